From an optimization exercise on the open Yosys and OpenROAD flow, aimed at small area, a short achievable clock period and few clock cycles per item; shortcuts taken in it are not production practice.
RTL that was checked went through simulation tests only; none was proved equivalent to the original.
Order is by start time. A run may have started before the one above it ended, and the first run may already hold edits.
The series may have gaps, and a smaller design here may also do less where the tests do not look.
Only the layout flow was run in run 2; the RTL was not checked for function there.

==> design/flow/design.v <==
package mfrs_pkg;
	localparam int WINDOW      = 5;
	localparam int SAMPLE_BITS = 10;
	localparam int REG_W       = 11;
	localparam int VAL_W       = 12;
	localparam int SLOT_W = (WINDOW > 1) ? $clog2(WINDOW) : 1;
	localparam int CNT_W  = $clog2(WINDOW + 1);
	localparam int MEDIAN_RANK = WINDOW / 2;
	localparam int CMP_W    = (SAMPLE_BITS > REG_W) ? SAMPLE_BITS : REG_W;
	localparam int PROD_W   = SAMPLE_BITS + REG_W;
	localparam int DIV_W    = PROD_W + (PROD_W % 2);
	localparam int DIV_STEPS = DIV_W / 2;
	localparam int STEP_W   = $clog2(DIV_STEPS);
	localparam int VAL_MAX_I = 2 ** (VAL_W - 1) - 1;
	localparam int VAL_MIN_MAG = 2 ** (VAL_W - 1);
	localparam int QUEUE_DEPTH = 2;
	localparam int QPTR_W = $clog2(QUEUE_DEPTH);
	localparam int QCNT_W = $clog2(QUEUE_DEPTH + 1);
	localparam int APB_DATA_W = 32;
	localparam int APB_ADDR_W = 5;
	localparam int REG_IDX_W  = 3;
	localparam logic [REG_IDX_W-1:0] REG_INPUT_LOW     = 3'd0;
	localparam logic [REG_IDX_W-1:0] REG_INPUT_HIGH    = 3'd1;
	localparam logic [REG_IDX_W-1:0] REG_OUTPUT_LOW    = 3'd2;
	localparam logic [REG_IDX_W-1:0] REG_OUTPUT_HIGH   = 3'd3;
	localparam logic [REG_IDX_W-1:0] REG_INVERT_ENABLE = 3'd4;
	localparam logic [REG_IDX_W-1:0] REG_DIGITAL_MODE  = 3'd5;
	localparam logic [REG_W-1:0] RST_INPUT_LOW   = 11'd0;
	localparam logic [REG_W-1:0] RST_INPUT_HIGH  = 11'd1024;
	localparam logic [REG_W-1:0] RST_OUTPUT_LOW  = 11'd0;
	localparam logic [REG_W-1:0] RST_OUTPUT_HIGH = 11'd127;
	typedef struct packed {
		logic [REG_W-1:0] input_low;
		logic [REG_W-1:0] input_high;
		logic [REG_W-1:0] output_low;
		logic [REG_W-1:0] output_high;
		logic             invert_enable;
		logic             digital_mode;
	} mfrs_cfg_t;
	localparam logic [1:0] F_IDLE = 2'd0;
	localparam logic [1:0] F_RANK = 2'd1;
	localparam logic [1:0] F_PUSH = 2'd2;
	localparam logic [2:0] B_IDLE = 3'd0;
	localparam logic [2:0] B_MUL  = 3'd1;
	localparam logic [2:0] B_DIV  = 3'd2;
	localparam logic [2:0] B_FIX  = 3'd3;
	localparam logic [2:0] B_OUT  = 3'd4;
endpackage
import mfrs_pkg::*;
module mfrs_front
(
	input  logic              clk,
	input  logic              arst_n,
	input  logic                   sample_valid,
	output logic                   sample_ready,
	input  logic [SAMPLE_BITS-1:0] sample,
	output logic                   med_valid,
	input  logic                   med_ready,
	output logic [SAMPLE_BITS-1:0] med_median
);
	logic [1:0] state_q, state_d;
	logic [WINDOW-1:0][SAMPLE_BITS-1:0] window_q;
	logic [SLOT_W-1:0]      slot_q;
	logic [SLOT_W-1:0]      cand_q;
	logic [SAMPLE_BITS-1:0] median_q;
	logic [SAMPLE_BITS-1:0] cand;
	logic [CNT_W-1:0]       less_cnt;
	logic [CNT_W-1:0]       leq_cnt;
	logic                   hit;
	logic                   last_cand;
	logic                   take;
	always_comb begin
		cand     = window_q[cand_q];
		less_cnt = '0;
		leq_cnt  = '0;
		for (int j = 0; j < WINDOW; j++) begin
			less_cnt = less_cnt + CNT_W'(window_q[j] < cand);
			leq_cnt  = leq_cnt + CNT_W'(window_q[j] <= cand);
		end
		hit = (less_cnt <= CNT_W'(MEDIAN_RANK)) && (CNT_W'(MEDIAN_RANK) < leq_cnt);
		last_cand = (cand_q == SLOT_W'(WINDOW - 1));
	end
	always_comb begin
		state_d = state_q;
		unique case (state_q)
			F_IDLE: begin
				if (sample_valid) state_d = F_RANK;
			end
			F_RANK: begin
				if (hit || last_cand) state_d = F_PUSH;
			end
			F_PUSH: begin
				if (med_ready) state_d = F_IDLE;
			end
			default: state_d = F_IDLE;
		endcase
	end
	always_comb begin
		sample_ready = (state_q == F_IDLE);
		med_valid    = (state_q == F_PUSH);
		med_median   = median_q;
		take            = sample_valid && sample_ready;
	end
	always_ff @(posedge clk or negedge arst_n) begin
		if (!arst_n) begin
			state_q <= F_IDLE;
			slot_q  <= '0;
			cand_q  <= '0;
			for (int i = 0; i < WINDOW; i++) window_q[i] <= '0;
		end else begin
			state_q <= state_d;
			if (take) begin
				window_q[slot_q] <= sample;
				slot_q <= (slot_q == SLOT_W'(WINDOW - 1)) ? '0 : SLOT_W'(slot_q + 1'b1);
				cand_q <= '0;
			end else if (state_q == F_RANK) begin
				cand_q <= SLOT_W'(cand_q + 1'b1);
			end
		end
	end
	always_ff @(posedge clk) begin
		if (state_q == F_RANK && (hit || last_cand)) median_q <= cand;
	end
endmodule
import mfrs_pkg::*;
module mfrs_queue
(
	input  logic       clk,
	input  logic       arst_n,
	input  logic                   wr_valid,
	output logic                   wr_ready,
	input  logic [SAMPLE_BITS-1:0] wr_median,
	output logic                   rd_valid,
	input  logic                   rd_ready,
	output logic [SAMPLE_BITS-1:0] rd_median
);
	logic [QUEUE_DEPTH-1:0][SAMPLE_BITS-1:0] data_q;
	logic [QPTR_W-1:0]      wr_ptr_q;
	logic [QPTR_W-1:0]      rd_ptr_q;
	logic [QCNT_W-1:0]      count_q;
	logic                   push;
	logic                   pop;
	always_comb begin
		wr_ready  = (count_q != QCNT_W'(QUEUE_DEPTH));
		rd_valid  = (count_q != '0);
		rd_median = data_q[rd_ptr_q];
		push         = wr_valid && wr_ready;
		pop          = rd_valid && rd_ready;
	end
	always_ff @(posedge clk or negedge arst_n) begin
		if (!arst_n) begin
			wr_ptr_q <= '0;
			rd_ptr_q <= '0;
			count_q  <= '0;
		end else begin
			if (push) wr_ptr_q <= QPTR_W'(wr_ptr_q + 1'b1);
			if (pop) rd_ptr_q <= QPTR_W'(rd_ptr_q + 1'b1);
			if (push && !pop) count_q <= QCNT_W'(count_q + 1'b1);
			else if (pop && !push) count_q <= QCNT_W'(count_q - 1'b1);
		end
	end
	always_ff @(posedge clk) begin
		if (push) data_q[wr_ptr_q] <= wr_median;
	end
endmodule
import mfrs_pkg::*;
module mfrs_back
(
	input  logic        clk,
	input  logic        arst_n,
	input  mfrs_pkg::mfrs_cfg_t cfg,
	input  logic                    med_valid,
	output logic                    med_ready,
	input  logic [SAMPLE_BITS-1:0]  med_median,
	output logic                    result_valid,
	input  logic                    result_ready,
	output logic [SAMPLE_BITS-1:0]  result_filtered,
	output logic signed [VAL_W-1:0] result_value,
	output logic                    result_valid_res
);
	logic [2:0] state_q, state_d;
	logic [SAMPLE_BITS-1:0]  med_q;
	logic [SAMPLE_BITS-1:0]  diff_q;
	logic [REG_W-1:0]        mag_q;
	logic                    neg_q;
	logic [REG_W-1:0]        den_q;
	logic [DIV_W-1:0]        dq_q;
	logic [REG_W-1:0]        rem_q;
	logic [STEP_W-1:0]       step_q;
	logic signed [VAL_W-1:0] res_q;
	logic                    vres_q;
	logic                    scaled_q;
	logic                    out_valid_q;
	logic [SAMPLE_BITS-1:0]  out_filt_q;
	logic signed [VAL_W-1:0] out_value_q;
	logic                    out_vres_q;
	logic                    pop;
	logic                    in_range;
	logic                    span_zero;
	logic [CMP_W-1:0]        med_ext;
	logic signed [REG_W:0]   out_span;
	logic [DIV_W-1:0]        dq_next;
	logic [REG_W-1:0]        rem_next;
	logic [REG_W:0]          rem_try;
	logic [DIV_W:0]          neg_mag;
	logic signed [VAL_W-1:0] fix_val;
	logic signed [VAL_W:0]   inv_diff;
	logic [VAL_W:0]          inv_abs;
	logic signed [VAL_W-1:0] final_val;
	logic                    last_step;
	logic                    load_out;
	always_comb begin
		med_ext   = CMP_W'(med_median);
		in_range  = (med_ext >= CMP_W'(cfg.input_low)) && (med_ext <= CMP_W'(cfg.input_high));
		span_zero = (cfg.input_high == cfg.input_low);
		out_span  = $signed({1'b0, cfg.output_high}) - $signed({1'b0, cfg.output_low});
		last_step = (step_q == STEP_W'(DIV_STEPS - 1));
	end
	always_comb begin
		dq_next  = dq_q;
		rem_next = rem_q;
		rem_try  = '0;
		for (int k = 0; k < 2; k++) begin
			rem_try = {rem_next, dq_next[DIV_W-1]};
			dq_next = {dq_next[DIV_W-2:0], 1'b0};
			if (rem_try >= {1'b0, den_q}) begin
				rem_try    = rem_try - {1'b0, den_q};
				dq_next[0] = 1'b1;
			end
			rem_next = rem_try[REG_W-1:0];
		end
	end
	always_comb begin
		neg_mag = {1'b0, dq_q} + (DIV_W + 1)'(rem_q != '0);
		if (neg_q) begin
			if (neg_mag > (DIV_W + 1)'(VAL_MIN_MAG)) fix_val = VAL_W'(-VAL_MIN_MAG);
			else fix_val = VAL_W'(-$signed(neg_mag));
		end else begin
			if (dq_q > DIV_W'(VAL_MAX_I)) fix_val = VAL_W'(VAL_MAX_I);
			else fix_val = $signed(dq_q[VAL_W-1:0]);
		end
	end
	always_comb begin
		inv_diff = $signed({res_q[VAL_W-1], res_q}) - $signed({2'b00, cfg.output_high});
		inv_abs  = inv_diff[VAL_W] ? (VAL_W + 1)'(-inv_diff) : inv_diff;
		if (scaled_q && cfg.invert_enable) begin
			if (inv_abs > (VAL_W + 1)'(VAL_MAX_I)) final_val = VAL_W'(VAL_MAX_I);
			else final_val = $signed(inv_abs[VAL_W-1:0]);
		end else begin
			final_val = res_q;
		end
	end
	always_comb begin
		state_d = state_q;
		unique case (state_q)
			B_IDLE: begin
				if (med_valid) begin
					if (!cfg.digital_mode && in_range && !span_zero) state_d = B_MUL;
					else state_d = B_OUT;
				end
			end
			B_MUL: state_d = B_DIV;
			B_DIV: begin
				if (last_step) state_d = B_FIX;
			end
			B_FIX: state_d = B_OUT;
			B_OUT: begin
				if (!out_valid_q || result_ready) state_d = B_IDLE;
			end
			default: state_d = B_IDLE;
		endcase
	end
	always_comb begin
		med_ready        = (state_q == B_IDLE);
		pop                 = med_valid && med_ready;
		load_out            = (state_q == B_OUT) && (!out_valid_q || result_ready);
		result_valid     = out_valid_q;
		result_filtered  = out_filt_q;
		result_value     = out_value_q;
		result_valid_res = out_vres_q;
	end
	always_ff @(posedge clk or negedge arst_n) begin
		if (!arst_n) begin
			state_q     <= B_IDLE;
			step_q      <= '0;
			out_valid_q <= 1'b0;
		end else begin
			state_q <= state_d;
			if (state_q == B_MUL) step_q <= '0;
			else if (state_q == B_DIV) step_q <= STEP_W'(step_q + 1'b1);
			if (load_out) out_valid_q <= 1'b1;
			else if (result_ready) out_valid_q <= 1'b0;
		end
	end
	always_ff @(posedge clk) begin
		if (pop) begin
			med_q    <= med_median;
			diff_q   <= SAMPLE_BITS'(med_ext - CMP_W'(cfg.input_low));
			mag_q    <= out_span[REG_W] ? REG_W'(-out_span) : out_span[REG_W-1:0];
			neg_q    <= out_span[REG_W];
			den_q    <= REG_W'(cfg.input_high - cfg.input_low);
			scaled_q <= 1'b0;
			if (cfg.digital_mode) begin
				res_q  <= (med_median != '0) ? VAL_W'(1) : VAL_W'(-1);
				vres_q <= 1'b1;
			end else begin
				res_q  <= VAL_W'(-1);
				vres_q <= 1'b0;
			end
		end
		if (state_q == B_MUL) begin
			dq_q  <= DIV_W'(diff_q * mag_q);
			rem_q <= '0;
		end
		if (state_q == B_DIV) begin
			dq_q  <= dq_next;
			rem_q <= rem_next;
		end
		if (state_q == B_FIX) begin
			res_q    <= fix_val;
			vres_q   <= 1'b1;
			scaled_q <= 1'b1;
		end
		if (load_out) begin
			out_filt_q  <= med_q;
			out_value_q <= final_val;
			out_vres_q  <= vres_q;
		end
	end
endmodule
import mfrs_pkg::*;
module median_filter_range_scaler
(
	input  logic                  clk,
	input  logic                  arst_n,
	input  logic                  sample_valid,
	output logic                  sample_ready,
	input  logic [SAMPLE_BITS-1:0] sample,
	output logic                  result_valid,
	input  logic                  result_ready,
	output logic [SAMPLE_BITS-1:0] result_filtered,
	output logic signed [VAL_W-1:0] result_value,
	output logic                  result_valid_res,
	input  logic                  psel,
	input  logic                  penable,
	input  logic                  pwrite,
	input  logic [APB_ADDR_W-1:0] paddr,
	input  logic [APB_DATA_W-1:0] pwdata,
	output logic [APB_DATA_W-1:0] prdata,
	output logic                  pready
);
	mfrs_pkg::mfrs_cfg_t cfg_q;
	logic [REG_IDX_W-1:0] reg_idx;
	logic                 cfg_wr;
	logic                   front_med_valid;
	logic                   front_med_ready;
	logic [SAMPLE_BITS-1:0] front_med_median;
	logic                   back_med_valid;
	logic                   back_med_ready;
	logic [SAMPLE_BITS-1:0] back_med_median;
	assign pready  = 1'b1;
	assign reg_idx = paddr[APB_ADDR_W-1:2];
	assign cfg_wr  = psel && penable && pwrite && pready;
	always_comb begin
		unique case (reg_idx)
			REG_INPUT_LOW:     prdata = APB_DATA_W'(cfg_q.input_low);
			REG_INPUT_HIGH:    prdata = APB_DATA_W'(cfg_q.input_high);
			REG_OUTPUT_LOW:    prdata = APB_DATA_W'(cfg_q.output_low);
			REG_OUTPUT_HIGH:   prdata = APB_DATA_W'(cfg_q.output_high);
			REG_INVERT_ENABLE: prdata = APB_DATA_W'(cfg_q.invert_enable);
			REG_DIGITAL_MODE:  prdata = APB_DATA_W'(cfg_q.digital_mode);
			default:           prdata = '0;
		endcase
	end
	always_ff @(posedge clk or negedge arst_n) begin
		if (!arst_n) begin
			cfg_q.input_low     <= RST_INPUT_LOW;
			cfg_q.input_high    <= RST_INPUT_HIGH;
			cfg_q.output_low    <= RST_OUTPUT_LOW;
			cfg_q.output_high   <= RST_OUTPUT_HIGH;
			cfg_q.invert_enable <= 1'b0;
			cfg_q.digital_mode  <= 1'b0;
		end else if (cfg_wr) begin
			unique case (reg_idx)
				REG_INPUT_LOW:     cfg_q.input_low     <= pwdata[REG_W-1:0];
				REG_INPUT_HIGH:    cfg_q.input_high    <= pwdata[REG_W-1:0];
				REG_OUTPUT_LOW:    cfg_q.output_low    <= pwdata[REG_W-1:0];
				REG_OUTPUT_HIGH:   cfg_q.output_high   <= pwdata[REG_W-1:0];
				REG_INVERT_ENABLE: cfg_q.invert_enable <= pwdata[0];
				REG_DIGITAL_MODE:  cfg_q.digital_mode  <= pwdata[0];
				default: ;
			endcase
		end
	end
	mfrs_front u_front (
		.clk       (clk),
		.arst_n    (arst_n),
		.sample_valid (sample_valid),
		.sample_ready (sample_ready),
		.sample       (sample),
		.med_valid    (front_med_valid),
		.med_ready    (front_med_ready),
		.med_median   (front_med_median)
	);
	mfrs_queue u_queue (
		.clk    (clk),
		.arst_n (arst_n),
		.wr_valid  (front_med_valid),
		.wr_ready  (front_med_ready),
		.wr_median (front_med_median),
		.rd_valid  (back_med_valid),
		.rd_ready  (back_med_ready),
		.rd_median (back_med_median)
	);
	mfrs_back u_back (
		.clk       (clk),
		.arst_n    (arst_n),
		.cfg       (cfg_q),
		.med_valid        (back_med_valid),
		.med_ready        (back_med_ready),
		.med_median       (back_med_median),
		.result_valid     (result_valid),
		.result_ready     (result_ready),
		.result_filtered  (result_filtered),
		.result_value     (result_value),
		.result_valid_res (result_valid_res)
	);
endmodule
==> design/flow/run.sh <==
#!/bin/bash
# synth_recipe.tcl (not shown) runs the flow's synth.tcl, then flattens the netlist and writes it again
# the make line also repeats each setting of config.mk as NAME=value (left out here)
make -C /OpenROAD-flow-scripts/flow DESIGN_CONFIG=/design/flow/config.mk WORK_HOME=/design/flow/orfs CLKGATE_MAP_FILE= SYNTH_SCRIPT=/design/flow/synth_recipe.tcl finish
==> design/flow/config.mk <==
export PLATFORM = sky130hd
export DESIGN_NAME = median_filter_range_scaler
export DESIGN_NICKNAME = median_filter_range_scaler
export VERILOG_FILES = /design/flow/design.v
export SDC_FILE = /design/flow/constraint.sdc
export NUM_CORES = 4
export LEC_CHECK = 0
export CAP_MARGIN = 20
export CORE_MARGIN = 2
export CORE_UTILIZATION = 40
export PLACE_DENSITY = 0.6
export SLEW_MARGIN = 20
==> design/flow/constraint.sdc <==
create_clock -name core_clock -period 7.5 [get_ports {clk}]
set_input_delay 1.5000 -clock core_clock [delete_from_list [all_inputs] [get_ports {clk}]]
set_output_delay 1.5000 -clock core_clock [all_outputs]
set_load 0.01 [all_outputs]
==> impl_results.md, run 1 <==
* Layout net count at around 2,600
* Most common cell after layout, fill and taps aside: nand2_1
* Synthesis-to-finish area growth at 10.5%
* Final critical-path share of the clock period at 81.3%
* Yosys warning count at 4
* CTS tree: built
* Slew Viols, Final at 0
* Port bufs at 66
* Total Routing Usage GR at a little over a fifth
* H-Tree Depth at 1
* Initial antenna violation count at 1
* Most frequent cells in the layout: 259 x nand2_1, 204 x inv_1, 201 x ha_1
* Worst-Skew Late Latency at between 0.5 and 0.6 ns
* FFs w/ async S/R, synth at 44.8%
* DRT antenna net count at 0
* Post-CTS setup buffer count at 0
* Max Freq at around 160 MHz
* Final setup fails at 0
* Synth top area cells: edfxtp_1 20%, dfrtp_1 13%, ha_1 12%
* Total clock sinks at 259
* Min Tclk post-route at ~6.1 ns
* CTS clk-pin slew, worst paths at roughly 0.060 ns
* Outcome: finished clean
* CTS root buffer: clkbuf_16
* Initial core utilization at 40.3%
* Seq cells post-synth at 259
* Routed vias at about 16,000
* Clk buf depth at 3
* Die span in y at 234 microns
* Core footprint at roughly 52,000 sq um
* Mapped Avg Cell Area at between 9 and 10 sq um
* Initial DRC count at about 1,200
* Critical Path Start Type: flop
* Critical path class: reg -> reg
* CTS Hold Bufs at 0
* Fin Setup TNS at 0 ns
* TritonCTS Buffers at 29
* Worst Tran Pin Value at 1.13 ns
* Yosys top cell area share at between 20% and 30%
* Clk_skew at around 0.018 ns
* HP Class: reg -> reg
* Hpwl dp at roughly 45 mm
* Post-synth EDFFs at around 140
* Drt first pass iters at 6
* Die X at around 230 microns
* Die area at approximately 55,000 sq um
* Design Area, Final at ~23,000 sq um
* Synth unique cells at 96
* Final core occ at between 40% and 50%
* Crit Path Max Fanout at 14
* Gate count of the mapped netlist at ~2,200
* Placer Congestion at 0.940
* Routed wire per std cell at about 19 microns
* Register area share after synthesis at between 30% and 40%
* First-pass GRT wire length at 89.9 mm
* Largest area contributor in the netlist: edfxtp_1
* Synthesized area at around 21,000 sq um
* Endpoints failing hold at 0
* Vias in the first global route at 16,300
* Largest net degree at the start of global routing at between 70 and 80
* Post-CTS resize count at 0
* Worst relative slew slack at between 20 and 25%
* RSZ-0062 raised after global routing: no
* # fillers at around 5,000
* Ratio of cells with drive above 1 in the final layout at 7.07%
* Critical Path End Type: flop
* Critical path arrival at around 6.4 ns
* FP Rows at 84
* DRT Wirelength at around 56 mm
* Drt via density at 5.55
* IO Count at about 110
* Main flop type after synthesis: edfxtp_1
* Gr ovfl total at 0
* Req. time, crit path at about 8 ns
* Maxcap violations at 0
* DRC viols at 0
* Placed cell area at approximately 22,000 sq um
[cell type report]
type                            instances  area (sq um)  share of cell area (%)
Multi-Input combinational cell       1676         12700                    54.6
Sequential cell                       259          7190                    30.8
Tap cell                              688           861                    3.69
Clock buffer                           39           835                    3.58
Timing Repair Buffer                   82           778                    3.34
Inverter                              205           769                    3.30
Clock inverter                         15           159                   0.682
Antenna cell                            1          2.50                  0.0107
[logic make-up (layout without fill, tap and decap cells)]
kind of cell	count (synthesis)	count (layout)	synth area share [%]
AND/OR/NAND/NOR	717	717	16.3
adder cells (fa/ha/maj)	281	281	19.5
multiplexers	89	89	5.18
AO/OA/AOI/OAI	467	467	14.7
XOR/XNOR	100	100	4.15
buffers and inverters	313	341	6.06
other	2	23	0.0356
flip-flops	259	259	34.1
[sequential cells by signal, summed over array words and instances (netlist names), 4 cells and up, named ones only]
signal,count
u_front.window_q,50
u_back.mag_q,11
u_back.den_q,11
u_back.diff_q,10
u_back.out_value_q,12
u_back.res_q,12
u_back.rem_q,11
u_back.step_q,4
u_back.out_filt_q,10
cfg_q,46
u_back.med_q,10
u_back.dq_q,22
u_front.median_q,10
[final timing paths]
check,from,to,slack (ns),cells after the start
worst max-delay path,u_back.dq_q[21]$_SDFFCE_PN0P_,u_back.rem_q[2]$_SDFFCE_PN0P_,1.40,22
worst min-delay path,u_back.med_q[6]$_DFFE_PP_,u_back.out_filt_q[6]$_DFFE_PP_,0.42,0
worst max register to register,u_back.dq_q[21]$_SDFFCE_PN0P_,u_back.rem_q[2]$_SDFFCE_PN0P_,1.40,22
worst min register to register,u_back.med_q[6]$_DFFE_PP_,u_back.out_filt_q[6]$_DFFE_PP_,0.42,0
max in group asynchronous,arst_n,u_front.window_q[5]$_DFFE_PN0P_,5.19,2
min in group asynchronous,arst_n,cfg_q[12]$_DFFE_PN0P_,0.94,1
[metal layers]
layer | GRT usage [%] | vias up | part of all wire (%)
li1 | - | 7833 | -
met4 | 4.37 | 2 | 1.6
met2 | 34.0 | 464 | 46
met5 | 0 | - | 0.023
met3 | 2.66 | 63 | 5.7
met1 | 29.6 | 8089 | 47
[synthesized netlist by cell type (6+ instances only)]
master	count
nand2_1	259
inv_1	205
ha_1	201
nor2_1	157
edfxtp_1	141
o21ai_0	117
dfrtp_1	108
a21oi_1	99
fa_1	80
clkbuf_1	71
and2_1	62
xnor2_1	59
nand3_1	54
nor2b_1	41
xor2_1	41
mux2_2	38
mux2i_1	36
a21o_1	29
a22o_1	29
nor3_1	29
o21a_1	28
buf_4	23
nand4_1	23
nand2b_1	20
o21ai_1	17
o21bai_1	15
a211oi_1	13
a31oi_1	12
mux4_2	12
and3_1	11
nor4_1	11
a21oi_2	10
a21boi_0	9
o22a_1	9
o22ai_1	9
or3_1	9
dfstp_2	8
a22oi_1	7
or4_1	7
buf_1	6
buf_2	6
nor3b_1	6
o211ai_1	6
[stage by stage]
stage / hold WS (ns) / std cells / worst slack (ns)
2_1_floorplan: 0.400 / 2248 / 1.93
3_3_place_gp: 0.405 / 2910 / 1.61
3_5_place_dp: 0.405 / 2910 / 1.55
4_1_cts: 0.418 / 2964 / 1.49
5_1_grt: 0.425 / 2964 / 0.943
6_report: 0.417 / 2965 / 1.40
[critical path, cell delays in order (launching register included)]
cell and delay, ns:
edfxtp_1 0.37, inv_1 0.20, ha_1 0.20, inv_1 0.05
fa_1 0.40, a21o_1 0.18, a21oi_2 0.21, o21bai_1 0.10
o221a_1 0.26, o21ai_0 0.26, nand2b_1 0.45, mux2i_1 0.40
inv_1 0.10, fa_1 0.44, nor2b_1 0.11, o21ai_0 0.09
a21boi_0 0.29, o21ai_0 0.23, a21oi_1 0.36, a41oi_1 0.21
nand2_1 0.56, mux2i_1 0.26, nor2_1 0.06
Testbench counts, summed over its fixed seeds: cycles 56,869, items 3,840.
Power of run 1 is left out: the tool's default activity adds up to more than one toggle a clock period on the data nets, which glitch-free logic cannot reach.
==> inputs of run 2 (changes only) <==
==> design/flow/design.v (replaced) <==
package mfrs_pkg;
	localparam int WINDOW      = 5;
	localparam int SAMPLE_BITS = 10;
	localparam int REG_W       = 11;
	localparam int VAL_W       = 12;
	localparam int SLOT_W = (WINDOW > 1) ? $clog2(WINDOW) : 1;
	localparam int CNT_W  = $clog2(WINDOW + 1);
	localparam int MEDIAN_RANK = WINDOW / 2;
	localparam int CMP_W    = (SAMPLE_BITS > REG_W) ? SAMPLE_BITS : REG_W;
	localparam int PROD_W   = SAMPLE_BITS + REG_W;
	localparam int DIV_W    = PROD_W + (PROD_W % 2);
	localparam int DIV_STEPS = DIV_W / 2;
	localparam int STEP_W   = $clog2(DIV_STEPS);
	localparam int VAL_MAX_I = 2 ** (VAL_W - 1) - 1;
	localparam int VAL_MIN_MAG = 2 ** (VAL_W - 1);
	localparam int QUEUE_DEPTH = 2;
	localparam int QPTR_W = $clog2(QUEUE_DEPTH);
	localparam int QCNT_W = $clog2(QUEUE_DEPTH + 1);
	localparam int APB_DATA_W = 32;
	localparam int APB_ADDR_W = 5;
	localparam int REG_IDX_W  = 3;
	localparam logic [REG_IDX_W-1:0] REG_INPUT_LOW     = 3'd0;
	localparam logic [REG_IDX_W-1:0] REG_INPUT_HIGH    = 3'd1;
	localparam logic [REG_IDX_W-1:0] REG_OUTPUT_LOW    = 3'd2;
	localparam logic [REG_IDX_W-1:0] REG_OUTPUT_HIGH   = 3'd3;
	localparam logic [REG_IDX_W-1:0] REG_INVERT_ENABLE = 3'd4;
	localparam logic [REG_IDX_W-1:0] REG_DIGITAL_MODE  = 3'd5;
	localparam logic [REG_W-1:0] RST_INPUT_LOW   = 11'd0;
	localparam logic [REG_W-1:0] RST_INPUT_HIGH  = 11'd1024;
	localparam logic [REG_W-1:0] RST_OUTPUT_LOW  = 11'd0;
	localparam logic [REG_W-1:0] RST_OUTPUT_HIGH = 11'd127;
	typedef struct packed {
		logic [REG_W-1:0] input_low;
		logic [REG_W-1:0] input_high;
		logic [REG_W-1:0] output_low;
		logic [REG_W-1:0] output_high;
		logic             invert_enable;
		logic             digital_mode;
	} mfrs_cfg_t;
	localparam logic [1:0] F_IDLE = 2'd0;
	localparam logic [1:0] F_RANK = 2'd1;
	localparam logic [1:0] F_PUSH = 2'd2;
	localparam logic [2:0] B_IDLE = 3'd0;
	localparam logic [2:0] B_MUL  = 3'd1;
	localparam logic [2:0] B_DIV  = 3'd2;
	localparam logic [2:0] B_FIX  = 3'd3;
	localparam logic [2:0] B_OUT  = 3'd4;
endpackage
import mfrs_pkg::*;
module median_filter_range_scaler
(
	input  logic                  clk,
	input  logic                  arst_n,
	input  logic                  sample_valid,
	output logic                  sample_ready,
	input  logic [SAMPLE_BITS-1:0] sample,
	output logic                  result_valid,
	input  logic                  result_ready,
	output logic [SAMPLE_BITS-1:0] result_filtered,
	output logic signed [VAL_W-1:0] result_value,
	output logic                  result_valid_res,
	input  logic                  psel,
	input  logic                  penable,
	input  logic                  pwrite,
	input  logic [APB_ADDR_W-1:0] paddr,
	input  logic [APB_DATA_W-1:0] pwdata,
	output logic [APB_DATA_W-1:0] prdata,
	output logic                  pready
);
	localparam logic [10:0] CUT     = 11'b00010001000;
	localparam bit          CUT_MUL = 1'b1;
	mfrs_pkg::mfrs_cfg_t cfg_q;
	logic [REG_IDX_W-1:0] reg_idx;
	logic                 cfg_wr;
	assign pready  = 1'b1;
	assign reg_idx = paddr[APB_ADDR_W-1:2];
	assign cfg_wr  = psel && penable && pwrite;
	always_comb begin
		unique case (reg_idx)
			REG_INPUT_LOW:     prdata = APB_DATA_W'(cfg_q.input_low);
			REG_INPUT_HIGH:    prdata = APB_DATA_W'(cfg_q.input_high);
			REG_OUTPUT_LOW:    prdata = APB_DATA_W'(cfg_q.output_low);
			REG_OUTPUT_HIGH:   prdata = APB_DATA_W'(cfg_q.output_high);
			REG_INVERT_ENABLE: prdata = APB_DATA_W'(cfg_q.invert_enable);
			REG_DIGITAL_MODE:  prdata = APB_DATA_W'(cfg_q.digital_mode);
			default:           prdata = '0;
		endcase
	end
	always_ff @(posedge clk or negedge arst_n) begin
		if (!arst_n) begin
			cfg_q.input_low     <= RST_INPUT_LOW;
			cfg_q.input_high    <= RST_INPUT_HIGH;
			cfg_q.output_low    <= RST_OUTPUT_LOW;
			cfg_q.output_high   <= RST_OUTPUT_HIGH;
			cfg_q.invert_enable <= 1'b0;
			cfg_q.digital_mode  <= 1'b0;
		end else if (cfg_wr) begin
			unique case (reg_idx)
				REG_INPUT_LOW:     cfg_q.input_low     <= pwdata[REG_W-1:0];
				REG_INPUT_HIGH:    cfg_q.input_high    <= pwdata[REG_W-1:0];
				REG_OUTPUT_LOW:    cfg_q.output_low    <= pwdata[REG_W-1:0];
				REG_OUTPUT_HIGH:   cfg_q.output_high   <= pwdata[REG_W-1:0];
				REG_INVERT_ENABLE: cfg_q.invert_enable <= pwdata[0];
				REG_DIGITAL_MODE:  cfg_q.digital_mode  <= pwdata[0];
				default: ;
			endcase
		end
	end
	logic [REG_W-1:0] den_q;     
	logic [REG_W-1:0] mag_q;     
	logic             neg_q;     
	logic             szero_q;   
	logic [REG_W:0]   out_span;
	assign out_span = {1'b0, cfg_q.output_high} - {1'b0, cfg_q.output_low};
	always_ff @(posedge clk) begin
		den_q   <= cfg_q.input_high - cfg_q.input_low;
		mag_q   <= out_span[REG_W] ? REG_W'(-out_span) : out_span[REG_W-1:0];
		neg_q   <= out_span[REG_W];
		szero_q <= (cfg_q.input_high == cfg_q.input_low);
	end
	logic en;
	logic out_valid_q;
	assign en           = !out_valid_q || result_ready;
	assign sample_ready = en;
	logic take;
	assign take = sample_valid && en;
	logic [3:0][SAMPLE_BITS-1:0] win_q;
	logic [3:0][3:0]             ord_q;
	logic [3:0]                  le;      
	logic [4:0]                  pick;
	logic [SAMPLE_BITS-1:0]      med_in;
	function automatic logic two_of_four(input logic [3:0] b);
		two_of_four = ($countones(b) == 2);
	endfunction
	always_comb begin
		logic [3:0] bef;
		for (int j = 0; j < 4; j++)
			le[j] = (sample <= win_q[j]);
		pick[4] = two_of_four(~le);
		for (int i = 0; i < 4; i++) begin
			for (int j = 0; j < 4; j++) begin
				if (j == i)     bef[j] = le[i];
				else if (j < i) bef[j] = ord_q[j][i];
				else            bef[j] = !ord_q[i][j];
			end
			pick[i] = two_of_four(bef);
		end
		med_in = '0;
		for (int i = 0; i < 4; i++)
			med_in = med_in | (win_q[i] & {SAMPLE_BITS{pick[i]}});
		med_in = med_in | (sample & {SAMPLE_BITS{pick[4]}});
	end
	always_ff @(posedge clk or negedge arst_n) begin
		if (!arst_n) begin
			win_q <= '0;
			ord_q <= '1;
		end else if (take) begin
			win_q <= {win_q[2:0], sample};
			for (int i = 0; i < 3; i++)
				for (int j = i + 1; j < 3; j++)
					ord_q[i + 1][j + 1] <= ord_q[i][j];
			for (int j = 0; j < 3; j++)
				ord_q[0][j + 1] <= le[j];
		end
	end
	logic                   v1_q;
	logic [SAMPLE_BITS-1:0] med1_q;
	always_ff @(posedge clk or negedge arst_n) begin
		if (!arst_n) v1_q <= 1'b0;
		else if (en) v1_q <= take;
	end
	always_ff @(posedge clk) begin
		if (en) med1_q <= med_in;
	end
	localparam int SW = 1 + SAMPLE_BITS + 2 * REG_W;
	logic [SAMPLE_BITS-1:0] off1;
	logic                   inr1;
	logic [PROD_W-1:0]      prod1;
	logic [SW-1:0]          st [0:11];
	logic                   sv [0:11];
	always_comb begin
		off1  = med1_q - SAMPLE_BITS'(cfg_q.input_low);
		inr1  = ({1'b0, med1_q} >= cfg_q.input_low) && ({1'b0, med1_q} <= cfg_q.input_high) && !szero_q;
		prod1 = off1 * mag_q;
	end
	logic [SW-1:0] st0_d;
	assign st0_d = {inr1, med1_q, 1'b0, prod1[PROD_W-1:REG_W], prod1[REG_W-1:0]};
	if (CUT_MUL) begin : g_cut_mul
		always_ff @(posedge clk or negedge arst_n) begin
			if (!arst_n) sv[0] <= 1'b0;
			else if (en) sv[0] <= v1_q;
		end
		always_ff @(posedge clk) begin
			if (en) st[0] <= st0_d;
		end
	end else begin : g_nocut_mul
		assign sv[0] = v1_q;
		assign st[0] = st0_d;
	end
	for (genvar k = 0; k < 11; k++) begin : g_div
		logic [REG_W:0]   t;
		logic [REG_W+1:0] dif;
		logic             ge;
		logic [SW-1:0]    nxt;
		always_comb begin
			t   = {st[k][2*REG_W-1:REG_W], st[k][REG_W-1]};
			dif = {1'b0, t} - {2'b00, den_q};
			ge  = !dif[REG_W+1];
			nxt = {st[k][SW-1:2*REG_W],
			       ge ? dif[REG_W-1:0] : t[REG_W-1:0],
			       st[k][REG_W-2:0], ge};
		end
		if (CUT[k]) begin : g_reg
			always_ff @(posedge clk or negedge arst_n) begin
				if (!arst_n) sv[k + 1] <= 1'b0;
				else if (en) sv[k + 1] <= sv[k];
			end
			always_ff @(posedge clk) begin
				if (en) st[k + 1] <= nxt;
			end
		end else begin : g_wire
			assign sv[k + 1] = sv[k];
			assign st[k + 1] = nxt;
		end
	end
	logic                    scl;
	logic [SAMPLE_BITS-1:0]  medf;
	logic [REG_W-1:0]        quo;
	logic                    rnz;
	logic signed [VAL_W-1:0] qv;
	logic signed [VAL_W:0]   idf;
	logic [VAL_W:0]          iab;
	logic signed [VAL_W-1:0] fval;
	logic                    fvres;
	always_comb begin
		scl  = st[11][SW-1];
		medf = st[11][SW-2 -: SAMPLE_BITS];
		quo  = st[11][REG_W-1:0];
		rnz  = (st[11][2*REG_W-1:REG_W] != '0);
		qv   = neg_q ? VAL_W'(~{1'b0, quo} + VAL_W'(!rnz)) : $signed({1'b0, quo});
		idf  = $signed({qv[VAL_W-1], qv}) - $signed({2'b00, cfg_q.output_high});
		iab  = idf[VAL_W] ? (VAL_W + 1)'(-idf) : idf;
		if (cfg_q.digital_mode) begin
			fval  = (medf != '0) ? VAL_W'(1) : VAL_W'(-1);
			fvres = 1'b1;
		end else if (scl) begin
			if (cfg_q.invert_enable)
				fval = (iab > (VAL_W + 1)'(VAL_MAX_I)) ? VAL_W'(VAL_MAX_I) : $signed(iab[VAL_W-1:0]);
			else
				fval = qv;
			fvres = 1'b1;
		end else begin
			fval  = VAL_W'(-1);
			fvres = 1'b0;
		end
	end
	logic [SAMPLE_BITS-1:0]  out_filt_q;
	logic signed [VAL_W-1:0] out_value_q;
	logic                    out_vres_q;
	always_ff @(posedge clk or negedge arst_n) begin
		if (!arst_n) out_valid_q <= 1'b0;
		else if (en) out_valid_q <= sv[11];
	end
	always_ff @(posedge clk) begin
		if (en) begin
			out_filt_q  <= medf;
			out_value_q <= fval;
			out_vres_q  <= fvres;
		end
	end
	assign result_valid     = out_valid_q;
	assign result_filtered  = out_filt_q;
	assign result_value     = out_value_q;
	assign result_valid_res = out_vres_q;
endmodule
==> run 2 against run 1 <==
Effect of this change:
- now fails the layout checks on setup timing
- sequential cell count shrank 7
- count of clock-buffer cells in the layout down 5
- cell count rose by 28%
- critical path depth is 25 higher
- via count rose by 22%
- first-iteration DRC count shrank 10%
- critical endpoint is now out_value_q[6]$_DFFE_PN_
- largest cell class unchanged
- highest routed layer is now met4
==> impl_results.md, run 2 <==
* Outcome: failed layout checks
* Layout check faults: setup timing
* CTS tree: built
* Design Area, Final at 30,800 sq um (+32%)
* Total clock sinks at 252 (-2.7%)
* Ratio of cells with drive above 1 in the final layout at 28.6% (+22 points)
* Total Routing Usage GR at 21.6% (+0.79 points)
* Die span in y at 245 microns (+4.9%)
* Worst-Skew Late Latency at 0.60 ns (+0.02 ns)
* Most used cell, CP: buf_4
* Synthesized area at 23,200 sq um (+10%)
* Yosys top cell area share at 16.9% (-3.2 points)
* CTS clk-pin slew, worst paths at 0.06 ns (about the same)
* Largest area contributor in the netlist: edfxtp_1
* Final critical-path share of the clock period at 120% (+39 points)
* Crit Path Max Fanout at 8 (-6)
* Clk buf depth at 3 (unchanged)
* Initial DRC count at 1,087 (-10%)
* Placed cell area at 28,100 sq um (+26%)
* First-pass GRT wire length at 105 mm (+17%)
* DRT Wirelength at 65.6 mm (+16%)
* Most frequent cells in the layout: 472 x buf_4, 269 x inv_1, 258 x ha_1
* IO Count at 112 (unchanged)
* H-Tree Depth at 1 (unchanged)
* DRC viols at 0 (unchanged)
* Slack of the critical path at -1.49 ns (-2.89 ns)
* Gate count of the mapped netlist at 2,479 (+11%)
* Mapped Avg Cell Area at 9.38 sq um (-0.93%)
* Main flop type after synthesis: edfxtp_1
* Core footprint at 57,600 sq um (+10%)
* Critical path arrival at 9.29 ns (+2.88 ns)
* Most common cell in the netlist: ha_1
* CP bufs+invs at 15 (+12)
* Most common cell after layout, fill and taps aside: buf_4
* FP Rows at 88 (+4.8%)
* Slowest stage delay, CP at 0.50 ns (-0.06 ns)
* Worst Tran Pin Value at 1.05 ns (-0.0760 ns)
* RSZ-0062 raised after global routing: yes
* Register area share after synthesis at 29.5% (-4.6 points)
* Critical path class: reg -> reg
* Crit-path slowest cell: or4_4
* Clk_skew at 0.0286 ns (+0.0103 ns)
* Initial antenna violation count at 0 (-1)
* Synth top cells by count: 284 x ha_1, 278 x inv_1, 233 x nand2_1
* HP Class: reg -> reg
* CTS Hold Bufs at 0 (unchanged)
* Slew Viols, Final at 0 (unchanged)
* Initial core utilization at 40.4% (+0.078 points)
* Gr ovfl total at 0 (unchanged)
* Routed vias at 20,100 (+22%)
* FFs w/ async S/R, synth at 38.5% (-6.3 points)
* Die area at 60,100 sq um (+10%)
* Placed Cells at 3,658 (+26%)
* Ant diodes at 0 (-1)
* Synthesis-to-finish area growth at 32.3%
* Finished Layout Cells at 3,802 (+28%)
* Most flop-heavy register: st
* Worst relative slew slack at 29.4% (+4.9 points)
* Yosys warning count at 21 (+17)
* Max Freq at 111 MHz (-32%)
* Hpwl dp at 50.9 mm (+14%)
* Die X at 245 microns (+4.9%)
* Largest net degree at the start of global routing at 79 (+11%)
* Placer Congestion at 0.903 (-4.0%)
* Critical Path End Type: flop
* Vias in the first global route at 20,600 (+26%)
* Seq cells post-synth at 252 (-2.7%)
* Port bufs at 66 (unchanged)
* Final setup fails at 35 (+35)
* Req. time, crit path at 7.80 ns (about the same)
* Top delay family on crit path: compound AO/OA/AOI/OAI gates
* Maxcap violations at 0 (unchanged)
* DRT antenna net count at 0 (unchanged)
* Max FFs per register at 98 (+96%)
* Endpoints failing hold at 0 (unchanged)
* CTS root buffer: clkbuf_16
* Drt via density at 5.28 (-4.9%)
* Synth top area cells: edfxtp_1 17%, ha_1 15%, dfrtp_1 8.9%
* Top flop regs: st x98, cfg_q x46, win_q x40
* Post-synth EDFFs at 131 (-7.1%)
* Drt first pass iters at 7 (+1)
* TritonCTS Buffers at 30 (+3.4%)
* Layout net count at 3,441 (+33%)
* Min Tclk post-route at 8.99 ns (+2.89 ns)
* Synth unique cells at 95 (-1.0%)
* Critical Path Start Type: flop
* Fin Setup TNS at -30.14 ns (-30.14 ns)
* Routed wire per std cell at 17.3 microns (-9.3%)
[run 2: changes by cell type after synthesis, sizes merged, moves of 18 or more]
cell,before,now
dfrtp,108,83
dfxtp,2,24
ha,201,284
inv,205,279
clkbuf,72,53
a22o,29,1
nand2,259,233
mux2,41,64
xnor2,59,96
o21ai,134,165
a22oi,8,26
nor2,157,125
nor2b,41,65
[run 2: timing repair]
| item | CTS | global route |
|---|---|---|
| pin swaps | 80 | 65 |
| setup endpoints to repair | 35 | 39 |
| setup buffers | 62 | 24 |
| gates cloned | 2 | 1 |
| gates resized for setup | 141 | 86 |
[run 2: layer usage]
metal  track usage (%)  wire length [microns]
met1              26.7                  27900
met2              39.0                  32800
met3              2.45                   2590
met4              7.25                   2370
met5                 0                      0
[run 2: final timing paths]
kind                                     start                  endpoint  slack [ns]  depth (start not counted)
max in group asynchronous               arst_n     cfg_q[25]$_DFFE_PN0P_        5.43                          2
setup / recovery           st[8][15]$_DFFE_PN_  out_value_q[6]$_DFFE_PN_       -1.49                         47
min in group asynchronous               arst_n   out_valid_q$_DFFE_PN0N_        0.84                          1
setup reg to reg           st[8][15]$_DFFE_PN_  out_value_q[6]$_DFFE_PN_       -1.49                         47
hold / removal             st[4][27]$_DFFE_PN_       st[8][27]$_DFFE_PN_        0.42                          0
hold reg to reg            st[4][27]$_DFFE_PN_       st[8][27]$_DFFE_PN_        0.42                          0
[run 2: cell type report]
class / count / area [sq um]
Clock buffer: 34 / 807
Clock inverter: 22 / 205
Fill cell: 5095 / 26800
Inverter: 280 / 1060
Multi-Input combinational cell: 1880 / 16300
Sequential cell: 252 / 6860
Tap cell: 765 / 957
Timing Repair Buffer: 569 / 4620
[run 2: per-stage QoR]
step	worst slack, ns	hold slack (ns)	util (%)
after floorplan	-1.08	0.400	-
after global placement	-1.33	0.401	48.7
after detailed placement	-1.69	0.405	48.7
after CTS	-1.28	0.416	52.5
after global routing	-1.86	0.425	53.4
final	-1.49	0.416	53.4
[run 2: cell families (layout without fill, tap and decap cells)]
| logic type | Yosys count | count (layout) | share of synthesized area (%) |
|---|---|---|---|
| and+or+nand+nor | 701 | 701 | 14.9 |
| AOI/OAI and AO/OA | 548 | 549 | 15.7 |
| adders and majority gates | 374 | 374 | 23.0 |
| buffers and inverters | 368 | 905 | 6.45 |
| DFF | 252 | 252 | 29.5 |
| xor gates and xnor gates | 138 | 138 | 5.23 |
| muxes | 96 | 96 | 5.11 |
| other | 2 | 22 | 0.0323 |
[run 2: worst reg2reg max path: cells and delay by family (launching register included)]
kind                     cells  cell delay, ns
buffers and inverters       15            1.90
multiplexers                 1            0.17
flip-flops                   1            0.45
XOR/XNOR                     2            0.24
AO/OA/AOI/OAI               14            2.78
adder cells (fa/ha/maj)      4            0.99
AND/OR/NAND/NOR             11            2.19
Power of run 2 is left out for the same reason.
==> inputs of run 3 (changes only) <==
--- a/design/flow/design.v
+++ b/design/flow/design.v
@@ -68,5 +68,5 @@
 	output logic                  pready
 );
-	localparam logic [10:0] CUT     = 11'b00010001000;
+	localparam logic [10:0] CUT     = 11'b01010101010;
 	localparam bit          CUT_MUL = 1'b1;
 	mfrs_pkg::mfrs_cfg_t cfg_q;
@@ -131,5 +131,5 @@
 	logic [SAMPLE_BITS-1:0]      med_in;
 	function automatic logic two_of_four(input logic [3:0] b);
-		two_of_four = ($countones(b) == 2);
+		two_of_four = ((3'(b[0]) + 3'(b[1]) + 3'(b[2]) + 3'(b[3])) == 3'd2);
 	endfunction
 	always_comb begin
@@ -228,7 +228,10 @@
 	logic [REG_W-1:0]        quo;
 	logic                    rnz;
-	logic signed [VAL_W-1:0] qv;
-	logic signed [VAL_W:0]   idf;
-	logic [VAL_W:0]          iab;
+	logic [VAL_W-1:0]        neg_plain;    
+	logic [VAL_W-1:0]        neg_inv;      
+	logic [VAL_W-1:0]        pos_inv;      
+	logic [VAL_W:0]          sum0, sum1;
+	logic [VAL_W-1:0]        inc;
+	logic [VAL_W:0]          dqo, doq;
 	logic signed [VAL_W-1:0] fval;
 	logic                    fvres;
@@ -238,15 +241,23 @@
 		quo  = st[11][REG_W-1:0];
 		rnz  = (st[11][2*REG_W-1:REG_W] != '0);
-		qv   = neg_q ? VAL_W'(~{1'b0, quo} + VAL_W'(!rnz)) : $signed({1'b0, quo});
-		idf  = $signed({qv[VAL_W-1], qv}) - $signed({2'b00, cfg_q.output_high});
-		iab  = idf[VAL_W] ? (VAL_W + 1)'(-idf) : idf;
+		inc       = ~{1'b0, quo} + 1'b1;
+		neg_plain = rnz ? ~{1'b0, quo} : inc;
+		sum0      = {2'b00, quo} + {2'b00, cfg_q.output_high};
+		sum1      = {2'b00, quo} + {2'b00, cfg_q.output_high} + 1'b1;
+		neg_inv   = (rnz ? sum1[VAL_W-1] : sum0[VAL_W-1]) ? VAL_W'(VAL_MAX_I) :
+		            (rnz ? sum1[VAL_W-1:0] : sum0[VAL_W-1:0]);
+		dqo       = {2'b00, quo} - {2'b00, cfg_q.output_high};
+		doq       = {2'b00, cfg_q.output_high} - {2'b00, quo};
+		pos_inv   = dqo[VAL_W] ? doq[VAL_W-1:0] : dqo[VAL_W-1:0];
 		if (cfg_q.digital_mode) begin
 			fval  = (medf != '0) ? VAL_W'(1) : VAL_W'(-1);
 			fvres = 1'b1;
 		end else if (scl) begin
-			if (cfg_q.invert_enable)
-				fval = (iab > (VAL_W + 1)'(VAL_MAX_I)) ? VAL_W'(VAL_MAX_I) : $signed(iab[VAL_W-1:0]);
-			else
-				fval = qv;
+			unique case ({neg_q, cfg_q.invert_enable})
+				2'b00: fval = $signed({1'b0, quo});
+				2'b01: fval = pos_inv;
+				2'b10: fval = neg_plain;
+				default: fval = neg_inv;
+			endcase
 			fvres = 1'b1;
 		end else begin
==> run 3 against run 2 <==
Effect of this change:
- the run now finishes clean
- count of clock-buffer cells in the layout up 19
- sequential cell count up 102
- critical endpoint is now st[0][19]$_DFFE_PN_
- fmax up 29%
- die area up 15%
- critical path type unchanged
- cell count down 4.5%
==> impl_results.md, run 3 <==
* Yosys warning count at 15 (-29%)
* DRT antenna net count at 0 (unchanged)
* Min Tclk post-route at 6.99 ns (-2.01 ns)
* Critical path arrival at 7.28 ns (-2.01 ns)
* Worst relative slew slack at 23.7% (-5.7 points)
* Post-CTS setup buffer count at 0 (-100%)
* Synthesized area at 26,800 sq um (+15%)
* Die span in y at 263 microns (+7.2%)
* H-Tree Depth at 2 (+1)
* Core footprint at 66,100 sq um (+15%)
* Drt first pass iters at 6 (-1)
* Fin Setup TNS at 0 ns (+30.14 ns)
* Vias in the first global route at 19,700 (-4.3%)
* Largest net degree at the start of global routing at 147 (+86%)
* Maxcap violations at 0 (unchanged)
* Design Area, Final at 29,900 sq um (-3.0%)
* Mapped Avg Cell Area at 10.1 sq um (+7.2%)
* Routed wire per std cell at 17.0 microns (-1.4%)
* Final setup fails at 0 (-100%)
* FF-to-FF setup slack at 0.51 ns (+2.01 ns)
* Hpwl dp at 46.8 mm (-8.1%)
* Reg2reg start: med1_q[1]$_DFFE_PN_
* TritonCTS Buffers at 41 (+37%)
* Outcome: finished clean
* Layout net count at 3,183 (-7.5%)
* Req. time, crit path at 7.80 ns (about the same)
* Routed vias at 19,400 (-3.4%)
* Critical path class: reg -> reg
* Placer Congestion at 0.889 (-1.6%)
* IO Count at 112 (unchanged)
* Hold Crit Start: st[6][2]$_DFFE_PN_
* CTS Hold Bufs at 0 (unchanged)
* Top flop regs: st x197, cfg_q x46, win_q x40
* Most common cell after layout, fill and taps aside: inv_1
* Register area share after synthesis at 37.0% (+7.5 points)
* Slew Viols, Final at 0 (unchanged)
* Initial antenna violation count at 1 (+1)
* HP Class: reg -> reg
* Worst hold margin at 0.416 ns (-0.000437 ns)
* CTS root buffer: clkbuf_16
* # fillers at 6,150 (+21%)
* Worst-Skew Late Latency at 0.56 ns (-0.04 ns)
* FF-to-FF End: st[0][19]$_DFFE_PN_
* Worst R2R Path Depth at 27 (-43%)
* Drt via density at 5.34 (+1.1%)
* Most flop-heavy register: st
* Final critical-path share of the clock period at 93.1% (-27 points)
* FP Rows at 94 (+6.8%)
* Worst Tran Pin Value at 1.14 ns (+0.0871 ns)
* Endpoints failing hold at 0 (unchanged)
* Synth top cells by count: 320 x inv_1, 304 x ha_1, 234 x nand2_1
* Synthesis-to-finish area growth at 11.4%
* Gr ovfl total at 0 (unchanged)
* Seq cells post-synth at 354 (+40%)
* Initial DRC count at 1,318 (+21%)
* Ratio of cells with drive above 1 in the final layout at 9.08% (-20 points)
* CTS tree: built
* FFs w/ async S/R, synth at 28.2% (-10 points)
* Critical Path Start Type: flop
* Main flop type after synthesis: edfxtp_1
* Port bufs at 66 (unchanged)
* Most common cell in the netlist: inv_1
* DRT Wirelength at 61.8 mm (-5.9%)
* Gate count of the mapped netlist at 2,666 (+7.5%)
* Post-synth EDFFs at 230 (+76%)
* Total Routing Usage GR at 18.0% (-3.6 points)
* Placed cell area at 28,400 sq um (+1.3%)
* CTS clk-pin slew, worst paths at 0.06 ns (about the same)
* Die area at 69,100 sq um (+15%)
* Hold worst-path end: st[8][4]$_DFFE_PN_
* DRC viols at 0 (unchanged)
* Yosys top cell area share at 25.8% (+8.8 points)
* Synth unique cells at 86 (-9.5%)
* Most frequent cells in the layout: 320 x inv_1, 304 x ha_1, 233 x nand2_1
* Critical Path End Type: flop
* Initial core utilization at 40.5% (+0.17 points)
* First-pass GRT wire length at 102 mm (-3.2%)
* Hold Path Depth at 0 (unchanged)
* Die X at 263 microns (+7.2%)
* Max FFs per register at 197 (+100%)
* Crit Path Max Fanout at 8 (unchanged)
* Clk_skew at 0.0217 ns (-0.00696 ns)
* RSZ-0062 raised after global routing: no
* Clk buf depth at 3 (unchanged)
* Synth top area cells: edfxtp_1 26%, ha_1 14%, dfrtp_1 8.0%
* Total clock sinks at 354 (+40%)
* Largest area contributor in the netlist: edfxtp_1
* Max Freq at 143 MHz (+29%)
==> run 3: cell types whose count changed after synthesis, moves of 10 or more <==
| cell | previous run | this run |
|---|---|---|
| a21boi_0 | 11 | 29 |
| a21o_1 | 29 | 41 |
| a21oi_1 | 100 | 122 |
| a22oi_1 | 26 | 15 |
| edfxtp_1 | 131 | 230 |
| ha_1 | 284 | 304 |
| inv_1 | 278 | 320 |
| mux2_2 | 57 | 89 |
| nand2b_1 | 23 | 33 |
| nand3_1 | 45 | 23 |
| nor2_1 | 123 | 135 |
| o21a_1 | 43 | 27 |
| o21ai_0 | 164 | 183 |
==> run 3: routing by layer <==
layer	GRT usage, %	wire (microns)	up-vias	part of all wire, %
met5	0	0	-	0
met2	30.5	29400	411	48
li1	-	-	9437	-
met1	23.9	28100	9433	45
met3	2.47	2770	91	4.5
met4	5.85	1510	0	2.4
==> run 3: worst max-delay path, stage by stage (launching register included) <==
cell and delay, ns:
edfxtp_1 0.45, ha_1 0.32, nor2b_1 0.13, o21ai_1 0.08, a21boi_0 0.30, o21ai_1 0.14, a21boi_0 0.26, o21ai_1 0.11
a21boi_1 0.27, or4_1 0.17, nand3_2 0.12, buf_4 0.19, and2_1 0.17, fa_1 0.53, inv_1 0.06, fa_1 0.50
fa_1 0.55, inv_1 0.05, fa_1 0.47, ha_1 0.31, ha_1 0.26, nor3_1 0.22, o2111ai_1 0.16, a31oi_1 0.31
nor2b_1 0.08, o21ai_0 0.23, a211oi_1 0.12, xor2_1 0.16
==> run 3: final cells by class <==
class	count	area (sq um)	share of cell area (%)
antenna	1	2.50	0.00838
inverter	321	1200	4.04
multi-input combinational	1920	15400	51.5
sequential	354	9910	33.2
clock inverter	22	287	0.960
tap	864	1080	3.62
clock buffer	53	1120	3.76
timing repair buffer	95	888	2.98
==> run 3: through the flow <==
stage,utilization (%),cells,setup WS [ns]
floorplan,-,2686,0.685
global placement,43.0,3553,0.331
detailed placement,43.0,3554,0.201
CTS,45.1,3629,0.156
global route,45.2,3629,0.0188
finish,45.2,3630,0.514
==> run 3: logic make-up after synthesis <==
kind of cell | synth area share (%)
simple gates | 12.4
other cells | 0.0280
xor+xnor | 4.25
fa+ha+maj | 21.1
flops | 37.0
buf+inv | 6.25
mux | 5.51
compound gates | 13.5
==> run 3: how the worst max path moves through the flow <==
stage                     startpoint  slack [ns]             endpoint
2_1_floorplan  cfg_q[36]$_DFFE_PN0P_        0.69  st[0][18]$_DFFE_PN_
3_3_place_gp     med1_q[1]$_DFFE_PN_        0.33  st[0][18]$_DFFE_PN_
3_5_place_dp     med1_q[1]$_DFFE_PN_        0.20  st[0][20]$_DFFE_PN_
4_1_cts          med1_q[1]$_DFFE_PN_        0.16  st[0][20]$_DFFE_PN_
5_1_grt          med1_q[1]$_DFFE_PN_        0.02  st[0][17]$_DFFE_PN_
6_report         med1_q[1]$_DFFE_PN_        0.51  st[0][19]$_DFFE_PN_
==> run 3: repair_timing <==
action	CTS	global route
gates resized for setup	0	8
endpoints found under the hold margin	0	0
endpoints found under the setup margin	0	4
Testbench counts for the RTL of run 3, summed over its fixed seeds: cycles 4,096, items 3,840.
Power of run 3 is left out for the same reason.
==> inputs of run 4 (changes only) <==
--- a/design/flow/design.v
+++ b/design/flow/design.v
@@ -68,6 +68,8 @@
 	output logic                  pready
 );
-	localparam logic [10:0] CUT     = 11'b01010101010;
-	localparam bit          CUT_MUL = 1'b1;
+	localparam bit CUT_P = 1'b1;
+	localparam int KSTEPS = 3;
+	localparam int KXW    = 33;
+	localparam int KCYC   = KXW / KSTEPS;
 	mfrs_pkg::mfrs_cfg_t cfg_q;
 	logic [REG_IDX_W-1:0] reg_idx;
@@ -121,8 +123,58 @@
 	logic en;
 	logic out_valid_q;
+	logic kbusy_q;
 	assign en           = !out_valid_q || result_ready;
-	assign sample_ready = en;
+	assign sample_ready = en && !kbusy_q;
 	logic take;
-	assign take = sample_valid && en;
+	assign take = sample_valid && sample_ready;
+	logic [REG_W-1:0] kr_q;
+	logic [KXW-1:0]   kx_q;
+	logic [3:0]       kcnt_q;
+	logic             kpend_q, kinit_q;
+	logic             kwr;
+	logic [REG_W-1:0] kr_n;
+	logic [KXW-1:0]   kx_n;
+	assign kwr = cfg_wr && !reg_idx[2];
+	always_comb begin
+		logic [REG_W:0]   t;
+		logic [REG_W+1:0] dif;
+		if (kinit_q) begin
+			kr_n = '0;
+			kx_n = {1'b0, mag_q, 10'b0, neg_q ? REG_W'(0) : REG_W'(den_q - 1'b1)};
+		end else begin
+			kr_n = kr_q;
+			kx_n = kx_q;
+		end
+		for (int k = 0; k < KSTEPS; k++) begin
+			t    = {kr_n, kx_n[KXW-1]};
+			dif  = {1'b0, t} - {2'b00, den_q};
+			kx_n = {kx_n[KXW-2:0], !dif[REG_W+1]};
+			kr_n = dif[REG_W+1] ? t[REG_W-1:0] : dif[REG_W-1:0];
+		end
+	end
+	always_ff @(posedge clk or negedge arst_n) begin
+		if (!arst_n) begin
+			kpend_q <= 1'b1;
+			kinit_q <= 1'b0;
+			kbusy_q <= 1'b1;
+			kcnt_q  <= '0;
+		end else begin
+			kpend_q <= kwr;
+			kinit_q <= kpend_q && !kwr;
+			if (kwr) begin
+				kbusy_q <= 1'b1;
+				kcnt_q  <= '0;
+			end else if (kbusy_q && !kpend_q) begin
+				kcnt_q <= kcnt_q + 1'b1;
+				if (kcnt_q == 4'(KCYC - 1)) kbusy_q <= 1'b0;
+			end
+		end
+	end
+	always_ff @(posedge clk) begin
+		if (kbusy_q && !kpend_q) begin
+			kr_q <= kr_n;
+			kx_q <= kx_n;
+		end
+	end
 	logic [3:0][SAMPLE_BITS-1:0] win_q;
 	logic [3:0][3:0]             ord_q;
@@ -173,54 +225,27 @@
 		if (en) med1_q <= med_in;
 	end
-	localparam int SW = 1 + SAMPLE_BITS + 2 * REG_W;
 	logic [SAMPLE_BITS-1:0] off1;
 	logic                   inr1;
-	logic [PROD_W-1:0]      prod1;
-	logic [SW-1:0]          st [0:11];
-	logic                   sv [0:11];
+	logic [31:0]            prod1;
+	logic [22:0]            p_d;     
+	logic [22:0]            p_q;
+	logic                   pv;
 	always_comb begin
 		off1  = med1_q - SAMPLE_BITS'(cfg_q.input_low);
 		inr1  = ({1'b0, med1_q} >= cfg_q.input_low) && ({1'b0, med1_q} <= cfg_q.input_high) && !szero_q;
-		prod1 = off1 * mag_q;
-	end
-	logic [SW-1:0] st0_d;
-	assign st0_d = {inr1, med1_q, 1'b0, prod1[PROD_W-1:REG_W], prod1[REG_W-1:0]};
-	if (CUT_MUL) begin : g_cut_mul
+		prod1 = {22'b0, off1} * kx_q[31:0];
+		p_d   = {inr1, med1_q, prod1[31:21], (prod1[20:0] != '0)};
+	end
+	if (CUT_P) begin : g_cut_p
 		always_ff @(posedge clk or negedge arst_n) begin
-			if (!arst_n) sv[0] <= 1'b0;
-			else if (en) sv[0] <= v1_q;
+			if (!arst_n) pv <= 1'b0;
+			else if (en) pv <= v1_q;
 		end
 		always_ff @(posedge clk) begin
-			if (en) st[0] <= st0_d;
-		end
-	end else begin : g_nocut_mul
-		assign sv[0] = v1_q;
-		assign st[0] = st0_d;
-	end
-	for (genvar k = 0; k < 11; k++) begin : g_div
-		logic [REG_W:0]   t;
-		logic [REG_W+1:0] dif;
-		logic             ge;
-		logic [SW-1:0]    nxt;
-		always_comb begin
-			t   = {st[k][2*REG_W-1:REG_W], st[k][REG_W-1]};
-			dif = {1'b0, t} - {2'b00, den_q};
-			ge  = !dif[REG_W+1];
-			nxt = {st[k][SW-1:2*REG_W],
-			       ge ? dif[REG_W-1:0] : t[REG_W-1:0],
-			       st[k][REG_W-2:0], ge};
-		end
-		if (CUT[k]) begin : g_reg
-			always_ff @(posedge clk or negedge arst_n) begin
-				if (!arst_n) sv[k + 1] <= 1'b0;
-				else if (en) sv[k + 1] <= sv[k];
-			end
-			always_ff @(posedge clk) begin
-				if (en) st[k + 1] <= nxt;
-			end
-		end else begin : g_wire
-			assign sv[k + 1] = sv[k];
-			assign st[k + 1] = nxt;
-		end
+			if (en) p_q <= p_d;
+		end
+	end else begin : g_nocut_p
+		assign pv  = v1_q;
+		assign p_q = p_d;
 	end
 	logic                    scl;
@@ -237,8 +262,8 @@
 	logic                    fvres;
 	always_comb begin
-		scl  = st[11][SW-1];
-		medf = st[11][SW-2 -: SAMPLE_BITS];
-		quo  = st[11][REG_W-1:0];
-		rnz  = (st[11][2*REG_W-1:REG_W] != '0);
+		scl  = p_q[22];
+		medf = p_q[21:12];
+		quo  = p_q[11:1];
+		rnz  = p_q[0];
 		inc       = ~{1'b0, quo} + 1'b1;
 		neg_plain = rnz ? ~{1'b0, quo} : inc;
@@ -271,5 +296,5 @@
 	always_ff @(posedge clk or negedge arst_n) begin
 		if (!arst_n) out_valid_q <= 1'b0;
-		else if (en) out_valid_q <= sv[11];
+		else if (en) out_valid_q <= pv;
 	end
 	always_ff @(posedge clk) begin
==> run 4 against run 3 <==
Effect of this change:
- still clean on timing, DRC and antenna
- routed wire length up 0.27%
- synthesized cell count is 4.8% lower
- sequential cell count shrank 128
- sequential share of layout area shrank 11 points
- die area is 11% lower
- global-route usage rose by 2.4 points
- hold slack gained 0.047 ns
- cell count fell by 4.8%
- highest routed layer unchanged
==> impl_results.md, run 4 <==
* Critical Path Start Type: flop
* DRT antenna net count at 0 (unchanged)
* Vias in the first global route at 18,800 (-4.6%)
* Most common cell after layout, fill and taps aside: inv_1
* First-pass GRT wire length at 100 mm (-1.3%)
* Top flop regs: cfg_q x46, win_q x40, kx_q x33
* FFs w/ async S/R, synth at 45.1% (+17 points)
* Gr ovfl total at 0 (unchanged)
* Worst R2R Path Depth at 28 (+3.7%)
* Pre-CTS setup slack at -0.200 ns (-0.401 ns)
* Die X at 248 microns (-5.7%)
* Maxcap violations at 0 (unchanged)
* Most used cell, CP: fa_1
* Mapped Avg Cell Area at 9.37 sq um (-6.8%)
* Max FFs per register at 46 (-77%)
* Slew Viols, Final at 0 (unchanged)
* Ant diodes at 0 (-1)
* Hold Path Depth at 2 (+2)
* Main flop type after synthesis: edfxtp_1
* Placer Congestion at 0.877 (-1.4%)
* Most common cell in the netlist: inv_1
* Seq cells post-synth at 226 (-36%)
* H-Tree Depth at 1 (-1)
* Slowest stage delay, CP at 0.56 ns (about the same)
* Yosys top cell area share at 17.8% (-7.9 points)
* Synth unique cells at 87 (+1.2%)
* CTS clk-pin slew, worst paths at 0.06 ns (about the same)
* HP Class: reg -> reg
* Critical Path End Type: flop
* Min Tclk post-route at 7.22 ns (+0.237 ns)
* Total clock sinks at 226 (-36%)
* Outcome: finished clean
* Final critical-path share of the clock period at 96.3% (+3.2 points)
* Synth top area cells: fa_1 18%, edfxtp_1 13%, ha_1 11%
* Most flop-heavy register: cfg_q
* TritonCTS Buffers at 25 (-39%)
* Slack of the critical path at 0.277 ns (-0.237 ns)
* Crit-path slowest cell: fa_1
* Req. time, crit path at 7.81 ns (about the same)
* FP Rows at 89 (-5.3%)
* Hpwl dp at 48.7 mm (+4.1%)
* Clk buf depth at 3 (unchanged)
* Reg2reg start: cfg_q[37]$_DFFE_PN0P_
* Crit Path Max Fanout at 12 (+4)
* Endpoints failing hold at 0 (unchanged)
* Core footprint at 58,900 sq um (-11%)
* Worst relative slew slack at 31.1% (+7.4 points)
* Yosys warning count at 1 (-14)
* FF-to-FF setup slack at 0.28 ns (-0.24 ns)
* Fin Setup TNS at 0 ns (unchanged)
* Synthesized area at 23,800 sq um (-11%)
* Initial DRC count at 1,066 (-19%)
* Finished Layout Cells at 3,457 (-4.8%)
* Gate count of the mapped netlist at 2,539 (-4.8%)
* Port bufs at 66 (unchanged)
* Critical path arrival at 7.53 ns (+0.25 ns)
* Routed wire per std cell at 17.9 microns (+5.3%)
* Routed vias at 18,100 (-6.8%)
* FF-to-FF End: p_q[4]$_DFFE_PN_
* Clk_skew at 0.0207 ns (-0.000980 ns)
* IO Count at 112 (unchanged)
* Initial core utilization at 40.4% (-0.17 points)
* Worst-Skew Late Latency at 0.57 ns (about the same)
* Ratio of cells with drive above 1 in the final layout at 13.0% (+3.9 points)
* CTS tree: built
* Hold Crit Start: pv$_DFFE_PN0N_
* Placed Cells at 3,407 (-4.1%)
* Final setup fails at 0 (unchanged)
* Worst Tran Pin Value at 1.03 ns (-0.113 ns)
* DRT Wirelength at 62.0 mm (+0.27%)
* Max Freq at 138 MHz (-3.3%)
* CTS root buffer: clkbuf_16
* Final core occ at 46.1% (+0.98 points)
* Layout net count at 3,140 (-1.4%)
* Post-synth EDFFs at 100 (-57%)
* Largest net degree at the start of global routing at 82 (-44%)
* Drt first pass iters at 5 (-1)
* Initial antenna violation count at 0 (-1)
* DRC viols at 0 (unchanged)
* Die span in y at 248 microns (-5.7%)
* Hold worst-path end: pv$_DFFE_PN0N_
* Total Routing Usage GR at 20.5% (+2.4 points)
* Synthesis-to-finish area growth at 14.3%
* Register area share after synthesis at 25.5% (-12 points)
* Largest area contributor in the netlist: fa_1
* # fillers at 5,629 (-8.5%)
* Drt via density at 5.22 (-2.1%)
* Critical path class: reg -> reg
* Die area at 61,400 sq um (-11%)
* Most frequent cells in the layout: 398 x inv_1, 213 x nand2_1, 210 x fa_1
* Synth top cells by count: 399 x inv_1, 215 x nand2_1, 212 x fa_1
==> run 4: cell types whose count changed after synthesis, moves of 19 or more <==
cell	previous run	this run
a21oi_1	122	100
and2_1	54	127
clkbuf_1	52	83
edfxtp_1	230	100
fa_1	92	212
ha_1	304	209
inv_1	320	399
mux2_2	89	65
nand2_1	234	215
nand2b_1	33	59
nor2_1	135	90
nor3_1	51	31
o21ai_0	183	141
==> run 4: logic make-up (layout without fill, tap and decap cells) <==
| family | count (synthesis) | after routing | share of synthesized area (%) |
|---|---|---|---|
| and+or+nand+nor | 716 | 716 | 15.5 |
| other | 2 | 22 | 0.0316 |
| adders and majority gates | 421 | 421 | 28.8 |
| AOI/OAI and AO/OA | 438 | 438 | 11.9 |
| xor gates and xnor gates | 120 | 120 | 4.57 |
| muxes | 98 | 98 | 5.09 |
| DFF | 226 | 226 | 25.5 |
| buffers and inverters | 518 | 643 | 8.67 |
==> run 4: worst max-delay path by stage <==
stage / startpoint / end
floorplan: kinit_q$_DFF_PN0_ / kr_q[10]$_DFFE_PP_
global placement: cfg_q[37]$_DFFE_PN0P_ / p_q[0]$_DFFE_PN_
detailed placement: cfg_q[37]$_DFFE_PN0P_ / p_q[0]$_DFFE_PN_
CTS: cfg_q[35]$_DFFE_PN0P_ / p_q[0]$_DFFE_PN_
global route: cfg_q[35]$_DFFE_PN0P_ / p_q[0]$_DFFE_PN_
finish: cfg_q[37]$_DFFE_PN0P_ / p_q[4]$_DFFE_PN_
==> run 4: cell type report <==
type                    instances  area, sq um  share of cell area, %
flip-flops and latches        226         6060                   22.3
well taps                     773          967                   3.56
inverters                     400         1500                   5.52
multi-input cells            1815        16000                   59.0
clock buffers                  29          714                   2.63
repair buffers                197         1720                   6.34
clock inverters                17          184                  0.677
==> run 4: stage by stage <==
step	cell area, sq um	hold slack [ns]
after global placement	26000	0.438
after global routing	27200	0.474
final	27200	0.463
after floorplan	23900	0.426
after CTS	26900	0.464
after detailed placement	26000	0.445
==> run 4: critical path: cells and delay by family, from the launching register on <==
| kind | cells | cell delay [ns] |
|---|---|---|
| compound gates | 7 | 1.23 |
| xor+xnor | 1 | 0.14 |
| fa+ha+maj | 7 | 2.97 |
| buf+inv | 8 | 0.99 |
| flops | 1 | 0.36 |
| simple gates | 5 | 1.25 |
==> run 4: per-layer routing <==
layer / share of wire, % / up-vias / global-route usage, %
li1: - / 8602 / -
met1: 45 / 9004 / 27.8
met2: 49 / 386 / 35.6
met3: 4.5 / 67 / 1.94
met4: 1.7 / 0 / 4.07
met5: 0 / - / 0
==> run 4: timing repair <==
action | CTS | global route
hold buffers | 0 | 0
gates cloned | 0 | 1
resized for setup | 14 | 53
pin swaps | 2 | 23
setup endpoints to repair | 16 | 21
setup buffers | 0 | 4
Testbench counts for the RTL of run 4, summed over its fixed seeds: cycles 4,096, items 3,840.
Power of run 4 is left out for the same reason.
==> inputs of run 5 (changes only) <==
--- a/design/flow/config.mk
+++ b/design/flow/config.mk
@@ -10,3 +10,4 @@
 export CORE_UTILIZATION = 40
 export PLACE_DENSITY = 0.6
+export SETUP_SLACK_MARGIN = 1.5
 export SLEW_MARGIN = 20
==> run 5 against run 4 <==
Effect of this change:
- hold slack got worse by 0.011 ns
- critical path type unchanged
- first-iteration DRC count up 2.5%
- count of clock-buffer cells in the layout increased by 1
- routed wire length hardly changed
==> impl_results.md, run 5 <==
* Outcome: finished clean
* Register area share after synthesis at 25.5% (unchanged)
* Maxcap violations at 0 (unchanged)
* Req. time, crit path at 7.75 ns (-0.06 ns)
* Die span in y at 248 microns (unchanged)
* Crit-path slowest cell: or4_4
* Worst Tran Pin Value at 0.970 ns (-0.0587 ns)
* Synth unique cells at 87 (unchanged)
* Critical path arrival at 7.27 ns (-0.26 ns)
* IO Count at 112 (unchanged)
* Gr ovfl total at 0 (unchanged)
* Initial DRC count at 1,093 (+2.5%)
* Synthesized area at 23,800 sq um (unchanged)
* Most common cell after layout, fill and taps aside: inv_1
* Final setup fails at 0 (unchanged)
* Total Routing Usage GR at 20.6% (+0.10 points)
* Drt first pass iters at 5 (unchanged)
* Ratio of cells with drive above 1 in the final layout at 17.5% (+4.5 points)
* Synth top cells by count: 399 x inv_1, 215 x nand2_1, 212 x fa_1
* Placer Congestion at 0.907 (+3.4%)
* FFs w/ async S/R, synth at 45.1% (unchanged)
* Seq cells post-synth at 226 (unchanged)
* Fin Setup TNS at 0 ns (unchanged)
* Max Freq at 142 MHz (+2.9%)
* Clk buf depth at 3 (unchanged)
* Yosys top cell area share at 17.8% (unchanged)
* First-pass GRT wire length at 101 mm (+0.65%)
* Hpwl dp at 47.7 mm (-2.0%)
* # fillers at 5,522 (-1.9%)
* Final critical-path share of the clock period at 93.6% (-2.7 points)
* Critical Path Start Type: flop
* Initial core utilization at 40.4% (unchanged)
* Top flop regs: cfg_q x46, win_q x40, kx_q x33
* Crit Path Max Fanout at 4 (-8)
* Synthesis-to-finish area growth at 18.2%
* Gate count of the mapped netlist at 2,539 (unchanged)
* Slew Viols, Final at 0 (unchanged)
* Clk_skew at 0.0273 ns (+0.00665 ns)
* Reg2reg start: med1_q[1]$_DFFE_PN_
* RSZ-0062 raised after global routing: yes
* Critical Path End Type: flop
* Crit path from: med1_q[1]$_DFFE_PN_
* Port bufs at 66 (unchanged)
* Largest net degree at the start of global routing at 82 (unchanged)
* FP Rows at 89 (unchanged)
* Min Tclk post-route at 7.02 ns (-0.204 ns)
* Max FFs per register at 46 (unchanged)
* Most frequent cells in the layout: 384 x inv_1, 209 x nand2_1, 202 x fa_1
* Most flop-heavy register: cfg_q
* HP Class: reg -> reg
* CTS clk-pin slew, worst paths at 0.07 ns (about the same)
* Largest area contributor in the netlist: fa_1
* Routed vias at 18,400 (+1.6%)
* Synth top area cells: fa_1 18%, edfxtp_1 13%, ha_1 11%
* Critical path class: reg -> reg
* DRT antenna net count at 0 (unchanged)
* Initial antenna violation count at 1 (+1)
* FF/Latch Area at 6060 sq um (unchanged)
* Vias in the first global route at 19,000 (+1.0%)
* H-Tree Depth at 1 (unchanged)
* TritonCTS Buffers at 26 (+4.0%)
* Mapped Avg Cell Area at 9.37 sq um (unchanged)
* Drt via density at 5.27 (+0.86%)
* Main flop type after synthesis: edfxtp_1
* Hold Crit Start: p_q[18]$_DFFE_PN_
* Total clock sinks at 226 (unchanged)
* Worst relative slew slack at 35.0% (+3.9 points)
* Die area at 61,400 sq um (unchanged)
* Most common cell in the netlist: inv_1
* Multi-input gate area at 16,800 sq um (+4.8%)
* CTS tree: built
* Die X at 248 microns (unchanged)
* Endpoints failing hold at 0 (unchanged)
* CTS root buffer: clkbuf_16
* Worst-Skew Late Latency at 0.56 ns (about the same)
* DRC viols at 0 (unchanged)
* Core footprint at 58,900 sq um (unchanged)
* Post-synth EDFFs at 100 (unchanged)
* Yosys warning count at 1 (unchanged)
* Most used cell, CP: fa_1
* DRT Wirelength at 62.0 mm (about the same)
* Routed wire per std cell at 17.8 microns (-0.70%)
* Slowest stage delay, CP at 0.56 ns (about the same)
* Layout net count at 3,164 (+0.76%)
==> run 5: cell counts after synthesis <==
Identical to the previous run, type by type.
==> run 5: kinds of logic (layout without fill, tap and decap cells) <==
logic type	count (synthesis)	in the layout	synth area share, %
adders and majority gates	421	421	28.8
AOI/OAI and AO/OA	438	439	11.9
muxes	98	98	5.09
xor gates and xnor gates	120	120	4.57
buffers and inverters	518	667	8.67
and+or+nand+nor	716	716	15.5
other	2	23	0.0316
DFF	226	226	25.5
==> run 5: per-stage QoR <==
stage / util [%] / hold slack [ns] / std cells / setup slack, ns / area [sq um]
floorplan: - / 0.426 / 2559 / 0.852 / 24200
CTS: 46.9 / 0.452 / 3457 / 0.458 / 27700
detailed placement: 44.0 / 0.438 / 3365 / 0.0836 / 25900
global placement: 44.0 / 0.441 / 3365 / 0.131 / 25900
finish: 47.7 / 0.452 / 3483 / 0.482 / 28100
global route: 47.7 / 0.460 / 3482 / 0.161 / 28100
==> run 5: layout make-up <==
class | instances | area share (%)
clock buffers | 30 | 2.52
repair buffers | 219 | 6.87
multi-input cells | 1816 | 59.8
flip-flops and latches | 226 | 21.5
diodes | 1 | 0.00890
inverters | 400 | 5.34
clock inverters | 18 | 0.450
well taps | 773 | 3.44
==> run 5: worst max-delay path: cells and delay by family, from the launching register on <==
kind	cells	cell delay, ns
flops	1	0.48
compound gates	9	1.57
simple gates	7	1.59
buf+inv	4	0.19
fa+ha+maj	7	2.89
==> run 5: layer usage <==
layer	up-vias	part of all wire [%]	track usage, %
met5	-	0.021	0
met4	2	2.6	5.85
met3	90	5.0	2.31
met2	437	48	35.0
met1	9164	44	27.7
li1	8658	-	-
==> run 5: timing repair <==
action / CTS / global route
setup buffers: 43 / 24
endpoints found under the setup margin: 24 / 24
resized for setup: 113 / 48
cloned: 1 / 0
pin swaps: 59 / 58
hold buffers: 0 / 0
==> run 5: worst paths after layout <==
check                                           to  slack, ns  depth (start not counted)
max                               p_q[0]$_DFFE_PN_       0.48                         27
min                        out_filt_q[6]$_DFFE_PN_       0.45                          0
max reg2reg                       p_q[0]$_DFFE_PN_       0.48                         27
min reg2reg                out_filt_q[6]$_DFFE_PN_       0.45                          0
max in group asynchronous    cfg_q[35]$_DFFE_PN0P_       5.34                          2
min in group asynchronous    win_q[25]$_DFFE_PN0P_       0.91                          1
Power of run 5 is left out for the same reason.
==> inputs of run 6 (changes only) <==
--- a/design/flow/design.v
+++ b/design/flow/design.v
@@ -47,4 +47,879 @@
 	localparam logic [2:0] B_OUT  = 3'd4;
 endpackage
+module mfrs_mul
+(
+	input  logic [9:0] d,
+	input  logic [31:0] k,
+	output logic [10:0] ta,
+	output logic [10:0] tb,
+	output logic        tc,
+	output logic        frac
+);
+	logic [9:0][31:0] pp;
+	always_comb begin
+		for (int i = 0; i < 10; i++)
+			pp[i] = k & {32{d[i]}};
+	end
+	logic w1;
+	logic w2;
+	logic w3;
+	logic w4;
+	logic w5;
+	logic w6;
+	logic w7;
+	logic w8;
+	logic w9;
+	logic w10;
+	logic w11;
+	logic w12;
+	logic w13;
+	logic w14;
+	logic w15;
+	logic w16;
+	logic w17;
+	logic w18;
+	logic w19;
+	logic w20;
+	logic w21;
+	logic w22;
+	logic w23;
+	logic w24;
+	logic w25;
+	logic w26;
+	logic w27;
+	logic w28;
+	logic w29;
+	logic w30;
+	logic w31;
+	logic w32;
+	logic w33;
+	logic w34;
+	logic w35;
+	logic w36;
+	logic w37;
+	logic w38;
+	logic w39;
+	logic w40;
+	logic w41;
+	logic w42;
+	logic w43;
+	logic w44;
+	logic w45;
+	logic w46;
+	logic w47;
+	logic w48;
+	logic w49;
+	logic w50;
+	logic w51;
+	logic w52;
+	logic w53;
+	logic w54;
+	logic w55;
+	logic w56;
+	logic w57;
+	logic w58;
+	logic w59;
+	logic w60;
+	logic w61;
+	logic w62;
+	logic w63;
+	logic w64;
+	logic w65;
+	logic w66;
+	logic w67;
+	logic w68;
+	logic w69;
+	logic w70;
+	logic w71;
+	logic w72;
+	logic w73;
+	logic w74;
+	logic w75;
+	logic w76;
+	logic w77;
+	logic w78;
+	logic w79;
+	logic w80;
+	logic w81;
+	logic w82;
+	logic w83;
+	logic w84;
+	logic w85;
+	logic w86;
+	logic w87;
+	logic w88;
+	logic w89;
+	logic w90;
+	logic w91;
+	logic w92;
+	logic w93;
+	logic w94;
+	logic w95;
+	logic w96;
+	logic w97;
+	logic w98;
+	logic w99;
+	logic w100;
+	logic w101;
+	logic w102;
+	logic w103;
+	logic w104;
+	logic w105;
+	logic w106;
+	logic w107;
+	logic w108;
+	logic w109;
+	logic w110;
+	logic w111;
+	logic w112;
+	logic w113;
+	logic w114;
+	logic w115;
+	logic w116;
+	logic w117;
+	logic w118;
+	logic w119;
+	logic w120;
+	logic w121;
+	logic w122;
+	logic w123;
+	logic w124;
+	logic w125;
+	logic w126;
+	logic w127;
+	logic w128;
+	logic w129;
+	logic w130;
+	logic w131;
+	logic w132;
+	logic w133;
+	logic w134;
+	logic w135;
+	logic w136;
+	logic w137;
+	logic w138;
+	logic w139;
+	logic w140;
+	logic w141;
+	logic w142;
+	logic w143;
+	logic w144;
+	logic w145;
+	logic w146;
+	logic w147;
+	logic w148;
+	logic w149;
+	logic w150;
+	logic w151;
+	logic w152;
+	logic w153;
+	logic w154;
+	logic w155;
+	logic w156;
+	logic w157;
+	logic w158;
+	logic w159;
+	logic w160;
+	logic w161;
+	logic w162;
+	logic w163;
+	logic w164;
+	logic w165;
+	logic w166;
+	logic w167;
+	logic w168;
+	logic w169;
+	logic w170;
+	logic w171;
+	logic w172;
+	logic w173;
+	logic w174;
+	logic w175;
+	logic w176;
+	logic w177;
+	logic w178;
+	logic w179;
+	logic w180;
+	logic w181;
+	logic w182;
+	logic w183;
+	logic w184;
+	logic w185;
+	logic w186;
+	logic w187;
+	logic w188;
+	logic w189;
+	logic w190;
+	logic w191;
+	logic w192;
+	logic w193;
+	logic w194;
+	logic w195;
+	logic w196;
+	logic w197;
+	logic w198;
+	logic w199;
+	logic w200;
+	logic w201;
+	logic w202;
+	logic w203;
+	logic w204;
+	logic w205;
+	logic w206;
+	logic w207;
+	logic w208;
+	logic w209;
+	logic w210;
+	logic w211;
+	logic w212;
+	logic w213;
+	logic w214;
+	logic w215;
+	logic w216;
+	logic w217;
+	logic w218;
+	logic w219;
+	logic w220;
+	logic w221;
+	logic w222;
+	logic w223;
+	logic w224;
+	logic w225;
+	logic w226;
+	logic w227;
+	logic w228;
+	logic w229;
+	logic w230;
+	logic w231;
+	logic w232;
+	logic w233;
+	logic w234;
+	logic w235;
+	logic w236;
+	logic w237;
+	logic w238;
+	logic w239;
+	logic w240;
+	logic w241;
+	logic w242;
+	logic w243;
+	logic w244;
+	logic w245;
+	logic w246;
+	logic w247;
+	logic w248;
+	logic w249;
+	logic w250;
+	logic w251;
+	logic w252;
+	logic w253;
+	logic w254;
+	logic w255;
+	logic w256;
+	logic w257;
+	logic w258;
+	logic w259;
+	logic w260;
+	logic w261;
+	logic w262;
+	logic w263;
+	logic w264;
+	logic w265;
+	logic w266;
+	logic w267;
+	logic w268;
+	logic w269;
+	logic w270;
+	logic w271;
+	logic w272;
+	logic w273;
+	logic w274;
+	logic w275;
+	logic w276;
+	logic w277;
+	logic w278;
+	logic w279;
+	logic w280;
+	logic w281;
+	logic w282;
+	logic w283;
+	logic w284;
+	logic w285;
+	logic w286;
+	logic w287;
+	logic w288;
+	logic w289;
+	logic w290;
+	logic w291;
+	logic w292;
+	logic w293;
+	logic w294;
+	logic w295;
+	logic w296;
+	logic w297;
+	logic w298;
+	logic w299;
+	logic w300;
+	logic w301;
+	logic w302;
+	logic w303;
+	logic w304;
+	logic w305;
+	logic w306;
+	logic w307;
+	logic w308;
+	logic w309;
+	logic w310;
+	logic w311;
+	logic w312;
+	logic w313;
+	logic w314;
+	logic w315;
+	logic w316;
+	logic w317;
+	logic w318;
+	logic w319;
+	logic w320;
+	logic w321;
+	logic w322;
+	logic w323;
+	logic w324;
+	logic w325;
+	logic w326;
+	logic w327;
+	logic w328;
+	logic w329;
+	logic w330;
+	logic w331;
+	logic w332;
+	logic w333;
+	logic w334;
+	logic w335;
+	logic w336;
+	logic w337;
+	logic w338;
+	logic w339;
+	logic w340;
+	logic w341;
+	logic w342;
+	logic w343;
+	logic w344;
+	logic w345;
+	logic w346;
+	logic w347;
+	logic w348;
+	logic w349;
+	logic w350;
+	logic w351;
+	logic w352;
+	logic w353;
+	logic w354;
+	logic w355;
+	logic w356;
+	logic w357;
+	logic w358;
+	logic w359;
+	logic w360;
+	logic w361;
+	logic w362;
+	logic w363;
+	logic w364;
+	logic w365;
+	logic w366;
+	logic w367;
+	logic w368;
+	logic w369;
+	logic w370;
+	logic w371;
+	logic w372;
+	logic w373;
+	logic w374;
+	logic w375;
+	logic w376;
+	logic w377;
+	logic w378;
+	logic w379;
+	logic w380;
+	logic w381;
+	logic w382;
+	logic w383;
+	logic w384;
+	logic w385;
+	logic w386;
+	logic w387;
+	logic w388;
+	logic w389;
+	logic w390;
+	logic w391;
+	logic w392;
+	logic w393;
+	logic w394;
+	logic w395;
+	logic w396;
+	logic w397;
+	logic w398;
+	logic w399;
+	logic w400;
+	logic w401;
+	logic w402;
+	logic w403;
+	logic w404;
+	logic w405;
+	logic w406;
+	logic w407;
+	logic w408;
+	logic w409;
+	logic w410;
+	logic w411;
+	logic w412;
+	logic w413;
+	logic w414;
+	logic w415;
+	logic w416;
+	logic w417;
+	logic w418;
+	logic w419;
+	logic w420;
+	logic w421;
+	logic w422;
+	logic w423;
+	logic w424;
+	assign w1 = pp[0][9] ^ pp[1][8];
+	assign w2 = pp[0][9] & pp[1][8];
+	assign w3 = pp[0][10] ^ pp[1][9] ^ pp[2][8];
+	assign w4 = (pp[0][10] & pp[1][9]) | (pp[0][10] & pp[2][8]) | (pp[1][9] & pp[2][8]);
+	assign w5 = pp[0][11] ^ pp[1][10] ^ pp[2][9];
+	assign w6 = (pp[0][11] & pp[1][10]) | (pp[0][11] & pp[2][9]) | (pp[1][10] & pp[2][9]);
+	assign w7 = pp[0][12] ^ pp[1][11] ^ pp[2][10];
+	assign w8 = (pp[0][12] & pp[1][11]) | (pp[0][12] & pp[2][10]) | (pp[1][11] & pp[2][10]);
+	assign w9 = pp[0][13] ^ pp[1][12] ^ pp[2][11];
+	assign w10 = (pp[0][13] & pp[1][12]) | (pp[0][13] & pp[2][11]) | (pp[1][12] & pp[2][11]);
+	assign w11 = pp[0][14] ^ pp[1][13] ^ pp[2][12];
+	assign w12 = (pp[0][14] & pp[1][13]) | (pp[0][14] & pp[2][12]) | (pp[1][13] & pp[2][12]);
+	assign w13 = pp[0][15] ^ pp[1][14] ^ pp[2][13];
+	assign w14 = (pp[0][15] & pp[1][14]) | (pp[0][15] & pp[2][13]) | (pp[1][14] & pp[2][13]);
+	assign w15 = pp[0][16] ^ pp[1][15] ^ pp[2][14];
+	assign w16 = (pp[0][16] & pp[1][15]) | (pp[0][16] & pp[2][14]) | (pp[1][15] & pp[2][14]);
+	assign w17 = pp[0][17] ^ pp[1][16] ^ pp[2][15];
+	assign w18 = (pp[0][17] & pp[1][16]) | (pp[0][17] & pp[2][15]) | (pp[1][16] & pp[2][15]);
+	assign w19 = pp[0][18] ^ pp[1][17] ^ pp[2][16];
+	assign w20 = (pp[0][18] & pp[1][17]) | (pp[0][18] & pp[2][16]) | (pp[1][17] & pp[2][16]);
+	assign w21 = pp[0][19] ^ pp[1][18] ^ pp[2][17];
+	assign w22 = (pp[0][19] & pp[1][18]) | (pp[0][19] & pp[2][17]) | (pp[1][18] & pp[2][17]);
+	assign w23 = pp[0][20] ^ pp[1][19] ^ pp[2][18];
+	assign w24 = (pp[0][20] & pp[1][19]) | (pp[0][20] & pp[2][18]) | (pp[1][19] & pp[2][18]);
+	assign w25 = pp[0][21] ^ pp[1][20] ^ pp[2][19];
+	assign w26 = (pp[0][21] & pp[1][20]) | (pp[0][21] & pp[2][19]) | (pp[1][20] & pp[2][19]);
+	assign w27 = pp[0][22] ^ pp[1][21] ^ pp[2][20];
+	assign w28 = (pp[0][22] & pp[1][21]) | (pp[0][22] & pp[2][20]) | (pp[1][21] & pp[2][20]);
+	assign w29 = pp[0][23] ^ pp[1][22] ^ pp[2][21];
+	assign w30 = (pp[0][23] & pp[1][22]) | (pp[0][23] & pp[2][21]) | (pp[1][22] & pp[2][21]);
+	assign w31 = pp[0][24] ^ pp[1][23] ^ pp[2][22];
+	assign w32 = (pp[0][24] & pp[1][23]) | (pp[0][24] & pp[2][22]) | (pp[1][23] & pp[2][22]);
+	assign w33 = pp[0][25] ^ pp[1][24] ^ pp[2][23];
+	assign w34 = (pp[0][25] & pp[1][24]) | (pp[0][25] & pp[2][23]) | (pp[1][24] & pp[2][23]);
+	assign w35 = pp[0][26] ^ pp[1][25] ^ pp[2][24];
+	assign w36 = (pp[0][26] & pp[1][25]) | (pp[0][26] & pp[2][24]) | (pp[1][25] & pp[2][24]);
+	assign w37 = pp[0][27] ^ pp[1][26] ^ pp[2][25];
+	assign w38 = (pp[0][27] & pp[1][26]) | (pp[0][27] & pp[2][25]) | (pp[1][26] & pp[2][25]);
+	assign w39 = pp[0][28] ^ pp[1][27] ^ pp[2][26];
+	assign w40 = (pp[0][28] & pp[1][27]) | (pp[0][28] & pp[2][26]) | (pp[1][27] & pp[2][26]);
+	assign w41 = pp[0][29] ^ pp[1][28] ^ pp[2][27];
+	assign w42 = (pp[0][29] & pp[1][28]) | (pp[0][29] & pp[2][27]) | (pp[1][28] & pp[2][27]);
+	assign w43 = pp[0][30] ^ pp[1][29] ^ pp[2][28];
+	assign w44 = (pp[0][30] & pp[1][29]) | (pp[0][30] & pp[2][28]) | (pp[1][29] & pp[2][28]);
+	assign w45 = pp[0][31] ^ pp[1][30] ^ pp[2][29];
+	assign w46 = (pp[0][31] & pp[1][30]) | (pp[0][31] & pp[2][29]) | (pp[1][30] & pp[2][29]);
+	assign w47 = pp[0][6] ^ pp[1][5];
+	assign w48 = pp[0][6] & pp[1][5];
+	assign w49 = pp[0][7] ^ pp[1][6] ^ pp[2][5];
+	assign w50 = (pp[0][7] & pp[1][6]) | (pp[0][7] & pp[2][5]) | (pp[1][6] & pp[2][5]);
+	assign w51 = pp[3][4] ^ pp[4][3];
+	assign w52 = pp[3][4] & pp[4][3];
+	assign w53 = pp[0][8] ^ pp[1][7] ^ pp[2][6];
+	assign w54 = (pp[0][8] & pp[1][7]) | (pp[0][8] & pp[2][6]) | (pp[1][7] & pp[2][6]);
+	assign w55 = pp[3][5] ^ pp[4][4] ^ pp[5][3];
+	assign w56 = (pp[3][5] & pp[4][4]) | (pp[3][5] & pp[5][3]) | (pp[4][4] & pp[5][3]);
+	assign w57 = pp[6][2] ^ pp[7][1];
+	assign w58 = pp[6][2] & pp[7][1];
+	assign w59 = w1 ^ pp[2][7] ^ pp[3][6];
+	assign w60 = (w1 & pp[2][7]) | (w1 & pp[3][6]) | (pp[2][7] & pp[3][6]);
+	assign w61 = pp[4][5] ^ pp[5][4] ^ pp[6][3];
+	assign w62 = (pp[4][5] & pp[5][4]) | (pp[4][5] & pp[6][3]) | (pp[5][4] & pp[6][3]);
+	assign w63 = pp[7][2] ^ pp[8][1] ^ pp[9][0];
+	assign w64 = (pp[7][2] & pp[8][1]) | (pp[7][2] & pp[9][0]) | (pp[8][1] & pp[9][0]);
+	assign w65 = w2 ^ w3 ^ pp[3][7];
+	assign w66 = (w2 & w3) | (w2 & pp[3][7]) | (w3 & pp[3][7]);
+	assign w67 = pp[4][6] ^ pp[5][5] ^ pp[6][4];
+	assign w68 = (pp[4][6] & pp[5][5]) | (pp[4][6] & pp[6][4]) | (pp[5][5] & pp[6][4]);
+	assign w69 = pp[7][3] ^ pp[8][2] ^ pp[9][1];
+	assign w70 = (pp[7][3] & pp[8][2]) | (pp[7][3] & pp[9][1]) | (pp[8][2] & pp[9][1]);
+	assign w71 = w4 ^ w5 ^ pp[3][8];
+	assign w72 = (w4 & w5) | (w4 & pp[3][8]) | (w5 & pp[3][8]);
+	assign w73 = pp[4][7] ^ pp[5][6] ^ pp[6][5];
+	assign w74 = (pp[4][7] & pp[5][6]) | (pp[4][7] & pp[6][5]) | (pp[5][6] & pp[6][5]);
+	assign w75 = pp[7][4] ^ pp[8][3] ^ pp[9][2];
+	assign w76 = (pp[7][4] & pp[8][3]) | (pp[7][4] & pp[9][2]) | (pp[8][3] & pp[9][2]);
+	assign w77 = w6 ^ w7 ^ pp[3][9];
+	assign w78 = (w6 & w7) | (w6 & pp[3][9]) | (w7 & pp[3][9]);
+	assign w79 = pp[4][8] ^ pp[5][7] ^ pp[6][6];
+	assign w80 = (pp[4][8] & pp[5][7]) | (pp[4][8] & pp[6][6]) | (pp[5][7] & pp[6][6]);
+	assign w81 = pp[7][5] ^ pp[8][4] ^ pp[9][3];
+	assign w82 = (pp[7][5] & pp[8][4]) | (pp[7][5] & pp[9][3]) | (pp[8][4] & pp[9][3]);
+	assign w83 = w8 ^ w9 ^ pp[3][10];
+	assign w84 = (w8 & w9) | (w8 & pp[3][10]) | (w9 & pp[3][10]);
+	assign w85 = pp[4][9] ^ pp[5][8] ^ pp[6][7];
+	assign w86 = (pp[4][9] & pp[5][8]) | (pp[4][9] & pp[6][7]) | (pp[5][8] & pp[6][7]);
+	assign w87 = pp[7][6] ^ pp[8][5] ^ pp[9][4];
+	assign w88 = (pp[7][6] & pp[8][5]) | (pp[7][6] & pp[9][4]) | (pp[8][5] & pp[9][4]);
+	assign w89 = w10 ^ w11 ^ pp[3][11];
+	assign w90 = (w10 & w11) | (w10 & pp[3][11]) | (w11 & pp[3][11]);
+	assign w91 = pp[4][10] ^ pp[5][9] ^ pp[6][8];
+	assign w92 = (pp[4][10] & pp[5][9]) | (pp[4][10] & pp[6][8]) | (pp[5][9] & pp[6][8]);
+	assign w93 = pp[7][7] ^ pp[8][6] ^ pp[9][5];
+	assign w94 = (pp[7][7] & pp[8][6]) | (pp[7][7] & pp[9][5]) | (pp[8][6] & pp[9][5]);
+	assign w95 = w12 ^ w13 ^ pp[3][12];
+	assign w96 = (w12 & w13) | (w12 & pp[3][12]) | (w13 & pp[3][12]);
+	assign w97 = pp[4][11] ^ pp[5][10] ^ pp[6][9];
+	assign w98 = (pp[4][11] & pp[5][10]) | (pp[4][11] & pp[6][9]) | (pp[5][10] & pp[6][9]);
+	assign w99 = pp[7][8] ^ pp[8][7] ^ pp[9][6];
+	assign w100 = (pp[7][8] & pp[8][7]) | (pp[7][8] & pp[9][6]) | (pp[8][7] & pp[9][6]);
+	assign w101 = w14 ^ w15 ^ pp[3][13];
+	assign w102 = (w14 & w15) | (w14 & pp[3][13]) | (w15 & pp[3][13]);
+	assign w103 = pp[4][12] ^ pp[5][11] ^ pp[6][10];
+	assign w104 = (pp[4][12] & pp[5][11]) | (pp[4][12] & pp[6][10]) | (pp[5][11] & pp[6][10]);
+	assign w105 = pp[7][9] ^ pp[8][8] ^ pp[9][7];
+	assign w106 = (pp[7][9] & pp[8][8]) | (pp[7][9] & pp[9][7]) | (pp[8][8] & pp[9][7]);
+	assign w107 = w16 ^ w17 ^ pp[3][14];
+	assign w108 = (w16 & w17) | (w16 & pp[3][14]) | (w17 & pp[3][14]);
+	assign w109 = pp[4][13] ^ pp[5][12] ^ pp[6][11];
+	assign w110 = (pp[4][13] & pp[5][12]) | (pp[4][13] & pp[6][11]) | (pp[5][12] & pp[6][11]);
+	assign w111 = pp[7][10] ^ pp[8][9] ^ pp[9][8];
+	assign w112 = (pp[7][10] & pp[8][9]) | (pp[7][10] & pp[9][8]) | (pp[8][9] & pp[9][8]);
+	assign w113 = w18 ^ w19 ^ pp[3][15];
+	assign w114 = (w18 & w19) | (w18 & pp[3][15]) | (w19 & pp[3][15]);
+	assign w115 = pp[4][14] ^ pp[5][13] ^ pp[6][12];
+	assign w116 = (pp[4][14] & pp[5][13]) | (pp[4][14] & pp[6][12]) | (pp[5][13] & pp[6][12]);
+	assign w117 = pp[7][11] ^ pp[8][10] ^ pp[9][9];
+	assign w118 = (pp[7][11] & pp[8][10]) | (pp[7][11] & pp[9][9]) | (pp[8][10] & pp[9][9]);
+	assign w119 = w20 ^ w21 ^ pp[3][16];
+	assign w120 = (w20 & w21) | (w20 & pp[3][16]) | (w21 & pp[3][16]);
+	assign w121 = pp[4][15] ^ pp[5][14] ^ pp[6][13];
+	assign w122 = (pp[4][15] & pp[5][14]) | (pp[4][15] & pp[6][13]) | (pp[5][14] & pp[6][13]);
+	assign w123 = pp[7][12] ^ pp[8][11] ^ pp[9][10];
+	assign w124 = (pp[7][12] & pp[8][11]) | (pp[7][12] & pp[9][10]) | (pp[8][11] & pp[9][10]);
+	assign w125 = w22 ^ w23 ^ pp[3][17];
+	assign w126 = (w22 & w23) | (w22 & pp[3][17]) | (w23 & pp[3][17]);
+	assign w127 = pp[4][16] ^ pp[5][15] ^ pp[6][14];
+	assign w128 = (pp[4][16] & pp[5][15]) | (pp[4][16] & pp[6][14]) | (pp[5][15] & pp[6][14]);
+	assign w129 = pp[7][13] ^ pp[8][12] ^ pp[9][11];
+	assign w130 = (pp[7][13] & pp[8][12]) | (pp[7][13] & pp[9][11]) | (pp[8][12] & pp[9][11]);
+	assign w131 = w24 ^ w25 ^ pp[3][18];
+	assign w132 = (w24 & w25) | (w24 & pp[3][18]) | (w25 & pp[3][18]);
+	assign w133 = pp[4][17] ^ pp[5][16] ^ pp[6][15];
+	assign w134 = (pp[4][17] & pp[5][16]) | (pp[4][17] & pp[6][15]) | (pp[5][16] & pp[6][15]);
+	assign w135 = pp[7][14] ^ pp[8][13] ^ pp[9][12];
+	assign w136 = (pp[7][14] & pp[8][13]) | (pp[7][14] & pp[9][12]) | (pp[8][13] & pp[9][12]);
+	assign w137 = w26 ^ w27 ^ pp[3][19];
+	assign w138 = (w26 & w27) | (w26 & pp[3][19]) | (w27 & pp[3][19]);
+	assign w139 = pp[4][18] ^ pp[5][17] ^ pp[6][16];
+	assign w140 = (pp[4][18] & pp[5][17]) | (pp[4][18] & pp[6][16]) | (pp[5][17] & pp[6][16]);
+	assign w141 = pp[7][15] ^ pp[8][14] ^ pp[9][13];
+	assign w142 = (pp[7][15] & pp[8][14]) | (pp[7][15] & pp[9][13]) | (pp[8][14] & pp[9][13]);
+	assign w143 = w28 ^ w29 ^ pp[3][20];
+	assign w144 = (w28 & w29) | (w28 & pp[3][20]) | (w29 & pp[3][20]);
+	assign w145 = pp[4][19] ^ pp[5][18] ^ pp[6][17];
+	assign w146 = (pp[4][19] & pp[5][18]) | (pp[4][19] & pp[6][17]) | (pp[5][18] & pp[6][17]);
+	assign w147 = pp[7][16] ^ pp[8][15] ^ pp[9][14];
+	assign w148 = (pp[7][16] & pp[8][15]) | (pp[7][16] & pp[9][14]) | (pp[8][15] & pp[9][14]);
+	assign w149 = w30 ^ w31 ^ pp[3][21];
+	assign w150 = (w30 & w31) | (w30 & pp[3][21]) | (w31 & pp[3][21]);
+	assign w151 = pp[4][20] ^ pp[5][19] ^ pp[6][18];
+	assign w152 = (pp[4][20] & pp[5][19]) | (pp[4][20] & pp[6][18]) | (pp[5][19] & pp[6][18]);
+	assign w153 = pp[7][17] ^ pp[8][16] ^ pp[9][15];
+	assign w154 = (pp[7][17] & pp[8][16]) | (pp[7][17] & pp[9][15]) | (pp[8][16] & pp[9][15]);
+	assign w155 = w32 ^ w33 ^ pp[3][22];
+	assign w156 = (w32 & w33) | (w32 & pp[3][22]) | (w33 & pp[3][22]);
+	assign w157 = pp[4][21] ^ pp[5][20] ^ pp[6][19];
+	assign w158 = (pp[4][21] & pp[5][20]) | (pp[4][21] & pp[6][19]) | (pp[5][20] & pp[6][19]);
+	assign w159 = pp[7][18] ^ pp[8][17] ^ pp[9][16];
+	assign w160 = (pp[7][18] & pp[8][17]) | (pp[7][18] & pp[9][16]) | (pp[8][17] & pp[9][16]);
+	assign w161 = w34 ^ w35 ^ pp[3][23];
+	assign w162 = (w34 & w35) | (w34 & pp[3][23]) | (w35 & pp[3][23]);
+	assign w163 = pp[4][22] ^ pp[5][21] ^ pp[6][20];
+	assign w164 = (pp[4][22] & pp[5][21]) | (pp[4][22] & pp[6][20]) | (pp[5][21] & pp[6][20]);
+	assign w165 = pp[7][19] ^ pp[8][18] ^ pp[9][17];
+	assign w166 = (pp[7][19] & pp[8][18]) | (pp[7][19] & pp[9][17]) | (pp[8][18] & pp[9][17]);
+	assign w167 = w36 ^ w37 ^ pp[3][24];
+	assign w168 = (w36 & w37) | (w36 & pp[3][24]) | (w37 & pp[3][24]);
+	assign w169 = pp[4][23] ^ pp[5][22] ^ pp[6][21];
+	assign w170 = (pp[4][23] & pp[5][22]) | (pp[4][23] & pp[6][21]) | (pp[5][22] & pp[6][21]);
+	assign w171 = pp[7][20] ^ pp[8][19] ^ pp[9][18];
+	assign w172 = (pp[7][20] & pp[8][19]) | (pp[7][20] & pp[9][18]) | (pp[8][19] & pp[9][18]);
+	assign w173 = w38 ^ w39 ^ pp[3][25];
+	assign w174 = (w38 & w39) | (w38 & pp[3][25]) | (w39 & pp[3][25]);
+	assign w175 = pp[4][24] ^ pp[5][23] ^ pp[6][22];
+	assign w176 = (pp[4][24] & pp[5][23]) | (pp[4][24] & pp[6][22]) | (pp[5][23] & pp[6][22]);
+	assign w177 = pp[7][21] ^ pp[8][20] ^ pp[9][19];
+	assign w178 = (pp[7][21] & pp[8][20]) | (pp[7][21] & pp[9][19]) | (pp[8][20] & pp[9][19]);
+	assign w179 = w40 ^ w41 ^ pp[3][26];
+	assign w180 = (w40 & w41) | (w40 & pp[3][26]) | (w41 & pp[3][26]);
+	assign w181 = pp[4][25] ^ pp[5][24] ^ pp[6][23];
+	assign w182 = (pp[4][25] & pp[5][24]) | (pp[4][25] & pp[6][23]) | (pp[5][24] & pp[6][23]);
+	assign w183 = pp[7][22] ^ pp[8][21] ^ pp[9][20];
+	assign w184 = (pp[7][22] & pp[8][21]) | (pp[7][22] & pp[9][20]) | (pp[8][21] & pp[9][20]);
+	assign w185 = w42 ^ w43 ^ pp[3][27];
+	assign w186 = (w42 & w43) | (w42 & pp[3][27]) | (w43 & pp[3][27]);
+	assign w187 = pp[4][26] ^ pp[5][25] ^ pp[6][24];
+	assign w188 = (pp[4][26] & pp[5][25]) | (pp[4][26] & pp[6][24]) | (pp[5][25] & pp[6][24]);
+	assign w189 = pp[7][23] ^ pp[8][22] ^ pp[9][21];
+	assign w190 = (pp[7][23] & pp[8][22]) | (pp[7][23] & pp[9][21]) | (pp[8][22] & pp[9][21]);
+	assign w191 = w44 ^ w45 ^ pp[3][28];
+	assign w192 = (w44 & w45) | (w44 & pp[3][28]) | (w45 & pp[3][28]);
+	assign w193 = pp[4][27] ^ pp[5][26] ^ pp[6][25];
+	assign w194 = (pp[4][27] & pp[5][26]) | (pp[4][27] & pp[6][25]) | (pp[5][26] & pp[6][25]);
+	assign w195 = pp[7][24] ^ pp[8][23] ^ pp[9][22];
+	assign w196 = (pp[7][24] & pp[8][23]) | (pp[7][24] & pp[9][22]) | (pp[8][23] & pp[9][22]);
+	assign w197 = pp[0][4] ^ pp[1][3];
+	assign w198 = pp[0][4] & pp[1][3];
+	assign w199 = pp[0][5] ^ pp[1][4] ^ pp[2][3];
+	assign w200 = (pp[0][5] & pp[1][4]) | (pp[0][5] & pp[2][3]) | (pp[1][4] & pp[2][3]);
+	assign w201 = pp[3][2] ^ pp[4][1];
+	assign w202 = pp[3][2] & pp[4][1];
+	assign w203 = w47 ^ pp[2][4] ^ pp[3][3];
+	assign w204 = (w47 & pp[2][4]) | (w47 & pp[3][3]) | (pp[2][4] & pp[3][3]);
+	assign w205 = pp[4][2] ^ pp[5][1] ^ pp[6][0];
+	assign w206 = (pp[4][2] & pp[5][1]) | (pp[4][2] & pp[6][0]) | (pp[5][1] & pp[6][0]);
+	assign w207 = w48 ^ w49 ^ w51;
+	assign w208 = (w48 & w49) | (w48 & w51) | (w49 & w51);
+	assign w209 = pp[5][2] ^ pp[6][1] ^ pp[7][0];
+	assign w210 = (pp[5][2] & pp[6][1]) | (pp[5][2] & pp[7][0]) | (pp[6][1] & pp[7][0]);
+	assign w211 = w50 ^ w52 ^ w53;
+	assign w212 = (w50 & w52) | (w50 & w53) | (w52 & w53);
+	assign w213 = w55 ^ w57 ^ pp[8][0];
+	assign w214 = (w55 & w57) | (w55 & pp[8][0]) | (w57 & pp[8][0]);
+	assign w215 = w54 ^ w56 ^ w58;
+	assign w216 = (w54 & w56) | (w54 & w58) | (w56 & w58);
+	assign w217 = w59 ^ w61 ^ w63;
+	assign w218 = (w59 & w61) | (w59 & w63) | (w61 & w63);
+	assign w219 = w60 ^ w62 ^ w64;
+	assign w220 = (w60 & w62) | (w60 & w64) | (w62 & w64);
+	assign w221 = w65 ^ w67 ^ w69;
+	assign w222 = (w65 & w67) | (w65 & w69) | (w67 & w69);
+	assign w223 = w66 ^ w68 ^ w70;
+	assign w224 = (w66 & w68) | (w66 & w70) | (w68 & w70);
+	assign w225 = w71 ^ w73 ^ w75;
+	assign w226 = (w71 & w73) | (w71 & w75) | (w73 & w75);
+	assign w227 = w72 ^ w74 ^ w76;
+	assign w228 = (w72 & w74) | (w72 & w76) | (w74 & w76);
+	assign w229 = w77 ^ w79 ^ w81;
+	assign w230 = (w77 & w79) | (w77 & w81) | (w79 & w81);
+	assign w231 = w78 ^ w80 ^ w82;
+	assign w232 = (w78 & w80) | (w78 & w82) | (w80 & w82);
+	assign w233 = w83 ^ w85 ^ w87;
+	assign w234 = (w83 & w85) | (w83 & w87) | (w85 & w87);
+	assign w235 = w84 ^ w86 ^ w88;
+	assign w236 = (w84 & w86) | (w84 & w88) | (w86 & w88);
+	assign w237 = w89 ^ w91 ^ w93;
+	assign w238 = (w89 & w91) | (w89 & w93) | (w91 & w93);
+	assign w239 = w90 ^ w92 ^ w94;
+	assign w240 = (w90 & w92) | (w90 & w94) | (w92 & w94);
+	assign w241 = w95 ^ w97 ^ w99;
+	assign w242 = (w95 & w97) | (w95 & w99) | (w97 & w99);
+	assign w243 = w96 ^ w98 ^ w100;
+	assign w244 = (w96 & w98) | (w96 & w100) | (w98 & w100);
+	assign w245 = w101 ^ w103 ^ w105;
+	assign w246 = (w101 & w103) | (w101 & w105) | (w103 & w105);
+	assign w247 = w102 ^ w104 ^ w106;
+	assign w248 = (w102 & w104) | (w102 & w106) | (w104 & w106);
+	assign w249 = w107 ^ w109 ^ w111;
+	assign w250 = (w107 & w109) | (w107 & w111) | (w109 & w111);
+	assign w251 = w108 ^ w110 ^ w112;
+	assign w252 = (w108 & w110) | (w108 & w112) | (w110 & w112);
+	assign w253 = w113 ^ w115 ^ w117;
+	assign w254 = (w113 & w115) | (w113 & w117) | (w115 & w117);
+	assign w255 = w114 ^ w116 ^ w118;
+	assign w256 = (w114 & w116) | (w114 & w118) | (w116 & w118);
+	assign w257 = w119 ^ w121 ^ w123;
+	assign w258 = (w119 & w121) | (w119 & w123) | (w121 & w123);
+	assign w259 = w120 ^ w122 ^ w124;
+	assign w260 = (w120 & w122) | (w120 & w124) | (w122 & w124);
+	assign w261 = w125 ^ w127 ^ w129;
+	assign w262 = (w125 & w127) | (w125 & w129) | (w127 & w129);
+	assign w263 = w126 ^ w128 ^ w130;
+	assign w264 = (w126 & w128) | (w126 & w130) | (w128 & w130);
+	assign w265 = w131 ^ w133 ^ w135;
+	assign w266 = (w131 & w133) | (w131 & w135) | (w133 & w135);
+	assign w267 = w132 ^ w134 ^ w136;
+	assign w268 = (w132 & w134) | (w132 & w136) | (w134 & w136);
+	assign w269 = w137 ^ w139 ^ w141;
+	assign w270 = (w137 & w139) | (w137 & w141) | (w139 & w141);
+	assign w271 = w138 ^ w140 ^ w142;
+	assign w272 = (w138 & w140) | (w138 & w142) | (w140 & w142);
+	assign w273 = w143 ^ w145 ^ w147;
+	assign w274 = (w143 & w145) | (w143 & w147) | (w145 & w147);
+	assign w275 = w144 ^ w146 ^ w148;
+	assign w276 = (w144 & w146) | (w144 & w148) | (w146 & w148);
+	assign w277 = w149 ^ w151 ^ w153;
+	assign w278 = (w149 & w151) | (w149 & w153) | (w151 & w153);
+	assign w279 = w150 ^ w152 ^ w154;
+	assign w280 = (w150 & w152) | (w150 & w154) | (w152 & w154);
+	assign w281 = w155 ^ w157 ^ w159;
+	assign w282 = (w155 & w157) | (w155 & w159) | (w157 & w159);
+	assign w283 = w156 ^ w158 ^ w160;
+	assign w284 = (w156 & w158) | (w156 & w160) | (w158 & w160);
+	assign w285 = w161 ^ w163 ^ w165;
+	assign w286 = (w161 & w163) | (w161 & w165) | (w163 & w165);
+	assign w287 = w162 ^ w164 ^ w166;
+	assign w288 = (w162 & w164) | (w162 & w166) | (w164 & w166);
+	assign w289 = w167 ^ w169 ^ w171;
+	assign w290 = (w167 & w169) | (w167 & w171) | (w169 & w171);
+	assign w291 = w168 ^ w170 ^ w172;
+	assign w292 = (w168 & w170) | (w168 & w172) | (w170 & w172);
+	assign w293 = w173 ^ w175 ^ w177;
+	assign w294 = (w173 & w175) | (w173 & w177) | (w175 & w177);
+	assign w295 = w174 ^ w176 ^ w178;
+	assign w296 = (w174 & w176) | (w174 & w178) | (w176 & w178);
+	assign w297 = w179 ^ w181 ^ w183;
+	assign w298 = (w179 & w181) | (w179 & w183) | (w181 & w183);
+	assign w299 = w180 ^ w182 ^ w184;
+	assign w300 = (w180 & w182) | (w180 & w184) | (w182 & w184);
+	assign w301 = w185 ^ w187 ^ w189;
+	assign w302 = (w185 & w187) | (w185 & w189) | (w187 & w189);
+	assign w303 = w186 ^ w188 ^ w190;
+	assign w304 = (w186 & w188) | (w186 & w190) | (w188 & w190);
+	assign w305 = w191 ^ w193 ^ w195;
+	assign w306 = (w191 & w193) | (w191 & w195) | (w193 & w195);
+	assign w307 = pp[0][3] ^ pp[1][2];
+	assign w308 = pp[0][3] & pp[1][2];
+	assign w309 = w197 ^ pp[2][2] ^ pp[3][1];
+	assign w310 = (w197 & pp[2][2]) | (w197 & pp[3][1]) | (pp[2][2] & pp[3][1]);
+	assign w311 = w198 ^ w199 ^ w201;
+	assign w312 = (w198 & w199) | (w198 & w201) | (w199 & w201);
+	assign w313 = w200 ^ w202 ^ w203;
+	assign w314 = (w200 & w202) | (w200 & w203) | (w202 & w203);
+	assign w315 = w204 ^ w206 ^ w207;
+	assign w316 = (w204 & w206) | (w204 & w207) | (w206 & w207);
+	assign w317 = w208 ^ w210 ^ w211;
+	assign w318 = (w208 & w210) | (w208 & w211) | (w210 & w211);
+	assign w319 = w212 ^ w214 ^ w215;
+	assign w320 = (w212 & w214) | (w212 & w215) | (w214 & w215);
+	assign w321 = w216 ^ w218 ^ w219;
+	assign w322 = (w216 & w218) | (w216 & w219) | (w218 & w219);
+	assign w323 = w220 ^ w222 ^ w223;
+	assign w324 = (w220 & w222) | (w220 & w223) | (w222 & w223);
+	assign w325 = w224 ^ w226 ^ w227;
+	assign w326 = (w224 & w226) | (w224 & w227) | (w226 & w227);
+	assign w327 = w228 ^ w230 ^ w231;
+	assign w328 = (w228 & w230) | (w228 & w231) | (w230 & w231);
+	assign w329 = w232 ^ w234 ^ w235;
+	assign w330 = (w232 & w234) | (w232 & w235) | (w234 & w235);
+	assign w331 = w236 ^ w238 ^ w239;
+	assign w332 = (w236 & w238) | (w236 & w239) | (w238 & w239);
+	assign w333 = w240 ^ w242 ^ w243;
+	assign w334 = (w240 & w242) | (w240 & w243) | (w242 & w243);
+	assign w335 = w244 ^ w246 ^ w247;
+	assign w336 = (w244 & w246) | (w244 & w247) | (w246 & w247);
+	assign w337 = w248 ^ w250 ^ w251;
+	assign w338 = (w248 & w250) | (w248 & w251) | (w250 & w251);
+	assign w339 = w252 ^ w254 ^ w255;
+	assign w340 = (w252 & w254) | (w252 & w255) | (w254 & w255);
+	assign w341 = w256 ^ w258 ^ w259;
+	assign w342 = (w256 & w258) | (w256 & w259) | (w258 & w259);
+	assign w343 = w260 ^ w262 ^ w263;
+	assign w344 = (w260 & w262) | (w260 & w263) | (w262 & w263);
+	assign w345 = w264 ^ w266 ^ w267;
+	assign w346 = (w264 & w266) | (w264 & w267) | (w266 & w267);
+	assign w347 = w268 ^ w270 ^ w271;
+	assign w348 = (w268 & w270) | (w268 & w271) | (w270 & w271);
+	assign w349 = w272 ^ w274 ^ w275;
+	assign w350 = (w272 & w274) | (w272 & w275) | (w274 & w275);
+	assign w351 = w276 ^ w278 ^ w279;
+	assign w352 = (w276 & w278) | (w276 & w279) | (w278 & w279);
+	assign w353 = w280 ^ w282 ^ w283;
+	assign w354 = (w280 & w282) | (w280 & w283) | (w282 & w283);
+	assign w355 = w284 ^ w286 ^ w287;
+	assign w356 = (w284 & w286) | (w284 & w287) | (w286 & w287);
+	assign w357 = w288 ^ w290 ^ w291;
+	assign w358 = (w288 & w290) | (w288 & w291) | (w290 & w291);
+	assign w359 = w292 ^ w294 ^ w295;
+	assign w360 = (w292 & w294) | (w292 & w295) | (w294 & w295);
+	assign w361 = w296 ^ w298 ^ w299;
+	assign w362 = (w296 & w298) | (w296 & w299) | (w298 & w299);
+	assign w363 = w300 ^ w302 ^ w303;
+	assign w364 = (w300 & w302) | (w300 & w303) | (w302 & w303);
+	assign w365 = pp[0][2] ^ pp[1][1];
+	assign w366 = pp[0][2] & pp[1][1];
+	assign w367 = w307 ^ pp[2][1] ^ pp[3][0];
+	assign w368 = (w307 & pp[2][1]) | (w307 & pp[3][0]) | (pp[2][1] & pp[3][0]);
+	assign w369 = w308 ^ w309 ^ pp[4][0];
+	assign w370 = (w308 & w309) | (w308 & pp[4][0]) | (w309 & pp[4][0]);
+	assign w371 = w310 ^ w311 ^ pp[5][0];
+	assign w372 = (w310 & w311) | (w310 & pp[5][0]) | (w311 & pp[5][0]);
+	assign w373 = w312 ^ w313 ^ w205;
+	assign w374 = (w312 & w313) | (w312 & w205) | (w313 & w205);
+	assign w375 = w314 ^ w315 ^ w209;
+	assign w376 = (w314 & w315) | (w314 & w209) | (w315 & w209);
+	assign w377 = w316 ^ w317 ^ w213;
+	assign w378 = (w316 & w317) | (w316 & w213) | (w317 & w213);
+	assign w379 = w318 ^ w319 ^ w217;
+	assign w380 = (w318 & w319) | (w318 & w217) | (w319 & w217);
+	assign w381 = w320 ^ w321 ^ w221;
+	assign w382 = (w320 & w321) | (w320 & w221) | (w321 & w221);
+	assign w383 = w322 ^ w323 ^ w225;
+	assign w384 = (w322 & w323) | (w322 & w225) | (w323 & w225);
+	assign w385 = w324 ^ w325 ^ w229;
+	assign w386 = (w324 & w325) | (w324 & w229) | (w325 & w229);
+	assign w387 = w326 ^ w327 ^ w233;
+	assign w388 = (w326 & w327) | (w326 & w233) | (w327 & w233);
+	assign w389 = w328 ^ w329 ^ w237;
+	assign w390 = (w328 & w329) | (w328 & w237) | (w329 & w237);
+	assign w391 = w330 ^ w331 ^ w241;
+	assign w392 = (w330 & w331) | (w330 & w241) | (w331 & w241);
+	assign w393 = w332 ^ w333 ^ w245;
+	assign w394 = (w332 & w333) | (w332 & w245) | (w333 & w245);
+	assign w395 = w334 ^ w335 ^ w249;
+	assign w396 = (w334 & w335) | (w334 & w249) | (w335 & w249);
+	assign w397 = w336 ^ w337 ^ w253;
+	assign w398 = (w336 & w337) | (w336 & w253) | (w337 & w253);
+	assign w399 = w338 ^ w339 ^ w257;
+	assign w400 = (w338 & w339) | (w338 & w257) | (w339 & w257);
+	assign w401 = w340 ^ w341 ^ w261;
+	assign w402 = (w340 & w341) | (w340 & w261) | (w341 & w261);
+	assign w403 = w342 ^ w343 ^ w265;
+	assign w404 = (w342 & w343) | (w342 & w265) | (w343 & w265);
+	assign w405 = w344 ^ w345 ^ w269;
+	assign w406 = (w344 & w345) | (w344 & w269) | (w345 & w269);
+	assign w407 = w346 ^ w347 ^ w273;
+	assign w408 = (w346 & w347) | (w346 & w273) | (w347 & w273);
+	assign w409 = w348 ^ w349 ^ w277;
+	assign w410 = (w348 & w349) | (w348 & w277) | (w349 & w277);
+	assign w411 = w350 ^ w351 ^ w281;
+	assign w412 = (w350 & w351) | (w350 & w281) | (w351 & w281);
+	assign w413 = w352 ^ w353 ^ w285;
+	assign w414 = (w352 & w353) | (w352 & w285) | (w353 & w285);
+	assign w415 = w354 ^ w355 ^ w289;
+	assign w416 = (w354 & w355) | (w354 & w289) | (w355 & w289);
+	assign w417 = w356 ^ w357 ^ w293;
+	assign w418 = (w356 & w357) | (w356 & w293) | (w357 & w293);
+	assign w419 = w358 ^ w359 ^ w297;
+	assign w420 = (w358 & w359) | (w358 & w297) | (w359 & w297);
+	assign w421 = w360 ^ w361 ^ w301;
+	assign w422 = (w360 & w361) | (w360 & w301) | (w361 & w301);
+	assign w423 = w362 ^ w363 ^ w305;
+	assign w424 = (w362 & w363) | (w362 & w305) | (w363 & w305);
+	logic [31:0] ra, rb;
+	assign ra = {w422, w420, w418, w416, w414, w412, w410, w408, w406, w404, w402, w400, w398, w396, w394, w392, w390, w388, w386, w384, w382, w380, w378, w376, w374, w372, w370, w368, w366, w365, pp[0][1], pp[0][0]};
+	assign rb = {w423, w421, w419, w417, w415, w413, w411, w409, w407, w405, w403, w401, w399, w397, w395, w393, w391, w389, w387, w385, w383, w381, w379, w377, w375, w373, w371, w369, w367, pp[2][0], pp[1][0], 1'b0};
+	logic [21:0] lo_sum;
+	logic [20:0] lo_x, lo_o;
+	assign lo_sum = {1'b0, ra[20:0]} + {1'b0, rb[20:0]};
+	assign lo_x   = ra[20:0] ^ rb[20:0];
+	assign lo_o   = {ra[19:0] | rb[19:0], 1'b0};
+	assign frac   = (lo_x != lo_o);
+	assign ta     = ra[31:21];
+	assign tb     = rb[31:21];
+	assign tc     = lo_sum[21];
+endmodule
 import mfrs_pkg::*;
 module median_filter_range_scaler
@@ -68,7 +943,6 @@
 	output logic                  pready
 );
-	localparam bit CUT_P = 1'b1;
-	localparam int KSTEPS = 3;
-	localparam int KXW    = 33;
+	localparam int KSTEPS = 2;
+	localparam int KXW    = 32;
 	localparam int KCYC   = KXW / KSTEPS;
 	mfrs_pkg::mfrs_cfg_t cfg_q;
@@ -110,5 +984,4 @@
 	end
 	logic [REG_W-1:0] den_q;     
-	logic [REG_W-1:0] mag_q;     
 	logic             neg_q;     
 	logic             szero_q;   
@@ -117,5 +990,4 @@
 	always_ff @(posedge clk) begin
 		den_q   <= cfg_q.input_high - cfg_q.input_low;
-		mag_q   <= out_span[REG_W] ? REG_W'(-out_span) : out_span[REG_W-1:0];
 		neg_q   <= out_span[REG_W];
 		szero_q <= (cfg_q.input_high == cfg_q.input_low);
@@ -124,26 +996,28 @@
 	logic out_valid_q;
 	logic kbusy_q;
+	logic kready;
 	assign en           = !out_valid_q || result_ready;
-	assign sample_ready = en && !kbusy_q;
+	assign sample_ready = en && kready;
 	logic take;
 	assign take = sample_valid && sample_ready;
 	logic [REG_W-1:0] kr_q;
 	logic [KXW-1:0]   kx_q;
-	logic [3:0]       kcnt_q;
-	logic             kpend_q, kinit_q;
+	logic [4:0]       kcnt_q;
+	logic             kpend_q;
 	logic             kwr;
 	logic [REG_W-1:0] kr_n;
 	logic [KXW-1:0]   kx_n;
+	logic [REG_W-1:0] kmag, kdm1;
 	assign kwr = cfg_wr && !reg_idx[2];
+	assign kready = !kbusy_q || (!kpend_q && (kcnt_q >= 5'(KCYC - 2)));
+	always_comb begin
+		kmag = out_span[REG_W] ? REG_W'(-out_span) : out_span[REG_W-1:0];
+		kdm1 = cfg_q.input_high - cfg_q.input_low - 1'b1;
+	end
 	always_comb begin
 		logic [REG_W:0]   t;
 		logic [REG_W+1:0] dif;
-		if (kinit_q) begin
-			kr_n = '0;
-			kx_n = {1'b0, mag_q, 10'b0, neg_q ? REG_W'(0) : REG_W'(den_q - 1'b1)};
-		end else begin
-			kr_n = kr_q;
-			kx_n = kx_q;
-		end
+		kr_n = kr_q;
+		kx_n = kx_q;
 		for (int k = 0; k < KSTEPS; k++) begin
 			t    = {kr_n, kx_n[KXW-1]};
@@ -156,10 +1030,8 @@
 		if (!arst_n) begin
 			kpend_q <= 1'b1;
-			kinit_q <= 1'b0;
 			kbusy_q <= 1'b1;
 			kcnt_q  <= '0;
 		end else begin
 			kpend_q <= kwr;
-			kinit_q <= kpend_q && !kwr;
 			if (kwr) begin
 				kbusy_q <= 1'b1;
@@ -167,10 +1039,13 @@
 			end else if (kbusy_q && !kpend_q) begin
 				kcnt_q <= kcnt_q + 1'b1;
-				if (kcnt_q == 4'(KCYC - 1)) kbusy_q <= 1'b0;
+				if (kcnt_q == 5'(KCYC - 1)) kbusy_q <= 1'b0;
 			end
 		end
 	end
 	always_ff @(posedge clk) begin
-		if (kbusy_q && !kpend_q) begin
+		if (kpend_q) begin
+			kr_q <= '0;
+			kx_q <= {kmag, 10'b0, out_span[REG_W] ? REG_W'(0) : kdm1};
+		end else if (kbusy_q) begin
 			kr_q <= kr_n;
 			kx_q <= kx_n;
@@ -225,27 +1100,47 @@
 		if (en) med1_q <= med_in;
 	end
-	logic [SAMPLE_BITS-1:0] off1;
-	logic                   inr1;
-	logic [31:0]            prod1;
-	logic [22:0]            p_d;     
-	logic [22:0]            p_q;
+	logic                   va_q;
+	logic                   inra_q;
+	logic [SAMPLE_BITS-1:0] meda_q;
+	logic [SAMPLE_BITS-1:0] offa_q;
+	always_ff @(posedge clk or negedge arst_n) begin
+		if (!arst_n) va_q <= 1'b0;
+		else if (en) va_q <= v1_q;
+	end
+	always_ff @(posedge clk) begin
+		if (en) begin
+			inra_q <= ({1'b0, med1_q} >= cfg_q.input_low) && ({1'b0, med1_q} <= cfg_q.input_high) && !szero_q;
+			meda_q <= med1_q;
+			offa_q <= med1_q - SAMPLE_BITS'(cfg_q.input_low);
+		end
+	end
+	logic [REG_W-1:0] ta2, tb2;
+	logic             tc2, frac2;
+	mfrs_mul u_mul (
+		.d    (offa_q),
+		.k    (kx_q),
+		.ta   (ta2),
+		.tb   (tb2),
+		.tc   (tc2),
+		.frac (frac2)
+	);
 	logic                   pv;
-	always_comb begin
-		off1  = med1_q - SAMPLE_BITS'(cfg_q.input_low);
-		inr1  = ({1'b0, med1_q} >= cfg_q.input_low) && ({1'b0, med1_q} <= cfg_q.input_high) && !szero_q;
-		prod1 = {22'b0, off1} * kx_q[31:0];
-		p_d   = {inr1, med1_q, prod1[31:21], (prod1[20:0] != '0)};
-	end
-	if (CUT_P) begin : g_cut_p
-		always_ff @(posedge clk or negedge arst_n) begin
-			if (!arst_n) pv <= 1'b0;
-			else if (en) pv <= v1_q;
-		end
-		always_ff @(posedge clk) begin
-			if (en) p_q <= p_d;
-		end
-	end else begin : g_nocut_p
-		assign pv  = v1_q;
-		assign p_q = p_d;
+	logic                   inrp_q;
+	logic [SAMPLE_BITS-1:0] medp_q;
+	logic [REG_W-1:0]       tap_q, tbp_q;
+	logic                   tcp_q, fracp_q;
+	always_ff @(posedge clk or negedge arst_n) begin
+		if (!arst_n) pv <= 1'b0;
+		else if (en) pv <= va_q;
+	end
+	always_ff @(posedge clk) begin
+		if (en) begin
+			inrp_q  <= inra_q;
+			medp_q  <= meda_q;
+			tap_q   <= ta2;
+			tbp_q   <= tb2;
+			tcp_q   <= tc2;
+			fracp_q <= frac2;
+		end
 	end
 	logic                    scl;
@@ -262,8 +1157,8 @@
 	logic                    fvres;
 	always_comb begin
-		scl  = p_q[22];
-		medf = p_q[21:12];
-		quo  = p_q[11:1];
-		rnz  = p_q[0];
+		scl  = inrp_q;
+		medf = medp_q;
+		quo  = tap_q + tbp_q + REG_W'(tcp_q);
+		rnz  = fracp_q;
 		inc       = ~{1'b0, quo} + 1'b1;
 		neg_plain = rnz ? ~{1'b0, quo} : inc;
--- a/design/flow/config.mk
+++ b/design/flow/config.mk
@@ -10,4 +10,3 @@
 export CORE_UTILIZATION = 40
 export PLACE_DENSITY = 0.6
-export SETUP_SLACK_MARGIN = 1.5
 export SLEW_MARGIN = 20
==> run 6 against run 5 <==
Effect of this change:
- still clean
- routed wire length down 0.34%
- sequential cell count rose by 22
- setup slack improved by 1.2 ns
- critical path depth fell by 9
- cell area fell by 5.4%
- cell count is 3.0% lower
- die area grew 2.4%
- hold slack lost 0.034 ns
- sequential share of layout area rose by 3.3 points
- fmax grew 20%
- largest cell class unchanged
==> impl_results.md, run 6 <==
* Most common cell in the netlist: inv_1
* Maxcap violations at 0 (unchanged)
* Mapped Avg Cell Area at 9.49 sq um (+1.3%)
* CTS Hold Bufs at 0 (unchanged)
* Post-synth EDFFs at 111 (+11%)
* Placer Congestion at 0.910 (+0.35%)
* Most common cell after layout, fill and taps aside: inv_1
* Critical Path, Cell by Cell: fa_1, inv_1, fa_1, nor2b_1, o2111ai_1, nand4_1, nand2_1, xnor2_1, ha_1, nand4b_1, a211oi_1, a211o_1, mux2i_1, o31ai_1, a2111oi_2, xnor2_1, o221a_1, o22ai_1
* Critical Path End Type: flop
* Placed cell area at 25,600 sq um (-1.2%)
* FFs w/ async S/R, synth at 41.5% (-3.6 points)
* Multi-input gate area at 15,700 sq um (-6.5%)
* RSZ-0062 raised after global routing: no
* Drt first pass iters at 6 (+1)
* Slew Viols, Final at 0 (unchanged)
* CTS tree: built
* Final critical-path share of the clock period at 77.7% (-16 points)
* Main flop type after synthesis: edfxtp_1
* Min Tclk post-route at 5.83 ns (-1.19 ns)
* Ant diodes at 0 (-1)
* Design Area, Final at 26,600 sq um (-5.4%)
* Routed wire per std cell at 18.3 microns (+2.7%)
* FF/Latch Area at 6610 sq um (+9.2%)
* H-Tree Depth at 1 (unchanged)
* Critical path class: reg -> reg
* Crit path from: tap_q[0]$_DFFE_PP_
* Synth unique cells at 94 (+8.0%)
* Layout net count at 3,047 (-3.7%)
* Most flop-heavy register: cfg_q
* Die area at 62,900 sq um (+2.4%)
* Worst-Skew Late Latency at 0.59 ns (+0.03 ns)
* Slowest stage delay, CP at 0.60 ns (+0.04 ns)
* Ratio of cells with drive above 1 in the final layout at 7.12% (-10 points)
* Core footprint at 60,200 sq um (+2.3%)
* Clk_skew at 0.0140 ns (-0.0133 ns)
* Top flop regs: cfg_q x46, win_q x40, kx_q x32
* TritonCTS Buffers at 29 (+12%)
* Register area share after synthesis at 27.1% (+1.7 points)
* DRT antenna net count at 0 (unchanged)
* Worst R2R Path Depth at 18 (-33%)
* Worst Tran Pin Value at 1.12 ns (+0.147 ns)
* Max FFs per register at 46 (unchanged)
* Synthesized area at 24,400 sq um (+2.4%)
* Worst relative slew slack at 25.5% (-9.5 points)
* Req. time, crit path at 7.80 ns (+0.05 ns)
* Initial core utilization at 40.4% (+0.061 points)
* Endpoints failing hold at 0 (unchanged)
* Outcome: finished clean
* Largest net degree at the start of global routing at 82 (unchanged)
* Die span in y at 251 microns (+1.2%)
* CTS root buffer: clkbuf_16
* Vias in the first global route at 18,800 (-1.2%)
* DRT Wirelength at 61.8 mm (-0.34%)
* Synth top cells by count: 410 x inv_1, 238 x nand2_1, 211 x fa_1
* Initial antenna violation count at 3 (+2)
* DRC viols at 0 (unchanged)
* First-pass GRT wire length at 100 mm (-0.63%)
* Critical path arrival at 6.13 ns (-1.14 ns)
* Largest area contributor in the netlist: fa_1
* Yosys top cell area share at 17.3% (-0.50 points)
* Most frequent cells in the layout: 410 x inv_1, 237 x nand2_1, 211 x fa_1
* Routed vias at 18,000 (-2.0%)
* Final setup fails at 0 (unchanged)
* FP Rows at 90 (+1.1%)
* Hold Crit Start: meda_q[4]$_DFFE_PP_
* CTS clk-pin slew, worst paths at 0.06 ns (about the same)
* IO Count at 112 (unchanged)
* Initial DRC count at 1,135 (+3.8%)
* Crit-path slowest cell: a211o_1
* Post-CTS setup buffer count at 0 (-100%)
* Die X at 251 microns (+1.2%)
* Gate count of the mapped netlist at 2,567 (+1.1%)
* Clk buf depth at 3 (unchanged)
* Port bufs at 66 (unchanged)
* Synth top area cells: fa_1 17%, edfxtp_1 14%, ha_1 11%
* Post-CTS resize count at 0 (-100%)
* Max Freq at 172 MHz (+20%)
* Synthesis-to-finish area growth at 9.16%
* Hpwl dp at 46.9 mm (-1.7%)
* HP Class: reg -> reg
* Hold Path Depth at 0 (unchanged)
* Gr ovfl total at 0 (unchanged)
* Reg2reg start: tap_q[0]$_DFFE_PP_
* Total Routing Usage GR at 19.9% (-0.69 points)
* Fin Setup TNS at 0 ns (unchanged)
* Yosys warning count at 2 (+1)
* Drt via density at 5.32 (+1.1%)
* Seq cells post-synth at 248 (+9.7%)
* # fillers at 5,689 (+3.0%)
* Critical Path Start Type: flop
* Crit Path Max Fanout at 16 (+12)
* Total clock sinks at 248 (+9.7%)
## run 6: metal layers
| metal | global-route usage, % | vias up | routed length, microns |
|---|---|---|---|
| li1 | - | 8496 | - |
| met1 | 27.2 | 8943 | 27600 |
| met2 | 33.8 | 468 | 29700 |
| met3 | 2.50 | 83 | 2990 |
| met4 | 4.53 | 2 | 1470 |
| met5 | 0 | - | 13 |
## run 6: area by class of cell
class / instances / share of cell area, %
Clock buffer: 41 / 3.26
Clock inverter: 13 / 0.334
Inverter: 412 / 5.82
Multi-Input combinational cell: 1800 / 59.1
Tap cell: 782 / 3.68
Sequential cell: 248 / 24.9
Timing Repair Buffer: 83 / 2.94
## run 6: worst paths after layout
path | to | slack (ns)
max | out_value_q[9]$_DFFE_PP_ | 1.67
min | medp_q[4]$_DFFE_PP_ | 0.42
max reg2reg | out_value_q[9]$_DFFE_PP_ | 1.67
min reg2reg | medp_q[4]$_DFFE_PP_ | 0.42
max in group asynchronous | cfg_q[28]$_DFFE_PN0P_ | 5.36
min in group asynchronous | win_q[27]$_DFFE_PN0P_ | 0.94
## run 6: per-stage QoR
step / worst slack, ns / hold slack [ns] / std cells / util, %
3_3_place_gp: 1.34 / 0.400 / 3325 / 42.6
2_1_floorplan: 1.87 / 0.400 / 2587 / -
6_report: 1.67 / 0.418 / 3379 / 44.1
4_1_cts: 1.69 / 0.420 / 3379 / 44.1
3_5_place_dp: 1.40 / 0.405 / 3325 / 42.6
5_1_grt: 1.24 / 0.420 / 3379 / 44.1
## run 6: logic make-up after synthesis
| kind of cell | after synthesis | share of synthesized area (%) |
|---|---|---|
| simple gates | 739 | 15.6 |
| buf+inv | 539 | 8.83 |
| fa+ha+maj | 419 | 28.0 |
| compound gates | 417 | 11.8 |
| flops | 248 | 27.1 |
| xor+xnor | 117 | 4.27 |
| mux | 86 | 4.35 |
| other cells | 2 | 0.0308 |
## run 6: critical path, delay by kind of cell (launching register included)
family,cells,cell delay (ns)
compound gates,7,1.98
xor+xnor,2,0.76
fa+ha+maj,3,1.11
buf+inv,1,0.07
flops,1,0.35
mux,1,0.31
simple gates,4,0.94
Testbench counts for the RTL of run 6, summed over its fixed seeds: cycles 4,224, items 3,840.
Power of run 6 is left out for the same reason.
==> inputs of run 7 (changes only) <==
--- a/design/flow/design.v
+++ b/design/flow/design.v
@@ -1052,29 +1052,10 @@
 		end
 	end
-	logic [3:0][SAMPLE_BITS-1:0] win_q;
-	logic [3:0][3:0]             ord_q;
+	logic [4:0][SAMPLE_BITS-1:0] win_q;
+	logic [4:0][4:0]             ord_q;
 	logic [3:0]                  le;      
-	logic [4:0]                  pick;
-	logic [SAMPLE_BITS-1:0]      med_in;
-	function automatic logic two_of_four(input logic [3:0] b);
-		two_of_four = ((3'(b[0]) + 3'(b[1]) + 3'(b[2]) + 3'(b[3])) == 3'd2);
-	endfunction
 	always_comb begin
-		logic [3:0] bef;
 		for (int j = 0; j < 4; j++)
 			le[j] = (sample <= win_q[j]);
-		pick[4] = two_of_four(~le);
-		for (int i = 0; i < 4; i++) begin
-			for (int j = 0; j < 4; j++) begin
-				if (j == i)     bef[j] = le[i];
-				else if (j < i) bef[j] = ord_q[j][i];
-				else            bef[j] = !ord_q[i][j];
-			end
-			pick[i] = two_of_four(bef);
-		end
-		med_in = '0;
-		for (int i = 0; i < 4; i++)
-			med_in = med_in | (win_q[i] & {SAMPLE_BITS{pick[i]}});
-		med_in = med_in | (sample & {SAMPLE_BITS{pick[4]}});
 	end
 	always_ff @(posedge clk or negedge arst_n) begin
@@ -1083,20 +1064,34 @@
 			ord_q <= '1;
 		end else if (take) begin
-			win_q <= {win_q[2:0], sample};
-			for (int i = 0; i < 3; i++)
-				for (int j = i + 1; j < 3; j++)
+			win_q <= {win_q[3:0], sample};
+			for (int i = 0; i < 4; i++)
+				for (int j = i + 1; j < 4; j++)
 					ord_q[i + 1][j + 1] <= ord_q[i][j];
-			for (int j = 0; j < 3; j++)
+			for (int j = 0; j < 4; j++)
 				ord_q[0][j + 1] <= le[j];
 		end
 	end
-	logic                   v1_q;
-	logic [SAMPLE_BITS-1:0] med1_q;
+	logic v1_q;
 	always_ff @(posedge clk or negedge arst_n) begin
 		if (!arst_n) v1_q <= 1'b0;
 		else if (en) v1_q <= take;
 	end
-	always_ff @(posedge clk) begin
-		if (en) med1_q <= med_in;
+	logic [4:0]             pick;
+	logic [SAMPLE_BITS-1:0] med1;
+	function automatic logic two_of_four(input logic [3:0] b);
+		two_of_four = ((3'(b[0]) + 3'(b[1]) + 3'(b[2]) + 3'(b[3])) == 3'd2);
+	endfunction
+	always_comb begin
+		logic [3:0] bef;
+		for (int i = 0; i < 5; i++) begin
+			for (int j = 0; j < 4; j++) begin
+				if (j < i) bef[j] = ord_q[j][i];
+				else       bef[j] = !ord_q[i][j + 1];
+			end
+			pick[i] = two_of_four(bef);
+		end
+		med1 = '0;
+		for (int i = 0; i < 5; i++)
+			med1 = med1 | (win_q[i] & {SAMPLE_BITS{pick[i]}});
 	end
 	logic                   va_q;
@@ -1110,7 +1105,7 @@
 	always_ff @(posedge clk) begin
 		if (en) begin
-			inra_q <= ({1'b0, med1_q} >= cfg_q.input_low) && ({1'b0, med1_q} <= cfg_q.input_high) && !szero_q;
-			meda_q <= med1_q;
-			offa_q <= med1_q - SAMPLE_BITS'(cfg_q.input_low);
+			inra_q <= ({1'b0, med1} >= cfg_q.input_low) && ({1'b0, med1} <= cfg_q.input_high) && !szero_q;
+			meda_q <= med1;
+			offa_q <= med1 - SAMPLE_BITS'(cfg_q.input_low);
 		end
 	end
@@ -1148,10 +1143,6 @@
 	logic [REG_W-1:0]        quo;
 	logic                    rnz;
-	logic [VAL_W-1:0]        neg_plain;    
-	logic [VAL_W-1:0]        neg_inv;      
-	logic [VAL_W-1:0]        pos_inv;      
-	logic [VAL_W:0]          sum0, sum1;
-	logic [VAL_W-1:0]        inc;
-	logic [VAL_W:0]          dqo, doq;
+	logic [VAL_W:0]          xa, xb, xs, zs;
+	logic                    xc;
 	logic signed [VAL_W-1:0] fval;
 	logic                    fvres;
@@ -1161,23 +1152,20 @@
 		quo  = tap_q + tbp_q + REG_W'(tcp_q);
 		rnz  = fracp_q;
-		inc       = ~{1'b0, quo} + 1'b1;
-		neg_plain = rnz ? ~{1'b0, quo} : inc;
-		sum0      = {2'b00, quo} + {2'b00, cfg_q.output_high};
-		sum1      = {2'b00, quo} + {2'b00, cfg_q.output_high} + 1'b1;
-		neg_inv   = (rnz ? sum1[VAL_W-1] : sum0[VAL_W-1]) ? VAL_W'(VAL_MAX_I) :
-		            (rnz ? sum1[VAL_W-1:0] : sum0[VAL_W-1:0]);
-		dqo       = {2'b00, quo} - {2'b00, cfg_q.output_high};
-		doq       = {2'b00, cfg_q.output_high} - {2'b00, quo};
-		pos_inv   = dqo[VAL_W] ? doq[VAL_W-1:0] : dqo[VAL_W-1:0];
+		xa   = (neg_q && !cfg_q.invert_enable) ? ~{2'b00, quo} : {2'b00, quo};
+		xb   = !cfg_q.invert_enable ? '0 :
+		       neg_q ? {2'b00, cfg_q.output_high} : ~{2'b00, cfg_q.output_high};
+		xc   = neg_q ? (cfg_q.invert_enable ? rnz : !rnz) : cfg_q.invert_enable;
+		xs   = xa + xb + (VAL_W + 1)'(xc);
+		zs   = {2'b00, cfg_q.output_high} - {2'b00, quo};
 		if (cfg_q.digital_mode) begin
 			fval  = (medf != '0) ? VAL_W'(1) : VAL_W'(-1);
 			fvres = 1'b1;
 		end else if (scl) begin
-			unique case ({neg_q, cfg_q.invert_enable})
-				2'b00: fval = $signed({1'b0, quo});
-				2'b01: fval = pos_inv;
-				2'b10: fval = neg_plain;
-				default: fval = neg_inv;
-			endcase
+			if (!cfg_q.invert_enable)
+				fval = xs[VAL_W-1:0];
+			else if (!neg_q)
+				fval = xs[VAL_W] ? zs[VAL_W-1:0] : xs[VAL_W-1:0];
+			else
+				fval = (xs[VAL_W] || xs[VAL_W-1]) ? VAL_W'(VAL_MAX_I) : xs[VAL_W-1:0];
 			fvres = 1'b1;
 		end else begin
==> run 7 against run 6 <==
Effect of this change:
- sequential share of layout area rose by 1.1 points
- sequential cell count increased by 4
- non-clock buffer count grew 6
- utilization up 0.42 points
- routed wire length decreased by 9.2%
- fmax rose by 1.5%
- critical path depth down 3
- die area decreased by 4.1%
- hold slack worse by 0.0023 ns
- count of clock-buffer cells in the layout decreased by 3
- highest routed layer unchanged
==> impl_results.md, run 7 <==
* Outcome: finished clean
* Total clock sinks at 252 (+1.6%)
* Die area at 60,300 sq um (-4.1%)
* First-pass GRT wire length at 92.0 mm (-8.4%)
* Most common cell in the netlist: inv_1
* Synth unique cells at 82 (-13%)
* CTS root buffer: clkbuf_16
* Initial DRC count at 799 (-30%)
* Ratio of cells with drive above 1 in the final layout at 7.00% (-0.13 points)
* CTS tree: built
* IO Count at 112 (unchanged)
* Port bufs at 66 (unchanged)
* Most frequent cells in the layout: 358 x inv_1, 233 x nand2_1, 211 x fa_1
* Synthesized area at 23,400 sq um (-4.1%)
* Drt first pass iters at 5 (-1)
* Crit-path slowest cell: edfxtp_1
* Yosys warning count at 2 (unchanged)
* Largest family of logic cells by synthesized area: adder cells
* Worst-Skew Late Latency at 0.61 ns (+0.02 ns)
* Die span in y at 246 microns (-2.1%)
* DRT antenna net count at 0 (unchanged)
* Compound-Gate Fraction of Synth Area at 10.4% (-1.4 points)
* Critical Path Start Type: flop
* Xor/xnor share of the synthesized area at 5.34% (+1.1 points)
* Synth top area cells: fa_1 18%, edfxtp_1 13%, ha_1 11%
* Drt via density at 5.18 (-2.8%)
* CTS Hold Bufs at 0 (unchanged)
* Core footprint at 57,700 sq um (-4.2%)
* Adder-Cell Fraction of Synth Area at 28.6% (+0.62 points)
* Critical Path, Cell by Cell: buf_4, and2_1, fa_1, fa_1, fa_1, inv_1, fa_1, fa_1, ha_1, and3_1, nand3_1, nor2_1, a2111oi_0, o311ai_0, a221o_1
* Req. time, crit path at 7.79 ns (about the same)
* Maxcap violations at 0 (unchanged)
* Worst hold margin at 0.415 ns (-0.00233 ns)
* Mapped Avg Cell Area at 9.68 sq um (+2.0%)
* Critical path class: reg -> reg
* Fin Setup TNS at 0 ns (unchanged)
* CTS clk-pin slew, worst paths at 0.06 ns (about the same)
* Final critical-path share of the clock period at 76.6% (-1.1 points)
* Top delay family on crit path: adder cells
* Gr ovfl total at 0 (unchanged)
* Post-CTS setup buffer count at 0 (unchanged)
* Post-CTS resize count at 0 (unchanged)
* Worst Tran Pin Value at 0.976 ns (-0.141 ns)
* Yosys top cell area share at 18.1% (+0.75 points)
* Total Routing Usage GR at 19.0% (-0.90 points)
* Register area share after synthesis at 28.5% (+1.4 points)
* Placer Congestion at 0.898 (-1.3%)
* Seq cells post-synth at 252 (+1.6%)
* Most common cell after layout, fill and taps aside: inv_1
* Post-synth EDFFs at 101 (-9.0%)
* Main flop type after synthesis: edfxtp_1
* RSZ-0062 raised after global routing: no
* Die X at 246 microns (-2.1%)
* Top flop regs: win_q x50, cfg_q x46, kx_q x32
* Hpwl dp at 42.5 mm (-9.4%)
* Initial core utilization at 40.5% (about the same)
* Synthesis-to-finish area growth at 10.1%
* Slowest stage delay, CP at 0.65 ns (+0.05 ns)
* Crit Path Max Fanout at 19 (+3)
* Routed vias at 16,700 (-7.2%)
* Most used cell, CP: fa_1
* FP Rows at 88 (-2.2%)
* Endpoints failing hold at 0 (unchanged)
* TritonCTS Buffers at 28 (-3.4%)
* Final core occ at 44.6% (+0.42 points)
* Most flop-heavy register: win_q
* Worst relative slew slack at 34.9% (+9.4 points)
* Critical Path End Type: flop
* # fillers at 5,545 (-2.5%)
* Synth top cells by count: 358 x inv_1, 234 x nand2_1, 211 x fa_1
* Max Freq at 174 MHz (+1.5%)
* Largest area contributor in the netlist: fa_1
* Max FFs per register at 50 (+8.7%)
* HP Class: reg -> reg
* CP bufs+invs at 2 (+1)
* Initial antenna violation count at 4 (+1)
* FFs w/ async S/R, synth at 46.4% (+4.9 points)
* Min Tclk post-route at 5.74 ns (-0.0841 ns)
* Critical path arrival at 6.04 ns (-0.09 ns)
* Simple-Gate Fraction of Synth Area at 14.7% (-0.92 points)
* Layout net count at 2,898 (-4.9%)
* Vias in the first global route at 17,800 (-5.3%)
* Slew Viols, Final at 0 (unchanged)
* Clk buf depth at 3 (unchanged)
* Routed wire per std cell at 17.4 microns (-4.9%)
* Clk_skew at 0.0626 ns (+0.0486 ns)
* DRC viols at 0 (unchanged)
* Mux share of post-synthesis cell area at 4.35% (-0.0048 points)
* Gate count of the mapped netlist at 2,412 (-6.0%)
* DRT Wirelength at 56.1 mm (-9.2%)
* Final setup fails at 0 (unchanged)
* Largest net degree at the start of global routing at 95 (+16%)
* H-Tree Depth at 1 (unchanged)
## run 7: cell types whose count changed after synthesis, sizes merged, moves of 11 or more
cell	change
nor3	-18
nor2	+12
ha	-11
xnor2	+11
inv	-53
a21oi	-19
clkbuf	-11
## run 7: kinds of logic (layout without fill, tap and decap cells)
kind of cell	count (synthesis)	after routing
other	2	24
flip-flops	252	252
multiplexers	81	81
AO/OA/AOI/OAI	371	371
AND/OR/NAND/NOR	686	686
adder cells (fa/ha/maj)	408	408
XOR/XNOR	139	139
buffers and inverters	473	499
## run 7: stage by stage
step / setup slack, ns / area [sq um] / cells
final: 1.76 / 25700 / 3225
after global routing: 1.36 / 25700 / 3224
after CTS: 1.71 / 25700 / 3223
after detailed placement: 1.69 / 24700 / 3171
after global placement: 1.77 / 24700 / 3171
after floorplan: 2.12 / 23400 / 2432
## run 7: worst paths after layout
| kind | cells past startpoint | slack, ns | to | startpoint |
|---|---|---|---|---|
| min | 0 | 0.42 | medp_q[7]$_DFFE_PP_ | meda_q[7]$_DFFE_PP_ |
| min reg2reg | 0 | 0.42 | medp_q[7]$_DFFE_PP_ | meda_q[7]$_DFFE_PP_ |
| max reg2reg | 15 | 1.76 | tcp_q$_DFFE_PP_ | offa_q[2]$_DFFE_PP_ |
| min in group asynchronous | 1 | 0.94 | va_q$_DFFE_PN0P_ | arst_n |
| max | 15 | 1.76 | tcp_q$_DFFE_PP_ | offa_q[2]$_DFFE_PP_ |
| max in group asynchronous | 2 | 5.24 | cfg_q[19]$_DFFE_PN0P_ | arst_n |
## run 7: final cells by class
class | instances | area, sq um | area share [%]
antenna | 2 | 5.00 | 0.0195
multi-input combinational | 1707 | 14900 | 58.0
tap | 765 | 957 | 3.72
timing repair buffer | 89 | 826 | 3.21
clock inverter | 14 | 226 | 0.881
clock buffer | 38 | 779 | 3.03
inverter | 358 | 1340 | 5.23
sequential | 252 | 6670 | 25.9
## run 7: routing by layer
layer	share of wire, %	vias to the layer above	track usage (%)
met3	4.5	120	3.30
met5	0.054	-	0
met4	3.3	4	5.79
met1	44	8273	24.3
met2	48	350	32.7
li1	-	7944	-
Testbench counts for the RTL of run 7, summed over its fixed seeds: cycles 4,224, items 3,840.
Power of run 7 is left out for the same reason.
==> inputs of run 8 (changes only) <==
--- a/design/flow/config.mk
+++ b/design/flow/config.mk
@@ -10,3 +10,4 @@
 export CORE_UTILIZATION = 40
 export PLACE_DENSITY = 0.6
+export SETUP_SLACK_MARGIN = 2.0
 export SLEW_MARGIN = 20
==> run 8 against run 7 <==
Effect of this change:
- still clean
- routed wire length is 0.23% higher
- sequential share of layout area decreased by 0.13 points
- die area unchanged
- first-iteration DRC count shrank 0.63%
==> impl_results.md, run 8 <==
* IO Count at 112 (unchanged)
* Most common cell in the netlist: inv_1
* Compound-Gate Fraction of Synth Area at 10.4% (unchanged)
* Drt first pass iters at 6 (+1)
* Largest net degree at the start of global routing at 95 (unchanged)
* Ratio of cells with drive above 1 in the final layout at 7.58% (+0.58 points)
* Initial antenna violation count at 4 (unchanged)
* H-Tree Depth at 1 (unchanged)
* Port bufs at 66 (unchanged)
* Gr ovfl total at 0 (unchanged)
* Initial core utilization at 40.5% (unchanged)
* Register area share after synthesis at 28.5% (unchanged)
* Largest area contributor in the netlist: fa_1
* Most flop-heavy register: win_q
* Fin Setup TNS at 0 ns (unchanged)
* DRT antenna net count at 0 (unchanged)
* Synthesized area at 23,400 sq um (unchanged)
* Yosys top cell area share at 18.1% (unchanged)
* Main flop type after synthesis: edfxtp_1
* Synth unique cells at 82 (unchanged)
* FP Rows at 88 (unchanged)
* Yosys warning count at 2 (unchanged)
* First-pass GRT wire length at 92.0 mm (about the same)
* Xor/xnor share of the synthesized area at 5.34% (unchanged)
* Die X at 246 microns (unchanged)
* Total Routing Usage GR at 19.0% (about the same)
* Critical Path Start Type: input port
* Initial DRC count at 794 (-0.63%)
* RSZ-0062 raised after global routing: no
* Routed vias at 16,700 (+0.16%)
* Most used cell, CP: clkdlybuf4s50_1
* Most frequent cells in the layout: 358 x inv_1, 233 x nand2_1, 211 x fa_1
* Met3 Track Usage GR at 3.30% (unchanged)
* Clk buf depth at 3 (unchanged)
* FFs w/ async S/R, synth at 46.4% (unchanged)
* Gate count of the mapped netlist at 2,412 (unchanged)
* Mux share of post-synthesis cell area at 4.35% (unchanged)
* Mapped Avg Cell Area at 9.68 sq um (unchanged)
* Seq cells post-synth at 252 (unchanged)
* Crit-path slowest cell: clkdlybuf4s50_1
* Synth top cells by count: 358 x inv_1, 234 x nand2_1, 211 x fa_1
* Global Route met2 Usage at 32.7% (about the same)
* Synth top area cells: fa_1 18%, edfxtp_1 13%, ha_1 11%
* Endpoints failing hold at 0 (unchanged)
* Req. time, crit path at 6.00 ns (-1.79 ns)
* CTS tree: built
* Min Tclk post-route at 5.36 ns (-0.382 ns)
* GR Util met1 at 24.4% (about the same)
* Outcome: finished clean
* Simple-Gate Fraction of Synth Area at 14.7% (unchanged)
* DRT Wirelength at 56.2 mm (+0.23%)
* Routed wire per std cell at 17.4 microns (about the same)
* Critical path arrival at 3.86 ns (-2.18 ns)
* Die area at 60,300 sq um (unchanged)
* Slew Viols, Final at 0 (unchanged)
* CTS clk-pin slew, worst paths at 0.06 ns (about the same)
* Critical Path End Type: primary output
* Layout net count at 2,908 (+0.35%)
* Global routing's busiest layer: met2
* Maxcap violations at 0 (unchanged)
* CTS Hold Bufs at 0 (unchanged)
* TritonCTS Buffers at 28 (unchanged)
* Largest family of logic cells by synthesized area: adder cells
* Critical Path, Cell by Cell: clkdlybuf4s50_1, mux4_2, nor2b_1, clkdlybuf4s50_1
* Core footprint at 57,700 sq um (unchanged)
* CTS root buffer: clkbuf_16
* Max Freq at 186 MHz (+7.1%)
* Max FFs per register at 50 (unchanged)
* Top flop regs: win_q x50, cfg_q x46, kx_q x32
* Most common cell after layout, fill and taps aside: inv_1
* Adder-Cell Fraction of Synth Area at 28.6% (unchanged)
* # fillers at 5,545 (unchanged)
* Crit Path Max Fanout at 17 (-2)
* Critical path class: in -> out
* Final setup fails at 0 (unchanged)
* Final critical-path share of the clock period at 71.5% (-5.1 points)
* Clk_skew at 0.0594 ns (-0.00315 ns)
* Post-synth EDFFs at 101 (unchanged)
* Worst Tran Pin Value at 0.975 ns (-0.000710 ns)
* DRC viols at 0 (unchanged)
* Synthesis-to-finish area growth at 10.6%
* Slowest stage delay, CP at 1.07 ns (+0.42 ns)
* Vias in the first global route at 17,800 (-0.017%)
* HP Class: reg -> reg
* Worst relative slew slack at 35.0% (+0.047 points)
* Die span in y at 246 microns (unchanged)
* Worst-Skew Late Latency at 0.61 ns (about the same)
* Drt via density at 5.17 (-0.15%)
* Placer Congestion at 0.898 (unchanged)
* Total clock sinks at 252 (unchanged)
* Hpwl dp at 42.5 mm (unchanged)
run 8: cell counts after synthesis:
No cell type changed its count.
run 8: path summary, 6_finish.rpt:
check,from,cells after the start,end,slack [ns]
min in group asynchronous,arst_n,1,win_q[12]$_DFFE_PN0P_,0.94
setup / recovery,paddr[3],4,prdata[6],2.14
setup reg to reg,cfg_q[1]$_DFFE_PN0P_,13,out_value_q[5]$_DFFE_PP_,2.29
hold reg to reg,meda_q[7]$_DFFE_PP_,0,medp_q[7]$_DFFE_PP_,0.42
hold / removal,meda_q[7]$_DFFE_PP_,0,medp_q[7]$_DFFE_PP_,0.42
max in group asynchronous,arst_n,2,cfg_q[1]$_DFFE_PN0P_,5.23
run 8: cells by family (layout without fill, tap and decap cells):
group                    after synthesis  count (layout)
flip-flops                           252             252
adder cells (fa/ha/maj)              408             408
AND/OR/NAND/NOR                      686             686
AO/OA/AOI/OAI                        371             371
other                                  2              24
multiplexers                          81              81
XOR/XNOR                             139             139
buffers and inverters                473             509
run 8: per-stage QoR:
stage	hold WS, ns	util [%]	std cells	cell area [sq um]	setup slack [ns]
after detailed placement	0.405	42.8	3171	24700	1.69
after CTS	0.420	44.6	3225	25700	1.99
after floorplan	0.400	-	2432	23400	2.12
after global placement	0.405	42.8	3171	24700	1.77
final	0.415	44.8	3235	25800	2.14
after global routing	0.425	44.8	3234	25800	2.02
run 8: repair_timing:
action	CTS	global route
pin swaps	1	4
cloned	0	0
gates resized for setup	2	11
endpoints found under the setup margin	8	14
setup buffers	2	8
run 8: layout make-up:
class                      count  area [sq um]  area share, %
multi-input combinational   1707         14900           57.8
sequential                   252          6670           25.8
inverter                     358          1340           5.20
tap                          765           957           3.70
timing repair buffer          99           921           3.56
clock buffer                  38           779           3.02
clock inverter                14           226          0.877
antenna                        2          5.00         0.0194
run 8: critical path: cells and delay by family:
family                 cells  cell delay, ns
buffers and inverters      2            1.58
muxes                      1            0.62
and+or+nand+nor            1            0.15
run 8: routing by layer:
layer  wire, microns  part of all wire, %  vias up
met1           24600                   44     8313
met4            1750                  3.1        4
met5              30                0.053        -
met2           27200                   48      332
li1                -                    -     7960
met3            2560                  4.6      109
Power of run 8 is left out for the same reason.
==> inputs of run 9 (changes only) <==
--- a/design/flow/config.mk
+++ b/design/flow/config.mk
@@ -10,4 +10,4 @@
 export CORE_UTILIZATION = 40
 export PLACE_DENSITY = 0.6
-export SETUP_SLACK_MARGIN = 2.0
+export SETUP_SLACK_MARGIN = 3.0
 export SLEW_MARGIN = 20
==> run 9 against run 8 <==
Effect of this change:
- cell count increased by 2.0%
- utilization increased by 2.4 points
- non-clock buffer count increased by 61
- routed wire length increased by 6.2%
- still clean
- die area unchanged
- sequential cell count unchanged
- via count increased by 4.0%
- register-to-register slack improved by 0.26 ns
- sequential share of layout area decreased by 1.3 points
- area after synthesis unchanged
- critical endpoint is now tcp_q$_DFFE_PP_
- fmax increased by 8.3%
- cell area increased by 5.4%
==> impl_results.md, run 9 <==
* Initial core utilization at 40.5% (unchanged)
* Clk_skew at 0.0583 ns (-0.00110 ns)
* Layout net count at 2,972 (+2.2%)
* HP Class: reg -> reg
* Hpwl dp at 42.4 mm (-0.26%)
* Top flop regs: win_q x50, cfg_q x46, kx_q x32
* Gate count of the mapped netlist at 2,412 (unchanged)
* Max FFs per register at 50 (unchanged)
* Slew Viols, Final at 0 (unchanged)
* Ratio of cells with drive above 1 in the final layout at 15.3% (+7.7 points)
* Critical Path End Type: flop
* Initial antenna violation count at 2 (-2)
* Maxcap violations at 0 (unchanged)
* H-Tree Depth at 1 (unchanged)
* Vias in the first global route at 18,000 (+1.4%)
* Worst R2R Path Depth at 15 (+2)
* IO Count at 112 (unchanged)
* Pre-CTS setup slack at 1.97 ns (+0.287 ns)
* Yosys top cell area share at 18.1% (unchanged)
* Most used cell, CP: fa_1
* Synth top cells by count: 358 x inv_1, 234 x nand2_1, 211 x fa_1
* Die span in y at 246 microns (unchanged)
* First-pass GRT wire length at 95.5 mm (+3.8%)
* Largest area contributor in the netlist: fa_1
* Most common cell in the netlist: inv_1
* Critical Path Start Type: flop
* Ant diodes at 0 (-2)
* Die area at 60,300 sq um (unchanged)
* Fin Setup TNS at 0 ns (unchanged)
* RSZ-0062 raised after global routing: yes
* # fillers at 5,483 (-1.1%)
* Final setup fails at 0 (unchanged)
* Port bufs at 66 (unchanged)
* Crit-path slowest cell: fa_2
* Synth unique cells at 82 (unchanged)
* Drt first pass iters at 5 (-1)
* FFs w/ async S/R, synth at 46.4% (unchanged)
* FP Rows at 88 (unchanged)
* Worst relative slew slack at 36.7% (+1.7 points)
* Worst Tran Pin Value at 0.949 ns (-0.0261 ns)
* Most common cell after layout, fill and taps aside: inv_1
* Initial DRC count at 962 (+21%)
* Mapped Avg Cell Area at 9.68 sq um (unchanged)
* Final critical-path share of the clock period at 66.0% (-5.5 points)
* DRT antenna net count at 0 (unchanged)
* DRT Wirelength at 59.7 mm (+6.2%)
* Endpoints failing hold at 0 (unchanged)
* Seq cells post-synth at 252 (unchanged)
* DRC viols at 0 (unchanged)
* Critical path class: reg -> reg
* Yosys warning count at 2 (unchanged)
* Most frequent cells in the layout: 345 x inv_1, 232 x nand2_1, 193 x fa_1
* CTS tree: built
* Hold Path Depth at 0 (unchanged)
* Total Routing Usage GR at 19.8% (+0.75 points)
* Gr ovfl total at 0 (unchanged)
* Max Freq at 202 MHz (+8.3%)
* Routed wire per std cell at 18.1 microns (+4.2%)
* CTS root buffer: clkbuf_16
* Post-synth EDFFs at 101 (unchanged)
* Drt via density at 5.27 (+2.0%)
* Clk buf depth at 3 (unchanged)
* Largest net degree at the start of global routing at 109 (+15%)
* Multi-input gate area at 15,700 sq um (+5.0%)
* Synthesized area at 23,400 sq um (unchanged)
* Synthesis-to-finish area growth at 16.6%
* Core footprint at 57,700 sq um (unchanged)
* Most flop-heavy register: win_q
* Main flop type after synthesis: edfxtp_1
* Critical Path, Cell by Cell: buf_12, and2_1, fa_2, fa_1, inv_1, fa_1, fa_1, fa_2, ha_4, and3_4, nand3_2, nor2_2, a2111oi_4, o311ai_2, a221o_1
* Critical path arrival at 5.25 ns (+1.39 ns)
* Synth top area cells: fa_1 18%, edfxtp_1 13%, ha_1 11%
* Outcome: finished clean
* Die X at 246 microns (unchanged)
* Req. time, crit path at 7.80 ns (+1.80 ns)
* Routed vias at 17,400 (+4.0%)
* Placer Congestion at 0.875 (-2.5%)
* TritonCTS Buffers at 30 (+7.1%)
* Crit Path Max Fanout at 5 (-12)
* CTS Hold Bufs at 0 (unchanged)
* Worst-Skew Late Latency at 0.62 ns (about the same)
* Slack of the critical path at 2.55 ns (+0.413 ns)
* Register area share after synthesis at 28.5% (unchanged)
* Min Tclk post-route at 4.95 ns (-0.413 ns)
* Slowest stage delay, CP at 0.64 ns (-0.43 ns)
* Total clock sinks at 252 (unchanged)
* FF/Latch Area at 6670 sq um (about the same)
* Worst hold margin at 0.420 ns (+0.00517 ns)
* CTS clk-pin slew, worst paths at 0.07 ns (about the same)
==> run 9: layout make-up <==
class,count,area share [%]
clock buffers,31,2.77
clock inverters,25,0.914
inverters,358,4.96
multi-input cells,1708,57.6
flip-flops and latches,252,24.5
well taps,765,3.51
repair buffers,160,5.74
==> run 9: cells by family (layout without fill, tap and decap cells) <==
| kind of cell | Yosys count | count (layout) | share of synthesized area [%] |
|---|---|---|---|
| DFF | 252 | 252 | 28.5 |
| AOI/OAI and AO/OA | 371 | 371 | 10.4 |
| buffers and inverters | 473 | 574 | 8.02 |
| xor gates and xnor gates | 139 | 139 | 5.34 |
| and+or+nand+nor | 686 | 687 | 14.7 |
| adders and majority gates | 408 | 408 | 28.6 |
| muxes | 81 | 81 | 4.35 |
| other | 2 | 22 | 0.0322 |
==> run 9: what timing repair did <==
item,CTS,global route
cloned,3,0
gates resized for setup,150,53
pin swaps,77,51
setup buffers,56,17
endpoints found under the setup margin,42,34
==> run 9: critical path, delay by kind of cell (launching register included) <==
kind,cells,cell delay [ns]
buffers and inverters,2,0.26
AOI/OAI and AO/OA,3,0.92
adders and majority gates,6,2.57
DFF,1,0.43
and+or+nand+nor,4,0.47
==> run 9: layer usage <==
layer	track usage [%]	wire length (microns)
met2	34.6	29600
met5	0	28
met3	2.75	2580
met4	5.60	1840
met1	25.4	25600
==> run 9: path summary, 6_finish.rpt <==
path                                    endpoint                 from  slack, ns
max                              tcp_q$_DFFE_PP_  offa_q[1]$_DFFE_PP_       2.55
min                          medp_q[5]$_DFFE_PP_  meda_q[5]$_DFFE_PP_       0.42
max reg2reg                      tcp_q$_DFFE_PP_  offa_q[1]$_DFFE_PP_       2.55
min reg2reg                  medp_q[5]$_DFFE_PP_  meda_q[5]$_DFFE_PP_       0.42
max in group asynchronous   cfg_q[1]$_DFFE_PN0P_               arst_n       5.18
min in group asynchronous  win_q[14]$_DFFE_PN0P_               arst_n       0.96
==> run 9: metrics by stage <==
stage	area, sq um	util, %	std cells
after floorplan	23500	-	2432
after global placement	24700	42.9	3167
after detailed placement	24700	42.9	3167
after CTS	26900	46.6	3282
after global routing	27200	47.2	3299
final	27200	47.2	3299
Power of run 9 is left out for the same reason.
==> inputs of run 10 (changes only) <==
--- a/design/flow/design.v
+++ b/design/flow/design.v
@@ -943,7 +943,6 @@
 	output logic                  pready
 );
-	localparam int KSTEPS = 2;
 	localparam int KXW    = 32;
-	localparam int KCYC   = KXW / KSTEPS;
+	localparam int KCYC   = KXW / 2;
 	mfrs_pkg::mfrs_cfg_t cfg_q;
 	logic [REG_IDX_W-1:0] reg_idx;
@@ -984,10 +983,14 @@
 	end
 	logic [REG_W-1:0] den_q;     
+	logic [REG_W+1:0] den3_q;    
+	logic [REG_W-1:0] den_c;
 	logic             neg_q;     
 	logic             szero_q;   
 	logic [REG_W:0]   out_span;
 	assign out_span = {1'b0, cfg_q.output_high} - {1'b0, cfg_q.output_low};
+	assign den_c = cfg_q.input_high - cfg_q.input_low;
 	always_ff @(posedge clk) begin
-		den_q   <= cfg_q.input_high - cfg_q.input_low;
+		den_q   <= den_c;
+		den3_q  <= {2'b00, den_c} + {1'b0, den_c, 1'b0};
 		neg_q   <= out_span[REG_W];
 		szero_q <= (cfg_q.input_high == cfg_q.input_low);
@@ -1016,13 +1019,22 @@
 	end
 	always_comb begin
-		logic [REG_W:0]   t;
-		logic [REG_W+1:0] dif;
-		kr_n = kr_q;
-		kx_n = kx_q;
-		for (int k = 0; k < KSTEPS; k++) begin
-			t    = {kr_n, kx_n[KXW-1]};
-			dif  = {1'b0, t} - {2'b00, den_q};
-			kx_n = {kx_n[KXW-2:0], !dif[REG_W+1]};
-			kr_n = dif[REG_W+1] ? t[REG_W-1:0] : dif[REG_W-1:0];
+		logic [REG_W+1:0] t;
+		logic [REG_W+2:0] s1, s2, s3;
+		t  = {kr_q, kx_q[KXW-1 -: 2]};
+		s1 = {1'b0, t} - {3'b000, den_q};
+		s2 = {1'b0, t} - {2'b00, den_q, 1'b0};
+		s3 = {1'b0, t} - {1'b0, den3_q};
+		if (!s3[REG_W+2]) begin
+			kr_n = s3[REG_W-1:0];
+			kx_n = {kx_q[KXW-3:0], 2'd3};
+		end else if (!s2[REG_W+2]) begin
+			kr_n = s2[REG_W-1:0];
+			kx_n = {kx_q[KXW-3:0], 2'd2};
+		end else if (!s1[REG_W+2]) begin
+			kr_n = s1[REG_W-1:0];
+			kx_n = {kx_q[KXW-3:0], 2'd1};
+		end else begin
+			kr_n = t[REG_W-1:0];
+			kx_n = {kx_q[KXW-3:0], 2'd0};
 		end
 	end
@@ -1045,11 +1057,12 @@
 	always_ff @(posedge clk) begin
 		if (kpend_q) begin
-			kr_q <= '0;
 			kx_q <= {kmag, 10'b0, out_span[REG_W] ? REG_W'(0) : kdm1};
 		end else if (kbusy_q) begin
-			kr_q <= kr_n;
 			kx_q <= kx_n;
 		end
 	end
+	always_ff @(posedge clk) begin
+		kr_q <= kpend_q ? '0 : kr_n;
+	end
 	logic [4:0][SAMPLE_BITS-1:0] win_q;
 	logic [4:0][4:0]             ord_q;
==> run 10 against run 9 <==
Effect of this change:
- still clean on timing, DRC and antenna
- first-iteration DRC count is 4.6% higher
- area after synthesis is 5.2% higher
- critical path depth is 1 higher
- sequential cell count is 12 higher
- cell area is 3.2% higher
- die area is 5.1% higher
- fmax is 3.8% higher
- utilization is 0.83 points lower
- critical endpoint unchanged
- largest cell class unchanged
==> impl_results.md, run 10 <==
* Outcome: finished clean
* HP Class: reg -> reg
* Hpwl dp at 45.2 mm (+6.8%)
* Max FFs per register at 50 (unchanged)
* Gate count of the mapped netlist at 2,579 (+6.9%)
* Fin Setup TNS at 0 ns (unchanged)
* Largest area contributor in the netlist: fa_1
* Maxcap violations at 0 (unchanged)
* Seq cells post-synth at 264 (+4.8%)
* Critical Path Start Type: flop
* Die area at 63,400 sq um (+5.1%)
* Critical path class: reg -> reg
* Ratio of cells with drive above 1 in the final layout at 12.6% (-2.7 points)
* Crit-path slowest cell: fa_1
* Most flop-heavy register: win_q
* Critical path arrival at 5.06 ns (-0.19 ns)
* Max Freq at 210 MHz (+3.8%)
* TritonCTS Buffers at 30 (unchanged)
* Clk_skew at 0.0464 ns (-0.0119 ns)
* Initial core utilization at 40.6% (+0.082 points)
* Largest net degree at the start of global routing at 109 (unchanged)
* Total clock sinks at 264 (+4.8%)
* Min Tclk post-route at 4.77 ns (-0.183 ns)
* CTS root buffer: clkbuf_16
* Routed vias at 18,100 (+4.4%)
* Initial antenna violation count at 1 (-1)
* First-pass GRT wire length at 99.3 mm (+4.0%)
* Worst-Skew Late Latency at 0.60 ns (-0.02 ns)
* Total Routing Usage GR at 19.6% (-0.15 points)
* H-Tree Depth at 1 (unchanged)
* Slew Viols, Final at 0 (unchanged)
* # fillers at 5,664 (+3.3%)
* Post-synth EDFFs at 101 (unchanged)
* Worst Tran Pin Value at 0.959 ns (+0.00959 ns)
* IO Count at 112 (unchanged)
* Initial DRC count at 1,006 (+4.6%)
* CTS clk-pin slew, worst paths at 0.06 ns (about the same)
* Synthesized area at 24,600 sq um (+5.2%)
* Mapped Avg Cell Area at 9.53 sq um (-1.6%)
* Gr ovfl total at 0 (unchanged)
* DRC viols at 0 (unchanged)
* Port bufs at 66 (unchanged)
* Drt via density at 5.24 (-0.55%)
* Most common cell in the netlist: inv_1
* Clk buf depth at 3 (unchanged)
* CTS Hold Bufs at 0 (unchanged)
* Vias in the first global route at 18,800 (+4.2%)
* Die span in y at 252 microns (+2.5%)
* Yosys warning count at 2 (unchanged)
* Main flop type after synthesis: edfxtp_1
* Placer Congestion at 0.865 (-1.2%)
* Synth top cells by count: 377 x inv_1, 254 x nand2_1, 230 x ha_1
* Req. time, crit path at 7.79 ns (about the same)
* Final critical-path share of the clock period at 63.6% (-2.4 points)
* DRT Wirelength at 62.5 mm (+4.7%)
* Synth top area cells: fa_1 17%, edfxtp_1 12%, ha_1 12%
* Most frequent cells in the layout: 362 x inv_1, 250 x nand2_1, 206 x ha_1
* CTS tree: built
* Drt first pass iters at 5 (unchanged)
* Core footprint at 60,600 sq um (+5.0%)
* Synthesis-to-finish area growth at 14.3%
* Yosys top cell area share at 17.4% (-0.73 points)
* FP Rows at 90 (+2.3%)
* Routed wire per std cell at 18.0 microns (-0.25%)
* Top delay family on crit path: adder cells
* Most common cell after layout, fill and taps aside: inv_1
* Die X at 252 microns (+2.5%)
* Worst relative slew slack at 36.1% (-0.64 points)
* RSZ-0062 raised after global routing: yes
* Critical Path, Cell by Cell: buf_12, buf_6, buf_4, and2_1, ha_1, fa_1, inv_1, fa_1, fa_1, inv_1, fa_1, ha_4, a21o_1, a211oi_2, o211ai_1, o22a_2
* CP bufs+invs at 5 (+3)
* Slowest stage delay, CP at 0.60 ns (-0.04 ns)
* Top flop regs: win_q x50, cfg_q x46, kx_q x32
* Endpoints failing hold at 0 (unchanged)
* Most used cell, CP: fa_1
* FF/Latch Area at 6910 sq um (+3.6%)
* FFs w/ async S/R, synth at 44.3% (-2.1 points)
* Crit Path Max Fanout at 6 (+1)
* Synth unique cells at 79 (-3.7%)
* Register area share after synthesis at 28.1% (-0.44 points)
* Multi-input gate area at 16,400 sq um (+4.6%)
* Layout net count at 3,153 (+6.1%)
* Final setup fails at 0 (unchanged)
* DRT antenna net count at 0 (unchanged)
* Critical Path End Type: flop
run 10: changes by cell type after synthesis, sizes merged, moves of 7 or more:
cell	previous run	this run
mux2	53	44
xnor2	91	82
buf	35	28
dfxtp	34	46
inv	358	377
and3	4	13
xor2	46	62
a21oi	57	81
o21ai	117	151
a22o	11	3
ha	197	230
nand2	234	255
nor3	25	32
run 10: logic make-up after synthesis:
logic type                 count (synthesis)  synth area share (%)
and+or+nand+nor                          736                  14.8
buffers and inverters                    492                  7.88
adders and majority gates                443                  29.1
AOI/OAI and AO/OA                        423                  11.1
DFF                                      264                  28.1
xor gates and xnor gates                 146                  5.33
muxes                                     73                  3.71
other                                      2                0.0306
run 10: what timing repair did:
item	4_1_cts	5_1_grt
setup buffers	42	8
endpoints found under the hold margin	0	0
gates resized for setup	101	69
pin swaps	57	52
cloned	4	1
endpoints found under the setup margin	32	22
run 10: through the flow:
stage	hold WS [ns]	area, sq um	cells	setup WS, ns	utilization [%]
after global placement	0.404	25900	3350	1.92	42.8
after CTS	0.422	27800	3452	2.70	45.8
final	0.419	28100	3462	2.73	46.4
after global routing	0.422	28100	3461	2.58	46.4
after floorplan	0.400	24700	2599	3.01	-
after detailed placement	0.407	26000	3351	1.92	42.9
run 10: final cells by class:
type	count	area share [%]
sequential	264	24.6
clock buffer	40	2.88
multi-input combinational	1844	58.4
tap	782	3.48
inverter	378	5.10
clock inverter	15	0.673
timing repair buffer	138	4.84
antenna	1	0.00891
run 10: metal layers:
layer	vias up	global-route usage [%]	routed length, microns
li1	8625	-	-
met1	9023	25.6	26900
met2	400	34.2	31100
met3	93	2.54	2850
met4	0	5.48	1680
met5	-	0	0
run 10: path summary, 6_finish.rpt:
check,startpoint,end,slack (ns),cells after the start
worst min-delay path,meda_q[6]$_DFFE_PP_,medp_q[6]$_DFFE_PP_,0.42,0
min in group asynchronous,arst_n,win_q[9]$_DFFE_PN0P_,0.89,1
worst max-delay path,offa_q[0]$_DFFE_PP_,tcp_q$_DFFE_PP_,2.73,16
worst max register to register,offa_q[0]$_DFFE_PP_,tcp_q$_DFFE_PP_,2.73,16
max in group asynchronous,arst_n,cfg_q[1]$_DFFE_PN0P_,5.15,2
worst min register to register,meda_q[6]$_DFFE_PP_,medp_q[6]$_DFFE_PP_,0.42,0
run 10: worst register-to-register path, delay by kind of cell (launching register included):
| family | cells | cell delay, ns |
|---|---|---|
| and+or+nand+nor | 1 | 0.16 |
| AOI/OAI and AO/OA | 4 | 0.82 |
| buffers and inverters | 5 | 0.62 |
| DFF | 1 | 0.43 |
| adders and majority gates | 6 | 2.47 |
Testbench counts for the RTL of run 10, summed over its fixed seeds: cycles 4,224, items 3,840.
Power of run 10 is left out for the same reason.
==> inputs of run 11 (changes only) <==
--- a/design/flow/design.v
+++ b/design/flow/design.v
@@ -53,6 +53,7 @@
 	output logic [10:0] ta,
 	output logic [10:0] tb,
-	output logic        tc,
-	output logic        frac
+	output logic [2:0]  g,
+	output logic [2:0]  p,
+	output logic [2:0]  z
 );
 	logic [9:0][31:0] pp;
@@ -912,13 +913,16 @@
 	assign ra = {w422, w420, w418, w416, w414, w412, w410, w408, w406, w404, w402, w400, w398, w396, w394, w392, w390, w388, w386, w384, w382, w380, w378, w376, w374, w372, w370, w368, w366, w365, pp[0][1], pp[0][0]};
 	assign rb = {w423, w421, w419, w417, w415, w413, w411, w409, w407, w405, w403, w401, w399, w397, w395, w393, w391, w389, w387, w385, w383, w381, w379, w377, w375, w373, w371, w369, w367, pp[2][0], pp[1][0], 1'b0};
-	logic [21:0] lo_sum;
-	logic [20:0] lo_x, lo_o;
-	assign lo_sum = {1'b0, ra[20:0]} + {1'b0, rb[20:0]};
-	assign lo_x   = ra[20:0] ^ rb[20:0];
-	assign lo_o   = {ra[19:0] | rb[19:0], 1'b0};
-	assign frac   = (lo_x != lo_o);
-	assign ta     = ra[31:21];
-	assign tb     = rb[31:21];
-	assign tc     = lo_sum[21];
+	for (genvar i = 0; i < 3; i++) begin : g_grp
+		logic [6:0] ga, gb;
+		logic [7:0] gs;
+		assign ga   = ra[7 * i +: 7];
+		assign gb   = rb[7 * i +: 7];
+		assign gs   = {1'b0, ga} + {1'b0, gb};
+		assign g[i] = gs[7];
+		assign p[i] = &(ga ^ gb);
+		assign z[i] = ((ga ^ gb) == {ga[5:0] | gb[5:0], 1'b0});
+	end
+	assign ta = ra[31:21];
+	assign tb = rb[31:21];
 endmodule
 import mfrs_pkg::*;
@@ -943,6 +947,7 @@
 	output logic                  pready
 );
+	localparam int KSTEPS = 2;
 	localparam int KXW    = 32;
-	localparam int KCYC   = KXW / 2;
+	localparam int KCYC   = KXW / KSTEPS;
 	mfrs_pkg::mfrs_cfg_t cfg_q;
 	logic [REG_IDX_W-1:0] reg_idx;
@@ -983,14 +988,10 @@
 	end
 	logic [REG_W-1:0] den_q;     
-	logic [REG_W+1:0] den3_q;    
-	logic [REG_W-1:0] den_c;
 	logic             neg_q;     
 	logic             szero_q;   
 	logic [REG_W:0]   out_span;
 	assign out_span = {1'b0, cfg_q.output_high} - {1'b0, cfg_q.output_low};
-	assign den_c = cfg_q.input_high - cfg_q.input_low;
 	always_ff @(posedge clk) begin
-		den_q   <= den_c;
-		den3_q  <= {2'b00, den_c} + {1'b0, den_c, 1'b0};
+		den_q   <= cfg_q.input_high - cfg_q.input_low;
 		neg_q   <= out_span[REG_W];
 		szero_q <= (cfg_q.input_high == cfg_q.input_low);
@@ -1019,22 +1020,13 @@
 	end
 	always_comb begin
-		logic [REG_W+1:0] t;
-		logic [REG_W+2:0] s1, s2, s3;
-		t  = {kr_q, kx_q[KXW-1 -: 2]};
-		s1 = {1'b0, t} - {3'b000, den_q};
-		s2 = {1'b0, t} - {2'b00, den_q, 1'b0};
-		s3 = {1'b0, t} - {1'b0, den3_q};
-		if (!s3[REG_W+2]) begin
-			kr_n = s3[REG_W-1:0];
-			kx_n = {kx_q[KXW-3:0], 2'd3};
-		end else if (!s2[REG_W+2]) begin
-			kr_n = s2[REG_W-1:0];
-			kx_n = {kx_q[KXW-3:0], 2'd2};
-		end else if (!s1[REG_W+2]) begin
-			kr_n = s1[REG_W-1:0];
-			kx_n = {kx_q[KXW-3:0], 2'd1};
-		end else begin
-			kr_n = t[REG_W-1:0];
-			kx_n = {kx_q[KXW-3:0], 2'd0};
+		logic [REG_W:0]   t;
+		logic [REG_W+1:0] dif;
+		kr_n = kr_q;
+		kx_n = kx_q;
+		for (int k = 0; k < KSTEPS; k++) begin
+			t    = {kr_n, kx_n[KXW-1]};
+			dif  = {1'b0, t} - {2'b00, den_q};
+			kx_n = {kx_n[KXW-2:0], !dif[REG_W+1]};
+			kr_n = dif[REG_W+1] ? t[REG_W-1:0] : dif[REG_W-1:0];
 		end
 	end
@@ -1124,12 +1116,13 @@
 	end
 	logic [REG_W-1:0] ta2, tb2;
-	logic             tc2, frac2;
+	logic [2:0]       g2, p2, z2;
 	mfrs_mul u_mul (
-		.d    (offa_q),
-		.k    (kx_q),
-		.ta   (ta2),
-		.tb   (tb2),
-		.tc   (tc2),
-		.frac (frac2)
+		.d  (offa_q),
+		.k  (kx_q),
+		.ta (ta2),
+		.tb (tb2),
+		.g  (g2),
+		.p  (p2),
+		.z  (z2)
 	);
 	logic                   pv;
@@ -1137,5 +1130,5 @@
 	logic [SAMPLE_BITS-1:0] medp_q;
 	logic [REG_W-1:0]       tap_q, tbp_q;
-	logic                   tcp_q, fracp_q;
+	logic [2:0]             gp_q, pp_q, zp_q;
 	always_ff @(posedge clk or negedge arst_n) begin
 		if (!arst_n) pv <= 1'b0;
@@ -1148,13 +1141,17 @@
 			tap_q   <= ta2;
 			tbp_q   <= tb2;
-			tcp_q   <= tc2;
-			fracp_q <= frac2;
+			gp_q    <= g2;
+			pp_q    <= p2;
+			zp_q    <= z2;
 		end
 	end
 	logic                    scl;
 	logic [SAMPLE_BITS-1:0]  medf;
-	logic [REG_W-1:0]        quo;
-	logic                    rnz;
-	logic [VAL_W:0]          xa, xb, xs, zs;
+	logic                    tc;           
+	logic                    rnz;          
+	logic                    c7, c14;
+	logic                    ia;
+	logic [VAL_W:0]          xa, xb, xxb, xs, xcy;
+	logic [VAL_W:0]          za, zb, zo, zs, zcy;
 	logic                    xc;
 	logic signed [VAL_W-1:0] fval;
@@ -1163,12 +1160,21 @@
 		scl  = inrp_q;
 		medf = medp_q;
-		quo  = tap_q + tbp_q + REG_W'(tcp_q);
-		rnz  = fracp_q;
-		xa   = (neg_q && !cfg_q.invert_enable) ? ~{2'b00, quo} : {2'b00, quo};
-		xb   = !cfg_q.invert_enable ? '0 :
+		c7   = gp_q[0];
+		c14  = gp_q[1] || (pp_q[1] && c7);
+		tc   = gp_q[2] || (pp_q[2] && c14);
+		rnz  = !(zp_q[0] && (c7 ? pp_q[1] : zp_q[1]) && (c14 ? pp_q[2] : zp_q[2]));
+		ia   = neg_q && !cfg_q.invert_enable;
+		xa   = ia ? ~{2'b00, tap_q} : {2'b00, tap_q};
+		xb   = ia ? ~{2'b00, tbp_q} : {2'b00, tbp_q};
+		xxb  = !cfg_q.invert_enable ? '0 :
 		       neg_q ? {2'b00, cfg_q.output_high} : ~{2'b00, cfg_q.output_high};
 		xc   = neg_q ? (cfg_q.invert_enable ? rnz : !rnz) : cfg_q.invert_enable;
-		xs   = xa + xb + (VAL_W + 1)'(xc);
-		zs   = {2'b00, cfg_q.output_high} - {2'b00, quo};
+		xcy  = {(xa[VAL_W-1:0] & xb[VAL_W-1:0]) | (xa[VAL_W-1:0] & xxb[VAL_W-1:0]) | (xb[VAL_W-1:0] & xxb[VAL_W-1:0]), ia ? !tc : tc};
+		xs   = (xa ^ xb ^ xxb) + xcy + (VAL_W + 1)'(xc);
+		za   = ~{2'b00, tap_q};
+		zb   = ~{2'b00, tbp_q};
+		zo   = {2'b00, cfg_q.output_high};
+		zcy  = {(za[VAL_W-1:0] & zb[VAL_W-1:0]) | (za[VAL_W-1:0] & zo[VAL_W-1:0]) | (zb[VAL_W-1:0] & zo[VAL_W-1:0]), !tc};
+		zs   = (za ^ zb ^ zo) + zcy + 1'b1;
 		if (cfg_q.digital_mode) begin
 			fval  = (medf != '0) ? VAL_W'(1) : VAL_W'(-1);
==> run 11 against run 10 <==
Effect of this change:
- count of clock-buffer cells in the layout is 2 higher
- via count is 3.7% lower
- die area is 3.0% lower
- first-iteration DRC count is 17% lower
- critical endpoint is now zp_q[2]$_DFFE_PP_
- cell count is 3.1% lower
- hold slack hardly changed
- fmax is 2.1% higher
- non-clock buffer count is 4 lower
- critical path depth stayed put
- routed wire length is 5.0% lower
==> impl_results.md, run 11 <==
* Initial antenna violation count at 0 (-1)
* Final setup fails at 0 (unchanged)
* Die area at 61,500 sq um (-3.0%)
* Die X at 248 microns (-1.5%)
* Synth top area cells: fa_1 18%, edfxtp_1 13%, ha_1 10%
* Port bufs at 66 (unchanged)
* Most common cell in the netlist: inv_1
* Critical path arrival at 5.08 ns (+0.02 ns)
* Max Freq at 214 MHz (+2.1%)
* Critical path class: reg -> reg
* Synth unique cells at 81 (+2.5%)
* # fillers at 5,498 (-2.9%)
* Register area share after synthesis at 28.7% (+0.62 points)
* Top flop regs: win_q x50, cfg_q x46, kx_q x32
* Clk buf depth at 3 (unchanged)
* Synthesized area at 23,800 sq um (-3.0%)
* FFs w/ async S/R, synth at 45.3% (+1.0 points)
* Pre-CTS setup slack at 2.07 ns (+0.146 ns)
* CTS clk-pin slew, worst paths at 0.06 ns (about the same)
* Post-synth EDFFs at 107 (+5.9%)
* Ant diodes at 0 (-1)
* Most flop-heavy register: win_q
* H-Tree Depth at 1 (unchanged)
* DRC viols at 0 (unchanged)
* Worst R2R Path Depth at 16 (unchanged)
* Worst hold margin at 0.420 ns (+0.000419 ns)
* Most frequent cells in the layout: 369 x inv_1, 260 x nand2_1, 209 x fa_1
* Gr ovfl total at 0 (unchanged)
* Critical Path End Type: flop
* Fin Setup TNS at 0 ns (unchanged)
* Req. time, crit path at 7.91 ns (+0.12 ns)
* Initial core utilization at 40.4% (-0.11 points)
* RSZ-0062 raised after global routing: yes
* Mapped Avg Cell Area at 9.59 sq um (+0.64%)
* Final critical-path share of the clock period at 62.2% (-1.3 points)
* CTS root buffer: clkbuf_16
* Slack of the critical path at 2.83 ns (+0.0996 ns)
* CTS tree: built
* Drt first pass iters at 5 (unchanged)
* Clk_skew at 0.0360 ns (-0.0105 ns)
* Largest net degree at the start of global routing at 108 (-0.92%)
* TritonCTS Buffers at 30 (unchanged)
* Die span in y at 248 microns (-1.5%)
* First-pass GRT wire length at 94.3 mm (-5.1%)
* FP Rows at 89 (-1.1%)
* CTS Hold Bufs at 0 (unchanged)
* Max FFs per register at 50 (unchanged)
* Routed wire per std cell at 17.7 microns (-1.9%)
* Gate count of the mapped netlist at 2,485 (-3.6%)
* Largest area contributor in the netlist: fa_1
* Placer Congestion at 0.861 (-0.39%)
* Total clock sinks at 258 (-2.3%)
* Most common cell after layout, fill and taps aside: inv_1
* Seq cells post-synth at 258 (-2.3%)
* Total Routing Usage GR at 19.4% (-0.26 points)
* Min Tclk post-route at 4.67 ns (-0.0996 ns)
* Slew Viols, Final at 0 (unchanged)
* HP Class: reg -> reg
* Finished Layout Cells at 3,353 (-3.1%)
* Routed vias at 17,500 (-3.7%)
* Yosys top cell area share at 18.5% (+1.1 points)
* Worst Tran Pin Value at 1.09 ns (+0.133 ns)
* Outcome: finished clean
* Crit Path Max Fanout at 6 (unchanged)
* Core footprint at 58,900 sq um (-2.8%)
* Endpoints failing hold at 0 (unchanged)
* Worst relative slew slack at 26.9% (-9.2 points)
* Critical Path Start Type: flop
* Ratio of cells with drive above 1 in the final layout at 11.7% (-0.91 points)
* Worst-Skew Late Latency at 0.61 ns (about the same)
* Synthesis-to-finish area growth at 14.5%
* Hold Path Depth at 0 (unchanged)
* DRT antenna net count at 0 (unchanged)
* Drt via density at 5.21 (-0.58%)
* Main flop type after synthesis: edfxtp_1
* IO Count at 112 (unchanged)
* DRT Wirelength at 59.3 mm (-5.0%)
* Yosys warning count at 2 (unchanged)
* Maxcap violations at 0 (unchanged)
* Placed Cells at 3,247 (-3.1%)
* Hpwl dp at 43.3 mm (-4.4%)
* Vias in the first global route at 17,900 (-4.8%)
* Initial DRC count at 834 (-17%)
* Synth top cells by count: 378 x inv_1, 264 x nand2_1, 220 x fa_1
* Layout net count at 3,028 (-4.0%)
-- run 11: changes by cell type in the layout (fill, tap and decap cells not counted), sizes merged, moves of 7 or more --
| cell | delta |
|---|---|
| a21o | -13 |
| a21oi | -23 |
| and3 | -8 |
| dfxtp | -12 |
| fa | +7 |
| ha | -32 |
| nand2 | +9 |
| nor2 | -15 |
| nor2b | -9 |
| xnor2 | +7 |
| xor2 | -24 |
-- run 11: logic make-up (layout without fill, tap and decap cells) --
| logic type | Yosys count | in the layout | synth area share (%) |
|---|---|---|---|
| fa+ha+maj | 418 | 418 | 28.9 |
| other cells | 2 | 22 | 0.0315 |
| buf+inv | 496 | 570 | 8.18 |
| simple gates | 732 | 733 | 15.3 |
| xor+xnor | 127 | 127 | 4.76 |
| compound gates | 373 | 373 | 10.0 |
| mux | 79 | 79 | 4.09 |
| flops | 258 | 258 | 28.7 |
-- run 11: repair_timing --
action,in CTS,in global routing
pin swaps,25,42
setup buffers,30,14
gates cloned,5,1
setup endpoints to repair,44,34
gates resized for setup,70,78
-- run 11: metal layers --
metal	global-route usage [%]	part of all wire, %
met1	25.2	44
met3	2.45	4.0
met2	33.5	49
met4	5.95	3.1
met5	0	0
-- run 11: final cells by class --
| type | instances | area [sq um] | area share, % |
|---|---|---|---|
| clock inverter | 14 | 158 | 0.578 |
| clock buffer | 42 | 878 | 3.22 |
| tap | 773 | 967 | 3.55 |
| multi-input combinational | 1752 | 15600 | 57.2 |
| inverter | 380 | 1430 | 5.25 |
| sequential | 258 | 6850 | 25.1 |
| timing repair buffer | 134 | 1380 | 5.05 |
-- run 11: critical path: stages, from the launching register on --
cell	delay, ns
edfxtp_1	0.39
buf_4	0.14
buf_6	0.09
buf_12	0.11
nand2_2	0.06
fa_1	0.50
inv_1	0.05
fa_2	0.35
fa_1	0.52
inv_2	0.04
fa_1	0.51
inv_2	0.04
fa_2	0.60
ha_4	0.22
xnor2_2	0.14
or4_4	0.55
nor4_4	0.14
-- run 11: worst paths after layout --
path | startpoint | endpoint | slack [ns]
max | offa_q[2]$_DFFE_PP_ | zp_q[2]$_DFFE_PP_ | 2.83
min | meda_q[7]$_DFFE_PP_ | medp_q[7]$_DFFE_PP_ | 0.42
max reg2reg | offa_q[2]$_DFFE_PP_ | zp_q[2]$_DFFE_PP_ | 2.83
min reg2reg | meda_q[7]$_DFFE_PP_ | medp_q[7]$_DFFE_PP_ | 0.42
max in group asynchronous | arst_n | kcnt_q[2]$_DFFE_PN0P_ | 5.23
min in group asynchronous | arst_n | win_q[47]$_DFFE_PN0P_ | 0.94
-- run 11: through the flow --
| stage | cell area [sq um] | util (%) |
|---|---|---|
| 2_1_floorplan | 23900 | - |
| 3_3_place_gp | 25200 | 42.8 |
| 3_5_place_dp | 25200 | 42.8 |
| 4_1_cts | 26800 | 45.6 |
| 5_1_grt | 27300 | 46.3 |
| 6_report | 27300 | 46.3 |
Testbench counts for the RTL of run 11, summed over its fixed seeds: cycles 4,224, items 3,840.
Power of run 11 is left out for the same reason.
==> inputs of run 12 (changes only) <==
--- a/design/flow/config.mk
+++ b/design/flow/config.mk
@@ -10,4 +10,4 @@
 export CORE_UTILIZATION = 40
 export PLACE_DENSITY = 0.6
-export SETUP_SLACK_MARGIN = 3.0
+export SETUP_SLACK_MARGIN = 3.5
 export SLEW_MARGIN = 20
==> run 12 against run 11 <==
Effect of this change:
- setup slack gained 0.080 ns
- sequential cell count stayed put
- register-to-register slack improved by 0.08 ns
- first-iteration DRC count grew 15%
- via count up 2.3%
- die area unchanged
- area after synthesis stayed put
- critical path depth shrank 2
- cell area rose by 5.0%
- highest routed layer is now met5
==> impl_results.md, run 12 <==
* Most common cell after layout, fill and taps aside: inv_1
* Drt via density at 5.20 (-0.27%)
* Seq cells post-synth at 258 (unchanged)
* Maxcap violations at 0 (unchanged)
* Most frequent cells in the layout: 361 x inv_1, 258 x nand2_1, 201 x fa_1
* Ratio of cells with drive above 1 in the final layout at 18.2% (+6.6 points)
* Mapped Avg Cell Area at 9.59 sq um (unchanged)
* Register area share after synthesis at 28.7% (unchanged)
* Yosys warning count at 2 (unchanged)
* Initial DRC count at 958 (+15%)
* Fin Setup TNS at 0 ns (unchanged)
* Clk_skew at 0.0422 ns (+0.00623 ns)
* Outcome: finished clean
* Gate count of the mapped netlist at 2,485 (unchanged)
* Min Tclk post-route at 4.59 ns (-0.0802 ns)
* Die area at 61,500 sq um (unchanged)
* Synth top area cells: fa_1 18%, edfxtp_1 13%, ha_1 10%
* CTS clk-pin slew, worst paths at 0.06 ns (about the same)
* Core footprint at 58,900 sq um (unchanged)
* CTS tree: built
* Most common cell in the netlist: inv_1
* Critical path arrival at 4.99 ns (-0.09 ns)
* IO Count at 112 (unchanged)
* Die span in y at 248 microns (unchanged)
* DRT Wirelength at 61.7 mm (+4.0%)
* CTS root buffer: clkbuf_16
* Critical Path Start Type: flop
* Synth top cells by count: 378 x inv_1, 264 x nand2_1, 220 x fa_1
* DRC viols at 0 (unchanged)
* Yosys top cell area share at 18.5% (unchanged)
* Worst relative slew slack at 29.7% (+2.8 points)
* Die X at 248 microns (unchanged)
* Endpoints failing hold at 0 (unchanged)
* Port bufs at 66 (unchanged)
* Gr ovfl total at 0 (unchanged)
* Total clock sinks at 258 (unchanged)
* Drt first pass iters at 5 (unchanged)
* Total Routing Usage GR at 20.2% (+0.79 points)
* Largest area contributor in the netlist: fa_1
* Synthesized area at 23,800 sq um (unchanged)
* DRT antenna net count at 0 (unchanged)
* RSZ-0062 raised after global routing: yes
* HP Class: reg -> reg
* Initial core utilization at 40.4% (unchanged)
* Synth unique cells at 81 (unchanged)
* Critical path class: reg -> reg
* Hpwl dp at 42.8 mm (-1.0%)
* Slew Viols, Final at 0 (unchanged)
* Initial antenna violation count at 2 (+2)
* Final critical-path share of the clock period at 61.2% (-1.1 points)
* CTS Hold Bufs at 0 (unchanged)
* Final setup fails at 0 (unchanged)
* Worst Tran Pin Value at 1.05 ns (-0.0400 ns)
* Critical Path End Type: flop
* First-pass GRT wire length at 97.8 mm (+3.8%)
* Worst-Skew Late Latency at 0.61 ns (about the same)
* Req. time, crit path at 7.90 ns (about the same)
* Most flop-heavy register: win_q
* TritonCTS Buffers at 30 (unchanged)
* Layout net count at 3,113 (+2.8%)
* H-Tree Depth at 1 (unchanged)
* Crit Path Max Fanout at 7 (+1)
* Largest net degree at the start of global routing at 71 (-34%)
* FFs w/ async S/R, synth at 45.3% (unchanged)
* Synthesis-to-finish area growth at 20.2%
* Vias in the first global route at 18,300 (+2.6%)
* FP Rows at 89 (unchanged)
* Max Freq at 218 MHz (+1.7%)
* Routed wire per std cell at 18.0 microns (+1.4%)
* Clk buf depth at 3 (unchanged)
* Top flop regs: win_q x50, cfg_q x46, kx_q x32
* Max FFs per register at 50 (unchanged)
* Post-synth EDFFs at 107 (unchanged)
* Ant diodes at 0 (unchanged)
* Main flop type after synthesis: edfxtp_1
* Routed vias at 17,900 (+2.3%)
* Placer Congestion at 0.863 (+0.19%)
==> run 12: cell counts after synthesis <==
No cell type changed its count.
==> run 12: cell type report <==
type / instances / area [sq um]
Fill cell: 5394 / 30300
Tap cell: 773 / 967
Inverter: 380 / 1440
Clock buffer: 41 / 865
Sequential cell: 258 / 6860
Multi-Input combinational cell: 1753 / 16100
Timing Repair Buffer: 218 / 2240
Clock inverter: 15 / 161
==> run 12: stage by stage <==
stage          setup WS [ns]  cell area (sq um)  hold WS (ns)  std cells  util (%)
2_1_floorplan           3.17              24100         0.400       2505         -
3_3_place_gp            2.02              25300         0.404       3244      42.9
3_5_place_dp            2.02              25300         0.405       3244      42.9
4_1_cts                 2.86              27900         0.417       3407      47.4
5_1_grt                 2.76              28600         0.425       3438      48.6
6_report                2.91              28600         0.417       3438      48.6
==> run 12: cell families after synthesis <==
logic type,synth area share (%)
XOR/XNOR,4.76
multiplexers,4.09
flip-flops,28.7
AO/OA/AOI/OAI,10.0
adder cells (fa/ha/maj),28.9
buffers and inverters,8.18
AND/OR/NAND/NOR,15.3
other,0.0315
==> run 12: repair_timing <==
action,CTS,global route
pin swaps,93,72
cloned,6,0
resized for setup,221,111
setup endpoints to repair,62,51
setup buffers,101,31
==> run 12: final timing paths <==
kind,from,endpoint,slack (ns),cells after the start
min in group asynchronous,arst_n,win_q[7]$_DFFE_PN0P_,0.89,1
worst max register to register,offa_q[1]$_DFFE_PP_,zp_q[1]$_DFFE_PP_,2.91,14
worst max-delay path,offa_q[1]$_DFFE_PP_,zp_q[1]$_DFFE_PP_,2.91,14
worst min-delay path,meda_q[0]$_DFFE_PP_,medp_q[0]$_DFFE_PP_,0.42,0
worst min register to register,meda_q[0]$_DFFE_PP_,medp_q[0]$_DFFE_PP_,0.42,0
max in group asynchronous,arst_n,kcnt_q[1]$_DFFE_PN0P_,5.25,2
==> run 12: critical path, cell delays in order (launching register included) <==
cell,delay [ns]
edfxtp_1,0.43
buf_12,0.17
buf_6,0.13
and2_4,0.16
fa_1,0.49
fa_2,0.37
inv_2,0.07
fa_1,0.42
fa_1,0.51
inv_1,0.05
fa_1,0.46
ha_4,0.27
xnor2_1,0.12
or4_4,0.52
nor4_4,0.20
==> run 12: per-layer routing <==
metal  global-route usage, %  vias up  routed length, microns
met1                    26.2     8953                   26700
li1                        -     8415                       -
met3                    2.73      125                    2470
met4                    6.38        4                    2120
met2                    34.7      366                   30400
met5                       0        -                      23
Power of run 12 is left out for the same reason.
==> inputs of run 13 (changes only) <==
--- a/design/flow/config.mk
+++ b/design/flow/config.mk
@@ -10,4 +10,4 @@
 export CORE_UTILIZATION = 40
 export PLACE_DENSITY = 0.6
-export SETUP_SLACK_MARGIN = 3.5
+export SETUP_SLACK_MARGIN = 2.5
 export SLEW_MARGIN = 20
==> run 13 against run 12 <==
Effect of this change:
- still clean on timing, DRC and antenna
- utilization is 3.7 points lower
- via count is 3.7% lower
- fmax is 6.8% lower
- global-route usage is 1.3 points lower
- critical endpoint is now sample_ready
==> impl_results.md, run 13 <==
* Critical Path End Type: primary output
* Max FFs per register at 50 (unchanged)
* Most common cell in the netlist: inv_1
* Critical path arrival at 3.42 ns (-1.57 ns)
* Clk_skew at 0.0167 ns (-0.0255 ns)
* Fin Setup TNS at 0 ns (unchanged)
* Top delay family on crit path: buffers and inverters
* Hpwl dp at 43.2 mm (+0.81%)
* Drt via density at 5.19 (-0.19%)
* First-pass GRT wire length at 92.6 mm (-5.3%)
* Synth top cells by count: 378 x inv_1, 264 x nand2_1, 220 x fa_1
* Initial core utilization at 40.4% (unchanged)
* Routed wire per std cell at 17.2 microns (-4.4%)
* Max Freq at 203 MHz (-6.8%)
* Crit-path slowest cell: clkdlybuf4s50_1
* Worst-Skew Late Latency at 0.59 ns (-0.02 ns)
* Slowest stage delay, CP at 0.63 ns (+0.11 ns)
* Total clock sinks at 258 (unchanged)
* Largest area contributor in the netlist: fa_1
* HP Class: reg -> reg
* Top flop regs: win_q x50, cfg_q x46, kx_q x32
* Final critical-path share of the clock period at 65.6% (+4.5 points)
* Ratio of cells with drive above 1 in the final layout at 7.98% (-10 points)
* CTS Hold Bufs at 0 (unchanged)
* Min Tclk post-route at 4.92 ns (+0.336 ns)
* Synthesis-to-finish area growth at 11.0%
* Seq cells post-synth at 258 (unchanged)
* CP bufs+invs at 2 (-2)
* Synth unique cells at 81 (unchanged)
* Most common cell after layout, fill and taps aside: inv_1
* Initial DRC count at 905 (-5.5%)
* Die area at 61,500 sq um (unchanged)
* Gate count of the mapped netlist at 2,485 (unchanged)
* DRT Wirelength at 56.9 mm (-7.8%)
* CTS tree: built
* Most flop-heavy register: win_q
* CTS clk-pin slew, worst paths at 0.06 ns (about the same)
* Core footprint at 58,900 sq um (unchanged)
* IO Count at 112 (unchanged)
* Die span in y at 248 microns (unchanged)
* Clk buf depth at 3 (unchanged)
* Maxcap violations at 0 (unchanged)
* Main flop type after synthesis: edfxtp_1
* FP Rows at 89 (unchanged)
* Drt first pass iters at 5 (unchanged)
* Port bufs at 66 (unchanged)
* Register area share after synthesis at 28.7% (unchanged)
* Worst Tran Pin Value at 1.09 ns (+0.0406 ns)
* Critical path class: in -> out
* Routed vias at 17,200 (-3.7%)
* Crit Path Max Fanout at 22 (+15)
* Placer Congestion at 0.849 (-1.6%)
* Endpoints failing hold at 0 (unchanged)
* Yosys top cell area share at 18.5% (unchanged)
* Slew Viols, Final at 0 (unchanged)
* Gr ovfl total at 0 (unchanged)
* Req. time, crit path at 6.00 ns (-1.90 ns)
* Initial antenna violation count at 3 (+1)
* Die X at 248 microns (unchanged)
* Synth top area cells: fa_1 18%, edfxtp_1 13%, ha_1 10%
* DRT antenna net count at 0 (unchanged)
* H-Tree Depth at 1 (unchanged)
* Vias in the first global route at 17,900 (-2.3%)
* TritonCTS Buffers at 29 (-3.3%)
* FF-to-FF setup slack at 2.76 ns (-0.15 ns)
* Outcome: finished clean
* Mapped Avg Cell Area at 9.59 sq um (unchanged)
* Critical Path, Cell by Cell: clkdlybuf4s50_1, nand2b_4, a21boi_1, clkdlybuf4s50_1
* FFs w/ async S/R, synth at 45.3% (unchanged)
* Worst relative slew slack at 27.2% (-2.5 points)
* Largest net degree at the start of global routing at 108 (+52%)
* Yosys warning count at 2 (unchanged)
* RSZ-0062 raised after global routing: no
* CTS root buffer: clkbuf_16
* Most frequent cells in the layout: 377 x inv_1, 263 x nand2_1, 219 x fa_1
* Synthesized area at 23,800 sq um (unchanged)
* Layout net count at 2,992 (-3.9%)
* Final setup fails at 0 (unchanged)
* Ant diodes at 0 (unchanged)
* Post-synth EDFFs at 107 (unchanged)
* Most used cell, CP: clkdlybuf4s50_1
* Total Routing Usage GR at 18.9% (-1.3 points)
* DRC viols at 0 (unchanged)
* Critical Path Start Type: input port
run 13: cell count changes in the layout (fill, tap and decap cells not counted), moves of 11 or more:
cell	change
ha_1	+29
ha_4	-21
and2_4	-19
o21ai_0	+11
inv_1	+16
inv_2	-12
buf_6	-60
clkdlybuf4s50_1	+13
fa_1	+18
fa_2	-18
buf_4	-56
and2_1	+19
run 13: cells by family after synthesis:
logic type	Yosys count	share of synthesized area (%)
AND/OR/NAND/NOR	732	15.3
buffers and inverters	496	8.18
adder cells (fa/ha/maj)	418	28.9
AO/OA/AOI/OAI	373	10.0
flip-flops	258	28.7
XOR/XNOR	127	4.76
multiplexers	79	4.09
other	2	0.0315
run 13: final cells by class:
| class | instances | area [sq um] |
|---|---|---|
| fillers | 5557 | 32500 |
| multi-input cells | 1752 | 15200 |
| flip-flops and latches | 258 | 6850 |
| inverters | 380 | 1430 |
| well taps | 773 | 967 |
| repair buffers | 99 | 955 |
| clock buffers | 34 | 797 |
| clock inverters | 20 | 219 |
run 13: worst paths after layout:
kind / startpoint / endpoint / cells past startpoint
max in group asynchronous: arst_n / kcnt_q[2]$_DFFE_PN0P_ / 2
hold reg to reg: meda_q[6]$_DFFE_PP_ / medp_q[6]$_DFFE_PP_ / 0
setup / recovery: result_ready / sample_ready / 4
setup reg to reg: ord_q[1]$_DFFE_PN1P_ / inra_q$_DFFE_PP_ / 20
min in group asynchronous: arst_n / win_q[6]$_DFFE_PN0P_ / 1
hold / removal: meda_q[6]$_DFFE_PP_ / medp_q[6]$_DFFE_PP_ / 0
run 13: routing by layer:
layer	track usage, %	part of all wire [%]	up-vias
met5	0	0.077	-
met4	4.93	2.6	6
met3	2.21	3.6	77
met2	32.9	49	291
met1	24.8	45	8640
li1	-	-	8182
run 13: timing repair:
action | in CTS | in global routing
cloned | 0 | 1
resized for setup | 13 | 17
pin swaps | 1 | 6
endpoints found under the setup margin | 28 | 20
setup buffers | 5 | 6
run 13: stage by stage:
stage          utilization (%)  worst slack [ns]  instance area [sq um]  hold WS (ns)  cells
6_report                  44.9              2.58                  26500         0.418   3316
5_1_grt                   44.9              2.50                  26500         0.424   3316
4_1_cts                   44.7              2.55                  26300         0.421   3307
3_5_place_dp              42.8              2.03                  25200         0.406   3248
3_3_place_gp              42.8              1.94                  25200         0.400   3247
2_1_floorplan                -              2.79                  23900         0.400   2505
Power of run 13 is left out for the same reason.
==> inputs of run 14 (changes only) <==
--- a/design/flow/config.mk
+++ b/design/flow/config.mk
@@ -8,6 +8,6 @@
 export CAP_MARGIN = 20
 export CORE_MARGIN = 2
-export CORE_UTILIZATION = 40
-export PLACE_DENSITY = 0.6
-export SETUP_SLACK_MARGIN = 2.5
+export CORE_UTILIZATION = 55
+export PLACE_DENSITY = 0.75
+export SETUP_SLACK_MARGIN = 3.0
 export SLEW_MARGIN = 20
==> run 14 against run 13 <==
Effect of this change:
- cell area up 1.1%
- sequential cell count stayed put
- non-clock buffer count grew 32
- hold slack is essentially flat
- first-iteration DRC count is 53% higher
- global-route usage rose by 7.1 points
- fmax increased by 6.9%
- clock skew down 0.0015 ns
- critical path depth increased by 10
- highest routed layer is now met4
==> impl_results.md, run 14 <==
* Clk_skew at 0.0152 ns (-0.00154 ns)
* HP Class: reg -> reg
* FF/Latch Area at 6860 sq um (+0.16%)
* Finished Layout Cells at 3,160 (-4.7%)
* Yosys warning count at 2 (unchanged)
* Max FFs per register at 50 (unchanged)
* Most common cell after layout, fill and taps aside: inv_1
* Most common cell in the netlist: inv_1
* Max Freq at 217 MHz (+6.9%)
* Worst Tran Pin Value at 0.843 ns (-0.249 ns)
* Critical Path End Type: flop
* Ant diodes at 0 (unchanged)
* Vias in the first global route at 18,300 (+2.4%)
* Hpwl dp at 41.8 mm (-3.2%)
* Top delay family on crit path: adder cells
* Core footprint at 42,900 sq um (-27%)
* Routed vias at 17,700 (+2.7%)
* Gr ovfl total at 0 (unchanged)
* Critical path class: reg -> reg
* Post-synth EDFFs at 107 (unchanged)
* Yosys top cell area share at 18.5% (unchanged)
* CTS root buffer: clkbuf_16
* Die X at 212 microns (-14%)
* Synthesized area at 23,800 sq um (unchanged)
* Min Tclk post-route at 4.60 ns (-0.319 ns)
* Most frequent cells in the layout: 374 x inv_1, 262 x nand2_1, 212 x fa_1
* Initial antenna violation count at 0 (-3)
* Main flop type after synthesis: edfxtp_1
* # fillers at 3,458 (-38%)
* Gate count of the mapped netlist at 2,485 (unchanged)
* Mapped Avg Cell Area at 9.59 sq um (unchanged)
* Req. time, crit path at 7.88 ns (+1.88 ns)
* Critical path arrival at 4.99 ns (+1.57 ns)
* Crit Path Max Fanout at 8 (-64%)
* Initial core utilization at 55.6% (+15 points)
* FP Rows at 76 (-15%)
* Synth top cells by count: 378 x inv_1, 264 x nand2_1, 220 x fa_1
* Register area share after synthesis at 28.7% (unchanged)
* Worst hold margin at 0.418 ns (-0.0000940 ns)
* CTS tree: built
* FFs w/ async S/R, synth at 45.3% (unchanged)
* TritonCTS Buffers at 29 (unchanged)
* Die span in y at 212 microns (-14%)
* Clk buf depth at 3 (unchanged)
* Final setup fails at 0 (unchanged)
* Most used cell, CP: fa_1
* Largest net degree at the start of global routing at 96 (-11%)
* Pre-CTS setup slack at 2.07 ns (+0.0387 ns)
* Outcome: finished clean
* Worst relative slew slack at 43.8% (+17 points)
* Multi-input gate area at 15,600 sq um (+2.2%)
* Crit-path slowest cell: fa_1
* H-Tree Depth at 1 (unchanged)
* DRT antenna net count at 0 (unchanged)
* Final critical-path share of the clock period at 61.4% (-4.2 points)
* Total Routing Usage GR at 26.0% (+7.1 points)
* DRC viols at 0 (unchanged)
* Drt via density at 5.59 (+7.8%)
* Drt first pass iters at 6 (+1)
* Worst-Skew Late Latency at 0.58 ns (about the same)
* Slowest stage delay, CP at 0.56 ns (-0.07 ns)
* Slack of the critical path at 2.90 ns (+0.319 ns)
* RSZ-0062 raised after global routing: yes
* Initial DRC count at 1,382 (+53%)
* Die area at 45,000 sq um (-27%)
* Placed Cells at 3,056 (-5.9%)
* Seq cells post-synth at 258 (unchanged)
* Endpoints failing hold at 0 (unchanged)
* Slew Viols, Final at 0 (unchanged)
* FF-to-FF setup slack at 2.90 ns (+0.14 ns)
* Synth unique cells at 81 (unchanged)
* Maxcap violations at 0 (unchanged)
* CP bufs+invs at 4 (+2)
* Synth top area cells: fa_1 18%, edfxtp_1 13%, ha_1 10%
* DRT Wirelength at 57.6 mm (+1.1%)
* Layout net count at 3,024 (+1.1%)
* Placer Congestion at 0.872 (+2.6%)
* Ratio of cells with drive above 1 in the final layout at 10.9% (+2.9 points)
* First-pass GRT wire length at 92.6 mm (about the same)
* Synthesis-to-finish area growth at 12.2%
* IO Count at 112 (unchanged)
* Most flop-heavy register: win_q
* Routed wire per std cell at 18.2 microns (+6.1%)
* Port bufs at 66 (unchanged)
* Critical Path, Cell by Cell: buf_4, buf_4, and2_1, fa_1, fa_1, inv_1, fa_1, fa_1, inv_1, fa_1, ha_4, xnor2_1, or4_1, nor4_2
* Total clock sinks at 258 (unchanged)
* Largest area contributor in the netlist: fa_1
* Top flop regs: win_q x50, cfg_q x46, kx_q x32
* Fin Setup TNS at 0 ns (unchanged)
* Critical Path Start Type: flop
* CTS clk-pin slew, worst paths at 0.06 ns (about the same)
-- run 14: worst paths after layout --
check / startpoint / to / depth (start not counted)
worst max-delay path: offa_q[1]$_DFFE_PP_ / zp_q[2]$_DFFE_PP_ / 14
worst min-delay path: meda_q[1]$_DFFE_PP_ / medp_q[1]$_DFFE_PP_ / 0
worst max register to register: offa_q[1]$_DFFE_PP_ / zp_q[2]$_DFFE_PP_ / 14
worst min register to register: meda_q[1]$_DFFE_PP_ / medp_q[1]$_DFFE_PP_ / 0
max in group asynchronous: arst_n / cfg_q[1]$_DFFE_PN0P_ / 2
min in group asynchronous: arst_n / win_q[17]$_DFFE_PN0P_ / 1
-- run 14: logic make-up (layout without fill, tap and decap cells) --
family / after synthesis / count (layout) / share of synthesized area (%)
multiplexers: 79 / 79 / 4.09
flip-flops: 258 / 258 / 28.7
XOR/XNOR: 127 / 127 / 4.76
adder cells (fa/ha/maj): 418 / 418 / 28.9
buffers and inverters: 496 / 565 / 8.18
other: 2 / 22 / 0.0315
AND/OR/NAND/NOR: 732 / 733 / 15.3
AO/OA/AOI/OAI: 373 / 373 / 10.0
-- run 14: per-stage QoR --
stage / area, sq um / util [%]
2_1_floorplan: 23900 / -
3_3_place_gp: 24900 / 58.1
3_5_place_dp: 24900 / 58.1
4_1_cts: 26300 / 61.4
5_1_grt: 26700 / 62.3
6_report: 26700 / 62.3
-- run 14: worst register-to-register path, cell delays in order, from the launching register on --
cell	delay, ns
edfxtp_1	0.35
buf_4	0.18
buf_4	0.16
and2_1	0.16
fa_1	0.48
fa_1	0.40
inv_1	0.08
fa_1	0.44
fa_1	0.54
inv_1	0.05
fa_1	0.56
ha_4	0.23
xnor2_1	0.11
or4_1	0.42
nor4_2	0.26
-- run 14: final cells by class --
cell class	count	area share (%)
multi-input cells	1752	58.3
clock buffers	40	2.98
repair buffers	131	4.60
well taps	585	2.74
clock inverters	14	0.431
flip-flops and latches	258	25.7
inverters	380	5.34
-- run 14: per-layer routing --
| metal | wire, microns | global-route usage [%] | vias to the layer above | share of wire [%] |
|---|---|---|---|---|
| li1 | - | - | 8241 | - |
| met1 | 23200 | 32.4 | 8743 | 40 |
| met2 | 28500 | 45.5 | 519 | 50 |
| met3 | 3020 | 3.38 | 156 | 5.3 |
| met4 | 2820 | 10.8 | 0 | 4.9 |
| met5 | 0 | 0 | - | 0 |
-- run 14: timing repair --
item | CTS | global route
cloned | 3 | 0
hold buffers | 0 | 0
setup buffers | 32 | 15
pin swaps | 19 | 29
endpoints found under the setup margin | 46 | 37
gates resized for setup | 64 | 61
Power of run 14 is left out for the same reason.
==> inputs of run 15 (changes only) <==
==> design/flow/design.v (replaced) <==
package mfrs_pkg;
	localparam int WINDOW      = 5;
	localparam int SAMPLE_BITS = 10;
	localparam int REG_W       = 11;
	localparam int VAL_W       = 12;
	localparam int SLOT_W = (WINDOW > 1) ? $clog2(WINDOW) : 1;
	localparam int CNT_W  = $clog2(WINDOW + 1);
	localparam int MEDIAN_RANK = WINDOW / 2;
	localparam int CMP_W    = (SAMPLE_BITS > REG_W) ? SAMPLE_BITS : REG_W;
	localparam int PROD_W   = SAMPLE_BITS + REG_W;
	localparam int DIV_W    = PROD_W + (PROD_W % 2);
	localparam int DIV_STEPS = DIV_W / 2;
	localparam int STEP_W   = $clog2(DIV_STEPS);
	localparam int VAL_MAX_I = 2 ** (VAL_W - 1) - 1;
	localparam int VAL_MIN_MAG = 2 ** (VAL_W - 1);
	localparam int QUEUE_DEPTH = 2;
	localparam int QPTR_W = $clog2(QUEUE_DEPTH);
	localparam int QCNT_W = $clog2(QUEUE_DEPTH + 1);
	localparam int APB_DATA_W = 32;
	localparam int APB_ADDR_W = 5;
	localparam int REG_IDX_W  = 3;
	localparam logic [REG_IDX_W-1:0] REG_INPUT_LOW     = 3'd0;
	localparam logic [REG_IDX_W-1:0] REG_INPUT_HIGH    = 3'd1;
	localparam logic [REG_IDX_W-1:0] REG_OUTPUT_LOW    = 3'd2;
	localparam logic [REG_IDX_W-1:0] REG_OUTPUT_HIGH   = 3'd3;
	localparam logic [REG_IDX_W-1:0] REG_INVERT_ENABLE = 3'd4;
	localparam logic [REG_IDX_W-1:0] REG_DIGITAL_MODE  = 3'd5;
	localparam logic [REG_W-1:0] RST_INPUT_LOW   = 11'd0;
	localparam logic [REG_W-1:0] RST_INPUT_HIGH  = 11'd1024;
	localparam logic [REG_W-1:0] RST_OUTPUT_LOW  = 11'd0;
	localparam logic [REG_W-1:0] RST_OUTPUT_HIGH = 11'd127;
	typedef struct packed {
		logic [REG_W-1:0] input_low;
		logic [REG_W-1:0] input_high;
		logic [REG_W-1:0] output_low;
		logic [REG_W-1:0] output_high;
		logic             invert_enable;
		logic             digital_mode;
	} mfrs_cfg_t;
	localparam logic [1:0] F_IDLE = 2'd0;
	localparam logic [1:0] F_RANK = 2'd1;
	localparam logic [1:0] F_PUSH = 2'd2;
	localparam logic [2:0] B_IDLE = 3'd0;
	localparam logic [2:0] B_MUL  = 3'd1;
	localparam logic [2:0] B_DIV  = 3'd2;
	localparam logic [2:0] B_FIX  = 3'd3;
	localparam logic [2:0] B_OUT  = 3'd4;
endpackage
module mfrs_mul
(
	input  logic [9:0] d,
	input  logic [32:0] k,
	input  logic        neg,
	output logic [10:0] ta,
	output logic [10:0] tb,
	output logic [1:0]  g,
	output logic [1:0]  p
);
	logic [9:0][32:0] pp;
	always_comb begin
		for (int i = 0; i < 10; i++)
			pp[i] = k & {33{d[i]}};
	end
	logic w1;
	logic w2;
	logic w3;
	logic w4;
	logic w5;
	logic w6;
	logic w7;
	logic w8;
	logic w9;
	logic w10;
	logic w11;
	logic w12;
	logic w13;
	logic w14;
	logic w15;
	logic w16;
	logic w17;
	logic w18;
	logic w19;
	logic w20;
	logic w21;
	logic w22;
	logic w23;
	logic w24;
	logic w25;
	logic w26;
	logic w27;
	logic w28;
	logic w29;
	logic w30;
	logic w31;
	logic w32;
	logic w33;
	logic w34;
	logic w35;
	logic w36;
	logic w37;
	logic w38;
	logic w39;
	logic w40;
	logic w41;
	logic w42;
	logic w43;
	logic w44;
	logic w45;
	logic w46;
	logic w47;
	logic w48;
	logic w49;
	logic w50;
	logic w51;
	logic w52;
	logic w53;
	logic w54;
	logic w55;
	logic w56;
	logic w57;
	logic w58;
	logic w59;
	logic w60;
	logic w61;
	logic w62;
	logic w63;
	logic w64;
	logic w65;
	logic w66;
	logic w67;
	logic w68;
	logic w69;
	logic w70;
	logic w71;
	logic w72;
	logic w73;
	logic w74;
	logic w75;
	logic w76;
	logic w77;
	logic w78;
	logic w79;
	logic w80;
	logic w81;
	logic w82;
	logic w83;
	logic w84;
	logic w85;
	logic w86;
	logic w87;
	logic w88;
	logic w89;
	logic w90;
	logic w91;
	logic w92;
	logic w93;
	logic w94;
	logic w95;
	logic w96;
	logic w97;
	logic w98;
	logic w99;
	logic w100;
	logic w101;
	logic w102;
	logic w103;
	logic w104;
	logic w105;
	logic w106;
	logic w107;
	logic w108;
	logic w109;
	logic w110;
	logic w111;
	logic w112;
	logic w113;
	logic w114;
	logic w115;
	logic w116;
	logic w117;
	logic w118;
	logic w119;
	logic w120;
	logic w121;
	logic w122;
	logic w123;
	logic w124;
	logic w125;
	logic w126;
	logic w127;
	logic w128;
	logic w129;
	logic w130;
	logic w131;
	logic w132;
	logic w133;
	logic w134;
	logic w135;
	logic w136;
	logic w137;
	logic w138;
	logic w139;
	logic w140;
	logic w141;
	logic w142;
	logic w143;
	logic w144;
	logic w145;
	logic w146;
	logic w147;
	logic w148;
	logic w149;
	logic w150;
	logic w151;
	logic w152;
	logic w153;
	logic w154;
	logic w155;
	logic w156;
	logic w157;
	logic w158;
	logic w159;
	logic w160;
	logic w161;
	logic w162;
	logic w163;
	logic w164;
	logic w165;
	logic w166;
	logic w167;
	logic w168;
	logic w169;
	logic w170;
	logic w171;
	logic w172;
	logic w173;
	logic w174;
	logic w175;
	logic w176;
	logic w177;
	logic w178;
	logic w179;
	logic w180;
	logic w181;
	logic w182;
	logic w183;
	logic w184;
	logic w185;
	logic w186;
	logic w187;
	logic w188;
	logic w189;
	logic w190;
	logic w191;
	logic w192;
	logic w193;
	logic w194;
	logic w195;
	logic w196;
	logic w197;
	logic w198;
	logic w199;
	logic w200;
	logic w201;
	logic w202;
	logic w203;
	logic w204;
	logic w205;
	logic w206;
	logic w207;
	logic w208;
	logic w209;
	logic w210;
	logic w211;
	logic w212;
	logic w213;
	logic w214;
	logic w215;
	logic w216;
	logic w217;
	logic w218;
	logic w219;
	logic w220;
	logic w221;
	logic w222;
	logic w223;
	logic w224;
	logic w225;
	logic w226;
	logic w227;
	logic w228;
	logic w229;
	logic w230;
	logic w231;
	logic w232;
	logic w233;
	logic w234;
	logic w235;
	logic w236;
	logic w237;
	logic w238;
	logic w239;
	logic w240;
	logic w241;
	logic w242;
	logic w243;
	logic w244;
	logic w245;
	logic w246;
	logic w247;
	logic w248;
	logic w249;
	logic w250;
	logic w251;
	logic w252;
	logic w253;
	logic w254;
	logic w255;
	logic w256;
	logic w257;
	logic w258;
	logic w259;
	logic w260;
	logic w261;
	logic w262;
	logic w263;
	logic w264;
	logic w265;
	logic w266;
	logic w267;
	logic w268;
	logic w269;
	logic w270;
	logic w271;
	logic w272;
	logic w273;
	logic w274;
	logic w275;
	logic w276;
	logic w277;
	logic w278;
	logic w279;
	logic w280;
	logic w281;
	logic w282;
	logic w283;
	logic w284;
	logic w285;
	logic w286;
	logic w287;
	logic w288;
	logic w289;
	logic w290;
	logic w291;
	logic w292;
	logic w293;
	logic w294;
	logic w295;
	logic w296;
	logic w297;
	logic w298;
	logic w299;
	logic w300;
	logic w301;
	logic w302;
	logic w303;
	logic w304;
	logic w305;
	logic w306;
	logic w307;
	logic w308;
	logic w309;
	logic w310;
	logic w311;
	logic w312;
	logic w313;
	logic w314;
	logic w315;
	logic w316;
	logic w317;
	logic w318;
	logic w319;
	logic w320;
	logic w321;
	logic w322;
	logic w323;
	logic w324;
	logic w325;
	logic w326;
	logic w327;
	logic w328;
	logic w329;
	logic w330;
	logic w331;
	logic w332;
	logic w333;
	logic w334;
	logic w335;
	logic w336;
	logic w337;
	logic w338;
	logic w339;
	logic w340;
	logic w341;
	logic w342;
	logic w343;
	logic w344;
	logic w345;
	logic w346;
	logic w347;
	logic w348;
	logic w349;
	logic w350;
	logic w351;
	logic w352;
	logic w353;
	logic w354;
	logic w355;
	logic w356;
	logic w357;
	logic w358;
	logic w359;
	logic w360;
	logic w361;
	logic w362;
	logic w363;
	logic w364;
	logic w365;
	logic w366;
	logic w367;
	logic w368;
	logic w369;
	logic w370;
	logic w371;
	logic w372;
	logic w373;
	logic w374;
	logic w375;
	logic w376;
	logic w377;
	logic w378;
	logic w379;
	logic w380;
	logic w381;
	logic w382;
	logic w383;
	logic w384;
	logic w385;
	logic w386;
	logic w387;
	logic w388;
	logic w389;
	logic w390;
	logic w391;
	logic w392;
	logic w393;
	logic w394;
	logic w395;
	logic w396;
	logic w397;
	logic w398;
	logic w399;
	logic w400;
	logic w401;
	logic w402;
	logic w403;
	logic w404;
	logic w405;
	logic w406;
	logic w407;
	logic w408;
	logic w409;
	logic w410;
	logic w411;
	logic w412;
	logic w413;
	logic w414;
	logic w415;
	logic w416;
	logic w417;
	logic w418;
	logic w419;
	logic w420;
	logic w421;
	logic w422;
	logic w423;
	logic w424;
	logic w425;
	logic w426;
	logic w427;
	logic w428;
	logic w429;
	logic w430;
	logic w431;
	logic w432;
	logic w433;
	logic w434;
	logic w435;
	logic w436;
	logic w437;
	logic w438;
	logic w439;
	logic w440;
	logic w441;
	logic w442;
	logic w443;
	logic w444;
	logic w445;
	logic w446;
	logic w447;
	logic w448;
	logic w449;
	logic w450;
	logic w451;
	logic w452;
	logic w453;
	logic w454;
	logic w455;
	logic w456;
	logic w457;
	logic w458;
	assign w1 = pp[0][8] ^ pp[1][7];
	assign w2 = pp[0][8] & pp[1][7];
	assign w3 = pp[0][9] ^ pp[1][8] ^ pp[2][7];
	assign w4 = (pp[0][9] & pp[1][8]) | (pp[0][9] & pp[2][7]) | (pp[1][8] & pp[2][7]);
	assign w5 = pp[3][6] ^ pp[4][5];
	assign w6 = pp[3][6] & pp[4][5];
	assign w7 = pp[0][10] ^ pp[1][9] ^ pp[2][8];
	assign w8 = (pp[0][10] & pp[1][9]) | (pp[0][10] & pp[2][8]) | (pp[1][9] & pp[2][8]);
	assign w9 = pp[3][7] ^ pp[4][6] ^ pp[5][5];
	assign w10 = (pp[3][7] & pp[4][6]) | (pp[3][7] & pp[5][5]) | (pp[4][6] & pp[5][5]);
	assign w11 = pp[0][11] ^ pp[1][10] ^ pp[2][9];
	assign w12 = (pp[0][11] & pp[1][10]) | (pp[0][11] & pp[2][9]) | (pp[1][10] & pp[2][9]);
	assign w13 = pp[3][8] ^ pp[4][7] ^ pp[5][6];
	assign w14 = (pp[3][8] & pp[4][7]) | (pp[3][8] & pp[5][6]) | (pp[4][7] & pp[5][6]);
	assign w15 = pp[0][12] ^ pp[1][11] ^ pp[2][10];
	assign w16 = (pp[0][12] & pp[1][11]) | (pp[0][12] & pp[2][10]) | (pp[1][11] & pp[2][10]);
	assign w17 = pp[3][9] ^ pp[4][8] ^ pp[5][7];
	assign w18 = (pp[3][9] & pp[4][8]) | (pp[3][9] & pp[5][7]) | (pp[4][8] & pp[5][7]);
	assign w19 = pp[0][13] ^ pp[1][12] ^ pp[2][11];
	assign w20 = (pp[0][13] & pp[1][12]) | (pp[0][13] & pp[2][11]) | (pp[1][12] & pp[2][11]);
	assign w21 = pp[3][10] ^ pp[4][9] ^ pp[5][8];
	assign w22 = (pp[3][10] & pp[4][9]) | (pp[3][10] & pp[5][8]) | (pp[4][9] & pp[5][8]);
	assign w23 = pp[0][14] ^ pp[1][13] ^ pp[2][12];
	assign w24 = (pp[0][14] & pp[1][13]) | (pp[0][14] & pp[2][12]) | (pp[1][13] & pp[2][12]);
	assign w25 = pp[3][11] ^ pp[4][10] ^ pp[5][9];
	assign w26 = (pp[3][11] & pp[4][10]) | (pp[3][11] & pp[5][9]) | (pp[4][10] & pp[5][9]);
	assign w27 = pp[0][15] ^ pp[1][14] ^ pp[2][13];
	assign w28 = (pp[0][15] & pp[1][14]) | (pp[0][15] & pp[2][13]) | (pp[1][14] & pp[2][13]);
	assign w29 = pp[3][12] ^ pp[4][11] ^ pp[5][10];
	assign w30 = (pp[3][12] & pp[4][11]) | (pp[3][12] & pp[5][10]) | (pp[4][11] & pp[5][10]);
	assign w31 = pp[0][16] ^ pp[1][15] ^ pp[2][14];
	assign w32 = (pp[0][16] & pp[1][15]) | (pp[0][16] & pp[2][14]) | (pp[1][15] & pp[2][14]);
	assign w33 = pp[3][13] ^ pp[4][12] ^ pp[5][11];
	assign w34 = (pp[3][13] & pp[4][12]) | (pp[3][13] & pp[5][11]) | (pp[4][12] & pp[5][11]);
	assign w35 = pp[0][17] ^ pp[1][16] ^ pp[2][15];
	assign w36 = (pp[0][17] & pp[1][16]) | (pp[0][17] & pp[2][15]) | (pp[1][16] & pp[2][15]);
	assign w37 = pp[3][14] ^ pp[4][13] ^ pp[5][12];
	assign w38 = (pp[3][14] & pp[4][13]) | (pp[3][14] & pp[5][12]) | (pp[4][13] & pp[5][12]);
	assign w39 = pp[0][18] ^ pp[1][17] ^ pp[2][16];
	assign w40 = (pp[0][18] & pp[1][17]) | (pp[0][18] & pp[2][16]) | (pp[1][17] & pp[2][16]);
	assign w41 = pp[3][15] ^ pp[4][14] ^ pp[5][13];
	assign w42 = (pp[3][15] & pp[4][14]) | (pp[3][15] & pp[5][13]) | (pp[4][14] & pp[5][13]);
	assign w43 = pp[0][19] ^ pp[1][18] ^ pp[2][17];
	assign w44 = (pp[0][19] & pp[1][18]) | (pp[0][19] & pp[2][17]) | (pp[1][18] & pp[2][17]);
	assign w45 = pp[3][16] ^ pp[4][15] ^ pp[5][14];
	assign w46 = (pp[3][16] & pp[4][15]) | (pp[3][16] & pp[5][14]) | (pp[4][15] & pp[5][14]);
	assign w47 = pp[0][20] ^ pp[1][19] ^ pp[2][18];
	assign w48 = (pp[0][20] & pp[1][19]) | (pp[0][20] & pp[2][18]) | (pp[1][19] & pp[2][18]);
	assign w49 = pp[3][17] ^ pp[4][16] ^ pp[5][15];
	assign w50 = (pp[3][17] & pp[4][16]) | (pp[3][17] & pp[5][15]) | (pp[4][16] & pp[5][15]);
	assign w51 = pp[0][21] ^ pp[1][20] ^ pp[2][19];
	assign w52 = (pp[0][21] & pp[1][20]) | (pp[0][21] & pp[2][19]) | (pp[1][20] & pp[2][19]);
	assign w53 = pp[3][18] ^ pp[4][17] ^ pp[5][16];
	assign w54 = (pp[3][18] & pp[4][17]) | (pp[3][18] & pp[5][16]) | (pp[4][17] & pp[5][16]);
	assign w55 = pp[0][22] ^ pp[1][21] ^ pp[2][20];
	assign w56 = (pp[0][22] & pp[1][21]) | (pp[0][22] & pp[2][20]) | (pp[1][21] & pp[2][20]);
	assign w57 = pp[3][19] ^ pp[4][18];
	assign w58 = pp[3][19] & pp[4][18];
	assign w59 = pp[0][23] ^ pp[1][22] ^ pp[2][21];
	assign w60 = (pp[0][23] & pp[1][22]) | (pp[0][23] & pp[2][21]) | (pp[1][22] & pp[2][21]);
	assign w61 = pp[3][20] ^ pp[4][19];
	assign w62 = pp[3][20] & pp[4][19];
	assign w63 = pp[0][24] ^ pp[1][23] ^ pp[2][22];
	assign w64 = (pp[0][24] & pp[1][23]) | (pp[0][24] & pp[2][22]) | (pp[1][23] & pp[2][22]);
	assign w65 = pp[3][21] ^ pp[4][20];
	assign w66 = pp[3][21] & pp[4][20];
	assign w67 = pp[0][25] ^ pp[1][24] ^ pp[2][23];
	assign w68 = (pp[0][25] & pp[1][24]) | (pp[0][25] & pp[2][23]) | (pp[1][24] & pp[2][23]);
	assign w69 = pp[3][22] ^ pp[4][21];
	assign w70 = pp[3][22] & pp[4][21];
	assign w71 = pp[0][26] ^ pp[1][25] ^ pp[2][24];
	assign w72 = (pp[0][26] & pp[1][25]) | (pp[0][26] & pp[2][24]) | (pp[1][25] & pp[2][24]);
	assign w73 = pp[3][23] ^ pp[4][22];
	assign w74 = pp[3][23] & pp[4][22];
	assign w75 = pp[0][27] ^ pp[1][26] ^ pp[2][25];
	assign w76 = (pp[0][27] & pp[1][26]) | (pp[0][27] & pp[2][25]) | (pp[1][26] & pp[2][25]);
	assign w77 = pp[3][24] ^ pp[4][23];
	assign w78 = pp[3][24] & pp[4][23];
	assign w79 = pp[0][28] ^ pp[1][27] ^ pp[2][26];
	assign w80 = (pp[0][28] & pp[1][27]) | (pp[0][28] & pp[2][26]) | (pp[1][27] & pp[2][26]);
	assign w81 = pp[3][25] ^ pp[4][24];
	assign w82 = pp[3][25] & pp[4][24];
	assign w83 = pp[0][29] ^ pp[1][28] ^ pp[2][27];
	assign w84 = (pp[0][29] & pp[1][28]) | (pp[0][29] & pp[2][27]) | (pp[1][28] & pp[2][27]);
	assign w85 = pp[3][26] ^ pp[4][25];
	assign w86 = pp[3][26] & pp[4][25];
	assign w87 = pp[0][30] ^ pp[1][29] ^ pp[2][28];
	assign w88 = (pp[0][30] & pp[1][29]) | (pp[0][30] & pp[2][28]) | (pp[1][29] & pp[2][28]);
	assign w89 = pp[3][27] ^ pp[4][26];
	assign w90 = pp[3][27] & pp[4][26];
	assign w91 = pp[0][31] ^ pp[1][30] ^ pp[2][29];
	assign w92 = (pp[0][31] & pp[1][30]) | (pp[0][31] & pp[2][29]) | (pp[1][30] & pp[2][29]);
	assign w93 = pp[3][28] ^ pp[4][27];
	assign w94 = pp[3][28] & pp[4][27];
	assign w95 = pp[0][32] ^ pp[1][31] ^ pp[2][30];
	assign w96 = (pp[0][32] & pp[1][31]) | (pp[0][32] & pp[2][30]) | (pp[1][31] & pp[2][30]);
	assign w97 = pp[3][29] ^ pp[4][28];
	assign w98 = pp[3][29] & pp[4][28];
	assign w99 = pp[0][7] ^ pp[1][6] ^ pp[2][5];
	assign w100 = (pp[0][7] & pp[1][6]) | (pp[0][7] & pp[2][5]) | (pp[1][6] & pp[2][5]);
	assign w101 = pp[3][4] ^ pp[4][3];
	assign w102 = pp[3][4] & pp[4][3];
	assign w103 = w1 ^ pp[2][6] ^ pp[3][5];
	assign w104 = (w1 & pp[2][6]) | (w1 & pp[3][5]) | (pp[2][6] & pp[3][5]);
	assign w105 = pp[4][4] ^ pp[5][3] ^ pp[6][2];
	assign w106 = (pp[4][4] & pp[5][3]) | (pp[4][4] & pp[6][2]) | (pp[5][3] & pp[6][2]);
	assign w107 = pp[7][1] ^ pp[8][0];
	assign w108 = pp[7][1] & pp[8][0];
	assign w109 = w2 ^ w3 ^ w5;
	assign w110 = (w2 & w3) | (w2 & w5) | (w3 & w5);
	assign w111 = pp[5][4] ^ pp[6][3] ^ pp[7][2];
	assign w112 = (pp[5][4] & pp[6][3]) | (pp[5][4] & pp[7][2]) | (pp[6][3] & pp[7][2]);
	assign w113 = pp[8][1] ^ pp[9][0] ^ 1'b1;
	assign w114 = (pp[8][1] & pp[9][0]) | (pp[8][1] & 1'b1) | (pp[9][0] & 1'b1);
	assign w115 = w4 ^ w6 ^ w7;
	assign w116 = (w4 & w6) | (w4 & w7) | (w6 & w7);
	assign w117 = w9 ^ pp[6][4] ^ pp[7][3];
	assign w118 = (w9 & pp[6][4]) | (w9 & pp[7][3]) | (pp[6][4] & pp[7][3]);
	assign w119 = pp[8][2] ^ pp[9][1] ^ neg;
	assign w120 = (pp[8][2] & pp[9][1]) | (pp[8][2] & neg) | (pp[9][1] & neg);
	assign w121 = w8 ^ w10 ^ w11;
	assign w122 = (w8 & w10) | (w8 & w11) | (w10 & w11);
	assign w123 = w13 ^ pp[6][5] ^ pp[7][4];
	assign w124 = (w13 & pp[6][5]) | (w13 & pp[7][4]) | (pp[6][5] & pp[7][4]);
	assign w125 = pp[8][3] ^ pp[9][2] ^ neg;
	assign w126 = (pp[8][3] & pp[9][2]) | (pp[8][3] & neg) | (pp[9][2] & neg);
	assign w127 = w12 ^ w14 ^ w15;
	assign w128 = (w12 & w14) | (w12 & w15) | (w14 & w15);
	assign w129 = w17 ^ pp[6][6] ^ pp[7][5];
	assign w130 = (w17 & pp[6][6]) | (w17 & pp[7][5]) | (pp[6][6] & pp[7][5]);
	assign w131 = pp[8][4] ^ pp[9][3] ^ neg;
	assign w132 = (pp[8][4] & pp[9][3]) | (pp[8][4] & neg) | (pp[9][3] & neg);
	assign w133 = w16 ^ w18 ^ w19;
	assign w134 = (w16 & w18) | (w16 & w19) | (w18 & w19);
	assign w135 = w21 ^ pp[6][7] ^ pp[7][6];
	assign w136 = (w21 & pp[6][7]) | (w21 & pp[7][6]) | (pp[6][7] & pp[7][6]);
	assign w137 = pp[8][5] ^ pp[9][4] ^ neg;
	assign w138 = (pp[8][5] & pp[9][4]) | (pp[8][5] & neg) | (pp[9][4] & neg);
	assign w139 = w20 ^ w22 ^ w23;
	assign w140 = (w20 & w22) | (w20 & w23) | (w22 & w23);
	assign w141 = w25 ^ pp[6][8] ^ pp[7][7];
	assign w142 = (w25 & pp[6][8]) | (w25 & pp[7][7]) | (pp[6][8] & pp[7][7]);
	assign w143 = pp[8][6] ^ pp[9][5] ^ neg;
	assign w144 = (pp[8][6] & pp[9][5]) | (pp[8][6] & neg) | (pp[9][5] & neg);
	assign w145 = w24 ^ w26 ^ w27;
	assign w146 = (w24 & w26) | (w24 & w27) | (w26 & w27);
	assign w147 = w29 ^ pp[6][9] ^ pp[7][8];
	assign w148 = (w29 & pp[6][9]) | (w29 & pp[7][8]) | (pp[6][9] & pp[7][8]);
	assign w149 = pp[8][7] ^ pp[9][6] ^ neg;
	assign w150 = (pp[8][7] & pp[9][6]) | (pp[8][7] & neg) | (pp[9][6] & neg);
	assign w151 = w28 ^ w30 ^ w31;
	assign w152 = (w28 & w30) | (w28 & w31) | (w30 & w31);
	assign w153 = w33 ^ pp[6][10] ^ pp[7][9];
	assign w154 = (w33 & pp[6][10]) | (w33 & pp[7][9]) | (pp[6][10] & pp[7][9]);
	assign w155 = pp[8][8] ^ pp[9][7] ^ neg;
	assign w156 = (pp[8][8] & pp[9][7]) | (pp[8][8] & neg) | (pp[9][7] & neg);
	assign w157 = w32 ^ w34 ^ w35;
	assign w158 = (w32 & w34) | (w32 & w35) | (w34 & w35);
	assign w159 = w37 ^ pp[6][11] ^ pp[7][10];
	assign w160 = (w37 & pp[6][11]) | (w37 & pp[7][10]) | (pp[6][11] & pp[7][10]);
	assign w161 = pp[8][9] ^ pp[9][8] ^ neg;
	assign w162 = (pp[8][9] & pp[9][8]) | (pp[8][9] & neg) | (pp[9][8] & neg);
	assign w163 = w36 ^ w38 ^ w39;
	assign w164 = (w36 & w38) | (w36 & w39) | (w38 & w39);
	assign w165 = w41 ^ pp[6][12] ^ pp[7][11];
	assign w166 = (w41 & pp[6][12]) | (w41 & pp[7][11]) | (pp[6][12] & pp[7][11]);
	assign w167 = pp[8][10] ^ pp[9][9] ^ neg;
	assign w168 = (pp[8][10] & pp[9][9]) | (pp[8][10] & neg) | (pp[9][9] & neg);
	assign w169 = w40 ^ w42 ^ w43;
	assign w170 = (w40 & w42) | (w40 & w43) | (w42 & w43);
	assign w171 = w45 ^ pp[6][13] ^ pp[7][12];
	assign w172 = (w45 & pp[6][13]) | (w45 & pp[7][12]) | (pp[6][13] & pp[7][12]);
	assign w173 = pp[8][11] ^ pp[9][10] ^ neg;
	assign w174 = (pp[8][11] & pp[9][10]) | (pp[8][11] & neg) | (pp[9][10] & neg);
	assign w175 = w44 ^ w46 ^ w47;
	assign w176 = (w44 & w46) | (w44 & w47) | (w46 & w47);
	assign w177 = w49 ^ pp[6][14] ^ pp[7][13];
	assign w178 = (w49 & pp[6][14]) | (w49 & pp[7][13]) | (pp[6][14] & pp[7][13]);
	assign w179 = pp[8][12] ^ pp[9][11] ^ neg;
	assign w180 = (pp[8][12] & pp[9][11]) | (pp[8][12] & neg) | (pp[9][11] & neg);
	assign w181 = w48 ^ w50 ^ w51;
	assign w182 = (w48 & w50) | (w48 & w51) | (w50 & w51);
	assign w183 = w53 ^ pp[6][15] ^ pp[7][14];
	assign w184 = (w53 & pp[6][15]) | (w53 & pp[7][14]) | (pp[6][15] & pp[7][14]);
	assign w185 = pp[8][13] ^ pp[9][12] ^ neg;
	assign w186 = (pp[8][13] & pp[9][12]) | (pp[8][13] & neg) | (pp[9][12] & neg);
	assign w187 = w52 ^ w54 ^ w55;
	assign w188 = (w52 & w54) | (w52 & w55) | (w54 & w55);
	assign w189 = w57 ^ pp[5][17] ^ pp[6][16];
	assign w190 = (w57 & pp[5][17]) | (w57 & pp[6][16]) | (pp[5][17] & pp[6][16]);
	assign w191 = pp[7][15] ^ pp[8][14] ^ pp[9][13];
	assign w192 = (pp[7][15] & pp[8][14]) | (pp[7][15] & pp[9][13]) | (pp[8][14] & pp[9][13]);
	assign w193 = w56 ^ w58 ^ w59;
	assign w194 = (w56 & w58) | (w56 & w59) | (w58 & w59);
	assign w195 = w61 ^ pp[5][18] ^ pp[6][17];
	assign w196 = (w61 & pp[5][18]) | (w61 & pp[6][17]) | (pp[5][18] & pp[6][17]);
	assign w197 = pp[7][16] ^ pp[8][15] ^ pp[9][14];
	assign w198 = (pp[7][16] & pp[8][15]) | (pp[7][16] & pp[9][14]) | (pp[8][15] & pp[9][14]);
	assign w199 = w60 ^ w62 ^ w63;
	assign w200 = (w60 & w62) | (w60 & w63) | (w62 & w63);
	assign w201 = w65 ^ pp[5][19] ^ pp[6][18];
	assign w202 = (w65 & pp[5][19]) | (w65 & pp[6][18]) | (pp[5][19] & pp[6][18]);
	assign w203 = pp[7][17] ^ pp[8][16] ^ pp[9][15];
	assign w204 = (pp[7][17] & pp[8][16]) | (pp[7][17] & pp[9][15]) | (pp[8][16] & pp[9][15]);
	assign w205 = w64 ^ w66 ^ w67;
	assign w206 = (w64 & w66) | (w64 & w67) | (w66 & w67);
	assign w207 = w69 ^ pp[5][20] ^ pp[6][19];
	assign w208 = (w69 & pp[5][20]) | (w69 & pp[6][19]) | (pp[5][20] & pp[6][19]);
	assign w209 = pp[7][18] ^ pp[8][17] ^ pp[9][16];
	assign w210 = (pp[7][18] & pp[8][17]) | (pp[7][18] & pp[9][16]) | (pp[8][17] & pp[9][16]);
	assign w211 = w68 ^ w70 ^ w71;
	assign w212 = (w68 & w70) | (w68 & w71) | (w70 & w71);
	assign w213 = w73 ^ pp[5][21] ^ pp[6][20];
	assign w214 = (w73 & pp[5][21]) | (w73 & pp[6][20]) | (pp[5][21] & pp[6][20]);
	assign w215 = pp[7][19] ^ pp[8][18] ^ pp[9][17];
	assign w216 = (pp[7][19] & pp[8][18]) | (pp[7][19] & pp[9][17]) | (pp[8][18] & pp[9][17]);
	assign w217 = w72 ^ w74 ^ w75;
	assign w218 = (w72 & w74) | (w72 & w75) | (w74 & w75);
	assign w219 = w77 ^ pp[5][22] ^ pp[6][21];
	assign w220 = (w77 & pp[5][22]) | (w77 & pp[6][21]) | (pp[5][22] & pp[6][21]);
	assign w221 = pp[7][20] ^ pp[8][19] ^ pp[9][18];
	assign w222 = (pp[7][20] & pp[8][19]) | (pp[7][20] & pp[9][18]) | (pp[8][19] & pp[9][18]);
	assign w223 = w76 ^ w78 ^ w79;
	assign w224 = (w76 & w78) | (w76 & w79) | (w78 & w79);
	assign w225 = w81 ^ pp[5][23] ^ pp[6][22];
	assign w226 = (w81 & pp[5][23]) | (w81 & pp[6][22]) | (pp[5][23] & pp[6][22]);
	assign w227 = pp[7][21] ^ pp[8][20] ^ pp[9][19];
	assign w228 = (pp[7][21] & pp[8][20]) | (pp[7][21] & pp[9][19]) | (pp[8][20] & pp[9][19]);
	assign w229 = w80 ^ w82 ^ w83;
	assign w230 = (w80 & w82) | (w80 & w83) | (w82 & w83);
	assign w231 = w85 ^ pp[5][24] ^ pp[6][23];
	assign w232 = (w85 & pp[5][24]) | (w85 & pp[6][23]) | (pp[5][24] & pp[6][23]);
	assign w233 = pp[7][22] ^ pp[8][21] ^ pp[9][20];
	assign w234 = (pp[7][22] & pp[8][21]) | (pp[7][22] & pp[9][20]) | (pp[8][21] & pp[9][20]);
	assign w235 = w84 ^ w86 ^ w87;
	assign w236 = (w84 & w86) | (w84 & w87) | (w86 & w87);
	assign w237 = w89 ^ pp[5][25] ^ pp[6][24];
	assign w238 = (w89 & pp[5][25]) | (w89 & pp[6][24]) | (pp[5][25] & pp[6][24]);
	assign w239 = pp[7][23] ^ pp[8][22] ^ pp[9][21];
	assign w240 = (pp[7][23] & pp[8][22]) | (pp[7][23] & pp[9][21]) | (pp[8][22] & pp[9][21]);
	assign w241 = w88 ^ w90 ^ w91;
	assign w242 = (w88 & w90) | (w88 & w91) | (w90 & w91);
	assign w243 = w93 ^ pp[5][26] ^ pp[6][25];
	assign w244 = (w93 & pp[5][26]) | (w93 & pp[6][25]) | (pp[5][26] & pp[6][25]);
	assign w245 = pp[7][24] ^ pp[8][23] ^ pp[9][22];
	assign w246 = (pp[7][24] & pp[8][23]) | (pp[7][24] & pp[9][22]) | (pp[8][23] & pp[9][22]);
	assign w247 = w92 ^ w94 ^ w95;
	assign w248 = (w92 & w94) | (w92 & w95) | (w94 & w95);
	assign w249 = w97 ^ pp[5][27] ^ pp[6][26];
	assign w250 = (w97 & pp[5][27]) | (w97 & pp[6][26]) | (pp[5][27] & pp[6][26]);
	assign w251 = pp[7][25] ^ pp[8][24] ^ pp[9][23];
	assign w252 = (pp[7][25] & pp[8][24]) | (pp[7][25] & pp[9][23]) | (pp[8][24] & pp[9][23]);
	assign w253 = w99 ^ w101 ^ pp[5][2];
	assign w254 = (w99 & w101) | (w99 & pp[5][2]) | (w101 & pp[5][2]);
	assign w255 = w100 ^ w102 ^ w103;
	assign w256 = (w100 & w102) | (w100 & w103) | (w102 & w103);
	assign w257 = w105 ^ w107;
	assign w258 = w105 & w107;
	assign w259 = w104 ^ w106 ^ w108;
	assign w260 = (w104 & w106) | (w104 & w108) | (w106 & w108);
	assign w261 = w109 ^ w111 ^ w113;
	assign w262 = (w109 & w111) | (w109 & w113) | (w111 & w113);
	assign w263 = w110 ^ w112 ^ w114;
	assign w264 = (w110 & w112) | (w110 & w114) | (w112 & w114);
	assign w265 = w115 ^ w117 ^ w119;
	assign w266 = (w115 & w117) | (w115 & w119) | (w117 & w119);
	assign w267 = w116 ^ w118 ^ w120;
	assign w268 = (w116 & w118) | (w116 & w120) | (w118 & w120);
	assign w269 = w121 ^ w123 ^ w125;
	assign w270 = (w121 & w123) | (w121 & w125) | (w123 & w125);
	assign w271 = w122 ^ w124 ^ w126;
	assign w272 = (w122 & w124) | (w122 & w126) | (w124 & w126);
	assign w273 = w127 ^ w129 ^ w131;
	assign w274 = (w127 & w129) | (w127 & w131) | (w129 & w131);
	assign w275 = w128 ^ w130 ^ w132;
	assign w276 = (w128 & w130) | (w128 & w132) | (w130 & w132);
	assign w277 = w133 ^ w135 ^ w137;
	assign w278 = (w133 & w135) | (w133 & w137) | (w135 & w137);
	assign w279 = w134 ^ w136 ^ w138;
	assign w280 = (w134 & w136) | (w134 & w138) | (w136 & w138);
	assign w281 = w139 ^ w141 ^ w143;
	assign w282 = (w139 & w141) | (w139 & w143) | (w141 & w143);
	assign w283 = w140 ^ w142 ^ w144;
	assign w284 = (w140 & w142) | (w140 & w144) | (w142 & w144);
	assign w285 = w145 ^ w147 ^ w149;
	assign w286 = (w145 & w147) | (w145 & w149) | (w147 & w149);
	assign w287 = w146 ^ w148 ^ w150;
	assign w288 = (w146 & w148) | (w146 & w150) | (w148 & w150);
	assign w289 = w151 ^ w153 ^ w155;
	assign w290 = (w151 & w153) | (w151 & w155) | (w153 & w155);
	assign w291 = w152 ^ w154 ^ w156;
	assign w292 = (w152 & w154) | (w152 & w156) | (w154 & w156);
	assign w293 = w157 ^ w159 ^ w161;
	assign w294 = (w157 & w159) | (w157 & w161) | (w159 & w161);
	assign w295 = w158 ^ w160 ^ w162;
	assign w296 = (w158 & w160) | (w158 & w162) | (w160 & w162);
	assign w297 = w163 ^ w165 ^ w167;
	assign w298 = (w163 & w165) | (w163 & w167) | (w165 & w167);
	assign w299 = w164 ^ w166 ^ w168;
	assign w300 = (w164 & w166) | (w164 & w168) | (w166 & w168);
	assign w301 = w169 ^ w171 ^ w173;
	assign w302 = (w169 & w171) | (w169 & w173) | (w171 & w173);
	assign w303 = w170 ^ w172 ^ w174;
	assign w304 = (w170 & w172) | (w170 & w174) | (w172 & w174);
	assign w305 = w175 ^ w177 ^ w179;
	assign w306 = (w175 & w177) | (w175 & w179) | (w177 & w179);
	assign w307 = w176 ^ w178 ^ w180;
	assign w308 = (w176 & w178) | (w176 & w180) | (w178 & w180);
	assign w309 = w181 ^ w183 ^ w185;
	assign w310 = (w181 & w183) | (w181 & w185) | (w183 & w185);
	assign w311 = w182 ^ w184 ^ w186;
	assign w312 = (w182 & w184) | (w182 & w186) | (w184 & w186);
	assign w313 = w187 ^ w189 ^ w191;
	assign w314 = (w187 & w189) | (w187 & w191) | (w189 & w191);
	assign w315 = w188 ^ w190 ^ w192;
	assign w316 = (w188 & w190) | (w188 & w192) | (w190 & w192);
	assign w317 = w193 ^ w195 ^ w197;
	assign w318 = (w193 & w195) | (w193 & w197) | (w195 & w197);
	assign w319 = w194 ^ w196 ^ w198;
	assign w320 = (w194 & w196) | (w194 & w198) | (w196 & w198);
	assign w321 = w199 ^ w201 ^ w203;
	assign w322 = (w199 & w201) | (w199 & w203) | (w201 & w203);
	assign w323 = w200 ^ w202 ^ w204;
	assign w324 = (w200 & w202) | (w200 & w204) | (w202 & w204);
	assign w325 = w205 ^ w207 ^ w209;
	assign w326 = (w205 & w207) | (w205 & w209) | (w207 & w209);
	assign w327 = w206 ^ w208 ^ w210;
	assign w328 = (w206 & w208) | (w206 & w210) | (w208 & w210);
	assign w329 = w211 ^ w213 ^ w215;
	assign w330 = (w211 & w213) | (w211 & w215) | (w213 & w215);
	assign w331 = w212 ^ w214 ^ w216;
	assign w332 = (w212 & w214) | (w212 & w216) | (w214 & w216);
	assign w333 = w217 ^ w219 ^ w221;
	assign w334 = (w217 & w219) | (w217 & w221) | (w219 & w221);
	assign w335 = w218 ^ w220 ^ w222;
	assign w336 = (w218 & w220) | (w218 & w222) | (w220 & w222);
	assign w337 = w223 ^ w225 ^ w227;
	assign w338 = (w223 & w225) | (w223 & w227) | (w225 & w227);
	assign w339 = w224 ^ w226 ^ w228;
	assign w340 = (w224 & w226) | (w224 & w228) | (w226 & w228);
	assign w341 = w229 ^ w231 ^ w233;
	assign w342 = (w229 & w231) | (w229 & w233) | (w231 & w233);
	assign w343 = w230 ^ w232 ^ w234;
	assign w344 = (w230 & w232) | (w230 & w234) | (w232 & w234);
	assign w345 = w235 ^ w237 ^ w239;
	assign w346 = (w235 & w237) | (w235 & w239) | (w237 & w239);
	assign w347 = w236 ^ w238 ^ w240;
	assign w348 = (w236 & w238) | (w236 & w240) | (w238 & w240);
	assign w349 = w241 ^ w243 ^ w245;
	assign w350 = (w241 & w243) | (w241 & w245) | (w243 & w245);
	assign w351 = w242 ^ w244 ^ w246;
	assign w352 = (w242 & w244) | (w242 & w246) | (w244 & w246);
	assign w353 = w247 ^ w249 ^ w251;
	assign w354 = (w247 & w249) | (w247 & w251) | (w249 & w251);
	assign w355 = w253 ^ pp[6][1];
	assign w356 = w253 & pp[6][1];
	assign w357 = w254 ^ w255 ^ w257;
	assign w358 = (w254 & w255) | (w254 & w257) | (w255 & w257);
	assign w359 = w256 ^ w258 ^ w259;
	assign w360 = (w256 & w258) | (w256 & w259) | (w258 & w259);
	assign w361 = w260 ^ w262 ^ w263;
	assign w362 = (w260 & w262) | (w260 & w263) | (w262 & w263);
	assign w363 = w264 ^ w266 ^ w267;
	assign w364 = (w264 & w266) | (w264 & w267) | (w266 & w267);
	assign w365 = w268 ^ w270 ^ w271;
	assign w366 = (w268 & w270) | (w268 & w271) | (w270 & w271);
	assign w367 = w272 ^ w274 ^ w275;
	assign w368 = (w272 & w274) | (w272 & w275) | (w274 & w275);
	assign w369 = w276 ^ w278 ^ w279;
	assign w370 = (w276 & w278) | (w276 & w279) | (w278 & w279);
	assign w371 = w280 ^ w282 ^ w283;
	assign w372 = (w280 & w282) | (w280 & w283) | (w282 & w283);
	assign w373 = w284 ^ w286 ^ w287;
	assign w374 = (w284 & w286) | (w284 & w287) | (w286 & w287);
	assign w375 = w288 ^ w290 ^ w291;
	assign w376 = (w288 & w290) | (w288 & w291) | (w290 & w291);
	assign w377 = w292 ^ w294 ^ w295;
	assign w378 = (w292 & w294) | (w292 & w295) | (w294 & w295);
	assign w379 = w296 ^ w298 ^ w299;
	assign w380 = (w296 & w298) | (w296 & w299) | (w298 & w299);
	assign w381 = w300 ^ w302 ^ w303;
	assign w382 = (w300 & w302) | (w300 & w303) | (w302 & w303);
	assign w383 = w304 ^ w306 ^ w307;
	assign w384 = (w304 & w306) | (w304 & w307) | (w306 & w307);
	assign w385 = w308 ^ w310 ^ w311;
	assign w386 = (w308 & w310) | (w308 & w311) | (w310 & w311);
	assign w387 = w312 ^ w314 ^ w315;
	assign w388 = (w312 & w314) | (w312 & w315) | (w314 & w315);
	assign w389 = w316 ^ w318 ^ w319;
	assign w390 = (w316 & w318) | (w316 & w319) | (w318 & w319);
	assign w391 = w320 ^ w322 ^ w323;
	assign w392 = (w320 & w322) | (w320 & w323) | (w322 & w323);
	assign w393 = w324 ^ w326 ^ w327;
	assign w394 = (w324 & w326) | (w324 & w327) | (w326 & w327);
	assign w395 = w328 ^ w330 ^ w331;
	assign w396 = (w328 & w330) | (w328 & w331) | (w330 & w331);
	assign w397 = w332 ^ w334 ^ w335;
	assign w398 = (w332 & w334) | (w332 & w335) | (w334 & w335);
	assign w399 = w336 ^ w338 ^ w339;
	assign w400 = (w336 & w338) | (w336 & w339) | (w338 & w339);
	assign w401 = w340 ^ w342 ^ w343;
	assign w402 = (w340 & w342) | (w340 & w343) | (w342 & w343);
	assign w403 = w344 ^ w346 ^ w347;
	assign w404 = (w344 & w346) | (w344 & w347) | (w346 & w347);
	assign w405 = w348 ^ w350 ^ w351;
	assign w406 = (w348 & w350) | (w348 & w351) | (w350 & w351);
	assign w407 = w355 ^ pp[7][0];
	assign w408 = w355 & pp[7][0];
	assign w409 = w356 ^ w357 ^ 1'b1;
	assign w410 = (w356 & w357) | (w356 & 1'b1) | (w357 & 1'b1);
	assign w411 = w358 ^ w359 ^ w261;
	assign w412 = (w358 & w359) | (w358 & w261) | (w359 & w261);
	assign w413 = w360 ^ w361 ^ w265;
	assign w414 = (w360 & w361) | (w360 & w265) | (w361 & w265);
	assign w415 = w362 ^ w363 ^ w269;
	assign w416 = (w362 & w363) | (w362 & w269) | (w363 & w269);
	assign w417 = w364 ^ w365 ^ w273;
	assign w418 = (w364 & w365) | (w364 & w273) | (w365 & w273);
	assign w419 = w366 ^ w367 ^ w277;
	assign w420 = (w366 & w367) | (w366 & w277) | (w367 & w277);
	assign w421 = w368 ^ w369 ^ w281;
	assign w422 = (w368 & w369) | (w368 & w281) | (w369 & w281);
	assign w423 = w370 ^ w371 ^ w285;
	assign w424 = (w370 & w371) | (w370 & w285) | (w371 & w285);
	assign w425 = w372 ^ w373 ^ w289;
	assign w426 = (w372 & w373) | (w372 & w289) | (w373 & w289);
	assign w427 = w374 ^ w375 ^ w293;
	assign w428 = (w374 & w375) | (w374 & w293) | (w375 & w293);
	assign w429 = w376 ^ w377 ^ w297;
	assign w430 = (w376 & w377) | (w376 & w297) | (w377 & w297);
	assign w431 = w378 ^ w379 ^ w301;
	assign w432 = (w378 & w379) | (w378 & w301) | (w379 & w301);
	assign w433 = w380 ^ w381 ^ w305;
	assign w434 = (w380 & w381) | (w380 & w305) | (w381 & w305);
	assign w435 = w382 ^ w383 ^ w309;
	assign w436 = (w382 & w383) | (w382 & w309) | (w383 & w309);
	assign w437 = w384 ^ w385 ^ w313;
	assign w438 = (w384 & w385) | (w384 & w313) | (w385 & w313);
	assign w439 = w386 ^ w387 ^ w317;
	assign w440 = (w386 & w387) | (w386 & w317) | (w387 & w317);
	assign w441 = w388 ^ w389 ^ w321;
	assign w442 = (w388 & w389) | (w388 & w321) | (w389 & w321);
	assign w443 = w390 ^ w391 ^ w325;
	assign w444 = (w390 & w391) | (w390 & w325) | (w391 & w325);
	assign w445 = w392 ^ w393 ^ w329;
	assign w446 = (w392 & w393) | (w392 & w329) | (w393 & w329);
	assign w447 = w394 ^ w395 ^ w333;
	assign w448 = (w394 & w395) | (w394 & w333) | (w395 & w333);
	assign w449 = w396 ^ w397 ^ w337;
	assign w450 = (w396 & w397) | (w396 & w337) | (w397 & w337);
	assign w451 = w398 ^ w399 ^ w341;
	assign w452 = (w398 & w399) | (w398 & w341) | (w399 & w341);
	assign w453 = w400 ^ w401 ^ w345;
	assign w454 = (w400 & w401) | (w400 & w345) | (w401 & w345);
	assign w455 = w402 ^ w403 ^ w349;
	assign w456 = (w402 & w403) | (w402 & w349) | (w403 & w349);
	assign w457 = w404 ^ w405 ^ w353;
	assign w458 = (w404 & w405) | (w404 & w353) | (w405 & w353);
	logic [32:0] ra, rb;
	assign ra = {w456, w454, w452, w450, w448, w446, w444, w442, w440, w438, w436, w434, w432, w430, w428, w426, w424, w422, w420, w418, w416, w414, w412, w410, w408, w407, 1'b0, 1'b0, 1'b0, 1'b0, 1'b0, 1'b0, 1'b0};
	assign rb = {w457, w455, w453, w451, w449, w447, w445, w443, w441, w439, w437, w435, w433, w431, w429, w427, w425, w423, w421, w419, w417, w415, w413, w411, w409, 1'b1, 1'b0, 1'b0, 1'b0, 1'b0, 1'b0, 1'b0, 1'b0};
	logic [8:0] s0;
	logic [7:0] s1;
	assign s0   = {1'b0, ra[14:7]} + {1'b0, rb[14:7]};
	assign s1   = {1'b0, ra[21:15]} + {1'b0, rb[21:15]};
	assign g[0] = s0[8];
	assign g[1] = s1[7];
	assign p[0] = &(ra[14:7] ^ rb[14:7]);
	assign p[1] = &(ra[21:15] ^ rb[21:15]);
	assign ta   = ra[32:22];
	assign tb   = rb[32:22];
endmodule
import mfrs_pkg::*;
module median_filter_range_scaler
(
	input  logic                  clk,
	input  logic                  arst_n,
	input  logic                  sample_valid,
	output logic                  sample_ready,
	input  logic [SAMPLE_BITS-1:0] sample,
	output logic                  result_valid,
	input  logic                  result_ready,
	output logic [SAMPLE_BITS-1:0] result_filtered,
	output logic signed [VAL_W-1:0] result_value,
	output logic                  result_valid_res,
	input  logic                  psel,
	input  logic                  penable,
	input  logic                  pwrite,
	input  logic [APB_ADDR_W-1:0] paddr,
	input  logic [APB_DATA_W-1:0] pwdata,
	output logic [APB_DATA_W-1:0] prdata,
	output logic                  pready
);
	localparam int KSTEPS = 2;
	localparam int KXW    = 34;
	localparam int KCYC   = KXW / KSTEPS;
	mfrs_pkg::mfrs_cfg_t cfg_q;
	logic [REG_IDX_W-1:0] reg_idx;
	logic                 cfg_wr;
	assign pready  = 1'b1;
	assign reg_idx = paddr[APB_ADDR_W-1:2];
	assign cfg_wr  = psel && penable && pwrite;
	always_comb begin
		unique case (reg_idx)
			REG_INPUT_LOW:     prdata = APB_DATA_W'(cfg_q.input_low);
			REG_INPUT_HIGH:    prdata = APB_DATA_W'(cfg_q.input_high);
			REG_OUTPUT_LOW:    prdata = APB_DATA_W'(cfg_q.output_low);
			REG_OUTPUT_HIGH:   prdata = APB_DATA_W'(cfg_q.output_high);
			REG_INVERT_ENABLE: prdata = APB_DATA_W'(cfg_q.invert_enable);
			REG_DIGITAL_MODE:  prdata = APB_DATA_W'(cfg_q.digital_mode);
			default:           prdata = '0;
		endcase
	end
	always_ff @(posedge clk or negedge arst_n) begin
		if (!arst_n) begin
			cfg_q.input_low     <= RST_INPUT_LOW;
			cfg_q.input_high    <= RST_INPUT_HIGH;
			cfg_q.output_low    <= RST_OUTPUT_LOW;
			cfg_q.output_high   <= RST_OUTPUT_HIGH;
			cfg_q.invert_enable <= 1'b0;
			cfg_q.digital_mode  <= 1'b0;
		end else if (cfg_wr) begin
			unique case (reg_idx)
				REG_INPUT_LOW:     cfg_q.input_low     <= pwdata[REG_W-1:0];
				REG_INPUT_HIGH:    cfg_q.input_high    <= pwdata[REG_W-1:0];
				REG_OUTPUT_LOW:    cfg_q.output_low    <= pwdata[REG_W-1:0];
				REG_OUTPUT_HIGH:   cfg_q.output_high   <= pwdata[REG_W-1:0];
				REG_INVERT_ENABLE: cfg_q.invert_enable <= pwdata[0];
				REG_DIGITAL_MODE:  cfg_q.digital_mode  <= pwdata[0];
				default: ;
			endcase
		end
	end
	logic [REG_W-1:0] den_q;     
	logic             neg_q;     
	logic             szero_q;   
	logic [REG_W:0]   out_span;
	assign out_span = {1'b0, cfg_q.output_high} - {1'b0, cfg_q.output_low};
	always_ff @(posedge clk) begin
		den_q   <= cfg_q.input_high - cfg_q.input_low;
		neg_q   <= out_span[REG_W];
		szero_q <= (cfg_q.input_high == cfg_q.input_low);
	end
	logic en;
	logic out_valid_q;
	logic kbusy_q;
	logic kready;
	assign en           = !out_valid_q || result_ready;
	assign sample_ready = en && kready;
	logic take;
	assign take = sample_valid && sample_ready;
	logic [REG_W-1:0] kr_q;
	logic [KXW-1:0]   kx_q;
	logic [4:0]       kcnt_q;
	logic             kpend_q;
	logic             kwr;
	logic [REG_W-1:0] kr_n;
	logic [KXW-1:0]   kx_n;
	logic [REG_W-1:0] kmag, kdm1;
	assign kwr = cfg_wr && !reg_idx[2];
	assign kready = !kbusy_q || (!kpend_q && (kcnt_q >= 5'(KCYC - 2)));
	always_comb begin
		kmag = out_span[REG_W] ? REG_W'(-out_span) : out_span[REG_W-1:0];
		kdm1 = cfg_q.input_high - cfg_q.input_low - 1'b1;
	end
	always_comb begin
		logic [REG_W:0]   t;
		logic [REG_W+1:0] dif;
		kr_n = kr_q;
		kx_n = kx_q;
		for (int k = 0; k < KSTEPS; k++) begin
			t    = {kr_n, kx_n[KXW-1]};
			dif  = {1'b0, t} - {2'b00, den_q};
			kx_n = {kx_n[KXW-2:0], !dif[REG_W+1]};
			kr_n = dif[REG_W+1] ? t[REG_W-1:0] : dif[REG_W-1:0];
		end
	end
	always_ff @(posedge clk or negedge arst_n) begin
		if (!arst_n) begin
			kpend_q <= 1'b1;
			kbusy_q <= 1'b1;
			kcnt_q  <= '0;
		end else begin
			kpend_q <= kwr;
			if (kwr) begin
				kbusy_q <= 1'b1;
				kcnt_q  <= '0;
			end else if (kbusy_q && !kpend_q) begin
				kcnt_q <= kcnt_q + 1'b1;
				if (kcnt_q == 5'(KCYC - 1)) kbusy_q <= 1'b0;
			end
		end
	end
	always_ff @(posedge clk) begin
		if (kpend_q) begin
			kx_q <= {1'b0, kmag, 11'b0, out_span[REG_W] ? REG_W'(0) : kdm1};
		end else if (kbusy_q) begin
			kx_q <= kx_n;
		end
	end
	always_ff @(posedge clk) begin
		kr_q <= kpend_q ? '0 : kr_n;
	end
	logic [4:0][SAMPLE_BITS-1:0] win_q;
	logic [4:0][4:0]             ord_q;
	logic [3:0]                  le;      
	always_comb begin
		for (int j = 0; j < 4; j++)
			le[j] = (sample <= win_q[j]);
	end
	always_ff @(posedge clk or negedge arst_n) begin
		if (!arst_n) begin
			win_q <= '0;
			ord_q <= '1;
		end else if (take) begin
			win_q <= {win_q[3:0], sample};
			for (int i = 0; i < 4; i++)
				for (int j = i + 1; j < 4; j++)
					ord_q[i + 1][j + 1] <= ord_q[i][j];
			for (int j = 0; j < 4; j++)
				ord_q[0][j + 1] <= le[j];
		end
	end
	logic v1_q;
	always_ff @(posedge clk or negedge arst_n) begin
		if (!arst_n) v1_q <= 1'b0;
		else if (en) v1_q <= take;
	end
	logic [4:0]             pick;
	logic [SAMPLE_BITS-1:0] med1;
	function automatic logic two_of_four(input logic [3:0] b);
		two_of_four = ((3'(b[0]) + 3'(b[1]) + 3'(b[2]) + 3'(b[3])) == 3'd2);
	endfunction
	always_comb begin
		logic [3:0] bef;
		for (int i = 0; i < 5; i++) begin
			for (int j = 0; j < 4; j++) begin
				if (j < i) bef[j] = ord_q[j][i];
				else       bef[j] = !ord_q[i][j + 1];
			end
			pick[i] = two_of_four(bef);
		end
		med1 = '0;
		for (int i = 0; i < 5; i++)
			med1 = med1 | (win_q[i] & {SAMPLE_BITS{pick[i]}});
	end
	logic                   va_q;
	logic                   inra_q;
	logic [SAMPLE_BITS-1:0] meda_q;
	logic [SAMPLE_BITS-1:0] offa_q;
	always_ff @(posedge clk or negedge arst_n) begin
		if (!arst_n) va_q <= 1'b0;
		else if (en) va_q <= v1_q;
	end
	always_ff @(posedge clk) begin
		if (en) begin
			inra_q <= ({1'b0, med1} >= cfg_q.input_low) && ({1'b0, med1} <= cfg_q.input_high) && !szero_q;
			meda_q <= med1;
			offa_q <= med1 - SAMPLE_BITS'(cfg_q.input_low);
		end
	end
	logic [REG_W-1:0] ta2, tb2;
	logic [1:0]       g2, p2;
	mfrs_mul u_mul (
		.d   (offa_q),
		.k   (kx_q[32:0]),
		.neg (neg_q),
		.ta  (ta2),
		.tb  (tb2),
		.g   (g2),
		.p   (p2)
	);
	logic                   pv;
	logic                   inrp_q;
	logic [SAMPLE_BITS-1:0] medp_q;
	logic [REG_W-1:0]       tap_q, tbp_q;
	logic [1:0]             gp_q;
	logic                   pp_q;
	always_ff @(posedge clk or negedge arst_n) begin
		if (!arst_n) pv <= 1'b0;
		else if (en) pv <= va_q;
	end
	always_ff @(posedge clk) begin
		if (en) begin
			inrp_q  <= inra_q;
			medp_q  <= meda_q;
			tap_q   <= ta2;
			tbp_q   <= tb2;
			gp_q    <= g2;
			pp_q    <= p2[1];
		end
	end
	logic                    scl;
	logic [SAMPLE_BITS-1:0]  medf;
	logic                    tc;           
	logic                    ia;
	logic [VAL_W:0]          xa, xb, xxb, xs, xcy;
	logic [VAL_W:0]          za, zb, zo, zs, zcy;
	logic                    xc;
	logic signed [VAL_W-1:0] fval;
	logic                    fvres;
	always_comb begin
		scl  = inrp_q;
		medf = medp_q;
		tc   = gp_q[1] || (pp_q && gp_q[0]);
		ia   = neg_q && !cfg_q.invert_enable;
		xa   = ia ? ~{2'b00, tap_q} : {2'b00, tap_q};
		xb   = ia ? ~{2'b00, tbp_q} : {2'b00, tbp_q};
		xxb  = !cfg_q.invert_enable ? '0 :
		       neg_q ? {2'b00, cfg_q.output_high} : ~{2'b00, cfg_q.output_high};
		xc   = neg_q ^ cfg_q.invert_enable;
		xcy  = {(xa[VAL_W-1:0] & xb[VAL_W-1:0]) | (xa[VAL_W-1:0] & xxb[VAL_W-1:0]) | (xb[VAL_W-1:0] & xxb[VAL_W-1:0]), ia ? !tc : tc};
		xs   = (xa ^ xb ^ xxb) + xcy + (VAL_W + 1)'(xc);
		za   = ~{2'b00, tap_q};
		zb   = ~{2'b00, tbp_q};
		zo   = {2'b00, cfg_q.output_high};
		zcy  = {(za[VAL_W-1:0] & zb[VAL_W-1:0]) | (za[VAL_W-1:0] & zo[VAL_W-1:0]) | (zb[VAL_W-1:0] & zo[VAL_W-1:0]), !tc};
		zs   = (za ^ zb ^ zo) + zcy + 1'b1;
		if (cfg_q.digital_mode) begin
			fval  = (medf != '0) ? VAL_W'(1) : VAL_W'(-1);
			fvres = 1'b1;
		end else if (scl) begin
			if (!cfg_q.invert_enable)
				fval = xs[VAL_W-1:0];
			else if (!neg_q)
				fval = xs[VAL_W] ? zs[VAL_W-1:0] : xs[VAL_W-1:0];
			else
				fval = (xs[VAL_W] || xs[VAL_W-1]) ? VAL_W'(VAL_MAX_I) : xs[VAL_W-1:0];
			fvres = 1'b1;
		end else begin
			fval  = VAL_W'(-1);
			fvres = 1'b0;
		end
	end
	logic [SAMPLE_BITS-1:0]  out_filt_q;
	logic signed [VAL_W-1:0] out_value_q;
	logic                    out_vres_q;
	always_ff @(posedge clk or negedge arst_n) begin
		if (!arst_n) out_valid_q <= 1'b0;
		else if (en) out_valid_q <= pv;
	end
	always_ff @(posedge clk) begin
		if (en) begin
			out_filt_q  <= medf;
			out_value_q <= fval;
			out_vres_q  <= fvres;
		end
	end
	assign result_valid     = out_valid_q;
	assign result_filtered  = out_filt_q;
	assign result_value     = out_value_q;
	assign result_valid_res = out_vres_q;
endmodule
--- a/design/flow/config.mk
+++ b/design/flow/config.mk
@@ -8,6 +8,6 @@
 export CAP_MARGIN = 20
 export CORE_MARGIN = 2
-export CORE_UTILIZATION = 55
-export PLACE_DENSITY = 0.75
+export CORE_UTILIZATION = 40
+export PLACE_DENSITY = 0.6
 export SETUP_SLACK_MARGIN = 3.0
 export SLEW_MARGIN = 20
==> run 15 against run 14 <==
Effect of this change:
- sequential cell count fell by 3
- via count fell by 3.0%
- first-iteration DRC count fell by 33%
- utilization fell by 16 points
- routed wire length rose by 0.96%
- sequential share of layout area fell by 0.42 points
- area after synthesis fell by 1.7%
- global-route usage fell by 6.4 points
- die area rose by 34%
- setup slack improved by 0.15 ns
- non-clock buffer count rose by 5
==> impl_results.md, run 15 <==
* Outcome: finished clean
* CTS tree: built
* Most common cell in the netlist: inv_1
* Drt first pass iters at 5 (-1)
* Layout net count at 2,995 (-0.96%)
* Req. time, crit path at 6.00 ns (-1.88 ns)
* Max FFs per register at 50 (unchanged)
* CTS clk-pin slew, worst paths at 0.06 ns (about the same)
* Max Freq at 224 MHz (+3.3%)
* Crit Path Max Fanout at 19 (+11)
* Drt via density at 5.16 (-7.6%)
* Seq cells post-synth at 255 (-1.2%)
* Worst R2R Path Depth at 17 (+3)
* First-pass GRT wire length at 94.5 mm (+2.1%)
* Port bufs at 66 (unchanged)
* Ratio of cells with drive above 1 in the final layout at 12.1% (+1.2 points)
* Slack of the critical path at 3.04 ns (+0.148 ns)
* Fin Setup TNS at 0 ns (unchanged)
* Gr ovfl total at 0 (unchanged)
* Routed wire per std cell at 17.5 microns (-3.9%)
* Die X at 246 microns (+16%)
* Largest net degree at the start of global routing at 69 (-28%)
* Crit path from: paddr[3]
* Slowest stage delay, CP at 0.56 ns (about the same)
* TritonCTS Buffers at 31 (+6.9%)
* IO Count at 112 (unchanged)
* Worst-Skew Late Latency at 0.60 ns (+0.02 ns)
* Vias in the first global route at 18,100 (-1.4%)
* H-Tree Depth at 1 (unchanged)
* FF-to-FF setup slack at 3.11 ns (+0.21 ns)
* Most common cell after layout, fill and taps aside: inv_1
* Final critical-path share of the clock period at 59.4% (-2.0 points)
* Most flop-heavy register: win_q
* Critical Path End Type: primary output
* Synth top cells by count: 403 x inv_1, 272 x nand2_1, 225 x fa_1
* Placer Congestion at 0.887 (+1.7%)
* Min Tclk post-route at 4.46 ns (-0.148 ns)
* FP Rows at 88 (+16%)
* HP Class: reg -> reg
* FFs w/ async S/R, synth at 45.9% (+0.53 points)
* Die span in y at 246 microns (+16%)
* Top flop regs: win_q x50, cfg_q x46, kx_q x34
* Endpoints failing hold at 0 (unchanged)
* Die area at 60,500 sq um (+34%)
* Main flop type after synthesis: edfxtp_1
* Worst relative slew slack at 37.3% (-6.5 points)
* Ant diodes at 0 (unchanged)
* DRT antenna net count at 0 (unchanged)
* Hpwl dp at 42.4 mm (+1.4%)
* Total Routing Usage GR at 19.6% (-6.4 points)
* Critical path class: in -> out
* Maxcap violations at 0 (unchanged)
* RSZ-0062 raised after global routing: yes
* Synthesis-to-finish area growth at 14.1%
* DRC viols at 0 (unchanged)
* Register area share after synthesis at 28.8% (about the same)
* Clk buf depth at 3 (unchanged)
* Critical Path, Cell by Cell: buf_4, mux4_2, nor2b_1, clkdlybuf4s50_1
* Core footprint at 57,800 sq um (+35%)
* Mapped Avg Cell Area at 9.57 sq um (-0.16%)
* Post-synth EDFFs at 102 (-4.7%)
* CTS root buffer: clkbuf_16
* Final setup fails at 0 (unchanged)
* FF-to-FF End: gp_q[0]$_DFFE_PP_
* Crit-path slowest cell: mux4_2
* Total clock sinks at 255 (-1.2%)
* Worst Tran Pin Value at 0.941 ns (+0.0982 ns)
* Synthesized area at 23,400 sq um (-1.7%)
* Crit path to: prdata[1]
* Initial antenna violation count at 0 (unchanged)
* Initial core utilization at 40.5% (-15 points)
* Yosys warning count at 2 (unchanged)
* Pre-CTS setup slack at 2.02 ns (-0.0467 ns)
* Critical path arrival at 2.96 ns (-2.03 ns)
* Critical Path Start Type: input port
* Reg2reg start: offa_q[0]$_DFFE_PP_
* Largest area contributor in the netlist: fa_1
* Yosys top cell area share at 19.2% (+0.75 points)
* Clk_skew at 0.0217 ns (+0.00647 ns)
* Synth top area cells: fa_1 19%, edfxtp_1 13%, dfrtp_1 10%
* DRT Wirelength at 58.1 mm (+0.96%)
* Initial DRC count at 922 (-33%)
* Gate count of the mapped netlist at 2,447 (-1.5%)
* Synth unique cells at 85 (+4.9%)
* Slew Viols, Final at 0 (unchanged)
* Routed vias at 17,100 (-3.0%)
* Most frequent cells in the layout: 385 x inv_1, 268 x nand2_1, 206 x fa_1
## run 15: cell count changes after synthesis, sizes merged, moves of 10 or more
cell	before	now
o21ai	145	157
inv	379	403
a22o	0	11
nor2b	24	34
and2	189	170
ha	198	186
## run 15: cell type report
type | count | area, sq um
fill | 5411 | 31100
multi-input combinational | 1703 | 15100
sequential | 255 | 6750
inverter | 403 | 1520
timing repair buffer | 136 | 1310
tap | 765 | 957
clock buffer | 38 | 845
clock inverter | 20 | 213
## run 15: kinds of logic (layout without fill, tap and decap cells)
group,count (synthesis),in the layout,synth area share [%]
DFF,255,255,28.8
adders and majority gates,411,411,29.2
other,2,22,0.0321
and+or+nand+nor,704,707,14.9
xor gates and xnor gates,116,116,4.37
muxes,77,77,4.05
AOI/OAI and AO/OA,369,370,10.0
buffers and inverters,513,597,8.72
## run 15: worst min path at each step
stage	startpoint	to	slack, ns	cells after the start
2_1_floorplan	inra_q$_DFFE_PP_	inrp_q$_DFFE_PP_	0.40	0
3_3_place_gp	meda_q[4]$_DFFE_PP_	medp_q[4]$_DFFE_PP_	0.40	0
3_5_place_dp	meda_q[8]$_DFFE_PP_	medp_q[8]$_DFFE_PP_	0.41	0
4_1_cts	meda_q[8]$_DFFE_PP_	medp_q[8]$_DFFE_PP_	0.42	0
5_1_grt	meda_q[5]$_DFFE_PP_	medp_q[5]$_DFFE_PP_	0.42	0
6_report	meda_q[8]$_DFFE_PP_	medp_q[8]$_DFFE_PP_	0.42	0
## run 15: routing by layer
layer / part of all wire [%] / vias to the layer above / track usage (%)
li1: - / 8116 / -
met4: 3.1 / 0 / 6.04
met1: 44 / 8612 / 25.5
met5: 0 / - / 0
met2: 49 / 312 / 34.0
met3: 3.7 / 94 / 2.07
## run 15: per-stage QoR
| stage | instance area, sq um | util (%) | instances | hold slack, ns |
|---|---|---|---|---|
| global route | 26700 | 46.2 | 3320 | 0.423 |
| detailed placement | 24800 | 42.8 | 3206 | 0.407 |
| global placement | 24800 | 42.8 | 3206 | 0.403 |
| floorplan | 23500 | - | 2467 | 0.400 |
| finish | 26700 | 46.2 | 3320 | 0.420 |
| CTS | 26200 | 45.4 | 3297 | 0.423 |
## run 15: worst max-delay path, delay by kind of cell
| kind | cells | cell delay [ns] |
|---|---|---|
| mux | 1 | 0.56 |
| simple gates | 1 | 0.15 |
| buf+inv | 2 | 0.74 |
## run 15: repair_timing
| item | CTS | global route |
|---|---|---|
| pin swaps | 10 | 65 |
| cloned | 5 | 1 |
| setup buffers | 28 | 22 |
| endpoints found under the setup margin | 41 | 34 |
| hold buffers | 0 | 0 |
| gates resized for setup | 47 | 89 |
Testbench counts for the RTL of run 15, summed over its fixed seeds: cycles 4,256, items 3,840.
Power of run 15 is left out for the same reason.
==> inputs of run 16 (changes only) <==
==> design/flow/design.v (replaced) <==
package mfrs_pkg;
	localparam int WINDOW      = 5;
	localparam int SAMPLE_BITS = 10;
	localparam int REG_W       = 11;
	localparam int VAL_W       = 12;
	localparam int SLOT_W = (WINDOW > 1) ? $clog2(WINDOW) : 1;
	localparam int CNT_W  = $clog2(WINDOW + 1);
	localparam int MEDIAN_RANK = WINDOW / 2;
	localparam int CMP_W    = (SAMPLE_BITS > REG_W) ? SAMPLE_BITS : REG_W;
	localparam int PROD_W   = SAMPLE_BITS + REG_W;
	localparam int DIV_W    = PROD_W + (PROD_W % 2);
	localparam int DIV_STEPS = DIV_W / 2;
	localparam int STEP_W   = $clog2(DIV_STEPS);
	localparam int VAL_MAX_I = 2 ** (VAL_W - 1) - 1;
	localparam int VAL_MIN_MAG = 2 ** (VAL_W - 1);
	localparam int QUEUE_DEPTH = 2;
	localparam int QPTR_W = $clog2(QUEUE_DEPTH);
	localparam int QCNT_W = $clog2(QUEUE_DEPTH + 1);
	localparam int APB_DATA_W = 32;
	localparam int APB_ADDR_W = 5;
	localparam int REG_IDX_W  = 3;
	localparam logic [REG_IDX_W-1:0] REG_INPUT_LOW     = 3'd0;
	localparam logic [REG_IDX_W-1:0] REG_INPUT_HIGH    = 3'd1;
	localparam logic [REG_IDX_W-1:0] REG_OUTPUT_LOW    = 3'd2;
	localparam logic [REG_IDX_W-1:0] REG_OUTPUT_HIGH   = 3'd3;
	localparam logic [REG_IDX_W-1:0] REG_INVERT_ENABLE = 3'd4;
	localparam logic [REG_IDX_W-1:0] REG_DIGITAL_MODE  = 3'd5;
	localparam logic [REG_W-1:0] RST_INPUT_LOW   = 11'd0;
	localparam logic [REG_W-1:0] RST_INPUT_HIGH  = 11'd1024;
	localparam logic [REG_W-1:0] RST_OUTPUT_LOW  = 11'd0;
	localparam logic [REG_W-1:0] RST_OUTPUT_HIGH = 11'd127;
	typedef struct packed {
		logic [REG_W-1:0] input_low;
		logic [REG_W-1:0] input_high;
		logic [REG_W-1:0] output_low;
		logic [REG_W-1:0] output_high;
		logic             invert_enable;
		logic             digital_mode;
	} mfrs_cfg_t;
	localparam logic [1:0] F_IDLE = 2'd0;
	localparam logic [1:0] F_RANK = 2'd1;
	localparam logic [1:0] F_PUSH = 2'd2;
	localparam logic [2:0] B_IDLE = 3'd0;
	localparam logic [2:0] B_MUL  = 3'd1;
	localparam logic [2:0] B_DIV  = 3'd2;
	localparam logic [2:0] B_FIX  = 3'd3;
	localparam logic [2:0] B_OUT  = 3'd4;
endpackage
module mfrs_mul
(
	input  logic [9:0] d,
	input  logic [32:0] k,
	input  logic        neg,
	output logic [10:0] ta,
	output logic [10:0] tb,
	output logic [1:0]  g,
	output logic [1:0]  p
);
	logic [4:0]             b_one, b_two, bn;
	logic [4:0][32:0]   bp;
	logic [32:0]             lp;
	logic [10:0] dx;
	assign dx = {d, 1'b0};
	for (genvar i = 0; i < 5; i++) begin : g_booth
		assign b_one[i] = dx[2 * i + 1] ^ dx[2 * i];
		assign b_two[i] = (dx[2 * i + 2] && !dx[2 * i + 1] && !dx[2 * i]) ||
		                  (!dx[2 * i + 2] && dx[2 * i + 1] && dx[2 * i]);
		assign bn[i]    = dx[2 * i + 2] && !(dx[2 * i + 1] && dx[2 * i]);
		assign bp[i]    = ((k & {33{b_one[i]}}) | ({k[31:0], 1'b0} & {33{b_two[i]}})) ^ {33{bn[i]}};
	end
	assign lp = k & {33{d[9]}};
	logic w1;
	logic w2;
	logic w3;
	logic w4;
	logic w5;
	logic w6;
	logic w7;
	logic w8;
	logic w9;
	logic w10;
	logic w11;
	logic w12;
	logic w13;
	logic w14;
	logic w15;
	logic w16;
	logic w17;
	logic w18;
	logic w19;
	logic w20;
	logic w21;
	logic w22;
	logic w23;
	logic w24;
	logic w25;
	logic w26;
	logic w27;
	logic w28;
	logic w29;
	logic w30;
	logic w31;
	logic w32;
	logic w33;
	logic w34;
	logic w35;
	logic w36;
	logic w37;
	logic w38;
	logic w39;
	logic w40;
	logic w41;
	logic w42;
	logic w43;
	logic w44;
	logic w45;
	logic w46;
	logic w47;
	logic w48;
	logic w49;
	logic w50;
	logic w51;
	logic w52;
	logic w53;
	logic w54;
	logic w55;
	logic w56;
	logic w57;
	logic w58;
	logic w59;
	logic w60;
	logic w61;
	logic w62;
	logic w63;
	logic w64;
	logic w65;
	logic w66;
	logic w67;
	logic w68;
	logic w69;
	logic w70;
	logic w71;
	logic w72;
	logic w73;
	logic w74;
	logic w75;
	logic w76;
	logic w77;
	logic w78;
	logic w79;
	logic w80;
	logic w81;
	logic w82;
	logic w83;
	logic w84;
	logic w85;
	logic w86;
	logic w87;
	logic w88;
	logic w89;
	logic w90;
	logic w91;
	logic w92;
	logic w93;
	logic w94;
	logic w95;
	logic w96;
	logic w97;
	logic w98;
	logic w99;
	logic w100;
	logic w101;
	logic w102;
	logic w103;
	logic w104;
	logic w105;
	logic w106;
	logic w107;
	logic w108;
	logic w109;
	logic w110;
	logic w111;
	logic w112;
	logic w113;
	logic w114;
	logic w115;
	logic w116;
	logic w117;
	logic w118;
	logic w119;
	logic w120;
	logic w121;
	logic w122;
	logic w123;
	logic w124;
	logic w125;
	logic w126;
	logic w127;
	logic w128;
	logic w129;
	logic w130;
	logic w131;
	logic w132;
	logic w133;
	logic w134;
	logic w135;
	logic w136;
	logic w137;
	logic w138;
	logic w139;
	logic w140;
	logic w141;
	logic w142;
	logic w143;
	logic w144;
	logic w145;
	logic w146;
	logic w147;
	logic w148;
	logic w149;
	logic w150;
	logic w151;
	logic w152;
	logic w153;
	logic w154;
	logic w155;
	logic w156;
	logic w157;
	logic w158;
	logic w159;
	logic w160;
	logic w161;
	logic w162;
	logic w163;
	logic w164;
	logic w165;
	logic w166;
	logic w167;
	logic w168;
	logic w169;
	logic w170;
	logic w171;
	logic w172;
	logic w173;
	logic w174;
	logic w175;
	logic w176;
	logic w177;
	logic w178;
	logic w179;
	logic w180;
	logic w181;
	logic w182;
	logic w183;
	logic w184;
	logic w185;
	logic w186;
	logic w187;
	logic w188;
	logic w189;
	logic w190;
	logic w191;
	logic w192;
	logic w193;
	logic w194;
	logic w195;
	logic w196;
	logic w197;
	logic w198;
	logic w199;
	logic w200;
	logic w201;
	logic w202;
	logic w203;
	logic w204;
	logic w205;
	logic w206;
	logic w207;
	logic w208;
	logic w209;
	logic w210;
	logic w211;
	logic w212;
	logic w213;
	logic w214;
	logic w215;
	logic w216;
	logic w217;
	logic w218;
	logic w219;
	logic w220;
	logic w221;
	logic w222;
	logic w223;
	logic w224;
	logic w225;
	logic w226;
	logic w227;
	logic w228;
	logic w229;
	logic w230;
	logic w231;
	logic w232;
	logic w233;
	logic w234;
	logic w235;
	logic w236;
	logic w237;
	logic w238;
	logic w239;
	logic w240;
	logic w241;
	logic w242;
	logic w243;
	logic w244;
	logic w245;
	logic w246;
	logic w247;
	logic w248;
	logic w249;
	logic w250;
	logic w251;
	logic w252;
	logic w253;
	logic w254;
	logic w255;
	logic w256;
	assign w1 = bp[0][8] ^ bp[1][6];
	assign w2 = bp[0][8] & bp[1][6];
	assign w3 = bp[0][9] ^ bp[1][7];
	assign w4 = bp[0][9] & bp[1][7];
	assign w5 = bp[0][10] ^ bp[1][8] ^ bp[2][6];
	assign w6 = (bp[0][10] & bp[1][8]) | (bp[0][10] & bp[2][6]) | (bp[1][8] & bp[2][6]);
	assign w7 = bp[0][11] ^ bp[1][9] ^ bp[2][7];
	assign w8 = (bp[0][11] & bp[1][9]) | (bp[0][11] & bp[2][7]) | (bp[1][9] & bp[2][7]);
	assign w9 = bp[0][12] ^ bp[1][10] ^ bp[2][8];
	assign w10 = (bp[0][12] & bp[1][10]) | (bp[0][12] & bp[2][8]) | (bp[1][10] & bp[2][8]);
	assign w11 = bp[0][13] ^ bp[1][11] ^ bp[2][9];
	assign w12 = (bp[0][13] & bp[1][11]) | (bp[0][13] & bp[2][9]) | (bp[1][11] & bp[2][9]);
	assign w13 = bp[0][14] ^ bp[1][12] ^ bp[2][10];
	assign w14 = (bp[0][14] & bp[1][12]) | (bp[0][14] & bp[2][10]) | (bp[1][12] & bp[2][10]);
	assign w15 = bp[0][15] ^ bp[1][13] ^ bp[2][11];
	assign w16 = (bp[0][15] & bp[1][13]) | (bp[0][15] & bp[2][11]) | (bp[1][13] & bp[2][11]);
	assign w17 = bp[0][16] ^ bp[1][14] ^ bp[2][12];
	assign w18 = (bp[0][16] & bp[1][14]) | (bp[0][16] & bp[2][12]) | (bp[1][14] & bp[2][12]);
	assign w19 = bp[0][17] ^ bp[1][15] ^ bp[2][13];
	assign w20 = (bp[0][17] & bp[1][15]) | (bp[0][17] & bp[2][13]) | (bp[1][15] & bp[2][13]);
	assign w21 = bp[0][18] ^ bp[1][16] ^ bp[2][14];
	assign w22 = (bp[0][18] & bp[1][16]) | (bp[0][18] & bp[2][14]) | (bp[1][16] & bp[2][14]);
	assign w23 = bp[0][19] ^ bp[1][17] ^ bp[2][15];
	assign w24 = (bp[0][19] & bp[1][17]) | (bp[0][19] & bp[2][15]) | (bp[1][17] & bp[2][15]);
	assign w25 = bp[0][20] ^ bp[1][18] ^ bp[2][16];
	assign w26 = (bp[0][20] & bp[1][18]) | (bp[0][20] & bp[2][16]) | (bp[1][18] & bp[2][16]);
	assign w27 = bp[0][21] ^ bp[1][19] ^ bp[2][17];
	assign w28 = (bp[0][21] & bp[1][19]) | (bp[0][21] & bp[2][17]) | (bp[1][19] & bp[2][17]);
	assign w29 = bp[0][22] ^ bp[1][20];
	assign w30 = bp[0][22] & bp[1][20];
	assign w31 = bp[0][23] ^ bp[1][21];
	assign w32 = bp[0][23] & bp[1][21];
	assign w33 = bp[0][24] ^ bp[1][22];
	assign w34 = bp[0][24] & bp[1][22];
	assign w35 = bp[0][25] ^ bp[1][23];
	assign w36 = bp[0][25] & bp[1][23];
	assign w37 = bp[0][26] ^ bp[1][24];
	assign w38 = bp[0][26] & bp[1][24];
	assign w39 = bp[0][27] ^ bp[1][25];
	assign w40 = bp[0][27] & bp[1][25];
	assign w41 = bp[0][28] ^ bp[1][26];
	assign w42 = bp[0][28] & bp[1][26];
	assign w43 = bp[0][29] ^ bp[1][27];
	assign w44 = bp[0][29] & bp[1][27];
	assign w45 = bp[0][30] ^ bp[1][28];
	assign w46 = bp[0][30] & bp[1][28];
	assign w47 = bp[0][31] ^ bp[1][29];
	assign w48 = bp[0][31] & bp[1][29];
	assign w49 = bp[0][32] ^ bp[1][30];
	assign w50 = bp[0][32] & bp[1][30];
	assign w51 = bp[0][7] ^ bp[1][5];
	assign w52 = bp[0][7] & bp[1][5];
	assign w53 = w1 ^ bp[2][4] ^ bp[3][2];
	assign w54 = (w1 & bp[2][4]) | (w1 & bp[3][2]) | (bp[2][4] & bp[3][2]);
	assign w55 = bp[4][0] ^ bn[4];
	assign w56 = bp[4][0] & bn[4];
	assign w57 = w2 ^ w3 ^ bp[2][5];
	assign w58 = (w2 & w3) | (w2 & bp[2][5]) | (w3 & bp[2][5]);
	assign w59 = bp[3][3] ^ bp[4][1] ^ 1'b1;
	assign w60 = (bp[3][3] & bp[4][1]) | (bp[3][3] & 1'b1) | (bp[4][1] & 1'b1);
	assign w61 = w4 ^ w5 ^ bp[3][4];
	assign w62 = (w4 & w5) | (w4 & bp[3][4]) | (w5 & bp[3][4]);
	assign w63 = bp[4][2] ^ lp[0] ^ neg;
	assign w64 = (bp[4][2] & lp[0]) | (bp[4][2] & neg) | (lp[0] & neg);
	assign w65 = w6 ^ w7 ^ bp[3][5];
	assign w66 = (w6 & w7) | (w6 & bp[3][5]) | (w7 & bp[3][5]);
	assign w67 = bp[4][3] ^ lp[1] ^ neg;
	assign w68 = (bp[4][3] & lp[1]) | (bp[4][3] & neg) | (lp[1] & neg);
	assign w69 = w8 ^ w9 ^ bp[3][6];
	assign w70 = (w8 & w9) | (w8 & bp[3][6]) | (w9 & bp[3][6]);
	assign w71 = bp[4][4] ^ lp[2] ^ neg;
	assign w72 = (bp[4][4] & lp[2]) | (bp[4][4] & neg) | (lp[2] & neg);
	assign w73 = w10 ^ w11 ^ bp[3][7];
	assign w74 = (w10 & w11) | (w10 & bp[3][7]) | (w11 & bp[3][7]);
	assign w75 = bp[4][5] ^ lp[3] ^ neg;
	assign w76 = (bp[4][5] & lp[3]) | (bp[4][5] & neg) | (lp[3] & neg);
	assign w77 = w12 ^ w13 ^ bp[3][8];
	assign w78 = (w12 & w13) | (w12 & bp[3][8]) | (w13 & bp[3][8]);
	assign w79 = bp[4][6] ^ lp[4] ^ neg;
	assign w80 = (bp[4][6] & lp[4]) | (bp[4][6] & neg) | (lp[4] & neg);
	assign w81 = w14 ^ w15 ^ bp[3][9];
	assign w82 = (w14 & w15) | (w14 & bp[3][9]) | (w15 & bp[3][9]);
	assign w83 = bp[4][7] ^ lp[5] ^ neg;
	assign w84 = (bp[4][7] & lp[5]) | (bp[4][7] & neg) | (lp[5] & neg);
	assign w85 = w16 ^ w17 ^ bp[3][10];
	assign w86 = (w16 & w17) | (w16 & bp[3][10]) | (w17 & bp[3][10]);
	assign w87 = bp[4][8] ^ lp[6] ^ neg;
	assign w88 = (bp[4][8] & lp[6]) | (bp[4][8] & neg) | (lp[6] & neg);
	assign w89 = w18 ^ w19 ^ bp[3][11];
	assign w90 = (w18 & w19) | (w18 & bp[3][11]) | (w19 & bp[3][11]);
	assign w91 = bp[4][9] ^ lp[7] ^ neg;
	assign w92 = (bp[4][9] & lp[7]) | (bp[4][9] & neg) | (lp[7] & neg);
	assign w93 = w20 ^ w21 ^ bp[3][12];
	assign w94 = (w20 & w21) | (w20 & bp[3][12]) | (w21 & bp[3][12]);
	assign w95 = bp[4][10] ^ lp[8] ^ neg;
	assign w96 = (bp[4][10] & lp[8]) | (bp[4][10] & neg) | (lp[8] & neg);
	assign w97 = w22 ^ w23 ^ bp[3][13];
	assign w98 = (w22 & w23) | (w22 & bp[3][13]) | (w23 & bp[3][13]);
	assign w99 = bp[4][11] ^ lp[9] ^ neg;
	assign w100 = (bp[4][11] & lp[9]) | (bp[4][11] & neg) | (lp[9] & neg);
	assign w101 = w24 ^ w25 ^ bp[3][14];
	assign w102 = (w24 & w25) | (w24 & bp[3][14]) | (w25 & bp[3][14]);
	assign w103 = bp[4][12] ^ lp[10] ^ neg;
	assign w104 = (bp[4][12] & lp[10]) | (bp[4][12] & neg) | (lp[10] & neg);
	assign w105 = w26 ^ w27 ^ bp[3][15];
	assign w106 = (w26 & w27) | (w26 & bp[3][15]) | (w27 & bp[3][15]);
	assign w107 = bp[4][13] ^ lp[11] ^ neg;
	assign w108 = (bp[4][13] & lp[11]) | (bp[4][13] & neg) | (lp[11] & neg);
	assign w109 = w28 ^ w29 ^ bp[2][18];
	assign w110 = (w28 & w29) | (w28 & bp[2][18]) | (w29 & bp[2][18]);
	assign w111 = bp[3][16] ^ bp[4][14] ^ lp[12];
	assign w112 = (bp[3][16] & bp[4][14]) | (bp[3][16] & lp[12]) | (bp[4][14] & lp[12]);
	assign w113 = w30 ^ w31 ^ bp[2][19];
	assign w114 = (w30 & w31) | (w30 & bp[2][19]) | (w31 & bp[2][19]);
	assign w115 = bp[3][17] ^ bp[4][15] ^ lp[13];
	assign w116 = (bp[3][17] & bp[4][15]) | (bp[3][17] & lp[13]) | (bp[4][15] & lp[13]);
	assign w117 = w32 ^ w33 ^ bp[2][20];
	assign w118 = (w32 & w33) | (w32 & bp[2][20]) | (w33 & bp[2][20]);
	assign w119 = bp[3][18] ^ bp[4][16] ^ lp[14];
	assign w120 = (bp[3][18] & bp[4][16]) | (bp[3][18] & lp[14]) | (bp[4][16] & lp[14]);
	assign w121 = w34 ^ w35 ^ bp[2][21];
	assign w122 = (w34 & w35) | (w34 & bp[2][21]) | (w35 & bp[2][21]);
	assign w123 = bp[3][19] ^ bp[4][17] ^ lp[15];
	assign w124 = (bp[3][19] & bp[4][17]) | (bp[3][19] & lp[15]) | (bp[4][17] & lp[15]);
	assign w125 = w36 ^ w37 ^ bp[2][22];
	assign w126 = (w36 & w37) | (w36 & bp[2][22]) | (w37 & bp[2][22]);
	assign w127 = bp[3][20] ^ bp[4][18] ^ lp[16];
	assign w128 = (bp[3][20] & bp[4][18]) | (bp[3][20] & lp[16]) | (bp[4][18] & lp[16]);
	assign w129 = w38 ^ w39 ^ bp[2][23];
	assign w130 = (w38 & w39) | (w38 & bp[2][23]) | (w39 & bp[2][23]);
	assign w131 = bp[3][21] ^ bp[4][19] ^ lp[17];
	assign w132 = (bp[3][21] & bp[4][19]) | (bp[3][21] & lp[17]) | (bp[4][19] & lp[17]);
	assign w133 = w40 ^ w41 ^ bp[2][24];
	assign w134 = (w40 & w41) | (w40 & bp[2][24]) | (w41 & bp[2][24]);
	assign w135 = bp[3][22] ^ bp[4][20] ^ lp[18];
	assign w136 = (bp[3][22] & bp[4][20]) | (bp[3][22] & lp[18]) | (bp[4][20] & lp[18]);
	assign w137 = w42 ^ w43 ^ bp[2][25];
	assign w138 = (w42 & w43) | (w42 & bp[2][25]) | (w43 & bp[2][25]);
	assign w139 = bp[3][23] ^ bp[4][21] ^ lp[19];
	assign w140 = (bp[3][23] & bp[4][21]) | (bp[3][23] & lp[19]) | (bp[4][21] & lp[19]);
	assign w141 = w44 ^ w45 ^ bp[2][26];
	assign w142 = (w44 & w45) | (w44 & bp[2][26]) | (w45 & bp[2][26]);
	assign w143 = bp[3][24] ^ bp[4][22] ^ lp[20];
	assign w144 = (bp[3][24] & bp[4][22]) | (bp[3][24] & lp[20]) | (bp[4][22] & lp[20]);
	assign w145 = w46 ^ w47 ^ bp[2][27];
	assign w146 = (w46 & w47) | (w46 & bp[2][27]) | (w47 & bp[2][27]);
	assign w147 = bp[3][25] ^ bp[4][23] ^ lp[21];
	assign w148 = (bp[3][25] & bp[4][23]) | (bp[3][25] & lp[21]) | (bp[4][23] & lp[21]);
	assign w149 = w48 ^ w49 ^ bp[2][28];
	assign w150 = (w48 & w49) | (w48 & bp[2][28]) | (w49 & bp[2][28]);
	assign w151 = bp[3][26] ^ bp[4][24] ^ lp[22];
	assign w152 = (bp[3][26] & bp[4][24]) | (bp[3][26] & lp[22]) | (bp[4][24] & lp[22]);
	assign w153 = w51 ^ bp[2][3];
	assign w154 = w51 & bp[2][3];
	assign w155 = w52 ^ w53 ^ w55;
	assign w156 = (w52 & w53) | (w52 & w55) | (w53 & w55);
	assign w157 = w54 ^ w56 ^ w57;
	assign w158 = (w54 & w56) | (w54 & w57) | (w56 & w57);
	assign w159 = w58 ^ w60 ^ w61;
	assign w160 = (w58 & w60) | (w58 & w61) | (w60 & w61);
	assign w161 = w62 ^ w64 ^ w65;
	assign w162 = (w62 & w64) | (w62 & w65) | (w64 & w65);
	assign w163 = w66 ^ w68 ^ w69;
	assign w164 = (w66 & w68) | (w66 & w69) | (w68 & w69);
	assign w165 = w70 ^ w72 ^ w73;
	assign w166 = (w70 & w72) | (w70 & w73) | (w72 & w73);
	assign w167 = w74 ^ w76 ^ w77;
	assign w168 = (w74 & w76) | (w74 & w77) | (w76 & w77);
	assign w169 = w78 ^ w80 ^ w81;
	assign w170 = (w78 & w80) | (w78 & w81) | (w80 & w81);
	assign w171 = w82 ^ w84 ^ w85;
	assign w172 = (w82 & w84) | (w82 & w85) | (w84 & w85);
	assign w173 = w86 ^ w88 ^ w89;
	assign w174 = (w86 & w88) | (w86 & w89) | (w88 & w89);
	assign w175 = w90 ^ w92 ^ w93;
	assign w176 = (w90 & w92) | (w90 & w93) | (w92 & w93);
	assign w177 = w94 ^ w96 ^ w97;
	assign w178 = (w94 & w96) | (w94 & w97) | (w96 & w97);
	assign w179 = w98 ^ w100 ^ w101;
	assign w180 = (w98 & w100) | (w98 & w101) | (w100 & w101);
	assign w181 = w102 ^ w104 ^ w105;
	assign w182 = (w102 & w104) | (w102 & w105) | (w104 & w105);
	assign w183 = w106 ^ w108 ^ w109;
	assign w184 = (w106 & w108) | (w106 & w109) | (w108 & w109);
	assign w185 = w110 ^ w112 ^ w113;
	assign w186 = (w110 & w112) | (w110 & w113) | (w112 & w113);
	assign w187 = w114 ^ w116 ^ w117;
	assign w188 = (w114 & w116) | (w114 & w117) | (w116 & w117);
	assign w189 = w118 ^ w120 ^ w121;
	assign w190 = (w118 & w120) | (w118 & w121) | (w120 & w121);
	assign w191 = w122 ^ w124 ^ w125;
	assign w192 = (w122 & w124) | (w122 & w125) | (w124 & w125);
	assign w193 = w126 ^ w128 ^ w129;
	assign w194 = (w126 & w128) | (w126 & w129) | (w128 & w129);
	assign w195 = w130 ^ w132 ^ w133;
	assign w196 = (w130 & w132) | (w130 & w133) | (w132 & w133);
	assign w197 = w134 ^ w136 ^ w137;
	assign w198 = (w134 & w136) | (w134 & w137) | (w136 & w137);
	assign w199 = w138 ^ w140 ^ w141;
	assign w200 = (w138 & w140) | (w138 & w141) | (w140 & w141);
	assign w201 = w142 ^ w144 ^ w145;
	assign w202 = (w142 & w144) | (w142 & w145) | (w144 & w145);
	assign w203 = w146 ^ w148 ^ w149;
	assign w204 = (w146 & w148) | (w146 & w149) | (w148 & w149);
	assign w205 = w153 ^ bp[3][1];
	assign w206 = w153 & bp[3][1];
	assign w207 = w154 ^ w155 ^ neg;
	assign w208 = (w154 & w155) | (w154 & neg) | (w155 & neg);
	assign w209 = w156 ^ w157 ^ w59;
	assign w210 = (w156 & w157) | (w156 & w59) | (w157 & w59);
	assign w211 = w158 ^ w159 ^ w63;
	assign w212 = (w158 & w159) | (w158 & w63) | (w159 & w63);
	assign w213 = w160 ^ w161 ^ w67;
	assign w214 = (w160 & w161) | (w160 & w67) | (w161 & w67);
	assign w215 = w162 ^ w163 ^ w71;
	assign w216 = (w162 & w163) | (w162 & w71) | (w163 & w71);
	assign w217 = w164 ^ w165 ^ w75;
	assign w218 = (w164 & w165) | (w164 & w75) | (w165 & w75);
	assign w219 = w166 ^ w167 ^ w79;
	assign w220 = (w166 & w167) | (w166 & w79) | (w167 & w79);
	assign w221 = w168 ^ w169 ^ w83;
	assign w222 = (w168 & w169) | (w168 & w83) | (w169 & w83);
	assign w223 = w170 ^ w171 ^ w87;
	assign w224 = (w170 & w171) | (w170 & w87) | (w171 & w87);
	assign w225 = w172 ^ w173 ^ w91;
	assign w226 = (w172 & w173) | (w172 & w91) | (w173 & w91);
	assign w227 = w174 ^ w175 ^ w95;
	assign w228 = (w174 & w175) | (w174 & w95) | (w175 & w95);
	assign w229 = w176 ^ w177 ^ w99;
	assign w230 = (w176 & w177) | (w176 & w99) | (w177 & w99);
	assign w231 = w178 ^ w179 ^ w103;
	assign w232 = (w178 & w179) | (w178 & w103) | (w179 & w103);
	assign w233 = w180 ^ w181 ^ w107;
	assign w234 = (w180 & w181) | (w180 & w107) | (w181 & w107);
	assign w235 = w182 ^ w183 ^ w111;
	assign w236 = (w182 & w183) | (w182 & w111) | (w183 & w111);
	assign w237 = w184 ^ w185 ^ w115;
	assign w238 = (w184 & w185) | (w184 & w115) | (w185 & w115);
	assign w239 = w186 ^ w187 ^ w119;
	assign w240 = (w186 & w187) | (w186 & w119) | (w187 & w119);
	assign w241 = w188 ^ w189 ^ w123;
	assign w242 = (w188 & w189) | (w188 & w123) | (w189 & w123);
	assign w243 = w190 ^ w191 ^ w127;
	assign w244 = (w190 & w191) | (w190 & w127) | (w191 & w127);
	assign w245 = w192 ^ w193 ^ w131;
	assign w246 = (w192 & w193) | (w192 & w131) | (w193 & w131);
	assign w247 = w194 ^ w195 ^ w135;
	assign w248 = (w194 & w195) | (w194 & w135) | (w195 & w135);
	assign w249 = w196 ^ w197 ^ w139;
	assign w250 = (w196 & w197) | (w196 & w139) | (w197 & w139);
	assign w251 = w198 ^ w199 ^ w143;
	assign w252 = (w198 & w199) | (w198 & w143) | (w199 & w143);
	assign w253 = w200 ^ w201 ^ w147;
	assign w254 = (w200 & w201) | (w200 & w147) | (w201 & w147);
	assign w255 = w202 ^ w203 ^ w151;
	assign w256 = (w202 & w203) | (w202 & w151) | (w203 & w151);
	logic [32:0] ra, rb;
	assign ra = {w254, w252, w250, w248, w246, w244, w242, w240, w238, w236, w234, w232, w230, w228, w226, w224, w222, w220, w218, w216, w214, w212, w210, w208, w206, w205, 1'b0, 1'b0, 1'b0, 1'b0, 1'b0, 1'b0, 1'b0};
	assign rb = {w255, w253, w251, w249, w247, w245, w243, w241, w239, w237, w235, w233, w231, w229, w227, w225, w223, w221, w219, w217, w215, w213, w211, w209, w207, neg, 1'b0, 1'b0, 1'b0, 1'b0, 1'b0, 1'b0, 1'b0};
	logic [8:0] s0;
	logic [7:0] s1;
	assign s0   = {1'b0, ra[14:7]} + {1'b0, rb[14:7]};
	assign s1   = {1'b0, ra[21:15]} + {1'b0, rb[21:15]};
	assign g[0] = s0[8];
	assign g[1] = s1[7];
	assign p[0] = &(ra[14:7] ^ rb[14:7]);
	assign p[1] = &(ra[21:15] ^ rb[21:15]);
	assign ta   = ra[32:22];
	assign tb   = rb[32:22];
endmodule
import mfrs_pkg::*;
module median_filter_range_scaler
(
	input  logic                  clk,
	input  logic                  arst_n,
	input  logic                  sample_valid,
	output logic                  sample_ready,
	input  logic [SAMPLE_BITS-1:0] sample,
	output logic                  result_valid,
	input  logic                  result_ready,
	output logic [SAMPLE_BITS-1:0] result_filtered,
	output logic signed [VAL_W-1:0] result_value,
	output logic                  result_valid_res,
	input  logic                  psel,
	input  logic                  penable,
	input  logic                  pwrite,
	input  logic [APB_ADDR_W-1:0] paddr,
	input  logic [APB_DATA_W-1:0] pwdata,
	output logic [APB_DATA_W-1:0] prdata,
	output logic                  pready
);
	localparam int KSTEPS = 2;
	localparam int KXW    = 34;
	localparam int KCYC   = KXW / KSTEPS;
	mfrs_pkg::mfrs_cfg_t cfg_q;
	logic [REG_IDX_W-1:0] reg_idx;
	logic                 cfg_wr;
	assign pready  = 1'b1;
	assign reg_idx = paddr[APB_ADDR_W-1:2];
	assign cfg_wr  = psel && penable && pwrite;
	always_comb begin
		unique case (reg_idx)
			REG_INPUT_LOW:     prdata = APB_DATA_W'(cfg_q.input_low);
			REG_INPUT_HIGH:    prdata = APB_DATA_W'(cfg_q.input_high);
			REG_OUTPUT_LOW:    prdata = APB_DATA_W'(cfg_q.output_low);
			REG_OUTPUT_HIGH:   prdata = APB_DATA_W'(cfg_q.output_high);
			REG_INVERT_ENABLE: prdata = APB_DATA_W'(cfg_q.invert_enable);
			REG_DIGITAL_MODE:  prdata = APB_DATA_W'(cfg_q.digital_mode);
			default:           prdata = '0;
		endcase
	end
	always_ff @(posedge clk or negedge arst_n) begin
		if (!arst_n) begin
			cfg_q.input_low     <= RST_INPUT_LOW;
			cfg_q.input_high    <= RST_INPUT_HIGH;
			cfg_q.output_low    <= RST_OUTPUT_LOW;
			cfg_q.output_high   <= RST_OUTPUT_HIGH;
			cfg_q.invert_enable <= 1'b0;
			cfg_q.digital_mode  <= 1'b0;
		end else if (cfg_wr) begin
			unique case (reg_idx)
				REG_INPUT_LOW:     cfg_q.input_low     <= pwdata[REG_W-1:0];
				REG_INPUT_HIGH:    cfg_q.input_high    <= pwdata[REG_W-1:0];
				REG_OUTPUT_LOW:    cfg_q.output_low    <= pwdata[REG_W-1:0];
				REG_OUTPUT_HIGH:   cfg_q.output_high   <= pwdata[REG_W-1:0];
				REG_INVERT_ENABLE: cfg_q.invert_enable <= pwdata[0];
				REG_DIGITAL_MODE:  cfg_q.digital_mode  <= pwdata[0];
				default: ;
			endcase
		end
	end
	logic [REG_W-1:0] den_q;     
	logic             neg_q;     
	logic             szero_q;   
	logic [REG_W:0]   out_span;
	assign out_span = {1'b0, cfg_q.output_high} - {1'b0, cfg_q.output_low};
	always_ff @(posedge clk) begin
		den_q   <= cfg_q.input_high - cfg_q.input_low;
		neg_q   <= out_span[REG_W];
		szero_q <= (cfg_q.input_high == cfg_q.input_low);
	end
	logic en;
	logic out_valid_q;
	logic kbusy_q;
	logic kready;
	assign en           = !out_valid_q || result_ready;
	assign sample_ready = en && kready;
	logic take;
	assign take = sample_valid && sample_ready;
	logic [REG_W-1:0] kr_q;
	logic [KXW-1:0]   kx_q;
	logic [4:0]       kcnt_q;
	logic             kpend_q;
	logic             kwr;
	logic [REG_W-1:0] kr_n;
	logic [KXW-1:0]   kx_n;
	logic [REG_W-1:0] kmag, kdm1;
	assign kwr = cfg_wr && !reg_idx[2];
	assign kready = !kbusy_q || (!kpend_q && (kcnt_q >= 5'(KCYC - 2)));
	always_comb begin
		kmag = out_span[REG_W] ? REG_W'(-out_span) : out_span[REG_W-1:0];
		kdm1 = cfg_q.input_high - cfg_q.input_low - 1'b1;
	end
	always_comb begin
		logic [REG_W:0]   t;
		logic [REG_W+1:0] dif;
		kr_n = kr_q;
		kx_n = kx_q;
		for (int k = 0; k < KSTEPS; k++) begin
			t    = {kr_n, kx_n[KXW-1]};
			dif  = {1'b0, t} - {2'b00, den_q};
			kx_n = {kx_n[KXW-2:0], !dif[REG_W+1]};
			kr_n = dif[REG_W+1] ? t[REG_W-1:0] : dif[REG_W-1:0];
		end
	end
	always_ff @(posedge clk or negedge arst_n) begin
		if (!arst_n) begin
			kpend_q <= 1'b1;
			kbusy_q <= 1'b1;
			kcnt_q  <= '0;
		end else begin
			kpend_q <= kwr;
			if (kwr) begin
				kbusy_q <= 1'b1;
				kcnt_q  <= '0;
			end else if (kbusy_q && !kpend_q) begin
				kcnt_q <= kcnt_q + 1'b1;
				if (kcnt_q == 5'(KCYC - 1)) kbusy_q <= 1'b0;
			end
		end
	end
	always_ff @(posedge clk) begin
		if (kpend_q) begin
			kx_q <= {1'b0, kmag, 11'b0, out_span[REG_W] ? REG_W'(0) : kdm1};
		end else if (kbusy_q) begin
			kx_q <= kx_n;
		end
	end
	always_ff @(posedge clk) begin
		kr_q <= kpend_q ? '0 : kr_n;
	end
	logic [4:0][SAMPLE_BITS-1:0] win_q;
	logic [4:0][4:0]             ord_q;
	logic [3:0]                  le;      
	always_comb begin
		for (int j = 0; j < 4; j++)
			le[j] = (sample <= win_q[j]);
	end
	always_ff @(posedge clk or negedge arst_n) begin
		if (!arst_n) begin
			win_q <= '0;
			ord_q <= '1;
		end else if (take) begin
			win_q <= {win_q[3:0], sample};
			for (int i = 0; i < 4; i++)
				for (int j = i + 1; j < 4; j++)
					ord_q[i + 1][j + 1] <= ord_q[i][j];
			for (int j = 0; j < 4; j++)
				ord_q[0][j + 1] <= le[j];
		end
	end
	logic v1_q;
	always_ff @(posedge clk or negedge arst_n) begin
		if (!arst_n) v1_q <= 1'b0;
		else if (en) v1_q <= take;
	end
	logic [4:0]             pick;
	logic [SAMPLE_BITS-1:0] med1;
	function automatic logic two_of_four(input logic [3:0] b);
		two_of_four = ((3'(b[0]) + 3'(b[1]) + 3'(b[2]) + 3'(b[3])) == 3'd2);
	endfunction
	always_comb begin
		logic [3:0] bef;
		for (int i = 0; i < 5; i++) begin
			for (int j = 0; j < 4; j++) begin
				if (j < i) bef[j] = ord_q[j][i];
				else       bef[j] = !ord_q[i][j + 1];
			end
			pick[i] = two_of_four(bef);
		end
		med1 = '0;
		for (int i = 0; i < 5; i++)
			med1 = med1 | (win_q[i] & {SAMPLE_BITS{pick[i]}});
	end
	logic                   va_q;
	logic                   inra_q;
	logic [SAMPLE_BITS-1:0] meda_q;
	logic [SAMPLE_BITS-1:0] offa_q;
	always_ff @(posedge clk or negedge arst_n) begin
		if (!arst_n) va_q <= 1'b0;
		else if (en) va_q <= v1_q;
	end
	always_ff @(posedge clk) begin
		if (en) begin
			inra_q <= ({1'b0, med1} >= cfg_q.input_low) && ({1'b0, med1} <= cfg_q.input_high) && !szero_q;
			meda_q <= med1;
			offa_q <= med1 - SAMPLE_BITS'(cfg_q.input_low);
		end
	end
	logic [REG_W-1:0] ta2, tb2;
	logic [1:0]       g2, p2;
	mfrs_mul u_mul (
		.d   (offa_q),
		.k   (kx_q[32:0]),
		.neg (neg_q),
		.ta  (ta2),
		.tb  (tb2),
		.g   (g2),
		.p   (p2)
	);
	logic                   pv;
	logic                   inrp_q;
	logic [SAMPLE_BITS-1:0] medp_q;
	logic [REG_W-1:0]       tap_q, tbp_q;
	logic [1:0]             gp_q;
	logic                   pp_q;
	always_ff @(posedge clk or negedge arst_n) begin
		if (!arst_n) pv <= 1'b0;
		else if (en) pv <= va_q;
	end
	always_ff @(posedge clk) begin
		if (en) begin
			inrp_q  <= inra_q;
			medp_q  <= meda_q;
			tap_q   <= ta2;
			tbp_q   <= tb2;
			gp_q    <= g2;
			pp_q    <= p2[1];
		end
	end
	logic                    scl;
	logic [SAMPLE_BITS-1:0]  medf;
	logic                    tc;           
	logic [REG_W-1:0]        quo;
	logic [VAL_W:0]          xa, xb, xs, zs;
	logic                    xc;
	logic signed [VAL_W-1:0] fval;
	logic                    fvres;
	always_comb begin
		scl  = inrp_q;
		medf = medp_q;
		tc   = gp_q[1] || (pp_q && gp_q[0]);
		quo  = tap_q + tbp_q + REG_W'(tc);
		xa   = (neg_q && !cfg_q.invert_enable) ? ~{2'b00, quo} : {2'b00, quo};
		xb   = !cfg_q.invert_enable ? '0 :
		       neg_q ? {2'b00, cfg_q.output_high} : ~{2'b00, cfg_q.output_high};
		xc   = neg_q ^ cfg_q.invert_enable;
		xs   = xa + xb + (VAL_W + 1)'(xc);
		zs   = {2'b00, cfg_q.output_high} - {2'b00, quo};
		if (cfg_q.digital_mode) begin
			fval  = (medf != '0) ? VAL_W'(1) : VAL_W'(-1);
			fvres = 1'b1;
		end else if (scl) begin
			if (!cfg_q.invert_enable)
				fval = xs[VAL_W-1:0];
			else if (!neg_q)
				fval = xs[VAL_W] ? zs[VAL_W-1:0] : xs[VAL_W-1:0];
			else
				fval = (xs[VAL_W] || xs[VAL_W-1]) ? VAL_W'(VAL_MAX_I) : xs[VAL_W-1:0];
			fvres = 1'b1;
		end else begin
			fval  = VAL_W'(-1);
			fvres = 1'b0;
		end
	end
	logic [SAMPLE_BITS-1:0]  out_filt_q;
	logic signed [VAL_W-1:0] out_value_q;
	logic                    out_vres_q;
	always_ff @(posedge clk or negedge arst_n) begin
		if (!arst_n) out_valid_q <= 1'b0;
		else if (en) out_valid_q <= pv;
	end
	always_ff @(posedge clk) begin
		if (en) begin
			out_filt_q  <= medf;
			out_value_q <= fval;
			out_vres_q  <= fvres;
		end
	end
	assign result_valid     = out_valid_q;
	assign result_filtered  = out_filt_q;
	assign result_value     = out_value_q;
	assign result_valid_res = out_vres_q;
endmodule
--- a/design/flow/config.mk
+++ b/design/flow/config.mk
@@ -8,6 +8,6 @@
 export CAP_MARGIN = 20
 export CORE_MARGIN = 2
-export CORE_UTILIZATION = 40
-export PLACE_DENSITY = 0.6
+export CORE_UTILIZATION = 55
+export PLACE_DENSITY = 0.75
 export SETUP_SLACK_MARGIN = 3.0
 export SLEW_MARGIN = 20
==> run 16 against run 15 <==
Effect of this change:
- synthesized cell count decreased by 7.7%
- clock skew fell by 0.0091 ns
- highest routed layer unchanged
- register-to-register slack got worse by 0.13 ns
- count of clock-buffer cells in the layout is 7 lower
- cell area decreased by 6.4%
- hold slack hardly changed
- critical endpoint is now gp_q[0]$_DFFE_PP_
- global-route usage is 7.0 points higher
- routed wire length shrank 4.9%
- sequential cell count unchanged
- critical path type is now reg -> reg
- sequential share of layout area rose by 1.7 points
- critical path depth rose by 18
==> impl_results.md, run 16 <==
* Core footprint at 39,500 sq um (-32%)
* Most common cell in the netlist: inv_1
* Die X at 204 microns (-17%)
* Post-synth EDFFs at 102 (unchanged)
* Total clock sinks at 255 (unchanged)
* H-Tree Depth at 1 (unchanged)
* Ratio of cells with drive above 1 in the final layout at 13.6% (+1.5 points)
* Die area at 41,400 sq um (-32%)
* Critical path class: reg -> reg
* Final critical-path share of the clock period at 60.3% (+0.87 points)
* Synthesized area at 21,900 sq um (-6.5%)
* Worst relative slew slack at 30.1% (-7.1 points)
* Design Area, Final at 25,000 sq um (-6.4%)
* Final setup fails at 0 (unchanged)
* Pre-CTS setup slack at 2.05 ns (+0.0323 ns)
* CTS clk-pin slew, worst paths at 0.07 ns (about the same)
* Gate count of the mapped netlist at 2,259 (-7.7%)
* Placed cell area at 22,900 sq um (-7.6%)
* Finished Layout Cells at 2,868 (-14%)
* Clk buf depth at 3 (unchanged)
* Total Routing Usage GR at 26.5% (+7.0 points)
* Most flop-heavy register: win_q
* Fin Setup TNS at 0 ns (unchanged)
* DRT Wirelength at 55.3 mm (-4.9%)
* Crit path from: offa_q[1]$_DFFE_PP_
* Top flop regs: win_q x50, cfg_q x46, kx_q x34
* Initial antenna violation count at 0 (unchanged)
* TritonCTS Buffers at 29 (-6.5%)
* HP Class: reg -> reg
* Slack of the critical path at 2.98 ns (-0.0655 ns)
* Drt via density at 5.98 (+16%)
* Critical path arrival at 4.86 ns (+1.90 ns)
* Maxcap violations at 0 (unchanged)
* Die span in y at 204 microns (-17%)
* CTS root buffer: clkbuf_16
* Worst-Skew Late Latency at 0.58 ns (-0.02 ns)
* Most frequent cells in the layout: 251 x inv_1, 174 x ha_1, 155 x nand2_1
* Yosys top cell area share at 14.0% (-5.2 points)
* Synth top area cells: edfxtp_1 14%, dfrtp_1 11%, fa_1 11%
* Endpoints failing hold at 0 (unchanged)
* Ant diodes at 0 (unchanged)
* First-pass GRT wire length at 88.4 mm (-6.5%)
* Synthesis-to-finish area growth at 14.2% (about the same)
* Max FFs per register at 50 (unchanged)
* Outcome: finished clean
* Slew Viols, Final at 0 (unchanged)
* Clk_skew at 0.0126 ns (-0.00909 ns)
* Synth unique cells at 85 (unchanged)
* Main flop type after synthesis: edfxtp_1
* Max Freq at 221 MHz (-1.4%)
* Reg2reg start: offa_q[1]$_DFFE_PP_
* Largest net degree at the start of global routing at 108 (+57%)
* Crit Path Max Fanout at 4 (-15)
* Synth top cells by count: 254 x inv_1, 184 x ha_1, 158 x nand2_1
* Most common cell after layout, fill and taps aside: inv_1
* FP Rows at 73 (-17%)
* CTS Hold Bufs at 0 (unchanged)
* DRT antenna net count at 0 (unchanged)
* Critical Path End Type: flop
* Routed wire per std cell at 19.3 microns (+10%)
* Gr ovfl total at 0 (unchanged)
* DRC viols at 0 (unchanged)
* Req. time, crit path at 7.84 ns (+1.84 ns)
* Port bufs at 66 (unchanged)
* FFs w/ async S/R, synth at 45.9% (unchanged)
* Initial DRC count at 1,409 (+53%)
* Yosys warning count at 1 (-1)
* Hold Crit Start: inra_q$_DFFE_PP_
* # fillers at 3,037 (-44%)
* Min Tclk post-route at 4.52 ns (+0.0655 ns)
* Largest area contributor in the netlist: edfxtp_1
* Initial core utilization at 55.4% (+15 points)
* IO Count at 112 (unchanged)
* Routed vias at 17,200 (+0.15%)
* Worst Tran Pin Value at 1.05 ns (+0.107 ns)
* Hpwl dp at 38.6 mm (-9.0%)
* Layout net count at 2,679 (-11%)
* Mapped Avg Cell Area at 9.70 sq um (+1.3%)
* Seq cells post-synth at 255 (unchanged)
* Vias in the first global route at 17,300 (-4.0%)
* Drt first pass iters at 6 (+1)
* RSZ-0062 raised after global routing: yes
* Register area share after synthesis at 30.8% (+2.0 points)
* Placed Cells at 2,751 (-14%)
* Placer Congestion at 0.904 (+1.9%)
* CTS tree: built
* Critical Path Start Type: flop
## run 16: cell types whose count changed after synthesis, sizes merged, moves of 85 or more
cell / before / now
xor2: 33 / 118
nand2: 272 / 158
and2: 170 / 17
a22oi: 24 / 124
fa: 225 / 121
inv: 403 / 254
## run 16: path summary, 6_finish.rpt
| path | endpoint | slack [ns] | cells after the start |
|---|---|---|---|
| worst max-delay path | gp_q[0]$_DFFE_PP_ | 2.98 | 22 |
| worst min-delay path | inrp_q$_DFFE_PP_ | 0.42 | 0 |
| worst max register to register | gp_q[0]$_DFFE_PP_ | 2.98 | 22 |
| worst min register to register | inrp_q$_DFFE_PP_ | 0.42 | 0 |
| max in group asynchronous | cfg_q[1]$_DFFE_PN0P_ | 5.22 | 2 |
| min in group asynchronous | win_q[18]$_DFFE_PN0P_ | 1.00 | 1 |
## run 16: worst max-delay path: stages (launching register included)
cell      delay [ns]
edfxtp_1        0.43
buf_12          0.16
nor2_1          0.16
nand2_2         0.10
o21ai_4         0.12
a22oi_2         0.09
xor2_1          0.17
ha_1            0.27
inv_1           0.05
fa_1            0.52
inv_1           0.05
fa_1            0.49
inv_1           0.05
fa_1            0.47
inv_1           0.04
ha_1            0.28
a31o_2          0.22
a21oi_2         0.11
nor2b_1         0.05
o21ai_1         0.14
nand2b_1        0.09
a21oi_2         0.12
o21ai_1         0.08
## run 16: cell type report
class / instances / area (sq um) / share of cell area [%]
Clock buffer: 31 / 733 / 2.93
Clock inverter: 23 / 193 / 0.770
Sequential cell: 255 / 6740 / 26.9
Multi-Input combinational cell: 1630 / 14200 / 56.7
Timing Repair Buffer: 150 / 1560 / 6.22
Inverter: 254 / 957 / 3.83
Tap cell: 525 / 657 / 2.63
## run 16: through the flow
stage          util (%)  hold WS (ns)
2_1_floorplan         -         0.400
3_3_place_gp       57.9         0.402
3_5_place_dp       57.9         0.407
4_1_cts            61.4         0.421
5_1_grt            63.3         0.436
6_report           63.3         0.420
## run 16: cell families (layout without fill, tap and decap cells)
logic type / Yosys count / after routing / synth area share [%]
mux: 85 / 85 / 4.75
flops: 255 / 255 / 30.8
fa+ha+maj: 305 / 305 / 21.6
other cells: 2 / 22 / 0.0343
simple gates: 487 / 488 / 10.7
compound gates: 492 / 492 / 15.3
buf+inv: 395 / 458 / 7.25
xor+xnor: 238 / 238 / 9.68
## run 16: what timing repair did
| action | in CTS | in global routing |
|---|---|---|
| resized for setup | 56 | 79 |
| endpoints found under the setup margin | 48 | 33 |
| pin swaps | 17 | 49 |
| gates cloned | 2 | 3 |
| setup buffers | 21 | 37 |
## run 16: per-layer routing
layer	part of all wire [%]	GRT usage, %
met5	0	0
met4	3.8	9.05
met3	6.1	3.52
met2	50	46.6
met1	40	33.6
Testbench counts for the RTL of run 16, summed over its fixed seeds: cycles 4,256, items 3,840.
Power of run 16 is left out for the same reason.
==> inputs of run 17 (changes only) <==
--- a/design/flow/design.v
+++ b/design/flow/design.v
@@ -52,8 +52,5 @@
 	input  logic [32:0] k,
 	input  logic        neg,
-	output logic [10:0] ta,
-	output logic [10:0] tb,
-	output logic [1:0]  g,
-	output logic [1:0]  p
+	output logic [10:0] quo
 );
 	logic [4:0]             b_one, b_two, bn;
@@ -585,14 +582,7 @@
 	assign ra = {w254, w252, w250, w248, w246, w244, w242, w240, w238, w236, w234, w232, w230, w228, w226, w224, w222, w220, w218, w216, w214, w212, w210, w208, w206, w205, 1'b0, 1'b0, 1'b0, 1'b0, 1'b0, 1'b0, 1'b0};
 	assign rb = {w255, w253, w251, w249, w247, w245, w243, w241, w239, w237, w235, w233, w231, w229, w227, w225, w223, w221, w219, w217, w215, w213, w211, w209, w207, neg, 1'b0, 1'b0, 1'b0, 1'b0, 1'b0, 1'b0, 1'b0};
-	logic [8:0] s0;
-	logic [7:0] s1;
-	assign s0   = {1'b0, ra[14:7]} + {1'b0, rb[14:7]};
-	assign s1   = {1'b0, ra[21:15]} + {1'b0, rb[21:15]};
-	assign g[0] = s0[8];
-	assign g[1] = s1[7];
-	assign p[0] = &(ra[14:7] ^ rb[14:7]);
-	assign p[1] = &(ra[21:15] ^ rb[21:15]);
-	assign ta   = ra[32:22];
-	assign tb   = rb[32:22];
+	logic [15:0] lo;
+	assign lo  = {1'b0, ra[21:7]} + {1'b0, rb[21:7]};
+	assign quo = ra[32:22] + rb[32:22] + 11'(lo[15]);
 endmodule
 import mfrs_pkg::*;
@@ -785,21 +775,15 @@
 		end
 	end
-	logic [REG_W-1:0] ta2, tb2;
-	logic [1:0]       g2, p2;
+	logic [REG_W-1:0] quo2;
 	mfrs_mul u_mul (
 		.d   (offa_q),
 		.k   (kx_q[32:0]),
 		.neg (neg_q),
-		.ta  (ta2),
-		.tb  (tb2),
-		.g   (g2),
-		.p   (p2)
+		.quo (quo2)
 	);
 	logic                   pv;
 	logic                   inrp_q;
 	logic [SAMPLE_BITS-1:0] medp_q;
-	logic [REG_W-1:0]       tap_q, tbp_q;
-	logic [1:0]             gp_q;
-	logic                   pp_q;
+	logic [REG_W-1:0]       quop_q;
 	always_ff @(posedge clk or negedge arst_n) begin
 		if (!arst_n) pv <= 1'b0;
@@ -810,13 +794,9 @@
 			inrp_q  <= inra_q;
 			medp_q  <= meda_q;
-			tap_q   <= ta2;
-			tbp_q   <= tb2;
-			gp_q    <= g2;
-			pp_q    <= p2[1];
+			quop_q  <= quo2;
 		end
 	end
 	logic                    scl;
 	logic [SAMPLE_BITS-1:0]  medf;
-	logic                    tc;           
 	logic [REG_W-1:0]        quo;
 	logic [VAL_W:0]          xa, xb, xs, zs;
@@ -827,6 +807,5 @@
 		scl  = inrp_q;
 		medf = medp_q;
-		tc   = gp_q[1] || (pp_q && gp_q[0]);
-		quo  = tap_q + tbp_q + REG_W'(tc);
+		quo  = quop_q;
 		xa   = (neg_q && !cfg_q.invert_enable) ? ~{2'b00, quo} : {2'b00, quo};
 		xb   = !cfg_q.invert_enable ? '0 :
==> run 17 against run 16 <==
Effect of this change:
- die area down 2.6%
- sequential cell count down 14
- first-iteration DRC count down 2.9%
- clock skew down 0.0046 ns
- highest routed layer is now met5
- non-clock buffer count down 1
- setup slack worse by 2.1 ns
==> impl_results.md, run 17 <==
* # fillers at 3,145 (+3.6%)
* Ratio of cells with drive above 1 in the final layout at 13.1% (-0.46 points)
* Synth unique cells at 86 (+1.2%)
* Vias in the first global route at 17,200 (-0.80%)
* HP Class: reg -> reg
* Gate count of the mapped netlist at 2,258 (-0.044%)
* Most frequent cells in the layout: 277 x inv_1, 208 x nand2_1, 177 x ha_1
* CTS clk-pin slew, worst paths at 0.07 ns (about the same)
* Placer Congestion at 0.886 (-1.9%)
* Drt via density at 5.86 (-2.1%)
* IO Count at 112 (unchanged)
* Synth top area cells: edfxtp_1 12%, dfrtp_1 11%, fa_1 11%
* Worst hold margin at 0.419 ns (-0.000709 ns)
* DRT antenna net count at 0 (unchanged)
* CTS Hold Bufs at 0 (unchanged)
* Hpwl dp at 38.6 mm (about the same)
* Largest net degree at the start of global routing at 89 (-18%)
* Seq cells post-synth at 241 (-5.5%)
* Initial core utilization at 55.4% (+0.059 points)
* Worst-Skew Late Latency at 0.57 ns (about the same)
* RSZ-0062 raised after global routing: yes
* Maxcap violations at 0 (unchanged)
* FFs w/ async S/R, synth at 48.5% (+2.7 points)
* Mapped Avg Cell Area at 9.45 sq um (-2.6%)
* Ant diodes at 0 (unchanged)
* Slack of the critical path at 0.892 ns (-2.09 ns)
* Worst Tran Pin Value at 1.07 ns (+0.0213 ns)
* Main flop type after synthesis: dfrtp_1
* Largest area contributor in the netlist: edfxtp_1
* Final setup fails at 0 (unchanged)
* H-Tree Depth at 1 (unchanged)
* Critical path class: reg -> reg
* Routed wire per std cell at 18.8 microns (-2.6%)
* DRC viols at 0 (unchanged)
* Crit-path slowest cell: edfxtp_1
* Total Routing Usage GR at 26.5% (about the same)
* Die X at 201 microns (-1.3%)
* Gr ovfl total at 0 (unchanged)
* First-pass GRT wire length at 86.9 mm (-1.7%)
* Clk buf depth at 3 (unchanged)
* Final critical-path share of the clock period at 88.1% (+28 points)
* Max Freq at 151 MHz (-32%)
* Max FFs per register at 50 (unchanged)
* Yosys warning count at 1 (unchanged)
* Final core occ at 63.0% (-0.31 points)
* Port bufs at 66 (unchanged)
* Slew Viols, Final at 0 (unchanged)
* Outcome: finished clean
* DRT Wirelength at 53.7 mm (-2.9%)
* Slowest stage delay, CP at 0.52 ns (about the same)
* Endpoints failing hold at 0 (unchanged)
* Most flop-heavy register: win_q
* CTS tree: built
* Initial antenna violation count at 1 (+1)
* Synth top cells by count: 284 x inv_1, 210 x nand2_1, 184 x ha_1
* TritonCTS Buffers at 27 (-6.9%)
* Min Tclk post-route at 6.61 ns (+2.09 ns)
* FP Rows at 72 (-1.4%)
* Die span in y at 201 microns (-1.3%)
* Yosys top cell area share at 12.4% (-1.6 points)
* Crit Path Max Fanout at 6 (+2)
* Top flop regs: win_q x50, cfg_q x46, kx_q x34
* Critical path arrival at 6.93 ns (+2.07 ns)
* Worst relative slew slack at 28.7% (-1.4 points)
* Pre-CTS setup slack at 0.377 ns (-1.68 ns)
* Synthesized area at 21,300 sq um (-2.6%)
* Fin Setup TNS at 0 ns (unchanged)
* CTS root buffer: clkbuf_16
* Die area at 40,400 sq um (-2.6%)
* Synthesis-to-finish area growth at 13.5%
* Routed vias at 16,800 (-2.4%)
* Initial DRC count at 1,368 (-2.9%)
* Layout net count at 2,680 (+0.037%)
* Core footprint at 38,500 sq um (-2.7%)
* Clk_skew at 0.00794 ns (-0.00465 ns)
* Most common cell after layout, fill and taps aside: inv_1
* Critical Path End Type: flop
* Register area share after synthesis at 29.6% (-1.1 points)
* Critical Path Start Type: flop
* Post-synth EDFFs at 88 (-14%)
* Most common cell in the netlist: inv_1
* Total clock sinks at 241 (-5.5%)
* Drt first pass iters at 5 (-1)
* Req. time, crit path at 7.82 ns (-0.02 ns)
-- run 17: changes by cell type in the layout (fill, tap and decap cells not counted), moves of 9 or more --
| cell | delta |
|---|---|
| a22oi_1 | +10 |
| inv_1 | +26 |
| mux2i_1 | +15 |
| buf_4 | +14 |
| edfxtp_1 | -14 |
| nand2_1 | +53 |
| o31ai_1 | +9 |
| xnor2_1 | -16 |
| mux2_2 | -16 |
| nor2_1 | -19 |
| a21oi_1 | -37 |
| o21ai_0 | +33 |
-- run 17: path summary, 6_finish.rpt --
| kind | from | endpoint | slack, ns | cells past startpoint |
|---|---|---|---|---|
| worst max-delay path | offa_q[1]$_DFFE_PP_ | quop_q[10]$_DFFE_PP_ | 0.89 | 31 |
| worst min-delay path | meda_q[0]$_DFFE_PP_ | medp_q[0]$_DFFE_PP_ | 0.42 | 0 |
| worst max register to register | offa_q[1]$_DFFE_PP_ | quop_q[10]$_DFFE_PP_ | 0.89 | 31 |
| worst min register to register | meda_q[0]$_DFFE_PP_ | medp_q[0]$_DFFE_PP_ | 0.42 | 0 |
| max in group asynchronous | arst_n | va_q$_DFFE_PN0P_ | 5.20 | 2 |
| min in group asynchronous | arst_n | cfg_q[42]$_DFFE_PN0P_ | 0.90 | 1 |
-- run 17: through the flow --
step / area [sq um] / std cells
CTS: 23900 / 2840
detailed placement: 22400 / 2753
global placement: 22400 / 2753
floorplan: 21500 / 2278
global route: 24200 / 2860
finish: 24200 / 2860
-- run 17: critical path, delay by kind of cell, from the launching register on --
kind                     cells  cell delay [ns]
XOR/XNOR                     2             0.18
flip-flops                   1             0.52
adder cells (fa/ha/maj)      7             2.76
AND/OR/NAND/NOR              4             0.78
buffers and inverters        5             0.59
AO/OA/AOI/OAI               13             1.50
-- run 17: what timing repair did --
action	CTS	global route
gates resized for setup	75	37
cloned	2	1
pin swaps	32	21
endpoints found under the setup margin	52	45
setup buffers	35	19
-- run 17: routing by layer --
metal / wire length, microns / global-route usage, % / vias to the layer above
li1: - / - / 7816
met1: 22300 / 34.1 / 8241
met2: 26100 / 45.0 / 568
met3: 3500 / 4.48 / 124
met4: 1780 / 9.84 / 2
met5: 17 / 0 / -
-- run 17: cell type report --
type | instances | area [sq um] | share of cell area, %
Inverter | 284 | 1070 | 4.42
Timing Repair Buffer | 149 | 1360 | 5.63
Multi-Input combinational cell | 1618 | 13800 | 57.2
Sequential cell | 241 | 6320 | 26.1
Tap cell | 518 | 648 | 2.68
Clock buffer | 29 | 703 | 2.90
Clock inverter | 21 | 264 | 1.09
-- run 17: logic make-up (layout without fill, tap and decap cells) --
kind of cell | count (synthesis) | after routing | share of synthesized area (%)
buf+inv | 421 | 483 | 7.98
other cells | 2 | 22 | 0.0352
flops | 241 | 241 | 29.6
mux | 87 | 87 | 4.94
simple gates | 518 | 518 | 11.6
xor+xnor | 207 | 207 | 8.54
fa+ha+maj | 305 | 305 | 22.2
compound gates | 477 | 479 | 15.1
Testbench counts for the RTL of run 17, summed over its fixed seeds: cycles 4,256, items 3,840.
Power of run 17 is left out for the same reason.
==> inputs of run 18 (changes only) <==
--- a/design/flow/design.v
+++ b/design/flow/design.v
@@ -52,5 +52,8 @@
 	input  logic [32:0] k,
 	input  logic        neg,
-	output logic [10:0] quo
+	output logic [10:0] ta,
+	output logic [10:0] tb,
+	output logic [1:0]  g,
+	output logic [1:0]  p
 );
 	logic [4:0]             b_one, b_two, bn;
@@ -323,8 +326,8 @@
 	logic w255;
 	logic w256;
-	assign w1 = bp[0][8] ^ bp[1][6];
-	assign w2 = bp[0][8] & bp[1][6];
-	assign w3 = bp[0][9] ^ bp[1][7];
-	assign w4 = bp[0][9] & bp[1][7];
+	assign w1 = bp[0][8] ^ bp[1][6] ^ bp[2][4];
+	assign w2 = (bp[0][8] & bp[1][6]) | (bp[0][8] & bp[2][4]) | (bp[1][6] & bp[2][4]);
+	assign w3 = bp[0][9] ^ bp[1][7] ^ bp[2][5];
+	assign w4 = (bp[0][9] & bp[1][7]) | (bp[0][9] & bp[2][5]) | (bp[1][7] & bp[2][5]);
 	assign w5 = bp[0][10] ^ bp[1][8] ^ bp[2][6];
 	assign w6 = (bp[0][10] & bp[1][8]) | (bp[0][10] & bp[2][6]) | (bp[1][8] & bp[2][6]);
@@ -373,14 +376,14 @@
 	assign w49 = bp[0][32] ^ bp[1][30];
 	assign w50 = bp[0][32] & bp[1][30];
-	assign w51 = bp[0][7] ^ bp[1][5];
-	assign w52 = bp[0][7] & bp[1][5];
-	assign w53 = w1 ^ bp[2][4] ^ bp[3][2];
-	assign w54 = (w1 & bp[2][4]) | (w1 & bp[3][2]) | (bp[2][4] & bp[3][2]);
-	assign w55 = bp[4][0] ^ bn[4];
-	assign w56 = bp[4][0] & bn[4];
-	assign w57 = w2 ^ w3 ^ bp[2][5];
-	assign w58 = (w2 & w3) | (w2 & bp[2][5]) | (w3 & bp[2][5]);
-	assign w59 = bp[3][3] ^ bp[4][1] ^ 1'b1;
-	assign w60 = (bp[3][3] & bp[4][1]) | (bp[3][3] & 1'b1) | (bp[4][1] & 1'b1);
+	assign w51 = bp[0][7] ^ bp[1][5] ^ bp[2][3];
+	assign w52 = (bp[0][7] & bp[1][5]) | (bp[0][7] & bp[2][3]) | (bp[1][5] & bp[2][3]);
+	assign w53 = w1 ^ bp[3][2] ^ bp[4][0];
+	assign w54 = (w1 & bp[3][2]) | (w1 & bp[4][0]) | (bp[3][2] & bp[4][0]);
+	assign w55 = bn[4] ^ (!neg && d[8]);
+	assign w56 = bn[4] & (!neg && d[8]);
+	assign w57 = w2 ^ w3 ^ bp[3][3];
+	assign w58 = (w2 & w3) | (w2 & bp[3][3]) | (w3 & bp[3][3]);
+	assign w59 = bp[4][1] ^ (!neg && d[9]) ^ 1'b1;
+	assign w60 = (bp[4][1] & (!neg && d[9])) | (bp[4][1] & 1'b1) | ((!neg && d[9]) & 1'b1);
 	assign w61 = w4 ^ w5 ^ bp[3][4];
 	assign w62 = (w4 & w5) | (w4 & bp[3][4]) | (w5 & bp[3][4]);
@@ -475,6 +478,6 @@
 	assign w151 = bp[3][26] ^ bp[4][24] ^ lp[22];
 	assign w152 = (bp[3][26] & bp[4][24]) | (bp[3][26] & lp[22]) | (bp[4][24] & lp[22]);
-	assign w153 = w51 ^ bp[2][3];
-	assign w154 = w51 & bp[2][3];
+	assign w153 = w51 ^ bp[3][1];
+	assign w154 = w51 & bp[3][1];
 	assign w155 = w52 ^ w53 ^ w55;
 	assign w156 = (w52 & w53) | (w52 & w55) | (w53 & w55);
@@ -527,6 +530,6 @@
 	assign w203 = w146 ^ w148 ^ w149;
 	assign w204 = (w146 & w148) | (w146 & w149) | (w148 & w149);
-	assign w205 = w153 ^ bp[3][1];
-	assign w206 = w153 & bp[3][1];
+	assign w205 = w153 ^ (!neg && d[7]);
+	assign w206 = w153 & (!neg && d[7]);
 	assign w207 = w154 ^ w155 ^ neg;
 	assign w208 = (w154 & w155) | (w154 & neg) | (w155 & neg);
@@ -581,8 +584,15 @@
 	logic [32:0] ra, rb;
 	assign ra = {w254, w252, w250, w248, w246, w244, w242, w240, w238, w236, w234, w232, w230, w228, w226, w224, w222, w220, w218, w216, w214, w212, w210, w208, w206, w205, 1'b0, 1'b0, 1'b0, 1'b0, 1'b0, 1'b0, 1'b0};
-	assign rb = {w255, w253, w251, w249, w247, w245, w243, w241, w239, w237, w235, w233, w231, w229, w227, w225, w223, w221, w219, w217, w215, w213, w211, w209, w207, neg, 1'b0, 1'b0, 1'b0, 1'b0, 1'b0, 1'b0, 1'b0};
-	logic [15:0] lo;
-	assign lo  = {1'b0, ra[21:7]} + {1'b0, rb[21:7]};
-	assign quo = ra[32:22] + rb[32:22] + 11'(lo[15]);
+	assign rb = {w255, w253, w251, w249, w247, w245, w243, w241, w239, w237, w235, w233, w231, w229, w227, w225, w223, w221, w219, w217, w215, w213, w211, w209, w207, 1'b1, 1'b0, 1'b0, 1'b0, 1'b0, 1'b0, 1'b0, 1'b0};
+	logic [8:0] s0;
+	logic [7:0] s1;
+	assign s0   = {1'b0, ra[14:7]} + {1'b0, rb[14:7]};
+	assign s1   = {1'b0, ra[21:15]} + {1'b0, rb[21:15]};
+	assign g[0] = s0[8];
+	assign g[1] = s1[7];
+	assign p[0] = &(ra[14:7] ^ rb[14:7]);
+	assign p[1] = &(ra[21:15] ^ rb[21:15]);
+	assign ta   = ra[32:22];
+	assign tb   = rb[32:22];
 endmodule
 import mfrs_pkg::*;
@@ -610,5 +620,5 @@
 	localparam int KXW    = 34;
 	localparam int KCYC   = KXW / KSTEPS;
-	mfrs_pkg::mfrs_cfg_t cfg_q;
+	mfrs_pkg::mfrs_cfg_t cfg_q, cfg_d;
 	logic [REG_IDX_W-1:0] reg_idx;
 	logic                 cfg_wr;
@@ -627,4 +637,18 @@
 		endcase
 	end
+	always_comb begin
+		cfg_d = cfg_q;
+		if (cfg_wr) begin
+			unique case (reg_idx)
+				REG_INPUT_LOW:     cfg_d.input_low     = pwdata[REG_W-1:0];
+				REG_INPUT_HIGH:    cfg_d.input_high    = pwdata[REG_W-1:0];
+				REG_OUTPUT_LOW:    cfg_d.output_low    = pwdata[REG_W-1:0];
+				REG_OUTPUT_HIGH:   cfg_d.output_high   = pwdata[REG_W-1:0];
+				REG_INVERT_ENABLE: cfg_d.invert_enable = pwdata[0];
+				REG_DIGITAL_MODE:  cfg_d.digital_mode  = pwdata[0];
+				default: ;
+			endcase
+		end
+	end
 	always_ff @(posedge clk or negedge arst_n) begin
 		if (!arst_n) begin
@@ -635,14 +659,6 @@
 			cfg_q.invert_enable <= 1'b0;
 			cfg_q.digital_mode  <= 1'b0;
-		end else if (cfg_wr) begin
-			unique case (reg_idx)
-				REG_INPUT_LOW:     cfg_q.input_low     <= pwdata[REG_W-1:0];
-				REG_INPUT_HIGH:    cfg_q.input_high    <= pwdata[REG_W-1:0];
-				REG_OUTPUT_LOW:    cfg_q.output_low    <= pwdata[REG_W-1:0];
-				REG_OUTPUT_HIGH:   cfg_q.output_high   <= pwdata[REG_W-1:0];
-				REG_INVERT_ENABLE: cfg_q.invert_enable <= pwdata[0];
-				REG_DIGITAL_MODE:  cfg_q.digital_mode  <= pwdata[0];
-				default: ;
-			endcase
+		end else begin
+			cfg_q <= cfg_d;
 		end
 	end
@@ -651,9 +667,9 @@
 	logic             szero_q;   
 	logic [REG_W:0]   out_span;
-	assign out_span = {1'b0, cfg_q.output_high} - {1'b0, cfg_q.output_low};
+	assign out_span = {1'b0, cfg_d.output_high} - {1'b0, cfg_d.output_low};
 	always_ff @(posedge clk) begin
-		den_q   <= cfg_q.input_high - cfg_q.input_low;
+		den_q   <= cfg_d.input_high - cfg_d.input_low;
 		neg_q   <= out_span[REG_W];
-		szero_q <= (cfg_q.input_high == cfg_q.input_low);
+		szero_q <= (cfg_d.input_high == cfg_d.input_low);
 	end
 	logic en;
@@ -668,15 +684,12 @@
 	logic [KXW-1:0]   kx_q;
 	logic [4:0]       kcnt_q;
-	logic             kpend_q;
+	logic             kinit_q;
 	logic             kwr;
 	logic [REG_W-1:0] kr_n;
 	logic [KXW-1:0]   kx_n;
-	logic [REG_W-1:0] kmag, kdm1;
+	logic [REG_W-1:0] kmag;
 	assign kwr = cfg_wr && !reg_idx[2];
-	assign kready = !kbusy_q || (!kpend_q && (kcnt_q >= 5'(KCYC - 2)));
-	always_comb begin
-		kmag = out_span[REG_W] ? REG_W'(-out_span) : out_span[REG_W-1:0];
-		kdm1 = cfg_q.input_high - cfg_q.input_low - 1'b1;
-	end
+	assign kready = !kbusy_q || (!kinit_q && (kcnt_q >= 5'(KCYC - 2)));
+	assign kmag = out_span[REG_W] ? REG_W'(-out_span) : out_span[REG_W-1:0];
 	always_comb begin
 		logic [REG_W:0]   t;
@@ -693,13 +706,13 @@
 	always_ff @(posedge clk or negedge arst_n) begin
 		if (!arst_n) begin
-			kpend_q <= 1'b1;
+			kinit_q <= 1'b1;
 			kbusy_q <= 1'b1;
 			kcnt_q  <= '0;
 		end else begin
-			kpend_q <= kwr;
-			if (kwr) begin
+			kinit_q <= 1'b0;
+			if (kwr || kinit_q) begin
 				kbusy_q <= 1'b1;
 				kcnt_q  <= '0;
-			end else if (kbusy_q && !kpend_q) begin
+			end else if (kbusy_q) begin
 				kcnt_q <= kcnt_q + 1'b1;
 				if (kcnt_q == 5'(KCYC - 1)) kbusy_q <= 1'b0;
@@ -708,6 +721,6 @@
 	end
 	always_ff @(posedge clk) begin
-		if (kpend_q) begin
-			kx_q <= {1'b0, kmag, 11'b0, out_span[REG_W] ? REG_W'(0) : kdm1};
+		if (kwr || kinit_q) begin
+			kx_q <= {1'b0, kmag, 22'b0};
 		end else if (kbusy_q) begin
 			kx_q <= kx_n;
@@ -715,5 +728,5 @@
 	end
 	always_ff @(posedge clk) begin
-		kr_q <= kpend_q ? '0 : kr_n;
+		kr_q <= (kwr || kinit_q) ? '0 : kr_n;
 	end
 	logic [4:0][SAMPLE_BITS-1:0] win_q;
@@ -775,15 +788,21 @@
 		end
 	end
-	logic [REG_W-1:0] quo2;
+	logic [REG_W-1:0] ta2, tb2;
+	logic [1:0]       g2, p2;
 	mfrs_mul u_mul (
 		.d   (offa_q),
 		.k   (kx_q[32:0]),
 		.neg (neg_q),
-		.quo (quo2)
+		.ta  (ta2),
+		.tb  (tb2),
+		.g   (g2),
+		.p   (p2)
 	);
 	logic                   pv;
 	logic                   inrp_q;
 	logic [SAMPLE_BITS-1:0] medp_q;
-	logic [REG_W-1:0]       quop_q;
+	logic [REG_W-1:0]       tap_q, tbp_q;
+	logic [1:0]             gp_q;
+	logic                   pp_q;
 	always_ff @(posedge clk or negedge arst_n) begin
 		if (!arst_n) pv <= 1'b0;
@@ -794,9 +813,13 @@
 			inrp_q  <= inra_q;
 			medp_q  <= meda_q;
-			quop_q  <= quo2;
+			tap_q   <= ta2;
+			tbp_q   <= tb2;
+			gp_q    <= g2;
+			pp_q    <= p2[1];
 		end
 	end
 	logic                    scl;
 	logic [SAMPLE_BITS-1:0]  medf;
+	logic                    tc;           
 	logic [REG_W-1:0]        quo;
 	logic [VAL_W:0]          xa, xb, xs, zs;
@@ -807,5 +830,6 @@
 		scl  = inrp_q;
 		medf = medp_q;
-		quo  = quop_q;
+		tc   = gp_q[1] || (pp_q && gp_q[0]);
+		quo  = tap_q + tbp_q + REG_W'(tc);
 		xa   = (neg_q && !cfg_q.invert_enable) ? ~{2'b00, quo} : {2'b00, quo};
 		xb   = !cfg_q.invert_enable ? '0 :
==> run 18 against run 17 <==
Effect of this change:
- non-clock buffer count rose by 31
- cell count rose by 1.6%
- still clean on timing, DRC and antenna
- register-to-register slack improved by 1.9 ns
- via count rose by 3.9%
==> impl_results.md, run 18 <==
* Slew Viols, Final at 0 (unchanged)
* Worst relative slew slack at 29.9% (+1.2 points)
* Drt first pass iters at 5 (unchanged)
* Worst hold margin at 0.425 ns (+0.00598 ns)
* Req. time, crit path at 7.82 ns (about the same)
* Routed vias at 17,400 (+3.9%)
* Fin Setup TNS at 0 ns (unchanged)
* Most common cell in the netlist: inv_1
* Hold Path Depth at 0 (unchanged)
* Max FFs per register at 50 (unchanged)
* Vias in the first global route at 17,300 (+0.61%)
* TritonCTS Buffers at 30 (+11%)
* Synthesis-to-finish area growth at 18.3%
* Most common cell after layout, fill and taps aside: inv_1
* Final setup fails at 0 (unchanged)
* Clk_skew at 0.0168 ns (+0.00883 ns)
* # fillers at 2,959 (-5.9%)
* Initial antenna violation count at 0 (-1)
* FF/Latch Area at 6640 sq um (+5.0%)
* Synth top cells by count: 264 x inv_1, 181 x ha_1, 145 x nand2_1
* Multi-input gate area at 14,600 sq um (+5.8%)
* Die X at 203 microns (+1.2%)
* FFs w/ async S/R, synth at 45.9% (-2.7 points)
* Largest area contributor in the netlist: edfxtp_1
* Ant diodes at 0 (unchanged)
* Worst R2R Path Depth at 19 (-39%)
* Layout net count at 2,715 (+1.3%)
* Reg2reg start: offa_q[4]$_DFFE_PP_
* Seq cells post-synth at 255 (+5.8%)
* Die area at 41,400 sq um (+2.4%)
* HP Class: reg -> reg
* Clk buf depth at 3 (unchanged)
* CTS tree: built
* Synthesized area at 21,900 sq um (+2.5%)
* Ratio of cells with drive above 1 in the final layout at 16.8% (+3.7 points)
* FP Rows at 73 (+1.4%)
* Gate count of the mapped netlist at 2,259 (+0.044%)
* Hold worst-path end: inrp_q$_DFFE_PP_
* CTS clk-pin slew, worst paths at 0.06 ns (about the same)
* Yosys top cell area share at 12.5% (+0.11 points)
* Crit Path Max Fanout at 4 (-2)
* Gr ovfl total at 0 (unchanged)
* DRC viols at 0 (unchanged)
* Endpoints failing hold at 0 (unchanged)
* Worst-Skew Late Latency at 0.59 ns (+0.02 ns)
* Critical Path Start Type: flop
* Post-synth EDFFs at 91 (+3.4%)
* FF-to-FF setup slack at 2.77 ns (+1.88 ns)
* Hold Crit Start: inra_q$_DFFE_PP_
* Synth top area cells: edfxtp_1 13%, fa_1 11%, dfrtp_1 11%
* Total clock sinks at 255 (+5.8%)
* Most flop-heavy register: win_q
* DRT antenna net count at 0 (unchanged)
* Top flop regs: win_q x50, cfg_q x46, kx_q x34
* Initial DRC count at 1,466 (+7.2%)
* Drt via density at 5.99 (+2.3%)
* Largest net degree at the start of global routing at 81 (-9.0%)
* Total Routing Usage GR at 27.8% (+1.3 points)
* Max Freq at 211 MHz (+40%)
* Core footprint at 39,500 sq um (+2.6%)
* Min Tclk post-route at 4.73 ns (-1.88 ns)
* Maxcap violations at 0 (unchanged)
* Worst Tran Pin Value at 1.05 ns (-0.0180 ns)
* RSZ-0062 raised after global routing: yes
* Most frequent cells in the layout: 256 x inv_1, 161 x ha_1, 141 x nand2_1
* Critical path class: reg -> reg
* Yosys warning count at 1 (unchanged)
* Critical path arrival at 5.05 ns (-1.88 ns)
* Die span in y at 203 microns (+1.2%)
* Mapped Avg Cell Area at 9.68 sq um (+2.4%)
* First-pass GRT wire length at 91.8 mm (+5.7%)
* Routed wire per std cell at 20.1 microns (+6.9%)
* Initial core utilization at 55.4% (about the same)
* H-Tree Depth at 1 (unchanged)
* Port bufs at 66 (unchanged)
* Outcome: finished clean
* IO Count at 112 (unchanged)
* Placer Congestion at 0.937 (+5.7%)
* Synth unique cells at 81 (-5.8%)
* FF-to-FF End: gp_q[0]$_DFFE_PP_
* Final core occ at 65.5% (+2.6 points)
* Finished Layout Cells at 2,905 (+1.6%)
* Main flop type after synthesis: dfrtp_1
* DRT Wirelength at 58.3 mm (+8.5%)
* Hpwl dp at 39.7 mm (+2.9%)
* Critical Path End Type: flop
* Final critical-path share of the clock period at 63.1% (-25 points)
* Placed Cells at 2,755 (+0.073%)
* Register area share after synthesis at 30.3% (+0.70 points)
* CTS root buffer: clkbuf_16
## run 18: cells by family (layout without fill, tap and decap cells)
family	after synthesis	in the layout	share of synthesized area (%)
simple gates	489	491	10.8
compound gates	455	456	14.0
buf+inv	403	500	7.37
fa+ha+maj	305	305	21.7
flops	255	255	30.3
xor+xnor	234	234	9.51
mux	116	116	6.30
other cells	2	23	0.0344
## run 18: metal layers
layer / share of wire (%) / up-vias / GRT usage (%) / routed length (microns)
li1: - / 7942 / - / -
met1: 41 / 8636 / 36.7 / 24100
met2: 48 / 672 / 46.2 / 28000
met3: 7.0 / 148 / 4.84 / 4080
met4: 3.5 / 0 / 9.78 / 2070
met5: 0 / - / 0 / 0
## run 18: worst max-delay path by stage
stage | start | to | cells past startpoint
finish | offa_q[4]$_DFFE_PP_ | gp_q[0]$_DFFE_PP_ | 19
global route | offa_q[3]$_DFFE_PP_ | gp_q[0]$_DFFE_PP_ | 19
CTS | result_ready | sample_ready | 4
detailed placement | paddr[4] | kx_q[32]$_DFFE_PP_ | 15
global placement | paddr[4] | kx_q[32]$_DFFE_PP_ | 15
floorplan | result_ready | sample_ready | 2
## run 18: stage by stage
step,setup slack (ns),instance area (sq um)
6_report,2.77,25900
5_1_grt,2.61,25900
4_1_cts,2.77,25100
3_5_place_dp,1.55,23000
3_3_place_gp,1.59,23000
2_1_floorplan,2.93,22100
## run 18: area by class of cell
class | instances | share of cell area (%)
multi-input combinational | 1625 | 56.7
sequential | 255 | 25.7
timing repair buffer | 180 | 7.32
inverter | 264 | 3.85
clock buffer | 38 | 3.10
tap | 525 | 2.54
clock inverter | 18 | 0.862
## run 18: what timing repair did
action                     4_1_cts  5_1_grt
setup buffers                   52       31
pin swaps                       58       87
gates cloned                    10        1
hold buffers                     0        0
resized for setup              103      108
setup endpoints to repair       56       45
## run 18: worst max-delay path, cell delays in order (launching register included)
cell and delay, ns:
edfxtp_1 0.40, buf_4 0.18, ha_4 0.25, buf_12 0.13, a22oi_2 0.20, xnor2_2 0.12, fa_2 0.57, fa_1 0.44
fa_1 0.49, inv_1 0.05, fa_1 0.47, inv_1 0.04, ha_1 0.26, a21o_1 0.19, a21oi_2 0.13, nor2b_1 0.05
o21ai_1 0.13, nand2b_1 0.10, a21oi_2 0.17, o21ai_2 0.10
Testbench counts for the RTL of run 18, summed over its fixed seeds: cycles 4,224, items 3,840.
Power of run 18 is left out for the same reason.
==> inputs of run 19 (changes only) <==
--- a/design/flow/config.mk
+++ b/design/flow/config.mk
@@ -8,6 +8,6 @@
 export CAP_MARGIN = 20
 export CORE_MARGIN = 2
-export CORE_UTILIZATION = 55
-export PLACE_DENSITY = 0.75
+export CORE_UTILIZATION = 65
+export PLACE_DENSITY = 0.85
 export SETUP_SLACK_MARGIN = 3.0
 export SLEW_MARGIN = 20
==> run 19 against run 18 <==
Effect of this change:
- routed wire length shrank 0.69%
- cell count is 3.5% lower
- sequential cell count unchanged
- critical path depth rose by 1
- largest cell class unchanged
- highest routed layer unchanged
==> impl_results.md, run 19 <==
* Mapped Avg Cell Area at 9.68 sq um (unchanged)
* Register area share after synthesis at 30.3% (unchanged)
* Maxcap violations at 0 (unchanged)
* Vias in the first global route at 17,700 (+2.3%)
* Slew Viols, Final at 0 (unchanged)
* CTS Hold Bufs at 0 (unchanged)
* Worst-Skew Late Latency at 0.58 ns (about the same)
* Hpwl dp at 39.0 mm (-1.8%)
* Critical Path Start Type: flop
* Layout net count at 2,688 (-0.99%)
* Total Routing Usage GR at 32.2% (+4.4 points)
* Final setup fails at 0 (unchanged)
* Worst Tran Pin Value at 0.971 ns (-0.0806 ns)
* Routed wire per std cell at 20.7 microns (+3.0%)
* Largest area contributor in the netlist: edfxtp_1
* Drt via density at 6.31 (+5.3%)
* IO Count at 112 (unchanged)
* Die span in y at 187 microns (-7.9%)
* Largest net degree at the start of global routing at 83 (+2.5%)
* Die X at 187 microns (-7.9%)
* Most flop-heavy register: win_q
* Crit path from: offa_q[3]$_DFFE_PP_
* Initial core utilization at 65.5% (+10 points)
* DRC viols at 0 (unchanged)
* Gate count of the mapped netlist at 2,259 (unchanged)
* Critical path class: reg -> reg
* RSZ-0062 raised after global routing: yes
* Ratio of cells with drive above 1 in the final layout at 14.6% (-2.2 points)
* Gr ovfl total at 0 (unchanged)
* Seq cells post-synth at 255 (unchanged)
* Final critical-path share of the clock period at 64.2% (+1.1 points)
* Initial antenna violation count at 2 (+2)
* CTS tree: built
* Reg2reg start: offa_q[3]$_DFFE_PP_
* Initial DRC count at 1,820 (+24%)
* Max Freq at 208 MHz (-1.8%)
* Crit Path Max Fanout at 12 (+8)
* Die area at 35,100 sq um (-15%)
* Routed vias at 17,700 (+1.6%)
* Critical Path End Type: flop
* Most common cell in the netlist: inv_1
* Drt first pass iters at 5 (unchanged)
* Total clock sinks at 255 (unchanged)
* Fin Setup TNS at 0 ns (unchanged)
* Main flop type after synthesis: dfrtp_1
* Outcome: finished clean
* Hold Crit Start: meda_q[7]$_DFFE_PP_
* Most common cell after layout, fill and taps aside: inv_1
* Hold Path Depth at 0 (unchanged)
* CTS clk-pin slew, worst paths at 0.07 ns (about the same)
* Placer Congestion at 0.997 (+6.4%)
* Clk_skew at 0.0126 ns (-0.00420 ns)
* Core footprint at 33,400 sq um (-15%)
* FFs w/ async S/R, synth at 45.9% (unchanged)
* Synth top area cells: edfxtp_1 13%, fa_1 11%, dfrtp_1 11%
* Synth unique cells at 81 (unchanged)
* Slack of the critical path at 2.69 ns (-0.0856 ns)
* # fillers at 2,175 (-26%)
* Worst R2R Path Depth at 20 (+1)
* First-pass GRT wire length at 91.2 mm (-0.63%)
* DRT Wirelength at 57.9 mm (-0.69%)
* Port bufs at 66 (unchanged)
* HP Class: reg -> reg
* TritonCTS Buffers at 29 (-3.3%)
* FP Rows at 67 (-8.2%)
* Endpoints failing hold at 0 (unchanged)
* Synthesized area at 21,900 sq um (unchanged)
* Yosys top cell area share at 12.5% (unchanged)
* Max FFs per register at 50 (unchanged)
* Most frequent cells in the layout: 258 x inv_1, 165 x ha_1, 142 x nand2_1
* Post-synth EDFFs at 91 (unchanged)
* H-Tree Depth at 1 (unchanged)
* Top flop regs: win_q x50, cfg_q x46, kx_q x34
* Min Tclk post-route at 4.81 ns (+0.0856 ns)
* Req. time, crit path at 7.82 ns (about the same)
* Pre-CTS setup slack at 1.55 ns (+0.00382 ns)
* Synth top cells by count: 264 x inv_1, 181 x ha_1, 145 x nand2_1
* Yosys warning count at 1 (unchanged)
* CTS root buffer: clkbuf_16
* Worst relative slew slack at 35.3% (+5.4 points)
* Critical path arrival at 5.13 ns (+0.08 ns)
* Synthesis-to-finish area growth at 15.0%
* DRT antenna net count at 0 (unchanged)
* Clk buf depth at 3 (unchanged)
## run 19: kinds of logic (layout without fill, tap and decap cells)
group / after synthesis / count (layout) / synth area share, %
compound gates: 455 / 456 / 14.0
flops: 255 / 255 / 30.3
simple gates: 489 / 490 / 10.8
mux: 116 / 116 / 6.30
buf+inv: 403 / 473 / 7.37
other cells: 2 / 25 / 0.0344
fa+ha+maj: 305 / 305 / 21.7
xor+xnor: 234 / 234 / 9.51
## run 19: per-stage QoR
stage	hold WS, ns	util, %	cells	instance area, sq um
after floorplan	0.400	-	2280	22100
after global placement	0.402	68.6	2680	22900
after detailed placement	0.406	68.6	2680	22900
after CTS	0.419	73.7	2776	24600
after global routing	0.430	75.3	2800	25100
final	0.416	75.3	2802	25100
## run 19: what timing repair did
action	CTS	global route
setup buffers	36	22
cloned	6	2
gates resized for setup	82	73
endpoints found under the setup margin	58	45
pin swaps	30	46
## run 19: cell type report
| type | count | area, sq um | area share (%) |
|---|---|---|---|
| clock buffers | 35 | 758 | 3.02 |
| inverters | 264 | 995 | 3.96 |
| clock inverters | 19 | 213 | 0.846 |
| diodes | 2 | 5.00 | 0.0199 |
| repair buffers | 155 | 1570 | 6.25 |
| multi-input cells | 1624 | 14400 | 57.3 |
| flip-flops and latches | 255 | 6630 | 26.4 |
| well taps | 448 | 561 | 2.23 |
## run 19: layer usage
layer / up-vias / share of wire (%) / GRT usage [%]
met5: - / 0 / 0
li1: 7876 / - / -
met2: 888 / 47 / 52.1
met4: 0 / 4.6 / 14.0
met3: 218 / 9.1 / 6.75
met1: 8692 / 39 / 42.0
## run 19: worst max-delay path, cell delays in order, from the launching register on
cell	delay, ns
edfxtp_1	0.50
nor2_1	0.21
nand2_1	0.12
o21ai_4	0.11
buf_12	0.16
a22oi_2	0.08
xnor2_2	0.16
fa_1	0.55
fa_1	0.45
fa_1	0.50
inv_1	0.06
fa_1	0.49
inv_1	0.05
ha_1	0.28
a21o_1	0.17
a21oi_2	0.14
nor2b_1	0.05
o21ai_1	0.12
nand2b_1	0.09
a21oi_2	0.15
o21ai_2	0.10
## run 19: worst paths after layout
kind	endpoint	slack, ns
min in group asynchronous	win_q[9]$_DFFE_PN0P_	0.87
worst min register to register	medp_q[7]$_DFFE_PP_	0.42
worst min-delay path	medp_q[7]$_DFFE_PP_	0.42
max in group asynchronous	kcnt_q[3]$_DFFE_PN0P_	5.51
worst max-delay path	gp_q[0]$_DFFE_PP_	2.69
worst max register to register	gp_q[0]$_DFFE_PP_	2.69
Power of run 19 is left out for the same reason.
==> inputs of run 20 (changes only) <==
==> design/flow/design.v (replaced) <==
package mfrs_pkg;
	localparam int WINDOW      = 5;
	localparam int SAMPLE_BITS = 10;
	localparam int REG_W       = 11;
	localparam int VAL_W       = 12;
	localparam int SLOT_W = (WINDOW > 1) ? $clog2(WINDOW) : 1;
	localparam int CNT_W  = $clog2(WINDOW + 1);
	localparam int MEDIAN_RANK = WINDOW / 2;
	localparam int CMP_W    = (SAMPLE_BITS > REG_W) ? SAMPLE_BITS : REG_W;
	localparam int PROD_W   = SAMPLE_BITS + REG_W;
	localparam int DIV_W    = PROD_W + (PROD_W % 2);
	localparam int DIV_STEPS = DIV_W / 2;
	localparam int STEP_W   = $clog2(DIV_STEPS);
	localparam int VAL_MAX_I = 2 ** (VAL_W - 1) - 1;
	localparam int VAL_MIN_MAG = 2 ** (VAL_W - 1);
	localparam int QUEUE_DEPTH = 2;
	localparam int QPTR_W = $clog2(QUEUE_DEPTH);
	localparam int QCNT_W = $clog2(QUEUE_DEPTH + 1);
	localparam int APB_DATA_W = 32;
	localparam int APB_ADDR_W = 5;
	localparam int REG_IDX_W  = 3;
	localparam logic [REG_IDX_W-1:0] REG_INPUT_LOW     = 3'd0;
	localparam logic [REG_IDX_W-1:0] REG_INPUT_HIGH    = 3'd1;
	localparam logic [REG_IDX_W-1:0] REG_OUTPUT_LOW    = 3'd2;
	localparam logic [REG_IDX_W-1:0] REG_OUTPUT_HIGH   = 3'd3;
	localparam logic [REG_IDX_W-1:0] REG_INVERT_ENABLE = 3'd4;
	localparam logic [REG_IDX_W-1:0] REG_DIGITAL_MODE  = 3'd5;
	localparam logic [REG_W-1:0] RST_INPUT_LOW   = 11'd0;
	localparam logic [REG_W-1:0] RST_INPUT_HIGH  = 11'd1024;
	localparam logic [REG_W-1:0] RST_OUTPUT_LOW  = 11'd0;
	localparam logic [REG_W-1:0] RST_OUTPUT_HIGH = 11'd127;
	typedef struct packed {
		logic [REG_W-1:0] input_low;
		logic [REG_W-1:0] input_high;
		logic [REG_W-1:0] output_low;
		logic [REG_W-1:0] output_high;
		logic             invert_enable;
		logic             digital_mode;
	} mfrs_cfg_t;
	localparam logic [1:0] F_IDLE = 2'd0;
	localparam logic [1:0] F_RANK = 2'd1;
	localparam logic [1:0] F_PUSH = 2'd2;
	localparam logic [2:0] B_IDLE = 3'd0;
	localparam logic [2:0] B_MUL  = 3'd1;
	localparam logic [2:0] B_DIV  = 3'd2;
	localparam logic [2:0] B_FIX  = 3'd3;
	localparam logic [2:0] B_OUT  = 3'd4;
endpackage
module mfrs_mul
(
	input  logic [9:0] d,
	input  logic [32:0] k,
	output logic [10:0] ta,
	output logic [10:0] tb,
	output logic [1:0]  g,
	output logic [1:0]  p
);
	logic [4:0]             b_one, b_two, bn;
	logic [4:0][32:0]   bp;
	logic [32:0]             lp;
	logic [10:0] dx;
	assign dx = {d, 1'b0};
	for (genvar i = 0; i < 5; i++) begin : g_booth
		assign b_one[i] = dx[2 * i + 1] ^ dx[2 * i];
		assign b_two[i] = (dx[2 * i + 2] && !dx[2 * i + 1] && !dx[2 * i]) ||
		                  (!dx[2 * i + 2] && dx[2 * i + 1] && dx[2 * i]);
		assign bn[i]    = dx[2 * i + 2] && !(dx[2 * i + 1] && dx[2 * i]);
		assign bp[i]    = ((k & {33{b_one[i]}}) | ({k[31:0], 1'b0} & {33{b_two[i]}})) ^ {33{bn[i]}};
	end
	assign lp = k & {33{d[9]}};
	logic w1;
	logic w2;
	logic w3;
	logic w4;
	logic w5;
	logic w6;
	logic w7;
	logic w8;
	logic w9;
	logic w10;
	logic w11;
	logic w12;
	logic w13;
	logic w14;
	logic w15;
	logic w16;
	logic w17;
	logic w18;
	logic w19;
	logic w20;
	logic w21;
	logic w22;
	logic w23;
	logic w24;
	logic w25;
	logic w26;
	logic w27;
	logic w28;
	logic w29;
	logic w30;
	logic w31;
	logic w32;
	logic w33;
	logic w34;
	logic w35;
	logic w36;
	logic w37;
	logic w38;
	logic w39;
	logic w40;
	logic w41;
	logic w42;
	logic w43;
	logic w44;
	logic w45;
	logic w46;
	logic w47;
	logic w48;
	logic w49;
	logic w50;
	logic w51;
	logic w52;
	logic w53;
	logic w54;
	logic w55;
	logic w56;
	logic w57;
	logic w58;
	logic w59;
	logic w60;
	logic w61;
	logic w62;
	logic w63;
	logic w64;
	logic w65;
	logic w66;
	logic w67;
	logic w68;
	logic w69;
	logic w70;
	logic w71;
	logic w72;
	logic w73;
	logic w74;
	logic w75;
	logic w76;
	logic w77;
	logic w78;
	logic w79;
	logic w80;
	logic w81;
	logic w82;
	logic w83;
	logic w84;
	logic w85;
	logic w86;
	logic w87;
	logic w88;
	logic w89;
	logic w90;
	logic w91;
	logic w92;
	logic w93;
	logic w94;
	logic w95;
	logic w96;
	logic w97;
	logic w98;
	logic w99;
	logic w100;
	logic w101;
	logic w102;
	logic w103;
	logic w104;
	logic w105;
	logic w106;
	logic w107;
	logic w108;
	logic w109;
	logic w110;
	logic w111;
	logic w112;
	logic w113;
	logic w114;
	logic w115;
	logic w116;
	logic w117;
	logic w118;
	logic w119;
	logic w120;
	logic w121;
	logic w122;
	logic w123;
	logic w124;
	logic w125;
	logic w126;
	logic w127;
	logic w128;
	logic w129;
	logic w130;
	logic w131;
	logic w132;
	logic w133;
	logic w134;
	logic w135;
	logic w136;
	logic w137;
	logic w138;
	logic w139;
	logic w140;
	logic w141;
	logic w142;
	logic w143;
	logic w144;
	logic w145;
	logic w146;
	logic w147;
	logic w148;
	logic w149;
	logic w150;
	logic w151;
	logic w152;
	logic w153;
	logic w154;
	logic w155;
	logic w156;
	logic w157;
	logic w158;
	logic w159;
	logic w160;
	logic w161;
	logic w162;
	logic w163;
	logic w164;
	logic w165;
	logic w166;
	logic w167;
	logic w168;
	logic w169;
	logic w170;
	logic w171;
	logic w172;
	logic w173;
	logic w174;
	logic w175;
	logic w176;
	logic w177;
	logic w178;
	logic w179;
	logic w180;
	logic w181;
	logic w182;
	logic w183;
	logic w184;
	logic w185;
	logic w186;
	logic w187;
	logic w188;
	logic w189;
	logic w190;
	logic w191;
	logic w192;
	logic w193;
	logic w194;
	logic w195;
	logic w196;
	logic w197;
	logic w198;
	logic w199;
	logic w200;
	logic w201;
	logic w202;
	logic w203;
	logic w204;
	logic w205;
	logic w206;
	logic w207;
	logic w208;
	logic w209;
	logic w210;
	logic w211;
	logic w212;
	logic w213;
	logic w214;
	logic w215;
	logic w216;
	logic w217;
	logic w218;
	logic w219;
	logic w220;
	logic w221;
	logic w222;
	logic w223;
	logic w224;
	logic w225;
	logic w226;
	logic w227;
	logic w228;
	logic w229;
	logic w230;
	logic w231;
	logic w232;
	logic w233;
	logic w234;
	logic w235;
	logic w236;
	logic w237;
	logic w238;
	logic w239;
	logic w240;
	logic w241;
	logic w242;
	logic w243;
	logic w244;
	logic w245;
	logic w246;
	logic w247;
	logic w248;
	assign w1 = bp[0][10] ^ bp[1][8];
	assign w2 = bp[0][10] & bp[1][8];
	assign w3 = bp[0][11] ^ bp[1][9];
	assign w4 = bp[0][11] & bp[1][9];
	assign w5 = bp[0][12] ^ bp[1][10];
	assign w6 = bp[0][12] & bp[1][10];
	assign w7 = bp[0][13] ^ bp[1][11];
	assign w8 = bp[0][13] & bp[1][11];
	assign w9 = bp[0][14] ^ bp[1][12];
	assign w10 = bp[0][14] & bp[1][12];
	assign w11 = bp[0][15] ^ bp[1][13];
	assign w12 = bp[0][15] & bp[1][13];
	assign w13 = bp[0][16] ^ bp[1][14];
	assign w14 = bp[0][16] & bp[1][14];
	assign w15 = bp[0][17] ^ bp[1][15];
	assign w16 = bp[0][17] & bp[1][15];
	assign w17 = bp[0][18] ^ bp[1][16];
	assign w18 = bp[0][18] & bp[1][16];
	assign w19 = bp[0][19] ^ bp[1][17];
	assign w20 = bp[0][19] & bp[1][17];
	assign w21 = bp[0][20] ^ bp[1][18];
	assign w22 = bp[0][20] & bp[1][18];
	assign w23 = bp[0][21] ^ bp[1][19];
	assign w24 = bp[0][21] & bp[1][19];
	assign w25 = bp[0][22] ^ bp[1][20];
	assign w26 = bp[0][22] & bp[1][20];
	assign w27 = bp[0][23] ^ bp[1][21];
	assign w28 = bp[0][23] & bp[1][21];
	assign w29 = bp[0][24] ^ bp[1][22];
	assign w30 = bp[0][24] & bp[1][22];
	assign w31 = bp[0][25] ^ bp[1][23];
	assign w32 = bp[0][25] & bp[1][23];
	assign w33 = bp[0][26] ^ bp[1][24];
	assign w34 = bp[0][26] & bp[1][24];
	assign w35 = bp[0][27] ^ bp[1][25];
	assign w36 = bp[0][27] & bp[1][25];
	assign w37 = bp[0][28] ^ bp[1][26];
	assign w38 = bp[0][28] & bp[1][26];
	assign w39 = bp[0][29] ^ bp[1][27];
	assign w40 = bp[0][29] & bp[1][27];
	assign w41 = bp[0][30] ^ bp[1][28];
	assign w42 = bp[0][30] & bp[1][28];
	assign w43 = bp[0][31] ^ bp[1][29];
	assign w44 = bp[0][31] & bp[1][29];
	assign w45 = bp[0][32] ^ bp[1][30];
	assign w46 = bp[0][32] & bp[1][30];
	assign w47 = bp[0][8] ^ bp[1][6] ^ bp[2][4];
	assign w48 = (bp[0][8] & bp[1][6]) | (bp[0][8] & bp[2][4]) | (bp[1][6] & bp[2][4]);
	assign w49 = bp[0][9] ^ bp[1][7] ^ bp[2][5];
	assign w50 = (bp[0][9] & bp[1][7]) | (bp[0][9] & bp[2][5]) | (bp[1][7] & bp[2][5]);
	assign w51 = bp[3][3] ^ bp[4][1];
	assign w52 = bp[3][3] & bp[4][1];
	assign w53 = w1 ^ bp[2][6] ^ bp[3][4];
	assign w54 = (w1 & bp[2][6]) | (w1 & bp[3][4]) | (bp[2][6] & bp[3][4]);
	assign w55 = bp[4][2] ^ lp[0] ^ 1'b1;
	assign w56 = (bp[4][2] & lp[0]) | (bp[4][2] & 1'b1) | (lp[0] & 1'b1);
	assign w57 = w2 ^ w3 ^ bp[2][7];
	assign w58 = (w2 & w3) | (w2 & bp[2][7]) | (w3 & bp[2][7]);
	assign w59 = bp[3][5] ^ bp[4][3] ^ lp[1];
	assign w60 = (bp[3][5] & bp[4][3]) | (bp[3][5] & lp[1]) | (bp[4][3] & lp[1]);
	assign w61 = w4 ^ w5 ^ bp[2][8];
	assign w62 = (w4 & w5) | (w4 & bp[2][8]) | (w5 & bp[2][8]);
	assign w63 = bp[3][6] ^ bp[4][4] ^ lp[2];
	assign w64 = (bp[3][6] & bp[4][4]) | (bp[3][6] & lp[2]) | (bp[4][4] & lp[2]);
	assign w65 = w6 ^ w7 ^ bp[2][9];
	assign w66 = (w6 & w7) | (w6 & bp[2][9]) | (w7 & bp[2][9]);
	assign w67 = bp[3][7] ^ bp[4][5] ^ lp[3];
	assign w68 = (bp[3][7] & bp[4][5]) | (bp[3][7] & lp[3]) | (bp[4][5] & lp[3]);
	assign w69 = w8 ^ w9 ^ bp[2][10];
	assign w70 = (w8 & w9) | (w8 & bp[2][10]) | (w9 & bp[2][10]);
	assign w71 = bp[3][8] ^ bp[4][6] ^ lp[4];
	assign w72 = (bp[3][8] & bp[4][6]) | (bp[3][8] & lp[4]) | (bp[4][6] & lp[4]);
	assign w73 = w10 ^ w11 ^ bp[2][11];
	assign w74 = (w10 & w11) | (w10 & bp[2][11]) | (w11 & bp[2][11]);
	assign w75 = bp[3][9] ^ bp[4][7] ^ lp[5];
	assign w76 = (bp[3][9] & bp[4][7]) | (bp[3][9] & lp[5]) | (bp[4][7] & lp[5]);
	assign w77 = w12 ^ w13 ^ bp[2][12];
	assign w78 = (w12 & w13) | (w12 & bp[2][12]) | (w13 & bp[2][12]);
	assign w79 = bp[3][10] ^ bp[4][8] ^ lp[6];
	assign w80 = (bp[3][10] & bp[4][8]) | (bp[3][10] & lp[6]) | (bp[4][8] & lp[6]);
	assign w81 = w14 ^ w15 ^ bp[2][13];
	assign w82 = (w14 & w15) | (w14 & bp[2][13]) | (w15 & bp[2][13]);
	assign w83 = bp[3][11] ^ bp[4][9] ^ lp[7];
	assign w84 = (bp[3][11] & bp[4][9]) | (bp[3][11] & lp[7]) | (bp[4][9] & lp[7]);
	assign w85 = w16 ^ w17 ^ bp[2][14];
	assign w86 = (w16 & w17) | (w16 & bp[2][14]) | (w17 & bp[2][14]);
	assign w87 = bp[3][12] ^ bp[4][10] ^ lp[8];
	assign w88 = (bp[3][12] & bp[4][10]) | (bp[3][12] & lp[8]) | (bp[4][10] & lp[8]);
	assign w89 = w18 ^ w19 ^ bp[2][15];
	assign w90 = (w18 & w19) | (w18 & bp[2][15]) | (w19 & bp[2][15]);
	assign w91 = bp[3][13] ^ bp[4][11] ^ lp[9];
	assign w92 = (bp[3][13] & bp[4][11]) | (bp[3][13] & lp[9]) | (bp[4][11] & lp[9]);
	assign w93 = w20 ^ w21 ^ bp[2][16];
	assign w94 = (w20 & w21) | (w20 & bp[2][16]) | (w21 & bp[2][16]);
	assign w95 = bp[3][14] ^ bp[4][12] ^ lp[10];
	assign w96 = (bp[3][14] & bp[4][12]) | (bp[3][14] & lp[10]) | (bp[4][12] & lp[10]);
	assign w97 = w22 ^ w23 ^ bp[2][17];
	assign w98 = (w22 & w23) | (w22 & bp[2][17]) | (w23 & bp[2][17]);
	assign w99 = bp[3][15] ^ bp[4][13] ^ lp[11];
	assign w100 = (bp[3][15] & bp[4][13]) | (bp[3][15] & lp[11]) | (bp[4][13] & lp[11]);
	assign w101 = w24 ^ w25 ^ bp[2][18];
	assign w102 = (w24 & w25) | (w24 & bp[2][18]) | (w25 & bp[2][18]);
	assign w103 = bp[3][16] ^ bp[4][14] ^ lp[12];
	assign w104 = (bp[3][16] & bp[4][14]) | (bp[3][16] & lp[12]) | (bp[4][14] & lp[12]);
	assign w105 = w26 ^ w27 ^ bp[2][19];
	assign w106 = (w26 & w27) | (w26 & bp[2][19]) | (w27 & bp[2][19]);
	assign w107 = bp[3][17] ^ bp[4][15] ^ lp[13];
	assign w108 = (bp[3][17] & bp[4][15]) | (bp[3][17] & lp[13]) | (bp[4][15] & lp[13]);
	assign w109 = w28 ^ w29 ^ bp[2][20];
	assign w110 = (w28 & w29) | (w28 & bp[2][20]) | (w29 & bp[2][20]);
	assign w111 = bp[3][18] ^ bp[4][16] ^ lp[14];
	assign w112 = (bp[3][18] & bp[4][16]) | (bp[3][18] & lp[14]) | (bp[4][16] & lp[14]);
	assign w113 = w30 ^ w31 ^ bp[2][21];
	assign w114 = (w30 & w31) | (w30 & bp[2][21]) | (w31 & bp[2][21]);
	assign w115 = bp[3][19] ^ bp[4][17] ^ lp[15];
	assign w116 = (bp[3][19] & bp[4][17]) | (bp[3][19] & lp[15]) | (bp[4][17] & lp[15]);
	assign w117 = w32 ^ w33 ^ bp[2][22];
	assign w118 = (w32 & w33) | (w32 & bp[2][22]) | (w33 & bp[2][22]);
	assign w119 = bp[3][20] ^ bp[4][18] ^ lp[16];
	assign w120 = (bp[3][20] & bp[4][18]) | (bp[3][20] & lp[16]) | (bp[4][18] & lp[16]);
	assign w121 = w34 ^ w35 ^ bp[2][23];
	assign w122 = (w34 & w35) | (w34 & bp[2][23]) | (w35 & bp[2][23]);
	assign w123 = bp[3][21] ^ bp[4][19] ^ lp[17];
	assign w124 = (bp[3][21] & bp[4][19]) | (bp[3][21] & lp[17]) | (bp[4][19] & lp[17]);
	assign w125 = w36 ^ w37 ^ bp[2][24];
	assign w126 = (w36 & w37) | (w36 & bp[2][24]) | (w37 & bp[2][24]);
	assign w127 = bp[3][22] ^ bp[4][20] ^ lp[18];
	assign w128 = (bp[3][22] & bp[4][20]) | (bp[3][22] & lp[18]) | (bp[4][20] & lp[18]);
	assign w129 = w38 ^ w39 ^ bp[2][25];
	assign w130 = (w38 & w39) | (w38 & bp[2][25]) | (w39 & bp[2][25]);
	assign w131 = bp[3][23] ^ bp[4][21] ^ lp[19];
	assign w132 = (bp[3][23] & bp[4][21]) | (bp[3][23] & lp[19]) | (bp[4][21] & lp[19]);
	assign w133 = w40 ^ w41 ^ bp[2][26];
	assign w134 = (w40 & w41) | (w40 & bp[2][26]) | (w41 & bp[2][26]);
	assign w135 = bp[3][24] ^ bp[4][22] ^ lp[20];
	assign w136 = (bp[3][24] & bp[4][22]) | (bp[3][24] & lp[20]) | (bp[4][22] & lp[20]);
	assign w137 = w42 ^ w43 ^ bp[2][27];
	assign w138 = (w42 & w43) | (w42 & bp[2][27]) | (w43 & bp[2][27]);
	assign w139 = bp[3][25] ^ bp[4][23] ^ lp[21];
	assign w140 = (bp[3][25] & bp[4][23]) | (bp[3][25] & lp[21]) | (bp[4][23] & lp[21]);
	assign w141 = w44 ^ w45 ^ bp[2][28];
	assign w142 = (w44 & w45) | (w44 & bp[2][28]) | (w45 & bp[2][28]);
	assign w143 = bp[3][26] ^ bp[4][24] ^ lp[22];
	assign w144 = (bp[3][26] & bp[4][24]) | (bp[3][26] & lp[22]) | (bp[4][24] & lp[22]);
	assign w145 = bp[0][7] ^ bp[1][5];
	assign w146 = bp[0][7] & bp[1][5];
	assign w147 = w47 ^ bp[3][2] ^ bp[4][0];
	assign w148 = (w47 & bp[3][2]) | (w47 & bp[4][0]) | (bp[3][2] & bp[4][0]);
	assign w149 = w48 ^ w49 ^ w51;
	assign w150 = (w48 & w49) | (w48 & w51) | (w49 & w51);
	assign w151 = w50 ^ w52 ^ w53;
	assign w152 = (w50 & w52) | (w50 & w53) | (w52 & w53);
	assign w153 = w54 ^ w56 ^ w57;
	assign w154 = (w54 & w56) | (w54 & w57) | (w56 & w57);
	assign w155 = w58 ^ w60 ^ w61;
	assign w156 = (w58 & w60) | (w58 & w61) | (w60 & w61);
	assign w157 = w62 ^ w64 ^ w65;
	assign w158 = (w62 & w64) | (w62 & w65) | (w64 & w65);
	assign w159 = w66 ^ w68 ^ w69;
	assign w160 = (w66 & w68) | (w66 & w69) | (w68 & w69);
	assign w161 = w70 ^ w72 ^ w73;
	assign w162 = (w70 & w72) | (w70 & w73) | (w72 & w73);
	assign w163 = w74 ^ w76 ^ w77;
	assign w164 = (w74 & w76) | (w74 & w77) | (w76 & w77);
	assign w165 = w78 ^ w80 ^ w81;
	assign w166 = (w78 & w80) | (w78 & w81) | (w80 & w81);
	assign w167 = w82 ^ w84 ^ w85;
	assign w168 = (w82 & w84) | (w82 & w85) | (w84 & w85);
	assign w169 = w86 ^ w88 ^ w89;
	assign w170 = (w86 & w88) | (w86 & w89) | (w88 & w89);
	assign w171 = w90 ^ w92 ^ w93;
	assign w172 = (w90 & w92) | (w90 & w93) | (w92 & w93);
	assign w173 = w94 ^ w96 ^ w97;
	assign w174 = (w94 & w96) | (w94 & w97) | (w96 & w97);
	assign w175 = w98 ^ w100 ^ w101;
	assign w176 = (w98 & w100) | (w98 & w101) | (w100 & w101);
	assign w177 = w102 ^ w104 ^ w105;
	assign w178 = (w102 & w104) | (w102 & w105) | (w104 & w105);
	assign w179 = w106 ^ w108 ^ w109;
	assign w180 = (w106 & w108) | (w106 & w109) | (w108 & w109);
	assign w181 = w110 ^ w112 ^ w113;
	assign w182 = (w110 & w112) | (w110 & w113) | (w112 & w113);
	assign w183 = w114 ^ w116 ^ w117;
	assign w184 = (w114 & w116) | (w114 & w117) | (w116 & w117);
	assign w185 = w118 ^ w120 ^ w121;
	assign w186 = (w118 & w120) | (w118 & w121) | (w120 & w121);
	assign w187 = w122 ^ w124 ^ w125;
	assign w188 = (w122 & w124) | (w122 & w125) | (w124 & w125);
	assign w189 = w126 ^ w128 ^ w129;
	assign w190 = (w126 & w128) | (w126 & w129) | (w128 & w129);
	assign w191 = w130 ^ w132 ^ w133;
	assign w192 = (w130 & w132) | (w130 & w133) | (w132 & w133);
	assign w193 = w134 ^ w136 ^ w137;
	assign w194 = (w134 & w136) | (w134 & w137) | (w136 & w137);
	assign w195 = w138 ^ w140 ^ w141;
	assign w196 = (w138 & w140) | (w138 & w141) | (w140 & w141);
	assign w197 = w145 ^ bp[2][3];
	assign w198 = w145 & bp[2][3];
	assign w199 = w146 ^ w147 ^ bn[4];
	assign w200 = (w146 & w147) | (w146 & bn[4]) | (w147 & bn[4]);
	assign w201 = w148 ^ w149 ^ 1'b1;
	assign w202 = (w148 & w149) | (w148 & 1'b1) | (w149 & 1'b1);
	assign w203 = w150 ^ w151 ^ w55;
	assign w204 = (w150 & w151) | (w150 & w55) | (w151 & w55);
	assign w205 = w152 ^ w153 ^ w59;
	assign w206 = (w152 & w153) | (w152 & w59) | (w153 & w59);
	assign w207 = w154 ^ w155 ^ w63;
	assign w208 = (w154 & w155) | (w154 & w63) | (w155 & w63);
	assign w209 = w156 ^ w157 ^ w67;
	assign w210 = (w156 & w157) | (w156 & w67) | (w157 & w67);
	assign w211 = w158 ^ w159 ^ w71;
	assign w212 = (w158 & w159) | (w158 & w71) | (w159 & w71);
	assign w213 = w160 ^ w161 ^ w75;
	assign w214 = (w160 & w161) | (w160 & w75) | (w161 & w75);
	assign w215 = w162 ^ w163 ^ w79;
	assign w216 = (w162 & w163) | (w162 & w79) | (w163 & w79);
	assign w217 = w164 ^ w165 ^ w83;
	assign w218 = (w164 & w165) | (w164 & w83) | (w165 & w83);
	assign w219 = w166 ^ w167 ^ w87;
	assign w220 = (w166 & w167) | (w166 & w87) | (w167 & w87);
	assign w221 = w168 ^ w169 ^ w91;
	assign w222 = (w168 & w169) | (w168 & w91) | (w169 & w91);
	assign w223 = w170 ^ w171 ^ w95;
	assign w224 = (w170 & w171) | (w170 & w95) | (w171 & w95);
	assign w225 = w172 ^ w173 ^ w99;
	assign w226 = (w172 & w173) | (w172 & w99) | (w173 & w99);
	assign w227 = w174 ^ w175 ^ w103;
	assign w228 = (w174 & w175) | (w174 & w103) | (w175 & w103);
	assign w229 = w176 ^ w177 ^ w107;
	assign w230 = (w176 & w177) | (w176 & w107) | (w177 & w107);
	assign w231 = w178 ^ w179 ^ w111;
	assign w232 = (w178 & w179) | (w178 & w111) | (w179 & w111);
	assign w233 = w180 ^ w181 ^ w115;
	assign w234 = (w180 & w181) | (w180 & w115) | (w181 & w115);
	assign w235 = w182 ^ w183 ^ w119;
	assign w236 = (w182 & w183) | (w182 & w119) | (w183 & w119);
	assign w237 = w184 ^ w185 ^ w123;
	assign w238 = (w184 & w185) | (w184 & w123) | (w185 & w123);
	assign w239 = w186 ^ w187 ^ w127;
	assign w240 = (w186 & w187) | (w186 & w127) | (w187 & w127);
	assign w241 = w188 ^ w189 ^ w131;
	assign w242 = (w188 & w189) | (w188 & w131) | (w189 & w131);
	assign w243 = w190 ^ w191 ^ w135;
	assign w244 = (w190 & w191) | (w190 & w135) | (w191 & w135);
	assign w245 = w192 ^ w193 ^ w139;
	assign w246 = (w192 & w193) | (w192 & w139) | (w193 & w139);
	assign w247 = w194 ^ w195 ^ w143;
	assign w248 = (w194 & w195) | (w194 & w143) | (w195 & w143);
	logic [32:0] ra, rb;
	assign ra = {w246, w244, w242, w240, w238, w236, w234, w232, w230, w228, w226, w224, w222, w220, w218, w216, w214, w212, w210, w208, w206, w204, w202, w200, w198, w197, 1'b0, 1'b0, 1'b0, 1'b0, 1'b0, 1'b0, 1'b0};
	assign rb = {w247, w245, w243, w241, w239, w237, w235, w233, w231, w229, w227, w225, w223, w221, w219, w217, w215, w213, w211, w209, w207, w205, w203, w201, w199, bp[3][1], 1'b0, 1'b0, 1'b0, 1'b0, 1'b0, 1'b0, 1'b0};
	logic [8:0] s0;
	logic [7:0] s1;
	assign s0   = {1'b0, ra[14:7]} + {1'b0, rb[14:7]};
	assign s1   = {1'b0, ra[21:15]} + {1'b0, rb[21:15]};
	assign g[0] = s0[8];
	assign g[1] = s1[7];
	assign p[0] = &(ra[14:7] ^ rb[14:7]);
	assign p[1] = &(ra[21:15] ^ rb[21:15]);
	assign ta   = ra[32:22];
	assign tb   = rb[32:22];
endmodule
import mfrs_pkg::*;
module median_filter_range_scaler
(
	input  logic                  clk,
	input  logic                  arst_n,
	input  logic                  sample_valid,
	output logic                  sample_ready,
	input  logic [SAMPLE_BITS-1:0] sample,
	output logic                  result_valid,
	input  logic                  result_ready,
	output logic [SAMPLE_BITS-1:0] result_filtered,
	output logic signed [VAL_W-1:0] result_value,
	output logic                  result_valid_res,
	input  logic                  psel,
	input  logic                  penable,
	input  logic                  pwrite,
	input  logic [APB_ADDR_W-1:0] paddr,
	input  logic [APB_DATA_W-1:0] pwdata,
	output logic [APB_DATA_W-1:0] prdata,
	output logic                  pready
);
	localparam int KSTEPS = 2;
	localparam int KXW    = 34;
	localparam int KCYC   = KXW / KSTEPS;
	mfrs_pkg::mfrs_cfg_t cfg_q, cfg_d;
	logic [REG_IDX_W-1:0] reg_idx;
	logic                 cfg_wr;
	assign pready  = 1'b1;
	assign reg_idx = paddr[APB_ADDR_W-1:2];
	assign cfg_wr  = psel && penable && pwrite;
	always_comb begin
		unique case (reg_idx)
			REG_INPUT_LOW:     prdata = APB_DATA_W'(cfg_q.input_low);
			REG_INPUT_HIGH:    prdata = APB_DATA_W'(cfg_q.input_high);
			REG_OUTPUT_LOW:    prdata = APB_DATA_W'(cfg_q.output_low);
			REG_OUTPUT_HIGH:   prdata = APB_DATA_W'(cfg_q.output_high);
			REG_INVERT_ENABLE: prdata = APB_DATA_W'(cfg_q.invert_enable);
			REG_DIGITAL_MODE:  prdata = APB_DATA_W'(cfg_q.digital_mode);
			default:           prdata = '0;
		endcase
	end
	always_comb begin
		cfg_d = cfg_q;
		if (cfg_wr) begin
			unique case (reg_idx)
				REG_INPUT_LOW:     cfg_d.input_low     = pwdata[REG_W-1:0];
				REG_INPUT_HIGH:    cfg_d.input_high    = pwdata[REG_W-1:0];
				REG_OUTPUT_LOW:    cfg_d.output_low    = pwdata[REG_W-1:0];
				REG_OUTPUT_HIGH:   cfg_d.output_high   = pwdata[REG_W-1:0];
				REG_INVERT_ENABLE: cfg_d.invert_enable = pwdata[0];
				REG_DIGITAL_MODE:  cfg_d.digital_mode  = pwdata[0];
				default: ;
			endcase
		end
	end
	always_ff @(posedge clk or negedge arst_n) begin
		if (!arst_n) begin
			cfg_q.input_low     <= RST_INPUT_LOW;
			cfg_q.input_high    <= RST_INPUT_HIGH;
			cfg_q.output_low    <= RST_OUTPUT_LOW;
			cfg_q.output_high   <= RST_OUTPUT_HIGH;
			cfg_q.invert_enable <= 1'b0;
			cfg_q.digital_mode  <= 1'b0;
		end else begin
			cfg_q <= cfg_d;
		end
	end
	logic [REG_W-1:0] den_q;     
	logic             neg_q;     
	logic             szero_q;   
	logic [REG_W:0]   out_span;
	assign out_span = {1'b0, cfg_d.output_high} - {1'b0, cfg_d.output_low};
	always_ff @(posedge clk) begin
		den_q   <= cfg_d.input_high - cfg_d.input_low;
		neg_q   <= out_span[REG_W];
		szero_q <= (cfg_d.input_high == cfg_d.input_low);
	end
	logic en;
	logic out_valid_q;
	logic kbusy_q;
	logic kready;
	assign en           = !out_valid_q || result_ready;
	assign sample_ready = en && kready;
	logic take;
	assign take = sample_valid && sample_ready;
	logic [REG_W-1:0] kr_q;
	logic [KXW-1:0]   kx_q;
	logic [4:0]       kcnt_q;
	logic             kinit_q;
	logic             kwr;
	logic [REG_W-1:0] kr_n;
	logic [KXW-1:0]   kx_n;
	logic [REG_W-1:0] kmag;
	assign kwr = cfg_wr && !reg_idx[2];
	assign kready = !kbusy_q || (!kinit_q && (kcnt_q >= 5'(KCYC - 2)));
	assign kmag = out_span[REG_W] ? REG_W'(-out_span) : out_span[REG_W-1:0];
	always_comb begin
		logic [REG_W:0]   t;
		logic [REG_W+1:0] dif;
		kr_n = kr_q;
		kx_n = kx_q;
		for (int k = 0; k < KSTEPS; k++) begin
			t    = {kr_n, kx_n[KXW-1]};
			dif  = {1'b0, t} - {2'b00, den_q};
			kx_n = {kx_n[KXW-2:0], !dif[REG_W+1] ^ neg_q};
			kr_n = dif[REG_W+1] ? t[REG_W-1:0] : dif[REG_W-1:0];
		end
	end
	always_ff @(posedge clk or negedge arst_n) begin
		if (!arst_n) begin
			kinit_q <= 1'b1;
			kbusy_q <= 1'b1;
			kcnt_q  <= '0;
		end else begin
			kinit_q <= 1'b0;
			if (kwr || kinit_q) begin
				kbusy_q <= 1'b1;
				kcnt_q  <= '0;
			end else if (kbusy_q) begin
				kcnt_q <= kcnt_q + 1'b1;
				if (kcnt_q == 5'(KCYC - 1)) kbusy_q <= 1'b0;
			end
		end
	end
	always_ff @(posedge clk) begin
		if (kwr || kinit_q) begin
			kx_q <= {1'b0, kmag, 22'b0};
		end else if (kbusy_q) begin
			kx_q <= kx_n;
		end
	end
	always_ff @(posedge clk) begin
		kr_q <= (kwr || kinit_q) ? '0 : kr_n;
	end
	logic [4:0][SAMPLE_BITS-1:0] win_q;
	logic [4:0][4:0]             ord_q;
	logic [3:0]                  le;      
	always_comb begin
		for (int j = 0; j < 4; j++)
			le[j] = (sample <= win_q[j]);
	end
	always_ff @(posedge clk or negedge arst_n) begin
		if (!arst_n) begin
			win_q <= '0;
			ord_q <= '1;
		end else if (take) begin
			win_q <= {win_q[3:0], sample};
			for (int i = 0; i < 4; i++)
				for (int j = i + 1; j < 4; j++)
					ord_q[i + 1][j + 1] <= ord_q[i][j];
			for (int j = 0; j < 4; j++)
				ord_q[0][j + 1] <= le[j];
		end
	end
	logic v1_q;
	always_ff @(posedge clk or negedge arst_n) begin
		if (!arst_n) v1_q <= 1'b0;
		else if (en) v1_q <= take;
	end
	logic [4:0]             pick;
	logic [SAMPLE_BITS-1:0] med1;
	function automatic logic two_of_four(input logic [3:0] b);
		two_of_four = ((3'(b[0]) + 3'(b[1]) + 3'(b[2]) + 3'(b[3])) == 3'd2);
	endfunction
	always_comb begin
		logic [3:0] bef;
		for (int i = 0; i < 5; i++) begin
			for (int j = 0; j < 4; j++) begin
				if (j < i) bef[j] = ord_q[j][i];
				else       bef[j] = !ord_q[i][j + 1];
			end
			pick[i] = two_of_four(bef);
		end
		med1 = '0;
		for (int i = 0; i < 5; i++)
			med1 = med1 | (win_q[i] & {SAMPLE_BITS{pick[i]}});
	end
	logic                   va_q;
	logic                   inra_q;
	logic [SAMPLE_BITS-1:0] meda_q;
	logic [SAMPLE_BITS-1:0] offa_q;
	always_ff @(posedge clk or negedge arst_n) begin
		if (!arst_n) va_q <= 1'b0;
		else if (en) va_q <= v1_q;
	end
	always_ff @(posedge clk) begin
		if (en) begin
			inra_q <= ({1'b0, med1} >= cfg_q.input_low) && ({1'b0, med1} <= cfg_q.input_high) && !szero_q;
			meda_q <= med1;
			offa_q <= med1 - SAMPLE_BITS'(cfg_q.input_low);
		end
	end
	logic [REG_W-1:0] ta2, tb2;
	logic [1:0]       g2, p2;
	mfrs_mul u_mul (
		.d   (offa_q),
		.k   (kx_q[32:0]),
		.ta  (ta2),
		.tb  (tb2),
		.g   (g2),
		.p   (p2)
	);
	logic                   pv;
	logic                   inrp_q;
	logic [SAMPLE_BITS-1:0] medp_q;
	logic [REG_W-1:0]       tap_q, tbp_q;
	logic [1:0]             gp_q;
	logic                   pp_q;
	always_ff @(posedge clk or negedge arst_n) begin
		if (!arst_n) pv <= 1'b0;
		else if (en) pv <= va_q;
	end
	always_ff @(posedge clk) begin
		if (en) begin
			inrp_q  <= inra_q;
			medp_q  <= meda_q;
			tap_q   <= ta2;
			tbp_q   <= tb2;
			gp_q    <= g2;
			pp_q    <= p2[1];
		end
	end
	logic                    scl;
	logic [SAMPLE_BITS-1:0]  medf;
	logic                    tc;           
	logic [REG_W-1:0]        quo;
	logic [VAL_W:0]          qx, ys, zs;
	logic signed [VAL_W-1:0] fval;
	logic                    fvres;
	always_comb begin
		scl  = inrp_q;
		medf = medp_q;
		tc   = gp_q[1] || (pp_q && gp_q[0]);
		quo  = tap_q + tbp_q + REG_W'(tc);
		qx   = {{2{neg_q && (quo != '0)}}, quo};
		ys   = qx - {2'b00, cfg_q.output_high};
		zs   = {2'b00, cfg_q.output_high} - qx;
		if (cfg_q.digital_mode) begin
			fval  = (medf != '0) ? VAL_W'(1) : VAL_W'(-1);
			fvres = 1'b1;
		end else if (scl) begin
			if (!cfg_q.invert_enable)
				fval = qx[VAL_W-1:0];
			else if (!ys[VAL_W])
				fval = ys[VAL_W-1:0];
			else
				fval = zs[VAL_W-1] ? VAL_W'(VAL_MAX_I) : zs[VAL_W-1:0];
			fvres = 1'b1;
		end else begin
			fval  = VAL_W'(-1);
			fvres = 1'b0;
		end
	end
	logic [SAMPLE_BITS-1:0]  out_filt_q;
	logic signed [VAL_W-1:0] out_value_q;
	logic                    out_vres_q;
	always_ff @(posedge clk or negedge arst_n) begin
		if (!arst_n) out_valid_q <= 1'b0;
		else if (en) out_valid_q <= pv;
	end
	always_ff @(posedge clk) begin
		if (en) begin
			out_filt_q  <= medf;
			out_value_q <= fval;
			out_vres_q  <= fvres;
		end
	end
	assign result_valid     = out_valid_q;
	assign result_filtered  = out_filt_q;
	assign result_value     = out_value_q;
	assign result_valid_res = out_vres_q;
endmodule
--- a/design/flow/config.mk
+++ b/design/flow/config.mk
@@ -8,6 +8,6 @@
 export CAP_MARGIN = 20
 export CORE_MARGIN = 2
-export CORE_UTILIZATION = 65
-export PLACE_DENSITY = 0.85
+export CORE_UTILIZATION = 55
+export PLACE_DENSITY = 0.75
 export SETUP_SLACK_MARGIN = 3.0
 export SLEW_MARGIN = 20
==> run 20 against run 19 <==
Effect of this change:
- count of clock-buffer cells in the layout unchanged
- synthesized cell count down 1.0%
- setup slack improved by 0.060 ns
- hold slack gained 0.0012 ns
- area after synthesis decreased by 3.2%
- via count is 4.9% lower
- critical endpoint is now inra_q$_DFFE_PP_
- largest cell class unchanged
- highest routed layer unchanged
==> impl_results.md, run 20 <==
* Yosys warning count at 1 (unchanged)
* Critical Path Start Type: flop
* Finished Layout Cells at 2,877 (+2.7%)
* Worst Tran Pin Value at 1.13 ns (+0.155 ns)
* Endpoints failing hold at 0 (unchanged)
* H-Tree Depth at 1 (unchanged)
* Max FFs per register at 50 (unchanged)
* Maxcap violations at 0 (unchanged)
* Crit Path Max Fanout at 4 (-8)
* First-pass GRT wire length at 86.3 mm (-5.4%)
* Synth top cells by count: 304 x inv_1, 192 x ha_1, 155 x nand2_1
* Drt via density at 5.84 (-7.4%)
* Largest net degree at the start of global routing at 109 (+31%)
* Gate count of the mapped netlist at 2,236 (-1.0%)
* Slowest stage delay, CP at 0.54 ns (about the same)
* Hpwl dp at 37.0 mm (-5.2%)
* Clk buf depth at 3 (unchanged)
* Final setup fails at 0 (unchanged)
* Most flop-heavy register: win_q
* Final critical-path share of the clock period at 63.4% (-0.79 points)
* Gr ovfl total at 0 (unchanged)
* CTS clk-pin slew, worst paths at 0.06 ns (about the same)
* Critical path class: reg -> reg
* Initial DRC count at 1,423 (-22%)
* Synthesized area at 21,200 sq um (-3.2%)
* Routed wire per std cell at 19.0 microns (-8.0%)
* Post-synth EDFFs at 91 (unchanged)
* RSZ-0062 raised after global routing: yes
* Routed vias at 16,800 (-4.9%)
* Req. time, crit path at 7.85 ns (+0.03 ns)
* Min Tclk post-route at 4.75 ns (-0.0595 ns)
* CTS root buffer: clkbuf_16
* Seq cells post-synth at 255 (unchanged)
* Fin Setup TNS at 0 ns (unchanged)
* Ratio of cells with drive above 1 in the final layout at 14.9% (+0.34 points)
* Crit-path slowest cell: dfstp_2
* Top flop regs: win_q x50, cfg_q x46, kx_q x34
* Total clock sinks at 255 (unchanged)
* CTS Hold Bufs at 0 (unchanged)
* Worst-Skew Late Latency at 0.58 ns (about the same)
* Mapped Avg Cell Area at 9.46 sq um (-2.2%)
* Most frequent cells in the layout: 297 x inv_1, 178 x ha_1, 150 x nand2_1
* HP Class: reg -> reg
* Slew Viols, Final at 0 (unchanged)
* Synth top area cells: edfxtp_1 13%, dfrtp_1 11%, ha_1 11%
* Synthesis-to-finish area growth at 18.0%
* Drt first pass iters at 6 (+1)
* Die area at 40,100 sq um (+14%)
* DRT Wirelength at 54.7 mm (-5.6%)
* Max Freq at 210 MHz (+1.3%)
* Die span in y at 200 microns (+6.8%)
* Die X at 200 microns (+6.8%)
* Initial core utilization at 56.0% (-9.5 points)
* Placed Cells at 2,725 (+1.7%)
* Register area share after synthesis at 31.3% (+1.0 points)
* Initial antenna violation count at 1 (-1)
* Total Routing Usage GR at 26.3% (-5.8 points)
* Critical Path End Type: flop
* Clk_skew at 0.0238 ns (+0.0113 ns)
* Yosys top cell area share at 12.9% (+0.41 points)
* Placer Congestion at 0.926 (-7.1%)
* Critical Path, Cell by Cell: inv_2, fa_1, ha_2, ha_1, nor3b_2, buf_6, a22oi_2, nand2_1, a221o_2, buf_12, ha_4, nor2b_4, o21ai_2, a21boi_2, o21ai_2, a21boi_2, o21a_1, o21a_1, o21a_1, o21ai_2, a2111oi_4
* DRC viols at 0 (unchanged)
* CTS tree: built
* Core footprint at 37,800 sq um (+13%)
* FFs w/ async S/R, synth at 45.9% (unchanged)
* FP Rows at 71 (+6.0%)
* Main flop type after synthesis: dfrtp_1
* Worst relative slew slack at 24.6% (-11 points)
* DRT antenna net count at 0 (unchanged)
* Critical path arrival at 5.11 ns (-0.02 ns)
* Layout net count at 2,696 (+0.30%)
* IO Count at 112 (unchanged)
* Synth unique cells at 78 (-3.7%)
* Outcome: finished clean
* TritonCTS Buffers at 28 (-3.4%)
* Port bufs at 66 (unchanged)
* Most common cell after layout, fill and taps aside: inv_1
* Most common cell in the netlist: inv_1
* Vias in the first global route at 16,900 (-4.7%)
* Ant diodes at 0 (-2)
* Largest area contributor in the netlist: edfxtp_1
==> run 20: changes by cell type in the layout (fill, tap and decap cells not counted), sizes merged, moves of 13 or more <==
cell | previous run | this run
a21oi | 96 | 82
and2 | 20 | 37
buf | 86 | 122
fa | 124 | 106
inv | 266 | 310
mux2i | 55 | 42
nor2 | 125 | 89
nor3 | 36 | 17
o21ai | 89 | 152
xnor2 | 132 | 65
xor2 | 100 | 135
==> run 20: repair_timing <==
action                                  CTS  global route
gates cloned                              4             5
setup buffers                            53            38
endpoints found under the setup margin   54            42
pin swaps                                40            52
gates resized for setup                 105            89
==> run 20: area by class of cell <==
class | instances | area (sq um)
fill | 2843 | 12800
tap | 511 | 639
sequential | 255 | 6630
multi-input combinational | 1559 | 13600
clock buffer | 35 | 790
inverter | 308 | 1160
timing repair buffer | 192 | 1870
clock inverter | 17 | 254
==> run 20: cells by family after synthesis <==
kind of cell / after synthesis / share of synthesized area [%]
xor+xnor: 200 / 8.31
fa+ha+maj: 298 / 21.4
buf+inv: 446 / 8.34
simple gates: 454 / 10.5
mux: 90 / 5.09
compound gates: 491 / 15.1
other cells: 2 / 0.0355
flops: 255 / 31.3
==> run 20: worst max-delay path: cells and delay by family, from the launching register on <==
family / cells / cell delay [ns]
adders and majority gates: 4 / 1.25
buffers and inverters: 3 / 0.32
DFF: 1 / 0.54
and+or+nand+nor: 3 / 0.39
AOI/OAI and AO/OA: 11 / 1.99
==> run 20: worst paths after layout <==
check                                startpoint               endpoint  slack, ns  cells after the start
setup / recovery           ord_q[4]$_DFFE_PN1P_       inra_q$_DFFE_PP_       2.75                     21
hold / removal              meda_q[4]$_DFFE_PP_    medp_q[4]$_DFFE_PP_       0.42                      0
setup reg to reg           ord_q[4]$_DFFE_PN1P_       inra_q$_DFFE_PP_       2.75                     21
hold reg to reg             meda_q[4]$_DFFE_PP_    medp_q[4]$_DFFE_PP_       0.42                      0
max in group asynchronous                arst_n  kcnt_q[4]$_DFFE_PN0P_       5.22                      2
min in group asynchronous                arst_n  win_q[24]$_DFFE_PN0P_       0.94                      1
==> run 20: metal layers <==
layer	global-route usage, %	routed length (microns)	vias to the layer above
li1	-	-	7815
met1	32.6	21900	8242
met2	46.9	27600	603
met3	4.02	3390	141
met4	8.82	1840	0
met5	0	0	-
==> run 20: through the flow <==
step	util [%]	hold slack (ns)	instance area, sq um	setup WS [ns]
CTS	64.0	0.419	24200	2.86
floorplan	-	0.400	21300	2.87
detailed placement	58.9	0.405	22200	1.59
finish	66.1	0.417	25000	2.75
global route	66.1	0.426	25000	2.61
global placement	58.9	0.401	22200	1.71
Testbench counts for the RTL of run 20, summed over its fixed seeds: cycles 4,224, items 3,840.
Power of run 20 is left out for the same reason.
==> inputs of run 21 (changes only) <==
--- a/design/flow/design.v
+++ b/design/flow/design.v
@@ -714,21 +714,37 @@
 	end
 	logic [4:0][SAMPLE_BITS-1:0] win_q;
-	logic [4:0][4:0]             ord_q;
+	logic [4:0][4:0]             ord_q, ord_n;
+	logic [4:0]                  pick_q, pick_n;
 	logic [3:0]                  le;      
+	function automatic logic two_of_four(input logic [3:0] b);
+		two_of_four = ((3'(b[0]) + 3'(b[1]) + 3'(b[2]) + 3'(b[3])) == 3'd2);
+	endfunction
 	always_comb begin
+		logic [3:0] bef;
 		for (int j = 0; j < 4; j++)
 			le[j] = (sample <= win_q[j]);
+		ord_n = ord_q;
+		for (int i = 0; i < 4; i++)
+			for (int j = i + 1; j < 4; j++)
+				ord_n[i + 1][j + 1] = ord_q[i][j];
+		for (int j = 0; j < 4; j++)
+			ord_n[0][j + 1] = le[j];
+		for (int i = 0; i < 5; i++) begin
+			for (int j = 0; j < 4; j++) begin
+				if (j < i) bef[j] = ord_n[j][i];
+				else       bef[j] = !ord_n[i][j + 1];
+			end
+			pick_n[i] = two_of_four(bef);
+		end
 	end
 	always_ff @(posedge clk or negedge arst_n) begin
 		if (!arst_n) begin
-			win_q <= '0;
-			ord_q <= '1;
+			win_q  <= '0;
+			ord_q  <= '1;
+			pick_q <= 5'b00100;
 		end else if (take) begin
-			win_q <= {win_q[3:0], sample};
-			for (int i = 0; i < 4; i++)
-				for (int j = i + 1; j < 4; j++)
-					ord_q[i + 1][j + 1] <= ord_q[i][j];
-			for (int j = 0; j < 4; j++)
-				ord_q[0][j + 1] <= le[j];
+			win_q  <= {win_q[3:0], sample};
+			ord_q  <= ord_n;
+			pick_q <= pick_n;
 		end
 	end
@@ -738,24 +754,11 @@
 		else if (en) v1_q <= take;
 	end
-	logic [4:0]             pick;
 	logic [SAMPLE_BITS-1:0] med1;
-	function automatic logic two_of_four(input logic [3:0] b);
-		two_of_four = ((3'(b[0]) + 3'(b[1]) + 3'(b[2]) + 3'(b[3])) == 3'd2);
-	endfunction
 	always_comb begin
-		logic [3:0] bef;
-		for (int i = 0; i < 5; i++) begin
-			for (int j = 0; j < 4; j++) begin
-				if (j < i) bef[j] = ord_q[j][i];
-				else       bef[j] = !ord_q[i][j + 1];
-			end
-			pick[i] = two_of_four(bef);
-		end
 		med1 = '0;
 		for (int i = 0; i < 5; i++)
-			med1 = med1 | (win_q[i] & {SAMPLE_BITS{pick[i]}});
+			med1 = med1 | (win_q[i] & {SAMPLE_BITS{pick_q[i]}});
 	end
 	logic                   va_q;
-	logic                   inra_q;
 	logic [SAMPLE_BITS-1:0] meda_q;
 	logic [SAMPLE_BITS-1:0] offa_q;
@@ -766,5 +769,4 @@
 	always_ff @(posedge clk) begin
 		if (en) begin
-			inra_q <= ({1'b0, med1} >= cfg_q.input_low) && ({1'b0, med1} <= cfg_q.input_high) && !szero_q;
 			meda_q <= med1;
 			offa_q <= med1 - SAMPLE_BITS'(cfg_q.input_low);
@@ -793,5 +795,5 @@
 	always_ff @(posedge clk) begin
 		if (en) begin
-			inrp_q  <= inra_q;
+			inrp_q  <= ({1'b0, meda_q} >= cfg_q.input_low) && ({1'b0, meda_q} <= cfg_q.input_high) && !szero_q;
 			medp_q  <= meda_q;
 			tap_q   <= ta2;
==> run 21 against run 20 <==
Effect of this change:
- still clean on timing, DRC and antenna
- cell area shrank 0.95%
- first-iteration DRC count grew 10%
- synthesized cell count grew 1.9%
- fmax grew 5.7%
- area after synthesis grew 2.1%
- critical path depth shrank 3
- routed wire length grew 0.90%
- sequential cell count is the same
- global-route usage grew 0.25 points
- hold slack gained 0.035 ns
- critical endpoint is now den_q[10]$_DFF_P_
- largest cell class unchanged
==> impl_results.md, run 21 <==
* Outcome: finished clean
* Crit-path slowest cell: or3_4
* Met3 Track Usage GR at 3.11% (-0.91 points)
* Die X at 202 microns (+1.0%)
* Total Routing Usage GR at 26.6% (+0.25 points)
* Die area at 40,900 sq um (+2.0%)
* FP Rows at 72 (+1.4%)
* Slowest stage delay, CP at 0.44 ns (-0.10 ns)
* Clk buf depth at 3 (unchanged)
* FF-to-FF setup slack at 3.07 ns (+0.32 ns)
* Yosys warning count at 1 (unchanged)
* Synth unique cells at 79 (+1.3%)
* Critical path class: in -> reg
* Simple-Gate Fraction of Synth Area at 10.8% (+0.38 points)
* Largest net degree at the start of global routing at 110 (+0.92%)
* RSZ-0062 raised after global routing: yes
* Final critical-path share of the clock period at 60.0% (-3.4 points)
* Global routing's busiest layer: met2
* Synthesis-to-finish area growth at 14.5%
* Critical Path End Type: flop
* Finished Layout Cells at 2,866 (-0.38%)
* Die span in y at 202 microns (+1.0%)
* Synthesized area at 21,600 sq um (+2.1%)
* Synth top cells by count: 296 x inv_1, 201 x ha_1, 144 x nand2_1
* Layout net count at 2,685 (-0.41%)
* First-pass GRT wire length at 88.1 mm (+2.2%)
* Global Route met2 Usage at 46.0% (-0.90 points)
* Compound-Gate Fraction of Synth Area at 15.9% (+0.87 points)
* Mapped Avg Cell Area at 9.48 sq um (+0.21%)
* Largest family of logic cells by synthesized area: adder cells
* Ant diodes at 0 (unchanged)
* CP bufs+invs at 4 (+1)
* Synth top area cells: edfxtp_1 13%, dfrtp_1 12%, ha_1 12%
* Drt via density at 5.95 (+2.0%)
* CTS tree: built
* Routed wire per std cell at 19.2 microns (+1.3%)
* Adder-Cell Fraction of Synth Area at 21.5% (+0.084 points)
* TritonCTS Buffers at 30 (+7.1%)
* Initial antenna violation count at 0 (-1)
* CTS clk-pin slew, worst paths at 0.06 ns (about the same)
* Register area share after synthesis at 30.6% (-0.68 points)
* HP Class: reg -> reg
* Gate count of the mapped netlist at 2,278 (+1.9%)
* FFs w/ async S/R, synth at 46.3% (+0.39 points)
* Routed vias at 17,100 (+1.6%)
* H-Tree Depth at 1 (unchanged)
* Max FFs per register at 50 (unchanged)
* Max Freq at 222 MHz (+5.7%)
* Multi-input gate area at 14,000 sq um (+2.5%)
* Initial core utilization at 55.8% (-0.28 points)
* Most flop-heavy register: win_q
* IO Count at 112 (unchanged)
* Xor/xnor share of the synthesized area at 6.89% (-1.4 points)
* Gr ovfl total at 0 (unchanged)
* DRT antenna net count at 0 (unchanged)
* Endpoints failing hold at 0 (unchanged)
* Top delay family on crit path: compound AO/OA/AOI/OAI gates
* Hpwl dp at 38.5 mm (+4.1%)
* Crit Path Max Fanout at 6 (+2)
* CTS Hold Bufs at 0 (unchanged)
* Maxcap violations at 0 (unchanged)
* Placer Congestion at 0.926 (about the same)
* Worst-Skew Late Latency at 0.58 ns (about the same)
* Total clock sinks at 255 (unchanged)
* Core footprint at 38,700 sq um (+2.6%)
* FF/Latch Area at 6620 sq um (-0.25%)
* GR Util met1 at 34.4% (+1.8 points)
* Critical Path Start Type: input port
* Fin Setup TNS at 0 ns (unchanged)
* Vias in the first global route at 17,100 (+1.2%)
* Most common cell in the netlist: inv_1
* Initial DRC count at 1,568 (+10%)
* Yosys top cell area share at 12.5% (-0.40 points)
* Final core occ at 63.8% (-2.3 points)
* Main flop type after synthesis: dfrtp_1
* # fillers at 3,035 (+6.8%)
* Worst relative slew slack at 27.0% (+2.4 points)
* Ratio of cells with drive above 1 in the final layout at 13.2% (-1.8 points)
* DRC viols at 0 (unchanged)
* Mux share of post-synthesis cell area at 6.12% (+1.0 points)
* CTS root buffer: clkbuf_16
* Clk_skew at 0.0191 ns (-0.00470 ns)
* Req. time, crit path at 7.96 ns (+0.11 ns)
* Critical path arrival at 4.96 ns (-0.15 ns)
* Post-synth EDFFs at 90 (-1.1%)
* Min Tclk post-route at 4.50 ns (-0.257 ns)
* Slew Viols, Final at 0 (unchanged)
* Port bufs at 66 (unchanged)
* Most common cell after layout, fill and taps aside: inv_1
* Most used cell, CP: o21ai_0
* Seq cells post-synth at 255 (unchanged)
* DRT Wirelength at 55.2 mm (+0.90%)
* Drt first pass iters at 9 (+3)
* Top flop regs: win_q x50, cfg_q x46, kx_q x34
* Worst Tran Pin Value at 1.07 ns (-0.0579 ns)
* Final setup fails at 0 (unchanged)
* Largest area contributor in the netlist: edfxtp_1
* Most frequent cells in the layout: 294 x inv_1, 190 x ha_1, 142 x nand2_1
* Critical Path, Cell by Cell: dlygate4sd2_1, nand4_1, buf_4, or3_4, mux2_2, inv_1, ha_1, inv_1, fa_1, nand2_1, nand2_1, a21oi_2, o21ai_0, a21oi_1, o21ai_0, a21oi_1, o21ai_0, xnor2_1
* Placed Cells at 2,758 (+1.2%)
## run 21: final cells by class
| class | instances | area share (%) |
|---|---|---|
| tap | 518 | 2.62 |
| sequential | 255 | 26.8 |
| multi-input combinational | 1601 | 56.5 |
| clock buffer | 38 | 3.46 |
| timing repair buffer | 139 | 5.28 |
| inverter | 297 | 4.51 |
| clock inverter | 18 | 0.911 |
## run 21: cells by family after synthesis
family	after synthesis
buffers and inverters	443
other	2
AOI/OAI and AO/OA	512
xor gates and xnor gates	169
DFF	255
and+or+nand+nor	477
adders and majority gates	307
muxes	113
## run 21: per-layer routing
layer  share of wire, %  vias up
li1                   -     7917
met1                 40     8387
met2                 50      634
met3                6.0      129
met4                3.4        0
met5                  0        -
## run 21: worst paths after layout
kind / from / endpoint / cells past startpoint
max: psel / den_q[10]$_DFF_P_ / 18
min: medp_q[6]$_DFFE_PP_ / out_filt_q[6]$_DFFE_PP_ / 0
max reg2reg: offa_q[9]$_DFFE_PP_ / gp_q[0]$_DFFE_PP_ / 15
min reg2reg: medp_q[6]$_DFFE_PP_ / out_filt_q[6]$_DFFE_PP_ / 0
max in group asynchronous: arst_n / cfg_q[39]$_DFF_PN0_ / 2
min in group asynchronous: arst_n / out_valid_q$_DFFE_PN0P_ / 1
## run 21: metrics by stage
step	hold WS, ns	setup WS (ns)	cell area (sq um)
global placement	0.433	1.56	22600
floorplan	0.426	2.81	21800
detailed placement	0.440	1.45	22600
finish	0.453	3.00	24700
CTS	0.455	3.01	24300
global route	0.461	2.87	24700
## run 21: repair_timing
item / in CTS / in global routing
setup buffers: 28 / 18
pin swaps: 31 / 24
endpoints found under the setup margin: 56 / 37
cloned: 3 / 3
gates resized for setup: 130 / 58
Testbench counts for the RTL of run 21, summed over its fixed seeds: cycles 4,224, items 3,840.
Power of run 21 is left out for the same reason.
==> inputs of run 22 (changes only) <==
--- a/design/flow/config.mk
+++ b/design/flow/config.mk
@@ -10,4 +10,4 @@
 export CORE_UTILIZATION = 55
 export PLACE_DENSITY = 0.75
-export SETUP_SLACK_MARGIN = 3.0
+export SETUP_SLACK_MARGIN = 3.3
 export SLEW_MARGIN = 20
==> run 22 against run 21 <==
Effect of this change:
- highest routed layer unchanged
- critical path depth shrank 1
- via count up 3.7%
- still clean on timing, DRC and antenna
- sequential share of layout area fell by 1.5 points
- cell area rose by 5.8%
- global-route usage increased by 1.5 points
- routed wire length up 7.7%
- critical endpoint is now out_value_q[10]$_DFFE_PP_
- fmax rose by 1.2%
- largest cell class unchanged
- count of clock-buffer cells in the layout is 6 higher
- synthesized cell count did not move
- clock skew grew 0.012 ns
- non-clock buffer count is 87 higher
==> impl_results.md, run 22 <==
* Critical Path Start Type: flop
* Crit Path Max Fanout at 6 (unchanged)
* First-pass GRT wire length at 92.6 mm (+5.1%)
* Initial DRC count at 1,551 (-1.1%)
* Max FFs per register at 50 (unchanged)
* TritonCTS Buffers at 30 (unchanged)
* Placer Congestion at 0.913 (-1.5%)
* Total Routing Usage GR at 28.1% (+1.5 points)
* Placed cell area at 22,700 sq um (+0.77%)
* Worst R2R Path Depth at 17 (+2)
* HP Class: reg -> reg
* IO Count at 112 (unchanged)
* Gr ovfl total at 0 (unchanged)
* FP Rows at 72 (unchanged)
* Clk buf depth at 3 (unchanged)
* CTS root buffer: clkbuf_16
* Hpwl dp at 39.2 mm (+1.8%)
* FF-to-FF setup slack at 3.05 ns (-0.02 ns)
* DRT Wirelength at 59.4 mm (+7.7%)
* CTS clk-pin slew, worst paths at 0.06 ns (about the same)
* Synthesis-to-finish area growth at 21.2%
* Hold Path Depth at 0 (unchanged)
* Final setup fails at 0 (unchanged)
* H-Tree Depth at 1 (unchanged)
* Worst-Skew Late Latency at 0.61 ns (+0.03 ns)
* Total clock sinks at 255 (unchanged)
* Fin Setup TNS at 0 ns (unchanged)
* Post-synth EDFFs at 90 (unchanged)
* Seq cells post-synth at 255 (unchanged)
* Die X at 202 microns (unchanged)
* Min Tclk post-route at 4.45 ns (-0.0521 ns)
* FFs w/ async S/R, synth at 46.3% (unchanged)
* Critical Path End Type: flop
* Clk_skew at 0.0310 ns (+0.0119 ns)
* Most flop-heavy register: win_q
* FF-to-FF End: out_value_q[10]$_DFFE_PP_
* Top flop regs: win_q x50, cfg_q x46, kx_q x34
* Hold worst-path end: out_filt_q[6]$_DFFE_PP_
* Core footprint at 38,700 sq um (unchanged)
* DRC viols at 0 (unchanged)
* Initial core utilization at 55.8% (unchanged)
* Final critical-path share of the clock period at 59.3% (-0.69 points)
* Mapped Avg Cell Area at 9.48 sq um (unchanged)
* Synth top area cells: edfxtp_1 13%, dfrtp_1 12%, ha_1 12%
* Max Freq at 225 MHz (+1.2%)
* Most frequent cells in the layout: 290 x inv_1, 175 x ha_1, 141 x nand2_1
* Routed vias at 17,700 (+3.7%)
* Maxcap violations at 0 (unchanged)
* FF/Latch Area at 6620 sq um (about the same)
* Reg2reg start: pp_q$_DFFE_PP_
* Worst relative slew slack at 39.0% (+12 points)
* Main flop type after synthesis: dfrtp_1
* Drt via density at 5.98 (+0.47%)
* Die area at 40,900 sq um (unchanged)
* Layout net count at 2,776 (+3.4%)
* Multi-input gate area at 14,600 sq um (+4.5%)
* Critical path arrival at 4.73 ns (-0.23 ns)
* Initial antenna violation count at 0 (unchanged)
* Yosys top cell area share at 12.5% (unchanged)
* Worst Tran Pin Value at 0.912 ns (-0.156 ns)
* Ant diodes at 0 (unchanged)
* CTS tree: built
* Endpoints failing hold at 0 (unchanged)
* Drt first pass iters at 6 (-3)
* Req. time, crit path at 7.79 ns (-0.17 ns)
* Most common cell in the netlist: inv_1
* # fillers at 2,865 (-5.6%)
* Hold Crit Start: medp_q[6]$_DFFE_PP_
* Critical path class: reg -> reg
* Gate count of the mapped netlist at 2,278 (unchanged)
* Synth top cells by count: 296 x inv_1, 201 x ha_1, 144 x nand2_1
* DRT antenna net count at 0 (unchanged)
* Die span in y at 202 microns (unchanged)
* Register area share after synthesis at 30.6% (unchanged)
* Synth unique cells at 79 (unchanged)
* Largest net degree at the start of global routing at 71 (-35%)
* Vias in the first global route at 17,700 (+3.7%)
* Routed wire per std cell at 20.1 microns (+4.4%)
* Outcome: finished clean
* Port bufs at 66 (unchanged)
* Ratio of cells with drive above 1 in the final layout at 20.2% (+7.1 points)
* Design Area, Final at 26,200 sq um (+5.8%)
* Most common cell after layout, fill and taps aside: inv_1
* RSZ-0062 raised after global routing: yes
* Slew Viols, Final at 0 (unchanged)
* Largest area contributor in the netlist: edfxtp_1
* Synthesized area at 21,600 sq um (unchanged)
* Yosys warning count at 1 (unchanged)
[run 22: changes by cell type in the layout (fill, tap and decap cells not counted), sizes merged, moves of 3 or more]
cell           change
clkdlybuf4s15      +4
buf               +84
bufbuf             +3
bufinv             -3
clkdlybuf4s50     -12
dlymetal6s2s       +6
clkbuf             +8
clkinv             -3
[run 22: kinds of logic (layout without fill, tap and decap cells)]
group	count (synthesis)	count (layout)	synth area share (%)
other	2	23	0.0348
flip-flops	255	255	30.6
AO/OA/AOI/OAI	512	514	15.9
buffers and inverters	443	579	8.08
XOR/XNOR	169	169	6.89
AND/OR/NAND/NOR	477	479	10.8
adder cells (fa/ha/maj)	307	307	21.5
multiplexers	113	113	6.12
[run 22: critical path, stage by stage, from the launching register on]
cell,delay (ns)
edfxtp_1,0.38
a21oi_4,0.09
fa_2,0.37
fa_2,0.38
nor2b_2,0.15
o21ai_1,0.07
nand2b_1,0.17
xnor2_4,0.19
inv_2,0.10
ha_4,0.28
o2111a_1,0.13
a211oi_2,0.33
a21oi_2,0.13
a311o_1,0.44
or2_4,0.28
mux2_4,0.32
nor4b_4,0.23
a221oi_1,0.08
[run 22: final cells by class]
cell class / instances / area share (%)
Tap cell: 518 / 2.48
Inverter: 297 / 4.27
Clock inverter: 12 / 0.559
Clock buffer: 44 / 3.22
Sequential cell: 255 / 25.3
Multi-Input combinational cell: 1605 / 55.8
Timing Repair Buffer: 226 / 8.40
[run 22: worst max path at each step]
stage                           endpoint  depth (start not counted)  slack (ns)             startpoint
2_1_floorplan         kx_q[32]$_DFFE_PP_                         15        3.04               paddr[4]
3_3_place_gp          kx_q[32]$_DFFE_PP_                         15        1.61               paddr[3]
3_5_place_dp          kx_q[31]$_DFFE_PP_                         15        1.54               paddr[3]
4_1_cts                gp_q[0]$_DFFE_PP_                         19        3.12    offa_q[1]$_DFFE_PP_
5_1_grt               kr_q[5]$_SDFF_PN0_                         24        2.94  kx_q[33]$_SDFFE_PN0P_
6_report       out_value_q[10]$_DFFE_PP_                         17        3.05         pp_q$_DFFE_PP_
[run 22: stage by stage]
step / hold slack (ns) / std cells / setup WS (ns) / utilization (%)
after floorplan: 0.426 / 2299 / 3.04 / -
after global placement: 0.441 / 2755 / 1.61 / 58.7
after detailed placement: 0.437 / 2755 / 1.54 / 58.7
after CTS: 0.451 / 2897 / 3.12 / 65.0
after global routing: 0.461 / 2957 / 2.94 / 67.6
final: 0.450 / 2957 / 3.05 / 67.6
[run 22: metal layers]
layer,vias to the layer above,GRT usage [%],share of wire [%]
met4,0,11.8,4.7
met2,710,48.8,49
met1,8713,35.4,39
met5,-,0,0
met3,167,3.74,7.2
li1,8101,-,-
[run 22: timing repair]
action,4_1_cts,5_1_grt
gates resized for setup,193,121
pin swaps,81,111
setup endpoints to repair,61,48
cloned,10,2
setup buffers,76,58
hold buffers,0,0
Power of run 22 is left out for the same reason.
==> inputs of run 23 (changes only) <==
--- a/design/flow/config.mk
+++ b/design/flow/config.mk
@@ -10,4 +10,5 @@
 export CORE_UTILIZATION = 55
 export PLACE_DENSITY = 0.75
-export SETUP_SLACK_MARGIN = 3.3
+export SETUP_SLACK_MARGIN = 3.0
 export SLEW_MARGIN = 20
+export TNS_END_PERCENT = 0
==> run 23 against run 22 <==
Effect of this change:
- sequential share of layout area increased by 1.4 points
- critical endpoint is now kx_q[32]$_DFFE_PP_
- non-clock buffer count decreased by 72
- area after synthesis unchanged
- still clean
==> impl_results.md, run 23 <==
* Most flop-heavy register: win_q
* Main flop type after synthesis: dfrtp_1
* CTS clk-pin slew, worst paths at 0.07 ns (about the same)
* Die X at 202 microns (unchanged)
* Critical path arrival at 5.02 ns (+0.29 ns)
* Clk buf depth at 3 (unchanged)
* Most common cell after layout, fill and taps aside: inv_1
* DRT antenna net count at 0 (unchanged)
* Post-synth EDFFs at 90 (unchanged)
* FP Rows at 72 (unchanged)
* Yosys warning count at 1 (unchanged)
* Routed vias at 17,100 (-3.4%)
* Critical Path Start Type: input port
* Register area share after synthesis at 30.6% (unchanged)
* Total Routing Usage GR at 26.7% (-1.5 points)
* Worst relative slew slack at 32.5% (-6.5 points)
* Top sig layer: met4
* Gr ovfl total at 0 (unchanged)
* Seq cells post-synth at 255 (unchanged)
* Vias in the first global route at 16,800 (-5.3%)
* Outcome: finished clean
* Die area at 40,900 sq um (unchanged)
* Maxcap violations at 0 (unchanged)
* Layout net count at 2,699 (-2.8%)
* Most common cell in the netlist: inv_1
* Critical Path End Type: flop
* Largest net degree at the start of global routing at 110 (+55%)
* Fin Setup TNS at 0 ns (unchanged)
* DRC viols at 0 (unchanged)
* CTS Hold Bufs at 0 (unchanged)
* Max Freq at 212 MHz (-5.6%)
* Crit Path Max Fanout at 6 (unchanged)
* Gate count of the mapped netlist at 2,278 (unchanged)
* Most frequent cells in the layout: 294 x inv_1, 190 x ha_1, 142 x nand2_1
* DRT Wirelength at 55.9 mm (-5.9%)
* CTS tree: built
* Met3 wire length at 3.24 mm (-24%)
* First-pass GRT wire length at 88.0 mm (-5.0%)
* Clk_skew at 0.0241 ns (-0.00688 ns)
* Synthesized area at 21,600 sq um (unchanged)
* Final setup fails at 0 (unchanged)
* Synth top area cells: edfxtp_1 13%, dfrtp_1 12%, ha_1 12%
* Core footprint at 38,700 sq um (unchanged)
* Final critical-path share of the clock period at 62.8% (+3.5 points)
* Largest area contributor in the netlist: edfxtp_1
* Synthesis-to-finish area growth at 14.6%
* Initial antenna violation count at 0 (unchanged)
* RSZ-0062 raised after global routing: yes
* Final core occ at 63.9% (-3.7 points)
* CTS root buffer: clkbuf_16
* Ant diodes at 0 (unchanged)
* IO Count at 112 (unchanged)
* Endpoints failing hold at 0 (unchanged)
* TritonCTS Buffers at 28 (-6.7%)
* Max FFs per register at 50 (unchanged)
* Routed length on met2 at 27.0 mm (-7.9%)
* Critical path class: in -> reg
* FFs w/ async S/R, synth at 46.3% (unchanged)
* Top flop regs: win_q x50, cfg_q x46, kx_q x34
* HP Class: reg -> reg
* Port bufs at 66 (unchanged)
* Initial core utilization at 55.8% (unchanged)
* Worst Tran Pin Value at 0.987 ns (+0.0754 ns)
* Drt first pass iters at 6 (unchanged)
* Hpwl dp at 39.3 mm (+0.17%)
* Req. time, crit path at 7.80 ns (about the same)
* Initial DRC count at 1,324 (-15%)
* Mapped Avg Cell Area at 9.48 sq um (unchanged)
* Drt via density at 5.94 (-0.76%)
* Synth unique cells at 79 (unchanged)
* Die span in y at 202 microns (unchanged)
* Total clock sinks at 255 (unchanged)
* Met1 WL at 23.3 mm (+1.2%)
* Routed wire per std cell at 19.4 microns (-3.4%)
* H-Tree Depth at 1 (unchanged)
* Min Tclk post-route at 4.71 ns (+0.266 ns)
* Placer Congestion at 0.918 (+0.62%)
* Synth top cells by count: 296 x inv_1, 201 x ha_1, 144 x nand2_1
* Yosys top cell area share at 12.5% (unchanged)
* Ratio of cells with drive above 1 in the final layout at 13.3% (-6.9 points)
* Worst-Skew Late Latency at 0.59 ns (-0.02 ns)
* Slew Viols, Final at 0 (unchanged)
[run 23: cell types whose count changed in the layout (fill, tap and decap cells not counted), sizes merged, moves of 5 or more]
cell	previous run	this run
bufinv	2	7
buf	158	87
clkdlybuf4s15	7	0
clkbuf	48	39
clkdlybuf4s50	35	51
[run 23: kinds of logic (layout without fill, tap and decap cells)]
logic type,after synthesis,after routing,share of synthesized area [%]
xor+xnor,169,169,6.89
mux,113,113,6.12
compound gates,512,512,15.9
other cells,2,23,0.0348
simple gates,477,478,10.8
flops,255,255,30.6
fa+ha+maj,307,307,21.5
buf+inv,443,503,8.08
[run 23: area by class of cell]
type                       count  area, sq um
clock inverter                16          293
inverter                     297         1110
tap                          518          648
sequential                   255         6620
timing repair buffer         154         1420
clock buffer                  36          761
fill                        3101        14000
multi-input combinational   1602        13900
[run 23: critical path: stages]
cell and delay [ns]:
dlygate4sd2_1 0.28, buf_6 0.17, nand2b_4 0.08, nor3_4 0.18
buf_6 0.15, buf_4 0.13, mux2i_1 0.26, ha_1 0.31
nor2b_1 0.14, o21ai_0 0.28, a21boi_1 0.19, o21ai_2 0.24
nor3b_2 0.27, o211ai_1 0.17, o41ai_2 0.40, xnor2_1 0.15
a21oi_1 0.09
[run 23: per-stage QoR]
| step | std cells | setup WS (ns) | hold slack, ns | area, sq um |
|---|---|---|---|---|
| after detailed placement | 2760 | 1.59 | 0.441 | 22600 |
| after CTS | 2829 | 2.78 | 0.457 | 24000 |
| final | 2878 | 2.79 | 0.452 | 24700 |
| after floorplan | 2299 | 2.32 | 0.426 | 21700 |
| after global placement | 2760 | 1.67 | 0.432 | 22600 |
| after global routing | 2878 | 2.69 | 0.464 | 24700 |
[run 23: worst paths after layout]
check                           depth (start not counted)                        to           startpoint  slack, ns
max in group asynchronous                               2       cfg_q[14]$_DFF_PN0_               arst_n       5.21
worst max-delay path                                   17        kx_q[32]$_DFFE_PP_             paddr[3]       2.79
min in group asynchronous                               1     win_q[25]$_DFFE_PN0P_               arst_n       0.91
worst min register to register                          0   out_filt_q[3]$_DFFE_PP_  medp_q[3]$_DFFE_PP_       0.45
worst max register to register                         19  out_value_q[4]$_DFFE_PP_       pp_q$_DFFE_PP_       2.97
worst min-delay path                                    0   out_filt_q[3]$_DFFE_PP_  medp_q[3]$_DFFE_PP_       0.45
[run 23: metal layers]
metal  vias up  GRT usage (%)
met2       564           44.1
met5         -              0
met4         0           12.3
met3       129           3.14
met1      8449           35.3
li1       7945              -
[run 23: what timing repair did]
item	CTS	global route
endpoints found under the setup margin	58	56
setup buffers	15	45
gates resized for setup	68	92
endpoints found under the hold margin	0	0
pin swaps	11	35
cloned	2	4
Power of run 23 is left out for the same reason.
==> inputs of run 24 (changes only) <==
--- a/design/flow/config.mk
+++ b/design/flow/config.mk
@@ -6,9 +6,8 @@
 export NUM_CORES = 4
 export LEC_CHECK = 0
-export CAP_MARGIN = 20
+export CAP_MARGIN = 5
 export CORE_MARGIN = 2
 export CORE_UTILIZATION = 55
 export PLACE_DENSITY = 0.75
 export SETUP_SLACK_MARGIN = 3.0
-export SLEW_MARGIN = 20
-export TNS_END_PERCENT = 0
+export SLEW_MARGIN = 5
==> run 24 against run 23 <==
Effect of this change:
- critical path depth is 1 higher
- sequential cell count stayed put
- fmax is 4.8% higher
- area after synthesis stayed put
- synthesized cell count stayed put
- utilization hardly changed
- die area stayed put
- cell area hardly changed
- first-iteration DRC count is 18% higher
- sequential share of layout area hardly changed
==> impl_results.md, run 24 <==
* Most flop-heavy register: win_q
* Final critical-path share of the clock period at 60.0% (-2.9 points)
* Min Tclk post-route at 4.50 ns (-0.214 ns)
* Most common cell in the netlist: inv_1
* Worst Tran Pin Value at 1.07 ns (+0.0801 ns)
* Worst relative slew slack at 27.0% (-5.5 points)
* Worst-Skew Late Latency at 0.58 ns (about the same)
* Seq cells post-synth at 255 (unchanged)
* FFs w/ async S/R, synth at 46.3% (unchanged)
* Worst R2R Path Depth at 15 (-4)
* Max FFs per register at 50 (unchanged)
* TritonCTS Buffers at 30 (+7.1%)
* Main flop type after synthesis: dfrtp_1
* CTS root buffer: clkbuf_16
* Hold worst-path end: out_filt_q[6]$_DFFE_PP_
* CTS tree: built
* Largest area contributor in the netlist: edfxtp_1
* Largest family of logic cells by synthesized area: adder cells
* Port bufs at 66 (unchanged)
* FF-to-FF End: gp_q[0]$_DFFE_PP_
* Critical Path, Cell by Cell: dlygate4sd2_1, nand4_1, buf_4, or3_4, mux2_2, inv_1, ha_1, inv_1, fa_1, nand2_1, nand2_1, a21oi_2, o21ai_0, a21oi_1, o21ai_0, a21oi_1, o21ai_0, xnor2_1
* Largest net degree at the start of global routing at 110 (unchanged)
* Critical path arrival at 4.96 ns (-0.06 ns)
* Slowest stage delay, CP at 0.44 ns (+0.04 ns)
* Die span in y at 202 microns (unchanged)
* Routed wire per std cell at 19.2 microns (-0.85%)
* Design Area, Final at 24,700 sq um (about the same)
* Hold Path Depth at 0 (unchanged)
* Synth top cells by count: 296 x inv_1, 201 x ha_1, 144 x nand2_1
* Gate count of the mapped netlist at 2,278 (unchanged)
* DRC viols at 0 (unchanged)
* Synth top area cells: edfxtp_1 13%, dfrtp_1 12%, ha_1 12%
* CTS clk-pin slew, worst paths at 0.06 ns (about the same)
* Register area share after synthesis at 30.6% (unchanged)
* Synthesized area at 21,600 sq um (unchanged)
* Initial DRC count at 1,568 (+18%)
* Mux share of post-synthesis cell area at 6.12% (unchanged)
* Compound-Gate Fraction of Synth Area at 15.9% (unchanged)
* First-pass GRT wire length at 88.1 mm (+0.11%)
* Clk buf depth at 3 (unchanged)
* Gr ovfl total at 0 (unchanged)
* Initial antenna violation count at 0 (unchanged)
* Slew Viols, Final at 0 (unchanged)
* Max Freq at 222 MHz (+4.8%)
* Die X at 202 microns (unchanged)
* Core footprint at 38,700 sq um (unchanged)
* Yosys warning count at 1 (unchanged)
* Synthesis-to-finish area growth at 14.5% (about the same)
* Top flop regs: win_q x50, cfg_q x46, kx_q x34
* Outcome: finished clean
* Critical Path Start Type: input port
* Ant diodes at 0 (unchanged)
* Hpwl dp at 38.5 mm (-2.0%)
* Adder-Cell Fraction of Synth Area at 21.5% (unchanged)
* FF-to-FF setup slack at 3.07 ns (+0.10 ns)
* Routed vias at 17,100 (-0.12%)
* Worst hold margin at 0.453 ns (+0.000180 ns)
* Placer Congestion at 0.926 (+0.86%)
* CP bufs+invs at 4 (unchanged)
* Ratio of cells with drive above 1 in the final layout at 13.2% (-0.14 points)
* CTS Hold Bufs at 0 (unchanged)
* DRT antenna net count at 0 (unchanged)
* Endpoints failing hold at 0 (unchanged)
* Hold Crit Start: medp_q[6]$_DFFE_PP_
* HP Class: reg -> reg
* Maxcap violations at 0 (unchanged)
* Post-synth EDFFs at 90 (unchanged)
* H-Tree Depth at 1 (unchanged)
* Initial core utilization at 55.8% (unchanged)
* Most frequent cells in the layout: 294 x inv_1, 190 x ha_1, 142 x nand2_1
* Final core occ at 63.8% (about the same)
* Yosys top cell area share at 12.5% (unchanged)
* Drt via density at 5.95 (+0.30%)
* IO Count at 112 (unchanged)
* Reg2reg start: offa_q[9]$_DFFE_PP_
* Placed cell area at 22,600 sq um (about the same)
* # fillers at 3,035 (-2.1%)
* Mapped Avg Cell Area at 9.48 sq um (unchanged)
* Most common cell after layout, fill and taps aside: inv_1
* Layout net count at 2,685 (-0.52%)
* Top delay family on crit path: compound AO/OA/AOI/OAI gates
* Vias in the first global route at 17,100 (+1.8%)
* Simple-Gate Fraction of Synth Area at 10.8% (unchanged)
* Req. time, crit path at 7.96 ns (+0.16 ns)
* Clk_skew at 0.0191 ns (-0.00498 ns)
* Critical Path End Type: flop
* Critical path class: in -> reg
* RSZ-0062 raised after global routing: yes
* Final setup fails at 0 (unchanged)
* Die area at 40,900 sq um (unchanged)
* Synth unique cells at 79 (unchanged)
* Total clock sinks at 255 (unchanged)
* FP Rows at 72 (unchanged)
* Most used cell, CP: o21ai_0
* Crit-path slowest cell: or3_4
* Xor/xnor share of the synthesized area at 6.89% (unchanged)
* Total Routing Usage GR at 26.6% (-0.082 points)
* Crit Path Max Fanout at 6 (unchanged)
* DRT Wirelength at 55.2 mm (-1.3%)
* Drt first pass iters at 9 (+3)
* Fin Setup TNS at 0 ns (unchanged)
## run 24: cell counts after synthesis
Identical to the previous run, type by type.
## run 24: cell type report
class,count,area [sq um],share of cell area (%)
tap,518,648,2.62
inverter,297,1110,4.51
multi-input combinational,1601,14000,56.5
sequential,255,6620,26.8
clock inverter,18,225,0.911
timing repair buffer,139,1310,5.28
clock buffer,38,855,3.46
## run 24: layer usage
metal,up-vias,routed length (microns),GRT usage (%)
met2,634,27600,46.0
li1,7917,-,-
met4,0,1870,9.72
met3,129,3320,3.11
met1,8387,22300,34.4
met5,-,0,0
## run 24: worst max path at each step
stage | endpoint | depth (start not counted) | start
2_1_floorplan | kx_q[32]$_DFFE_PP_ | 15 | paddr[2]
3_3_place_gp | kx_q[32]$_DFFE_PP_ | 15 | paddr[3]
3_5_place_dp | kx_q[32]$_DFFE_PP_ | 15 | paddr[3]
4_1_cts | kx_q[0]$_SDFFE_PN0P_ | 22 | kx_q[33]$_SDFFE_PN0P_
5_1_grt | kr_q[3]$_SDFF_PN0_ | 23 | kx_q[33]$_SDFFE_PN0P_
6_report | den_q[10]$_DFF_P_ | 18 | psel
## run 24: logic make-up after synthesis
group | count (synthesis)
compound gates | 512
flops | 255
other cells | 2
mux | 113
fa+ha+maj | 307
buf+inv | 443
xor+xnor | 169
simple gates | 477
## run 24: through the flow
step / std cells / worst slack [ns]
2_1_floorplan: 2299 / 2.81
3_3_place_gp: 2758 / 1.56
3_5_place_dp: 2758 / 1.45
4_1_cts: 2845 / 3.01
5_1_grt: 2866 / 2.87
6_report: 2866 / 3.00
## run 24: timing repair
| action | in CTS | in global routing |
|---|---|---|
| resized for setup | 130 | 58 |
| setup buffers | 28 | 18 |
| pin swaps | 31 | 24 |
| setup endpoints to repair | 56 | 37 |
| gates cloned | 3 | 3 |
Power of run 24 is left out for the same reason.
==> inputs of run 25 (changes only) <==
--- a/design/flow/config.mk
+++ b/design/flow/config.mk
@@ -6,8 +6,8 @@
 export NUM_CORES = 4
 export LEC_CHECK = 0
-export CAP_MARGIN = 5
+export CAP_MARGIN = 20
 export CORE_MARGIN = 2
 export CORE_UTILIZATION = 55
 export PLACE_DENSITY = 0.75
-export SETUP_SLACK_MARGIN = 3.0
-export SLEW_MARGIN = 5
+export SETUP_SLACK_MARGIN = 2.8
+export SLEW_MARGIN = 20
==> run 25 against run 24 <==
Effect of this change:
- sequential share of layout area is 0.41 points higher
- utilization is 0.94 points lower
- area after synthesis stayed put
- clock skew is 0.0053 ns lower
- count of clock-buffer cells in the layout is 1 higher
- global-route usage is 0.15 points lower
- register-to-register slack worse by 0.15 ns
- die area stayed put
- synthesized cell count stayed put
- setup slack worse by 0.12 ns
- largest cell class unchanged
==> impl_results.md, run 25 <==
* Main flop type after synthesis: dfrtp_1
* Critical path arrival at 3.12 ns (-1.84 ns)
* Clk_skew at 0.0139 ns (-0.00526 ns)
* Global routing's busiest layer: met2
* Endpoints failing hold at 0 (unchanged)
* Drt via density at 5.95 (about the same)
* Worst Tran Pin Value at 1.08 ns (+0.0112 ns)
* Outcome: finished clean
* Die X at 202 microns (unchanged)
* Req. time, crit path at 6.00 ns (-1.96 ns)
* Max Freq at 216 MHz (-2.7%)
* Mapped Avg Cell Area at 9.48 sq um (unchanged)
* Core footprint at 38,700 sq um (unchanged)
* Post-synth EDFFs at 90 (unchanged)
* Synthesized area at 21,600 sq um (unchanged)
* Synth top area cells: edfxtp_1 13%, dfrtp_1 12%, ha_1 12%
* CTS tree: built
* CTS Hold Bufs at 0 (unchanged)
* Fin Setup TNS at 0 ns (unchanged)
* Most common cell in the netlist: inv_1
* Most common cell after layout, fill and taps aside: inv_1
* Final critical-path share of the clock period at 61.6% (+1.6 points)
* Die span in y at 202 microns (unchanged)
* Largest net degree at the start of global routing at 110 (unchanged)
* DRC viols at 0 (unchanged)
* Routed vias at 17,000 (-0.36%)
* TritonCTS Buffers at 29 (-3.3%)
* Placer Congestion at 0.921 (-0.57%)
* Worst relative slew slack at 26.2% (-0.76 points)
* Slowest stage delay, CP at 0.53 ns (+0.09 ns)
* Seq cells post-synth at 255 (unchanged)
* Top flop regs: win_q x50, cfg_q x46, kx_q x34
* H-Tree Depth at 1 (unchanged)
* Critical path class: in -> out
* GR Util met1 at 34.1% (-0.23 points)
* Synth unique cells at 79 (unchanged)
* Final setup fails at 0 (unchanged)
* Layout net count at 2,678 (-0.26%)
* FFs w/ async S/R, synth at 46.3% (unchanged)
* Gate count of the mapped netlist at 2,278 (unchanged)
* Die area at 40,900 sq um (unchanged)
* Ratio of cells with drive above 1 in the final layout at 12.0% (-1.2 points)
* Initial core utilization at 55.8% (unchanged)
* Global Route met2 Usage at 45.3% (-0.72 points)
* Most flop-heavy register: win_q
* Clk buf depth at 3 (unchanged)
* Initial DRC count at 1,188 (-24%)
* Met3 Track Usage GR at 3.58% (+0.47 points)
* CTS clk-pin slew, worst paths at 0.06 ns (about the same)
* Synthesis-to-finish area growth at 12.8%
* Drt first pass iters at 7 (-2)
* Total Routing Usage GR at 26.4% (-0.15 points)
* Yosys warning count at 1 (unchanged)
* Synth top cells by count: 296 x inv_1, 201 x ha_1, 144 x nand2_1
* Most frequent cells in the layout: 295 x inv_1, 193 x ha_1, 142 x nand2_1
* Maxcap violations at 0 (unchanged)
* Register area share after synthesis at 30.6% (unchanged)
* Total clock sinks at 255 (unchanged)
* Worst-Skew Late Latency at 0.59 ns (about the same)
* HP Class: reg -> reg
* Port bufs at 66 (unchanged)
* Vias in the first global route at 16,700 (-1.9%)
* Most used cell, CP: buf_4
* Critical Path End Type: primary output
* DRT antenna net count at 0 (unchanged)
* CTS root buffer: clkbuf_16
* Ant diodes at 0 (unchanged)
* DRT Wirelength at 55.4 mm (+0.49%)
* Crit-path slowest cell: clkdlybuf4s50_1
* FP Rows at 72 (unchanged)
* Hpwl dp at 39.3 mm (+2.0%)
* Slew Viols, Final at 0 (unchanged)
* Critical Path, Cell by Cell: buf_4, buf_4, mux4_2, nor2b_1, clkdlybuf4s50_1
* Crit Path Max Fanout at 10 (+4)
* Gr ovfl total at 0 (unchanged)
* RSZ-0062 raised after global routing: no
* Initial antenna violation count at 1 (+1)
* Routed wire per std cell at 19.4 microns (+0.77%)
* Min Tclk post-route at 4.62 ns (+0.123 ns)
* Largest area contributor in the netlist: edfxtp_1
* Critical Path Start Type: input port
* Yosys top cell area share at 12.5% (unchanged)
* IO Count at 112 (unchanged)
* First-pass GRT wire length at 87.4 mm (-0.82%)
* Max FFs per register at 50 (unchanged)
run 25: cell counts after synthesis:
No cell type changed its count.
run 25: metrics by stage:
| stage | util [%] | cells | cell area (sq um) | hold slack [ns] | setup WS [ns] |
|---|---|---|---|---|---|
| 2_1_floorplan | - | 2299 | 21700 | 0.426 | 2.72 |
| 4_1_cts | 61.4 | 2823 | 23800 | 0.449 | 2.81 |
| 3_3_place_gp | 58.2 | 2759 | 22600 | 0.432 | 1.57 |
| 6_report | 62.9 | 2858 | 24400 | 0.442 | 2.88 |
| 5_1_grt | 62.9 | 2858 | 24400 | 0.454 | 2.72 |
| 3_5_place_dp | 58.2 | 2759 | 22600 | 0.439 | 1.50 |
run 25: path summary, 6_finish.rpt:
path / slack (ns) / depth (start not counted) / from / endpoint
setup / recovery: 2.88 / 5 / paddr[2] / prdata[10]
hold / removal: 0.44 / 0 / medp_q[7]$_DFFE_PP_ / out_filt_q[7]$_DFFE_PP_
setup reg to reg: 2.92 / 22 / kx_q[33]$_SDFFE_PN0P_ / kx_q[0]$_SDFFE_PN0P_
hold reg to reg: 0.44 / 0 / medp_q[7]$_DFFE_PP_ / out_filt_q[7]$_DFFE_PP_
max in group asynchronous: 5.49 / 2 / arst_n / cfg_q[14]$_DFF_PN0_
min in group asynchronous: 0.89 / 1 / arst_n / win_q[4]$_DFFE_PN0P_
run 25: cell type report:
type                            instances  area, sq um
Timing Repair Buffer                  131         1220
Tap cell                              518          648
Clock buffer                           39          805
Multi-Input combinational cell       1603        13800
Sequential cell                       255         6620
Clock inverter                         15          133
Inverter                              297         1110
Fill cell                            3116        14400
run 25: timing repair:
item	CTS	global route
setup endpoints to repair	54	42
setup buffers	9	29
pin swaps	13	33
resized for setup	65	78
gates cloned	1	6
endpoints found under the hold margin	0	0
run 25: logic make-up (layout without fill, tap and decap cells):
family | after synthesis | in the layout | synth area share, %
AOI/OAI and AO/OA | 512 | 513 | 15.9
and+or+nand+nor | 477 | 478 | 10.8
buffers and inverters | 443 | 482 | 8.08
adders and majority gates | 307 | 307 | 21.5
DFF | 255 | 255 | 30.6
xor gates and xnor gates | 169 | 169 | 6.89
muxes | 113 | 113 | 6.12
other | 2 | 23 | 0.0348
run 25: critical path, delay by kind of cell:
kind / cells / cell delay [ns]
buffers and inverters: 3 / 0.95
muxes: 1 / 0.52
and+or+nand+nor: 1 / 0.15
run 25: metal layers:
metal  vias to the layer above  part of all wire (%)
met5                         -                     0
met4                         0                   4.2
met3                       130                   6.9
met2                       604                    48
met1                      8365                    41
li1                       7907                     -
Power of run 25 is left out for the same reason.
==> inputs of run 26 (changes only) <==
--- a/design/flow/config.mk
+++ b/design/flow/config.mk
@@ -8,6 +8,6 @@
 export CAP_MARGIN = 20
 export CORE_MARGIN = 2
-export CORE_UTILIZATION = 55
-export PLACE_DENSITY = 0.75
-export SETUP_SLACK_MARGIN = 2.8
+export CORE_UTILIZATION = 62
+export PLACE_DENSITY = 0.8
+export SETUP_SLACK_MARGIN = 3.0
 export SLEW_MARGIN = 20
==> run 26 against run 25 <==
Effect of this change:
- fmax grew 2.1%
- still clean
- sequential share of layout area is 0.94 points lower
- routed wire length rose by 7.3%
- global-route usage rose by 4.7 points
- cell area rose by 3.7%
- sequential cell count is the same
- critical path depth up 17
- clock skew grew 0.011 ns
- synthesized cell count unchanged
- hold slack gained 0.0066 ns
- count of clock-buffer cells in the layout is 6 higher
==> impl_results.md, run 26 <==
* Gr ovfl total at 0 (unchanged)
* Min Tclk post-route at 4.52 ns (-0.0954 ns)
* Vias in the first global route at 17,700 (+5.5%)
* Main flop type after synthesis: dfrtp_1
* DRC viols at 0 (unchanged)
* Req. time, crit path at 7.96 ns (+1.96 ns)
* Final critical-path share of the clock period at 60.3% (-1.3 points)
* Post-synth EDFFs at 90 (unchanged)
* Routed vias at 18,000 (+5.6%)
* CTS Hold Bufs at 0 (unchanged)
* Core footprint at 34,500 sq um (-11%)
* Worst Tran Pin Value at 0.929 ns (-0.150 ns)
* Initial core utilization at 62.7% (+6.9 points)
* Synth top cells by count: 296 x inv_1, 201 x ha_1, 144 x nand2_1
* Slew Viols, Final at 0 (unchanged)
* Clk buf depth at 3 (unchanged)
* Critical path arrival at 4.99 ns (+1.87 ns)
* Adder-Cell Fraction of Synth Area at 21.5% (unchanged)
* CTS clk-pin slew, worst paths at 0.06 ns (about the same)
* Placer Congestion at 0.889 (-3.4%)
* RSZ-0062 raised after global routing: no
* Die area at 36,300 sq um (-11%)
* Largest family of logic cells by synthesized area: adder cells
* Most frequent cells in the layout: 290 x inv_1, 185 x ha_1, 142 x nand2_1
* DRT antenna net count at 0 (unchanged)
* Worst relative slew slack at 36.5% (+10 points)
* Gate count of the mapped netlist at 2,278 (unchanged)
* FP Rows at 68 (-5.6%)
* Largest net degree at the start of global routing at 91 (-17%)
* Register area share after synthesis at 30.6% (unchanged)
* Critical Path End Type: flop
* Largest area contributor in the netlist: edfxtp_1
* Pre-CTS setup slack at 1.26 ns (-0.245 ns)
* Crit Path Max Fanout at 7 (-3)
* Most flop-heavy register: win_q
* Outcome: finished clean
* Seq cells post-synth at 255 (unchanged)
* Critical Path Start Type: flop
* Xor/xnor share of the synthesized area at 6.89% (unchanged)
* H-Tree Depth at 1 (unchanged)
* Max Freq at 221 MHz (+2.1%)
* Synth unique cells at 79 (unchanged)
* Simple-Gate Fraction of Synth Area at 10.8% (unchanged)
* CTS root buffer: clkbuf_16
* First-pass GRT wire length at 90.6 mm (+3.6%)
* Maxcap violations at 0 (unchanged)
* Synthesis-to-finish area growth at 17.0%
* Synth top area cells: edfxtp_1 13%, dfrtp_1 12%, ha_1 12%
* Critical path class: reg -> reg
* Clk_skew at 0.0251 ns (+0.0113 ns)
* Die X at 191 microns (-5.7%)
* Initial antenna violation count at 0 (-1)
* Synthesized area at 21,600 sq um (unchanged)
* Fin Setup TNS at 0 ns (unchanged)
* Drt via density at 6.29 (+5.6%)
* Ant diodes at 0 (unchanged)
* Mux share of post-synthesis cell area at 6.12% (unchanged)
* Total clock sinks at 255 (unchanged)
* Compound-Gate Fraction of Synth Area at 15.9% (unchanged)
* Total Routing Usage GR at 31.2% (+4.7 points)
* Slack of the critical path at 2.98 ns (+0.0954 ns)
* FFs w/ async S/R, synth at 46.3% (unchanged)
* Endpoints failing hold at 0 (unchanged)
* HP Class: reg -> reg
* Die span in y at 191 microns (-5.7%)
* Worst-Skew Late Latency at 0.61 ns (+0.02 ns)
* Ratio of cells with drive above 1 in the final layout at 16.7% (+4.6 points)
* Layout net count at 2,739 (+2.3%)
* Final setup fails at 0 (unchanged)
* Port bufs at 66 (unchanged)
* CTS tree: built
* Drt first pass iters at 6 (-1)
* DRT Wirelength at 59.5 mm (+7.3%)
* Max FFs per register at 50 (unchanged)
* Yosys top cell area share at 12.5% (unchanged)
* Most common cell after layout, fill and taps aside: inv_1
* Hpwl dp at 38.8 mm (-1.2%)
* Most common cell in the netlist: inv_1
* Routed wire per std cell at 20.8 microns (+7.3%)
* Initial DRC count at 1,540 (+30%)
* IO Count at 112 (unchanged)
* Yosys warning count at 1 (unchanged)
* Mapped Avg Cell Area at 9.48 sq um (unchanged)
* Top flop regs: win_q x50, cfg_q x46, kx_q x34
* TritonCTS Buffers at 30 (+3.4%)
[run 26: cell counts after synthesis]
Identical to the previous run, type by type.
[run 26: area by class of cell]
class / count / area [sq um]
Multi-Input combinational cell: 1601 / 14100
Fill cell: 2324 / 9190
Sequential cell: 255 / 6630
Timing Repair Buffer: 193 / 1810
Inverter: 297 / 1110
Clock buffer: 45 / 942
Tap cell: 455 / 569
Clock inverter: 11 / 90.1
[run 26: kinds of logic (layout without fill, tap and decap cells)]
| kind of cell | count (synthesis) | after routing |
|---|---|---|
| other | 2 | 23 |
| AO/OA/AOI/OAI | 512 | 512 |
| adder cells (fa/ha/maj) | 307 | 307 |
| buffers and inverters | 443 | 546 |
| multiplexers | 113 | 113 |
| AND/OR/NAND/NOR | 477 | 477 |
| flip-flops | 255 | 255 |
| XOR/XNOR | 169 | 169 |
[run 26: final timing paths]
kind                       cells past startpoint                   from                      end  slack (ns)
setup / recovery                              22  kx_q[33]$_SDFFE_PN0P_       kr_q[2]$_SDFF_PN0_        2.98
hold / removal                                 0    medp_q[4]$_DFFE_PP_  out_filt_q[4]$_DFFE_PP_        0.45
setup reg to reg                              22  kx_q[33]$_SDFFE_PN0P_       kr_q[2]$_SDFF_PN0_        2.98
hold reg to reg                                0    medp_q[4]$_DFFE_PP_  out_filt_q[4]$_DFFE_PP_        0.45
max in group asynchronous                      2                 arst_n      cfg_q[13]$_DFF_PN0_        5.22
min in group asynchronous                      1                 arst_n    pick_q[1]$_DFFE_PN0P_        0.90
[run 26: worst max-delay path, stage by stage, from the launching register on]
cell      delay, ns
dfxtp_2        0.34
inv_2          0.07
ha_4           0.14
inv_2          0.04
fa_2           0.40
a21o_1         0.19
a21o_1         0.18
a21oi_2        0.20
o21bai_2       0.12
a211oi_2       0.24
o21ai_2        0.16
mux2_4         0.35
ha_4           0.24
nor2b_4        0.12
o21ai_2        0.15
a21boi_2       0.09
o21ai_2        0.17
a21oi_2        0.09
o211a_1        0.29
o21a_4         0.25
buf_4          0.16
o21ai_0        0.23
a21oi_1        0.15
[run 26: metal layers]
metal | vias up | part of all wire [%] | wire length (microns) | global-route usage, %
met5 | - | 0 | 0 | 0
met4 | 0 | 4.7 | 2780 | 12.9
met3 | 213 | 7.4 | 4420 | 3.63
met2 | 899 | 49 | 29200 | 53.9
met1 | 8820 | 39 | 23000 | 39.8
li1 | 8028 | - | - | -
[run 26: what timing repair did]
action	4_1_cts	5_1_grt
gates cloned	3	5
pin swaps	30	70
resized for setup	118	119
setup endpoints to repair	56	50
setup buffers	44	51
[run 26: metrics by stage]
stage / instances / hold WS [ns] / instance area, sq um / util, %
global placement: 2698 / 0.433 / 22500 / 65.4
detailed placement: 2698 / 0.435 / 22500 / 65.4
floorplan: 2299 / 0.426 / 21800 / -
finish: 2857 / 0.449 / 25300 / 73.3
global route: 2857 / 0.467 / 25300 / 73.3
CTS: 2801 / 0.449 / 24400 / 70.7
Power of run 26 is left out for the same reason.
==> inputs of run 27 (changes only) <==
--- a/design/flow/design.v
+++ b/design/flow/design.v
@@ -807,4 +807,5 @@
 	logic                    tc;           
 	logic [REG_W-1:0]        quo;
+	logic [REG_W:0]          quo_c;
 	logic [VAL_W:0]          qx, ys, zs;
 	logic signed [VAL_W-1:0] fval;
@@ -814,5 +815,6 @@
 		medf = medp_q;
 		tc   = gp_q[1] || (pp_q && gp_q[0]);
-		quo  = tap_q + tbp_q + REG_W'(tc);
+		quo_c = {tap_q, 1'b1} + {tbp_q, tc};
+		quo   = quo_c[REG_W:1];
 		qx   = {{2{neg_q && (quo != '0)}}, quo};
 		ys   = qx - {2'b00, cfg_q.output_high};
--- a/design/flow/config.mk
+++ b/design/flow/config.mk
@@ -8,6 +8,6 @@
 export CAP_MARGIN = 20
 export CORE_MARGIN = 2
-export CORE_UTILIZATION = 62
-export PLACE_DENSITY = 0.8
-export SETUP_SLACK_MARGIN = 3.0
+export CORE_UTILIZATION = 55
+export PLACE_DENSITY = 0.75
+export SETUP_SLACK_MARGIN = 2.8
 export SLEW_MARGIN = 20
==> run 27 against run 26 <==
Effect of this change:
- register-to-register slack got worse by 0.06 ns
- clock skew fell by 0.0067 ns
- first-iteration DRC count down 25%
- count of clock-buffer cells in the layout down 8
- die area rose by 12%
- fmax shrank 1.4%
- critical path depth is 17 lower
- critical endpoint is now prdata[2]
- largest cell class unchanged
==> impl_results.md, run 27 <==
* Outcome: finished clean
* Initial DRC count at 1,155 (-25%)
* Seq cells post-synth at 255 (unchanged)
* Synthesis-to-finish area growth at 13.6%
* Simple-Gate Fraction of Synth Area at 10.6% (-0.25 points)
* Max Freq at 218 MHz (-1.4%)
* Core footprint at 38,600 sq um (+12%)
* Endpoints failing hold at 0 (unchanged)
* Synth unique cells at 80 (+1.3%)
* Slowest stage delay, CP at 0.52 ns (+0.12 ns)
* Critical path arrival at 3.09 ns (-1.90 ns)
* RSZ-0062 raised after global routing: yes
* Register area share after synthesis at 30.8% (+0.21 points)
* Global routing's busiest layer: met2
* Critical path class: in -> out
* Crit-path slowest cell: mux4_2
* First-pass GRT wire length at 87.8 mm (-3.0%)
* Largest family of logic cells by synthesized area: adder cells
* Initial core utilization at 55.6% (-7.0 points)
* Final critical-path share of the clock period at 61.2% (+0.86 points)
* Main flop type after synthesis: dfrtp_1
* Die X at 202 microns (+5.7%)
* Most flop-heavy register: win_q
* Req. time, crit path at 6.00 ns (-1.96 ns)
* CTS root buffer: clkbuf_16
* DRT antenna net count at 0 (unchanged)
* Routed wire per std cell at 18.9 microns (-9.1%)
* Worst-Skew Late Latency at 0.58 ns (-0.03 ns)
* IO Count at 112 (unchanged)
* HP Class: reg -> reg
* Yosys top cell area share at 12.6% (+0.085 points)
* Top delay family on crit path: buffers and inverters
* Crit Path Max Fanout at 11 (+4)
* Vias in the first global route at 17,100 (-3.0%)
* Gate count of the mapped netlist at 2,294 (+0.70%)
* FFs w/ async S/R, synth at 46.3% (unchanged)
* TritonCTS Buffers at 29 (-3.3%)
* Worst relative slew slack at 26.6% (-9.9 points)
* Most frequent cells in the layout: 299 x inv_1, 193 x ha_1, 185 x nand2_1
* Total Routing Usage GR at 26.6% (-4.6 points)
* Clk buf depth at 3 (unchanged)
* Gr ovfl total at 0 (unchanged)
* Ant diodes at 0 (unchanged)
* Most common cell in the netlist: inv_1
* Critical Path, Cell by Cell: dlymetal6s2s_1, buf_12, mux4_2, nor2b_1, clkdlybuf4s50_1
* Met3 Track Usage GR at 4.03% (+0.41 points)
* Worst Tran Pin Value at 1.09 ns (+0.157 ns)
* Fin Setup TNS at 0 ns (unchanged)
* Adder-Cell Fraction of Synth Area at 21.6% (+0.17 points)
* Maxcap violations at 0 (unchanged)
* Die span in y at 202 microns (+5.7%)
* Mux share of post-synthesis cell area at 4.67% (-1.5 points)
* Critical Path End Type: primary output
* Placer Congestion at 0.892 (+0.36%)
* Worst hold margin at 0.455 ns (+0.00553 ns)
* Most common cell after layout, fill and taps aside: inv_1
* Clk_skew at 0.0185 ns (-0.00669 ns)
* Routed vias at 17,000 (-5.5%)
* Initial antenna violation count at 0 (unchanged)
* Critical Path Start Type: input port
* GR Util met1 at 33.8% (-6.0 points)
* Placed cell area at 22,400 sq um (-0.34%)
* Xor/xnor share of the synthesized area at 8.04% (+1.2 points)
* Drt via density at 5.88 (-6.5%)
* DRC viols at 0 (unchanged)
* Layout net count at 2,707 (-1.2%)
* Global Route met2 Usage at 46.2% (-7.7 points)
* Largest net degree at the start of global routing at 88 (-3.3%)
* Total clock sinks at 255 (unchanged)
* Final setup fails at 0 (unchanged)
* Drt first pass iters at 8 (+2)
* FP Rows at 72 (+5.9%)
* H-Tree Depth at 1 (unchanged)
* Synthesized area at 21,500 sq um (-0.68%)
* Port bufs at 66 (unchanged)
* Largest area contributor in the netlist: edfxtp_1
* Min Tclk post-route at 4.59 ns (+0.0642 ns)
* Hpwl dp at 38.6 mm (-0.54%)
* Mapped Avg Cell Area at 9.35 sq um (-1.4%)
* CTS clk-pin slew, worst paths at 0.06 ns (about the same)
* Synth top cells by count: 299 x inv_1, 203 x ha_1, 186 x nand2_1
* Die area at 40,600 sq um (+12%)
* Max FFs per register at 50 (unchanged)
* CTS tree: built
* Compound-Gate Fraction of Synth Area at 15.9% (about the same)
* Slew Viols, Final at 0 (unchanged)
* Ratio of cells with drive above 1 in the final layout at 11.6% (-5.0 points)
* Top flop regs: win_q x50, cfg_q x46, kx_q x34
* DRT Wirelength at 54.6 mm (-8.2%)
* Design Area, Final at 24,400 sq um (-3.5%)
* CP bufs+invs at 3 (unchanged)
* Synth top area cells: edfxtp_1 13%, ha_1 12%, dfrtp_1 12%
* Yosys warning count at 1 (unchanged)
* Post-synth EDFFs at 90 (unchanged)
==> run 27: changes by cell type after synthesis, sizes merged, moves of 9 or more <==
cell and delta:
and3 -10, xnor2 +13, a22o -15, xor2 +15
a21o +9, nand2 +42, mux2i -22, a21oi +10
nand3 -16, o21ai +18
==> run 27: worst reg2reg max path, cell delays in order (launching register included) <==
cell,delay [ns]
edfxtp_1,0.44
buf_4,0.18
nor2_1,0.14
nand2_1,0.13
o21ai_4,0.13
buf_4,0.20
a22oi_1,0.09
xor2_1,0.19
ha_1,0.30
inv_1,0.05
fa_1,0.49
inv_1,0.05
fa_1,0.47
inv_1,0.05
fa_1,0.50
inv_1,0.04
ha_1,0.26
a21o_1,0.17
a21o_1,0.19
a21oi_2,0.17
o21ai_2,0.09
==> run 27: layout make-up <==
class	instances	area, sq um
clock buffer	37	791
clock inverter	17	181
fill	3172	14200
inverter	301	1130
multi-input combinational	1615	13600
sequential	255	6620
tap	518	648
timing repair buffer	143	1440
==> run 27: per-stage QoR <==
step / std cells / utilization (%) / setup slack, ns
global route: 2886 / 63.2 / 2.74
floorplan: 2315 / - / 2.80
finish: 2886 / 63.2 / 2.91
CTS: 2860 / 61.9 / 2.61
detailed placement: 2780 / 58.2 / 1.41
global placement: 2780 / 58.2 / 1.46
==> run 27: cell families after synthesis <==
group                    count (synthesis)
other                                    2
AND/OR/NAND/NOR                        482
buffers and inverters                  446
XOR/XNOR                               197
flip-flops                             255
multiplexers                            83
adder cells (fa/ha/maj)                308
AO/OA/AOI/OAI                          521
==> run 27: final timing paths <==
path	startpoint	end	slack [ns]	cells after the start
max reg2reg	offa_q[1]$_DFFE_PP_	gp_q[0]$_DFFE_PP_	2.92	20
max	paddr[2]	prdata[2]	2.91	5
max in group asynchronous	arst_n	cfg_q[20]$_DFF_PN0_	5.46	2
min in group asynchronous	arst_n	out_valid_q$_DFFE_PN0P_	0.91	1
min	medp_q[0]$_DFFE_PP_	out_filt_q[0]$_DFFE_PP_	0.45	0
min reg2reg	medp_q[0]$_DFFE_PP_	out_filt_q[0]$_DFFE_PP_	0.45	0
==> run 27: timing repair <==
| item | CTS | global route |
|---|---|---|
| gates cloned | 2 | 4 |
| pin swaps | 15 | 27 |
| hold buffers | 0 | 0 |
| gates resized for setup | 59 | 67 |
| setup buffers | 24 | 21 |
| endpoints found under the setup margin | 42 | 48 |
==> run 27: per-layer routing <==
layer  routed length (microns)  vias up
li1                          -     7894
met1                     22000     8311
met2                     27200      609
met3                      3390      156
met4                      1930        0
met5                         0        -
Testbench counts for the RTL of run 27, summed over its fixed seeds: cycles 4,224, items 3,840.
Power of run 27 is not shown: the default activity estimate is doubtful for this run.
==> inputs of run 28 (changes only) <==
--- a/design/flow/design.v
+++ b/design/flow/design.v
@@ -807,5 +807,4 @@
 	logic                    tc;           
 	logic [REG_W-1:0]        quo;
-	logic [REG_W:0]          quo_c;
 	logic [VAL_W:0]          qx, ys, zs;
 	logic signed [VAL_W-1:0] fval;
@@ -815,6 +814,5 @@
 		medf = medp_q;
 		tc   = gp_q[1] || (pp_q && gp_q[0]);
-		quo_c = {tap_q, 1'b1} + {tbp_q, tc};
-		quo   = quo_c[REG_W:1];
+		quo  = tap_q + tbp_q + REG_W'(tc);
 		qx   = {{2{neg_q && (quo != '0)}}, quo};
 		ys   = qx - {2'b00, cfg_q.output_high};
--- a/design/flow/config.mk
+++ b/design/flow/config.mk
@@ -10,4 +10,4 @@
 export CORE_UTILIZATION = 55
 export PLACE_DENSITY = 0.75
-export SETUP_SLACK_MARGIN = 2.8
+export SETUP_SLACK_MARGIN = 2.6
 export SLEW_MARGIN = 20
==> run 28 against run 27 <==
Effect of this change:
- non-clock buffer count shrank 24
- register-to-register slack lost 0.13 ns
- count of clock-buffer cells in the layout grew 9
- routed wire length shrank 0.78%
- sequential cell count is the same
- area after synthesis grew 0.68%
- die area grew 0.67%
- critical path type is now in -> reg
- highest routed layer unchanged
==> impl_results.md, run 28 <==
* Register area share after synthesis at 30.6% (-0.21 points)
* Largest area contributor in the netlist: edfxtp_1
* Layout net count at 2,664 (-1.6%)
* Gr ovfl total at 0 (unchanged)
* CTS clk-pin slew, worst paths at 0.06 ns (about the same)
* Vias in the first global route at 17,000 (-0.82%)
* Slew Viols, Final at 0 (unchanged)
* Routed vias at 16,700 (-1.4%)
* Clk buf depth at 3 (unchanged)
* Ratio of cells with drive above 1 in the final layout at 10.9% (-0.74 points)
* Clk_skew at 0.0296 ns (+0.0112 ns)
* FFs w/ async S/R, synth at 46.3% (unchanged)
* Slowest stage delay, CP at 0.62 ns (+0.10 ns)
* Critical Path End Type: flop
* Synth top area cells: edfxtp_1 13%, dfrtp_1 12%, ha_1 12%
* Top delay family on crit path: simple AND/OR/NAND/NOR gates
* Crit Path Max Fanout at 6 (-5)
* Design Area, Final at 24,200 sq um (-0.90%)
* Die X at 202 microns (+0.33%)
* RSZ-0062 raised after global routing: no
* Mapped Avg Cell Area at 9.48 sq um (+1.4%)
* Port bufs at 66 (unchanged)
* Routed wire per std cell at 19.0 microns (+0.65%)
* Final core occ at 62.4% (-0.86 points)
* Initial core utilization at 55.8% (+0.12 points)
* Yosys top cell area share at 12.5% (-0.085 points)
* CTS tree: built
* DRT antenna net count at 0 (unchanged)
* Initial DRC count at 1,006 (-13%)
* Yosys warning count at 1 (unchanged)
* DRT Wirelength at 54.2 mm (-0.78%)
* Gate count of the mapped netlist at 2,278 (-0.70%)
* Synth unique cells at 79 (-1.3%)
* Critical Path Start Type: input port
* Worst relative slew slack at 22.4% (-4.2 points)
* Min Tclk post-route at 4.88 ns (+0.290 ns)
* Endpoints failing hold at 0 (unchanged)
* Worst-Skew Late Latency at 0.60 ns (+0.02 ns)
* Drt first pass iters at 5 (-3)
* Final setup fails at 0 (unchanged)
* Top flop regs: win_q x50, cfg_q x46, kx_q x34
* Initial antenna violation count at 1 (+1)
* Die area at 40,900 sq um (+0.67%)
* # fillers at 3,178 (+0.19%)
* Maxcap violations at 0 (unchanged)
* Placer Congestion at 0.920 (+3.1%)
* Most common cell after layout, fill and taps aside: inv_1
* Largest net degree at the start of global routing at 110 (+25%)
* Placed cell area at 22,600 sq um (+0.53%)
* Seq cells post-synth at 255 (unchanged)
* Synthesis-to-finish area growth at 11.9%
* First-pass GRT wire length at 87.6 mm (-0.27%)
* Outcome: finished clean
* Core footprint at 38,700 sq um (+0.47%)
* HP Class: reg -> reg
* Critical Path, Cell by Cell: clkdlybuf4s50_1, nand4_1, buf_4, or3_4, mux2_2, ha_1, nor2b_1, o21ai_1, a21boi_1, o21ai_1, a21boi_1, o21ai_1, a21boi_1, or4b_2, nand3_1
* Critical path class: in -> reg
* CTS Hold Bufs at 0 (unchanged)
* FP Rows at 72 (unchanged)
* Max FFs per register at 50 (unchanged)
* CP bufs+invs at 2 (-1)
* Die span in y at 202 microns (+0.33%)
* Main flop type after synthesis: dfrtp_1
* Max Freq at 205 MHz (-5.9%)
* Req. time, crit path at 8.04 ns (+2.04 ns)
* Fin Setup TNS at 0 ns (unchanged)
* Post-synth EDFFs at 90 (unchanged)
* CTS root buffer: clkbuf_16
* H-Tree Depth at 1 (unchanged)
* Total clock sinks at 255 (unchanged)
* DRC viols at 0 (unchanged)
* Final critical-path share of the clock period at 65.1% (+3.9 points)
* Most flop-heavy register: win_q
* Drt via density at 5.88 (about the same)
* Crit-path slowest cell: or4b_2
* IO Count at 112 (unchanged)
* TritonCTS Buffers at 29 (unchanged)
* Synthesized area at 21,600 sq um (+0.68%)
* Hpwl dp at 39.7 mm (+2.9%)
* Most frequent cells in the layout: 295 x inv_1, 196 x ha_1, 142 x nand2_1
* Worst Tran Pin Value at 1.14 ns (+0.0492 ns)
* Total Routing Usage GR at 26.5% (-0.11 points)
* Synth top cells by count: 296 x inv_1, 201 x ha_1, 144 x nand2_1
* Most common cell in the netlist: inv_1
* Critical path arrival at 5.42 ns (+2.33 ns)
[run 28: changes by cell type in the layout (fill, tap and decap cells not counted), moves of 9 or more]
| cell | change |
|---|---|
| nand2_1 | -43 |
| mux2i_1 | +21 |
| o21ai_0 | -21 |
| buf_4 | -19 |
| nand3_1 | +17 |
| a22o_1 | +15 |
| xor2_1 | -14 |
| xnor2_1 | -13 |
| and3_1 | +10 |
| a21o_1 | -9 |
| a21oi_1 | -9 |
| mux2_2 | +9 |
[run 28: logic make-up (layout without fill, tap and decap cells)]
group                    count (synthesis)  in the layout  synth area share (%)
flip-flops                             255            255                  30.6
multiplexers                           113            113                  6.12
AO/OA/AOI/OAI                          512            512                  15.9
other                                    2             24                0.0348
XOR/XNOR                               169            169                  6.89
AND/OR/NAND/NOR                        477            477                  10.8
adder cells (fa/ha/maj)                307            307                  21.5
buffers and inverters                  443            470                  8.08
[run 28: metrics by stage]
| step | setup WS [ns] | hold slack [ns] | instances |
|---|---|---|---|
| 2_1_floorplan | 2.65 | 0.426 | 2299 |
| 3_3_place_gp | 1.60 | 0.432 | 2760 |
| 3_5_place_dp | 1.48 | 0.437 | 2760 |
| 4_1_cts | 2.59 | 0.451 | 2824 |
| 5_1_grt | 2.55 | 0.461 | 2844 |
| 6_report | 2.62 | 0.445 | 2845 |
[run 28: cell type report]
| type | instances | area [sq um] | share of cell area, % |
|---|---|---|---|
| flip-flops and latches | 255 | 6620 | 27.4 |
| diodes | 1 | 2.50 | 0.0104 |
| multi-input cells | 1601 | 13700 | 56.5 |
| well taps | 518 | 648 | 2.68 |
| clock buffers | 46 | 940 | 3.89 |
| inverters | 297 | 1110 | 4.61 |
| repair buffers | 119 | 1120 | 4.64 |
| clock inverters | 8 | 60.1 | 0.249 |
[run 28: what timing repair did]
| action | in CTS | in global routing |
|---|---|---|
| pin swaps | 7 | 23 |
| gates cloned | 1 | 1 |
| setup endpoints to repair | 41 | 44 |
| setup buffers | 9 | 19 |
| gates resized for setup | 49 | 70 |
[run 28: path summary, 6_finish.rpt]
| kind | endpoint | startpoint | cells after the start | slack, ns |
|---|---|---|---|---|
| hold / removal | out_filt_q[8]$_DFFE_PP_ | medp_q[8]$_DFFE_PP_ | 0 | 0.44 |
| min in group asynchronous | win_q[16]$_DFFE_PN0P_ | arst_n | 1 | 0.86 |
| max in group asynchronous | cfg_q[15]$_DFF_PN0_ | arst_n | 2 | 5.52 |
| hold reg to reg | out_filt_q[8]$_DFFE_PP_ | medp_q[8]$_DFFE_PP_ | 0 | 0.44 |
| setup reg to reg | out_value_q[10]$_DFFE_PP_ | pp_q$_DFFE_PP_ | 17 | 2.79 |
| setup / recovery | den_q[9]$_DFF_P_ | pwrite | 15 | 2.62 |
[run 28: worst reg2reg max path, cell delays in order (launching register included)]
cell and delay (ns):
edfxtp_1 0.37, a21oi_4 0.09, fa_2 0.37, fa_2 0.39, nor2b_2 0.15, o2111a_2 0.27
nor3_1 0.09, or3_4 0.39, nand2_4 0.12, ha_2 0.35, and2_1 0.21, a21oi_1 0.16
nor2b_1 0.06, a311o_1 0.37, or2_2 0.35, mux2_2 0.34, nor4b_2 0.27, a221oi_1 0.08
[run 28: metal layers]
metal  routed length, microns  share of wire, %  global-route usage [%]  vias up
li1                         -                 -                       -     7879
met1                    21900                40                    34.0     8148
met2                    26500                49                    45.5      579
met3                     3720               6.9                    3.50      121
met4                     2110               3.9                    10.2        0
met5                        0                 0                       0        -
Testbench counts for the RTL of run 28, summed over its fixed seeds: cycles 4,224, items 3,840.
Power of run 28 is not shown: default switching activity piles up to over one toggle a cycle in this logic, so the estimate is an artifact.
==> inputs of run 29 (changes only) <==
--- a/design/flow/config.mk
+++ b/design/flow/config.mk
@@ -8,6 +8,6 @@
 export CAP_MARGIN = 20
 export CORE_MARGIN = 2
-export CORE_UTILIZATION = 55
-export PLACE_DENSITY = 0.75
-export SETUP_SLACK_MARGIN = 2.6
+export CORE_UTILIZATION = 50
+export PLACE_DENSITY = 0.7
+export SETUP_SLACK_MARGIN = 2.8
 export SLEW_MARGIN = 20
==> run 29 against run 28 <==
Effect of this change:
- still clean on timing, DRC and antenna
- register-to-register slack better by 0.04 ns
- hold slack better by 0.012 ns
- setup slack better by 0.21 ns
- global-route usage is 1.7 points lower
- count of clock-buffer cells in the layout is 2 lower
- utilization is 4.8 points lower
- sequential share of layout area is 0.58 points lower
==> impl_results.md, run 29 <==
* Final setup fails at 0 (unchanged)
* FFs w/ async S/R, synth at 46.3% (unchanged)
* Hpwl dp at 39.5 mm (-0.42%)
* Synth unique cells at 79 (unchanged)
* Crit-path slowest cell: xor2_1
* Total Routing Usage GR at 24.8% (-1.7 points)
* Placed cell area at 22,700 sq um (+0.44%)
* Endpoints failing hold at 0 (unchanged)
* Critical path arrival at 4.96 ns (-0.46 ns)
* Most frequent cells in the layout: 295 x inv_1, 193 x ha_1, 142 x nand2_1
* Critical Path End Type: flop
* Top flop regs: win_q x50, cfg_q x46, kx_q x34
* Drt via density at 5.74 (-2.4%)
* CTS tree: built
* Largest net degree at the start of global routing at 81 (-26%)
* Outcome: finished clean
* Clk buf depth at 3 (unchanged)
* DRT antenna net count at 0 (unchanged)
* Worst-Skew Late Latency at 0.55 ns (-0.05 ns)
* Main flop type after synthesis: dfrtp_1
* Max Freq at 214 MHz (+4.5%)
* HP Class: reg -> reg
* Synth top cells by count: 296 x inv_1, 201 x ha_1, 144 x nand2_1
* Crit Path Max Fanout at 12 (+6)
* Max FFs per register at 50 (unchanged)
* Fin Setup TNS at 0 ns (unchanged)
* Critical path class: reg -> reg
* Seq cells post-synth at 255 (unchanged)
* TritonCTS Buffers at 34 (+17%)
* Synthesis-to-finish area growth at 14.3%
* Design Area, Final at 24,700 sq um (+2.2%)
* Die X at 212 microns (+4.8%)
* Initial antenna violation count at 0 (-1)
* Routed vias at 16,800 (+0.57%)
* Routed wire per std cell at 18.9 microns (-0.77%)
* IO Count at 112 (unchanged)
* Total clock sinks at 255 (unchanged)
* Slowest stage delay, CP at 0.57 ns (-0.05 ns)
* Most common cell in the netlist: inv_1
* Drt first pass iters at 7 (+2)
* Synth top area cells: edfxtp_1 13%, dfrtp_1 12%, ha_1 12%
* Die span in y at 212 microns (+4.8%)
* Die area at 44,900 sq um (+9.8%)
* CTS clk-pin slew, worst paths at 0.06 ns (about the same)
* Yosys warning count at 1 (unchanged)
* Initial DRC count at 1,291 (+28%)
* Ratio of cells with drive above 1 in the final layout at 12.6% (+1.7 points)
* Largest area contributor in the netlist: edfxtp_1
* Gate count of the mapped netlist at 2,278 (unchanged)
* Worst relative slew slack at 29.8% (+7.4 points)
* Maxcap violations at 0 (unchanged)
* Synthesized area at 21,600 sq um (unchanged)
* Layout net count at 2,682 (+0.68%)
* RSZ-0062 raised after global routing: no
* Initial core utilization at 50.4% (-5.4 points)
* DRT Wirelength at 55.4 mm (+2.3%)
* Slew Viols, Final at 0 (unchanged)
* Vias in the first global route at 16,800 (-1.3%)
* Most flop-heavy register: win_q
* Final critical-path share of the clock period at 62.3% (-2.8 points)
* Placer Congestion at 0.946 (+2.8%)
* Gr ovfl total at 0 (unchanged)
* Register area share after synthesis at 30.6% (unchanged)
* CTS root buffer: clkbuf_16
* Clk_skew at 0.0296 ns (-0.0000276 ns)
* Critical Path, Cell by Cell: a21oi_4, fa_2, nand2b_1, a211oi_2, o41ai_1, xor2_1, inv_1, ha_2, o21a_1, o21ai_1, o21bai_2, o22ai_2, buf_4, nor2_1, nand4_1, a31o_2
* Min Tclk post-route at 4.67 ns (-0.209 ns)
* Post-synth EDFFs at 90 (unchanged)
* Critical Path Start Type: flop
* Req. time, crit path at 7.79 ns (-0.25 ns)
* Yosys top cell area share at 12.5% (unchanged)
* Worst Tran Pin Value at 1.05 ns (-0.0863 ns)
* FP Rows at 76 (+5.6%)
* Most common cell after layout, fill and taps aside: inv_1
* First-pass GRT wire length at 88.0 mm (+0.51%)
* H-Tree Depth at 2 (+1)
* Core footprint at 42,900 sq um (+11%)
* DRC viols at 0 (unchanged)
* Mapped Avg Cell Area at 9.48 sq um (unchanged)
* Port bufs at 66 (unchanged)
## run 29: changes by cell type in the layout (fill, tap and decap cells not counted), sizes merged, moves of 2 or more
cell           before  now
clkinvlp            0    3
dlygate4sd2         5    0
clkinv              5    7
buf                54   66
clkdlybuf4s50      54   59
bufinv              0    2
inv               300  303
dlymetal6s2s        5    3
## run 29: final timing paths
path	start	to	slack, ns	depth (start not counted)
setup / recovery	pp_q$_DFFE_PP_	out_value_q[9]$_DFFE_PP_	2.83	16
hold / removal	medp_q[4]$_DFFE_PP_	out_filt_q[4]$_DFFE_PP_	0.46	0
setup reg to reg	pp_q$_DFFE_PP_	out_value_q[9]$_DFFE_PP_	2.83	16
hold reg to reg	medp_q[4]$_DFFE_PP_	out_filt_q[4]$_DFFE_PP_	0.46	0
max in group asynchronous	arst_n	cfg_q[13]$_DFF_PN0_	5.17	2
min in group asynchronous	arst_n	pick_q[4]$_DFFE_PN0P_	1.00	1
## run 29: stage by stage
| stage | setup slack [ns] | instances | hold slack (ns) | util, % |
|---|---|---|---|---|
| finish | 2.83 | 2933 | 0.457 | 57.6 |
| global route | 2.72 | 2932 | 0.466 | 57.6 |
| CTS | 2.74 | 2904 | 0.458 | 56.3 |
| detailed placement | 1.31 | 2828 | 0.443 | 52.8 |
| global placement | 1.49 | 2828 | 0.435 | 52.8 |
| floorplan | 2.72 | 2299 | 0.426 | - |
## run 29: cells by family after synthesis
group,Yosys count,synth area share [%]
and+or+nand+nor,477,10.8
adders and majority gates,307,21.5
other,2,0.0348
AOI/OAI and AO/OA,512,15.9
muxes,113,6.12
DFF,255,30.6
buffers and inverters,443,8.08
xor gates and xnor gates,169,6.89
## run 29: area by class of cell
class / count / area [sq um]
Clock inverter: 18 / 183
Tap cell: 585 / 732
Fill cell: 3616 / 18200
Clock buffer: 44 / 961
Antenna cell: 1 / 2.50
Multi-Input combinational cell: 1601 / 13800
Timing Repair Buffer: 132 / 1290
Sequential cell: 255 / 6620
Inverter: 297 / 1110
## run 29: critical path, delay by kind of cell (launching register included)
kind,cells,cell delay [ns]
xor gates and xnor gates,1,0.57
and+or+nand+nor,3,0.72
buffers and inverters,2,0.36
AOI/OAI and AO/OA,8,1.57
adders and majority gates,2,0.77
DFF,1,0.41
## run 29: routing by layer
| layer | track usage (%) | vias to the layer above | part of all wire [%] |
|---|---|---|---|
| li1 | - | 7913 | - |
| met1 | 32.3 | 8209 | 42 |
| met2 | 41.9 | 584 | 48 |
| met3 | 3.71 | 116 | 6.5 |
| met4 | 9.08 | 0 | 3.5 |
| met5 | 0 | - | 0 |
## run 29: what timing repair did
action                                  CTS  global route
endpoints found under the hold margin     0             0
setup buffers                            13            25
gates resized for setup                  69            74
hold buffers                              0             0
cloned                                    1             3
pin swaps                                15            19
endpoints found under the setup margin   56            46
Power of run 29 is left out for the same reason.

[afterwards: timing with drivers on the ports]
The flow's constraints put no driver on any port. The routed layouts listed below were extracted and timed again, unchanged, in two steps. Step 1: set_driving_cell puts a clkbuf_16 on clk and a buf_2 on each other input, an assumption about the parent block. Step 2 also shifts input and output timing later by t, the mid clock arrival at the registers, as if the neighbouring blocks saw the same clock. a / b / c = no drivers / after step 1 / after step 2; a / b = the first two.
run	t, ns	slack for setup (ns)	worst register clock-pin slew, ns
run 1	0.631	1.401 / 1.401 / 1.401	0.07 / 0.07
run 2	0.637	-1.491 / -1.491 / -1.491	0.07 / 0.07
run 3	0.615	0.514 / 0.514 / 0.514	0.06 / 0.06
run 4	0.613	0.277 / 0.277 / 0.277	0.07 / 0.07
run 5	0.601	0.482 / 0.482 / 0.482	0.07 / 0.07
run 6	0.637	1.671 / 1.671 / 1.411	0.07 / 0.07
run 7	0.639	1.755 / 1.755 / 1.755	0.07 / 0.07
run 8	0.636	2.137 / 2.114 / 2.114	0.07 / 0.07
run 9	0.641	2.550 / 2.550 / 2.550	0.07 / 0.07
run 10	0.640	2.733 / 2.733 / 2.733	0.07 / 0.07
run 11	0.647	2.833 / 2.833 / 2.833	0.07 / 0.07
run 12	0.647	2.913 / 2.913 / 2.913	0.06 / 0.06
run 13	0.641	2.577 / 2.551 / 2.551	0.07 / 0.07
run 14	0.631	2.896 / 2.896 / 2.896	0.06 / 0.06
run 15	0.644	3.043 / 3.015 / 3.015	0.07 / 0.07
run 16	0.637	2.978 / 2.978 / 2.978	0.07 / 0.07
run 17	0.624	0.892 / 0.892 / 0.892	0.07 / 0.07
run 18	0.629	2.771 / 2.771 / 2.521	0.07 / 0.07
run 19	0.624	2.686 / 2.686 / 2.459	0.07 / 0.07
run 20	0.628	2.745 / 2.745 / 2.584	0.07 / 0.07
run 21	0.621	3.002 / 3.013 / 2.392	0.07 / 0.07
run 22	0.647	3.055 / 3.055 / 2.553	0.07 / 0.07
run 23	0.631	2.788 / 2.821 / 2.190	0.07 / 0.07
run 24	0.621	3.002 / 3.013 / 2.392	0.07 / 0.07
run 25	0.629	2.880 / 2.856 / 2.355	0.07 / 0.07
run 26	0.654	2.975 / 2.975 / 2.502	0.06 / 0.06
run 27	0.631	2.911 / 2.887 / 2.472	0.06 / 0.06
run 28	0.635	2.621 / 2.614 / 2.005	0.06 / 0.06
run 29	0.596	2.830 / 2.828 / 2.386	0.06 / 0.06
The setup slack of run 28, which loses most, moves by -0.007 ns with the drivers and by -0.616 ns with both steps.
